This design comes from an exercise in tuning for small area, a short achievable clock period and few clock cycles on the open sky130 flow, not from production work.
At most, simulation tests tie the RTL to the original design; equivalence was not proved.
Order is by start time. A run may have started before the one above it ended, and the first run may already hold edits.
The series may have gaps, and a smaller design here may also do less where the tests do not look.
Only the layout flow was run in runs 5 to 12, 14, 15 and 22 to 26; the RTL was not checked for function there.

[flow/run.sh]
#!/bin/bash
# synth_recipe.tcl (not shown) runs the flow's synth.tcl, then flattens the netlist and writes it again
# the make line also repeats each setting of config.mk as NAME=value (left out here)
make -C /OpenROAD-flow-scripts/flow DESIGN_CONFIG=/design/flow/config.mk WORK_HOME=/design/flow/orfs CLKGATE_MAP_FILE= SYNTH_SCRIPT=/design/flow/synth_recipe.tcl finish
[flow/config.mk]
export PLATFORM = sky130hd
export DESIGN_NAME = buddy_block_allocator
export DESIGN_NICKNAME = buddy_block_allocator
export VERILOG_FILES = /design/flow/design.v
export SDC_FILE = /design/flow/constraint.sdc
export NUM_CORES = 4
export LEC_CHECK = 0
export CAP_MARGIN = 20
export CORE_MARGIN = 2
export CORE_UTILIZATION = 40
export SLEW_MARGIN = 20
[flow/constraint.sdc]
create_clock -name core_clock -period 5.0 [get_ports {i_clk}]
set_input_delay 1.0000 -clock core_clock [delete_from_list [all_inputs] [get_ports {i_clk}]]
set_output_delay 1.0000 -clock core_clock [all_outputs]
set_load 0.01 [all_outputs]
[flow/design.v]
`default_nettype none
package bba_pkg;
    localparam int SIZE_W  = 16;   
    localparam int VALUE_W = 16;   
    localparam int ORDER_W = 3;    
    localparam int NEED_W  = 5;    
    typedef enum logic [2:0] {
        ST_IDLE,
        ST_SCAN,
        ST_SHIFT,
        ST_BUDDY,
        ST_OWN,
        ST_RESP,
        ST_QCNT,
        ST_QENT
    } t_state;
    typedef enum logic [1:0] {
        KIND_ALLOC = 2'd0,
        KIND_FAIL  = 2'd1,
        KIND_COUNT = 2'd2,
        KIND_ENTRY = 2'd3
    } t_kind;
    typedef struct packed {
        logic               valid;
        t_kind              kind;
        logic [VALUE_W-1:0] value;
        logic               last;
    } t_result;
    function automatic logic [NEED_W-1:0] f_need(input logic [SIZE_W-1:0] size);
        logic [SIZE_W-1:0] v;
        logic [NEED_W-1:0] n;
        v = (size == '0) ? '0 : size - SIZE_W'(1);
        n = '0;
        for (int b = 0; b < SIZE_W; b++) begin
            if (v[b]) begin
                n = NEED_W'(b + 1);
            end
        end
        f_need = n;
    endfunction
endpackage
`default_nettype wire
`default_nettype none
import bba_pkg::*;
module bba_store #(
    parameter int AW       = 5,
    parameter int ID_WIDTH = 16
) (
    input  wire                         i_clk,
    input  wire                         i_rst_n,
    input  wire                         i_init,
    input  wire [bba_pkg::ORDER_W-1:0]  i_init_order,
    input  wire                         i_rd_en,
    input  wire [AW-1:0]                i_rd_addr,
    input  wire                         i_wr_en,
    input  wire [AW-1:0]                i_wr_addr,
    input  wire [bba_pkg::ORDER_W-1:0]  i_wr_order,
    input  wire [ID_WIDTH-1:0]          i_wr_owner,
    output logic [bba_pkg::ORDER_W-1:0] o_rd_order,
    output logic [ID_WIDTH-1:0]         o_rd_owner
);
    localparam int DEPTH = 1 << AW;
    localparam int DW    = ORDER_W + ID_WIDTH;
    logic [DW-1:0] mem [DEPTH];
    logic [DW-1:0] r_rd_data;
    logic          r_fresh;
    logic          r_rd_fresh;
    always_ff @(posedge i_clk) begin
        if (i_wr_en) begin
            mem[i_wr_addr] <= {i_wr_order, i_wr_owner};
        end
        if (i_rd_en) begin
            r_rd_data <= mem[i_rd_addr];
        end
    end
    always_ff @(posedge i_clk) begin
        if (!i_rst_n) begin
            r_fresh    <= 1'b1;
            r_rd_fresh <= 1'b0;
        end else begin
            if (i_init) begin
                r_fresh <= 1'b1;
            end else if (i_wr_en && (i_wr_addr == '0)) begin
                r_fresh <= 1'b0;
            end
            if (i_rd_en) begin
                r_rd_fresh <= r_fresh && (i_rd_addr == '0);
            end
        end
    end
    assign o_rd_order = r_rd_fresh ? i_init_order : r_rd_data[DW-1 -: ORDER_W];
    assign o_rd_owner = r_rd_fresh ? '0 : r_rd_data[ID_WIDTH-1:0];
endmodule
`default_nettype wire
`default_nettype none
import bba_pkg::*;
module bba_ctrl #(
    parameter int MAX_ORDER = 5,
    parameter int ID_WIDTH  = 16
) (
    input  wire                         i_clk,
    input  wire                         i_rst_n,
    input  wire                         i_cfg_wr_en,
    input  wire [bba_pkg::ORDER_W-1:0]  i_cfg_wr_data,
    input  wire                         i_in_valid,
    output logic                        o_in_ready,
    input  wire                         i_func,
    input  wire [bba_pkg::SIZE_W-1:0]   i_owner_id,
    input  wire [bba_pkg::SIZE_W-1:0]   i_request_size,
    input  wire                         i_out_free,
    output bba_pkg::t_result            o_res,
    output logic [bba_pkg::ORDER_W-1:0] o_total_order,
    output logic                        o_rd_en,
    output logic [MAX_ORDER-1:0]        o_rd_addr,
    output logic                        o_wr_en,
    output logic [MAX_ORDER-1:0]        o_wr_addr,
    output logic [bba_pkg::ORDER_W-1:0] o_wr_order,
    output logic [ID_WIDTH-1:0]         o_wr_owner,
    input  wire [bba_pkg::ORDER_W-1:0]  i_rd_order,
    input  wire [ID_WIDTH-1:0]          i_rd_owner
);
    localparam int AW = MAX_ORDER;
    localparam int CW = MAX_ORDER + 1;
    localparam logic [ORDER_W-1:0] RST_ORDER =
        (MAX_ORDER < 5) ? ORDER_W'(MAX_ORDER) : ORDER_W'(5);
    function automatic logic [ORDER_W-1:0] f_clamp(input logic [ORDER_W-1:0] v);
        f_clamp = (int'(v) > MAX_ORDER) ? ORDER_W'(MAX_ORDER) : v;
    endfunction
    bba_pkg::t_state               r_state;
    bba_pkg::t_state               n_state;
    logic [ORDER_W-1:0]   r_total_order;
    logic [CW-1:0]        r_count;
    logic [AW-1:0]        r_idx;
    logic [AW-1:0]        r_i;
    logic [AW-1:0]        r_j;
    logic [ORDER_W-1:0]   r_k;
    logic [ORDER_W-1:0]   r_need;
    logic [ORDER_W-1:0]   r_bord;
    logic [ID_WIDTH-1:0]  r_id;
    bba_pkg::t_kind                r_kind;
    logic [NEED_W-1:0]          w_need;
    logic                       w_too_big;
    logic                       w_fit;
    logic [ORDER_W-1:0]         w_k;
    logic [CW-1:0]              w_idx_inc;
    logic                       w_scan_end;
    logic                       w_q_last;
    logic [AW-1:0]              w_last_addr;
    logic                       w_shift_more;
    logic                       w_buddy_end;
    logic [CW-1:0]              w_shift_dst;
    logic [ID_WIDTH+SIZE_W-1:0] w_id_ext;
    logic [ID_WIDTH+VALUE_W-1:0] w_own_ext;
    assign w_need       = bba_pkg::f_need(i_request_size);
    assign w_too_big    = w_need > NEED_W'(r_total_order);
    assign w_fit        = (i_rd_owner == '0) && (i_rd_order >= r_need);
    assign w_k          = i_rd_order - r_need;
    assign w_idx_inc    = {1'b0, r_idx} + CW'(1);
    assign w_scan_end   = w_idx_inc >= r_count;
    assign w_q_last     = w_idx_inc == r_count;
    assign w_last_addr  = AW'(r_count - CW'(1));
    assign w_shift_more = {1'b0, r_j} > ({1'b0, r_i} + CW'(1));
    assign w_buddy_end  = {1'b0, r_j} == ({1'b0, r_i} + CW'(r_k));
    assign w_shift_dst  = {1'b0, r_j} + CW'(r_k);
    assign w_id_ext     = {{ID_WIDTH{1'b0}}, i_owner_id};
    assign w_own_ext    = {{VALUE_W{1'b0}}, i_rd_owner};
    assign o_total_order = r_total_order;
    logic                 w_res_valid;
    bba_pkg::t_kind       w_res_kind;
    logic [VALUE_W-1:0]   w_res_value;
    logic                 w_res_last;
    assign o_res = {w_res_valid, w_res_kind, w_res_value, w_res_last};
    always_comb begin
        n_state = r_state;
        unique case (r_state)
            ST_IDLE: begin
                if (i_in_valid) begin
                    if (i_func) begin
                        n_state = ST_QCNT;
                    end else if (w_too_big) begin
                        n_state = ST_RESP;
                    end else begin
                        n_state = ST_SCAN;
                    end
                end
            end
            ST_SCAN: begin
                if (w_fit) begin
                    if (w_k == '0) begin
                        n_state = ST_OWN;
                    end else if (!w_scan_end) begin
                        n_state = ST_SHIFT;
                    end else begin
                        n_state = ST_BUDDY;
                    end
                end else if (w_scan_end) begin
                    n_state = ST_RESP;
                end
            end
            ST_SHIFT: begin
                if (!w_shift_more) begin
                    n_state = ST_BUDDY;
                end
            end
            ST_BUDDY: begin
                if (w_buddy_end) begin
                    n_state = ST_OWN;
                end
            end
            ST_OWN:  n_state = ST_RESP;
            ST_RESP: begin
                if (i_out_free) begin
                    n_state = ST_IDLE;
                end
            end
            ST_QCNT: begin
                if (i_out_free) begin
                    n_state = ST_QENT;
                end
            end
            ST_QENT: begin
                if (i_out_free && w_q_last) begin
                    n_state = ST_IDLE;
                end
            end
            default: n_state = ST_IDLE;
        endcase
    end
    always_comb begin
        o_in_ready = 1'b0;
        o_rd_en    = 1'b0;
        o_rd_addr  = '0;
        o_wr_en    = 1'b0;
        o_wr_addr  = r_j;
        o_wr_order = i_rd_order;
        o_wr_owner = i_rd_owner;
        w_res_valid = 1'b0;
        w_res_kind = KIND_ALLOC;
        w_res_value = '0;
        w_res_last = 1'b1;
        unique case (r_state)
            ST_IDLE: begin
                o_in_ready = 1'b1;
                o_rd_en    = i_in_valid && !i_func;
            end
            ST_SCAN: begin
                if (!w_fit) begin
                    o_rd_en   = !w_scan_end;
                    o_rd_addr = w_idx_inc[AW-1:0];
                end else begin
                    o_rd_en   = (w_k != '0) && !w_scan_end;
                    o_rd_addr = w_last_addr;
                end
            end
            ST_SHIFT: begin
                o_wr_en   = 1'b1;
                o_wr_addr = w_shift_dst[AW-1:0];
                o_rd_en   = w_shift_more;
                o_rd_addr = r_j - AW'(1);
            end
            ST_BUDDY: begin
                o_wr_en    = 1'b1;
                o_wr_addr  = r_j;
                o_wr_order = r_bord;
                o_wr_owner = '0;
            end
            ST_OWN: begin
                o_wr_en    = 1'b1;
                o_wr_addr  = r_i;
                o_wr_order = r_need;
                o_wr_owner = r_id;
            end
            ST_RESP: begin
                w_res_valid = i_out_free;
                w_res_kind = r_kind;
                w_res_value = '0;
                w_res_last = 1'b1;
            end
            ST_QCNT: begin
                o_rd_en = i_out_free;
                w_res_valid = i_out_free;
                w_res_kind = KIND_COUNT;
                w_res_value = VALUE_W'(r_count);
                w_res_last = (r_count == '0);
            end
            ST_QENT: begin
                o_rd_en   = i_out_free && !w_q_last;
                o_rd_addr = w_idx_inc[AW-1:0];
                w_res_valid = i_out_free;
                w_res_kind = KIND_ENTRY;
                w_res_value = w_own_ext[VALUE_W-1:0];
                w_res_last = w_q_last;
            end
            default: o_in_ready = 1'b0;
        endcase
    end
    always_ff @(posedge i_clk) begin
        if (!i_rst_n) begin
            r_state       <= ST_IDLE;
            r_total_order <= RST_ORDER;
            r_count       <= CW'(1);
        end else begin
            r_state <= n_state;
            if (i_cfg_wr_en) begin
                r_total_order <= f_clamp(i_cfg_wr_data);
                r_count       <= CW'(1);
            end else if (r_state == ST_OWN) begin
                r_count <= r_count + CW'(r_k);
            end
        end
    end
    always_ff @(posedge i_clk) begin
        case (r_state)
            ST_IDLE: begin
                r_idx  <= '0;
                r_id   <= w_id_ext[ID_WIDTH-1:0];
                r_need <= w_need[ORDER_W-1:0];
                r_kind <= KIND_FAIL;
            end
            ST_SCAN: begin
                if (w_fit) begin
                    r_i    <= r_idx;
                    r_k    <= w_k;
                    r_bord <= r_need;
                    r_j    <= w_scan_end ? w_idx_inc[AW-1:0] : w_last_addr;
                end else if (!w_scan_end) begin
                    r_idx <= w_idx_inc[AW-1:0];
                end
            end
            ST_SHIFT: begin
                r_j <= w_shift_more ? r_j - AW'(1) : r_i + AW'(1);
            end
            ST_BUDDY: begin
                if (!w_buddy_end) begin
                    r_j    <= r_j + AW'(1);
                    r_bord <= r_bord + ORDER_W'(1);
                end
            end
            ST_OWN: begin
                r_kind <= KIND_ALLOC;
            end
            ST_QENT: begin
                if (i_out_free && !w_q_last) begin
                    r_idx <= w_idx_inc[AW-1:0];
                end
            end
            default: begin
            end
        endcase
    end
endmodule
`default_nettype wire
`default_nettype none
import bba_pkg::*;
module buddy_block_allocator #(
    parameter int MAX_ORDER = 5,
    parameter int ID_WIDTH  = 16
) (
    input  wire         i_clk,
    input  wire         i_rst_n,
    input  wire         i_cfg_wr_en,
    input  wire [2:0]   i_cfg_wr_data,     
    input  wire         i_s_axis_tvalid,
    output logic        o_s_axis_tready,
    input  wire [31:0]  i_s_axis_tdata,    
    input  wire [0:0]   i_s_axis_tuser,    
    output logic        o_m_axis_tvalid,
    input  wire         i_m_axis_tready,
    output logic [15:0] o_m_axis_tdata,    
    output logic [1:0]  o_m_axis_tuser,    
    output logic        o_m_axis_tlast     
);
    bba_pkg::t_result                w_res;
    logic                   w_out_free;
    logic [ORDER_W-1:0]     w_total_order;
    logic                   w_rd_en;
    logic [MAX_ORDER-1:0]   w_rd_addr;
    logic                   w_wr_en;
    logic [MAX_ORDER-1:0]   w_wr_addr;
    logic [ORDER_W-1:0]     w_wr_order;
    logic [ID_WIDTH-1:0]    w_wr_owner;
    logic [ORDER_W-1:0]     w_rd_order;
    logic [ID_WIDTH-1:0]    w_rd_owner;
    logic                   r_ov;
    bba_pkg::t_kind                  r_okind;
    logic [VALUE_W-1:0]     r_ovalue;
    logic                   r_olast;
    assign w_out_free = !r_ov || i_m_axis_tready;
    bba_ctrl #(
        .MAX_ORDER (MAX_ORDER),
        .ID_WIDTH  (ID_WIDTH)
    ) u_ctrl (
        .i_clk          (i_clk),
        .i_rst_n        (i_rst_n),
        .i_cfg_wr_en    (i_cfg_wr_en),
        .i_cfg_wr_data  (i_cfg_wr_data),
        .i_in_valid     (i_s_axis_tvalid),
        .o_in_ready     (o_s_axis_tready),
        .i_func         (i_s_axis_tuser[0]),
        .i_owner_id     (i_s_axis_tdata[15:0]),
        .i_request_size (i_s_axis_tdata[31:16]),
        .i_out_free     (w_out_free),
        .o_res          (w_res),
        .o_total_order  (w_total_order),
        .o_rd_en        (w_rd_en),
        .o_rd_addr      (w_rd_addr),
        .o_wr_en        (w_wr_en),
        .o_wr_addr      (w_wr_addr),
        .o_wr_order     (w_wr_order),
        .o_wr_owner     (w_wr_owner),
        .i_rd_order     (w_rd_order),
        .i_rd_owner     (w_rd_owner)
    );
    bba_store #(
        .AW       (MAX_ORDER),
        .ID_WIDTH (ID_WIDTH)
    ) u_store (
        .i_clk        (i_clk),
        .i_rst_n      (i_rst_n),
        .i_init       (i_cfg_wr_en),
        .i_init_order (w_total_order),
        .i_rd_en      (w_rd_en),
        .i_rd_addr    (w_rd_addr),
        .i_wr_en      (w_wr_en),
        .i_wr_addr    (w_wr_addr),
        .i_wr_order   (w_wr_order),
        .i_wr_owner   (w_wr_owner),
        .o_rd_order   (w_rd_order),
        .o_rd_owner   (w_rd_owner)
    );
    always_ff @(posedge i_clk) begin
        if (!i_rst_n) begin
            r_ov <= 1'b0;
        end else if (w_res.valid) begin
            r_ov <= 1'b1;
        end else if (i_m_axis_tready) begin
            r_ov <= 1'b0;
        end
    end
    always_ff @(posedge i_clk) begin
        if (w_res.valid) begin
            r_okind  <= w_res.kind;
            r_ovalue <= w_res.value;
            r_olast  <= w_res.last;
        end
    end
    assign o_m_axis_tvalid = r_ov;
    assign o_m_axis_tdata  = r_ovalue;
    assign o_m_axis_tuser  = r_okind;
    assign o_m_axis_tlast  = r_olast;
endmodule
`default_nettype wire
==> qor.tcl, run 1 <==
set qor(fill_cell_count) 6388
set qor(worst_hold_path_type) {flop to flop}
set qor(cts.root.buffer_cell) {clkbuf_16}
set qor(place.port_buffers) 61
set qor(tritoncts) {done}
set qor(synth-seq-area-share_pct) 69.1
set qor(cts_hold_repair.buffers) 0
set qor(synth-seq-cells) 702
set qor(cts_buffer_count) 74
set qor(die_area_sq_um) 78000
set qor(area_growth_pct) 16.7
set qor(post-route-drc-count) 0
set qor(dp_worst_setup_slack_ns) 0.111
set qor(std_cell_rows) 100
set qor(critPathArrivalTime_ns) 4.92
set qor(timing.critical_path.required_ns) 5.35
set qor(chipHeight_um) 279
set qor(report.final.hold_viol_count) 0
set qor(final-setup-viol-count) 0
set qor(cts_num_sinks) 702
set qor(grt_max_degree) 82
set qor(via_count) 19600
set qor(period_needed_ns) 4.57
set qor(min-delay-start) {u_store.r_fresh}
set qor(worst_pin_slew_ns) 1.06
set qor(endpoint_kind) {flop}
set qor(cp-startpoint) {u_store.r_rd_fresh}
set qor(clock_tree.buffer_depth) 3
set qor(achievable-frequency_mhz) 219
set qor(finalWorstSetupSlack_ns) 0.435
set qor(async_flop_share_pct) 0
set qor(boundaryPins) 62
set qor(ys_dominant_reg_cell) {edfxtp_1}
set qor(netlist.area_leader.share_pct) 68.1
set qor(postSynthNetCount) 2321
set qor(post_cts.repair.setup_buffers) 0
set qor(final.setup_skew_ns) 0.0424
set qor(endpoint) {u_store.r_rd_data[3]}
set qor(ctsHtreeMaxLevel) 3
set qor(cts.clk_slew.worst_paths_ns) 0.06
set qor(post-dp-hpwl_um) 54300
set qor(tightest_slew_margin_relative_to_the_limit_pct) 29.4
set qor(tns_ns) 0
set qor(run_status) {finished clean}
set qor(drt-total-wl_um) 83900
set qor(drive_gt1_share_pct) 13.8
set qor(regToRegEndpoint) {u_store.r_rd_data[3]}
set qor(synthDominantAreaCellType) {edfxtp_1}
set qor(total_global_routing_track_utilization_pct) 21.3
set qor(synth_enable_flop_cells) 687
set qor(routed_antenna_nets) 0
set qor(rrSetupSlack_ns) 0.43
set qor(die_x_um) 279
set qor(drv.max_cap_violation_count) 0
set qor(yosys-top-cells-area) {edfxtp_1 (68%), mux2i_1 (5.8%), nand2_1 (4.8%)}
set qor(crit_type) {flop to flop}
set qor(crit_path_max_fanout) 10
set qor(nNetsFinal) 2467
set qor(drtPass1Iterations) 5
set qor(wire_length_of_the_first_global_routing_pass_um) 124000
set qor(start_util_pct) 40.6
set qor(drv_slew) 0
set qor(timing.final.crit_share_pct) 91.3
set qor(detail_route.vias_per_cell) 5.75
set qor(yosys_warnings) 3
set qor(grt_overflow) 0
set qor(core_area_sq_um) 74700
set qor(rsz0062_at_grt) {false}
set qor(first_global_vias) 19200
set qor(gpl.final_weighted_congestion) 0.891
set qor(cp_launch_type) {flop}
set qor(timing.rr.start) {u_store.r_rd_fresh}
set qor(cts_repair_resize_count) 0
set qor(mappedNetlistArea_sq_um) 30300
set qor(insertedDiodeCount) 0
set qor(drtIter0Drc) 1776
set qor(clkLatencyLatePin_ns) 0.63
set qor(netlist_instances) 2241
set qor(synthDistinctLibCells) 77
set qor(grt_antenna_before_repair) 0
set qor(syn-mean-instance-area_sq_um) 13.5
set qor(ff2ff_path_depth) 11
set qor(post_drt_wl_per_cell_um) 24.5
-- kinds of logic after synthesis --
kind of cell               synth area share [%]
xor gates and xnor gates                  0.983
DFF                                        69.1
adders and majority gates                  1.71
AOI/OAI and AO/OA                          8.20
and+or+nand+nor                            11.4
muxes                                      6.29
buffers and inverters                      2.38
-- metrics by stage --
stage          std cells  utilization [%]  hold WS, ns  cell area (sq um)
6_report            3417             47.4        0.493              35400
5_1_grt             3417             47.4        0.521              35400
4_1_cts             3416             47.3        0.493              35400
3_5_place_dp        3279             44.1        0.479              32900
3_3_place_gp        3279             44.1        0.456              32900
2_1_floorplan       2241                -        0.445              30300
-- synthesized netlist by cell type, types with 5 or more instances --
cell	instances
nor2b_1	12
dfxtp_1	15
o2111ai_1	12
ha_1	35
nor3_1	13
nand3b_1	18
o21a_1	9
o22ai_1	20
mux2i_1	177
o211ai_1	27
nand2b_1	14
nand2_1	387
inv_1	38
a22oi_1	19
o31ai_1	6
nor2_1	90
buf_2	48
a21o_1	8
mux2_2	12
nor4b_1	5
a211oi_1	6
or3_1	9
a31oi_1	18
xnor2_1	20
a32oi_1	37
edfxtp_1	687
a22o_1	7
a21oi_1	92
and3_1	8
nand4_1	36
o221ai_1	18
buf_1	10
clkbuf_1	68
o21ai_0	29
and2_1	16
nand3_1	117
nor4_2	5
xor2_1	14
-- critical path, cell delays in order (launching register included) --
cell and delay [ns]:
dfxtp_1 0.43, mux2_2 0.37, ha_1 0.34, nand2_1 0.09, o21a_1 0.35, nor3_2 0.55
mux2_2 0.53, nor2_2 0.58, buf_4 0.30, a32oi_1 0.14, a31oi_1 0.45, o211ai_1 0.16
-- cells in the final DEF, fill, tap and decap left out, types with 18 or more instances in the layout --
cell               n
buf_4            130
inv_1             38
nand2_1          387
o22ai_1           20
ha_1              35
a21oi_1           75
nor2_1            53
mux2i_1          176
clkbuf_16         76
a32oi_1           37
o211ai_1          27
o21ai_0           28
nand3_1          116
nand3b_1          18
clkdlybuf4s50_1   61
a22oi_1           19
xnor2_1           20
nand4_1           36
o221ai_1          18
clkinv_1          20
nor2_2            36
edfxtp_1         687
-- registers in the layout, indices dropped and copies added, names as in the netlist, 5 cells and up --
register	cells
u_ctrl.r_i	5
u_ctrl.r_j	5
u_ctrl.r_id	16
u_store.mem	608
r_ovalue	16
u_ctrl.r_count	6
u_ctrl.r_idx	5
u_store.r_rd_data	19
-- routing by layer --
metal  vias to the layer above  wire (um)  track usage [%]
li1                       8816          -                -
met1                      9914      34900             28.8
met2                       785      40600             35.8
met3                       131       6290             3.56
met4                         0       2020             5.79
met5                         -          0                0
-- how the worst min path moves through the flow --
stage | end | slack (ns) | cells after the start
2_1_floorplan | u_store.r_fresh | 0.45 | 2
3_3_place_gp | u_store.r_fresh | 0.46 | 2
3_5_place_dp | u_store.r_fresh | 0.48 | 2
4_1_cts | u_store.r_fresh | 0.49 | 2
5_1_grt | u_ctrl.r_i[4] | 0.52 | 0
6_report | u_store.r_fresh | 0.49 | 2
-- final cells by class --
class | count | area (sq um) | share of cell area [%]
well taps | 969 | 1210 | 3.43
repair buffers | 200 | 1760 | 4.97
clock inverters | 48 | 484 | 1.37
inverters | 41 | 154 | 0.435
flip-flops and latches | 702 | 20900 | 59.2
clock buffers | 89 | 1950 | 5.51
multi-input cells | 1368 | 8880 | 25.1
Testbench counts, summed over its fixed seeds: cycles 12,933.
Power of run 1 is not shown: the default activity estimate is doubtful for this run.
==> run 2: changes to the inputs <==
==> flow/design.v (replaced) <==
`default_nettype none
package bba_pkg;
    localparam int SIZE_W  = 16;   
    localparam int VALUE_W = 16;   
    localparam int ORDER_W = 3;    
    localparam logic [1:0] KIND_ALLOC = 2'd0;
    localparam logic [1:0] KIND_FAIL  = 2'd1;
    localparam logic [1:0] KIND_COUNT = 2'd2;
    localparam logic [1:0] KIND_ENTRY = 2'd3;
endpackage
`default_nettype wire
`default_nettype none
module buddy_block_allocator #(
    parameter int MAX_ORDER = 5,
    parameter int ID_WIDTH  = 16
) (
    input  wire         i_clk,
    input  wire         i_rst_n,
    input  wire         i_cfg_wr_en,
    input  wire [2:0]   i_cfg_wr_data,     
    input  wire         i_s_axis_tvalid,
    output logic        o_s_axis_tready,
    input  wire [31:0]  i_s_axis_tdata,    
    input  wire [0:0]   i_s_axis_tuser,    
    output logic        o_m_axis_tvalid,
    input  wire         i_m_axis_tready,
    output logic [15:0] o_m_axis_tdata,    
    output logic [1:0]  o_m_axis_tuser,    
    output logic        o_m_axis_tlast     
);
    localparam int NS = 32;                
    logic [2:0]          r_t;              
    logic [31:1]         r_split;          
    logic [NS-1:0]       r_used;           
    logic [ID_WIDTH-1:0] r_owner [NS];     
    logic [5:0]          r_count;          
    logic [5:1]          r_pend;           
    logic                r_cv;
    logic                r_cfunc;
    logic [ID_WIDTH-1:0] r_cid;
    logic                r_cidnz;
    logic [5:0]          r_cge;            
    logic                r_qact;
    logic [4:0]          r_qslot;
    logic [4:0]          r_qrem;           
    logic                r_ov;
    logic [1:0]          r_okind;
    logic [15:0]         r_ovalue;
    logic                r_olast;
    logic [5:0]  w_lvl_ok;                 
    logic [63:1] w_exists;
    logic [63:1] w_fit;
    logic [NS-1:0] w_cand;
    logic [NS-1:0] w_before;
    logic [NS-1:0] w_sel;
    logic [31:1] w_set;
    logic [5:1]  w_lvl_set;
    logic        w_found;
    always_comb begin
        for (int l = 0; l < 6; l++) w_lvl_ok[l] = (3'(l) <= r_t);
    end
    for (genvar l = 0; l < 6; l++) begin : g_lvl
        for (genvar j = 0; j < (1 << (5 - l)); j++) begin : g_node
            localparam int N = (1 << (5 - l)) + j;
            localparam int S = j << l;
            if (N > 1) begin : g_par
                assign w_exists[N] = r_split[N >> 1] | ((j == 0) && (r_t == 3'(l)));
            end else begin : g_root
                assign w_exists[N] = (r_t == 3'(l));
            end
            if (N < 32) begin : g_inner
                assign w_fit[N] = w_exists[N] & !r_split[N] & !r_used[S] & r_cge[l];
            end else begin : g_leaf
                assign w_fit[N] = w_exists[N] & !r_used[S] & r_cge[l];
            end
        end
    end
    for (genvar s = 0; s < NS; s++) begin : g_cand
        localparam int TZ = (s == 0) ? 5 : (s % 2 != 0) ? 0 : (s % 4 != 0) ? 1 :
                            (s % 8 != 0) ? 2 : (s % 16 != 0) ? 3 : 4;
        logic [5:0] w_at;
        for (genvar l = 0; l < 6; l++) begin : g_at
            if (l <= TZ) begin : g_y
                assign w_at[l] = w_fit[(1 << (5 - l)) + (s >> l)];
            end else begin : g_n
                assign w_at[l] = 1'b0;
            end
        end
        assign w_cand[s] = |w_at;
    end
    always_comb begin
        w_before[0] = 1'b0;
        for (int s = 1; s < NS; s++) w_before[s] = w_before[s-1] | w_cand[s-1];
    end
    assign w_sel   = w_cand & ~w_before;
    assign w_found = |w_cand;
    for (genvar l = 1; l < 6; l++) begin : g_set
        logic [(1 << (5 - l))-1:0] w_any;
        for (genvar j = 0; j < (1 << (5 - l)); j++) begin : g_node
            localparam int N = (1 << (5 - l)) + j;
            assign w_set[N] = w_sel[j << l] & !r_split[N] & w_lvl_ok[l] & r_cge[l-1];
            assign w_any[j] = w_set[N];
        end
        assign w_lvl_set[l] = |w_any;
    end
    logic [5:0] w_qa;
    logic [5:0] w_qstep;
    logic [4:0] w_qnext;
    logic [2:0] w_pendcnt;
    logic [5:0] w_count;
    always_comb begin
        w_qa[0] = 1'b1;
        for (int l = 1; l < 6; l++) begin
            w_qa[l] = ((r_qslot & 5'((1 << l) - 1)) == '0) & w_lvl_ok[l]
                    & !r_split[(1 << (5 - l)) + (r_qslot >> l)];
        end
        for (int l = 0; l < 6; l++) begin
            w_qstep[l] = w_qa[l] & ((l == 5) ? 1'b1 : !w_qa[l+1]);
        end
    end
    assign w_qnext   = r_qslot + w_qstep[4:0];
    assign w_pendcnt = 3'(r_pend[1]) + 3'(r_pend[2]) + 3'(r_pend[3])
                     + 3'(r_pend[4]) + 3'(r_pend[5]);
    assign w_count   = r_count + 6'(w_pendcnt);
    logic w_go;         
    logic w_alloc;      
    logic w_qcnt;       
    logic w_qent;       
    logic w_done;       
    logic w_take;
    assign w_go    = r_cv && (!r_ov || i_m_axis_tready);
    assign w_alloc = w_go && !r_cfunc;
    assign w_qcnt  = w_go && r_cfunc && !r_qact;
    assign w_qent  = w_go && r_cfunc && r_qact;
    assign w_done  = w_alloc || (w_qent && (r_qrem == '0));
    assign o_s_axis_tready = !r_cv || w_done;
    assign w_take  = i_s_axis_tvalid && o_s_axis_tready;
    logic [15:0] w_size;
    assign w_size = i_s_axis_tdata[31:16];
    always_ff @(posedge i_clk) begin
        if (!i_rst_n) begin
            r_cv   <= 1'b0;
            r_qact <= 1'b0;
            r_ov   <= 1'b0;
        end else begin
            if (o_s_axis_tready) r_cv <= i_s_axis_tvalid;
            if (w_qcnt) r_qact <= 1'b1;
            else if (w_done) r_qact <= 1'b0;
            if (w_go) r_ov <= 1'b1;
            else if (i_m_axis_tready) r_ov <= 1'b0;
        end
    end
    always_ff @(posedge i_clk) begin
        if (w_take) begin
            r_cfunc <= i_s_axis_tuser[0];
            r_cid   <= i_s_axis_tdata[15:0];
            r_cidnz <= |i_s_axis_tdata[15:0];
            for (int l = 0; l < 6; l++) r_cge[l] <= (w_size <= 16'(1 << l));
        end
        if (w_qcnt) begin
            r_qslot <= '0;
            r_qrem  <= 5'(w_count - 6'd1);
        end else if (w_qent) begin
            r_qslot <= w_qnext;
            r_qrem  <= r_qrem - 5'd1;
        end
        if (w_alloc) begin
            r_okind  <= w_found ? bba_pkg::KIND_ALLOC : bba_pkg::KIND_FAIL;
            r_ovalue <= '0;
            r_olast  <= 1'b1;
        end else if (w_qcnt) begin
            r_okind  <= bba_pkg::KIND_COUNT;
            r_ovalue <= 16'(w_count);
            r_olast  <= 1'b0;
        end else if (w_qent) begin
            r_okind  <= bba_pkg::KIND_ENTRY;
            r_ovalue <= r_used[r_qslot] ? r_owner[r_qslot] : '0;
            r_olast  <= (r_qrem == '0);
        end
    end
    always_ff @(posedge i_clk) begin
        if (!i_rst_n || i_cfg_wr_en) begin
            r_t     <= (!i_rst_n || i_cfg_wr_data > 3'd5) ? 3'd5 : i_cfg_wr_data;
            r_split <= '0;
            r_used  <= '0;
            r_count <= 6'd1;
            r_pend  <= '0;
        end else begin
            r_count <= w_count;
            r_pend  <= w_alloc ? w_lvl_set : '0;
            if (w_alloc) begin
                r_split <= r_split | w_set;
                r_used  <= r_used | (w_sel & {NS{r_cidnz}});
            end
        end
    end
    always_ff @(posedge i_clk) begin
        for (int s = 0; s < NS; s++) begin
            if (w_alloc && w_sel[s]) r_owner[s] <= r_cid;
        end
    end
    assign o_m_axis_tvalid = r_ov;
    assign o_m_axis_tdata  = r_ovalue;
    assign o_m_axis_tuser  = r_okind;
    assign o_m_axis_tlast  = r_olast;
endmodule
`default_nettype wire
==> qor.tcl, run 2 <==
set qor(run_status) {finished clean} ;# unchanged
set qor(worst_hold_check_slack_ns) 0.452 ;# was 0.493 ns
set qor(synth-seq-area-share_pct) 70.7 ;# was 69.1%
set qor(grt_max_degree) 69 ;# was 82
set qor(final-setup-viol-count) 0 ;# unchanged
set qor(final.setup_skew_ns) 0.0230 ;# was 0.0424 ns
set qor(drtIter0Drc) 2776 ;# was 1776
set qor(die_x_um) 259 ;# was 279 um
set qor(clkLatencyLatePin_ns) 0.60 ;# was 0.63 ns
set qor(timing.rr.start) {r_qslot[2]} ;# was u_store.r_rd_fresh
set qor(tritoncts) {done} ;# unchanged
set qor(drive_gt1_share_pct) 14.0 ;# was 13.8%
set qor(worst_hold_path_type) {flop to flop} ;# unchanged
set qor(post_drt_wl_per_cell_um) 31.1 ;# was 24.5 um
set qor(fill_cell_count) 5492 ;# was 6388
set qor(post_cts.repair.setup_buffers) 0 ;# unchanged
set qor(cp_launch_type) {input pin} ;# was flop
set qor(tightest_slew_margin_relative_to_the_limit_pct) 21.3 ;# was 29.4%
set qor(cts_repair_resize_count) 0 ;# unchanged
set qor(synth-seq-cells) 645 ;# was 702
set qor(worst_pin_slew_ns) 1.18 ;# was 1.06 ns
set qor(regToRegEndpoint) {r_qslot[4]} ;# was u_store.r_rd_data[3]
set qor(postSynthNetCount) 1838 ;# was 2321
set qor(chipHeight_um) 259 ;# was 279 um
set qor(achievable-frequency_mhz) 234 ;# was 219 MHz
set qor(cts_hold_repair.buffers) 0 ;# unchanged
set qor(ctsHtreeMaxLevel) 3 ;# unchanged
set qor(layout_common_cells) {edfxtp_1 (546), nor2_1 (115), a22oi_1 (106), dfxtp_1 (96), buf_4 (92)} ;# was edfxtp_1 (687), nand2_1 (387), mux2i_1 (176), buf_4 (130), nand3_1 (116)
set qor(drv_slew) 0 ;# unchanged
set qor(post-dp-hpwl_um) 53600 ;# was 54300 um
set qor(critical_path.cell_chain) {clkdlybuf4s50_1 > nand2b_1 > nand2_1 > inv_1 > nand2_1 > inv_1 > nand2_1 > nor3_1 > nor2_1 > nand2_1 > clkdlybuf4s50_1} ;# was mux2_2 > ha_1 > nand2_1 > o21a_1 > nor3_2 > mux2_2 > nor2_2 > buf_4 > a32oi_1 > a31oi_1 > o211ai_1
set qor(crit_path_max_fanout) 7 ;# was 10
set qor(grt_overflow) 0 ;# unchanged
set qor(cts_buffer_count) 68 ;# was 74
set qor(reg_top3) {r_owner x512, r_used x32, r_split x31} ;# was u_store.mem x608, u_store.r_rd_data x19
set qor(netlist_instances) 1776 ;# was 2241
set qor(cts.clk_slew.worst_paths_ns) 0.06 ;# about the same
set qor(crit_type) {input pin to output port} ;# was flop to flop
set qor(cell_with_the_largest_stage_delay_on_the_worst_path) {clkdlybuf4s50_1} ;# was nor2_2
set qor(min-delay-start) {r_ovalue[6]} ;# was u_store.r_fresh
set qor(yosysMostFrequentCell) {edfxtp_1} ;# unchanged
set qor(boundaryPins) 62 ;# unchanged
set qor(total_global_routing_track_utilization_pct) 25.8 ;# was 21.3%
set qor(synth_enable_flop_cells) 546 ;# was 687
set qor(period_needed_ns) 4.28 ;# was 4.57 ns
set qor(place.port_buffers) 61 ;# unchanged
set qor(syn-mean-instance-area_sq_um) 14.6 ;# was 13.5 sq um
set qor(min_delay_worst_endpoint) {r_ovalue[6]} ;# was u_store.r_fresh
set qor(synthDistinctLibCells) 82 ;# was 77
set qor(clock_tree.buffer_depth) 3 ;# unchanged
set qor(std_cell_rows) 93 ;# was 100
set qor(async_flop_share_pct) 0 ;# unchanged
set qor(endpoint_kind) {output port} ;# was flop
set qor(rsz0062_at_grt) {false} ;# unchanged
set qor(critical_path_most_common_cell) {nand2_1} ;# was mux2_2
set qor(top_post_synthesis_cells_by_count) {edfxtp_1 (546), nor2_1 (121), a22oi_1 (106), dfxtp_1 (99), clkbuf_1 (93)} ;# was edfxtp_1 (687), nand2_1 (387), mux2i_1 (177), nand3_1 (117), a21oi_1 (92)
set qor(largest-register) {r_owner} ;# was u_store.mem
set qor(die_area_sq_um) 67100 ;# was 78000 sq um
set qor(drt-total-wl_um) 87200 ;# was 83900 um
set qor(tns_ns) 0 ;# unchanged
set qor(yosys-top-cells-area) {edfxtp_1 (63%), dfxtp_1 (7.6%), a22oi_1 (3.1%)} ;# was edfxtp_1 (68%), mux2i_1 (5.8%), nand2_1 (4.8%)
set qor(via_count) 17700 ;# was 19600
set qor(max_stage_delay_ns) 0.50 ;# was 0.58 ns
set qor(timing.final.crit_share_pct) 85.5 ;# was 91.3%
set qor(gpl.final_weighted_congestion) 0.917 ;# was 0.891
set qor(routed_antenna_nets) 0 ;# unchanged
set qor(grt_antenna_before_repair) 0 ;# unchanged
set qor(mostFrequentLayoutCell) {edfxtp_1} ;# unchanged
set qor(worst_hold_path.num_cells) 2 ;# unchanged
set qor(ys_dominant_reg_cell) {edfxtp_1} ;# unchanged
set qor(drtPass1Iterations) 6 ;# was 5
set qor(mappedNetlistArea_sq_um) 26000 ;# was 30300 sq um
set qor(max_reg_flops) 512 ;# was 608
set qor(post-route-drc-count) 0 ;# unchanged
set qor(insertedDiodeCount) 0 ;# unchanged
set qor(rrSetupSlack_ns) 0.74 ;# was 0.43 ns
set qor(drv.max_cap_violation_count) 0 ;# unchanged
set qor(first_global_vias) 17100 ;# was 19200
set qor(ff2ff_path_depth) 16 ;# was 11
set qor(wire_length_of_the_first_global_routing_pass_um) 124000 ;# about the same
set qor(synthDominantAreaCellType) {edfxtp_1} ;# unchanged
set qor(nNetsFinal) 1953 ;# was 2467
set qor(cts_num_sinks) 645 ;# was 702
set qor(timing.critical_path.required_ns) 4.00 ;# was 5.35 ns
set qor(core_area_sq_um) 64300 ;# was 74700 sq um
set qor(area_growth_pct) 17.3 ;# was 16.7%
set qor(netlist.area_leader.share_pct) 63.1 ;# was 68.1%
set qor(detail_route.vias_per_cell) 6.32 ;# was 5.75
set qor(start_util_pct) 40.4 ;# was 40.6%
set qor(report.final.hold_viol_count) 0 ;# unchanged
set qor(cts.root.buffer_cell) {clkbuf_16} ;# unchanged
set qor(yosys_warnings) 2 ;# was 3
set qor(critPathArrivalTime_ns) 3.28 ;# was 4.92 ns
## run 2: logic make-up after synthesis
| group | after synthesis | synth area share (%) |
|---|---|---|
| AO/OA/AOI/OAI | 435 | 12.6 |
| adder cells (fa/ha/maj) | 21 | 1.13 |
| AND/OR/NAND/NOR | 475 | 10.3 |
| multiplexers | 34 | 2.52 |
| flip-flops | 645 | 70.7 |
| buffers and inverters | 152 | 2.32 |
| XOR/XNOR | 14 | 0.472 |
## run 2: how the worst max path moves through the flow
stage,start,endpoint,slack (ns),depth (start not counted)
finish,i_m_axis_tready,o_s_axis_tready,0.72,11
global placement,i_m_axis_tready,o_s_axis_tready,0.76,11
CTS,i_m_axis_tready,o_s_axis_tready,0.71,11
global route,r_qslot[2],r_qslot[4],0.46,16
floorplan,i_m_axis_tready,r_cfunc,0.94,10
detailed placement,i_m_axis_tready,o_s_axis_tready,0.72,11
## run 2: metal layers
metal,vias up,share of wire [%],track usage (%)
met5,-,0,0
met4,0,3.4,9.51
met3,175,11,4.56
met2,1123,45,40.2
met1,8999,40,36.3
li1,7411,-,-
## run 2: through the flow
stage                     cells  area [sq um]  setup slack [ns]  util (%)
after global placement     2670         28200             0.761      43.9
after global routing       2800         30500             0.459      47.4
after detailed placement   2671         28200             0.721      43.9
after CTS                  2795         30400             0.709      47.3
final                      2800         30500             0.723      47.4
after floorplan            1776         26000             0.940         -
## run 2: worst max-delay path: cells and delay by family
kind / cells / cell delay (ns)
AND/OR/NAND/NOR: 7 / 1.16
buffers and inverters: 4 / 1.11
## run 2: layout make-up
cell class                 count  area, sq um  share of cell area [%]
clock buffer                  89         1860                    6.11
clock inverter                35          314                    1.03
inverter                      37          139                   0.455
multi-input combinational    979         7320                    24.0
sequential                   645        18400                    60.3
tap                          855         1070                    3.51
timing repair buffer         160         1410                    4.63
Testbench counts for the RTL of run 2, summed over its fixed seeds: cycles 2,690.
Power of run 2 is not shown: the default activity estimate is doubtful for this run.
==> run 3: changes to the inputs <==
--- a/flow/config.mk
+++ b/flow/config.mk
@@ -5,7 +5,9 @@
 export SDC_FILE = /design/flow/constraint.sdc
 export NUM_CORES = 4
 export LEC_CHECK = 0
+export ABC_CLOCK_PERIOD_IN_PS = 2000
 export CAP_MARGIN = 20
 export CORE_MARGIN = 2
 export CORE_UTILIZATION = 40
+export SETUP_SLACK_MARGIN = 2.5
 export SLEW_MARGIN = 20
==> qor.tcl, run 3 <==
set qor(grt_overflow) 0 ;# unchanged
set qor(cts.root.buffer_cell) {clkbuf_16} ;# unchanged
set qor(die_area_sq_um) 67100 ;# unchanged
set qor(wire_length_of_the_first_global_routing_pass_um) 134000 ;# was 124000 um
set qor(netlist_instances) 1776 ;# unchanged
set qor(std_cell_rows) 93 ;# unchanged
set qor(detail_route.vias_per_cell) 6.36 ;# was 6.32
set qor(timing.final.crit_share_pct) 68.1 ;# was 85.5%
set qor(period_needed_ns) 3.41 ;# was 4.28 ns
set qor(synthDominantAreaCellType) {edfxtp_1} ;# unchanged
set qor(netlist.area_leader.share_pct) 63.1 ;# unchanged
set qor(final_area_sq_um) 35900 ;# was 30500 sq um
set qor(area_growth_pct) 38.1 ;# was 17.3%
set qor(synth-simple-area-share_pct) 10.3 ;# unchanged
set qor(min-delay-start) {r_ovalue[6]} ;# unchanged
set qor(async_flop_share_pct) 0 ;# unchanged
set qor(ys_dominant_reg_cell) {edfxtp_1} ;# unchanged
set qor(regToRegEndpoint) {r_qslot[4]} ;# unchanged
set qor(largest-register) {r_owner} ;# unchanged
set qor(routed_antenna_nets) 0 ;# unchanged
set qor(worst_hold_path.num_cells) 2 ;# unchanged
set qor(cp_launch_type) {flop} ;# was input pin
set qor(yosys-top-cells-area) {edfxtp_1 (63%), dfxtp_1 (7.6%), a22oi_1 (3.1%)} ;# unchanged
set qor(critPathArrivalTime_ns) 3.92 ;# was 3.28 ns
set qor(yosysMostFrequentCell) {edfxtp_1} ;# unchanged
set qor(cts.clk_slew.worst_paths_ns) 0.06 ;# about the same
set qor(ff2ff_path_depth) 14 ;# was 16
set qor(drtPass1Iterations) 5 ;# was 6
set qor(area_fraction_in_compound_gates_after_synthesis_pct) 12.6 ;# unchanged
set qor(crit_path_max_fanout) 6 ;# was 7
set qor(clock_tree.buffer_depth) 3 ;# unchanged
set qor(synth_enable_flop_cells) 546 ;# unchanged
set qor(report.final.hold_viol_count) 0 ;# unchanged
set qor(finalWorstSetupSlack_ns) 1.59 ;# was 0.723 ns
set qor(drv_slew) 0 ;# unchanged
set qor(synth-seq-area-share_pct) 70.7 ;# unchanged
set qor(chipHeight_um) 259 ;# unchanged
set qor(worst_hold_path_type) {flop to flop} ;# unchanged
set qor(grt_antenna_before_repair) 2 ;# was 0
set qor(run_status) {finished clean} ;# unchanged
set qor(tritoncts) {done} ;# unchanged
set qor(final.setup_skew_ns) 0.0265 ;# was 0.0230 ns
set qor(reg_top3) {r_owner x512, r_used x32, r_split x31} ;# unchanged
set qor(die_x_um) 259 ;# unchanged
set qor(grt_max_degree) 47 ;# was 69
set qor(core_area_sq_um) 64300 ;# unchanged
set qor(mostFrequentLayoutCell) {edfxtp_1} ;# unchanged
set qor(rsz0062_at_grt) {true} ;# was false
set qor(drv.max_cap_violation_count) 0 ;# unchanged
set qor(max_reg_flops) 512 ;# unchanged
set qor(yosys_warnings) 2 ;# unchanged
set qor(top_post_synthesis_cells_by_count) {edfxtp_1 (546), nor2_1 (121), a22oi_1 (106), dfxtp_1 (99), clkbuf_1 (93)} ;# unchanged
set qor(crit_type) {flop to flop} ;# was input pin to output port
set qor(post-route-drc-count) 0 ;# unchanged
set qor(tns_ns) 0 ;# unchanged
set qor(via_count) 19600 ;# was 17700
set qor(drive_gt1_share_pct) 34.8 ;# was 14.0%
set qor(placed_area_sq_um) 28500 ;# was 28200 sq um
set qor(tightest_slew_margin_relative_to_the_limit_pct) 16.0 ;# was 21.3%
set qor(proportion_of_synthesized_area_in_mux_cells_pct) 2.52 ;# unchanged
set qor(min_delay_worst_endpoint) {r_ovalue[6]} ;# unchanged
set qor(post-dp-hpwl_um) 54500 ;# was 53600 um
set qor(gpl.final_weighted_congestion) 0.953 ;# was 0.917
set qor(cts_hold_repair.buffers) 0 ;# unchanged
set qor(mappedNetlistArea_sq_um) 26000 ;# unchanged
set qor(clkLatencyLatePin_ns) 0.63 ;# was 0.60 ns
set qor(rrSetupSlack_ns) 1.59 ;# was 0.74 ns
set qor(dp_worst_setup_slack_ns) 1.00 ;# was 0.721 ns
set qor(drt-total-wl_um) 98300 ;# was 87200 um
set qor(synthDistinctLibCells) 82 ;# unchanged
set qor(place.port_buffers) 61 ;# unchanged
set qor(boundaryPins) 62 ;# unchanged
set qor(ctsHtreeMaxLevel) 3 ;# unchanged
set qor(cts_num_sinks) 645 ;# unchanged
set qor(final-setup-viol-count) 0 ;# unchanged
set qor(combinational_family_with_the_most_area_after_synthesis) {compound AO/OA/AOI/OAI gates} ;# unchanged
set qor(nNetsFinal) 2230 ;# was 1953
set qor(drtIter0Drc) 3087 ;# was 2776
set qor(cts_buffer_count) 70 ;# was 68
set qor(post_drt_wl_per_cell_um) 31.9 ;# was 31.1 um
set qor(synth_adder_area_share_pct) 1.13 ;# unchanged
set qor(worst_pin_slew_ns) 1.26 ;# was 1.18 ns
set qor(layout_common_cells) {edfxtp_1 (546), buf_4 (179), nor2_1 (104), a22oi_1 (101), dfxtp_1 (90)} ;# was edfxtp_1 (546), nor2_1 (115), a22oi_1 (106), dfxtp_1 (96), buf_4 (92)
set qor(syn-mean-instance-area_sq_um) 14.6 ;# unchanged
set qor(endpoint_kind) {flop} ;# was output port
set qor(synth_xor_xnor_area_share_pct) 0.472 ;# unchanged
set qor(postSynthNetCount) 1838 ;# unchanged
set qor(synth-seq-cells) 645 ;# unchanged
set qor(achievable-frequency_mhz) 294 ;# was 234 MHz
set qor(start_util_pct) 40.4 ;# unchanged
set qor(first_global_vias) 18400 ;# was 17100
set qor(total_global_routing_track_utilization_pct) 28.0 ;# was 25.8%
set qor(timing.critical_path.required_ns) 5.51 ;# was 4.00 ns
set qor(timing.rr.start) {r_qslot[2]} ;# unchanged
==> run 3: cell counts after synthesis <==
Identical to the previous run, type by type.
==> run 3: layer usage <==
layer | share of wire, % | track usage [%] | wire length [um] | vias to the layer above
li1 | - | - | - | 7986
met1 | 38 | 38.4 | 37200 | 9821
met2 | 45 | 43.0 | 44300 | 1461
met3 | 12 | 5.85 | 11600 | 302
met4 | 5.3 | 13.0 | 5170 | 4
met5 | 0.026 | 0 | 26 | -
==> run 3: what timing repair did <==
| item | CTS | global route |
|---|---|---|
| gates cloned | 12 | 6 |
| gates resized for setup | 327 | 126 |
| pin swaps | 117 | 111 |
| hold endpoints to repair | 0 | 0 |
| setup buffers | 212 | 59 |
| setup endpoints to repair | 648 | 629 |
==> run 3: critical path: stages (launching register included) <==
cell and delay, ns:
dfxtp_4 0.36, clkinvlp_4 0.13, ha_4 0.36, mux4_2 0.36
mux4_2 0.53, nand2_2 0.07, o211ai_1 0.14, or2_4 0.29
fa_2 0.37, nor2b_1 0.11, o21ai_1 0.07, nand2b_1 0.12
xor2_1 0.16, o31ai_1 0.08, a22o_1 0.17
==> run 3: area by class of cell <==
type / count / area [sq um]
Sequential cell: 645 / 18400
Multi-Input combinational cell: 979 / 8910
Tap cell: 855 / 1070
Clock inverter: 35 / 333
Timing Repair Buffer: 435 / 5120
Fill cell: 4885 / 28400
Inverter: 37 / 159
Clock buffer: 92 / 1910
Antenna cell: 1 / 2.50
==> run 3: worst max path at each step <==
stage / cells past startpoint / to / slack, ns / start
after floorplan: 16 / r_qslot[4] / 1.65 / r_qslot[2]
after global placement: 11 / o_s_axis_tready / 1.02 / i_m_axis_tready
after detailed placement: 11 / o_s_axis_tready / 1.00 / i_m_axis_tready
after CTS: 11 / o_s_axis_tready / 1.63 / i_m_axis_tready
after global routing: 14 / r_qslot[4] / 1.48 / r_qslot[2]
final: 14 / r_qslot[4] / 1.59 / r_qslot[2]
==> run 3: cells by family after synthesis <==
logic type,count (synthesis)
flip-flops,645
AND/OR/NAND/NOR,475
AO/OA/AOI/OAI,435
buffers and inverters,152
multiplexers,34
adder cells (fa/ha/maj),21
XOR/XNOR,14
==> run 3: metrics by stage <==
stage / hold WS, ns / std cells / util, %
2_1_floorplan: 0.443 / 1776 / -
3_3_place_gp: 0.439 / 2653 / 44.3
3_5_place_dp: 0.447 / 2655 / 44.3
4_1_cts: 0.452 / 3006 / 53.7
5_1_grt: 0.476 / 3078 / 55.8
6_report: 0.448 / 3079 / 55.8
Power of run 3 is not shown: the default activity estimate is doubtful for this run.
==> run 4: changes to the inputs <==
--- a/flow/config.mk
+++ b/flow/config.mk
@@ -5,9 +5,9 @@
 export SDC_FILE = /design/flow/constraint.sdc
 export NUM_CORES = 4
 export LEC_CHECK = 0
-export ABC_CLOCK_PERIOD_IN_PS = 2000
+export ABC_CLOCK_PERIOD_IN_PS = 3000
 export CAP_MARGIN = 20
 export CORE_MARGIN = 2
 export CORE_UTILIZATION = 40
-export SETUP_SLACK_MARGIN = 2.5
+export SETUP_SLACK_MARGIN = 1.5
 export SLEW_MARGIN = 20
==> qor.tcl, run 4 <==
set qor(run_status) {finished clean} ;# unchanged
set qor(achievable-frequency_mhz) 281 ;# was 294 MHz
set qor(yosys-top-cells-area) {edfxtp_1 (63%), dfxtp_1 (7.6%), a22oi_1 (3.1%)} ;# unchanged
set qor(start_util_pct) 40.4 ;# unchanged
set qor(synthDistinctLibCells) 82 ;# unchanged
set qor(routed_antenna_nets) 0 ;# unchanged
set qor(post_drt_wl_per_cell_um) 31.5 ;# was 31.9 um
set qor(grt_antenna_before_repair) 0 ;# was 2
set qor(rrSetupSlack_ns) 1.57 ;# was 1.59 ns
set qor(yosysMostFrequentCell) {edfxtp_1} ;# unchanged
set qor(regToRegEndpoint) {r_ovalue[8]} ;# was r_qslot[4]
set qor(boundaryPins) 62 ;# unchanged
set qor(cts_buffer_count) 69 ;# was 70
set qor(crit_type) {input pin to output port} ;# was flop to flop
set qor(via_count) 17900 ;# was 19600
set qor(syn-mean-instance-area_sq_um) 14.6 ;# unchanged
set qor(first_global_vias) 17200 ;# was 18400
set qor(async_flop_share_pct) 0 ;# unchanged
set qor(final-setup-viol-count) 0 ;# unchanged
set qor(finalNonFillerCells) 2827 ;# was 3079
set qor(netlist_instances) 1776 ;# unchanged
set qor(core_area_sq_um) 64300 ;# unchanged
set qor(drv_slew) 0 ;# unchanged
set qor(insertedDiodeCount) 0 ;# was 1
set qor(postSynthNetCount) 1838 ;# unchanged
set qor(endpoint) {o_s_axis_tready} ;# was r_qslot[4]
set qor(cp_launch_type) {input pin} ;# was flop
set qor(mostFrequentLayoutCell) {edfxtp_1} ;# unchanged
set qor(area_growth_pct) 18.7 ;# was 38.1%
set qor(nNetsFinal) 1978 ;# was 2230
set qor(netlist.area_leader.share_pct) 63.1 ;# unchanged
set qor(drtIter0Drc) 2875 ;# was 3087
set qor(die_x_um) 259 ;# unchanged
set qor(detail_route.vias_per_cell) 6.35 ;# was 6.36
set qor(clkLatencyLatePin_ns) 0.62 ;# was 0.63 ns
set qor(timing.critical_path.required_ns) 4.00 ;# was 5.51 ns
set qor(max_stage_delay_ns) 0.45 ;# was 0.53 ns
set qor(reg_top3) {r_owner x512, r_used x32, r_split x31} ;# unchanged
set qor(wire_length_of_the_first_global_routing_pass_um) 126000 ;# was 134000 um
set qor(critPathArrivalTime_ns) 2.56 ;# was 3.92 ns
set qor(tightest_slew_margin_relative_to_the_limit_pct) 23.3 ;# was 16.0%
set qor(gpl.final_weighted_congestion) 0.924 ;# was 0.953
set qor(timing.final.crit_share_pct) 71.3 ;# was 68.1%
set qor(mappedNetlistArea_sq_um) 26000 ;# unchanged
set qor(max_reg_flops) 512 ;# unchanged
set qor(cts_hold_repair.buffers) 0 ;# unchanged
set qor(layout_common_cells) {edfxtp_1 (546), nor2_1 (114), buf_4 (114), a22oi_1 (106), dfxtp_1 (91)} ;# was edfxtp_1 (546), buf_4 (179), nor2_1 (104), a22oi_1 (101), dfxtp_1 (90)
set qor(cts.clk_slew.worst_paths_ns) 0.05 ;# was 0.06 ns
set qor(report.final.hold_viol_count) 0 ;# unchanged
set qor(drv.max_cap_violation_count) 0 ;# unchanged
set qor(critical_path.cell_chain) {clkdlybuf4s50_1 > nand2b_1 > nand2_2 > inv_4 > nand2_2 > inv_1 > nand2_1 > nor3_2 > nor2_2 > nand2_1 > clkbuf_2} ;# was clkinvlp_4 > ha_4 > mux4_2 > mux4_2 > nand2_2 > o211ai_1 > or2_4 > fa_2 > nor2b_1 > o21ai_1 > nand2b_1 > xor2_1 > o31ai_1 > a22o_1
set qor(drt-total-wl_um) 89100 ;# was 98300 um
set qor(drtPass1Iterations) 5 ;# unchanged
set qor(post-route-drc-count) 0 ;# unchanged
set qor(ctsHtreeMaxLevel) 3 ;# unchanged
set qor(ff2ff_path_depth) 9 ;# was 14
set qor(chipHeight_um) 259 ;# unchanged
set qor(tns_ns) 0 ;# unchanged
set qor(worst_hold_path_type) {flop to flop} ;# unchanged
set qor(synthDominantAreaCellType) {edfxtp_1} ;# unchanged
set qor(endpoint_kind) {output port} ;# was flop
set qor(synth-seq-area-share_pct) 70.7 ;# unchanged
set qor(dp.cells) 2666 ;# was 2655
set qor(std_cell_rows) 93 ;# unchanged
set qor(cell_with_the_largest_stage_delay_on_the_worst_path) {clkdlybuf4s50_1} ;# was mux4_2
set qor(final.setup_skew_ns) 0.0200 ;# was 0.0265 ns
set qor(rsz0062_at_grt) {true} ;# unchanged
set qor(timing.rr.start) {r_qslot[2]} ;# unchanged
set qor(post-dp-hpwl_um) 54000 ;# was 54500 um
set qor(total_global_routing_track_utilization_pct) 26.5 ;# was 28.0%
set qor(crit_path_max_fanout) 6 ;# unchanged
set qor(final_area_sq_um) 30900 ;# was 35900 sq um
set qor(cp-startpoint) {i_m_axis_tready} ;# was r_qslot[2]
set qor(clock_tree.buffer_depth) 3 ;# unchanged
set qor(drive_gt1_share_pct) 16.4 ;# was 34.8%
set qor(place.port_buffers) 61 ;# unchanged
set qor(worst_pin_slew_ns) 1.15 ;# was 1.26 ns
set qor(cts.root.buffer_cell) {clkbuf_16} ;# unchanged
set qor(die_area_sq_um) 67100 ;# unchanged
set qor(synth_enable_flop_cells) 546 ;# unchanged
set qor(largest-register) {r_owner} ;# unchanged
set qor(tritoncts) {done} ;# unchanged
set qor(period_needed_ns) 3.56 ;# was 3.41 ns
set qor(grt_overflow) 0 ;# unchanged
set qor(cts_num_sinks) 645 ;# unchanged
set qor(top_post_synthesis_cells_by_count) {edfxtp_1 (546), nor2_1 (121), a22oi_1 (106), dfxtp_1 (99), clkbuf_1 (93)} ;# unchanged
set qor(grt_max_degree) 69 ;# was 47
set qor(synth-seq-cells) 645 ;# unchanged
set qor(ys_dominant_reg_cell) {edfxtp_1} ;# unchanged
set qor(placed_area_sq_um) 28200 ;# was 28500 sq um
set qor(yosys_warnings) 2 ;# unchanged
-- run 4: cell counts after synthesis --
Identical to the previous run, type by type.
-- run 4: worst min path at each step --
stage,startpoint,end,cells after the start
after CTS,r_ovalue[10],r_ovalue[10],2
after global placement,r_ovalue[11],r_ovalue[11],2
after global routing,r_ovalue[10],r_ovalue[10],2
final,r_ovalue[10],r_ovalue[10],2
after floorplan,r_used[21],r_used[21],2
after detailed placement,r_ovalue[10],r_ovalue[10],2
-- run 4: cell type report --
class | count | area [sq um]
Fill cell | 5433 | 33500
Sequential cell | 645 | 18400
Multi-Input combinational cell | 979 | 7500
Clock buffer | 97 | 1900
Timing Repair Buffer | 184 | 1600
Tap cell | 855 | 1070
Clock inverter | 30 | 258
Inverter | 37 | 149
-- run 4: per-stage QoR --
step | hold slack (ns) | setup slack (ns) | util [%]
after global placement | 0.442 | 0.739 | 43.9
final | 0.452 | 1.44 | 48.0
after global routing | 0.467 | 1.33 | 48.0
after floorplan | 0.443 | 1.39 | -
after detailed placement | 0.452 | 0.726 | 43.9
after CTS | 0.460 | 1.37 | 47.7
-- run 4: metal layers --
metal  share of wire, %  track usage (%)
met1                 40             37.4
met2                 45             41.1
met3                 11             5.41
met4                3.1             8.25
met5                  0                0
-- run 4: cell families (layout without fill, tap and decap cells) --
logic type               count (synthesis)  count (layout)  synth area share (%)
flip-flops                             645             645                  70.7
XOR/XNOR                                14              14                 0.472
adder cells (fa/ha/maj)                 21              21                  1.13
buffers and inverters                  152             348                  2.32
multiplexers                            34              34                  2.52
AND/OR/NAND/NOR                        475             475                  10.3
AO/OA/AOI/OAI                          435             435                  12.6
-- run 4: what timing repair did --
action                                  in CTS  in global routing
resized for setup                           24                 18
pin swaps                                    5                  6
setup buffers                               22                  8
endpoints found under the setup margin     303                150
-- run 4: critical path, delay by kind of cell --
family        cells  cell delay (ns)
simple gates      7             0.81
buf+inv           4             0.75
Power of run 4 is not shown: the default activity estimate is doubtful for this run.
==> run 5: changes to the inputs <==
--- a/flow/design.v
+++ b/flow/design.v
@@ -43,19 +43,24 @@
     logic                r_qact;
     logic [4:0]          r_qslot;
     logic [4:0]          r_qrem;           
-    logic                r_ov;
-    logic [1:0]          r_okind;
-    logic [15:0]         r_ovalue;
-    logic                r_olast;
-    logic [5:0]  w_lvl_ok;                 
-    logic [63:1] w_exists;
-    logic [63:1] w_fit;
+    logic                r_av;
+    logic [1:0]          r_akind;
+    logic [15:0]         r_avalue;
+    logic                r_alast;
+    logic                r_bv;
+    logic [1:0]          r_bkind;
+    logic [15:0]         r_bvalue;
+    logic                r_blast;
+    logic [5:0]    w_lvl_ok;               
+    logic [63:1]   w_exists;
+    logic [63:1]   w_fit;
     logic [NS-1:0] w_cand;
+    logic [63:1]   w_any;                  
     logic [NS-1:0] w_before;
     logic [NS-1:0] w_sel;
-    logic [31:1] w_set;
-    logic [5:1]  w_lvl_set;
-    logic        w_found;
+    logic [31:1]   w_set;
+    logic [5:1]    w_lvl_set;
+    logic          w_found;
     always_comb begin
         for (int l = 0; l < 6; l++) w_lvl_ok[l] = (3'(l) <= r_t);
     end
@@ -70,8 +75,10 @@
             end
             if (N < 32) begin : g_inner
                 assign w_fit[N] = w_exists[N] & !r_split[N] & !r_used[S] & r_cge[l];
+                assign w_any[N] = w_any[2*N] | w_any[2*N+1];
             end else begin : g_leaf
                 assign w_fit[N] = w_exists[N] & !r_used[S] & r_cge[l];
+                assign w_any[N] = w_cand[j];
             end
         end
     end
@@ -79,6 +86,7 @@
         localparam int TZ = (s == 0) ? 5 : (s % 2 != 0) ? 0 : (s % 4 != 0) ? 1 :
                             (s % 8 != 0) ? 2 : (s % 16 != 0) ? 3 : 4;
         logic [5:0] w_at;
+        logic [4:0] w_left;
         for (genvar l = 0; l < 6; l++) begin : g_at
             if (l <= TZ) begin : g_y
                 assign w_at[l] = w_fit[(1 << (5 - l)) + (s >> l)];
@@ -86,25 +94,29 @@
                 assign w_at[l] = 1'b0;
             end
         end
-        assign w_cand[s] = |w_at;
-    end
-    always_comb begin
-        w_before[0] = 1'b0;
-        for (int s = 1; s < NS; s++) w_before[s] = w_before[s-1] | w_cand[s-1];
+        for (genvar l = 0; l < 5; l++) begin : g_left
+            if ((s >> l) % 2 == 1) begin : g_y
+                assign w_left[l] = w_any[(1 << (5 - l)) + (s >> l) - 1];
+            end else begin : g_n
+                assign w_left[l] = 1'b0;
+            end
+        end
+        assign w_cand[s]   = |w_at;
+        assign w_before[s] = |w_left;
     end
     assign w_sel   = w_cand & ~w_before;
-    assign w_found = |w_cand;
+    assign w_found = w_any[1];
     for (genvar l = 1; l < 6; l++) begin : g_set
-        logic [(1 << (5 - l))-1:0] w_any;
+        logic [(1 << (5 - l))-1:0] w_lany;
         for (genvar j = 0; j < (1 << (5 - l)); j++) begin : g_node
             localparam int N = (1 << (5 - l)) + j;
-            assign w_set[N] = w_sel[j << l] & !r_split[N] & w_lvl_ok[l] & r_cge[l-1];
-            assign w_any[j] = w_set[N];
-        end
-        assign w_lvl_set[l] = |w_any;
-    end
-    logic [5:0] w_qa;
-    logic [5:0] w_qstep;
+            assign w_set[N]  = w_sel[j << l] & !r_split[N] & w_lvl_ok[l] & r_cge[l-1];
+            assign w_lany[j] = w_set[N];
+        end
+        assign w_lvl_set[l] = |w_lany;
+    end
+    logic [5:0] w_qa;                      
+    logic [4:0] w_qcarry;
     logic [4:0] w_qnext;
     logic [2:0] w_pendcnt;
     logic [5:0] w_count;
@@ -114,11 +126,12 @@
             w_qa[l] = ((r_qslot & 5'((1 << l) - 1)) == '0) & w_lvl_ok[l]
                     & !r_split[(1 << (5 - l)) + (r_qslot >> l)];
         end
-        for (int l = 0; l < 6; l++) begin
-            w_qstep[l] = w_qa[l] & ((l == 5) ? 1'b1 : !w_qa[l+1]);
-        end
-    end
-    assign w_qnext   = r_qslot + w_qstep[4:0];
+        for (int b = 0; b < 5; b++) begin
+            w_qcarry[b] = 1'b1;
+            for (int i = 0; i < b; i++) w_qcarry[b] = w_qcarry[b] & (r_qslot[i] | w_qa[i+1]);
+            w_qnext[b] = !w_qa[b+1] & (r_qslot[b] ^ w_qcarry[b]);
+        end
+    end
     assign w_pendcnt = 3'(r_pend[1]) + 3'(r_pend[2]) + 3'(r_pend[3])
                      + 3'(r_pend[4]) + 3'(r_pend[5]);
     assign w_count   = r_count + 6'(w_pendcnt);
@@ -127,31 +140,74 @@
     logic w_qcnt;       
     logic w_qent;       
     logic w_done;       
-    logic w_take;
-    assign w_go    = r_cv && (!r_ov || i_m_axis_tready);
+    logic w_pop;        
+    assign w_go    = r_cv && !r_bv;
     assign w_alloc = w_go && !r_cfunc;
     assign w_qcnt  = w_go && r_cfunc && !r_qact;
     assign w_qent  = w_go && r_cfunc && r_qact;
     assign w_done  = w_alloc || (w_qent && (r_qrem == '0));
     assign o_s_axis_tready = !r_cv || w_done;
-    assign w_take  = i_s_axis_tvalid && o_s_axis_tready;
+    assign w_pop   = r_av && i_m_axis_tready;
+    logic [1:0]  w_rkind;
+    logic [15:0] w_rvalue;
+    logic        w_rlast;
+    always_comb begin
+        if (!r_cfunc) begin
+            w_rkind  = w_found ? bba_pkg::KIND_ALLOC : bba_pkg::KIND_FAIL;
+            w_rvalue = '0;
+            w_rlast  = 1'b1;
+        end else if (!r_qact) begin
+            w_rkind  = bba_pkg::KIND_COUNT;
+            w_rvalue = 16'(w_count);
+            w_rlast  = 1'b0;
+        end else begin
+            w_rkind  = bba_pkg::KIND_ENTRY;
+            w_rvalue = r_used[r_qslot] ? r_owner[r_qslot] : '0;
+            w_rlast  = (r_qrem == '0);
+        end
+    end
     logic [15:0] w_size;
     assign w_size = i_s_axis_tdata[31:16];
     always_ff @(posedge i_clk) begin
         if (!i_rst_n) begin
             r_cv   <= 1'b0;
             r_qact <= 1'b0;
-            r_ov   <= 1'b0;
+            r_av   <= 1'b0;
+            r_bv   <= 1'b0;
         end else begin
             if (o_s_axis_tready) r_cv <= i_s_axis_tvalid;
             if (w_qcnt) r_qact <= 1'b1;
             else if (w_done) r_qact <= 1'b0;
-            if (w_go) r_ov <= 1'b1;
-            else if (i_m_axis_tready) r_ov <= 1'b0;
-        end
-    end
-    always_ff @(posedge i_clk) begin
-        if (w_take) begin
+            if (r_bv) begin
+                if (w_pop) r_bv <= 1'b0;
+            end else if (w_go) begin
+                if (r_av && !w_pop) r_bv <= 1'b1;
+                else r_av <= 1'b1;
+            end else if (w_pop) begin
+                r_av <= 1'b0;
+            end
+        end
+    end
+    always_ff @(posedge i_clk) begin
+        if (r_bv) begin
+            if (w_pop) begin
+                r_akind  <= r_bkind;
+                r_avalue <= r_bvalue;
+                r_alast  <= r_blast;
+            end
+        end else if (w_go && (!r_av || w_pop)) begin
+            r_akind  <= w_rkind;
+            r_avalue <= w_rvalue;
+            r_alast  <= w_rlast;
+        end
+        if (!r_bv && w_go) begin
+            r_bkind  <= w_rkind;
+            r_bvalue <= w_rvalue;
+            r_blast  <= w_rlast;
+        end
+    end
+    always_ff @(posedge i_clk) begin
+        if (o_s_axis_tready) begin
             r_cfunc <= i_s_axis_tuser[0];
             r_cid   <= i_s_axis_tdata[15:0];
             r_cidnz <= |i_s_axis_tdata[15:0];
@@ -163,19 +219,6 @@
         end else if (w_qent) begin
             r_qslot <= w_qnext;
             r_qrem  <= r_qrem - 5'd1;
-        end
-        if (w_alloc) begin
-            r_okind  <= w_found ? bba_pkg::KIND_ALLOC : bba_pkg::KIND_FAIL;
-            r_ovalue <= '0;
-            r_olast  <= 1'b1;
-        end else if (w_qcnt) begin
-            r_okind  <= bba_pkg::KIND_COUNT;
-            r_ovalue <= 16'(w_count);
-            r_olast  <= 1'b0;
-        end else if (w_qent) begin
-            r_okind  <= bba_pkg::KIND_ENTRY;
-            r_ovalue <= r_used[r_qslot] ? r_owner[r_qslot] : '0;
-            r_olast  <= (r_qrem == '0);
         end
     end
     always_ff @(posedge i_clk) begin
@@ -196,12 +239,12 @@
     end
     always_ff @(posedge i_clk) begin
         for (int s = 0; s < NS; s++) begin
-            if (w_alloc && w_sel[s]) r_owner[s] <= r_cid;
-        end
-    end
-    assign o_m_axis_tvalid = r_ov;
-    assign o_m_axis_tdata  = r_ovalue;
-    assign o_m_axis_tuser  = r_okind;
-    assign o_m_axis_tlast  = r_olast;
+            if (w_sel[s]) r_owner[s] <= r_cid;
+        end
+    end
+    assign o_m_axis_tvalid = r_av;
+    assign o_m_axis_tdata  = r_avalue;
+    assign o_m_axis_tuser  = r_akind;
+    assign o_m_axis_tlast  = r_alast;
 endmodule
 `default_nettype wire
--- a/flow/config.mk
+++ b/flow/config.mk
@@ -5,9 +5,8 @@
 export SDC_FILE = /design/flow/constraint.sdc
 export NUM_CORES = 4
 export LEC_CHECK = 0
-export ABC_CLOCK_PERIOD_IN_PS = 3000
 export CAP_MARGIN = 20
 export CORE_MARGIN = 2
 export CORE_UTILIZATION = 40
-export SETUP_SLACK_MARGIN = 1.5
+export SETUP_SLACK_MARGIN = 2.0
 export SLEW_MARGIN = 20
==> qor.tcl, run 5 <==
set qor(yosysMostFrequentCell) {edfxtp_1} ;# unchanged
set qor(rsz0062_at_grt) {true} ;# unchanged
set qor(place.port_buffers) 61 ;# unchanged
set qor(timing.rr.start) {r_qslot[2]} ;# unchanged
set qor(area_growth_pct) 22.1 ;# was 18.7%
set qor(start_util_pct) 40.6 ;# was 40.4%
set qor(routed_antenna_nets) 0 ;# unchanged
set qor(netlist_instances) 1770 ;# was 1776
set qor(postSynthNetCount) 1827 ;# was 1838
set qor(cts.clk_slew.worst_paths_ns) 0.06 ;# was 0.05 ns
set qor(mostFrequentLayoutCell) {edfxtp_1} ;# unchanged
set qor(std_cell_rows) 94 ;# was 93
set qor(period_needed_ns) 3.26 ;# was 3.56 ns
set qor(max_reg_flops) 512 ;# unchanged
set qor(die_area_sq_um) 69100 ;# was 67100 sq um
set qor(drtPass1Iterations) 8 ;# was 5
set qor(drtIter0Drc) 2728 ;# was 2875
set qor(synth_enable_flop_cells) 582 ;# was 546
set qor(reg_top3) {r_owner x512, r_used x32, r_split x31} ;# unchanged
set qor(final.setup_skew_ns) 0.0427 ;# was 0.0200 ns
set qor(timing.critical_path.required_ns) 5.47 ;# was 4.00 ns
set qor(drt-total-wl_um) 92900 ;# was 89100 um
set qor(run_status) {finished clean} ;# unchanged
set qor(clock_tree.buffer_depth) 3 ;# unchanged
set qor(insertedDiodeCount) 0 ;# unchanged
set qor(mappedNetlistArea_sq_um) 26800 ;# was 26000 sq um
set qor(largest-register) {r_owner} ;# unchanged
set qor(ff2ff_path_depth) 9 ;# unchanged
set qor(yosys-top-cells-area) {edfxtp_1 (65%), dfxtp_1 (6.2%), a22oi_1 (3.6%)} ;# was edfxtp_1 (63%), dfxtp_1 (7.6%), a22oi_1 (3.1%)
set qor(layout_common_cells) {edfxtp_1 (582), a22oi_1 (130), buf_4 (117), nand2_1 (103), nor2_1 (81)} ;# was edfxtp_1 (546), nor2_1 (114), buf_4 (114), a22oi_1 (106), dfxtp_1 (91)
set qor(endpoint_kind) {flop} ;# was output port
set qor(regToRegEndpoint) {r_qslot[4]} ;# was r_ovalue[8]
set qor(synthDistinctLibCells) 90 ;# was 82
set qor(worst_hold_path_type) {flop to flop} ;# unchanged
set qor(post-route-drc-count) 0 ;# unchanged
set qor(grt_overflow) 0 ;# unchanged
set qor(final-setup-viol-count) 0 ;# unchanged
set qor(crit_path_max_fanout) 5 ;# was 6
set qor(drv_slew) 0 ;# unchanged
set qor(endpoint) {r_qslot[4]} ;# was o_s_axis_tready
set qor(cts.root.buffer_cell) {clkbuf_16} ;# unchanged
set qor(drive_gt1_share_pct) 23.4 ;# was 16.4%
set qor(finalNonFillerCells) 2875 ;# was 2827
set qor(clkLatencyLatePin_ns) 0.62 ;# about the same
set qor(worst_pin_slew_ns) 1.14 ;# was 1.15 ns
set qor(gpl.final_weighted_congestion) 0.905 ;# was 0.924
set qor(critPathArrivalTime_ns) 3.73 ;# was 2.56 ns
set qor(nNetsFinal) 2017 ;# was 1978
set qor(area.sequential_sq_um) 19200 ;# was 18400 sq um
set qor(report.final.hold_viol_count) 0 ;# unchanged
set qor(async_flop_share_pct) 0 ;# unchanged
set qor(cts_num_sinks) 665 ;# was 645
set qor(ys_dominant_reg_cell) {edfxtp_1} ;# unchanged
set qor(grt_max_degree) 45 ;# was 69
set qor(rrSetupSlack_ns) 1.74 ;# was 1.57 ns
set qor(ctsHtreeMaxLevel) 3 ;# unchanged
set qor(tns_ns) 0 ;# unchanged
set qor(fill_cell_count) 5532 ;# was 5433
set qor(cts_buffer_count) 67 ;# was 69
set qor(core_area_sq_um) 66100 ;# was 64300 sq um
set qor(dp.cells) 2653 ;# was 2666
set qor(cp-startpoint) {r_qslot[2]} ;# was i_m_axis_tready
set qor(via_count) 18400 ;# was 17900
set qor(chipHeight_um) 263 ;# was 259 um
set qor(wire_length_of_the_first_global_routing_pass_um) 128000 ;# was 126000 um
set qor(total_global_routing_track_utilization_pct) 26.0 ;# was 26.5%
set qor(drv.max_cap_violation_count) 0 ;# unchanged
set qor(yosys_warnings) 2 ;# unchanged
set qor(timing.final.crit_share_pct) 65.2 ;# was 71.3%
set qor(netlist.area_leader.share_pct) 65.2 ;# was 63.1%
set qor(top_post_synthesis_cells_by_count) {edfxtp_1 (582), a22oi_1 (130), nand2_1 (107), nor2_1 (88), dfxtp_1 (83)} ;# was edfxtp_1 (546), nor2_1 (121), a22oi_1 (106), dfxtp_1 (99), clkbuf_1 (93)
set qor(tightest_slew_margin_relative_to_the_limit_pct) 23.9 ;# was 23.3%
set qor(multi_input_area_sq_um) 7890 ;# was 7500 sq um
set qor(post-dp-hpwl_um) 53400 ;# was 54000 um
set qor(achievable-frequency_mhz) 307 ;# was 281 MHz
set qor(cts_hold_repair.buffers) 0 ;# unchanged
set qor(detail_route.vias_per_cell) 6.41 ;# was 6.35
set qor(post_drt_wl_per_cell_um) 32.3 ;# was 31.5 um
set qor(crit_type) {flop to flop} ;# was input pin to output port
set qor(first_global_vias) 17300 ;# was 17200
set qor(syn-mean-instance-area_sq_um) 15.2 ;# was 14.6 sq um
set qor(tritoncts) {done} ;# unchanged
set qor(synthDominantAreaCellType) {edfxtp_1} ;# unchanged
set qor(synth-seq-area-share_pct) 71.3 ;# was 70.7%
set qor(die_x_um) 263 ;# was 259 um
set qor(min-delay-start) {r_used[31]} ;# was r_ovalue[10]
set qor(cp_launch_type) {flop} ;# was input pin
set qor(boundaryPins) 62 ;# unchanged
set qor(synth-seq-cells) 665 ;# was 645
set qor(grt_antenna_before_repair) 1 ;# was 0
-- run 5: cell count changes after synthesis, moves of 18 or more --
cell and delta:
edfxtp_1 +36, nand2_1 +34, nor2_1 -33, a22oi_1 +24, mux2_2 +24, nor3_1 -23, a21oi_1 -18
-- run 5: how the worst min path moves through the flow --
stage            endpoint  slack, ns  cells past startpoint
2_1_floorplan  r_used[11]       0.44                      2
3_3_place_gp   r_used[31]       0.48                      2
3_5_place_dp   r_used[31]       0.49                      2
4_1_cts        r_used[31]       0.50                      2
5_1_grt        r_used[31]       0.53                      2
6_report       r_used[31]       0.51                      2
-- run 5: through the flow --
step	setup WS (ns)	instance area, sq um	hold WS [ns]	utilization, %
after floorplan	1.85	27000	0.445	-
after detailed placement	0.940	28900	0.493	43.8
after global routing	1.70	32800	0.527	49.6
final	1.74	32800	0.505	49.6
after CTS	1.75	32000	0.503	48.4
after global placement	1.05	28900	0.476	43.8
-- run 5: layout make-up --
class,count,area share (%)
Sequential cell,665,58.5
Multi-Input combinational cell,966,24.1
Timing Repair Buffer,229,7.14
Clock buffer,82,5.48
Tap cell,864,3.30
Clock inverter,38,1.08
Inverter,31,0.424
-- run 5: kinds of logic after synthesis --
kind of cell,after synthesis,synth area share [%]
DFF,665,71.3
and+or+nand+nor,453,9.53
AOI/OAI and AO/OA,426,12.1
buffers and inverters,139,2.32
muxes,60,3.53
adders and majority gates,16,0.830
xor gates and xnor gates,11,0.359
-- run 5: worst max-delay path, stage by stage (launching register included) --
cell     delay [ns]
dfxtp_4        0.41
inv_6          0.07
ha_4           0.31
mux4_2         0.53
mux4_2         0.51
o31ai_4        0.21
nand2_1        0.11
or4b_4         0.53
a21oi_4        0.14
mux2_4         0.31
-- run 5: routing by layer --
metal / GRT usage [%] / wire length (um) / share of wire [%] / vias to the layer above
met4: 9.03 / 3790 / 4.1 / 0
met3: 5.17 / 10800 / 12 / 238
met2: 41.5 / 42800 / 46 / 1306
met1: 35.5 / 35400 / 38 / 9338
li1: - / - / - / 7533
met5: 0 / 0 / 0 / -
-- run 5: repair_timing --
action	CTS	global route
gates cloned	2	7
setup buffers	60	28
pin swaps	27	21
setup endpoints to repair	469	339
resized for setup	96	75
Power of run 5 is not shown: the default activity estimate is doubtful for this run.
==> run 6: changes to the inputs <==
--- a/flow/config.mk
+++ b/flow/config.mk
@@ -5,6 +5,7 @@
 export SDC_FILE = /design/flow/constraint.sdc
 export NUM_CORES = 4
 export LEC_CHECK = 0
+export ABC_CLOCK_PERIOD_IN_PS = 3000
 export CAP_MARGIN = 20
 export CORE_MARGIN = 2
 export CORE_UTILIZATION = 40
==> qor.tcl, run 6 <==
set qor(layout_common_cells) {edfxtp_1 (582), a22oi_1 (130), buf_4 (117), nand2_1 (103), nor2_1 (81)} ;# unchanged
set qor(syn-mean-instance-area_sq_um) 15.2 ;# unchanged
set qor(drv.max_cap_violation_count) 0 ;# unchanged
set qor(ys_dominant_reg_cell) {edfxtp_1} ;# unchanged
set qor(timing.critical_path.required_ns) 5.47 ;# about the same
set qor(routed_antenna_nets) 0 ;# unchanged
set qor(cts.root.buffer_cell) {clkbuf_16} ;# unchanged
set qor(endpoint_kind) {flop} ;# unchanged
set qor(detail_route.vias_per_cell) 6.41 ;# unchanged
set qor(cts_buffer_count) 67 ;# unchanged
set qor(max_reg_flops) 512 ;# unchanged
set qor(std_cell_rows) 94 ;# unchanged
set qor(grt_antenna_before_repair) 1 ;# unchanged
set qor(grt_util_met1_pct) 35.5 ;# unchanged
set qor(drtPass1Iterations) 8 ;# unchanged
set qor(endpoint) {r_qslot[4]} ;# unchanged
set qor(wire_length_of_the_first_global_routing_pass_um) 128000 ;# unchanged
set qor(drive_gt1_share_pct) 23.4 ;# unchanged
set qor(insertedDiodeCount) 0 ;# unchanged
set qor(netlist.area_leader.share_pct) 65.2 ;# unchanged
set qor(grt_max_degree) 45 ;# unchanged
set qor(worst_hold_check_slack_ns) 0.505 ;# unchanged
set qor(fill_cell_count) 5532 ;# unchanged
set qor(tightest_slew_margin_relative_to_the_limit_pct) 23.9 ;# unchanged
set qor(final.setup_skew_ns) 0.0427 ;# unchanged
set qor(place.port_buffers) 61 ;# unchanged
set qor(start_util_pct) 40.6 ;# unchanged
set qor(cts_hold_repair.buffers) 0 ;# unchanged
set qor(clkLatencyLatePin_ns) 0.62 ;# about the same
set qor(grt_overflow) 0 ;# unchanged
set qor(cp-startpoint) {r_qslot[2]} ;# unchanged
set qor(synth_enable_flop_cells) 582 ;# unchanged
set qor(post_drt_wl_per_cell_um) 32.3 ;# unchanged
set qor(period_needed_ns) 3.26 ;# unchanged
set qor(crit_type) {flop to flop} ;# unchanged
set qor(cts.clk_slew.worst_paths_ns) 0.06 ;# about the same
set qor(via_count) 18400 ;# unchanged
set qor(post-dp-hpwl_um) 53400 ;# unchanged
set qor(cp_launch_type) {flop} ;# unchanged
set qor(async_flop_share_pct) 0 ;# unchanged
set qor(grt_most_used_layer) {met2} ;# unchanged
set qor(reg_top3) {r_owner x512, r_used x32, r_split x31} ;# unchanged
set qor(worst_hold_path_type) {flop to flop} ;# unchanged
set qor(achievable-frequency_mhz) 307 ;# unchanged
set qor(synthDominantAreaCellType) {edfxtp_1} ;# unchanged
set qor(mappedNetlistArea_sq_um) 26800 ;# unchanged
set qor(met3_usage_pct) 5.17 ;# unchanged
set qor(post-route-drc-count) 0 ;# unchanged
set qor(timing.rr.start) {r_qslot[2]} ;# unchanged
set qor(crit_path_max_fanout) 5 ;# unchanged
set qor(timing.final.crit_share_pct) 65.2 ;# unchanged
set qor(final-setup-viol-count) 0 ;# unchanged
set qor(synth-seq-area-share_pct) 71.3 ;# unchanged
set qor(rrSetupSlack_ns) 1.74 ;# about the same
set qor(run_status) {finished clean} ;# unchanged
set qor(largest-register) {r_owner} ;# unchanged
set qor(netlist_instances) 1770 ;# unchanged
set qor(report.final.hold_viol_count) 0 ;# unchanged
set qor(top_post_synthesis_cells_by_count) {edfxtp_1 (582), a22oi_1 (130), nand2_1 (107), nor2_1 (88), dfxtp_1 (83)} ;# unchanged
set qor(regToRegEndpoint) {r_qslot[4]} ;# unchanged
set qor(tritoncts) {done} ;# unchanged
set qor(yosysMostFrequentCell) {edfxtp_1} ;# unchanged
set qor(drtIter0Drc) 2728 ;# unchanged
set qor(mostFrequentLayoutCell) {edfxtp_1} ;# unchanged
set qor(grt_use_met2_pct) 41.5 ;# unchanged
set qor(chipHeight_um) 263 ;# unchanged
set qor(drt-total-wl_um) 92900 ;# unchanged
set qor(ctsHtreeMaxLevel) 3 ;# unchanged
set qor(boundaryPins) 62 ;# unchanged
set qor(synth-seq-cells) 665 ;# unchanged
set qor(rsz0062_at_grt) {true} ;# unchanged
set qor(die_x_um) 263 ;# unchanged
set qor(critPathArrivalTime_ns) 3.73 ;# about the same
set qor(nNetsFinal) 2017 ;# unchanged
set qor(total_global_routing_track_utilization_pct) 26.0 ;# unchanged
set qor(yosys_warnings) 2 ;# unchanged
set qor(core_area_sq_um) 66100 ;# unchanged
set qor(gpl.final_weighted_congestion) 0.905 ;# unchanged
set qor(clock_tree.buffer_depth) 3 ;# unchanged
set qor(die_area_sq_um) 69100 ;# unchanged
set qor(yosys-top-cells-area) {edfxtp_1 (65%), dfxtp_1 (6.2%), a22oi_1 (3.6%)} ;# unchanged
set qor(synthDistinctLibCells) 90 ;# unchanged
set qor(tns_ns) 0 ;# unchanged
set qor(cts_num_sinks) 665 ;# unchanged
set qor(drv_slew) 0 ;# unchanged
set qor(postSynthNetCount) 1827 ;# unchanged
set qor(worst_pin_slew_ns) 1.14 ;# unchanged
set qor(first_global_vias) 17300 ;# unchanged
set qor(area_growth_pct) 22.1 ;# unchanged
set qor(ff2ff_path_depth) 9 ;# unchanged
-- run 6: cell counts after synthesis --
Identical to the previous run, type by type.
-- run 6: logic make-up (layout without fill, tap and decap cells) --
group / Yosys count / count (layout) / share of synthesized area [%]
simple gates: 453 / 453 / 9.53
fa+ha+maj: 16 / 16 / 0.830
flops: 665 / 665 / 71.3
buf+inv: 139 / 380 / 2.32
xor+xnor: 11 / 11 / 0.359
compound gates: 426 / 426 / 12.1
mux: 60 / 60 / 3.53
-- run 6: final cells by class --
class	instances	area [sq um]	area share [%]
sequential	665	19200	58.5
multi-input combinational	966	7890	24.1
inverter	31	139	0.424
timing repair buffer	229	2340	7.14
tap	864	1080	3.30
clock buffer	82	1800	5.48
clock inverter	38	353	1.08
-- run 6: routing by layer --
metal | routed length (um) | part of all wire [%]
met1 | 35400 | 38
met5 | 0 | 0
met3 | 10800 | 12
met4 | 3790 | 4.1
met2 | 42800 | 46
-- run 6: how the worst min path moves through the flow --
stage,start,endpoint,slack (ns),depth (start not counted)
after global placement,r_used[31],r_used[31],0.48,2
after floorplan,r_used[11],r_used[11],0.44,2
after global routing,r_used[31],r_used[31],0.53,2
after CTS,r_used[31],r_used[31],0.50,2
final,r_used[31],r_used[31],0.51,2
after detailed placement,r_used[31],r_used[31],0.49,2
-- run 6: metrics by stage --
step,cells,instance area (sq um),utilization (%),setup slack [ns]
after floorplan,1770,27000,-,1.85
after global placement,2653,28900,43.8,1.05
after detailed placement,2653,28900,43.8,0.940
after CTS,2835,32000,48.4,1.75
after global routing,2875,32800,49.6,1.70
final,2875,32800,49.6,1.74
-- run 6: what timing repair did --
action / 4_1_cts / 5_1_grt
resized for setup: 96 / 75
setup buffers: 60 / 28
endpoints found under the setup margin: 469 / 339
pin swaps: 27 / 21
gates cloned: 2 / 7
-- run 6: critical path, cell delays in order, from the launching register on --
cell,delay (ns)
dfxtp_4,0.41
inv_6,0.07
ha_4,0.31
mux4_2,0.53
mux4_2,0.51
o31ai_4,0.21
nand2_1,0.11
or4b_4,0.53
a21oi_4,0.14
mux2_4,0.31
Power of run 6 is not shown: the default activity estimate is doubtful for this run.
==> run 7: changes to the inputs <==
--- a/flow/design.v
+++ b/flow/design.v
@@ -29,7 +29,7 @@
     output logic        o_m_axis_tlast     
 );
     localparam int NS = 32;                
-    logic [2:0]          r_t;              
+    logic [5:0]          r_lvlok;          
     logic [31:1]         r_split;          
     logic [NS-1:0]       r_used;           
     logic [ID_WIDTH-1:0] r_owner [NS];     
@@ -43,6 +43,8 @@
     logic                r_qact;
     logic [4:0]          r_qslot;
     logic [4:0]          r_qrem;           
+    logic                r_qlast;          
+    logic                r_ready;          
     logic                r_av;
     logic [1:0]          r_akind;
     logic [15:0]         r_avalue;
@@ -61,17 +63,17 @@
     logic [31:1]   w_set;
     logic [5:1]    w_lvl_set;
     logic          w_found;
-    always_comb begin
-        for (int l = 0; l < 6; l++) w_lvl_ok[l] = (3'(l) <= r_t);
-    end
+    logic [5:0]    w_root;                 
+    assign w_lvl_ok = r_lvlok;
+    assign w_root   = r_lvlok & ~{1'b0, r_lvlok[5:1]};
     for (genvar l = 0; l < 6; l++) begin : g_lvl
         for (genvar j = 0; j < (1 << (5 - l)); j++) begin : g_node
             localparam int N = (1 << (5 - l)) + j;
             localparam int S = j << l;
             if (N > 1) begin : g_par
-                assign w_exists[N] = r_split[N >> 1] | ((j == 0) && (r_t == 3'(l)));
+                assign w_exists[N] = r_split[N >> 1] | ((j == 0) ? w_root[l] : 1'b0);
             end else begin : g_root
-                assign w_exists[N] = (r_t == 3'(l));
+                assign w_exists[N] = w_root[l];
             end
             if (N < 32) begin : g_inner
                 assign w_fit[N] = w_exists[N] & !r_split[N] & !r_used[S] & r_cge[l];
@@ -115,9 +117,35 @@
         end
         assign w_lvl_set[l] = |w_lany;
     end
-    logic [5:0] w_qa;                      
-    logic [4:0] w_qcarry;
-    logic [4:0] w_qnext;
+    logic [NS-1:0] w_qdec;                 
+    logic [5:0]    w_qa;                   
+    logic [4:0]    w_qcarry;
+    logic [4:0]    w_qnext;
+    for (genvar s = 0; s < NS; s++) begin : g_qdec
+        assign w_qdec[s] = (r_qslot == 5'(s));
+    end
+    for (genvar l = 1; l < 6; l++) begin : g_qa
+        logic [(1 << (5 - l))-1:0] w_hit;
+        for (genvar j = 0; j < (1 << (5 - l)); j++) begin : g_node
+            assign w_hit[j] = w_qdec[j << l] & !r_split[(1 << (5 - l)) + j];
+        end
+        assign w_qa[l] = w_lvl_ok[l] & (|w_hit);
+    end
+    assign w_qa[0] = 1'b1;
+    always_comb begin
+        for (int b = 0; b < 5; b++) begin
+            w_qcarry[b] = 1'b1;
+            for (int i = 0; i < b; i++) w_qcarry[b] = w_qcarry[b] & (r_qslot[i] | w_qa[i+1]);
+            w_qnext[b] = !w_qa[b+1] & (r_qslot[b] ^ w_qcarry[b]);
+        end
+    end
+    logic [15:0] w_qowner;
+    always_comb begin
+        w_qowner = '0;
+        for (int s = 0; s < NS; s++) begin
+            w_qowner = w_qowner | (r_owner[s] & {16{w_qdec[s] & r_used[s]}});
+        end
+    end
     logic [2:0] w_pendcnt;
     logic [5:0] w_count;
     always_comb begin
@@ -145,9 +173,40 @@
     assign w_alloc = w_go && !r_cfunc;
     assign w_qcnt  = w_go && r_cfunc && !r_qact;
     assign w_qent  = w_go && r_cfunc && r_qact;
-    assign w_done  = w_alloc || (w_qent && (r_qrem == '0));
-    assign o_s_axis_tready = !r_cv || w_done;
+    assign w_done  = w_alloc || (w_qent && r_qlast);
     assign w_pop   = r_av && i_m_axis_tready;
+    logic       w_ready;
+    logic       n_cv;
+    logic       n_cfunc;
+    logic       n_qact;
+    logic       n_av;
+    logic       n_bv;
+    logic [4:0] n_qrem;
+    logic       n_qlast;
+    assign w_ready = !r_cv || w_done;
+    assign n_cv    = w_ready ? i_s_axis_tvalid : r_cv;
+    assign n_cfunc = w_ready ? i_s_axis_tuser[0] : r_cfunc;
+    assign n_qact  = w_qcnt || (r_qact && !w_done);
+    assign n_bv    = r_bv ? !w_pop : (w_go && r_av && !w_pop);
+    assign n_av    = r_bv || w_go || (r_av && !w_pop);
+    assign n_qrem  = w_qcnt ? 5'(w_count - 6'd1) : w_qent ? r_qrem - 5'd1 : r_qrem;
+    assign n_qlast = w_qcnt ? (w_count == 6'd1) : w_qent ? (r_qrem == 5'd1) : r_qlast;
+    always_ff @(posedge i_clk) begin
+        if (!i_rst_n) begin
+            r_cv    <= 1'b0;
+            r_qact  <= 1'b0;
+            r_av    <= 1'b0;
+            r_bv    <= 1'b0;
+            r_ready <= 1'b1;
+        end else begin
+            r_cv    <= n_cv;
+            r_qact  <= n_qact;
+            r_av    <= n_av;
+            r_bv    <= n_bv;
+            r_ready <= !n_cv || (!n_bv && (!n_cfunc || (n_qact && n_qlast)));
+        end
+    end
+    assign o_s_axis_tready = r_ready;
     logic [1:0]  w_rkind;
     logic [15:0] w_rvalue;
     logic        w_rlast;
@@ -162,32 +221,12 @@
             w_rlast  = 1'b0;
         end else begin
             w_rkind  = bba_pkg::KIND_ENTRY;
-            w_rvalue = r_used[r_qslot] ? r_owner[r_qslot] : '0;
-            w_rlast  = (r_qrem == '0);
+            w_rvalue = w_qowner;
+            w_rlast  = r_qlast;
         end
     end
     logic [15:0] w_size;
     assign w_size = i_s_axis_tdata[31:16];
-    always_ff @(posedge i_clk) begin
-        if (!i_rst_n) begin
-            r_cv   <= 1'b0;
-            r_qact <= 1'b0;
-            r_av   <= 1'b0;
-            r_bv   <= 1'b0;
-        end else begin
-            if (o_s_axis_tready) r_cv <= i_s_axis_tvalid;
-            if (w_qcnt) r_qact <= 1'b1;
-            else if (w_done) r_qact <= 1'b0;
-            if (r_bv) begin
-                if (w_pop) r_bv <= 1'b0;
-            end else if (w_go) begin
-                if (r_av && !w_pop) r_bv <= 1'b1;
-                else r_av <= 1'b1;
-            end else if (w_pop) begin
-                r_av <= 1'b0;
-            end
-        end
-    end
     always_ff @(posedge i_clk) begin
         if (r_bv) begin
             if (w_pop) begin
@@ -207,7 +246,9 @@
         end
     end
     always_ff @(posedge i_clk) begin
-        if (o_s_axis_tready) begin
+        r_qrem  <= n_qrem;
+        r_qlast <= n_qlast;
+        if (w_ready) begin
             r_cfunc <= i_s_axis_tuser[0];
             r_cid   <= i_s_axis_tdata[15:0];
             r_cidnz <= |i_s_axis_tdata[15:0];
@@ -215,15 +256,14 @@
         end
         if (w_qcnt) begin
             r_qslot <= '0;
-            r_qrem  <= 5'(w_count - 6'd1);
         end else if (w_qent) begin
             r_qslot <= w_qnext;
-            r_qrem  <= r_qrem - 5'd1;
         end
     end
     always_ff @(posedge i_clk) begin
         if (!i_rst_n || i_cfg_wr_en) begin
-            r_t     <= (!i_rst_n || i_cfg_wr_data > 3'd5) ? 3'd5 : i_cfg_wr_data;
+            for (int l = 0; l < 6; l++)
+                r_lvlok[l] <= !i_rst_n || (i_cfg_wr_data >= 3'(l));
             r_split <= '0;
             r_used  <= '0;
             r_count <= 6'd1;
--- a/flow/config.mk
+++ b/flow/config.mk
@@ -5,7 +5,6 @@
 export SDC_FILE = /design/flow/constraint.sdc
 export NUM_CORES = 4
 export LEC_CHECK = 0
-export ABC_CLOCK_PERIOD_IN_PS = 3000
 export CAP_MARGIN = 20
 export CORE_MARGIN = 2
 export CORE_UTILIZATION = 40
==> qor.tcl, run 7 <==
set qor(dp.cells) 2646 ;# was 2653
set qor(drtPass1Iterations) 6 ;# was 8
set qor(synthDominantAreaCellType) {edfxtp_1} ;# unchanged
set qor(core_area_sq_um) 64600 ;# was 66100 sq um
set qor(total_global_routing_track_utilization_pct) 25.8 ;# was 26.0%
set qor(post_drt_wl_per_cell_um) 31.2 ;# was 32.3 um
set qor(rrSetupSlack_ns) 1.86 ;# was 1.74 ns
set qor(reg_top3) {r_owner x512, r_used x32, r_split x31} ;# unchanged
set qor(wire_length_of_the_first_global_routing_pass_um) 123000 ;# was 128000 um
set qor(finalWorstSetupSlack_ns) 1.86 ;# was 1.74 ns
set qor(drtIter0Drc) 2874 ;# was 2728
set qor(worst_hold_path_type) {flop to flop} ;# unchanged
set qor(worst_hold_path.num_cells) 2 ;# unchanged
set qor(period_needed_ns) 3.14 ;# was 3.26 ns
set qor(async_flop_share_pct) 0 ;# unchanged
set qor(syn-mean-instance-area_sq_um) 14.9 ;# was 15.2 sq um
set qor(synth-seq-cells) 669 ;# was 665
set qor(grt_overflow) 0 ;# unchanged
set qor(min_delay_worst_endpoint) {r_used[13]} ;# was r_used[31]
set qor(grt_antenna_before_repair) 0 ;# was 1
set qor(std_cell_rows) 93 ;# was 94
set qor(postSynthNetCount) 1817 ;# was 1827
set qor(area_fraction_in_compound_gates_after_synthesis_pct) 12.5 ;# was 12.1%
set qor(synth_xor_xnor_area_share_pct) 0.468 ;# was 0.359%
set qor(cts_num_sinks) 669 ;# was 665
set qor(boundaryPins) 62 ;# unchanged
set qor(start_util_pct) 40.6 ;# about the same
set qor(synth_adder_area_share_pct) 0.993 ;# was 0.830%
set qor(top_post_synthesis_cells_by_count) {edfxtp_1 (583), a22oi_1 (164), nor2_1 (112), clkbuf_1 (91), nand2_1 (89)} ;# was edfxtp_1 (582), a22oi_1 (130), nand2_1 (107), nor2_1 (88), dfxtp_1 (83)
set qor(run_status) {finished clean} ;# unchanged
set qor(endpoint_kind) {flop} ;# unchanged
set qor(layout_common_cells) {edfxtp_1 (583), a22oi_1 (164), nor2_1 (97), buf_4 (88), nand2_1 (85)} ;# was edfxtp_1 (582), a22oi_1 (130), buf_4 (117), nand2_1 (103), nor2_1 (81)
set qor(worst_pin_slew_ns) 1.19 ;# was 1.14 ns
set qor(mostFrequentLayoutCell) {edfxtp_1} ;# unchanged
set qor(final.setup_skew_ns) 0.0390 ;# was 0.0427 ns
set qor(regToRegEndpoint) {r_ready} ;# was r_qslot[4]
set qor(mappedNetlistArea_sq_um) 26200 ;# was 26800 sq um
set qor(synth_enable_flop_cells) 583 ;# was 582
set qor(tritoncts) {done} ;# unchanged
set qor(critPathArrivalTime_ns) 3.68 ;# was 3.73 ns
set qor(die_x_um) 260 ;# was 263 um
set qor(combinational_family_with_the_most_area_after_synthesis) {compound AO/OA/AOI/OAI gates} ;# unchanged
set qor(netlist.area_leader.share_pct) 66.8 ;# was 65.2%
set qor(cp_launch_type) {flop} ;# unchanged
set qor(routed_antenna_nets) 0 ;# unchanged
set qor(synthDistinctLibCells) 79 ;# was 90
set qor(chipHeight_um) 260 ;# was 263 um
set qor(synth-seq-area-share_pct) 73.4 ;# was 71.3%
set qor(rsz0062_at_grt) {true} ;# unchanged
set qor(drv_slew) 0 ;# unchanged
set qor(worst_hold_check_slack_ns) 0.509 ;# was 0.505 ns
set qor(cts_buffer_count) 70 ;# was 67
set qor(place.port_buffers) 61 ;# unchanged
set qor(proportion_of_synthesized_area_in_mux_cells_pct) 1.90 ;# was 3.53%
set qor(die_area_sq_um) 67600 ;# was 69100 sq um
set qor(synth-simple-area-share_pct) 8.70 ;# was 9.53%
set qor(tightest_slew_margin_relative_to_the_limit_pct) 20.6 ;# was 23.9%
set qor(nNetsFinal) 1968 ;# was 2017
set qor(drt-total-wl_um) 87800 ;# was 92900 um
set qor(drv.max_cap_violation_count) 0 ;# unchanged
set qor(crit_type) {flop to flop} ;# unchanged
set qor(insertedDiodeCount) 0 ;# unchanged
set qor(via_count) 17600 ;# was 18400
set qor(cts.root.buffer_cell) {clkbuf_16} ;# unchanged
set qor(achievable-frequency_mhz) 318 ;# was 307 MHz
set qor(first_global_vias) 17100 ;# was 17300
set qor(area_growth_pct) 20.4 ;# was 22.1%
set qor(yosys-top-cells-area) {edfxtp_1 (67%), dfxtp_1 (6.6%), a22oi_1 (4.7%)} ;# was edfxtp_1 (65%), dfxtp_1 (6.2%), a22oi_1 (3.6%)
set qor(timing.final.crit_share_pct) 62.8 ;# was 65.2%
set qor(gpl.final_weighted_congestion) 0.905 ;# about the same
set qor(yosys_warnings) 16 ;# was 2
set qor(clock_tree.buffer_depth) 3 ;# unchanged
set qor(final-setup-viol-count) 0 ;# unchanged
set qor(cts_hold_repair.buffers) 0 ;# unchanged
set qor(ys_dominant_reg_cell) {edfxtp_1} ;# unchanged
set qor(report.final.hold_viol_count) 0 ;# unchanged
set qor(crit_path_max_fanout) 2 ;# was 5
set qor(post-route-drc-count) 0 ;# unchanged
set qor(timing.rr.start) {r_count[0]} ;# was r_qslot[2]
set qor(min-delay-start) {r_used[13]} ;# was r_used[31]
set qor(ctsHtreeMaxLevel) 3 ;# unchanged
set qor(clkLatencyLatePin_ns) 0.62 ;# about the same
set qor(detail_route.vias_per_cell) 6.25 ;# was 6.41
set qor(grt_max_degree) 35 ;# was 45
set qor(ff2ff_path_depth) 13 ;# was 9
set qor(post-dp-hpwl_um) 53300 ;# was 53400 um
set qor(max_reg_flops) 512 ;# unchanged
set qor(largest-register) {r_owner} ;# unchanged
set qor(finalNonFillerCells) 2812 ;# was 2875
set qor(dp_worst_setup_slack_ns) 1.09 ;# was 0.940 ns
set qor(drive_gt1_share_pct) 19.1 ;# was 23.4%
set qor(tns_ns) 0 ;# unchanged
set qor(cts.clk_slew.worst_paths_ns) 0.06 ;# about the same
set qor(timing.critical_path.required_ns) 5.54 ;# was 5.47 ns
set qor(netlist_instances) 1757 ;# was 1770
set qor(yosysMostFrequentCell) {edfxtp_1} ;# unchanged
==> run 7: logic make-up (layout without fill, tap and decap cells) <==
family          count (synthesis)  after routing
flops                         669            669
fa+ha+maj                      19             19
mux                            32             32
buf+inv                       136            335
xor+xnor                       14             14
compound gates                439            439
simple gates                  448            449
==> run 7: per-layer routing <==
layer | vias to the layer above | GRT usage [%] | share of wire [%]
met3 | 189 | 4.99 | 11
met4 | 0 | 10.1 | 4.3
met5 | - | 0.0712 | 0
met2 | 1119 | 41.2 | 47
met1 | 8948 | 34.8 | 38
li1 | 7329 | - | -
==> run 7: worst max-delay path: stages (launching register included) <==
cell,delay [ns]
dfxtp_2,0.32
fa_1,0.53
inv_1,0.05
fa_1,0.49
inv_2,0.05
ha_4,0.16
fa_2,0.34
a21o_1,0.19
nand2_2,0.07
xor2_2,0.18
nand3_2,0.12
o41ai_4,0.30
a21boi_1,0.13
o21ai_1,0.14
==> run 7: how the worst max path moves through the flow <==
| stage | from | to | slack (ns) | cells past startpoint |
|---|---|---|---|---|
| final | r_count[0] | r_ready | 1.86 | 13 |
| after global routing | r_count[0] | r_ready | 1.72 | 13 |
| after CTS | r_count[0] | r_ready | 1.74 | 13 |
| after detailed placement | r_cge[1] | r_owner[14][12] | 1.09 | 7 |
| after global placement | r_cge[1] | r_owner[14][15] | 1.12 | 7 |
| after floorplan | r_cge[0] | r_owner[23][0] | 1.46 | 9 |
==> run 7: timing repair <==
action	4_1_cts	5_1_grt
gates resized for setup	107	52
pin swaps	17	23
cloned	2	2
setup buffers	24	12
endpoints found under the setup margin	508	413
==> run 7: layout make-up <==
type | instances | area (sq um)
multi-input cells | 953 | 7100
inverters | 34 | 140
flip-flops and latches | 669 | 19200
well taps | 855 | 1070
fillers | 5498 | 33000
clock buffers | 81 | 1810
clock inverters | 40 | 412
repair buffers | 180 | 1780
==> run 7: through the flow <==
| stage | area (sq um) | utilization [%] |
|---|---|---|
| after CTS | 31100 | 48.2 |
| after global routing | 31600 | 48.9 |
| after detailed placement | 28300 | 43.8 |
| after floorplan | 26300 | - |
| after global placement | 28300 | 43.8 |
| final | 31600 | 48.9 |
Power of run 7 is not shown: the default activity estimate is doubtful for this run.
==> run 8: changes to the inputs <==
--- a/flow/design.v
+++ b/flow/design.v
@@ -42,7 +42,7 @@
     logic [5:0]          r_cge;            
     logic                r_qact;
     logic [4:0]          r_qslot;
-    logic [4:0]          r_qrem;           
+    logic [5:0]          r_qe2;            
     logic                r_qlast;          
     logic                r_ready;          
     logic                r_av;
@@ -146,7 +146,6 @@
             w_qowner = w_qowner | (r_owner[s] & {16{w_qdec[s] & r_used[s]}});
         end
     end
-    logic [2:0] w_pendcnt;
     logic [5:0] w_count;
     always_comb begin
         w_qa[0] = 1'b1;
@@ -160,9 +159,23 @@
             w_qnext[b] = !w_qa[b+1] & (r_qslot[b] ^ w_qcarry[b]);
         end
     end
-    assign w_pendcnt = 3'(r_pend[1]) + 3'(r_pend[2]) + 3'(r_pend[3])
-                     + 3'(r_pend[4]) + 3'(r_pend[5]);
-    assign w_count   = r_count + 6'(w_pendcnt);
+    logic [5:0] w_krun;                    
+    logic [5:0] w_k;                       
+    always_comb begin
+        w_krun[0] = 1'b1;
+        for (int m = 1; m < 6; m++) begin
+            w_krun[m] = 1'b0;
+            for (int l = 1; l + m - 1 < 6; l++) w_krun[m] = w_krun[m] | (r_pend[l] & r_pend[l+m-1]);
+        end
+        for (int m = 0; m < 6; m++) w_k[m] = w_krun[m] & ((m == 5) ? 1'b1 : !w_krun[m+1]);
+        w_count = '0;
+        for (int m = 0; m < 6; m++) w_count = w_count | ({6{w_k[m]}} & (r_count + 6'(m)));
+    end
+    logic w_one;
+    always_comb begin
+        w_one = 1'b1;
+        for (int l = 1; l < 6; l++) w_one = w_one & !(w_root[l] & r_split[1 << (5 - l)]);
+    end
     logic w_go;         
     logic w_alloc;      
     logic w_qcnt;       
@@ -181,7 +194,6 @@
     logic       n_qact;
     logic       n_av;
     logic       n_bv;
-    logic [4:0] n_qrem;
     logic       n_qlast;
     assign w_ready = !r_cv || w_done;
     assign n_cv    = w_ready ? i_s_axis_tvalid : r_cv;
@@ -189,8 +201,7 @@
     assign n_qact  = w_qcnt || (r_qact && !w_done);
     assign n_bv    = r_bv ? !w_pop : (w_go && r_av && !w_pop);
     assign n_av    = r_bv || w_go || (r_av && !w_pop);
-    assign n_qrem  = w_qcnt ? 5'(w_count - 6'd1) : w_qent ? r_qrem - 5'd1 : r_qrem;
-    assign n_qlast = w_qcnt ? (w_count == 6'd1) : w_qent ? (r_qrem == 5'd1) : r_qlast;
+    assign n_qlast = w_qcnt ? w_one : w_qent ? (r_qe2 == r_count) : r_qlast;
     always_ff @(posedge i_clk) begin
         if (!i_rst_n) begin
             r_cv    <= 1'b0;
@@ -246,7 +257,6 @@
         end
     end
     always_ff @(posedge i_clk) begin
-        r_qrem  <= n_qrem;
         r_qlast <= n_qlast;
         if (w_ready) begin
             r_cfunc <= i_s_axis_tuser[0];
@@ -256,8 +266,10 @@
         end
         if (w_qcnt) begin
             r_qslot <= '0;
+            r_qe2   <= 6'd2;
         end else if (w_qent) begin
             r_qslot <= w_qnext;
+            r_qe2   <= r_qe2 + 6'd1;
         end
     end
     always_ff @(posedge i_clk) begin
==> qor.tcl, run 8 <==
set qor(layout_common_cells) {edfxtp_1 (578), a22oi_1 (139), buf_4 (103), dfxtp_1 (84)} ;# was edfxtp_1 (583), a22oi_1 (164), nor2_1 (97), buf_4 (88), nand2_1 (85)
set qor(grt_antenna_before_repair) 6 ;# was 0
set qor(clkLatencyLatePin_ns) 0.63 ;# was 0.62 ns
set qor(final.setup_skew_ns) 0.0268 ;# was 0.0390 ns
set qor(synth-simple-area-share_pct) 11.0 ;# was 8.70%
set qor(cts_num_sinks) 670 ;# was 669
set qor(area_fraction_in_compound_gates_after_synthesis_pct) 12.9 ;# was 12.5%
set qor(top_signal_layer_used) {met5} ;# was met4
set qor(mostFrequentLayoutCell) {edfxtp_1} ;# unchanged
set qor(detail_route.vias_per_cell) 6.41 ;# was 6.25
set qor(cp_launch_type) {flop} ;# unchanged
set qor(largest-register) {r_owner} ;# unchanged
set qor(first_global_vias) 18200 ;# was 17100
set qor(std_cell_rows) 95 ;# was 93
set qor(proportion_of_synthesized_area_in_mux_cells_pct) 2.14 ;# was 1.90%
set qor(post-route-drc-count) 0 ;# unchanged
set qor(achievable-frequency_mhz) 324 ;# was 318 MHz
set qor(drt-total-wl_um) 94400 ;# was 87800 um
set qor(boundaryPins) 62 ;# unchanged
set qor(synthDistinctLibCells) 85 ;# was 79
set qor(place.port_buffers) 61 ;# unchanged
set qor(drtPass1Iterations) 6 ;# unchanged
set qor(top_post_synthesis_cells_by_count) {edfxtp_1 (578), a22oi_1 (148), clkbuf_1 (96), dfxtp_1 (92), nor2_1 (88)} ;# was edfxtp_1 (583), a22oi_1 (164), nor2_1 (112), clkbuf_1 (91), nand2_1 (89)
set qor(final_area_sq_um) 33000 ;# was 31600 sq um
set qor(syn-mean-instance-area_sq_um) 14.5 ;# was 14.9 sq um
set qor(cts.clk_slew.worst_paths_ns) 0.06 ;# about the same
set qor(start_util_pct) 40.4 ;# was 40.6%
set qor(post-dp-hpwl_um) 59700 ;# was 53300 um
set qor(tns_ns) 0 ;# unchanged
set qor(reg_top3) {r_owner x512, r_used x32, r_split x31} ;# unchanged
set qor(tritoncts) {done} ;# unchanged
set qor(grt_max_degree) 51 ;# was 35
set qor(routed-wl-met3_um) 11100 ;# was 9600 um
set qor(routed_antenna_nets) 0 ;# unchanged
set qor(synth-seq-area-share_pct) 70.6 ;# was 73.4%
set qor(drv_slew) 0 ;# unchanged
set qor(clock_tree.buffer_depth) 3 ;# unchanged
set qor(via_count) 19000 ;# was 17600
set qor(core_area_sq_um) 67300 ;# was 64600 sq um
set qor(nNetsFinal) 2094 ;# was 1968
set qor(worst_pin_slew_ns) 1.13 ;# was 1.19 ns
set qor(drtIter0Drc) 2810 ;# was 2874
set qor(die_x_um) 265 ;# was 260 um
set qor(ys_dominant_reg_cell) {edfxtp_1} ;# unchanged
set qor(postSynthNetCount) 1930 ;# was 1817
set qor(finalNonFillerCells) 2965 ;# was 2812
set qor(mappedNetlistArea_sq_um) 27200 ;# was 26200 sq um
set qor(yosys_warnings) 16 ;# unchanged
set qor(total_global_routing_track_utilization_pct) 26.6 ;# was 25.8%
set qor(drv.max_cap_violation_count) 0 ;# unchanged
set qor(netlist_instances) 1873 ;# was 1757
set qor(timing.critical_path.required_ns) 5.36 ;# was 5.54 ns
set qor(finalWorstSetupSlack_ns) 1.91 ;# was 1.86 ns
set qor(drive_gt1_share_pct) 20.7 ;# was 19.1%
set qor(cts_buffer_count) 69 ;# was 70
set qor(dr_wl_met2_um) 43000 ;# was 40900 um
set qor(placed_area_sq_um) 29300 ;# was 28300 sq um
set qor(cell_with_the_largest_stage_delay_on_the_worst_path) {a2111oi_2} ;# was fa_1
set qor(synth_xor_xnor_area_share_pct) 0.479 ;# was 0.468%
set qor(synth_adder_area_share_pct) 0.736 ;# was 0.993%
set qor(dp_worst_setup_slack_ns) 0.850 ;# was 1.09 ns
set qor(gpl.final_weighted_congestion) 0.897 ;# was 0.905
set qor(cts_hold_repair.buffers) 0 ;# unchanged
set qor(die_area_sq_um) 70100 ;# was 67600 sq um
set qor(wire_length_of_the_first_global_routing_pass_um) 133000 ;# was 123000 um
set qor(synth-seq-cells) 670 ;# was 669
set qor(critical_path.cell_chain) {clkinvlp_4 > ha_4 > and4_2 > a2111oi_2 > buf_4 > nand4_1 > o31a_1 > o21a_1 > mux2_2} ;# was fa_1 > inv_1 > fa_1 > inv_2 > ha_4 > fa_2 > a21o_1 > nand2_2 > xor2_2 > nand3_2 > o41ai_4 > a21boi_1 > o21ai_1
set qor(area_growth_pct) 21.5 ;# was 20.4%
set qor(crit_type) {flop to flop} ;# unchanged
set qor(critPathArrivalTime_ns) 3.45 ;# was 3.68 ns
set qor(timing.final.crit_share_pct) 61.7 ;# was 62.8%
set qor(synth_enable_flop_cells) 578 ;# was 583
set qor(grt_overflow) 0 ;# unchanged
set qor(yosys-top-cells-area) {edfxtp_1 (64%), dfxtp_1 (6.8%), a22oi_1 (4.1%)} ;# was edfxtp_1 (67%), dfxtp_1 (6.6%), a22oi_1 (4.7%)
set qor(netlist.area_leader.share_pct) 63.8 ;# was 66.8%
set qor(async_flop_share_pct) 0 ;# unchanged
set qor(cts.root.buffer_cell) {clkbuf_16} ;# unchanged
set qor(insertedDiodeCount) 0 ;# unchanged
set qor(report.final.hold_viol_count) 0 ;# unchanged
set qor(chipHeight_um) 265 ;# was 260 um
set qor(crit_path_max_fanout) 10 ;# was 2
set qor(synthDominantAreaCellType) {edfxtp_1} ;# unchanged
set qor(post_drt_wl_per_cell_um) 31.8 ;# was 31.2 um
set qor(rsz0062_at_grt) {true} ;# unchanged
set qor(worst_hold_path_type) {flop to flop} ;# unchanged
set qor(yosysMostFrequentCell) {edfxtp_1} ;# unchanged
set qor(ctsHtreeMaxLevel) 3 ;# unchanged
set qor(drt-met1-wl_um) 37300 ;# was 33600 um
set qor(combinational_family_with_the_most_area_after_synthesis) {compound AO/OA/AOI/OAI gates} ;# unchanged
set qor(final-setup-viol-count) 0 ;# unchanged
set qor(dp.cells) 2772 ;# was 2646
set qor(endpoint_kind) {flop} ;# unchanged
set qor(tightest_slew_margin_relative_to_the_limit_pct) 24.7 ;# was 20.6%
set qor(max_reg_flops) 512 ;# unchanged
set qor(run_status) {finished clean} ;# unchanged
set qor(period_needed_ns) 3.09 ;# was 3.14 ns
set qor(max_stage_delay_ns) 0.64 ;# was 0.53 ns
==> run 8: changes by cell type after synthesis, sizes merged, moves of 8 or more <==
cell,previous run,this run
and3,48,64
and4,2,19
and2,15,35
a22oi,164,148
nor2b,15,29
nand3b,11,22
and4b,0,8
a2111oi,1,19
a21oi,53,63
o21ai,28,39
nor2,112,89
nand2b,5,13
==> run 8: area by class of cell <==
cell class | count | area [sq um]
Inverter | 32 | 139
Fill cell | 5667 | 34300
Clock buffer | 92 | 1920
Sequential cell | 670 | 19200
Timing Repair Buffer | 203 | 1960
Tap cell | 873 | 1090
Multi-Input combinational cell | 1061 | 8340
Clock inverter | 34 | 357
==> run 8: logic make-up after synthesis <==
kind of cell,Yosys count
compound gates,470
xor+xnor,14
fa+ha+maj,16
buf+inv,142
flops,670
mux,37
simple gates,524
==> run 8: layer usage <==
layer | vias to the layer above | GRT usage [%]
li1 | 7889 | -
met1 | 9669 | 37.1
met2 | 1263 | 41.5
met3 | 173 | 5.62
met4 | 4 | 9.05
met5 | - | 0
==> run 8: path summary, 6_finish.rpt <==
path,end,from,slack (ns),depth (start not counted)
max,r_avalue[2],r_qslot[3],1.91,9
min,r_qlast,r_qlast,0.50,2
min reg2reg,r_qlast,r_qlast,0.50,2
max reg2reg,r_avalue[2],r_qslot[3],1.91,9
==> run 8: stage by stage <==
step / util (%) / hold slack, ns
6_report: 49.1 / 0.504
3_3_place_gp: 43.5 / 0.501
4_1_cts: 48.0 / 0.513
3_5_place_dp: 43.6 / 0.498
2_1_floorplan: - / 0.444
5_1_grt: 49.1 / 0.547
==> run 8: repair_timing <==
| item | CTS | global route |
|---|---|---|
| endpoints found under the setup margin | 606 | 298 |
| pin swaps | 24 | 43 |
| setup buffers | 34 | 26 |
| gates resized for setup | 130 | 96 |
==> run 8: critical path: cells and delay by family, from the launching register on <==
kind	cells	cell delay [ns]
compound gates	3	1.09
fa+ha+maj	1	0.23
buf+inv	2	0.35
flops	1	0.38
mux	1	0.26
simple gates	2	0.52
Power of run 8 is not shown: the default activity estimate is doubtful for this run.
==> run 9: changes to the inputs <==
--- a/flow/config.mk
+++ b/flow/config.mk
@@ -8,5 +8,6 @@
 export CAP_MARGIN = 20
 export CORE_MARGIN = 2
 export CORE_UTILIZATION = 40
+export CTS_CLUSTER_SIZE = 24
 export SETUP_SLACK_MARGIN = 2.0
 export SLEW_MARGIN = 20
==> qor.tcl, run 9 <==
set qor(run_status) {finished clean} ;# unchanged
set qor(place.port_buffers) 61 ;# unchanged
set qor(drtPass1Iterations) 6 ;# unchanged
set qor(nNetsFinal) 2094 ;# unchanged
set qor(wire_length_of_the_first_global_routing_pass_um) 133000 ;# unchanged
set qor(regToRegEndpoint) {r_avalue[2]} ;# unchanged
set qor(cts_hold_repair.buffers) 0 ;# unchanged
set qor(timing.rr.start) {r_qslot[3]} ;# unchanged
set qor(total_global_routing_track_utilization_pct) 26.6 ;# unchanged
set qor(worst_pin_slew_ns) 1.13 ;# unchanged
set qor(synthDominantAreaCellType) {edfxtp_1} ;# unchanged
set qor(post-dp-hpwl_um) 59700 ;# unchanged
set qor(dp.cells) 2772 ;# unchanged
set qor(grt_overflow) 0 ;# unchanged
set qor(die_area_sq_um) 70100 ;# unchanged
set qor(synthDistinctLibCells) 85 ;# unchanged
set qor(mappedNetlistArea_sq_um) 27200 ;# unchanged
set qor(clkLatencyLatePin_ns) 0.63 ;# about the same
set qor(ctsHtreeMaxLevel) 3 ;# unchanged
set qor(yosys-top-cells-area) {edfxtp_1 (64%), dfxtp_1 (6.8%), a22oi_1 (4.1%)} ;# unchanged
set qor(proportion_of_synthesized_area_in_mux_cells_pct) 2.14 ;# unchanged
set qor(cell_with_the_largest_stage_delay_on_the_worst_path) {a2111oi_2} ;# unchanged
set qor(drtIter0Drc) 2810 ;# unchanged
set qor(max_stage_delay_ns) 0.64 ;# about the same
set qor(timing.critical_path.required_ns) 5.36 ;# about the same
set qor(tritoncts) {done} ;# unchanged
set qor(report.final.hold_viol_count) 0 ;# unchanged
set qor(syn-mean-instance-area_sq_um) 14.5 ;# unchanged
set qor(synth-seq-cells) 670 ;# unchanged
set qor(rrSetupSlack_ns) 1.91 ;# about the same
set qor(die_x_um) 265 ;# unchanged
set qor(detail_route.vias_per_cell) 6.41 ;# unchanged
set qor(netlist_instances) 1873 ;# unchanged
set qor(area_fraction_in_compound_gates_after_synthesis_pct) 12.9 ;# unchanged
set qor(boundaryPins) 62 ;# unchanged
set qor(placed_area_sq_um) 29300 ;# unchanged
set qor(mostFrequentLayoutCell) {edfxtp_1} ;# unchanged
set qor(cts.root.buffer_cell) {clkbuf_16} ;# unchanged
set qor(post-route-drc-count) 0 ;# unchanged
set qor(synth_adder_area_share_pct) 0.736 ;# unchanged
set qor(grt_antenna_before_repair) 6 ;# unchanged
set qor(achievable-frequency_mhz) 324 ;# unchanged
set qor(synth_xor_xnor_area_share_pct) 0.479 ;# unchanged
set qor(final_area_sq_um) 33000 ;# unchanged
set qor(cts_num_sinks) 670 ;# unchanged
set qor(timing.final.crit_share_pct) 61.7 ;# unchanged
set qor(netlist.area_leader.share_pct) 63.8 ;# unchanged
set qor(cts_buffer_count) 69 ;# unchanged
set qor(largest-register) {r_owner} ;# unchanged
set qor(tns_ns) 0 ;# unchanged
set qor(async_flop_share_pct) 0 ;# unchanged
set qor(routed_antenna_nets) 0 ;# unchanged
set qor(start_util_pct) 40.4 ;# unchanged
set qor(tightest_slew_margin_relative_to_the_limit_pct) 24.7 ;# unchanged
set qor(synth-simple-area-share_pct) 11.0 ;# unchanged
set qor(layout_common_cells) {edfxtp_1 (578), a22oi_1 (139), buf_4 (103), dfxtp_1 (84)} ;# unchanged
set qor(synth-seq-area-share_pct) 70.6 ;# unchanged
set qor(drv.max_cap_violation_count) 0 ;# unchanged
set qor(synth_enable_flop_cells) 578 ;# unchanged
set qor(rsz0062_at_grt) {true} ;# unchanged
set qor(std_cell_rows) 95 ;# unchanged
set qor(via_count) 19000 ;# unchanged
set qor(first_global_vias) 18200 ;# unchanged
set qor(worst_hold_path_type) {flop to flop} ;# unchanged
set qor(combinational_family_with_the_most_area_after_synthesis) {compound AO/OA/AOI/OAI gates} ;# unchanged
set qor(reg_top3) {r_owner x512, r_used x32, r_split x31} ;# unchanged
set qor(ys_dominant_reg_cell) {edfxtp_1} ;# unchanged
set qor(top_post_synthesis_cells_by_count) {edfxtp_1 (578), a22oi_1 (148), clkbuf_1 (96), dfxtp_1 (92), nor2_1 (88)} ;# unchanged
set qor(cp_launch_type) {flop} ;# unchanged
set qor(critical_path.cell_chain) {clkinvlp_4 > ha_4 > and4_2 > a2111oi_2 > buf_4 > nand4_1 > o31a_1 > o21a_1 > mux2_2} ;# unchanged
set qor(finalNonFillerCells) 2965 ;# unchanged
set qor(chipHeight_um) 265 ;# unchanged
set qor(yosysMostFrequentCell) {edfxtp_1} ;# unchanged
set qor(min-delay-start) {r_qlast} ;# unchanged
set qor(max_reg_flops) 512 ;# unchanged
set qor(grt_max_degree) 51 ;# unchanged
set qor(core_area_sq_um) 67300 ;# unchanged
set qor(period_needed_ns) 3.09 ;# unchanged
set qor(critPathArrivalTime_ns) 3.45 ;# about the same
set qor(yosys_warnings) 16 ;# unchanged
set qor(fill_cell_count) 5667 ;# unchanged
set qor(clock_tree.buffer_depth) 3 ;# unchanged
set qor(insertedDiodeCount) 0 ;# unchanged
set qor(drive_gt1_share_pct) 20.7 ;# unchanged
set qor(area_growth_pct) 21.5 ;# unchanged
set qor(final-setup-viol-count) 0 ;# unchanged
set qor(postSynthNetCount) 1930 ;# unchanged
set qor(crit_path_max_fanout) 10 ;# unchanged
set qor(endpoint_kind) {flop} ;# unchanged
set qor(drv_slew) 0 ;# unchanged
set qor(worst_hold_path.num_cells) 2 ;# unchanged
set qor(min_delay_worst_endpoint) {r_qlast} ;# unchanged
set qor(ff2ff_path_depth) 9 ;# unchanged
set qor(gpl.final_weighted_congestion) 0.897 ;# unchanged
set qor(drt-total-wl_um) 94400 ;# unchanged
set qor(cts.clk_slew.worst_paths_ns) 0.06 ;# about the same
set qor(crit_type) {flop to flop} ;# unchanged
set qor(final.setup_skew_ns) 0.0268 ;# unchanged
set qor(post_drt_wl_per_cell_um) 31.8 ;# unchanged
-- run 9: cell counts after synthesis --
Identical to the previous run, type by type.
-- run 9: per-stage QoR --
| step | setup WS [ns] | util, % | hold WS (ns) |
|---|---|---|---|
| 4_1_cts | 1.93 | 48.0 | 0.513 |
| 6_report | 1.91 | 49.1 | 0.504 |
| 5_1_grt | 1.89 | 49.1 | 0.547 |
| 2_1_floorplan | 1.84 | - | 0.444 |
| 3_5_place_dp | 0.850 | 43.6 | 0.498 |
| 3_3_place_gp | 0.864 | 43.5 | 0.501 |
-- run 9: final cells by class --
class / count / area, sq um / area share (%)
Sequential cell: 670 / 19200 / 58.2
Inverter: 32 / 139 / 0.421
Tap cell: 873 / 1090 / 3.31
Clock inverter: 34 / 357 / 1.08
Clock buffer: 92 / 1920 / 5.80
Multi-Input combinational cell: 1061 / 8340 / 25.3
Timing Repair Buffer: 203 / 1960 / 5.93
-- run 9: how the worst max path moves through the flow --
| stage | startpoint | depth (start not counted) | slack (ns) | to |
|---|---|---|---|---|
| 3_3_place_gp | r_qslot[1] | 8 | 0.86 | r_avalue[2] |
| 6_report | r_qslot[3] | 9 | 1.91 | r_avalue[2] |
| 2_1_floorplan | r_cge[0] | 8 | 1.84 | r_owner[28][0] |
| 5_1_grt | r_qslot[2] | 10 | 1.89 | r_avalue[5] |
| 3_5_place_dp | r_cge[0] | 7 | 0.85 | r_owner[22][6] |
| 4_1_cts | r_qslot[2] | 10 | 1.93 | r_avalue[7] |
-- run 9: what timing repair did --
item | in CTS | in global routing
pin swaps | 24 | 43
gates resized for setup | 130 | 96
setup buffers | 34 | 26
endpoints found under the setup margin | 606 | 298
-- run 9: routing by layer --
metal  track usage, %  vias up  part of all wire (%)
met5                0        -                 0.024
met4             9.05        4                   3.1
met3             5.62      173                    12
met2             41.5     1263                    46
met1             37.1     9669                    40
li1                 -     7889                     -
-- run 9: kinds of logic after synthesis --
| group | after synthesis |
|---|---|
| flops | 670 |
| fa+ha+maj | 16 |
| simple gates | 524 |
| xor+xnor | 14 |
| mux | 37 |
| compound gates | 470 |
| buf+inv | 142 |
-- run 9: critical path, delay by kind of cell (launching register included) --
| kind | cells | cell delay (ns) |
|---|---|---|
| compound gates | 3 | 1.09 |
| fa+ha+maj | 1 | 0.23 |
| buf+inv | 2 | 0.35 |
| flops | 1 | 0.38 |
| mux | 1 | 0.26 |
| simple gates | 2 | 0.52 |
Power of run 9 is not shown: the default activity estimate is doubtful for this run.
==> run 10: changes to the inputs <==
--- a/flow/config.mk
+++ b/flow/config.mk
@@ -8,6 +8,7 @@
 export CAP_MARGIN = 20
 export CORE_MARGIN = 2
 export CORE_UTILIZATION = 40
-export CTS_CLUSTER_SIZE = 24
+export CTS_CLUSTER_DIAMETER = 100
+export CTS_CLUSTER_SIZE = 30
 export SETUP_SLACK_MARGIN = 2.0
 export SLEW_MARGIN = 20
==> qor.tcl, run 10 <==
set qor(routed_antenna_nets) 0 ;# unchanged
set qor(synthDominantAreaCellType) {edfxtp_1} ;# unchanged
set qor(core_area_sq_um) 67300 ;# unchanged
set qor(period_needed_ns) 3.04 ;# was 3.09 ns
set qor(boundaryPins) 62 ;# unchanged
set qor(cp_launch_type) {flop} ;# unchanged
set qor(dr_wl_met2_um) 42100 ;# was 43000 um
set qor(endpoint) {r_qslot[3]} ;# was r_avalue[2]
set qor(yosysMostFrequentCell) {edfxtp_1} ;# unchanged
set qor(achievable-frequency_mhz) 329 ;# was 324 MHz
set qor(reg_top3) {r_owner x512, r_used x32, r_split x31} ;# unchanged
set qor(report.final.hold_viol_count) 0 ;# unchanged
set qor(synth-seq-area-share_pct) 70.6 ;# unchanged
set qor(post-route-drc-count) 0 ;# unchanged
set qor(synth_enable_flop_cells) 578 ;# unchanged
set qor(mappedNetlistArea_sq_um) 27200 ;# unchanged
set qor(rrSetupSlack_ns) 1.96 ;# was 1.91 ns
set qor(worstSetupPathDepth) 10 ;# was 9
set qor(gpl.final_weighted_congestion) 0.897 ;# unchanged
set qor(tns_ns) 0 ;# unchanged
set qor(max_stage_delay_ns) 0.60 ;# was 0.64 ns
set qor(yosys-top-cells-area) {edfxtp_1 (64%), dfxtp_1 (6.8%), a22oi_1 (4.1%)} ;# unchanged
set qor(first_global_vias) 17900 ;# was 18200
set qor(worst_pin_slew_ns) 1.18 ;# was 1.13 ns
set qor(run_status) {finished clean} ;# unchanged
set qor(crit_type) {flop to flop} ;# unchanged
set qor(final-setup-viol-count) 0 ;# unchanged
set qor(grt_antenna_before_repair) 8 ;# was 6
set qor(drive_gt1_share_pct) 18.3 ;# was 20.7%
set qor(synth-seq-cells) 670 ;# unchanged
set qor(netlist_instances) 1873 ;# unchanged
set qor(drtPass1Iterations) 5 ;# was 6
set qor(tritoncts) {done} ;# unchanged
set qor(clock_tree.buffer_depth) 3 ;# unchanged
set qor(yosys_warnings) 16 ;# unchanged
set qor(top_post_synthesis_cells_by_count) {edfxtp_1 (578), a22oi_1 (148), clkbuf_1 (96), dfxtp_1 (92), nor2_1 (88)} ;# unchanged
set qor(largest-register) {r_owner} ;# unchanged
set qor(post_drt_wl_per_cell_um) 32.2 ;# was 31.8 um
set qor(critical_path.cell_chain) {clkinvlp_4 > buf_4 > ha_4 > mux4_2 > mux2i_4 > nand2_1 > nand4b_2 > o2111ai_4 > or4_1 > a21oi_1} ;# was clkinvlp_4 > ha_4 > and4_2 > a2111oi_2 > buf_4 > nand4_1 > o31a_1 > o21a_1 > mux2_2
set qor(syn-mean-instance-area_sq_um) 14.5 ;# unchanged
set qor(cp.buffers_inverters) 2 ;# unchanged
set qor(drt-total-wl_um) 93000 ;# was 94400 um
set qor(start_util_pct) 40.4 ;# unchanged
set qor(dp_worst_setup_slack_ns) 0.850 ;# unchanged
set qor(via_count) 18700 ;# was 19000
set qor(total_global_routing_track_utilization_pct) 26.0 ;# was 26.6%
set qor(finalWorstSetupSlack_ns) 1.96 ;# was 1.91 ns
set qor(ctsHtreeMaxLevel) 1 ;# was 3
set qor(place.port_buffers) 61 ;# unchanged
set qor(ff2ff_path_depth) 10 ;# was 9
set qor(crit_family) {simple AND/OR/NAND/NOR gates} ;# was compound AO/OA/AOI/OAI gates
set qor(max_reg_flops) 512 ;# unchanged
set qor(grt_overflow) 0 ;# unchanged
set qor(cts.clk_slew.worst_paths_ns) 0.12 ;# was 0.06 ns
set qor(netlist.area_leader.share_pct) 63.8 ;# unchanged
set qor(chipHeight_um) 265 ;# unchanged
set qor(timing.final.crit_share_pct) 60.7 ;# was 61.7%
set qor(final.setup_skew_ns) 0.0363 ;# was 0.0268 ns
set qor(cts_num_sinks) 670 ;# unchanged
set qor(crit_path_max_fanout) 8 ;# was 10
set qor(drtIter0Drc) 2671 ;# was 2810
set qor(layout_common_cells) {edfxtp_1 (578), a22oi_1 (142), buf_4 (113), dfxtp_1 (84), nand2_1 (82)} ;# was edfxtp_1 (578), a22oi_1 (139), buf_4 (103), dfxtp_1 (84)
set qor(postSynthNetCount) 1930 ;# unchanged
set qor(final_core_utilization_pct) 47.0 ;# was 49.1%
set qor(timing.critical_path.required_ns) 5.56 ;# was 5.36 ns
set qor(ys_dominant_reg_cell) {edfxtp_1} ;# unchanged
set qor(drv_slew) 0 ;# unchanged
set qor(drv.max_cap_violation_count) 0 ;# unchanged
set qor(wire_length_of_the_first_global_routing_pass_um) 131000 ;# was 133000 um
set qor(dp.cells) 2772 ;# unchanged
set qor(mostFrequentLayoutCell) {edfxtp_1} ;# unchanged
set qor(std_cell_rows) 95 ;# unchanged
set qor(die_x_um) 265 ;# unchanged
set qor(finalNonFillerCells) 2886 ;# was 2965
set qor(rsz0062_at_grt) {true} ;# unchanged
set qor(worst_hold_path.num_cells) 2 ;# unchanged
set qor(cts_buffer_count) 28 ;# was 69
set qor(post-dp-hpwl_um) 59700 ;# unchanged
set qor(synthDistinctLibCells) 85 ;# unchanged
set qor(worst_hold_path_type) {flop to flop} ;# unchanged
set qor(top_signal_layer_used) {met5} ;# unchanged
set qor(routed-wl-met3_um) 10900 ;# was 11100 um
set qor(cp-startpoint) {r_qslot[2]} ;# was r_qslot[3]
set qor(area_growth_pct) 16.4 ;# was 21.5%
set qor(timing.rr.start) {r_qslot[2]} ;# was r_qslot[3]
set qor(critPathArrivalTime_ns) 3.60 ;# was 3.45 ns
set qor(regToRegEndpoint) {r_qslot[3]} ;# was r_avalue[2]
set qor(cell_with_the_largest_stage_delay_on_the_worst_path) {mux4_2} ;# was a2111oi_2
set qor(async_flop_share_pct) 0 ;# unchanged
set qor(nNetsFinal) 2059 ;# was 2094
set qor(cts.root.buffer_cell) {clkbuf_16} ;# unchanged
set qor(grt_max_degree) 51 ;# unchanged
set qor(tightest_slew_margin_relative_to_the_limit_pct) 21.2 ;# was 24.7%
set qor(endpoint_kind) {flop} ;# unchanged
set qor(die_area_sq_um) 70100 ;# unchanged
set qor(clkLatencyLatePin_ns) 0.65 ;# was 0.63 ns
set qor(detail_route.vias_per_cell) 6.49 ;# was 6.41
set qor(drt-met1-wl_um) 37300 ;# about the same
## run 10: changes by cell type in the layout (fill, tap and decap cells not counted), sizes merged
cell | previous run | this run
clkinv | 26 | 6
bufinv | 5 | 1
buf | 142 | 148
clkbuf | 92 | 31
diode | 0 | 1
clkinvlp | 5 | 3
inv | 30 | 31
## run 10: how the worst min path moves through the flow
stage / from / to
3_3_place_gp: r_qlast / r_qlast
3_5_place_dp: r_qlast / r_qlast
5_1_grt: r_bkind[1] / r_akind[1]
2_1_floorplan: r_used[1] / r_used[1]
4_1_cts: r_qlast / r_qlast
6_report: r_qlast / r_qlast
## run 10: cell type report
| type | count | area, sq um |
|---|---|---|
| Fill cell | 5763 | 35600 |
| Tap cell | 873 | 1090 |
| Sequential cell | 670 | 19200 |
| Inverter | 32 | 141 |
| Multi-Input combinational cell | 1061 | 8320 |
| Antenna cell | 1 | 2.50 |
| Clock buffer | 31 | 712 |
| Clock inverter | 9 | 140 |
| Timing Repair Buffer | 209 | 2010 |
## run 10: kinds of logic after synthesis
family | after synthesis | synth area share, %
compound gates | 470 | 12.9
xor+xnor | 14 | 0.479
fa+ha+maj | 16 | 0.736
buf+inv | 142 | 2.09
flops | 670 | 70.6
mux | 37 | 2.14
simple gates | 524 | 11.0
## run 10: metrics by stage
stage / instance area, sq um / hold WS [ns]
after CTS: 30900 / 0.523
after global routing: 31600 / 0.554
after detailed placement: 29300 / 0.498
after floorplan: 27400 / 0.444
final: 31600 / 0.518
after global placement: 29300 / 0.501
## run 10: worst register-to-register path, cell delays in order, from the launching register on
cell and delay (ns):
dfxtp_4 0.39, clkinvlp_4 0.11, buf_4 0.16, ha_4 0.37
mux4_2 0.61, mux2i_4 0.20, nand2_1 0.12, nand4b_2 0.14
o2111ai_4 0.17, or4_1 0.57, a21oi_1 0.15
## run 10: metal layers
metal | global-route usage (%) | vias up
met5 | 0 | -
met4 | 7.09 | 8
met3 | 5.95 | 152
met2 | 41.1 | 1191
met1 | 36.3 | 9621
li1 | - | 7763
## run 10: timing repair
item / CTS / global route
resized for setup: 122 / 104
pin swaps: 15 / 43
setup buffers: 36 / 30
cloned: 0 / 0
setup endpoints to repair: 598 / 324
hold buffers: 0 / 0
hold endpoints to repair: 0 / 0
Power of run 10 is not shown: the default activity estimate is doubtful for this run.
==> run 11: changes to the inputs <==
--- a/flow/config.mk
+++ b/flow/config.mk
@@ -7,8 +7,6 @@
 export LEC_CHECK = 0
 export CAP_MARGIN = 20
 export CORE_MARGIN = 2
-export CORE_UTILIZATION = 40
-export CTS_CLUSTER_DIAMETER = 100
-export CTS_CLUSTER_SIZE = 30
+export CORE_UTILIZATION = 65
 export SETUP_SLACK_MARGIN = 2.0
 export SLEW_MARGIN = 20
==> qor.tcl, run 11 <==
set qor(std_cell_rows) 74 ;# was 95
set qor(grt_overflow) 0 ;# unchanged
set qor(async_flop_share_pct) 0 ;# unchanged
set qor(fill_cell_count) 2269 ;# was 5763
set qor(first_global_vias) 18600 ;# was 17900
set qor(core_area_sq_um) 41000 ;# was 67300 sq um
set qor(clock_tree.buffer_depth) 3 ;# unchanged
set qor(final-setup-viol-count) 0 ;# unchanged
set qor(report.final.hold_viol_count) 0 ;# unchanged
set qor(clkLatencyLatePin_ns) 0.59 ;# was 0.65 ns
set qor(chipHeight_um) 209 ;# was 265 um
set qor(gpl.final_weighted_congestion) 0.948 ;# was 0.897
set qor(layout_common_cells) {edfxtp_1 (578), a22oi_1 (142), buf_4 (110), dfxtp_1 (85), nor2_1 (82)} ;# was edfxtp_1 (578), a22oi_1 (142), buf_4 (113), dfxtp_1 (84), nand2_1 (82)
set qor(ctsHtreeMaxLevel) 3 ;# was 1
set qor(worst_pin_slew_ns) 1.17 ;# was 1.18 ns
set qor(insertedDiodeCount) 0 ;# was 1
set qor(drtPass1Iterations) 6 ;# was 5
set qor(postSynthNetCount) 1930 ;# unchanged
set qor(yosysMostFrequentCell) {edfxtp_1} ;# unchanged
set qor(place.port_buffers) 61 ;# unchanged
set qor(drtIter0Drc) 3871 ;# was 2671
set qor(grt_max_degree) 52 ;# was 51
set qor(die_x_um) 209 ;# was 265 um
set qor(mappedNetlistArea_sq_um) 27200 ;# unchanged
set qor(cts.root.buffer_cell) {clkbuf_16} ;# unchanged
set qor(endpoint_kind) {flop} ;# unchanged
set qor(die_area_sq_um) 43500 ;# was 70100 sq um
set qor(tritoncts) {done} ;# unchanged
set qor(boundaryPins) 62 ;# unchanged
set qor(cts.clk_slew.worst_paths_ns) 0.06 ;# was 0.12 ns
set qor(routed_antenna_nets) 0 ;# unchanged
set qor(yosys-top-cells-area) {edfxtp_1 (64%), dfxtp_1 (6.8%), a22oi_1 (4.1%)} ;# unchanged
set qor(largest-register) {r_owner} ;# unchanged
set qor(synthDistinctLibCells) 85 ;# unchanged
set qor(achievable-frequency_mhz) 319 ;# was 329 MHz
set qor(ys_dominant_reg_cell) {edfxtp_1} ;# unchanged
set qor(drt-total-wl_um) 93200 ;# was 93000 um
set qor(netlist_instances) 1873 ;# unchanged
set qor(via_count) 19800 ;# was 18700
set qor(cts_num_sinks) 670 ;# unchanged
set qor(crit_path_max_fanout) 8 ;# unchanged
set qor(synth-seq-cells) 670 ;# unchanged
set qor(synth_enable_flop_cells) 578 ;# unchanged
set qor(cp_launch_type) {flop} ;# unchanged
set qor(period_needed_ns) 3.13 ;# was 3.04 ns
set qor(tns_ns) 0 ;# unchanged
set qor(syn-mean-instance-area_sq_um) 14.5 ;# unchanged
set qor(cts_hold_repair.buffers) 0 ;# unchanged
set qor(netlist.area_leader.share_pct) 63.8 ;# unchanged
set qor(drive_gt1_share_pct) 20.4 ;# was 18.3%
set qor(start_util_pct) 66.3 ;# was 40.4%
set qor(worst_hold_path_type) {flop to flop} ;# unchanged
set qor(final.setup_skew_ns) 0.0221 ;# was 0.0363 ns
set qor(area_growth_pct) 19.4 ;# was 16.4%
set qor(total_global_routing_track_utilization_pct) 42.0 ;# was 26.0%
set qor(detail_route.vias_per_cell) 7.56 ;# was 6.49
set qor(cts_buffer_count) 66 ;# was 28
set qor(reg_top3) {r_owner x512, r_used x32, r_split x31} ;# unchanged
set qor(post_drt_wl_per_cell_um) 35.5 ;# was 32.2 um
set qor(post-dp-hpwl_um) 54700 ;# was 59700 um
set qor(critPathArrivalTime_ns) 3.48 ;# was 3.60 ns
set qor(max_reg_flops) 512 ;# unchanged
set qor(wire_length_of_the_first_global_routing_pass_um) 129000 ;# was 131000 um
set qor(synthDominantAreaCellType) {edfxtp_1} ;# unchanged
set qor(final_core_utilization_pct) 79.1 ;# was 47.0%
set qor(run_status) {finished clean} ;# unchanged
set qor(crit_type) {flop to flop} ;# unchanged
set qor(drv.max_cap_violation_count) 0 ;# unchanged
set qor(drv_slew) 0 ;# unchanged
set qor(post-route-drc-count) 0 ;# unchanged
set qor(grt_antenna_before_repair) 1 ;# was 8
set qor(synth-seq-area-share_pct) 70.6 ;# unchanged
set qor(yosys_warnings) 16 ;# unchanged
set qor(rsz0062_at_grt) {true} ;# unchanged
set qor(timing.critical_path.required_ns) 5.34 ;# was 5.56 ns
set qor(tightest_slew_margin_relative_to_the_limit_pct) 22.1 ;# was 21.2%
set qor(mostFrequentLayoutCell) {edfxtp_1} ;# unchanged
set qor(timing.final.crit_share_pct) 62.7 ;# was 60.7%
set qor(top_post_synthesis_cells_by_count) {edfxtp_1 (578), a22oi_1 (148), clkbuf_1 (96), dfxtp_1 (92), nor2_1 (88)} ;# unchanged
set qor(nNetsFinal) 2099 ;# was 2059
-- run 11: cell counts after synthesis --
Identical to the previous run, type by type.
-- run 11: through the flow --
stage,instances,hold slack [ns],worst slack [ns],cell area (sq um)
6_report,2624,0.519,1.87,32500
3_5_place_dp,2426,0.491,1.13,28800
3_3_place_gp,2425,0.495,1.24,28800
2_1_floorplan,1873,0.444,1.84,27400
5_1_grt,2624,0.559,1.83,32500
4_1_cts,2592,0.506,1.88,31700
-- run 11: worst max-delay path, cell delays in order, from the launching register on --
cell        delay [ns]
dfxtp_4           0.40
clkinvlp_4        0.16
ha_4              0.25
and4b_2           0.30
and2_4            0.23
buf_6             0.15
a22o_1            0.24
a221oi_2          0.26
nand3_2           0.18
o41a_1            0.43
mux2_2            0.29
-- run 11: path summary, 6_finish.rpt --
kind	endpoint	start	depth (start not counted)	slack, ns
setup reg to reg	r_avalue[15]	r_qslot[3]	10	1.87
setup / recovery	r_avalue[15]	r_qslot[3]	10	1.87
hold reg to reg	r_qlast	r_qlast	2	0.52
hold / removal	r_qlast	r_qlast	2	0.52
-- run 11: logic make-up (layout without fill, tap and decap cells) --
kind of cell | Yosys count | in the layout | synth area share, %
flip-flops | 670 | 670 | 70.6
AND/OR/NAND/NOR | 524 | 524 | 11.0
AO/OA/AOI/OAI | 470 | 470 | 12.9
buffers and inverters | 142 | 361 | 2.09
multiplexers | 37 | 37 | 2.14
adder cells (fa/ha/maj) | 16 | 16 | 0.736
XOR/XNOR | 14 | 14 | 0.479
-- run 11: layout make-up --
| type | instances | area (sq um) | share of cell area, % |
|---|---|---|---|
| repair buffers | 211 | 2050 | 6.33 |
| inverters | 32 | 136 | 0.420 |
| clock buffers | 84 | 1760 | 5.43 |
| flip-flops and latches | 670 | 19200 | 59.2 |
| well taps | 532 | 666 | 2.05 |
| clock inverters | 34 | 260 | 0.802 |
| multi-input cells | 1061 | 8370 | 25.8 |
-- run 11: repair_timing --
item	CTS	global route
pin swaps	23	34
setup endpoints to repair	565	326
resized for setup	130	95
setup buffers	48	27
-- run 11: metal layers --
metal	share of wire, %	global-route usage (%)
met1	34	58.2
met2	44	62.8
met3	17	12.6
met4	5.4	17.4
met5	0.050	0
Power of run 11 is not shown: the default activity estimate is doubtful for this run.
==> run 12: changes to the inputs <==
--- a/flow/design.v
+++ b/flow/design.v
@@ -41,7 +41,7 @@
     logic                r_cidnz;
     logic [5:0]          r_cge;            
     logic                r_qact;
-    logic [4:0]          r_qslot;
+    logic [NS-1:0]       r_qh;             
     logic [5:0]          r_qe2;            
     logic                r_qlast;          
     logic                r_ready;          
@@ -117,48 +117,39 @@
         end
         assign w_lvl_set[l] = |w_lany;
     end
-    logic [NS-1:0] w_qdec;                 
     logic [5:0]    w_qa;                   
-    logic [4:0]    w_qcarry;
-    logic [4:0]    w_qnext;
-    for (genvar s = 0; s < NS; s++) begin : g_qdec
-        assign w_qdec[s] = (r_qslot == 5'(s));
-    end
+    logic [5:0]    w_qstep;                
+    logic [NS-1:0] w_qnext;
     for (genvar l = 1; l < 6; l++) begin : g_qa
         logic [(1 << (5 - l))-1:0] w_hit;
         for (genvar j = 0; j < (1 << (5 - l)); j++) begin : g_node
-            assign w_hit[j] = w_qdec[j << l] & !r_split[(1 << (5 - l)) + j];
+            assign w_hit[j] = r_qh[j << l] & !r_split[(1 << (5 - l)) + j];
         end
         assign w_qa[l] = w_lvl_ok[l] & (|w_hit);
     end
     assign w_qa[0] = 1'b1;
-    always_comb begin
-        for (int b = 0; b < 5; b++) begin
-            w_qcarry[b] = 1'b1;
-            for (int i = 0; i < b; i++) w_qcarry[b] = w_qcarry[b] & (r_qslot[i] | w_qa[i+1]);
-            w_qnext[b] = !w_qa[b+1] & (r_qslot[b] ^ w_qcarry[b]);
-        end
-    end
-    logic [15:0] w_qowner;
+    assign w_qstep = w_qa & ~{1'b0, w_qa[5:1]};
+    for (genvar s = 0; s < NS; s++) begin : g_qnext
+        logic [5:0] w_from;
+        for (genvar l = 0; l < 6; l++) begin : g_l
+            if (s >= (1 << l) && (s % (1 << l)) == 0) begin : g_y
+                assign w_from[l] = r_qh[s - (1 << l)] & w_qstep[l];
+            end else begin : g_n
+                assign w_from[l] = 1'b0;
+            end
+        end
+        assign w_qnext[s] = |w_from;
+    end
+    logic [NS-1:0] w_qsel;
+    logic [15:0]   w_qowner;
+    assign w_qsel = r_qh & r_used;
     always_comb begin
         w_qowner = '0;
         for (int s = 0; s < NS; s++) begin
-            w_qowner = w_qowner | (r_owner[s] & {16{w_qdec[s] & r_used[s]}});
+            w_qowner = w_qowner | (r_owner[s] & {16{w_qsel[s]}});
         end
     end
     logic [5:0] w_count;
-    always_comb begin
-        w_qa[0] = 1'b1;
-        for (int l = 1; l < 6; l++) begin
-            w_qa[l] = ((r_qslot & 5'((1 << l) - 1)) == '0) & w_lvl_ok[l]
-                    & !r_split[(1 << (5 - l)) + (r_qslot >> l)];
-        end
-        for (int b = 0; b < 5; b++) begin
-            w_qcarry[b] = 1'b1;
-            for (int i = 0; i < b; i++) w_qcarry[b] = w_qcarry[b] & (r_qslot[i] | w_qa[i+1]);
-            w_qnext[b] = !w_qa[b+1] & (r_qslot[b] ^ w_qcarry[b]);
-        end
-    end
     logic [5:0] w_krun;                    
     logic [5:0] w_k;                       
     always_comb begin
@@ -265,10 +256,10 @@
             for (int l = 0; l < 6; l++) r_cge[l] <= (w_size <= 16'(1 << l));
         end
         if (w_qcnt) begin
-            r_qslot <= '0;
+            r_qh    <= NS'(1);
             r_qe2   <= 6'd2;
         end else if (w_qent) begin
-            r_qslot <= w_qnext;
+            r_qh    <= w_qnext;
             r_qe2   <= r_qe2 + 6'd1;
         end
     end
--- a/flow/config.mk
+++ b/flow/config.mk
@@ -7,6 +7,8 @@
 export LEC_CHECK = 0
 export CAP_MARGIN = 20
 export CORE_MARGIN = 2
-export CORE_UTILIZATION = 65
+export CORE_UTILIZATION = 40
+export CTS_CLUSTER_DIAMETER = 100
+export CTS_CLUSTER_SIZE = 30
 export SETUP_SLACK_MARGIN = 2.0
 export SLEW_MARGIN = 20
==> qor.tcl, run 12 <==
set qor(run_status) {finished clean} ;# unchanged
set qor(synthDominantAreaCellType) {edfxtp_1} ;# unchanged
set qor(tritoncts) {done} ;# unchanged
set qor(worst_hold_path_type) {flop to flop} ;# unchanged
set qor(post-dp-hpwl_um) 56800 ;# was 54700 um
set qor(area_growth_pct) 15.8 ;# was 19.4%
set qor(crit_type) {flop to flop} ;# unchanged
set qor(reg_top3) {r_owner x512, r_qh x32, r_used x32} ;# was r_owner x512, r_used x32, r_split x31
set qor(mostFrequentLayoutCell) {edfxtp_1} ;# unchanged
set qor(clock_tree.buffer_depth) 3 ;# unchanged
set qor(drv_slew) 0 ;# unchanged
set qor(timing.rr.start) {r_cge[1]} ;# was r_qslot[3]
set qor(endpoint_kind) {flop} ;# unchanged
set qor(ctsHtreeMaxLevel) 1 ;# was 3
set qor(tightest_slew_margin_relative_to_the_limit_pct) 22.2 ;# was 22.1%
set qor(post-route-drc-count) 0 ;# unchanged
set qor(combinational_family_with_the_most_area_after_synthesis) {compound AO/OA/AOI/OAI gates} ;# unchanged
set qor(drtIter0Drc) 3218 ;# was 3871
set qor(std_cell_rows) 95 ;# was 74
set qor(final.setup_skew_ns) 0.0394 ;# was 0.0221 ns
set qor(regToRegEndpoint) {r_owner[31][12]} ;# was r_avalue[15]
set qor(synth-simple-area-share_pct) 9.71 ;# was 11.0%
set qor(total_global_routing_track_utilization_pct) 25.4 ;# was 42.0%
set qor(rrSetupSlack_ns) 1.80 ;# was 1.87 ns
set qor(ys_dominant_reg_cell) {edfxtp_1} ;# unchanged
set qor(wire_length_of_the_first_global_routing_pass_um) 129000 ;# about the same
set qor(dp_worst_setup_slack_ns) 1.23 ;# was 1.13 ns
set qor(netlist_instances) 1930 ;# was 1873
set qor(crit_path_max_fanout) 8 ;# unchanged
set qor(yosys-top-cells-area) {edfxtp_1 (63%), dfxtp_1 (8.7%), a22o_1 (3.1%)} ;# was edfxtp_1 (64%), dfxtp_1 (6.8%), a22oi_1 (4.1%)
set qor(cts.root.buffer_cell) {clkbuf_16} ;# unchanged
set qor(area_fraction_in_compound_gates_after_synthesis_pct) 14.9 ;# was 12.9%
set qor(netlist.area_leader.share_pct) 63.3 ;# was 63.8%
set qor(period_needed_ns) 3.20 ;# was 3.13 ns
set qor(rsz0062_at_grt) {true} ;# unchanged
set qor(achievable-frequency_mhz) 312 ;# was 319 MHz
set qor(grt_util_met1_pct) 35.8 ;# was 58.2%
set qor(critPathArrivalTime_ns) 3.59 ;# was 3.48 ns
set qor(nNetsFinal) 2086 ;# was 2099
set qor(yosysMostFrequentCell) {edfxtp_1} ;# unchanged
set qor(cp_launch_type) {flop} ;# unchanged
set qor(max_reg_flops) 512 ;# unchanged
set qor(endpoint) {r_owner[31][12]} ;# was r_avalue[15]
set qor(via_count) 18800 ;# was 19800
set qor(met3_usage_pct) 4.99 ;# was 12.6%
set qor(place.port_buffers) 61 ;# unchanged
set qor(grt_most_used_layer) {met2} ;# unchanged
set qor(synth-seq-cells) 697 ;# was 670
set qor(tns_ns) 0 ;# unchanged
set qor(die_x_um) 266 ;# was 209 um
set qor(syn-mean-instance-area_sq_um) 14.2 ;# was 14.5 sq um
set qor(cts.clk_slew.worst_paths_ns) 0.11 ;# was 0.06 ns
set qor(timing.final.crit_share_pct) 64.0 ;# was 62.7%
set qor(drtPass1Iterations) 8 ;# was 6
set qor(proportion_of_synthesized_area_in_mux_cells_pct) 0.288 ;# was 2.14%
set qor(finalWorstSetupSlack_ns) 1.80 ;# was 1.87 ns
set qor(final_area_sq_um) 31700 ;# was 32500 sq um
set qor(clkLatencyLatePin_ns) 0.66 ;# was 0.59 ns
set qor(grt_use_met2_pct) 39.8 ;# was 62.8%
set qor(cp-startpoint) {r_cge[1]} ;# was r_qslot[3]
set qor(core_area_sq_um) 67500 ;# was 41000 sq um
set qor(gpl.final_weighted_congestion) 0.926 ;# was 0.948
set qor(die_area_sq_um) 70600 ;# was 43500 sq um
set qor(report.final.hold_viol_count) 0 ;# unchanged
set qor(cts_buffer_count) 29 ;# was 66
set qor(grt_max_degree) 47 ;# was 52
set qor(insertedDiodeCount) 0 ;# unchanged
set qor(boundaryPins) 62 ;# unchanged
set qor(grt_overflow) 0 ;# unchanged
set qor(first_global_vias) 17500 ;# was 18600
set qor(worst_hold_check_slack_ns) 0.499 ;# was 0.519 ns
set qor(yosys_warnings) 2 ;# was 16
set qor(synth_enable_flop_cells) 578 ;# unchanged
set qor(synth_adder_area_share_pct) 0.365 ;# was 0.736%
set qor(grt_antenna_before_repair) 3 ;# was 1
set qor(layout_common_cells) {edfxtp_1 (578), nand2_1 (117), dfxtp_1 (114), a22oi_1 (110), a22o_1 (96)} ;# was edfxtp_1 (578), a22oi_1 (142), buf_4 (110), dfxtp_1 (85), nor2_1 (82)
set qor(start_util_pct) 40.6 ;# was 66.3%
set qor(detail_route.vias_per_cell) 6.41 ;# was 7.56
set qor(mappedNetlistArea_sq_um) 27400 ;# was 27200 sq um
set qor(worst_pin_slew_ns) 1.17 ;# about the same
set qor(ff2ff_path_depth) 11 ;# was 10
set qor(placed_area_sq_um) 29500 ;# was 28800 sq um
set qor(final-setup-viol-count) 0 ;# unchanged
set qor(synthDistinctLibCells) 69 ;# was 85
set qor(synth_xor_xnor_area_share_pct) 0.352 ;# was 0.479%
set qor(postSynthNetCount) 1979 ;# was 1930
set qor(timing.critical_path.required_ns) 5.38 ;# was 5.34 ns
set qor(drt-total-wl_um) 93600 ;# was 93200 um
set qor(synth-seq-area-share_pct) 72.0 ;# was 70.6%
set qor(drv.max_cap_violation_count) 0 ;# unchanged
set qor(cts_num_sinks) 697 ;# was 670
set qor(chipHeight_um) 266 ;# was 209 um
set qor(drive_gt1_share_pct) 13.6 ;# was 20.4%
set qor(routed_antenna_nets) 0 ;# unchanged
set qor(top_post_synthesis_cells_by_count) {edfxtp_1 (578), nand2_1 (120), dfxtp_1 (119), clkbuf_1 (113), a22oi_1 (111)} ;# was edfxtp_1 (578), a22oi_1 (148), clkbuf_1 (96), dfxtp_1 (92), nor2_1 (88)
set qor(async_flop_share_pct) 0 ;# unchanged
set qor(largest-register) {r_owner} ;# unchanged
set qor(post_drt_wl_per_cell_um) 31.9 ;# was 35.5 um
[run 12: cell families (layout without fill, tap and decap cells)]
family | Yosys count | count (layout)
multiplexers | 7 | 7
adder cells (fa/ha/maj) | 8 | 8
AND/OR/NAND/NOR | 498 | 498
XOR/XNOR | 11 | 11
flip-flops | 697 | 697
buffers and inverters | 170 | 300
AO/OA/AOI/OAI | 539 | 539
[run 12: critical path, stage by stage (launching register included)]
cell and delay [ns]:
edfxtp_1 0.45, buf_6 0.15, nor4bb_4 0.17, nor3b_4 0.20, o2111a_1 0.26, or4b_4 0.49
buf_6 0.15, buf_6 0.12, nor3_4 0.30, nor3b_4 0.31, buf_6 0.16, clkbuf_16 0.17
[run 12: what timing repair did]
action | CTS | global route
pin swaps | 9 | 15
endpoints found under the setup margin | 437 | 390
hold buffers | 0 | 0
gates cloned | 2 | 11
gates resized for setup | 72 | 86
setup buffers | 26 | 9
[run 12: routing by layer]
metal	vias to the layer above	wire, um	part of all wire (%)
met5	-	13	0.014
met4	2	3400	3.6
met3	178	10900	12
met2	1172	42400	45
met1	9580	36900	39
li1	7881	-	-
[run 12: cell type report]
class                   instances  area, sq um
inverters                      53          225
fillers                      5824        35800
multi-input cells            1063         7510
clock inverters                 9          119
well taps                     873         1090
flip-flops and latches        697        19700
clock buffers                  45          786
repair buffers                193         2250
[run 12: worst min path at each step]
stage          startpoint         end  slack, ns  depth (start not counted)
6_report       r_used[31]  r_used[31]       0.50                          2
2_1_floorplan  r_used[31]  r_used[31]       0.43                          2
4_1_cts        r_used[31]  r_used[31]       0.49                          2
5_1_grt        r_used[31]  r_used[31]       0.51                          2
3_3_place_gp     r_qh[31]    r_qh[31]       0.46                          1
3_5_place_dp     r_qh[31]    r_qh[31]       0.47                          1
[run 12: per-stage QoR]
step	std cells	util (%)
final	2933	47.0
after global routing	2933	47.0
after CTS	2908	45.9
after detailed placement	2826	43.7
after global placement	2825	43.7
after floorplan	1930	-
Power of run 12 is not shown: the default activity estimate is doubtful for this run.
==> run 13: changes to the inputs <==
--- a/flow/design.v
+++ b/flow/design.v
@@ -41,7 +41,7 @@
     logic                r_cidnz;
     logic [5:0]          r_cge;            
     logic                r_qact;
-    logic [NS-1:0]       r_qh;             
+    logic [4:0]          r_qslot;
     logic [5:0]          r_qe2;            
     logic                r_qlast;          
     logic                r_ready;          
@@ -117,36 +117,33 @@
         end
         assign w_lvl_set[l] = |w_lany;
     end
+    logic [NS-1:0] w_qdec;                 
     logic [5:0]    w_qa;                   
-    logic [5:0]    w_qstep;                
-    logic [NS-1:0] w_qnext;
+    logic [4:0]    w_qcarry;
+    logic [4:0]    w_qnext;
+    for (genvar s = 0; s < NS; s++) begin : g_qdec
+        assign w_qdec[s] = (r_qslot == 5'(s));
+    end
     for (genvar l = 1; l < 6; l++) begin : g_qa
         logic [(1 << (5 - l))-1:0] w_hit;
         for (genvar j = 0; j < (1 << (5 - l)); j++) begin : g_node
-            assign w_hit[j] = r_qh[j << l] & !r_split[(1 << (5 - l)) + j];
+            assign w_hit[j] = w_qdec[j << l] & !r_split[(1 << (5 - l)) + j];
         end
         assign w_qa[l] = w_lvl_ok[l] & (|w_hit);
     end
     assign w_qa[0] = 1'b1;
-    assign w_qstep = w_qa & ~{1'b0, w_qa[5:1]};
-    for (genvar s = 0; s < NS; s++) begin : g_qnext
-        logic [5:0] w_from;
-        for (genvar l = 0; l < 6; l++) begin : g_l
-            if (s >= (1 << l) && (s % (1 << l)) == 0) begin : g_y
-                assign w_from[l] = r_qh[s - (1 << l)] & w_qstep[l];
-            end else begin : g_n
-                assign w_from[l] = 1'b0;
-            end
-        end
-        assign w_qnext[s] = |w_from;
-    end
-    logic [NS-1:0] w_qsel;
-    logic [15:0]   w_qowner;
-    assign w_qsel = r_qh & r_used;
+    always_comb begin
+        for (int b = 0; b < 5; b++) begin
+            w_qcarry[b] = 1'b1;
+            for (int i = 0; i < b; i++) w_qcarry[b] = w_qcarry[b] & (r_qslot[i] | w_qa[i+1]);
+            w_qnext[b] = !w_qa[b+1] & (r_qslot[b] ^ w_qcarry[b]);
+        end
+    end
+    logic [15:0] w_qowner;
     always_comb begin
         w_qowner = '0;
         for (int s = 0; s < NS; s++) begin
-            w_qowner = w_qowner | (r_owner[s] & {16{w_qsel[s]}});
+            w_qowner = w_qowner | (r_owner[s] & {16{w_qdec[s] & r_used[s]}});
         end
     end
     logic [5:0] w_count;
@@ -256,10 +253,10 @@
             for (int l = 0; l < 6; l++) r_cge[l] <= (w_size <= 16'(1 << l));
         end
         if (w_qcnt) begin
-            r_qh    <= NS'(1);
+            r_qslot <= '0;
             r_qe2   <= 6'd2;
         end else if (w_qent) begin
-            r_qh    <= w_qnext;
+            r_qslot <= w_qnext;
             r_qe2   <= r_qe2 + 6'd1;
         end
     end
==> qor.tcl, run 13 <==
set qor(period_needed_ns) 2.98 ;# was 3.20 ns
set qor(die_area_sq_um) 69000 ;# was 70600 sq um
set qor(ff2ff_path_depth) 7 ;# was 11
set qor(post-dp-hpwl_um) 55200 ;# was 56800 um
set qor(syn-mean-instance-area_sq_um) 14.4 ;# was 14.2 sq um
set qor(final-setup-viol-count) 0 ;# unchanged
set qor(worst_hold_path_type) {flop to flop} ;# unchanged
set qor(tritoncts) {done} ;# unchanged
set qor(cts_buffer_count) 27 ;# was 29
set qor(cts.root.buffer_cell) {clkbuf_16} ;# unchanged
set qor(synth_enable_flop_cells) 578 ;# unchanged
set qor(worst_pin_slew_ns) 1.16 ;# was 1.17 ns
set qor(worst_hold_path.num_cells) 2 ;# unchanged
set qor(grt_max_degree) 76 ;# was 47
set qor(core_area_sq_um) 66000 ;# was 67500 sq um
set qor(timing.final.crit_share_pct) 59.6 ;# was 64.0%
set qor(cts.clk_slew.worst_paths_ns) 0.11 ;# about the same
set qor(insertedDiodeCount) 0 ;# unchanged
set qor(rsz0062_at_grt) {true} ;# unchanged
set qor(post_drt_wl_per_cell_um) 30.6 ;# was 31.9 um
set qor(first_global_vias) 16800 ;# was 17500
set qor(die_x_um) 263 ;# was 266 um
set qor(area_growth_pct) 14.3 ;# was 15.8%
set qor(cell_with_the_largest_stage_delay_on_the_worst_path) {or3b_2} ;# was or4b_4
set qor(routed_antenna_nets) 0 ;# unchanged
set qor(fill_cell_count) 5656 ;# was 5824
set qor(cts_num_sinks) 670 ;# was 697
set qor(async_flop_share_pct) 0 ;# unchanged
set qor(mappedNetlistArea_sq_um) 26800 ;# was 27400 sq um
set qor(chipHeight_um) 263 ;# was 266 um
set qor(cp_launch_type) {flop} ;# unchanged
set qor(tns_ns) 0 ;# unchanged
set qor(critical_path.cell_chain) {buf_6 > buf_4 > clkinvlp_4 > mux2_2 > a31o_2 > or3b_2 > nor2_4} ;# was buf_6 > nor4bb_4 > nor3b_4 > o2111a_1 > or4b_4 > buf_6 > buf_6 > nor3_4 > nor3b_4 > buf_6 > clkbuf_16
set qor(max_reg_flops) 512 ;# unchanged
set qor(cp.buffers_inverters) 3 ;# was 5
set qor(yosysMostFrequentCell) {edfxtp_1} ;# unchanged
set qor(drive_gt1_share_pct) 16.1 ;# was 13.6%
set qor(max_stage_delay_ns) 0.61 ;# was 0.49 ns
set qor(synth-seq-area-share_pct) 71.8 ;# was 72.0%
set qor(achievable-frequency_mhz) 335 ;# was 312 MHz
set qor(grt_overflow) 0 ;# unchanged
set qor(timing.rr.start) {r_cge[0]} ;# was r_cge[1]
set qor(clock_tree.buffer_depth) 3 ;# unchanged
set qor(ys_dominant_reg_cell) {edfxtp_1} ;# unchanged
set qor(boundaryPins) 62 ;# unchanged
set qor(clkLatencyLatePin_ns) 0.64 ;# was 0.66 ns
set qor(start_util_pct) 40.5 ;# was 40.6%
set qor(drt-total-wl_um) 87100 ;# was 93600 um
set qor(post-route-drc-count) 0 ;# unchanged
set qor(postSynthNetCount) 1908 ;# was 1979
set qor(largest-register) {r_owner} ;# unchanged
set qor(drtPass1Iterations) 7 ;# was 8
set qor(nNetsFinal) 2021 ;# was 2086
set qor(netlist.area_leader.share_pct) 64.9 ;# was 63.3%
set qor(mostFrequentLayoutCell) {edfxtp_1} ;# unchanged
set qor(yosys-top-cells-area) {edfxtp_1 (65%), dfxtp_1 (6.9%), a22oi_1 (5.0%)} ;# was edfxtp_1 (63%), dfxtp_1 (8.7%), a22o_1 (3.1%)
set qor(synthDistinctLibCells) 80 ;# was 69
set qor(detail_route.vias_per_cell) 6.34 ;# was 6.41
set qor(total_global_routing_track_utilization_pct) 24.4 ;# was 25.4%
set qor(crit_path_max_fanout) 10 ;# was 8
set qor(crit_type) {flop to flop} ;# unchanged
set qor(synthDominantAreaCellType) {edfxtp_1} ;# unchanged
set qor(place.port_buffers) 61 ;# unchanged
set qor(report.final.hold_viol_count) 0 ;# unchanged
set qor(via_count) 18000 ;# was 18800
set qor(drv_slew) 0 ;# unchanged
set qor(drtIter0Drc) 2643 ;# was 3218
set qor(drv.max_cap_violation_count) 0 ;# unchanged
set qor(reg_top3) {r_owner x512, r_used x32, r_split x31} ;# was r_owner x512, r_qh x32, r_used x32
set qor(synth-seq-cells) 670 ;# was 697
set qor(ctsHtreeMaxLevel) 1 ;# unchanged
set qor(wire_length_of_the_first_global_routing_pass_um) 122000 ;# was 129000 um
set qor(area.sequential_sq_um) 19200 ;# was 19700 sq um
set qor(final.setup_skew_ns) 0.0208 ;# was 0.0394 ns
set qor(top_post_synthesis_cells_by_count) {edfxtp_1 (578), a22oi_1 (178), nor2_1 (111), dfxtp_1 (92), nand2_1 (92)} ;# was edfxtp_1 (578), nand2_1 (120), dfxtp_1 (119), clkbuf_1 (113), a22oi_1 (111)
set qor(crit_family) {simple AND/OR/NAND/NOR gates} ;# unchanged
set qor(grt_antenna_before_repair) 1 ;# was 3
set qor(regToRegEndpoint) {r_owner[8][2]} ;# was r_owner[31][12]
set qor(endpoint) {r_owner[8][2]} ;# was r_owner[31][12]
set qor(endpoint_kind) {flop} ;# unchanged
set qor(tightest_slew_margin_relative_to_the_limit_pct) 22.5 ;# was 22.2%
set qor(worstSetupPathDepth) 7 ;# was 11
set qor(std_cell_rows) 94 ;# was 95
set qor(rrSetupSlack_ns) 2.02 ;# was 1.80 ns
set qor(timing.critical_path.required_ns) 5.27 ;# was 5.38 ns
set qor(layout_common_cells) {edfxtp_1 (578), a22oi_1 (178), nor2_1 (104), buf_4 (101), nand2_1 (88)} ;# was edfxtp_1 (578), nand2_1 (117), dfxtp_1 (114), a22oi_1 (110), a22o_1 (96)
set qor(yosys_warnings) 2 ;# unchanged
set qor(critPathArrivalTime_ns) 3.25 ;# was 3.59 ns
set qor(run_status) {finished clean} ;# unchanged
set qor(multi_input_area_sq_um) 7510 ;# unchanged
set qor(netlist_instances) 1859 ;# was 1930
set qor(cp-startpoint) {r_cge[0]} ;# was r_cge[1]
set qor(gpl.final_weighted_congestion) 0.937 ;# was 0.926
[run 13: changes by cell type in the layout (fill, tap and decap cells not counted), moves of 17 or more]
| cell | before | now |
|---|---|---|
| dfxtp_1 | 114 | 85 |
| a221oi_1 | 74 | 20 |
| a22oi_1 | 110 | 178 |
| buf_12 | 22 | 5 |
| a22o_1 | 96 | 22 |
| nor2_1 | 82 | 104 |
| a32oi_1 | 0 | 19 |
| nand2_1 | 117 | 88 |
| a31oi_1 | 12 | 44 |
| and2_1 | 34 | 16 |
| buf_4 | 73 | 101 |
| o31ai_1 | 32 | 1 |
[run 13: metal layers]
layer | global-route usage (%) | wire length, um | part of all wire [%] | up-vias
met5 | 0 | 0 | 0 | -
met4 | 5.76 | 1910 | 2.2 | 0
met3 | 4.57 | 9840 | 11 | 127
met2 | 38.3 | 39700 | 46 | 1110
met1 | 35.2 | 35700 | 41 | 9154
li1 | - | - | - | 7640
[run 13: worst min-delay path by stage]
stage                from         end
2_1_floorplan     r_cfunc  r_bkind[1]
3_3_place_gp   r_split[1]  r_split[1]
3_5_place_dp   r_split[1]  r_split[1]
4_1_cts        r_split[1]  r_split[1]
5_1_grt        r_split[1]  r_split[1]
6_report       r_split[1]  r_split[1]
[run 13: stage by stage]
stage | setup WS, ns | instance area [sq um] | utilization, % | std cells | hold slack [ns]
3_5_place_dp | 0.978 | 28700 | 43.5 | 2744 | 0.484
5_1_grt | 1.97 | 30600 | 46.3 | 2844 | 0.543
2_1_floorplan | 1.88 | 26800 | - | 1859 | 0.428
4_1_cts | 1.96 | 29900 | 45.3 | 2802 | 0.502
6_report | 2.02 | 30600 | 46.3 | 2844 | 0.499
3_3_place_gp | 0.983 | 28700 | 43.5 | 2743 | 0.479
[run 13: cell families after synthesis]
logic type                 count (synthesis)  synth area share [%]
xor gates and xnor gates                  13                 0.426
buffers and inverters                    145                  2.18
AOI/OAI and AO/OA                        477                  13.2
DFF                                      670                  71.8
adders and majority gates                  8                 0.374
and+or+nand+nor                          518                  10.9
muxes                                     28                  1.15
[run 13: timing repair]
item	CTS	global route
resized for setup	90	58
setup buffers	19	31
endpoints found under the setup margin	506	336
pin swaps	9	17
gates cloned	2	0
hold buffers	0	0
[run 13: final cells by class]
class | count | share of cell area (%)
sequential | 670 | 62.9
multi-input combinational | 1045 | 24.6
timing repair buffer | 196 | 6.08
tap | 864 | 3.54
clock buffer | 32 | 2.27
inverter | 32 | 0.405
clock inverter | 5 | 0.258
[run 13: worst reg2reg max path: cells and delay by family (launching register included)]
kind,cells,cell delay [ns]
compound gates,1,0.31
buf+inv,3,0.40
flops,1,0.43
mux,1,0.28
simple gates,2,1.18
Testbench counts for the RTL of run 13, summed over its fixed seeds: cycles 2,690.
Power of run 13 is not shown: the default activity estimate is doubtful for this run.
==> run 14: changes to the inputs <==
--- a/flow/design.v
+++ b/flow/design.v
@@ -35,13 +35,15 @@
     logic [ID_WIDTH-1:0] r_owner [NS];     
     logic [5:0]          r_count;          
     logic [5:1]          r_pend;           
+    logic [5:0]          r_free;           
+    logic [5:0]          r_pair;           
     logic                r_cv;
     logic                r_cfunc;
     logic [ID_WIDTH-1:0] r_cid;
     logic                r_cidnz;
     logic [5:0]          r_cge;            
     logic                r_qact;
-    logic [4:0]          r_qslot;
+    logic [NS-1:0]       r_qh;             
     logic [5:0]          r_qe2;            
     logic                r_qlast;          
     logic                r_ready;          
@@ -55,10 +57,10 @@
     logic                r_blast;
     logic [5:0]    w_lvl_ok;               
     logic [63:1]   w_exists;
-    logic [63:1]   w_fit;
-    logic [NS-1:0] w_cand;
-    logic [63:1]   w_any;                  
-    logic [NS-1:0] w_before;
+    logic [63:1]   w_fl;                   
+    logic [63:1]   w_first;                
+    logic [5:0]    w_fitl;                 
+    logic [5:0]    w_osel;                 
     logic [NS-1:0] w_sel;
     logic [31:1]   w_set;
     logic [5:1]    w_lvl_set;
@@ -76,74 +78,92 @@
                 assign w_exists[N] = w_root[l];
             end
             if (N < 32) begin : g_inner
-                assign w_fit[N] = w_exists[N] & !r_split[N] & !r_used[S] & r_cge[l];
-                assign w_any[N] = w_any[2*N] | w_any[2*N+1];
+                assign w_fl[N] = w_exists[N] & !r_split[N] & !r_used[S];
             end else begin : g_leaf
-                assign w_fit[N] = w_exists[N] & !r_used[S] & r_cge[l];
-                assign w_any[N] = w_cand[j];
+                assign w_fl[N] = w_exists[N] & !r_used[S];
             end
+            if (j % 2 == 1) begin : g_right
+                assign w_first[N] = w_fl[N] & !w_fl[N-1];
+            end else begin : g_left
+                assign w_first[N] = w_fl[N];
+            end
+        end
+    end
+    assign w_fitl  = r_free & r_cge;
+    assign w_found = |w_fitl;
+    always_comb begin
+        for (int l = 0; l < 6; l++) begin
+            w_osel[l] = w_fitl[l];
+            for (int k = 0; k < l; k++) w_osel[l] = w_osel[l] & !w_fitl[k];
         end
     end
-    for (genvar s = 0; s < NS; s++) begin : g_cand
+    for (genvar s = 0; s < NS; s++) begin : g_sel
         localparam int TZ = (s == 0) ? 5 : (s % 2 != 0) ? 0 : (s % 4 != 0) ? 1 :
                             (s % 8 != 0) ? 2 : (s % 16 != 0) ? 3 : 4;
         logic [5:0] w_at;
-        logic [4:0] w_left;
         for (genvar l = 0; l < 6; l++) begin : g_at
             if (l <= TZ) begin : g_y
-                assign w_at[l] = w_fit[(1 << (5 - l)) + (s >> l)];
+                assign w_at[l] = w_first[(1 << (5 - l)) + (s >> l)] & w_osel[l];
             end else begin : g_n
                 assign w_at[l] = 1'b0;
             end
         end
-        for (genvar l = 0; l < 5; l++) begin : g_left
-            if ((s >> l) % 2 == 1) begin : g_y
-                assign w_left[l] = w_any[(1 << (5 - l)) + (s >> l) - 1];
-            end else begin : g_n
-                assign w_left[l] = 1'b0;
-            end
-        end
-        assign w_cand[s]   = |w_at;
-        assign w_before[s] = |w_left;
+        assign w_sel[s] = |w_at;
     end
-    assign w_sel   = w_cand & ~w_before;
-    assign w_found = w_any[1];
     for (genvar l = 1; l < 6; l++) begin : g_set
-        logic [(1 << (5 - l))-1:0] w_lany;
         for (genvar j = 0; j < (1 << (5 - l)); j++) begin : g_node
             localparam int N = (1 << (5 - l)) + j;
-            assign w_set[N]  = w_sel[j << l] & !r_split[N] & w_lvl_ok[l] & r_cge[l-1];
-            assign w_lany[j] = w_set[N];
+            assign w_set[N] = w_sel[j << l] & !r_split[N] & w_lvl_ok[l] & r_cge[l-1];
         end
-        assign w_lvl_set[l] = |w_lany;
     end
-    logic [NS-1:0] w_qdec;                 
-    logic [5:0]    w_qa;                   
-    logic [4:0]    w_qcarry;
-    logic [4:0]    w_qnext;
-    for (genvar s = 0; s < NS; s++) begin : g_qdec
-        assign w_qdec[s] = (r_qslot == 5'(s));
+    logic [5:0] w_oabove;                  
+    logic [5:0] w_buddy;
+    logic [5:0] w_nlvl;                    
+    logic [5:0] w_rem;
+    logic [5:0] n_free;
+    logic [5:0] n_pair;
+    always_comb begin
+        for (int l = 0; l < 6; l++) begin
+            w_oabove[l] = 1'b0;
+            for (int k = l + 1; k < 6; k++) w_oabove[l] = w_oabove[l] | w_osel[k];
+        end
     end
+    assign w_lvl_set = r_cge[4:0] & (w_oabove[4:0] | w_osel[5:1]) & w_lvl_ok[5:1];
+    assign w_buddy   = r_cge & w_oabove;
+    assign w_nlvl    = r_cge & ~{r_cge[4:0], 1'b0};
+    assign w_rem     = w_osel & ~({6{!r_cidnz}} & w_nlvl);
+    assign n_free    = (r_free & ~(w_rem & ~r_pair)) | w_buddy;
+    assign n_pair    = (r_pair & ~w_rem) | ({6{!r_cidnz}} & w_buddy & w_nlvl);
+    logic [5:0]    w_qa;                   
+    logic [5:0]    w_qstep;                
+    logic [NS-1:0] w_qnext;
     for (genvar l = 1; l < 6; l++) begin : g_qa
         logic [(1 << (5 - l))-1:0] w_hit;
         for (genvar j = 0; j < (1 << (5 - l)); j++) begin : g_node
-            assign w_hit[j] = w_qdec[j << l] & !r_split[(1 << (5 - l)) + j];
+            assign w_hit[j] = r_qh[j << l] & !r_split[(1 << (5 - l)) + j];
         end
         assign w_qa[l] = w_lvl_ok[l] & (|w_hit);
     end
     assign w_qa[0] = 1'b1;
-    always_comb begin
-        for (int b = 0; b < 5; b++) begin
-            w_qcarry[b] = 1'b1;
-            for (int i = 0; i < b; i++) w_qcarry[b] = w_qcarry[b] & (r_qslot[i] | w_qa[i+1]);
-            w_qnext[b] = !w_qa[b+1] & (r_qslot[b] ^ w_qcarry[b]);
+    assign w_qstep = w_qa & ~{1'b0, w_qa[5:1]};
+    for (genvar s = 0; s < NS; s++) begin : g_qnext
+        logic [5:0] w_from;
+        for (genvar l = 0; l < 6; l++) begin : g_l
+            if (s >= (1 << l) && (s % (1 << l)) == 0) begin : g_y
+                assign w_from[l] = r_qh[s - (1 << l)] & w_qstep[l];
+            end else begin : g_n
+                assign w_from[l] = 1'b0;
+            end
         end
+        assign w_qnext[s] = |w_from;
     end
-    logic [15:0] w_qowner;
+    logic [NS-1:0] w_qsel;
+    logic [15:0]   w_qowner;
+    assign w_qsel = r_qh & r_used;
     always_comb begin
         w_qowner = '0;
         for (int s = 0; s < NS; s++) begin
-            w_qowner = w_qowner | (r_owner[s] & {16{w_qdec[s] & r_used[s]}});
+            w_qowner = w_qowner | (r_owner[s] & {16{w_qsel[s]}});
         end
     end
     logic [5:0] w_count;
@@ -253,10 +273,10 @@
             for (int l = 0; l < 6; l++) r_cge[l] <= (w_size <= 16'(1 << l));
         end
         if (w_qcnt) begin
-            r_qslot <= '0;
+            r_qh    <= NS'(1);
             r_qe2   <= 6'd2;
         end else if (w_qent) begin
-            r_qslot <= w_qnext;
+            r_qh    <= w_qnext;
             r_qe2   <= r_qe2 + 6'd1;
         end
     end
@@ -268,10 +288,15 @@
             r_used  <= '0;
             r_count <= 6'd1;
             r_pend  <= '0;
+            for (int l = 0; l < 6; l++)
+                r_free[l] <= !i_rst_n ? (l == 5) : (i_cfg_wr_data == 3'(l)) || (l == 5 && i_cfg_wr_data > 3'd5);
+            r_pair  <= '0;
         end else begin
             r_count <= w_count;
             r_pend  <= w_alloc ? w_lvl_set : '0;
             if (w_alloc) begin
+                r_free  <= n_free;
+                r_pair  <= n_pair;
                 r_split <= r_split | w_set;
                 r_used  <= r_used | (w_sel & {NS{r_cidnz}});
             end
--- a/flow/config.mk
+++ b/flow/config.mk
@@ -10,5 +10,5 @@
 export CORE_UTILIZATION = 40
 export CTS_CLUSTER_DIAMETER = 100
 export CTS_CLUSTER_SIZE = 30
-export SETUP_SLACK_MARGIN = 2.0
+export SETUP_SLACK_MARGIN = 2.4
 export SLEW_MARGIN = 20
==> qor.tcl, run 14 <==
set qor(min_delay_worst_endpoint) {r_pair[5]} ;# was r_split[1]
set qor(proportion_of_synthesized_area_in_mux_cells_pct) 0.479 ;# was 1.15%
set qor(synth_adder_area_share_pct) 0.365 ;# was 0.374%
set qor(first_global_vias) 17300 ;# was 16800
set qor(grt_overflow) 0 ;# unchanged
set qor(endpoint_kind) {flop} ;# unchanged
set qor(std_cell_rows) 96 ;# was 94
set qor(run_status) {finished clean} ;# unchanged
set qor(cts_hold_repair.buffers) 0 ;# unchanged
set qor(place.port_buffers) 61 ;# unchanged
set qor(core_area_sq_um) 68200 ;# was 66000 sq um
set qor(timing.rr.start) {r_used[20]} ;# was r_cge[0]
set qor(nNetsFinal) 2069 ;# was 2021
set qor(ff2ff_path_depth) 8 ;# was 7
set qor(synthDistinctLibCells) 69 ;# was 80
set qor(cts.root.buffer_cell) {clkbuf_16} ;# unchanged
set qor(met3_usage_pct) 3.11 ;# was 4.57%
set qor(drive_gt1_share_pct) 15.6 ;# was 16.1%
set qor(total_global_routing_track_utilization_pct) 24.4 ;# about the same
set qor(boundaryPins) 62 ;# unchanged
set qor(start_util_pct) 40.2 ;# was 40.5%
set qor(rsz0062_at_grt) {true} ;# unchanged
set qor(grt_util_met1_pct) 35.2 ;# about the same
set qor(clock_tree.buffer_depth) 3 ;# unchanged
set qor(crit_type) {flop to flop} ;# unchanged
set qor(report.final.hold_viol_count) 0 ;# unchanged
set qor(synth_xor_xnor_area_share_pct) 0.447 ;# was 0.426%
set qor(post_drt_wl_per_cell_um) 30.5 ;# was 30.6 um
set qor(syn-mean-instance-area_sq_um) 14.4 ;# about the same
set qor(min-delay-start) {r_pair[5]} ;# was r_split[1]
set qor(ys_dominant_reg_cell) {edfxtp_1} ;# unchanged
set qor(regToRegEndpoint) {r_avalue[4]} ;# was r_owner[8][2]
set qor(crit_path_max_fanout) 10 ;# unchanged
set qor(async_flop_share_pct) 0 ;# unchanged
set qor(multi_input_area_sq_um) 7390 ;# was 7510 sq um
set qor(tightest_slew_margin_relative_to_the_limit_pct) 26.1 ;# was 22.5%
set qor(worst_hold_path.num_cells) 1 ;# was 2
set qor(area_growth_pct) 15.0 ;# was 14.3%
set qor(postSynthNetCount) 1956 ;# was 1908
set qor(detail_route.vias_per_cell) 6.30 ;# was 6.34
set qor(post-dp-hpwl_um) 54100 ;# was 55200 um
set qor(chipHeight_um) 266 ;# was 263 um
set qor(die_x_um) 266 ;# was 263 um
set qor(max_reg_flops) 512 ;# unchanged
set qor(area_fraction_in_compound_gates_after_synthesis_pct) 15.1 ;# was 13.2%
set qor(largest-register) {r_owner} ;# unchanged
set qor(fill_cell_count) 5933 ;# was 5656
set qor(period_needed_ns) 2.63 ;# was 2.98 ns
set qor(insertedDiodeCount) 0 ;# unchanged
set qor(yosysMostFrequentCell) {edfxtp_1} ;# unchanged
set qor(mappedNetlistArea_sq_um) 27400 ;# was 26800 sq um
set qor(ctsHtreeMaxLevel) 1 ;# unchanged
set qor(drt-total-wl_um) 89000 ;# was 87100 um
set qor(drtIter0Drc) 2978 ;# was 2643
set qor(final.setup_skew_ns) 0.0238 ;# was 0.0208 ns
set qor(clkLatencyLatePin_ns) 0.64 ;# about the same
set qor(tns_ns) 0 ;# unchanged
set qor(yosys-top-cells-area) {edfxtp_1 (64%), dfxtp_1 (9.1%), a22o_1 (3.0%)} ;# was edfxtp_1 (65%), dfxtp_1 (6.9%), a22oi_1 (5.0%)
set qor(top_post_synthesis_cells_by_count) {edfxtp_1 (584), nor2_1 (135), dfxtp_1 (125), clkbuf_1 (102), a21oi_1 (101)} ;# was edfxtp_1 (578), a22oi_1 (178), nor2_1 (111), dfxtp_1 (92), nand2_1 (92)
set qor(die_area_sq_um) 70700 ;# was 69000 sq um
set qor(grt_max_degree) 60 ;# was 76
set qor(area.sequential_sq_um) 20100 ;# was 19200 sq um
set qor(drv.max_cap_violation_count) 0 ;# unchanged
set qor(grt_most_used_layer) {met2} ;# unchanged
set qor(cts.clk_slew.worst_paths_ns) 0.12 ;# was 0.11 ns
set qor(via_count) 18400 ;# was 18000
set qor(grt_use_met2_pct) 38.7 ;# was 38.3%
set qor(timing.final.crit_share_pct) 52.5 ;# was 59.6%
set qor(gpl.final_weighted_congestion) 0.911 ;# was 0.937
set qor(synth_enable_flop_cells) 584 ;# was 578
set qor(drtPass1Iterations) 8 ;# was 7
set qor(synthDominantAreaCellType) {edfxtp_1} ;# unchanged
set qor(post-route-drc-count) 0 ;# unchanged
set qor(netlist.area_leader.share_pct) 63.9 ;# was 64.9%
set qor(routed_antenna_nets) 0 ;# unchanged
set qor(cts_num_sinks) 709 ;# was 670
set qor(rrSetupSlack_ns) 2.37 ;# was 2.02 ns
set qor(grt_antenna_before_repair) 0 ;# was 1
set qor(synth-seq-cells) 709 ;# was 670
set qor(tritoncts) {done} ;# unchanged
set qor(worst_hold_path_type) {flop to flop} ;# unchanged
set qor(drv_slew) 0 ;# unchanged
set qor(layout_common_cells) {edfxtp_1 (584), nor2_1 (128), buf_4 (97), a22o_1 (95), a22oi_1 (94)} ;# was edfxtp_1 (578), a22oi_1 (178), nor2_1 (104), buf_4 (101), nand2_1 (88)
set qor(cts_buffer_count) 27 ;# unchanged
set qor(critPathArrivalTime_ns) 3.01 ;# was 3.25 ns
set qor(final-setup-viol-count) 0 ;# unchanged
set qor(reg_top3) {r_owner x512, r_qh x32, r_used x32} ;# was r_owner x512, r_used x32, r_split x31
set qor(synth-simple-area-share_pct) 8.37 ;# was 10.9%
set qor(wire_length_of_the_first_global_routing_pass_um) 125000 ;# was 122000 um
set qor(cp_launch_type) {flop} ;# unchanged
set qor(netlist_instances) 1907 ;# was 1859
set qor(worst_pin_slew_ns) 1.11 ;# was 1.16 ns
set qor(timing.critical_path.required_ns) 5.38 ;# was 5.27 ns
set qor(mostFrequentLayoutCell) {edfxtp_1} ;# unchanged
set qor(yosys_warnings) 2 ;# unchanged
set qor(synth-seq-area-share_pct) 73.1 ;# was 71.8%
set qor(combinational_family_with_the_most_area_after_synthesis) {compound AO/OA/AOI/OAI gates} ;# unchanged
set qor(achievable-frequency_mhz) 381 ;# was 335 MHz
## run 14: cell types whose count changed after synthesis, moves of 33 or more
cell	before	now
a221oi_1	23	82
a31oi_1	44	11
dfxtp_1	92	125
a22oi_1	178	94
a21oi_1	63	101
a22o_1	22	95
## run 14: metrics by stage
step                cells  hold WS [ns]  utilization (%)  area (sq um)  setup slack (ns)
global route         2922         0.520             46.2         31600              2.31
detailed placement   2806         0.469             43.2         29500              1.53
floorplan            1907         0.406                -         27500              2.40
global placement     2805         0.451             43.2         29500              1.66
CTS                  2870         0.488             45.1         30800              2.26
finish               2922         0.482             46.2         31600              2.37
## run 14: area by class of cell
cell class	count	area share, %
sequential	709	63.8
multi-input combinational	1041	23.4
timing repair buffer	201	6.27
tap	882	3.50
clock buffer	46	2.37
inverter	40	0.476
clock inverter	3	0.186
## run 14: critical path, cell delays in order, from the launching register on
cell and delay (ns):
dfxtp_2 0.39, and2_4 0.24, buf_4 0.24, a22o_1 0.22
a221oi_1 0.21, nand4_1 0.17, o31a_1 0.44, o31a_1 0.18
mux2_2 0.28
## run 14: metal layers
layer  vias up  routed length [um]
li1       7786                   -
met1      9452               36700
met2      1042               40600
met3       139                8700
met4         0                3040
met5         -                   0
## run 14: how the worst max path moves through the flow
stage	to	slack [ns]	cells past startpoint	from
floorplan	r_owner[20][0]	2.40	6	r_cge[0]
global placement	r_split[16]	1.66	5	i_rst_n
detailed placement	r_pair[4]	1.53	5	i_rst_n
CTS	r_avalue[4]	2.26	7	r_pend[5]
global route	r_avalue[4]	2.31	9	r_pend[5]
finish	r_avalue[4]	2.37	8	r_used[20]
## run 14: timing repair
action | CTS | global route
pin swaps | 15 | 27
gates resized for setup | 103 | 101
setup endpoints to repair | 407 | 222
setup buffers | 15 | 48
## run 14: cells by family after synthesis
kind of cell | count (synthesis)
AO/OA/AOI/OAI | 554
buffers and inverters | 157
flip-flops | 709
multiplexers | 12
adder cells (fa/ha/maj) | 8
AND/OR/NAND/NOR | 453
XOR/XNOR | 14
Power of run 14 is not shown: the default activity estimate is doubtful for this run.
==> run 15: changes to the inputs <==
--- a/flow/design.v
+++ b/flow/design.v
@@ -43,7 +43,7 @@
     logic                r_cidnz;
     logic [5:0]          r_cge;            
     logic                r_qact;
-    logic [NS-1:0]       r_qh;             
+    logic [4:0]          r_qslot;
     logic [5:0]          r_qe2;            
     logic                r_qlast;          
     logic                r_ready;          
@@ -134,36 +134,33 @@
     assign w_rem     = w_osel & ~({6{!r_cidnz}} & w_nlvl);
     assign n_free    = (r_free & ~(w_rem & ~r_pair)) | w_buddy;
     assign n_pair    = (r_pair & ~w_rem) | ({6{!r_cidnz}} & w_buddy & w_nlvl);
+    logic [NS-1:0] w_qdec;                 
     logic [5:0]    w_qa;                   
-    logic [5:0]    w_qstep;                
-    logic [NS-1:0] w_qnext;
+    logic [4:0]    w_qcarry;
+    logic [4:0]    w_qnext;
+    for (genvar s = 0; s < NS; s++) begin : g_qdec
+        assign w_qdec[s] = (r_qslot == 5'(s));
+    end
     for (genvar l = 1; l < 6; l++) begin : g_qa
         logic [(1 << (5 - l))-1:0] w_hit;
         for (genvar j = 0; j < (1 << (5 - l)); j++) begin : g_node
-            assign w_hit[j] = r_qh[j << l] & !r_split[(1 << (5 - l)) + j];
+            assign w_hit[j] = w_qdec[j << l] & !r_split[(1 << (5 - l)) + j];
         end
         assign w_qa[l] = w_lvl_ok[l] & (|w_hit);
     end
     assign w_qa[0] = 1'b1;
-    assign w_qstep = w_qa & ~{1'b0, w_qa[5:1]};
-    for (genvar s = 0; s < NS; s++) begin : g_qnext
-        logic [5:0] w_from;
-        for (genvar l = 0; l < 6; l++) begin : g_l
-            if (s >= (1 << l) && (s % (1 << l)) == 0) begin : g_y
-                assign w_from[l] = r_qh[s - (1 << l)] & w_qstep[l];
-            end else begin : g_n
-                assign w_from[l] = 1'b0;
-            end
+    always_comb begin
+        for (int b = 0; b < 5; b++) begin
+            w_qcarry[b] = 1'b1;
+            for (int i = 0; i < b; i++) w_qcarry[b] = w_qcarry[b] & (r_qslot[i] | w_qa[i+1]);
+            w_qnext[b] = !w_qa[b+1] & (r_qslot[b] ^ w_qcarry[b]);
         end
-        assign w_qnext[s] = |w_from;
     end
-    logic [NS-1:0] w_qsel;
-    logic [15:0]   w_qowner;
-    assign w_qsel = r_qh & r_used;
+    logic [15:0] w_qowner;
     always_comb begin
         w_qowner = '0;
         for (int s = 0; s < NS; s++) begin
-            w_qowner = w_qowner | (r_owner[s] & {16{w_qsel[s]}});
+            w_qowner = w_qowner | (r_owner[s] & {16{w_qdec[s] & r_used[s]}});
         end
     end
     logic [5:0] w_count;
@@ -273,10 +270,10 @@
             for (int l = 0; l < 6; l++) r_cge[l] <= (w_size <= 16'(1 << l));
         end
         if (w_qcnt) begin
-            r_qh    <= NS'(1);
+            r_qslot <= '0;
             r_qe2   <= 6'd2;
         end else if (w_qent) begin
-            r_qh    <= w_qnext;
+            r_qslot <= w_qnext;
             r_qe2   <= r_qe2 + 6'd1;
         end
     end
==> qor.tcl, run 15 <==
set qor(run_status) {finished clean} ;# unchanged
set qor(grt_overflow) 0 ;# unchanged
set qor(cp-startpoint) {r_qslot[3]} ;# was r_used[20]
set qor(grt_antenna_before_repair) 0 ;# unchanged
set qor(tritoncts) {done} ;# unchanged
set qor(rrSetupSlack_ns) 2.33 ;# was 2.37 ns
set qor(rsz0062_at_grt) {true} ;# unchanged
set qor(netlist_instances) 1865 ;# was 1907
set qor(final.setup_skew_ns) 0.0521 ;# was 0.0238 ns
set qor(area_growth_pct) 17.9 ;# was 15.0%
set qor(boundaryPins) 62 ;# unchanged
set qor(async_flop_share_pct) 0 ;# unchanged
set qor(timing.critical_path.required_ns) 5.38 ;# about the same
set qor(syn-mean-instance-area_sq_um) 14.4 ;# about the same
set qor(detail_route.vias_per_cell) 6.47 ;# was 6.30
set qor(finalWorstSetupSlack_ns) 2.33 ;# was 2.37 ns
set qor(yosys-top-cells-area) {edfxtp_1 (65%), dfxtp_1 (7.3%), a22oi_1 (4.3%)} ;# was edfxtp_1 (64%), dfxtp_1 (9.1%), a22o_1 (3.0%)
set qor(endpoint_kind) {flop} ;# unchanged
set qor(report.final.hold_viol_count) 0 ;# unchanged
set qor(finalNonFillerCells) 2910 ;# was 2922
set qor(synth-seq-area-share_pct) 72.6 ;# was 73.1%
set qor(die_x_um) 263 ;# was 266 um
set qor(std_cell_rows) 94 ;# was 96
set qor(timing.final.crit_share_pct) 53.4 ;# was 52.5%
set qor(chipHeight_um) 263 ;# was 266 um
set qor(grt_max_degree) 51 ;# was 60
set qor(netlist.area_leader.share_pct) 65.3 ;# was 63.9%
set qor(drt-total-wl_um) 92600 ;# was 89000 um
set qor(tns_ns) 0 ;# unchanged
set qor(regToRegEndpoint) {r_avalue[3]} ;# was r_avalue[4]
set qor(crit_type) {flop to flop} ;# unchanged
set qor(largest-register) {r_owner} ;# unchanged
set qor(ff2ff_path_depth) 9 ;# was 8
set qor(clock_tree.buffer_depth) 3 ;# unchanged
set qor(post_drt_wl_per_cell_um) 31.8 ;# was 30.5 um
set qor(top_post_synthesis_cells_by_count) {edfxtp_1 (584), a22oi_1 (153), nor2_1 (122), nand2_1 (113)} ;# was edfxtp_1 (584), nor2_1 (135), dfxtp_1 (125), clkbuf_1 (102), a21oi_1 (101)
set qor(critPathArrivalTime_ns) 3.05 ;# was 3.01 ns
set qor(postSynthNetCount) 1914 ;# was 1956
set qor(synth_enable_flop_cells) 584 ;# unchanged
set qor(core_area_sq_um) 66100 ;# was 68200 sq um
set qor(reg_top3) {r_owner x512, r_used x32, r_split x31} ;# was r_owner x512, r_qh x32, r_used x32
set qor(worst_hold_path.num_cells) 2 ;# was 1
set qor(post-route-drc-count) 0 ;# unchanged
set qor(yosysMostFrequentCell) {edfxtp_1} ;# unchanged
set qor(mostFrequentLayoutCell) {edfxtp_1} ;# unchanged
set qor(nNetsFinal) 2071 ;# was 2069
set qor(drv.max_cap_violation_count) 0 ;# unchanged
set qor(drive_gt1_share_pct) 20.2 ;# was 15.6%
set qor(crit_path_max_fanout) 11 ;# was 10
set qor(clkLatencyLatePin_ns) 0.65 ;# was 0.64 ns
set qor(endpoint) {r_avalue[3]} ;# was r_avalue[4]
set qor(cts.clk_slew.worst_paths_ns) 0.12 ;# about the same
set qor(worst_hold_path_type) {flop to flop} ;# unchanged
set qor(achievable-frequency_mhz) 374 ;# was 381 MHz
set qor(layout_common_cells) {edfxtp_1 (584), a22oi_1 (129), buf_4 (128), nor2_1 (120), nand2_1 (111)} ;# was edfxtp_1 (584), nor2_1 (128), buf_4 (97), a22o_1 (95), a22oi_1 (94)
set qor(routed_antenna_nets) 0 ;# unchanged
set qor(tightest_slew_margin_relative_to_the_limit_pct) 23.9 ;# was 26.1%
set qor(yosys_warnings) 2 ;# unchanged
set qor(dp.cells) 2753 ;# was 2806
set qor(first_global_vias) 17400 ;# was 17300
set qor(synthDistinctLibCells) 77 ;# was 69
set qor(timing.rr.start) {r_qslot[3]} ;# was r_used[20]
set qor(place.port_buffers) 61 ;# unchanged
set qor(max_reg_flops) 512 ;# unchanged
set qor(cts_hold_repair.buffers) 0 ;# unchanged
set qor(post-dp-hpwl_um) 55300 ;# was 54100 um
set qor(start_util_pct) 40.6 ;# was 40.2%
set qor(die_area_sq_um) 69200 ;# was 70700 sq um
set qor(via_count) 18800 ;# was 18400
set qor(worst_pin_slew_ns) 1.14 ;# was 1.11 ns
set qor(final-setup-viol-count) 0 ;# unchanged
set qor(cp_launch_type) {flop} ;# unchanged
set qor(cts_num_sinks) 682 ;# was 709
set qor(synth-seq-cells) 682 ;# was 709
set qor(gpl.final_weighted_congestion) 0.876 ;# was 0.911
set qor(drv_slew) 0 ;# unchanged
set qor(synthDominantAreaCellType) {edfxtp_1} ;# unchanged
set qor(dp_worst_setup_slack_ns) 1.20 ;# was 1.53 ns
set qor(ys_dominant_reg_cell) {edfxtp_1} ;# unchanged
set qor(wire_length_of_the_first_global_routing_pass_um) 128000 ;# was 125000 um
set qor(cts_buffer_count) 28 ;# was 27
set qor(ctsHtreeMaxLevel) 1 ;# unchanged
set qor(drtPass1Iterations) 6 ;# was 8
set qor(mappedNetlistArea_sq_um) 26900 ;# was 27400 sq um
set qor(period_needed_ns) 2.67 ;# was 2.63 ns
set qor(total_global_routing_track_utilization_pct) 25.4 ;# was 24.4%
set qor(drtIter0Drc) 3220 ;# was 2978
set qor(cts.root.buffer_cell) {clkbuf_16} ;# unchanged
==> run 15: cells by family (layout without fill, tap and decap cells) <==
kind of cell / after synthesis / count (layout) / synth area share [%]
multiplexers: 22 / 22 / 1.10
XOR/XNOR: 12 / 12 / 0.391
buffers and inverters: 138 / 313 / 2.12
flip-flops: 682 / 682 / 72.6
AO/OA/AOI/OAI: 483 / 485 / 13.2
AND/OR/NAND/NOR: 520 / 522 / 10.2
adder cells (fa/ha/maj): 8 / 8 / 0.373
other: 0 / 2 / 0
==> run 15: metrics by stage <==
step,hold slack [ns],util [%],area (sq um)
floorplan,0.406,-,26900
global placement,0.418,43.6,28900
detailed placement,0.422,43.7,28900
CTS,0.439,46.5,30800
global route,0.447,47.9,31600
finish,0.442,47.9,31600
==> run 15: worst min-delay path by stage <==
stage / slack [ns] / startpoint / endpoint
detailed placement: 0.42 / r_pair[5] / r_pair[5]
floorplan: 0.41 / r_cfunc / r_bkind[1]
global placement: 0.42 / r_pair[5] / r_pair[5]
CTS: 0.44 / r_pair[5] / r_pair[5]
global route: 0.45 / r_pair[5] / r_pair[5]
finish: 0.44 / r_pair[5] / r_pair[5]
==> run 15: critical path: stages, from the launching register on <==
cell      delay [ns]
dfxtp_4         0.36
buf_2           0.16
and2_4          0.19
and3_4          0.20
buf_4           0.19
a222oi_1        0.35
nand3_1         0.15
or3_4           0.42
o311a_1         0.13
mux2_2          0.27
==> run 15: metal layers <==
layer  GRT usage [%]  vias up  share of wire, %
li1                -     7722                 -
met1            36.2     9575                40
met2            39.5     1335                45
met3            4.84      189                11
met4            7.88        0               3.7
met5               0        -                 0
==> run 15: cell type report <==
cell class | count | area [sq um]
inverters | 25 | 95.1
multi-input cells | 1049 | 7750
well taps | 864 | 1080
clock inverters | 8 | 123
repair buffers | 236 | 2300
flip-flops and latches | 682 | 19500
fillers | 5622 | 34500
diodes | 2 | 5.00
clock buffers | 44 | 761
==> run 15: repair_timing <==
item | CTS | global route
endpoints found under the hold margin | 0 | 0
pin swaps | 35 | 49
gates resized for setup | 152 | 99
gates cloned | 3 | 3
setup buffers | 51 | 41
setup endpoints to repair | 278 | 173
Power of run 15 is not shown: the default activity estimate is doubtful for this run.
==> run 16: changes to the inputs <==
--- a/flow/design.v
+++ b/flow/design.v
@@ -43,7 +43,7 @@
     logic                r_cidnz;
     logic [5:0]          r_cge;            
     logic                r_qact;
-    logic [4:0]          r_qslot;
+    logic [NS-1:0]       r_qh;             
     logic [5:0]          r_qe2;            
     logic                r_qlast;          
     logic                r_ready;          
@@ -134,33 +134,36 @@
     assign w_rem     = w_osel & ~({6{!r_cidnz}} & w_nlvl);
     assign n_free    = (r_free & ~(w_rem & ~r_pair)) | w_buddy;
     assign n_pair    = (r_pair & ~w_rem) | ({6{!r_cidnz}} & w_buddy & w_nlvl);
-    logic [NS-1:0] w_qdec;                 
     logic [5:0]    w_qa;                   
-    logic [4:0]    w_qcarry;
-    logic [4:0]    w_qnext;
-    for (genvar s = 0; s < NS; s++) begin : g_qdec
-        assign w_qdec[s] = (r_qslot == 5'(s));
-    end
+    logic [5:0]    w_qstep;                
+    logic [NS-1:0] w_qnext;
     for (genvar l = 1; l < 6; l++) begin : g_qa
         logic [(1 << (5 - l))-1:0] w_hit;
         for (genvar j = 0; j < (1 << (5 - l)); j++) begin : g_node
-            assign w_hit[j] = w_qdec[j << l] & !r_split[(1 << (5 - l)) + j];
+            assign w_hit[j] = r_qh[j << l] & !r_split[(1 << (5 - l)) + j];
         end
         assign w_qa[l] = w_lvl_ok[l] & (|w_hit);
     end
     assign w_qa[0] = 1'b1;
-    always_comb begin
-        for (int b = 0; b < 5; b++) begin
-            w_qcarry[b] = 1'b1;
-            for (int i = 0; i < b; i++) w_qcarry[b] = w_qcarry[b] & (r_qslot[i] | w_qa[i+1]);
-            w_qnext[b] = !w_qa[b+1] & (r_qslot[b] ^ w_qcarry[b]);
+    assign w_qstep = w_qa & ~{1'b0, w_qa[5:1]};
+    for (genvar s = 0; s < NS; s++) begin : g_qnext
+        logic [5:0] w_from;
+        for (genvar l = 0; l < 6; l++) begin : g_l
+            if (s >= (1 << l) && (s % (1 << l)) == 0) begin : g_y
+                assign w_from[l] = r_qh[s - (1 << l)] & w_qstep[l];
+            end else begin : g_n
+                assign w_from[l] = 1'b0;
+            end
         end
+        assign w_qnext[s] = |w_from;
     end
-    logic [15:0] w_qowner;
+    logic [NS-1:0] w_qsel;
+    logic [15:0]   w_qowner;
+    assign w_qsel = r_qh & r_used;
     always_comb begin
         w_qowner = '0;
         for (int s = 0; s < NS; s++) begin
-            w_qowner = w_qowner | (r_owner[s] & {16{w_qdec[s] & r_used[s]}});
+            w_qowner = w_qowner | (r_owner[s] & {16{w_qsel[s]}});
         end
     end
     logic [5:0] w_count;
@@ -270,10 +273,10 @@
             for (int l = 0; l < 6; l++) r_cge[l] <= (w_size <= 16'(1 << l));
         end
         if (w_qcnt) begin
-            r_qslot <= '0;
+            r_qh    <= NS'(1);
             r_qe2   <= 6'd2;
         end else if (w_qent) begin
-            r_qslot <= w_qnext;
+            r_qh    <= w_qnext;
             r_qe2   <= r_qe2 + 6'd1;
         end
     end
@@ -301,7 +304,7 @@
     end
     always_ff @(posedge i_clk) begin
         for (int s = 0; s < NS; s++) begin
-            if (w_sel[s]) r_owner[s] <= r_cid;
+            if (!r_used[s]) r_owner[s] <= r_cid;
         end
     end
     assign o_m_axis_tvalid = r_av;
==> qor.tcl, run 16 <==
set qor(run_status) {finished clean} ;# unchanged
set qor(rrSetupSlack_ns) 2.39 ;# was 2.33 ns
set qor(top_post_synthesis_cells_by_count) {edfxtp_1 (584), dfxtp_1 (125), nor2_1 (106), a22oi_1 (102), clkbuf_1 (98)} ;# was edfxtp_1 (584), a22oi_1 (153), nor2_1 (122), nand2_1 (113)
set qor(syn-mean-instance-area_sq_um) 14.5 ;# was 14.4 sq um
set qor(synth-seq-cells) 709 ;# was 682
set qor(post-dp-hpwl_um) 51000 ;# was 55300 um
set qor(grt_max_degree) 41 ;# was 51
set qor(total_global_routing_track_utilization_pct) 23.9 ;# was 25.4%
set qor(drv.max_cap_violation_count) 0 ;# unchanged
set qor(drive_gt1_share_pct) 8.82 ;# was 20.2%
set qor(routed_antenna_nets) 0 ;# unchanged
set qor(final_core_utilization_pct) 44.5 ;# was 47.9%
set qor(insertedDiodeCount) 0 ;# was 2
set qor(rsz0062_at_grt) {true} ;# unchanged
set qor(drt-total-wl_um) 86200 ;# was 92600 um
set qor(cp_launch_type) {flop} ;# unchanged
set qor(layout_common_cells) {edfxtp_1 (584), dfxtp_1 (114), nor2_1 (106), a22oi_1 (101), a22o_1 (97)} ;# was edfxtp_1 (584), a22oi_1 (129), buf_4 (128), nor2_1 (120), nand2_1 (111)
set qor(wire_length_of_the_first_global_routing_pass_um) 122000 ;# was 128000 um
set qor(report.final.hold_viol_count) 0 ;# unchanged
set qor(boundaryPins) 62 ;# unchanged
set qor(grt_overflow) 0 ;# unchanged
set qor(worst_pin_slew_ns) 1.14 ;# about the same
set qor(std_cell_rows) 96 ;# was 94
set qor(timing.critical_path.required_ns) 5.39 ;# was 5.38 ns
set qor(ctsHtreeMaxLevel) 1 ;# unchanged
set qor(grt_antenna_before_repair) 1 ;# was 0
set qor(tightest_slew_margin_relative_to_the_limit_pct) 24.2 ;# was 23.9%
set qor(cts.root.buffer_cell) {clkbuf_16} ;# unchanged
set qor(drv_slew) 0 ;# unchanged
set qor(synthDominantAreaCellType) {edfxtp_1} ;# unchanged
set qor(chipHeight_um) 266 ;# was 263 um
set qor(critPathArrivalTime_ns) 3.00 ;# was 3.05 ns
set qor(netlist_instances) 1897 ;# was 1865
set qor(place.port_buffers) 61 ;# unchanged
set qor(timing.final.crit_share_pct) 52.2 ;# was 53.4%
set qor(first_global_vias) 16800 ;# was 17400
set qor(drtPass1Iterations) 6 ;# unchanged
set qor(final.setup_skew_ns) 0.0361 ;# was 0.0521 ns
set qor(nNetsFinal) 2000 ;# was 2071
set qor(largest-register) {r_owner} ;# unchanged
set qor(max_stage_delay_ns) 0.39 ;# was 0.42 ns
set qor(area_growth_pct) 10.5 ;# was 17.9%
set qor(gpl.final_weighted_congestion) 0.925 ;# was 0.876
set qor(detail_route.vias_per_cell) 6.25 ;# was 6.47
set qor(ys_dominant_reg_cell) {edfxtp_1} ;# unchanged
set qor(cts_buffer_count) 27 ;# was 28
set qor(post-route-drc-count) 0 ;# unchanged
set qor(synth_enable_flop_cells) 584 ;# unchanged
set qor(critical_path.cell_chain) {and2_1 > buf_4 > a22o_1 > a221oi_1 > and4_1 > nand3_1 > o211a_1 > mux2_2} ;# was buf_2 > and2_4 > and3_4 > buf_4 > a222oi_1 > nand3_1 > or3_4 > o311a_1 > mux2_2
set qor(postSynthNetCount) 1946 ;# was 1914
set qor(tritoncts) {done} ;# unchanged
set qor(endpoint_kind) {flop} ;# unchanged
set qor(tns_ns) 0 ;# unchanged
set qor(yosys-top-cells-area) {edfxtp_1 (64%), dfxtp_1 (9.1%), a22o_1 (3.1%)} ;# was edfxtp_1 (65%), dfxtp_1 (7.3%), a22oi_1 (4.3%)
set qor(start_util_pct) 40.2 ;# was 40.6%
set qor(netlist.area_leader.share_pct) 63.9 ;# was 65.3%
set qor(crit_type) {flop to flop} ;# unchanged
set qor(period_needed_ns) 2.61 ;# was 2.67 ns
set qor(drtIter0Drc) 2755 ;# was 3220
set qor(core_area_sq_um) 68200 ;# was 66100 sq um
set qor(clkLatencyLatePin_ns) 0.65 ;# about the same
set qor(via_count) 17800 ;# was 18800
set qor(yosys_warnings) 2 ;# unchanged
set qor(reg_top3) {r_owner x512, r_qh x32, r_used x32} ;# was r_owner x512, r_used x32, r_split x31
set qor(synthDistinctLibCells) 79 ;# was 77
set qor(cell_with_the_largest_stage_delay_on_the_worst_path) {dfxtp_1} ;# was or3_4
set qor(final-setup-viol-count) 0 ;# unchanged
set qor(worst_hold_path_type) {flop to flop} ;# unchanged
set qor(post_drt_wl_per_cell_um) 30.2 ;# was 31.8 um
set qor(mappedNetlistArea_sq_um) 27400 ;# was 26900 sq um
set qor(crit_path_max_fanout) 16 ;# was 11
set qor(max_reg_flops) 512 ;# unchanged
set qor(mostFrequentLayoutCell) {edfxtp_1} ;# unchanged
set qor(cts.clk_slew.worst_paths_ns) 0.11 ;# was 0.12 ns
set qor(die_x_um) 266 ;# was 263 um
set qor(fill_cell_count) 6048 ;# was 5622
set qor(synth-seq-area-share_pct) 73.0 ;# was 72.6%
set qor(cts_hold_repair.buffers) 0 ;# unchanged
set qor(clock_tree.buffer_depth) 3 ;# unchanged
set qor(yosysMostFrequentCell) {edfxtp_1} ;# unchanged
set qor(achievable-frequency_mhz) 383 ;# was 374 MHz
set qor(cts_num_sinks) 709 ;# was 682
set qor(async_flop_share_pct) 0 ;# unchanged
set qor(die_area_sq_um) 70700 ;# was 69200 sq um
==> run 16: repair_timing <==
action,in CTS,in global routing
setup buffers,0,5
pin swaps,1,9
endpoints found under the setup margin,73,50
resized for setup,37,28
==> run 16: metrics by stage <==
step           area [sq um]  hold slack, ns  std cells  setup WS [ns]
2_1_floorplan         27500           0.441       1897           2.44
3_3_place_gp          29200           0.453       2793           1.73
3_5_place_dp          29200           0.457       2793           1.64
4_1_cts               30100           0.474       2843           2.35
5_1_grt               30300           0.502       2854           2.29
6_report              30300           0.478       2854           2.39
==> run 16: logic make-up after synthesis <==
| logic type | after synthesis | synth area share [%] |
|---|---|---|
| buf+inv | 179 | 2.59 |
| flops | 709 | 73.0 |
| fa+ha+maj | 8 | 0.365 |
| compound gates | 538 | 14.9 |
| xor+xnor | 13 | 0.415 |
| simple gates | 442 | 8.37 |
| mux | 8 | 0.342 |
==> run 16: area by class of cell <==
type                       count  area [sq um]  area share (%)
clock buffer                  47           751            2.48
clock inverter                 3          35.0           0.116
inverter                      64           245           0.809
multi-input combinational   1009          6860            22.6
sequential                   709         20100            66.2
tap                          882          1100            3.64
timing repair buffer         140          1260            4.16
==> run 16: worst paths after layout <==
| kind | startpoint | to | cells past startpoint |
|---|---|---|---|
| max | r_qh[6] | r_avalue[4] | 8 |
| min | r_used[31] | r_used[31] | 2 |
| max reg2reg | r_qh[6] | r_avalue[4] | 8 |
| min reg2reg | r_used[31] | r_used[31] | 2 |
==> run 16: worst max-delay path, delay by kind of cell (launching register included) <==
family / cells / cell delay [ns]
AOI/OAI and AO/OA: 3 / 0.77
and+or+nand+nor: 3 / 0.68
DFF: 1 / 0.39
buffers and inverters: 1 / 0.25
muxes: 1 / 0.25
==> run 16: per-layer routing <==
metal  wire (um)  vias to the layer above  GRT usage [%]
met5           0                        -          0.347
met1       35300                     9082           34.2
met3        8520                      111           3.38
li1            -                     7620              -
met4        2180                        0           5.88
met2       40300                     1016           38.6
Testbench counts for the RTL of run 16, summed over its fixed seeds: cycles 2,690.
Power of run 16 is not shown: the default activity estimate is doubtful for this run.
==> run 17: changes to the inputs <==
==> flow/flow/run.sh (new file) <==
#!/bin/bash
set -euo pipefail
export BUFFER_PORTS_ARGS="-buffer_cell sky130_fd_sc_hd__buf_2"
bash standard.sh > flow_make.log 2>&1
==> flow/standard.sh (new file) <==
#!/bin/bash
# synth_recipe.tcl (not shown) runs the flow's synth.tcl, then flattens the netlist and writes it again
# the make line also repeats each setting of config.mk as NAME=value (left out here)
make -C /OpenROAD-flow-scripts/flow DESIGN_CONFIG=/design/flow/config.mk WORK_HOME=/design/flow/orfs CLKGATE_MAP_FILE= SYNTH_SCRIPT=/design/flow/synth_recipe.tcl "${@:-finish}"
--- a/flow/config.mk
+++ b/flow/config.mk
@@ -8,7 +8,7 @@
 export CAP_MARGIN = 20
 export CORE_MARGIN = 2
 export CORE_UTILIZATION = 40
-export CTS_CLUSTER_DIAMETER = 100
-export CTS_CLUSTER_SIZE = 30
+export CTS_CLUSTER_DIAMETER = 80
+export CTS_CLUSTER_SIZE = 24
 export SETUP_SLACK_MARGIN = 2.4
 export SLEW_MARGIN = 20
removed: flow/run.sh
==> qor.tcl, run 17 <==
set qor(run_status) {finished clean} ;# unchanged
set qor(worst_hold_path_type) {flop to flop} ;# unchanged
set qor(area.sequential_sq_um) 20100 ;# unchanged
set qor(area_growth_pct) 10.7 ;# was 10.5%
set qor(std_cell_rows) 96 ;# unchanged
set qor(total_global_routing_track_utilization_pct) 24.9 ;# was 23.9%
set qor(synth_enable_flop_cells) 584 ;# unchanged
set qor(synth_adder_area_share_pct) 0.365 ;# unchanged
set qor(async_flop_share_pct) 0 ;# unchanged
set qor(ys_dominant_reg_cell) {edfxtp_1} ;# unchanged
set qor(grt_max_degree) 45 ;# was 41
set qor(final-setup-viol-count) 0 ;# unchanged
set qor(post_drt_wl_per_cell_um) 31.3 ;# was 30.2 um
set qor(grt_overflow) 0 ;# unchanged
set qor(die_area_sq_um) 70700 ;# unchanged
set qor(yosysMostFrequentCell) {edfxtp_1} ;# unchanged
set qor(synthDistinctLibCells) 79 ;# unchanged
set qor(cts_num_sinks) 709 ;# unchanged
set qor(syn-mean-instance-area_sq_um) 14.5 ;# unchanged
set qor(tns_ns) 0 ;# unchanged
set qor(drive_gt1_share_pct) 13.6 ;# was 8.82%
set qor(drtIter0Drc) 2631 ;# was 2755
set qor(cts.clk_slew.worst_paths_ns) 0.10 ;# was 0.11 ns
set qor(synth-seq-cells) 709 ;# unchanged
set qor(routed_antenna_nets) 0 ;# unchanged
set qor(synthDominantAreaCellType) {edfxtp_1} ;# unchanged
set qor(combinational_family_with_the_most_area_after_synthesis) {compound AO/OA/AOI/OAI gates} ;# unchanged
set qor(synth_xor_xnor_area_share_pct) 0.415 ;# unchanged
set qor(crit_path_max_fanout) 16 ;# unchanged
set qor(critPathArrivalTime_ns) 2.96 ;# was 3.00 ns
set qor(postSynthNetCount) 1946 ;# unchanged
set qor(synth-simple-area-share_pct) 8.37 ;# unchanged
set qor(rsz0062_at_grt) {true} ;# unchanged
set qor(report.final.hold_viol_count) 0 ;# unchanged
set qor(drt-total-wl_um) 89500 ;# was 86200 um
set qor(max_reg_flops) 512 ;# unchanged
set qor(gpl.final_weighted_congestion) 0.890 ;# was 0.925
set qor(mostFrequentLayoutCell) {edfxtp_1} ;# unchanged
set qor(layout_common_cells) {edfxtp_1 (584), dfxtp_1 (112), nor2_1 (103), a22oi_1 (102), a22o_1 (97)} ;# was edfxtp_1 (584), dfxtp_1 (114), nor2_1 (106), a22oi_1 (101), a22o_1 (97)
set qor(crit_type) {flop to flop} ;# unchanged
set qor(yosys_warnings) 2 ;# unchanged
set qor(post-dp-hpwl_um) 54100 ;# was 51000 um
set qor(clock_tree.buffer_depth) 3 ;# unchanged
set qor(detail_route.vias_per_cell) 6.32 ;# was 6.25
set qor(insertedDiodeCount) 0 ;# unchanged
set qor(cts.root.buffer_cell) {clkbuf_16} ;# unchanged
set qor(tritoncts) {done} ;# unchanged
set qor(wire_length_of_the_first_global_routing_pass_um) 125000 ;# was 122000 um
set qor(netlist_instances) 1897 ;# unchanged
set qor(final_area_sq_um) 30400 ;# was 30300 sq um
set qor(timing.critical_path.required_ns) 5.35 ;# was 5.39 ns
set qor(drtPass1Iterations) 6 ;# unchanged
set qor(cts_hold_repair.buffers) 0 ;# unchanged
set qor(placed_area_sq_um) 28900 ;# was 29200 sq um
set qor(via_count) 18100 ;# was 17800
set qor(tightest_slew_margin_relative_to_the_limit_pct) 21.1 ;# was 24.2%
set qor(die_x_um) 266 ;# unchanged
set qor(endpoint_kind) {flop} ;# unchanged
set qor(cts_buffer_count) 36 ;# was 27
set qor(proportion_of_synthesized_area_in_mux_cells_pct) 0.342 ;# unchanged
set qor(period_needed_ns) 2.60 ;# was 2.61 ns
set qor(ctsHtreeMaxLevel) 2 ;# was 1
set qor(achievable-frequency_mhz) 385 ;# was 383 MHz
set qor(core_area_sq_um) 68200 ;# unchanged
set qor(worst_pin_slew_ns) 1.18 ;# was 1.14 ns
set qor(largest-register) {r_owner} ;# unchanged
set qor(grt_antenna_before_repair) 1 ;# unchanged
set qor(nNetsFinal) 2012 ;# was 2000
set qor(start_util_pct) 40.2 ;# unchanged
set qor(place.port_buffers) 61 ;# unchanged
set qor(reg_top3) {r_owner x512, r_qh x32, r_used x32} ;# unchanged
set qor(timing.final.crit_share_pct) 52.0 ;# was 52.2%
set qor(mappedNetlistArea_sq_um) 27400 ;# unchanged
set qor(first_global_vias) 17000 ;# was 16800
set qor(post-route-drc-count) 0 ;# unchanged
set qor(drv_slew) 0 ;# unchanged
set qor(boundaryPins) 62 ;# unchanged
set qor(multi_input_area_sq_um) 6900 ;# was 6860 sq um
set qor(yosys-top-cells-area) {edfxtp_1 (64%), dfxtp_1 (9.1%), a22o_1 (3.1%)} ;# unchanged
set qor(cp_launch_type) {flop} ;# unchanged
set qor(fill_cell_count) 6015 ;# was 6048
set qor(synth-seq-area-share_pct) 73.0 ;# unchanged
set qor(clkLatencyLatePin_ns) 0.62 ;# was 0.65 ns
set qor(final.setup_skew_ns) 0.0321 ;# was 0.0361 ns
set qor(drv.max_cap_violation_count) 0 ;# unchanged
set qor(top_post_synthesis_cells_by_count) {edfxtp_1 (584), dfxtp_1 (125), nor2_1 (106), a22oi_1 (102), clkbuf_1 (98)} ;# unchanged
set qor(netlist.area_leader.share_pct) 63.9 ;# unchanged
set qor(area_fraction_in_compound_gates_after_synthesis_pct) 14.9 ;# unchanged
set qor(chipHeight_um) 266 ;# unchanged
==> run 17: final timing paths <==
check                 start          end  slack, ns  cells after the start
hold reg to reg   r_pair[5]    r_pair[5]       0.47                      1
hold / removal    r_pair[5]    r_pair[5]       0.47                      1
setup / recovery   r_qh[12]  r_avalue[3]       2.40                      8
setup reg to reg   r_qh[12]  r_avalue[3]       2.40                      8
==> run 17: critical path, stage by stage (launching register included) <==
cell      delay, ns
dfxtp_1        0.42
and2_1         0.18
buf_4          0.26
a22o_1         0.23
a221oi_1       0.22
nand3_1        0.12
nor4_1         0.41
nand2_1        0.19
a32o_1         0.29
==> run 17: logic make-up after synthesis <==
group / count (synthesis)
buffers and inverters: 179
and+or+nand+nor: 442
DFF: 709
xor gates and xnor gates: 13
adders and majority gates: 8
AOI/OAI and AO/OA: 538
muxes: 8
==> run 17: routing by layer <==
metal	vias to the layer above	part of all wire [%]	global-route usage, %
met5	-	0.015	0
met4	2	3.1	7.64
met3	149	11	4.72
met2	1147	46	39.0
met1	9144	40	35.2
li1	7647	-	-
==> run 17: layout make-up <==
class                           count  area share, %
Clock buffer                       51           3.29
Clock inverter                      6          0.329
Inverter                           64          0.791
Multi-Input combinational cell   1010           22.7
Sequential cell                   709           66.1
Tap cell                          882           3.63
Timing Repair Buffer              142           3.20
==> run 17: stage by stage <==
step | setup slack, ns | utilization, % | cells | hold WS (ns)
after floorplan | 2.44 | - | 1897 | 0.441
after global placement | 1.91 | 42.3 | 2789 | 0.451
after detailed placement | 1.94 | 42.3 | 2789 | 0.454
after CTS | 2.34 | 44.2 | 2850 | 0.469
after global routing | 2.33 | 44.5 | 2864 | 0.496
final | 2.40 | 44.5 | 2864 | 0.466
==> run 17: timing repair <==
action,4_1_cts,5_1_grt
setup endpoints to repair,52,82
gates resized for setup,44,26
pin swaps,5,10
setup buffers,3,7
cloned,1,0
Power of run 17 is not shown: the default activity estimate is doubtful for this run.
==> run 18: changes to the inputs <==
--- a/flow/design.v
+++ b/flow/design.v
@@ -44,6 +44,7 @@
     logic [5:0]          r_cge;            
     logic                r_qact;
     logic [NS-1:0]       r_qh;             
+    logic [15:0]         r_qv;             
     logic [5:0]          r_qe2;            
     logic                r_qlast;          
     logic                r_ready;          
@@ -157,6 +158,18 @@
         end
         assign w_qnext[s] = |w_from;
     end
+    logic [5:0]    w_za;
+    logic [5:0]    w_zstep;
+    logic [NS-1:0] w_znext;
+    assign w_za[0] = 1'b1;
+    for (genvar l = 1; l < 6; l++) begin : g_za
+        assign w_za[l] = w_lvl_ok[l] & !r_split[1 << (5 - l)];
+    end
+    assign w_zstep = w_za & ~{1'b0, w_za[5:1]};
+    always_comb begin
+        w_znext = '0;
+        for (int l = 0; l < 5; l++) w_znext[1 << l] = w_zstep[l];
+    end
     logic [NS-1:0] w_qsel;
     logic [15:0]   w_qowner;
     assign w_qsel = r_qh & r_used;
@@ -240,7 +253,7 @@
             w_rlast  = 1'b0;
         end else begin
             w_rkind  = bba_pkg::KIND_ENTRY;
-            w_rvalue = w_qowner;
+            w_rvalue = r_qv;
             w_rlast  = r_qlast;
         end
     end
@@ -273,10 +286,12 @@
             for (int l = 0; l < 6; l++) r_cge[l] <= (w_size <= 16'(1 << l));
         end
         if (w_qcnt) begin
-            r_qh    <= NS'(1);
+            r_qh    <= w_znext;
+            r_qv    <= r_used[0] ? r_owner[0] : '0;
             r_qe2   <= 6'd2;
         end else if (w_qent) begin
             r_qh    <= w_qnext;
+            r_qv    <= w_qowner;
             r_qe2   <= r_qe2 + 6'd1;
         end
     end
==> qor.tcl, run 18 <==
set qor(multi_input_area_sq_um) 6890 ;# was 6900 sq um
set qor(post-route-drc-count) 0 ;# unchanged
set qor(crit_type) {flop to flop} ;# unchanged
set qor(drv.max_cap_violation_count) 0 ;# unchanged
set qor(fill_cell_count) 6191 ;# was 6015
set qor(ys_dominant_reg_cell) {edfxtp_1} ;# unchanged
set qor(mostFrequentLayoutCell) {edfxtp_1} ;# unchanged
set qor(area.sequential_sq_um) 20600 ;# was 20100 sq um
set qor(ff2ff_path_depth) 7 ;# was 8
set qor(netlist_instances) 1942 ;# was 1897
set qor(top_post_synthesis_cells_by_count) {edfxtp_1 (605), a21oi_1 (131), dfxtp_1 (119), a22oi_1 (99), clkbuf_1 (95)} ;# was edfxtp_1 (584), dfxtp_1 (125), nor2_1 (106), a22oi_1 (102), clkbuf_1 (98)
set qor(combinational_family_with_the_most_area_after_synthesis) {compound AO/OA/AOI/OAI gates} ;# unchanged
set qor(gpl.final_weighted_congestion) 0.903 ;# was 0.890
set qor(die_area_sq_um) 72300 ;# was 70700 sq um
set qor(drtIter0Drc) 3000 ;# was 2631
set qor(synth-seq-area-share_pct) 73.2 ;# was 73.0%
set qor(reg_top3) {r_owner x512, r_used x32} ;# was r_owner x512, r_qh x32, r_used x32
set qor(start_util_pct) 40.2 ;# about the same
set qor(place.port_buffers) 61 ;# unchanged
set qor(layout_common_cells) {edfxtp_1 (605), a21oi_1 (131), dfxtp_1 (111), a22oi_1 (99), nor2_1 (84)} ;# was edfxtp_1 (584), dfxtp_1 (112), nor2_1 (103), a22oi_1 (102), a22o_1 (97)
set qor(min_delay_worst_endpoint) {r_pair[5]} ;# unchanged
set qor(critPathArrivalTime_ns) 2.94 ;# was 2.96 ns
set qor(postSynthNetCount) 1991 ;# was 1946
set qor(regToRegEndpoint) {r_qv[12]} ;# was r_avalue[3]
set qor(synth-seq-cells) 724 ;# was 709
set qor(tightest_slew_margin_relative_to_the_limit_pct) 27.9 ;# was 21.1%
set qor(rsz0062_at_grt) {true} ;# unchanged
set qor(synthDistinctLibCells) 87 ;# was 79
set qor(endpoint_kind) {flop} ;# unchanged
set qor(first_global_vias) 17200 ;# was 17000
set qor(drv_slew) 0 ;# unchanged
set qor(yosys_warnings) 2 ;# unchanged
set qor(grt_antenna_before_repair) 1 ;# unchanged
set qor(wire_length_of_the_first_global_routing_pass_um) 127000 ;# was 125000 um
set qor(ctsHtreeMaxLevel) 2 ;# unchanged
set qor(synth_enable_flop_cells) 605 ;# was 584
set qor(async_flop_share_pct) 0 ;# unchanged
set qor(die_x_um) 269 ;# was 266 um
set qor(final-setup-viol-count) 0 ;# unchanged
set qor(final.setup_skew_ns) 0.0398 ;# was 0.0321 ns
set qor(rrSetupSlack_ns) 2.39 ;# was 2.40 ns
set qor(post-dp-hpwl_um) 53000 ;# was 54100 um
set qor(worst_pin_slew_ns) 1.07 ;# was 1.18 ns
set qor(tns_ns) 0 ;# unchanged
set qor(cts_buffer_count) 38 ;# was 36
set qor(drt-total-wl_um) 90500 ;# was 89500 um
set qor(syn-mean-instance-area_sq_um) 14.5 ;# about the same
set qor(worst_hold_path.num_cells) 1 ;# unchanged
set qor(cp_launch_type) {flop} ;# unchanged
set qor(tritoncts) {done} ;# unchanged
set qor(mappedNetlistArea_sq_um) 28100 ;# was 27400 sq um
set qor(synth-simple-area-share_pct) 8.31 ;# was 8.37%
set qor(drtPass1Iterations) 6 ;# unchanged
set qor(grt_max_degree) 55 ;# was 45
set qor(core_area_sq_um) 69800 ;# was 68200 sq um
set qor(timing.critical_path.required_ns) 5.33 ;# was 5.35 ns
set qor(timing.final.crit_share_pct) 52.3 ;# was 52.0%
set qor(drive_gt1_share_pct) 12.3 ;# was 13.6%
set qor(max_reg_flops) 512 ;# unchanged
set qor(total_global_routing_track_utilization_pct) 24.8 ;# was 24.9%
set qor(placed_area_sq_um) 29700 ;# was 28900 sq um
set qor(insertedDiodeCount) 0 ;# unchanged
set qor(achievable-frequency_mhz) 383 ;# was 385 MHz
set qor(proportion_of_synthesized_area_in_mux_cells_pct) 0.798 ;# was 0.342%
set qor(yosysMostFrequentCell) {edfxtp_1} ;# unchanged
set qor(chipHeight_um) 269 ;# was 266 um
set qor(final_area_sq_um) 30900 ;# was 30400 sq um
set qor(std_cell_rows) 97 ;# was 96
set qor(cts_num_sinks) 724 ;# was 709
set qor(timing.rr.start) {r_used[10]} ;# was r_qh[12]
set qor(largest-register) {r_owner} ;# unchanged
set qor(yosys-top-cells-area) {edfxtp_1 (65%), dfxtp_1 (8.5%), a22oi_1 (2.6%)} ;# was edfxtp_1 (64%), dfxtp_1 (9.1%), a22o_1 (3.1%)
set qor(cts_hold_repair.buffers) 0 ;# unchanged
set qor(via_count) 18600 ;# was 18100
set qor(routed_antenna_nets) 0 ;# unchanged
set qor(period_needed_ns) 2.61 ;# was 2.60 ns
set qor(synth_adder_area_share_pct) 0.356 ;# was 0.365%
set qor(min-delay-start) {r_pair[5]} ;# unchanged
set qor(synth_xor_xnor_area_share_pct) 0.343 ;# was 0.415%
set qor(netlist.area_leader.share_pct) 64.7 ;# was 63.9%
set qor(nNetsFinal) 2049 ;# was 2012
set qor(post_drt_wl_per_cell_um) 30.6 ;# was 31.3 um
set qor(area_fraction_in_compound_gates_after_synthesis_pct) 14.5 ;# was 14.9%
set qor(area_growth_pct) 10.0 ;# was 10.7%
set qor(cts.root.buffer_cell) {clkbuf_16} ;# unchanged
set qor(cts.clk_slew.worst_paths_ns) 0.10 ;# about the same
set qor(worst_hold_path_type) {flop to flop} ;# unchanged
set qor(synthDominantAreaCellType) {edfxtp_1} ;# unchanged
set qor(grt_overflow) 0 ;# unchanged
set qor(clock_tree.buffer_depth) 3 ;# unchanged
set qor(boundaryPins) 62 ;# unchanged
set qor(detail_route.vias_per_cell) 6.28 ;# was 6.32
set qor(report.final.hold_viol_count) 0 ;# unchanged
set qor(run_status) {finished clean} ;# unchanged
set qor(crit_path_max_fanout) 11 ;# was 16
set qor(clkLatencyLatePin_ns) 0.62 ;# about the same
==> run 18: cell count changes after synthesis, moves of 12 or more <==
cell and change:
a21oi_1 +45, a22o_1 -22, nor2_1 -22, edfxtp_1 +21, o31ai_1 -18, o21ai_0 +17
a221oi_1 -12, and2_1 -12, buf_2 +12
==> run 18: worst max path at each step <==
stage / startpoint / end / slack (ns)
after floorplan: r_qact / r_ready / 2.49
after global routing: r_pend[2] / r_avalue[0] / 2.36
after global placement: r_cfunc / r_qh[4] / 2.12
after CTS: r_split[29] / r_qh[4] / 2.37
after detailed placement: r_split[29] / r_qh[4] / 2.13
final: r_used[10] / r_qv[12] / 2.39
==> run 18: cell families (layout without fill, tap and decap cells) <==
| kind of cell | after synthesis | after routing |
|---|---|---|
| buf+inv | 179 | 254 |
| fa+ha+maj | 8 | 8 |
| simple gates | 443 | 443 |
| flops | 724 | 724 |
| mux | 20 | 20 |
| xor+xnor | 11 | 11 |
| compound gates | 557 | 557 |
==> run 18: metrics by stage <==
stage	hold WS, ns	setup slack (ns)	std cells	utilization (%)
2_1_floorplan	0.440	2.49	1942	-
3_3_place_gp	0.448	2.12	2892	42.4
3_5_place_dp	0.452	2.13	2894	42.5
4_1_cts	0.464	2.37	2951	44.1
5_1_grt	0.480	2.36	2957	44.3
6_report	0.462	2.39	2957	44.3
==> run 18: cell type report <==
| type | instances | share of cell area [%] |
|---|---|---|
| Sequential cell | 724 | 66.6 |
| Multi-Input combinational cell | 1039 | 22.3 |
| Tap cell | 940 | 3.81 |
| Clock buffer | 43 | 3.21 |
| Timing Repair Buffer | 141 | 3.06 |
| Inverter | 56 | 0.680 |
| Clock inverter | 14 | 0.381 |
==> run 18: what timing repair did <==
action | in CTS | in global routing
setup endpoints to repair | 38 | 40
resized for setup | 12 | 10
setup buffers | 0 | 5
gates cloned | 0 | 0
==> run 18: critical path: stages (launching register included) <==
cell and delay [ns]:
dfxtp_1 0.37, and2_1 0.37, buf_4 0.33, a22o_1 0.28, a221oi_1 0.38, nand4_1 0.18, nor3_2 0.27, a21oi_1 0.15
==> run 18: metal layers <==
layer  global-route usage, %  up-vias  wire (um)
met2                    39.8     1173      41400
met3                    4.06      198       9760
met1                    34.7     9391      35900
li1                        -     7800          -
met4                    7.94        0       3470
met5                       0        -          0
Testbench counts for the RTL of run 18, summed over its fixed seeds: cycles 2,690.
Power of run 18 is not shown: the default activity estimate is doubtful for this run.
==> run 19: changes to the inputs <==
--- a/flow/design.v
+++ b/flow/design.v
@@ -44,7 +44,6 @@
     logic [5:0]          r_cge;            
     logic                r_qact;
     logic [NS-1:0]       r_qh;             
-    logic [15:0]         r_qv;             
     logic [5:0]          r_qe2;            
     logic                r_qlast;          
     logic                r_ready;          
@@ -158,18 +157,6 @@
         end
         assign w_qnext[s] = |w_from;
     end
-    logic [5:0]    w_za;
-    logic [5:0]    w_zstep;
-    logic [NS-1:0] w_znext;
-    assign w_za[0] = 1'b1;
-    for (genvar l = 1; l < 6; l++) begin : g_za
-        assign w_za[l] = w_lvl_ok[l] & !r_split[1 << (5 - l)];
-    end
-    assign w_zstep = w_za & ~{1'b0, w_za[5:1]};
-    always_comb begin
-        w_znext = '0;
-        for (int l = 0; l < 5; l++) w_znext[1 << l] = w_zstep[l];
-    end
     logic [NS-1:0] w_qsel;
     logic [15:0]   w_qowner;
     assign w_qsel = r_qh & r_used;
@@ -253,7 +240,7 @@
             w_rlast  = 1'b0;
         end else begin
             w_rkind  = bba_pkg::KIND_ENTRY;
-            w_rvalue = r_qv;
+            w_rvalue = w_qowner;
             w_rlast  = r_qlast;
         end
     end
@@ -286,12 +273,10 @@
             for (int l = 0; l < 6; l++) r_cge[l] <= (w_size <= 16'(1 << l));
         end
         if (w_qcnt) begin
-            r_qh    <= w_znext;
-            r_qv    <= r_used[0] ? r_owner[0] : '0;
+            r_qh    <= NS'(1);
             r_qe2   <= 6'd2;
         end else if (w_qent) begin
             r_qh    <= w_qnext;
-            r_qv    <= w_qowner;
             r_qe2   <= r_qe2 + 6'd1;
         end
     end
--- a/flow/config.mk
+++ b/flow/config.mk
@@ -10,5 +10,5 @@
 export CORE_UTILIZATION = 40
 export CTS_CLUSTER_DIAMETER = 80
 export CTS_CLUSTER_SIZE = 24
-export SETUP_SLACK_MARGIN = 2.4
+export SETUP_SLACK_MARGIN = 2.7
 export SLEW_MARGIN = 20
==> qor.tcl, run 19 <==
set qor(final-setup-viol-count) 0 ;# unchanged
set qor(yosys_warnings) 2 ;# unchanged
set qor(cts_buffer_count) 36 ;# was 38
set qor(crit_type) {flop to flop} ;# unchanged
set qor(cts_num_sinks) 709 ;# was 724
set qor(mappedNetlistArea_sq_um) 27400 ;# was 28100 sq um
set qor(postSynthNetCount) 1946 ;# was 1991
set qor(multi_input_area_sq_um) 7440 ;# was 6890 sq um
set qor(synthDistinctLibCells) 79 ;# was 87
set qor(drt-total-wl_um) 92200 ;# was 90500 um
set qor(async_flop_share_pct) 0 ;# unchanged
set qor(tritoncts) {done} ;# unchanged
set qor(cts_hold_repair.buffers) 0 ;# unchanged
set qor(synthDominantAreaCellType) {edfxtp_1} ;# unchanged
set qor(ctsHtreeMaxLevel) 2 ;# unchanged
set qor(via_count) 18700 ;# was 18600
set qor(run_status) {finished clean} ;# unchanged
set qor(worst_hold_path_type) {flop to flop} ;# unchanged
set qor(drv_slew) 0 ;# unchanged
set qor(first_global_vias) 17500 ;# was 17200
set qor(drtIter0Drc) 2897 ;# was 3000
set qor(cts.clk_slew.worst_paths_ns) 0.10 ;# about the same
set qor(grt_max_degree) 51 ;# was 55
set qor(drtPass1Iterations) 6 ;# unchanged
set qor(post_drt_wl_per_cell_um) 31.2 ;# was 30.6 um
set qor(chipHeight_um) 266 ;# was 269 um
set qor(place.port_buffers) 61 ;# unchanged
set qor(period_needed_ns) 2.48 ;# was 2.61 ns
set qor(synth-seq-cells) 709 ;# was 724
set qor(tightest_slew_margin_relative_to_the_limit_pct) 22.2 ;# was 27.9%
set qor(fill_cell_count) 5854 ;# was 6191
set qor(syn-mean-instance-area_sq_um) 14.5 ;# about the same
set qor(die_x_um) 266 ;# was 269 um
set qor(yosysMostFrequentCell) {edfxtp_1} ;# unchanged
set qor(cts.root.buffer_cell) {clkbuf_16} ;# unchanged
set qor(clkLatencyLatePin_ns) 0.60 ;# was 0.62 ns
set qor(endpoint_kind) {flop} ;# unchanged
set qor(die_area_sq_um) 70700 ;# was 72300 sq um
set qor(detail_route.vias_per_cell) 6.33 ;# was 6.28
set qor(timing.final.crit_share_pct) 49.6 ;# was 52.3%
set qor(largest-register) {r_owner} ;# unchanged
set qor(area.sequential_sq_um) 20100 ;# was 20600 sq um
set qor(reg_top3) {r_owner x512, r_qh x32, r_used x32} ;# was r_owner x512, r_used x32
set qor(critPathArrivalTime_ns) 2.80 ;# was 2.94 ns
set qor(post-route-drc-count) 0 ;# unchanged
set qor(tns_ns) 0 ;# unchanged
set qor(clock_tree.buffer_depth) 3 ;# unchanged
set qor(synth_enable_flop_cells) 584 ;# was 605
set qor(drive_gt1_share_pct) 22.7 ;# was 12.3%
set qor(cp_launch_type) {flop} ;# unchanged
set qor(achievable-frequency_mhz) 403 ;# was 383 MHz
set qor(boundaryPins) 62 ;# unchanged
set qor(rsz0062_at_grt) {true} ;# unchanged
set qor(crit_path_max_fanout) 12 ;# was 11
set qor(worst_pin_slew_ns) 1.17 ;# was 1.07 ns
set qor(netlist.area_leader.share_pct) 63.9 ;# was 64.7%
set qor(routed_antenna_nets) 0 ;# unchanged
set qor(grt_overflow) 0 ;# unchanged
set qor(insertedDiodeCount) 0 ;# unchanged
set qor(report.final.hold_viol_count) 0 ;# unchanged
set qor(top_post_synthesis_cells_by_count) {edfxtp_1 (584), dfxtp_1 (125), nor2_1 (106), a22oi_1 (102), clkbuf_1 (98)} ;# was edfxtp_1 (605), a21oi_1 (131), dfxtp_1 (119), a22oi_1 (99), clkbuf_1 (95)
set qor(netlist_instances) 1897 ;# was 1942
set qor(timing.critical_path.required_ns) 5.32 ;# was 5.33 ns
set qor(wire_length_of_the_first_global_routing_pass_um) 129000 ;# was 127000 um
set qor(post-dp-hpwl_um) 54200 ;# was 53000 um
set qor(final.setup_skew_ns) 0.0443 ;# was 0.0398 ns
set qor(start_util_pct) 40.2 ;# about the same
set qor(nNetsFinal) 2105 ;# was 2049
set qor(total_global_routing_track_utilization_pct) 25.6 ;# was 24.8%
set qor(gpl.final_weighted_congestion) 0.899 ;# was 0.903
set qor(std_cell_rows) 96 ;# was 97
set qor(core_area_sq_um) 68200 ;# was 69800 sq um
set qor(grt_antenna_before_repair) 0 ;# was 1
set qor(layout_common_cells) {edfxtp_1 (584), buf_4 (116), nor2_1 (99), a22oi_1 (98), a22o_1 (96)} ;# was edfxtp_1 (605), a21oi_1 (131), dfxtp_1 (111), a22oi_1 (99), nor2_1 (84)
set qor(ys_dominant_reg_cell) {edfxtp_1} ;# unchanged
set qor(synth-seq-area-share_pct) 73.0 ;# was 73.2%
set qor(drv.max_cap_violation_count) 0 ;# unchanged
set qor(mostFrequentLayoutCell) {edfxtp_1} ;# unchanged
set qor(max_reg_flops) 512 ;# unchanged
set qor(area_growth_pct) 16.7 ;# was 10.0%
set qor(yosys-top-cells-area) {edfxtp_1 (64%), dfxtp_1 (9.1%), a22o_1 (3.1%)} ;# was edfxtp_1 (65%), dfxtp_1 (8.5%), a22oi_1 (2.6%)
## run 19: cells by family after synthesis
group / count (synthesis) / synth area share [%]
compound gates: 538 / 14.9
xor+xnor: 13 / 0.415
fa+ha+maj: 8 / 0.365
buf+inv: 179 / 2.59
flops: 709 / 73.0
mux: 8 / 0.342
simple gates: 442 / 8.37
## run 19: area by class of cell
cell class              instances  area share [%]
clock inverters                 8           0.293
multi-input cells            1010            23.2
flip-flops and latches        709            62.8
repair buffers                234            6.46
inverters                      64           0.781
clock buffers                  51            2.99
repair inverters                1          0.0156
well taps                     882            3.44
## run 19: repair_timing
action                                 4_1_cts  5_1_grt
setup buffers                               72       28
pin swaps                                   51       44
setup endpoints to repair                  176       54
endpoints found under the hold margin        0        0
gates resized for setup                    196       81
gates cloned                                 3        1
## run 19: final timing paths
path	slack, ns	depth (start not counted)	to	start
min reg2reg	0.48	1	r_pair[5]	r_pair[5]
max	2.52	8	r_avalue[3]	r_pend[1]
max reg2reg	2.52	8	r_avalue[3]	r_pend[1]
min	0.48	1	r_pair[5]	r_pair[5]
## run 19: worst max-delay path, stage by stage (launching register included)
cell	delay, ns
dfxtp_4	0.42
buf_6	0.17
nor3_1	0.07
a211oi_2	0.17
o2bb2ai_1	0.11
or3_4	0.40
mux2_4	0.27
or3_4	0.33
a32o_1	0.25
## run 19: metrics by stage
step                instances  util (%)  cell area [sq um]  hold slack, ns  setup WS (ns)
floorplan                1897         -              27500           0.441           2.69
global placement         2788      42.3              28900           0.453           1.88
detailed placement       2789      42.3              28900           0.460           1.86
CTS                      2923      45.9              31300           0.478           2.53
global route             2959      47.0              32000           0.503           2.44
finish                   2959      47.0              32000           0.479           2.52
## run 19: per-layer routing
metal / GRT usage [%] / up-vias / part of all wire, %
met5: 0 / - / 0
met4: 8.15 / 0 / 3.3
met3: 4.28 / 157 / 11
met2: 40.4 / 1166 / 46
met1: 36.3 / 9558 / 40
li1: - / 7850 / -
Testbench counts for the RTL of run 19, summed over its fixed seeds: cycles 2,690.
Power of run 19 is not shown: the default activity estimate is doubtful for this run.
==> run 20: changes to the inputs <==
--- a/flow/design.v
+++ b/flow/design.v
@@ -44,6 +44,7 @@
     logic [5:0]          r_cge;            
     logic                r_qact;
     logic [NS-1:0]       r_qh;             
+    logic [15:0]         r_qv;             
     logic [5:0]          r_qe2;            
     logic                r_qlast;          
     logic                r_ready;          
@@ -157,6 +158,18 @@
         end
         assign w_qnext[s] = |w_from;
     end
+    logic [5:0]    w_za;
+    logic [5:0]    w_zstep;
+    logic [NS-1:0] w_znext;
+    assign w_za[0] = 1'b1;
+    for (genvar l = 1; l < 6; l++) begin : g_za
+        assign w_za[l] = w_lvl_ok[l] & !r_split[1 << (5 - l)];
+    end
+    assign w_zstep = w_za & ~{1'b0, w_za[5:1]};
+    always_comb begin
+        w_znext = '0;
+        for (int l = 0; l < 5; l++) w_znext[1 << l] = w_zstep[l];
+    end
     logic [NS-1:0] w_qsel;
     logic [15:0]   w_qowner;
     assign w_qsel = r_qh & r_used;
@@ -240,7 +253,7 @@
             w_rlast  = 1'b0;
         end else begin
             w_rkind  = bba_pkg::KIND_ENTRY;
-            w_rvalue = w_qowner;
+            w_rvalue = r_qv;
             w_rlast  = r_qlast;
         end
     end
@@ -273,10 +286,12 @@
             for (int l = 0; l < 6; l++) r_cge[l] <= (w_size <= 16'(1 << l));
         end
         if (w_qcnt) begin
-            r_qh    <= NS'(1);
+            r_qh    <= w_znext;
+            r_qv    <= r_used[0] ? r_owner[0] : '0;
             r_qe2   <= 6'd2;
         end else if (w_qent) begin
             r_qh    <= w_qnext;
+            r_qv    <= w_qowner;
             r_qe2   <= r_qe2 + 6'd1;
         end
     end
--- a/flow/config.mk
+++ b/flow/config.mk
@@ -10,5 +10,5 @@
 export CORE_UTILIZATION = 40
 export CTS_CLUSTER_DIAMETER = 80
 export CTS_CLUSTER_SIZE = 24
-export SETUP_SLACK_MARGIN = 2.7
+export SETUP_SLACK_MARGIN = 2.9
 export SLEW_MARGIN = 20
==> qor.tcl, run 20 <==
set qor(run_status) {finished clean} ;# unchanged
set qor(mostFrequentLayoutCell) {edfxtp_1} ;# unchanged
set qor(cts.root.buffer_cell) {clkbuf_16} ;# unchanged
set qor(total_global_routing_track_utilization_pct) 25.1 ;# was 25.6%
set qor(timing.final.crit_share_pct) 47.1 ;# was 49.6%
set qor(netlist.area_leader.share_pct) 64.7 ;# was 63.9%
set qor(post-route-drc-count) 0 ;# unchanged
set qor(multi_input_area_sq_um) 7830 ;# was 7440 sq um
set qor(cts_buffer_count) 39 ;# was 36
set qor(yosys_warnings) 2 ;# unchanged
set qor(worst_hold_path.num_cells) 2 ;# was 1
set qor(cp.buffers_inverters) 2 ;# was 1
set qor(crit_path_max_fanout) 6 ;# was 12
set qor(tritoncts) {done} ;# unchanged
set qor(final-setup-viol-count) 0 ;# unchanged
set qor(fill_cell_count) 6002 ;# was 5854
set qor(die_area_sq_um) 72300 ;# was 70700 sq um
set qor(detail_route.vias_per_cell) 6.28 ;# was 6.33
set qor(rrSetupSlack_ns) 2.64 ;# was 2.52 ns
set qor(rsz0062_at_grt) {true} ;# unchanged
set qor(cp_launch_type) {flop} ;# unchanged
set qor(period_needed_ns) 2.36 ;# was 2.48 ns
set qor(std_cell_rows) 97 ;# was 96
set qor(worstSetupPathDepth) 8 ;# unchanged
set qor(finalNonFillerCells) 3050 ;# was 2959
set qor(yosysMostFrequentCell) {edfxtp_1} ;# unchanged
set qor(ff2ff_path_depth) 8 ;# unchanged
set qor(chipHeight_um) 269 ;# was 266 um
set qor(core_area_sq_um) 69800 ;# was 68200 sq um
set qor(postSynthNetCount) 1991 ;# was 1946
set qor(nNetsFinal) 2135 ;# was 2105
set qor(gpl.final_weighted_congestion) 0.891 ;# was 0.899
set qor(largest-register) {r_owner} ;# unchanged
set qor(timing.rr.start) {r_cge[1]} ;# was r_pend[1]
set qor(synthDistinctLibCells) 87 ;# was 79
set qor(reg_top3) {r_owner x512, r_used x32} ;# was r_owner x512, r_qh x32, r_used x32
set qor(netlist_instances) 1942 ;# was 1897
set qor(dp_worst_setup_slack_ns) 1.84 ;# was 1.86 ns
set qor(synthDominantAreaCellType) {edfxtp_1} ;# unchanged
set qor(die_x_um) 269 ;# was 266 um
set qor(place.port_buffers) 61 ;# unchanged
set qor(post_drt_wl_per_cell_um) 30.6 ;# was 31.2 um
set qor(ys_dominant_reg_cell) {edfxtp_1} ;# unchanged
set qor(critical_path.cell_chain) {a222oi_1 > buf_4 > buf_4 > nand4_1 > o32ai_2 > a21oi_2 > or3_1 > a21oi_2} ;# was buf_6 > nor3_1 > a211oi_2 > o2bb2ai_1 > or3_4 > mux2_4 > or3_4 > a32o_1
set qor(boundaryPins) 62 ;# unchanged
set qor(grt_antenna_before_repair) 2 ;# was 0
set qor(top_post_synthesis_cells_by_count) {edfxtp_1 (605), a21oi_1 (131), dfxtp_1 (119), a22oi_1 (99), clkbuf_1 (95)} ;# was edfxtp_1 (584), dfxtp_1 (125), nor2_1 (106), a22oi_1 (102), clkbuf_1 (98)
set qor(routed_antenna_nets) 0 ;# unchanged
set qor(clock_tree.buffer_depth) 3 ;# unchanged
set qor(max_reg_flops) 512 ;# unchanged
set qor(cts_num_sinks) 724 ;# was 709
set qor(timing.critical_path.required_ns) 5.52 ;# was 5.32 ns
set qor(area.sequential_sq_um) 20600 ;# was 20100 sq um
set qor(endpoint_kind) {flop} ;# unchanged
set qor(min_delay_worst_endpoint) {r_qh[5]} ;# was r_pair[5]
set qor(finalWorstSetupSlack_ns) 2.64 ;# was 2.52 ns
set qor(crit_type) {flop to flop} ;# unchanged
set qor(async_flop_share_pct) 0 ;# unchanged
set qor(achievable-frequency_mhz) 424 ;# was 403 MHz
set qor(drv.max_cap_violation_count) 0 ;# unchanged
set qor(regToRegEndpoint) {r_split[3]} ;# was r_avalue[3]
set qor(yosys-top-cells-area) {edfxtp_1 (65%), dfxtp_1 (8.5%), a22oi_1 (2.6%)} ;# was edfxtp_1 (64%), dfxtp_1 (9.1%), a22o_1 (3.1%)
set qor(drtPass1Iterations) 6 ;# unchanged
set qor(final.setup_skew_ns) 0.0243 ;# was 0.0443 ns
set qor(tns_ns) 0 ;# unchanged
set qor(cts.clk_slew.worst_paths_ns) 0.09 ;# was 0.10 ns
set qor(grt_max_degree) 51 ;# unchanged
set qor(post-dp-hpwl_um) 53700 ;# was 54200 um
set qor(synth-seq-cells) 724 ;# was 709
set qor(worst_hold_path_type) {flop to flop} ;# unchanged
set qor(start_util_pct) 40.2 ;# about the same
set qor(min-delay-start) {r_qh[5]} ;# was r_pair[5]
set qor(drt-total-wl_um) 93500 ;# was 92200 um
set qor(clkLatencyLatePin_ns) 0.60 ;# about the same
set qor(drive_gt1_share_pct) 23.6 ;# was 22.7%
set qor(synth-seq-area-share_pct) 73.2 ;# was 73.0%
set qor(area_growth_pct) 16.9 ;# was 16.7%
set qor(worst_pin_slew_ns) 1.17 ;# about the same
set qor(mappedNetlistArea_sq_um) 28100 ;# was 27400 sq um
set qor(dp.cells) 2890 ;# was 2789
set qor(crit_family) {compound AO/OA/AOI/OAI gates} ;# was simple AND/OR/NAND/NOR gates
set qor(synth_enable_flop_cells) 605 ;# was 584
set qor(report.final.hold_viol_count) 0 ;# unchanged
set qor(syn-mean-instance-area_sq_um) 14.5 ;# about the same
set qor(wire_length_of_the_first_global_routing_pass_um) 129000 ;# about the same
set qor(ctsHtreeMaxLevel) 2 ;# unchanged
set qor(cell_with_the_largest_stage_delay_on_the_worst_path) {edfxtp_1} ;# was dfxtp_4
set qor(via_count) 19200 ;# was 18700
set qor(grt_overflow) 0 ;# unchanged
set qor(critPathArrivalTime_ns) 2.88 ;# was 2.80 ns
set qor(drv_slew) 0 ;# unchanged
set qor(max_stage_delay_ns) 0.49 ;# was 0.42 ns
set qor(first_global_vias) 17700 ;# was 17500
set qor(drtIter0Drc) 3090 ;# was 2897
set qor(tightest_slew_margin_relative_to_the_limit_pct) 22.2 ;# about the same
set qor(layout_common_cells) {edfxtp_1 (605), a21oi_1 (112), buf_4 (107), dfxtp_1 (97), a22oi_1 (96)} ;# was edfxtp_1 (584), buf_4 (116), nor2_1 (99), a22oi_1 (98), a22o_1 (96)
set qor(worst_hold_check_slack_ns) 0.479 ;# about the same
[run 20: cell types whose count changed after synthesis, moves of 17 or more]
cell,before,now
a22o_1,97,75
a21oi_1,86,131
o21ai_0,26,43
nor2_1,106,84
o31ai_1,21,3
edfxtp_1,584,605
[run 20: what timing repair did]
action	CTS	global route
setup endpoints to repair	219	166
gates resized for setup	195	116
setup buffers	54	33
cloned	1	5
pin swaps	57	82
hold buffers	0	0
[run 20: kinds of logic (layout without fill, tap and decap cells)]
| logic type | Yosys count | count (layout) | synth area share, % |
|---|---|---|---|
| flops | 724 | 724 | 73.2 |
| compound gates | 557 | 559 | 14.5 |
| simple gates | 443 | 445 | 8.31 |
| buf+inv | 179 | 342 | 2.55 |
| mux | 20 | 20 | 0.798 |
| xor+xnor | 11 | 11 | 0.343 |
| fa+ha+maj | 8 | 8 | 0.356 |
| other cells | 0 | 1 | 0 |
[run 20: area by class of cell]
class                           instances  area share (%)
Antenna cell                            1         0.00762
Clock buffer                           52            3.12
Clock inverter                         12           0.434
Inverter                               56           0.663
Multi-Input combinational cell       1043            23.8
Sequential cell                       724            62.8
Tap cell                              940            3.58
Timing Repair Buffer                  221            5.56
Timing Repair inverter                  1          0.0152
[run 20: worst max-delay path by stage]
stage | to | from | slack, ns
4_1_cts | r_free[4] | r_cge[0] | 2.73
3_3_place_gp | r_qv[10] | r_qh[25] | 1.88
5_1_grt | r_split[3] | r_cge[1] | 2.53
6_report | r_split[3] | r_cge[1] | 2.64
3_5_place_dp | r_qh[4] | r_cfunc | 1.84
2_1_floorplan | r_cge[1] | i_s_axis_tdata[29] | 2.82
[run 20: tightest hold or removal path, delay by kind of cell, from the launching register on]
kind,cells,cell delay (ns)
flops,1,0.33
compound gates,1,0.05
simple gates,1,0.06
[run 20: per-stage QoR]
step | area (sq um) | utilization, %
6_report | 32800 | 47.0
5_1_grt | 32800 | 47.0
4_1_cts | 32000 | 45.8
3_5_place_dp | 29600 | 42.5
3_3_place_gp | 29600 | 42.5
2_1_floorplan | 28100 | -
[run 20: layer usage]
layer	vias up	share of wire (%)	global-route usage [%]	routed length, um
li1	7998	-	-	-
met1	9691	38	34.6	35300
met2	1259	47	40.6	43700
met3	221	11	3.92	10600
met4	0	4.1	8.33	3850
met5	-	0	0	0
Testbench counts for the RTL of run 20, summed over its fixed seeds: cycles 2,690.
Power of run 20 is not shown: the default activity estimate is doubtful for this run.
==> run 21: changes to the inputs <==
--- a/flow/config.mk
+++ b/flow/config.mk
@@ -10,5 +10,5 @@
 export CORE_UTILIZATION = 40
 export CTS_CLUSTER_DIAMETER = 80
 export CTS_CLUSTER_SIZE = 24
-export SETUP_SLACK_MARGIN = 2.9
+export SETUP_SLACK_MARGIN = 2.7
 export SLEW_MARGIN = 20
==> qor.tcl, run 21 <==
set qor(synth-seq-area-share_pct) 73.2 ;# unchanged
set qor(proportion_of_synthesized_area_in_mux_cells_pct) 0.798 ;# unchanged
set qor(tightest_slew_margin_relative_to_the_limit_pct) 23.2 ;# was 22.2%
set qor(wire_length_of_the_first_global_routing_pass_um) 128000 ;# was 129000 um
set qor(largest-register) {r_owner} ;# unchanged
set qor(reg_top3) {r_owner x512, r_used x32} ;# unchanged
set qor(core_area_sq_um) 69800 ;# unchanged
set qor(yosysMostFrequentCell) {edfxtp_1} ;# unchanged
set qor(die_area_sq_um) 72300 ;# unchanged
set qor(endpoint) {r_qv[0]} ;# was r_split[3]
set qor(cts.clk_slew.worst_paths_ns) 0.10 ;# was 0.09 ns
set qor(grt_overflow) 0 ;# unchanged
set qor(achievable-frequency_mhz) 425 ;# was 424 MHz
set qor(chipHeight_um) 269 ;# unchanged
set qor(place.port_buffers) 61 ;# unchanged
set qor(period_needed_ns) 2.35 ;# was 2.36 ns
set qor(gpl.final_weighted_congestion) 0.882 ;# was 0.891
set qor(insertedDiodeCount) 0 ;# was 1
set qor(layout_common_cells) {edfxtp_1 (605), a21oi_1 (130), dfxtp_1 (108), a22oi_1 (98), buf_4 (93)} ;# was edfxtp_1 (605), a21oi_1 (112), buf_4 (107), dfxtp_1 (97), a22oi_1 (96)
set qor(grt_max_degree) 49 ;# was 51
set qor(critPathArrivalTime_ns) 2.71 ;# was 2.88 ns
set qor(top_post_synthesis_cells_by_count) {edfxtp_1 (605), a21oi_1 (131), dfxtp_1 (119), a22oi_1 (99), clkbuf_1 (95)} ;# unchanged
set qor(synth-seq-cells) 724 ;# unchanged
set qor(drive_gt1_share_pct) 16.9 ;# was 23.6%
set qor(mappedNetlistArea_sq_um) 28100 ;# unchanged
set qor(rrSetupSlack_ns) 2.65 ;# was 2.64 ns
set qor(clkLatencyLatePin_ns) 0.62 ;# was 0.60 ns
set qor(timing.rr.start) {r_qh[7]} ;# was r_cge[1]
set qor(worst_hold_path_type) {flop to flop} ;# unchanged
set qor(post-dp-hpwl_um) 52100 ;# was 53700 um
set qor(fill_cell_count) 6128 ;# was 6002
set qor(nNetsFinal) 2080 ;# was 2135
set qor(area_fraction_in_compound_gates_after_synthesis_pct) 14.5 ;# unchanged
set qor(area_growth_pct) 12.7 ;# was 16.9%
set qor(post-route-drc-count) 0 ;# unchanged
set qor(endpoint_kind) {flop} ;# unchanged
set qor(postSynthNetCount) 1991 ;# unchanged
set qor(std_cell_rows) 97 ;# unchanged
set qor(ctsHtreeMaxLevel) 2 ;# unchanged
set qor(drt-total-wl_um) 90700 ;# was 93500 um
set qor(ff2ff_path_depth) 7 ;# was 8
set qor(drv.max_cap_violation_count) 0 ;# unchanged
set qor(total_global_routing_track_utilization_pct) 24.8 ;# was 25.1%
set qor(netlist_instances) 1942 ;# unchanged
set qor(detail_route.vias_per_cell) 6.24 ;# was 6.28
set qor(drtPass1Iterations) 6 ;# unchanged
set qor(cts_hold_repair.buffers) 0 ;# unchanged
set qor(max_reg_flops) 512 ;# unchanged
set qor(worst_pin_slew_ns) 1.15 ;# was 1.17 ns
set qor(crit_path_max_fanout) 9 ;# was 6
set qor(die_x_um) 269 ;# unchanged
set qor(timing.final.crit_share_pct) 47.0 ;# was 47.1%
set qor(grt_antenna_before_repair) 0 ;# was 2
set qor(tritoncts) {done} ;# unchanged
set qor(routed_antenna_nets) 0 ;# unchanged
set qor(finalNonFillerCells) 2994 ;# was 3050
set qor(start_util_pct) 40.2 ;# unchanged
set qor(drv_slew) 0 ;# unchanged
set qor(mostFrequentLayoutCell) {edfxtp_1} ;# unchanged
set qor(cts_buffer_count) 40 ;# was 39
set qor(via_count) 18700 ;# was 19200
set qor(post_drt_wl_per_cell_um) 30.3 ;# was 30.6 um
set qor(tns_ns) 0 ;# unchanged
set qor(regToRegEndpoint) {r_qv[0]} ;# was r_split[3]
set qor(synth_enable_flop_cells) 605 ;# unchanged
set qor(report.final.hold_viol_count) 0 ;# unchanged
set qor(combinational_family_with_the_most_area_after_synthesis) {compound AO/OA/AOI/OAI gates} ;# unchanged
set qor(synth-simple-area-share_pct) 8.31 ;# unchanged
set qor(timing.critical_path.required_ns) 5.36 ;# was 5.52 ns
set qor(boundaryPins) 62 ;# unchanged
set qor(first_global_vias) 17500 ;# was 17700
set qor(netlist.area_leader.share_pct) 64.7 ;# unchanged
set qor(crit_type) {flop to flop} ;# unchanged
set qor(syn-mean-instance-area_sq_um) 14.5 ;# unchanged
set qor(ys_dominant_reg_cell) {edfxtp_1} ;# unchanged
set qor(synth_xor_xnor_area_share_pct) 0.343 ;# unchanged
set qor(rsz0062_at_grt) {true} ;# unchanged
set qor(dp.cells) 2891 ;# was 2890
set qor(drtIter0Drc) 3062 ;# was 3090
set qor(synth_adder_area_share_pct) 0.356 ;# unchanged
set qor(run_status) {finished clean} ;# unchanged
set qor(final-setup-viol-count) 0 ;# unchanged
set qor(clock_tree.buffer_depth) 3 ;# unchanged
set qor(async_flop_share_pct) 0 ;# unchanged
set qor(synthDominantAreaCellType) {edfxtp_1} ;# unchanged
set qor(synthDistinctLibCells) 87 ;# unchanged
set qor(yosys-top-cells-area) {edfxtp_1 (65%), dfxtp_1 (8.5%), a22oi_1 (2.6%)} ;# unchanged
set qor(cts.root.buffer_cell) {clkbuf_16} ;# unchanged
set qor(cp_launch_type) {flop} ;# unchanged
set qor(cp-startpoint) {r_qh[7]} ;# was r_cge[1]
set qor(cts_num_sinks) 724 ;# unchanged
set qor(yosys_warnings) 2 ;# unchanged
set qor(final.setup_skew_ns) 0.0370 ;# was 0.0243 ns
## run 21: worst min path at each step
stage               startpoint   endpoint  cells past startpoint
floorplan             r_qh[11]   r_qh[11]                      2
global placement     r_pair[5]  r_pair[5]                      1
detailed placement    r_qh[29]   r_qh[29]                      2
CTS                   r_qh[29]   r_qh[29]                      2
global route         r_pair[5]  r_pair[5]                      1
finish               r_pair[5]  r_pair[5]                      1
## run 21: stage by stage
stage / hold slack (ns) / worst slack, ns / util (%) / instance area (sq um)
6_report: 0.474 / 2.65 / 45.3 / 31600
2_1_floorplan: 0.440 / 2.71 / - / 28100
3_5_place_dp: 0.460 / 1.51 / 42.4 / 29600
3_3_place_gp: 0.449 / 1.63 / 42.4 / 29600
4_1_cts: 0.475 / 2.62 / 44.7 / 31200
5_1_grt: 0.490 / 2.60 / 45.3 / 31600
## run 21: area by class of cell
| type | count | area (sq um) | area share, % |
|---|---|---|---|
| clock buffers | 51 | 1060 | 3.36 |
| clock inverters | 14 | 156 | 0.494 |
| inverters | 56 | 214 | 0.676 |
| multi-input cells | 1039 | 7270 | 23.0 |
| flip-flops and latches | 724 | 20600 | 65.0 |
| well taps | 940 | 1180 | 3.72 |
| repair buffers | 169 | 1170 | 3.71 |
| repair inverters | 1 | 5.00 | 0.0158 |
## run 21: metal layers
layer / wire length (um) / share of wire, % / up-vias / GRT usage (%)
met5: 0 / 0 / - / 0
met4: 3270 / 3.6 / 0 / 8.05
met3: 9610 / 11 / 189 / 5.06
met2: 42400 / 47 / 1143 / 40.1
met1: 35400 / 39 / 9510 / 33.6
li1: - / - / 7852 / -
## run 21: critical path, cell delays in order, from the launching register on
cell and delay, ns:
dfxtp_1 0.38, and2_2 0.35, buf_4 0.28, a22o_1 0.25, a221oi_1 0.23, nand4_1 0.21, nor3_1 0.31, a21oi_1 0.11
## run 21: repair_timing
action	4_1_cts	5_1_grt
setup buffers	16	21
pin swaps	18	23
endpoints found under the hold margin	0	0
gates resized for setup	73	58
setup endpoints to repair	120	97
gates cloned	1	0
## run 21: cells by family (layout without fill, tap and decap cells)
kind of cell,Yosys count,in the layout
buffers and inverters,179,291
and+or+nand+nor,443,443
xor gates and xnor gates,11,11
adders and majority gates,8,8
DFF,724,724
AOI/OAI and AO/OA,557,557
muxes,20,20
Power of run 21 is not shown: the default activity estimate is doubtful for this run.
==> run 22: changes to the inputs <==
--- a/flow/design.v
+++ b/flow/design.v
@@ -43,7 +43,7 @@
     logic                r_cidnz;
     logic [5:0]          r_cge;            
     logic                r_qact;
-    logic [NS-1:0]       r_qh;             
+    logic [4:0]          r_qslot;          
     logic [15:0]         r_qv;             
     logic [5:0]          r_qe2;            
     logic                r_qlast;          
@@ -135,48 +135,40 @@
     assign w_rem     = w_osel & ~({6{!r_cidnz}} & w_nlvl);
     assign n_free    = (r_free & ~(w_rem & ~r_pair)) | w_buddy;
     assign n_pair    = (r_pair & ~w_rem) | ({6{!r_cidnz}} & w_buddy & w_nlvl);
+    logic [NS-1:0] w_qdec;                 
     logic [5:0]    w_qa;                   
-    logic [5:0]    w_qstep;                
-    logic [NS-1:0] w_qnext;
+    logic [4:0]    w_qcarry;
+    logic [4:0]    w_qnext;
+    for (genvar s = 0; s < NS; s++) begin : g_qdec
+        assign w_qdec[s] = (r_qslot == 5'(s));
+    end
     for (genvar l = 1; l < 6; l++) begin : g_qa
         logic [(1 << (5 - l))-1:0] w_hit;
         for (genvar j = 0; j < (1 << (5 - l)); j++) begin : g_node
-            assign w_hit[j] = r_qh[j << l] & !r_split[(1 << (5 - l)) + j];
+            assign w_hit[j] = w_qdec[j << l] & !r_split[(1 << (5 - l)) + j];
         end
         assign w_qa[l] = w_lvl_ok[l] & (|w_hit);
     end
     assign w_qa[0] = 1'b1;
-    assign w_qstep = w_qa & ~{1'b0, w_qa[5:1]};
-    for (genvar s = 0; s < NS; s++) begin : g_qnext
-        logic [5:0] w_from;
-        for (genvar l = 0; l < 6; l++) begin : g_l
-            if (s >= (1 << l) && (s % (1 << l)) == 0) begin : g_y
-                assign w_from[l] = r_qh[s - (1 << l)] & w_qstep[l];
-            end else begin : g_n
-                assign w_from[l] = 1'b0;
-            end
+    always_comb begin
+        for (int b = 0; b < 5; b++) begin
+            w_qcarry[b] = 1'b1;
+            for (int i = 0; i < b; i++) w_qcarry[b] = w_qcarry[b] & (r_qslot[i] | w_qa[i+1]);
+            w_qnext[b] = !w_qa[b+1] & (r_qslot[b] ^ w_qcarry[b]);
         end
-        assign w_qnext[s] = |w_from;
     end
-    logic [5:0]    w_za;
-    logic [5:0]    w_zstep;
-    logic [NS-1:0] w_znext;
+    logic [5:0] w_za;
+    logic [4:0] w_znext;
     assign w_za[0] = 1'b1;
     for (genvar l = 1; l < 6; l++) begin : g_za
         assign w_za[l] = w_lvl_ok[l] & !r_split[1 << (5 - l)];
     end
-    assign w_zstep = w_za & ~{1'b0, w_za[5:1]};
-    always_comb begin
-        w_znext = '0;
-        for (int l = 0; l < 5; l++) w_znext[1 << l] = w_zstep[l];
-    end
-    logic [NS-1:0] w_qsel;
-    logic [15:0]   w_qowner;
-    assign w_qsel = r_qh & r_used;
+    assign w_znext = w_za[4:0] & ~w_za[5:1];
+    logic [15:0] w_qowner;
     always_comb begin
         w_qowner = '0;
         for (int s = 0; s < NS; s++) begin
-            w_qowner = w_qowner | (r_owner[s] & {16{w_qsel[s]}});
+            w_qowner = w_qowner | (r_owner[s] & {16{w_qdec[s] & r_used[s]}});
         end
     end
     logic [5:0] w_count;
@@ -286,11 +278,11 @@
             for (int l = 0; l < 6; l++) r_cge[l] <= (w_size <= 16'(1 << l));
         end
         if (w_qcnt) begin
-            r_qh    <= w_znext;
+            r_qslot <= w_znext;
             r_qv    <= r_used[0] ? r_owner[0] : '0;
             r_qe2   <= 6'd2;
         end else if (w_qent) begin
-            r_qh    <= w_qnext;
+            r_qslot <= w_qnext;
             r_qv    <= w_qowner;
             r_qe2   <= r_qe2 + 6'd1;
         end
==> qor.tcl, run 22 <==
set qor(rsz0062_at_grt) {true} ;# unchanged
set qor(mostFrequentLayoutCell) {edfxtp_1} ;# unchanged
set qor(timing.critical_path.required_ns) 5.32 ;# was 5.36 ns
set qor(std_cell_rows) 96 ;# was 97
set qor(grt_max_degree) 52 ;# was 49
set qor(cp_launch_type) {flop} ;# unchanged
set qor(syn-mean-instance-area_sq_um) 14.2 ;# was 14.5 sq um
set qor(cts_buffer_count) 38 ;# was 40
set qor(cts_hold_repair.buffers) 0 ;# unchanged
set qor(worst_pin_slew_ns) 1.15 ;# about the same
set qor(critical_path_most_common_cell) {buf_6}
set qor(worst_hold_path.num_cells) 2 ;# was 1
set qor(tightest_slew_margin_relative_to_the_limit_pct) 23.0 ;# was 23.2%
set qor(drtIter0Drc) 3410 ;# was 3062
set qor(final.setup_skew_ns) 0.0248 ;# was 0.0370 ns
set qor(synth_enable_flop_cells) 605 ;# unchanged
set qor(post-route-drc-count) 0 ;# unchanged
set qor(drv.max_cap_violation_count) 0 ;# unchanged
set qor(drive_gt1_share_pct) 25.1 ;# was 16.9%
set qor(post_drt_wl_per_cell_um) 30.0 ;# was 30.3 um
set qor(tritoncts) {done} ;# unchanged
set qor(min_delay_worst_endpoint) {r_pair[5]} ;# unchanged
set qor(max_stage_delay_ns) 0.56 ;# was 0.38 ns
set qor(clock_tree.buffer_depth) 3 ;# unchanged
set qor(cts.clk_slew.worst_paths_ns) 0.10 ;# about the same
set qor(core_area_sq_um) 68700 ;# was 69800 sq um
set qor(die_x_um) 268 ;# was 269 um
set qor(boundaryPins) 62 ;# unchanged
set qor(period_needed_ns) 2.62 ;# was 2.35 ns
set qor(cell_with_the_largest_stage_delay_on_the_worst_path) {nor4_4} ;# was dfxtp_1
set qor(top_post_synthesis_cells_by_count) {edfxtp_1 (605), a22oi_1 (204), a21oi_1 (112), nand2_1 (99), dfxtp_1 (93)} ;# was edfxtp_1 (605), a21oi_1 (131), dfxtp_1 (119), a22oi_1 (99), clkbuf_1 (95)
set qor(cts.root.buffer_cell) {clkbuf_16} ;# unchanged
set qor(wire_length_of_the_first_global_routing_pass_um) 132000 ;# was 128000 um
set qor(fill_cell_count) 5897 ;# was 6128
set qor(nNetsFinal) 2215 ;# was 2080
set qor(regToRegEndpoint) {r_qv[5]} ;# was r_qv[0]
set qor(die_area_sq_um) 71700 ;# was 72300 sq um
set qor(largest-register) {r_owner} ;# unchanged
set qor(clkLatencyLatePin_ns) 0.60 ;# was 0.62 ns
set qor(dp.cells) 2895 ;# was 2891
set qor(place.port_buffers) 61 ;# unchanged
set qor(yosysMostFrequentCell) {edfxtp_1} ;# unchanged
set qor(crit_path_max_fanout) 5 ;# was 9
set qor(detail_route.vias_per_cell) 6.30 ;# was 6.24
set qor(crit_type) {flop to flop} ;# unchanged
set qor(total_global_routing_track_utilization_pct) 25.7 ;# was 24.8%
set qor(gpl.final_weighted_congestion) 0.892 ;# was 0.882
set qor(min-delay-start) {r_pair[5]} ;# unchanged
set qor(cp.buffers_inverters) 2 ;# was 1
set qor(ys_dominant_reg_cell) {edfxtp_1} ;# unchanged
set qor(grt_antenna_before_repair) 2 ;# was 0
set qor(final_core_utilization_pct) 48.1 ;# was 45.3%
set qor(finalNonFillerCells) 3120 ;# was 2994
set qor(endpoint_kind) {flop} ;# unchanged
set qor(synth-seq-cells) 698 ;# was 724
set qor(ff2ff_path_depth) 8 ;# was 7
set qor(yosys-top-cells-area) {edfxtp_1 (65%), dfxtp_1 (6.7%), a22oi_1 (5.5%)} ;# was edfxtp_1 (65%), dfxtp_1 (8.5%), a22oi_1 (2.6%)
set qor(final-setup-viol-count) 0 ;# unchanged
set qor(critical_path.cell_chain) {buf_6 > buf_6 > nor3b_2 > and3_4 > a22oi_2 > nand4_1 > nor4_4 > a31oi_1} ;# was and2_2 > buf_4 > a22o_1 > a221oi_1 > nand4_1 > nor3_1 > a21oi_1
set qor(ctsHtreeMaxLevel) 2 ;# unchanged
set qor(netlist.area_leader.share_pct) 65.3 ;# was 64.7%
set qor(post-dp-hpwl_um) 54700 ;# was 52100 um
set qor(drt-total-wl_um) 93700 ;# was 90700 um
set qor(via_count) 19700 ;# was 18700
set qor(drv_slew) 0 ;# unchanged
set qor(critPathArrivalTime_ns) 2.94 ;# was 2.71 ns
set qor(layout_common_cells) {edfxtp_1 (605), buf_4 (150), a22oi_1 (148), a21oi_1 (109), nand2_1 (94)} ;# was edfxtp_1 (605), a21oi_1 (130), dfxtp_1 (108), a22oi_1 (98), buf_4 (93)
set qor(netlist_instances) 1965 ;# was 1942
set qor(chipHeight_um) 268 ;# was 269 um
set qor(report.final.hold_viol_count) 0 ;# unchanged
set qor(achievable-frequency_mhz) 381 ;# was 425 MHz
set qor(synthDominantAreaCellType) {edfxtp_1} ;# unchanged
set qor(cts_num_sinks) 698 ;# was 724
set qor(first_global_vias) 18600 ;# was 17500
set qor(run_status) {finished clean} ;# unchanged
set qor(yosys_warnings) 2 ;# unchanged
set qor(grt_overflow) 0 ;# unchanged
set qor(timing.final.crit_share_pct) 52.5 ;# was 47.0%
set qor(synth-seq-area-share_pct) 72.0 ;# was 73.2%
set qor(start_util_pct) 40.5 ;# was 40.2%
set qor(postSynthNetCount) 2014 ;# was 1991
set qor(area_growth_pct) 18.8 ;# was 12.7%
set qor(synthDistinctLibCells) 94 ;# was 87
set qor(max_reg_flops) 512 ;# unchanged
set qor(tns_ns) 0 ;# unchanged
set qor(reg_top3) {r_owner x512, r_used x32, r_split x31} ;# was r_owner x512, r_used x32
set qor(rrSetupSlack_ns) 2.38 ;# was 2.65 ns
set qor(crit_family) {simple AND/OR/NAND/NOR gates} ;# unchanged
set qor(timing.rr.start) {r_qslot[0]} ;# was r_qh[7]
set qor(routed_antenna_nets) 0 ;# unchanged
set qor(mappedNetlistArea_sq_um) 27800 ;# was 28100 sq um
set qor(worst_hold_path_type) {flop to flop} ;# unchanged
set qor(async_flop_share_pct) 0 ;# unchanged
set qor(drtPass1Iterations) 7 ;# was 6
set qor(worst_hold_check_slack_ns) 0.457 ;# was 0.474 ns
## run 22: changes by cell type in the layout (fill, tap and decap cells not counted), moves of 19 or more
cell      delta
a22o_1      -58
buf_4       +57
a22oi_2     +54
a22oi_1     +50
a221oi_1    -47
and3_4      +34
dfxtp_1     -25
buf_6       +23
a21oi_1     -21
nand2_1     +21
buf_12      +20
nand3_1     -19
## run 22: worst register-to-register path, stage by stage, from the launching register on
cell and delay (ns):
edfxtp_1 0.42, buf_6 0.15, buf_6 0.12, nor3b_2 0.18, and3_4 0.23, a22oi_2 0.19
nand4_1 0.30, nor4_4 0.56, a31oi_1 0.20
## run 22: logic make-up (layout without fill, tap and decap cells)
kind of cell             Yosys count  in the layout  share of synthesized area, %
flip-flops                       698            698                          72.0
XOR/XNOR                           9              9                         0.283
AO/OA/AOI/OAI                    541            541                          13.7
other                              0              2                             0
AND/OR/NAND/NOR                  500            503                          9.76
buffers and inverters            183            402                          2.91
multiplexers                      26             26                          1.01
adder cells (fa/ha/maj)            8              8                         0.360
## run 22: per-stage QoR
step / worst slack [ns] / instance area, sq um
after floorplan: 2.54 / 27800
after global placement: 1.24 / 29200
after detailed placement: 1.23 / 29200
after CTS: 2.52 / 32200
after global routing: 2.36 / 33100
final: 2.38 / 33100
## run 22: repair_timing
action	CTS	global route
gates cloned	4	2
endpoints found under the setup margin	100	55
setup buffers	104	45
gates resized for setup	230	76
pin swaps	81	87
## run 22: metal layers
metal  share of wire (%)  track usage [%]  wire length, um
met2                  45             40.3            42600
met4                 4.0             9.24             3770
met5                   0                0                0
met3                  12             5.90            11100
met1                  39             34.9            36300
## run 22: cell type report
cell class,count,area [sq um],area share [%]
repair inverters,1,8.76,0.0265
well taps,931,1160,3.52
inverters,57,233,0.704
diodes,2,5.00,0.0151
multi-input cells,1087,7910,23.9
flip-flops and latches,698,20100,60.7
repair buffers,283,2530,7.66
clock buffers,48,988,2.99
clock inverters,13,150,0.454
## run 22: worst max-delay path by stage
stage               startpoint      end  slack (ns)  cells after the start
floorplan               r_qact  r_ready        2.54                      6
global placement          r_cv  r_qv[5]        1.24                      8
detailed placement  r_qslot[3]  r_qv[5]        1.23                      6
CTS                 r_qslot[1]  r_qv[5]        2.52                      9
global route        r_qslot[0]  r_qv[6]        2.36                     11
finish              r_qslot[0]  r_qv[5]        2.38                      8
Power of run 22 is not shown: the default activity estimate is doubtful for this run.
==> run 23: changes to the inputs <==
--- a/flow/design.v
+++ b/flow/design.v
@@ -43,9 +43,8 @@
     logic                r_cidnz;
     logic [5:0]          r_cge;            
     logic                r_qact;
-    logic [4:0]          r_qslot;          
+    logic [NS-1:0]       r_qh;             
     logic [15:0]         r_qv;             
-    logic [5:0]          r_qe2;            
     logic                r_qlast;          
     logic                r_ready;          
     logic                r_av;
@@ -135,40 +134,55 @@
     assign w_rem     = w_osel & ~({6{!r_cidnz}} & w_nlvl);
     assign n_free    = (r_free & ~(w_rem & ~r_pair)) | w_buddy;
     assign n_pair    = (r_pair & ~w_rem) | ({6{!r_cidnz}} & w_buddy & w_nlvl);
-    logic [NS-1:0] w_qdec;                 
     logic [5:0]    w_qa;                   
-    logic [4:0]    w_qcarry;
-    logic [4:0]    w_qnext;
-    for (genvar s = 0; s < NS; s++) begin : g_qdec
-        assign w_qdec[s] = (r_qslot == 5'(s));
-    end
+    logic [5:0]    w_qstep;                
+    logic [NS-1:0] w_qnext;
     for (genvar l = 1; l < 6; l++) begin : g_qa
         logic [(1 << (5 - l))-1:0] w_hit;
         for (genvar j = 0; j < (1 << (5 - l)); j++) begin : g_node
-            assign w_hit[j] = w_qdec[j << l] & !r_split[(1 << (5 - l)) + j];
+            assign w_hit[j] = r_qh[j << l] & !r_split[(1 << (5 - l)) + j];
         end
         assign w_qa[l] = w_lvl_ok[l] & (|w_hit);
     end
     assign w_qa[0] = 1'b1;
+    assign w_qstep = w_qa & ~{1'b0, w_qa[5:1]};
+    for (genvar s = 0; s < NS; s++) begin : g_qnext
+        logic [5:0] w_from;
+        for (genvar l = 0; l < 6; l++) begin : g_l
+            if (s >= (1 << l) && (s % (1 << l)) == 0) begin : g_y
+                assign w_from[l] = r_qh[s - (1 << l)] & w_qstep[l];
+            end else begin : g_n
+                assign w_from[l] = 1'b0;
+            end
+        end
+        assign w_qnext[s] = |w_from;
+    end
+    logic [5:0] w_qend;
     always_comb begin
-        for (int b = 0; b < 5; b++) begin
-            w_qcarry[b] = 1'b1;
-            for (int i = 0; i < b; i++) w_qcarry[b] = w_qcarry[b] & (r_qslot[i] | w_qa[i+1]);
-            w_qnext[b] = !w_qa[b+1] & (r_qslot[b] ^ w_qcarry[b]);
+        for (int t = 0; t < 6; t++) begin
+            w_qend[t] = 1'b0;
+            for (int l = 0; l <= t; l++) w_qend[t] = w_qend[t] | (r_qh[(1 << t) - (1 << l)] & w_qstep[l]);
         end
     end
-    logic [5:0] w_za;
-    logic [4:0] w_znext;
+    logic [5:0]    w_za;
+    logic [5:0]    w_zstep;
+    logic [NS-1:0] w_znext;
     assign w_za[0] = 1'b1;
     for (genvar l = 1; l < 6; l++) begin : g_za
         assign w_za[l] = w_lvl_ok[l] & !r_split[1 << (5 - l)];
     end
-    assign w_znext = w_za[4:0] & ~w_za[5:1];
-    logic [15:0] w_qowner;
+    assign w_zstep = w_za & ~{1'b0, w_za[5:1]};
+    always_comb begin
+        w_znext = '0;
+        for (int l = 0; l < 5; l++) w_znext[1 << l] = w_zstep[l];
+    end
+    logic [NS-1:0] w_qsel;
+    logic [15:0]   w_qowner;
+    assign w_qsel = r_qh & r_used;
     always_comb begin
         w_qowner = '0;
         for (int s = 0; s < NS; s++) begin
-            w_qowner = w_qowner | (r_owner[s] & {16{w_qdec[s] & r_used[s]}});
+            w_qowner = w_qowner | (r_owner[s] & {16{w_qsel[s]}});
         end
     end
     logic [5:0] w_count;
@@ -214,7 +228,7 @@
     assign n_qact  = w_qcnt || (r_qact && !w_done);
     assign n_bv    = r_bv ? !w_pop : (w_go && r_av && !w_pop);
     assign n_av    = r_bv || w_go || (r_av && !w_pop);
-    assign n_qlast = w_qcnt ? w_one : w_qent ? (r_qe2 == r_count) : r_qlast;
+    assign n_qlast = w_qcnt ? w_one : w_qent ? |(w_qend & w_root) : r_qlast;
     always_ff @(posedge i_clk) begin
         if (!i_rst_n) begin
             r_cv    <= 1'b0;
@@ -278,13 +292,11 @@
             for (int l = 0; l < 6; l++) r_cge[l] <= (w_size <= 16'(1 << l));
         end
         if (w_qcnt) begin
-            r_qslot <= w_znext;
+            r_qh    <= w_znext;
             r_qv    <= r_used[0] ? r_owner[0] : '0;
-            r_qe2   <= 6'd2;
         end else if (w_qent) begin
-            r_qslot <= w_qnext;
+            r_qh    <= w_qnext;
             r_qv    <= w_qowner;
-            r_qe2   <= r_qe2 + 6'd1;
         end
     end
     always_ff @(posedge i_clk) begin
==> qor.tcl, run 23 <==
set qor(postSynthNetCount) 1993 ;# was 2014
set qor(rrSetupSlack_ns) 2.61 ;# was 2.38 ns
set qor(grt_most_used_layer) {met2} ;# unchanged
set qor(grt_overflow) 0 ;# unchanged
set qor(endpoint_kind) {flop} ;# unchanged
set qor(worst_hold_path_type) {flop to flop} ;# unchanged
set qor(netlist_instances) 1945 ;# was 1965
set qor(yosys-top-cells-area) {edfxtp_1 (65%), dfxtp_1 (8.1%), a22o_1 (2.6%)} ;# was edfxtp_1 (65%), dfxtp_1 (6.7%), a22oi_1 (5.5%)
set qor(ctsHtreeMaxLevel) 2 ;# unchanged
set qor(netlist.area_leader.share_pct) 65.3 ;# about the same
set qor(tritoncts) {done} ;# unchanged
set qor(met3_usage_pct) 5.63 ;# was 5.90%
set qor(synthDominantAreaCellType) {edfxtp_1} ;# unchanged
set qor(timing.critical_path.required_ns) 5.39 ;# was 5.32 ns
set qor(mappedNetlistArea_sq_um) 27800 ;# about the same
set qor(drv_slew) 0 ;# unchanged
set qor(start_util_pct) 40.5 ;# about the same
set qor(final-setup-viol-count) 0 ;# unchanged
set qor(grt_max_degree) 42 ;# was 52
set qor(grt_antenna_before_repair) 1 ;# was 2
set qor(die_area_sq_um) 71700 ;# about the same
set qor(drv.max_cap_violation_count) 0 ;# unchanged
set qor(layout_common_cells) {edfxtp_1 (605), a21oi_1 (121), nor2_1 (114), buf_4 (109), dfxtp_1 (99)} ;# was edfxtp_1 (605), buf_4 (150), a22oi_1 (148), a21oi_1 (109), nand2_1 (94)
set qor(wire_length_of_the_first_global_routing_pass_um) 128000 ;# was 132000 um
set qor(finalWorstSetupSlack_ns) 2.61 ;# was 2.38 ns
set qor(largest-register) {r_owner} ;# unchanged
set qor(crit_path_max_fanout) 5 ;# unchanged
set qor(final.setup_skew_ns) 0.0448 ;# was 0.0248 ns
set qor(tns_ns) 0 ;# unchanged
set qor(ys_dominant_reg_cell) {edfxtp_1} ;# unchanged
set qor(first_global_vias) 17800 ;# was 18600
set qor(rsz0062_at_grt) {true} ;# unchanged
set qor(std_cell_rows) 96 ;# unchanged
set qor(synth-seq-area-share_pct) 73.5 ;# was 72.0%
set qor(drtPass1Iterations) 8 ;# was 7
set qor(detail_route.vias_per_cell) 6.21 ;# was 6.30
set qor(yosys_warnings) 2 ;# unchanged
set qor(dp_worst_setup_slack_ns) 1.89 ;# was 1.23 ns
set qor(routed_antenna_nets) 0 ;# unchanged
set qor(async_flop_share_pct) 0 ;# unchanged
set qor(post_drt_wl_per_cell_um) 30.0 ;# about the same
set qor(insertedDiodeCount) 0 ;# was 2
set qor(grt_use_met2_pct) 40.3 ;# about the same
set qor(timing.rr.start) {r_pend[1]} ;# was r_qslot[0]
set qor(cts_hold_repair.buffers) 0 ;# unchanged
set qor(yosysMostFrequentCell) {edfxtp_1} ;# unchanged
set qor(report.final.hold_viol_count) 0 ;# unchanged
set qor(cp-startpoint) {r_pend[1]} ;# was r_qslot[0]
set qor(boundaryPins) 62 ;# unchanged
set qor(area_growth_pct) 15.4 ;# was 18.8%
set qor(syn-mean-instance-area_sq_um) 14.3 ;# was 14.2 sq um
set qor(synth_enable_flop_cells) 605 ;# unchanged
set qor(crit_type) {flop to flop} ;# unchanged
set qor(synthDistinctLibCells) 77 ;# was 94
set qor(place.port_buffers) 61 ;# unchanged
set qor(core_area_sq_um) 68700 ;# unchanged
set qor(nNetsFinal) 2133 ;# was 2215
set qor(gpl.final_weighted_congestion) 0.876 ;# was 0.892
set qor(critPathArrivalTime_ns) 2.78 ;# was 2.94 ns
set qor(period_needed_ns) 2.39 ;# was 2.62 ns
set qor(top_post_synthesis_cells_by_count) {edfxtp_1 (605), a21oi_1 (127), nor2_1 (122), dfxtp_1 (113), clkbuf_1 (102)} ;# was edfxtp_1 (605), a22oi_1 (204), a21oi_1 (112), nand2_1 (99), dfxtp_1 (93)
set qor(total_global_routing_track_utilization_pct) 25.1 ;# was 25.7%
set qor(reg_top3) {r_owner x512, r_used x32} ;# was r_owner x512, r_used x32, r_split x31
set qor(synth-seq-cells) 718 ;# was 698
set qor(drive_gt1_share_pct) 18.7 ;# was 25.1%
set qor(max_reg_flops) 512 ;# unchanged
set qor(chipHeight_um) 268 ;# about the same
set qor(ff2ff_path_depth) 8 ;# unchanged
set qor(cp_launch_type) {flop} ;# unchanged
set qor(timing.final.crit_share_pct) 47.8 ;# was 52.5%
set qor(die_x_um) 268 ;# about the same
set qor(cts.clk_slew.worst_paths_ns) 0.10 ;# about the same
set qor(drtIter0Drc) 2972 ;# was 3410
set qor(drt-total-wl_um) 91100 ;# was 93700 um
set qor(via_count) 18900 ;# was 19700
set qor(run_status) {finished clean} ;# unchanged
set qor(worst_pin_slew_ns) 1.17 ;# was 1.15 ns
set qor(cts.root.buffer_cell) {clkbuf_16} ;# unchanged
set qor(achievable-frequency_mhz) 418 ;# was 381 MHz
set qor(tightest_slew_margin_relative_to_the_limit_pct) 22.0 ;# was 23.0%
set qor(endpoint) {r_avalue[3]} ;# was r_qv[5]
set qor(post-dp-hpwl_um) 52400 ;# was 54700 um
set qor(grt_util_met1_pct) 33.7 ;# was 34.9%
set qor(post-route-drc-count) 0 ;# unchanged
set qor(clkLatencyLatePin_ns) 0.63 ;# was 0.60 ns
set qor(mostFrequentLayoutCell) {edfxtp_1} ;# unchanged
set qor(regToRegEndpoint) {r_avalue[3]} ;# was r_qv[5]
set qor(cts_buffer_count) 38 ;# unchanged
set qor(cts_num_sinks) 718 ;# was 698
set qor(clock_tree.buffer_depth) 3 ;# unchanged
[run 23: changes by cell type in the layout (fill, tap and decap cells not counted), sizes merged, moves of 28 or more]
cell    before  now
a22oi      204   93
nand4       56   28
nor2        87  122
buf        281  204
a22o        18   81
a221oi      14   77
and3        73   21
[run 23: cells by family after synthesis]
logic type | Yosys count | synth area share (%)
flops | 718 | 73.5
fa+ha+maj | 9 | 0.387
simple gates | 485 | 8.78
mux | 20 | 0.787
xor+xnor | 2 | 0.0630
compound gates | 542 | 14.2
buf+inv | 169 | 2.30
[run 23: worst min-delay path by stage]
stage,from,endpoint,cells past startpoint
after floorplan,r_cfunc,r_bkind[1],0
after CTS,r_pair[5],r_pair[5],2
after detailed placement,r_pair[5],r_pair[5],2
after global placement,r_pair[5],r_pair[5],2
after global routing,r_pair[5],r_pair[5],2
final,r_pair[5],r_pair[5],2
[run 23: area by class of cell]
type	instances	area, sq um
clock inverter	15	201
clock buffer	47	995
timing repair buffer	205	1660
fill	6009	36600
multi-input combinational	1061	7350
timing repair inverter	1	7.51
sequential	718	20500
inverter	60	235
tap	931	1160
[run 23: critical path: stages (launching register included)]
cell and delay (ns):
dfxtp_4 0.38, buf_6 0.12, or2_4 0.26, a41o_1 0.24, a21o_1 0.21, a221oi_2 0.26, a21oi_2 0.08, or3_4 0.34
a32o_2 0.27
[run 23: metal layers]
metal  part of all wire, %  wire [um]
met5                     0          0
met4                   3.9       3600
met3                    11      10300
met2                    46      42300
met1                    38      34900
[run 23: per-stage QoR]
stage                     cell area (sq um)  util (%)  hold WS [ns]  std cells
after global placement                29500      42.9         0.423       2904
after CTS                             31500      45.8         0.438       3003
after floorplan                       27800         -         0.406       1945
after global routing                  32100      46.7         0.460       3038
after detailed placement              29500      42.9         0.425       2904
final                                 32100      46.7         0.444       3038
[run 23: what timing repair did]
action,CTS,global route
endpoints found under the setup margin,173,109
pin swaps,34,33
setup buffers,34,26
gates cloned,3,2
resized for setup,120,67
Power of run 23 is not shown: the default activity estimate is doubtful for this run.
==> run 24: changes to the inputs <==
--- a/flow/config.mk
+++ b/flow/config.mk
@@ -8,7 +8,7 @@
 export CAP_MARGIN = 20
 export CORE_MARGIN = 2
 export CORE_UTILIZATION = 40
-export CTS_CLUSTER_DIAMETER = 80
-export CTS_CLUSTER_SIZE = 24
+export CTS_CLUSTER_DIAMETER = 90
+export CTS_CLUSTER_SIZE = 28
 export SETUP_SLACK_MARGIN = 2.7
 export SLEW_MARGIN = 20
==> qor.tcl, run 24 <==
set qor(synthDistinctLibCells) 77 ;# unchanged
set qor(mostFrequentLayoutCell) {edfxtp_1} ;# unchanged
set qor(nNetsFinal) 2142 ;# was 2133
set qor(core_area_sq_um) 68700 ;# unchanged
set qor(post-dp-hpwl_um) 52400 ;# unchanged
set qor(achievable-frequency_mhz) 419 ;# was 418 MHz
set qor(crit_type) {flop to flop} ;# unchanged
set qor(endpoint_kind) {flop} ;# unchanged
set qor(timing.final.crit_share_pct) 47.8 ;# about the same
set qor(post-route-drc-count) 0 ;# unchanged
set qor(period_needed_ns) 2.39 ;# about the same
set qor(critPathArrivalTime_ns) 2.80 ;# was 2.78 ns
set qor(clock_tree.buffer_depth) 3 ;# unchanged
set qor(routed_antenna_nets) 0 ;# unchanged
set qor(first_global_vias) 17800 ;# about the same
set qor(detail_route.vias_per_cell) 6.25 ;# was 6.21
set qor(cts_hold_repair.buffers) 0 ;# unchanged
set qor(tritoncts) {done} ;# unchanged
set qor(worst_hold_check_slack_ns) 0.440 ;# was 0.444 ns
set qor(grt_overflow) 0 ;# unchanged
set qor(drive_gt1_share_pct) 19.3 ;# was 18.7%
set qor(die_x_um) 268 ;# unchanged
set qor(top_post_synthesis_cells_by_count) {edfxtp_1 (605), a21oi_1 (127), nor2_1 (122), dfxtp_1 (113), clkbuf_1 (102)} ;# unchanged
set qor(cts_num_sinks) 718 ;# unchanged
set qor(tns_ns) 0 ;# unchanged
set qor(async_flop_share_pct) 0 ;# unchanged
set qor(tightest_slew_margin_relative_to_the_limit_pct) 20.7 ;# was 22.0%
set qor(netlist.area_leader.share_pct) 65.3 ;# unchanged
set qor(final-setup-viol-count) 0 ;# unchanged
set qor(run_status) {finished clean} ;# unchanged
set qor(worst_hold_path_type) {flop to flop} ;# unchanged
set qor(min-delay-start) {r_pair[5]} ;# unchanged
set qor(synth-seq-cells) 718 ;# unchanged
set qor(reg_top3) {r_owner x512, r_used x32} ;# unchanged
set qor(drtIter0Drc) 2878 ;# was 2972
set qor(die_area_sq_um) 71700 ;# unchanged
set qor(synth_enable_flop_cells) 605 ;# unchanged
set qor(yosys_warnings) 2 ;# unchanged
set qor(post_drt_wl_per_cell_um) 30.2 ;# was 30.0 um
set qor(synthDominantAreaCellType) {edfxtp_1} ;# unchanged
set qor(grt_antenna_before_repair) 2 ;# was 1
set qor(synth-seq-area-share_pct) 73.5 ;# unchanged
set qor(gpl.final_weighted_congestion) 0.876 ;# unchanged
set qor(report.final.hold_viol_count) 0 ;# unchanged
set qor(netlist_instances) 1945 ;# unchanged
set qor(ctsHtreeMaxLevel) 1 ;# was 2
set qor(drv.max_cap_violation_count) 0 ;# unchanged
set qor(chipHeight_um) 268 ;# unchanged
set qor(yosysMostFrequentCell) {edfxtp_1} ;# unchanged
set qor(wire_length_of_the_first_global_routing_pass_um) 128000 ;# about the same
set qor(start_util_pct) 40.5 ;# unchanged
set qor(via_count) 19000 ;# was 18900
set qor(total_global_routing_track_utilization_pct) 25.0 ;# was 25.1%
set qor(mappedNetlistArea_sq_um) 27800 ;# unchanged
set qor(finalNonFillerCells) 3040 ;# was 3038
set qor(grt_max_degree) 42 ;# unchanged
set qor(std_cell_rows) 96 ;# unchanged
set qor(clkLatencyLatePin_ns) 0.65 ;# was 0.63 ns
set qor(drt-total-wl_um) 91800 ;# was 91100 um
set qor(timing.critical_path.required_ns) 5.41 ;# was 5.39 ns
set qor(timing.rr.start) {r_pend[1]} ;# unchanged
set qor(rsz0062_at_grt) {true} ;# unchanged
set qor(cp_launch_type) {flop} ;# unchanged
set qor(max_reg_flops) 512 ;# unchanged
set qor(layout_common_cells) {edfxtp_1 (605), buf_4 (123), a21oi_1 (117), nor2_1 (115), dfxtp_1 (99)} ;# was edfxtp_1 (605), a21oi_1 (121), nor2_1 (114), buf_4 (109), dfxtp_1 (99)
set qor(cts.root.buffer_cell) {clkbuf_16} ;# unchanged
set qor(crit_path_max_fanout) 5 ;# unchanged
set qor(fill_cell_count) 6021 ;# was 6009
set qor(area_growth_pct) 15.1 ;# was 15.4%
set qor(ys_dominant_reg_cell) {edfxtp_1} ;# unchanged
set qor(cts_buffer_count) 31 ;# was 38
set qor(postSynthNetCount) 1993 ;# unchanged
set qor(insertedDiodeCount) 0 ;# unchanged
set qor(yosys-top-cells-area) {edfxtp_1 (65%), dfxtp_1 (8.1%), a22o_1 (2.6%)} ;# unchanged
set qor(syn-mean-instance-area_sq_um) 14.3 ;# unchanged
set qor(worst_pin_slew_ns) 1.19 ;# was 1.17 ns
set qor(final_core_utilization_pct) 46.6 ;# was 46.7%
set qor(dp.cells) 2904 ;# unchanged
set qor(drv_slew) 0 ;# unchanged
set qor(cts.clk_slew.worst_paths_ns) 0.11 ;# was 0.10 ns
set qor(drtPass1Iterations) 6 ;# was 8
set qor(cp-startpoint) {r_pend[1]} ;# unchanged
set qor(place.port_buffers) 61 ;# unchanged
set qor(largest-register) {r_owner} ;# unchanged
set qor(final.setup_skew_ns) 0.0215 ;# was 0.0448 ns
set qor(boundaryPins) 62 ;# unchanged
run 24: cells by family (layout without fill, tap and decap cells):
kind of cell               count (synthesis)  in the layout  share of synthesized area [%]
DFF                                      718            718                           73.5
AOI/OAI and AO/OA                        542            544                           14.2
and+or+nand+nor                          485            486                           8.78
buffers and inverters                    169            330                           2.30
muxes                                     20             20                          0.787
adders and majority gates                  9              9                          0.387
xor gates and xnor gates                   2              2                         0.0630
run 24: critical path, cell delays in order (launching register included):
cell	delay, ns
dfxtp_4	0.37
buf_12	0.13
or2_4	0.26
a41o_1	0.25
a21o_1	0.20
a221oi_2	0.26
a21oi_2	0.07
or3_4	0.34
a32o_2	0.27
run 24: path summary, 6_finish.rpt:
check	to	slack, ns	depth (start not counted)
worst min register to register	r_pair[5]	0.44	2
worst min-delay path	r_pair[5]	0.44	2
worst max-delay path	r_avalue[3]	2.61	8
worst max register to register	r_avalue[3]	2.61	8
run 24: routing by layer:
layer	wire [um]	share of wire [%]	track usage (%)	vias up
met4	4050	4.4	8.80	0
met3	9390	10	4.75	241
met2	42800	47	40.7	1192
met5	0	0	0	-
met1	35500	39	33.5	9589
li1	-	-	-	7967
run 24: layout make-up:
type                            count  area, sq um  area share [%]
Inverter                           60          235           0.735
Timing Repair Buffer              221         1790            5.60
Multi-Input combinational cell   1061         7420            23.2
Tap cell                          931         1160            3.64
Clock inverter                      8         85.1           0.266
Clock buffer                       40          831            2.60
Sequential cell                   718        20500            64.0
Timing Repair inverter              1         7.51          0.0235
run 24: repair_timing:
item,in CTS,in global routing
gates resized for setup,122,77
cloned,3,1
endpoints found under the setup margin,173,122
setup buffers,39,39
pin swaps,34,48
run 24: stage by stage:
stage	area, sq um	setup WS (ns)
floorplan	27800	2.70
global placement	29500	1.92
detailed placement	29500	1.89
CTS	31200	2.62
global route	32000	2.55
finish	32000	2.61
Power of run 24 is not shown: the default activity estimate is doubtful for this run.
==> run 25: changes to the inputs <==
--- a/flow/design.v
+++ b/flow/design.v
@@ -53,7 +53,6 @@
     logic                r_alast;
     logic                r_bv;
     logic [1:0]          r_bkind;
-    logic [15:0]         r_bvalue;
     logic                r_blast;
     logic [5:0]    w_lvl_ok;               
     logic [63:1]   w_exists;
@@ -246,40 +245,43 @@
     end
     assign o_s_axis_tready = r_ready;
     logic [1:0]  w_rkind;
-    logic [15:0] w_rvalue;
     logic        w_rlast;
     always_comb begin
         if (!r_cfunc) begin
             w_rkind  = w_found ? bba_pkg::KIND_ALLOC : bba_pkg::KIND_FAIL;
-            w_rvalue = '0;
             w_rlast  = 1'b1;
         end else if (!r_qact) begin
             w_rkind  = bba_pkg::KIND_COUNT;
-            w_rvalue = 16'(w_count);
             w_rlast  = 1'b0;
         end else begin
             w_rkind  = bba_pkg::KIND_ENTRY;
-            w_rvalue = r_qv;
             w_rlast  = r_qlast;
         end
     end
+    logic [1:0]  w_akind;                  
+    logic [15:0] w_avalue;
+    logic        w_qadv;                   
+    assign w_akind  = r_bv ? r_bkind : w_rkind;
+    assign w_avalue = (w_akind == bba_pkg::KIND_ENTRY) ? r_qv :
+                      (w_akind == bba_pkg::KIND_COUNT) ? 16'(w_count) : '0;
+    assign w_qadv   = r_bv ? (w_pop && r_bkind == bba_pkg::KIND_ENTRY)
+                           : (w_qent && (!r_av || w_pop));
     logic [15:0] w_size;
     assign w_size = i_s_axis_tdata[31:16];
     always_ff @(posedge i_clk) begin
         if (r_bv) begin
             if (w_pop) begin
                 r_akind  <= r_bkind;
-                r_avalue <= r_bvalue;
+                r_avalue <= w_avalue;
                 r_alast  <= r_blast;
             end
         end else if (w_go && (!r_av || w_pop)) begin
             r_akind  <= w_rkind;
-            r_avalue <= w_rvalue;
+            r_avalue <= w_avalue;
             r_alast  <= w_rlast;
         end
         if (!r_bv && w_go) begin
             r_bkind  <= w_rkind;
-            r_bvalue <= w_rvalue;
             r_blast  <= w_rlast;
         end
     end
@@ -294,7 +296,7 @@
         if (w_qcnt) begin
             r_qh    <= w_znext;
             r_qv    <= r_used[0] ? r_owner[0] : '0;
-        end else if (w_qent) begin
+        end else if (w_qadv) begin
             r_qh    <= w_qnext;
             r_qv    <= w_qowner;
         end
--- a/flow/config.mk
+++ b/flow/config.mk
@@ -8,7 +8,7 @@
 export CAP_MARGIN = 20
 export CORE_MARGIN = 2
 export CORE_UTILIZATION = 40
-export CTS_CLUSTER_DIAMETER = 90
-export CTS_CLUSTER_SIZE = 28
+export CTS_CLUSTER_DIAMETER = 80
+export CTS_CLUSTER_SIZE = 24
 export SETUP_SLACK_MARGIN = 2.7
 export SLEW_MARGIN = 20
==> qor.tcl, run 25 <==
set qor(final-setup-viol-count) 0 ;# unchanged
set qor(netlist_instances) 1861 ;# was 1945
set qor(critPathArrivalTime_ns) 2.96 ;# was 2.80 ns
set qor(drt-met1-wl_um) 33800 ;# was 35500 um
set qor(area_growth_pct) 13.3 ;# was 15.1%
set qor(synth_enable_flop_cells) 589 ;# was 605
set qor(async_flop_share_pct) 0 ;# unchanged
set qor(gpl.final_weighted_congestion) 0.919 ;# was 0.876
set qor(top_post_synthesis_cells_by_count) {edfxtp_1 (589), a22oi_1 (133), a21oi_1 (117), dfxtp_1 (113), nor2_1 (99)} ;# was edfxtp_1 (605), a21oi_1 (127), nor2_1 (122), dfxtp_1 (113), clkbuf_1 (102)
set qor(clock_tree.buffer_depth) 3 ;# unchanged
set qor(routed-wl-met3_um) 10200 ;# was 9390 um
set qor(max_stage_delay_ns) 0.53 ;# was 0.37 ns
set qor(cts.clk_slew.worst_paths_ns) 0.09 ;# was 0.11 ns
set qor(synth-seq-area-share_pct) 74.1 ;# was 73.5%
set qor(routed_antenna_nets) 0 ;# unchanged
set qor(dr_wl_met2_um) 40800 ;# was 42800 um
set qor(post-dp-hpwl_um) 51200 ;# was 52400 um
set qor(regToRegEndpoint) {r_ready} ;# was r_avalue[3]
set qor(drtPass1Iterations) 12 ;# was 6
set qor(die_x_um) 264 ;# was 268 um
set qor(syn-mean-instance-area_sq_um) 14.5 ;# was 14.3 sq um
set qor(synthDistinctLibCells) 73 ;# was 77
set qor(post-route-drc-count) 0 ;# unchanged
set qor(nNetsFinal) 2011 ;# was 2142
set qor(worst_hold_path_type) {flop to flop} ;# unchanged
set qor(run_status) {finished clean} ;# unchanged
set qor(crit_type) {flop to flop} ;# unchanged
set qor(yosysMostFrequentCell) {edfxtp_1} ;# unchanged
set qor(ys_dominant_reg_cell) {edfxtp_1} ;# unchanged
set qor(postSynthNetCount) 1909 ;# was 1993
set qor(rrSetupSlack_ns) 2.53 ;# was 2.61 ns
set qor(clkLatencyLatePin_ns) 0.61 ;# was 0.65 ns
set qor(final.setup_skew_ns) 0.0199 ;# was 0.0215 ns
set qor(tightest_slew_margin_relative_to_the_limit_pct) 20.1 ;# was 20.7%
set qor(max_reg_flops) 512 ;# unchanged
set qor(die_area_sq_um) 69400 ;# was 71700 sq um
set qor(core_area_sq_um) 66900 ;# was 68700 sq um
set qor(rsz0062_at_grt) {true} ;# unchanged
set qor(top_signal_layer_used) {met5} ;# was met4
set qor(synthDominantAreaCellType) {edfxtp_1} ;# unchanged
set qor(yosys-top-cells-area) {edfxtp_1 (66%), dfxtp_1 (8.4%), a22oi_1 (3.7%)} ;# was edfxtp_1 (65%), dfxtp_1 (8.1%), a22o_1 (2.6%)
set qor(detail_route.vias_per_cell) 6.32 ;# was 6.25
set qor(timing.rr.start) {r_qh[16]} ;# was r_pend[1]
set qor(synth-seq-cells) 702 ;# was 718
set qor(drtIter0Drc) 3215 ;# was 2878
set qor(grt_antenna_before_repair) 3 ;# was 2
set qor(achievable-frequency_mhz) 406 ;# was 419 MHz
set qor(total_global_routing_track_utilization_pct) 24.4 ;# was 25.0%
set qor(cts_hold_repair.buffers) 0 ;# unchanged
set qor(largest-register) {r_owner} ;# unchanged
set qor(min_delay_worst_endpoint) {r_pair[5]} ;# unchanged
set qor(tritoncts) {done} ;# unchanged
set qor(timing.critical_path.required_ns) 5.49 ;# was 5.41 ns
set qor(cts.root.buffer_cell) {clkbuf_16} ;# unchanged
set qor(cell_with_the_largest_stage_delay_on_the_worst_path) {edfxtp_1} ;# was dfxtp_4
set qor(ctsHtreeMaxLevel) 2 ;# was 1
set qor(std_cell_rows) 95 ;# was 96
set qor(grt_overflow) 0 ;# unchanged
set qor(drt-total-wl_um) 87600 ;# was 91800 um
set qor(drv_slew) 0 ;# unchanged
set qor(mappedNetlistArea_sq_um) 26900 ;# was 27800 sq um
set qor(cp_launch_type) {flop} ;# unchanged
set qor(drive_gt1_share_pct) 16.9 ;# was 19.3%
set qor(worst_hold_path.num_cells) 2 ;# unchanged
set qor(reg_top3) {r_owner x512, r_used x32} ;# unchanged
set qor(period_needed_ns) 2.47 ;# was 2.39 ns
set qor(critical_path.cell_chain) {nor2b_1 > a221o_1 > o311a_4 > and2_4 > o31a_1 > a2111o_1 > a211o_1} ;# was buf_12 > or2_4 > a41o_1 > a21o_1 > a221oi_2 > a21oi_2 > or3_4 > a32o_2
set qor(layout_common_cells) {edfxtp_1 (589), a22oi_1 (132), a21oi_1 (112), dfxtp_1 (104), nor2_1 (90)} ;# was edfxtp_1 (605), buf_4 (123), a21oi_1 (117), nor2_1 (115), dfxtp_1 (99)
set qor(worst_pin_slew_ns) 1.20 ;# was 1.19 ns
set qor(via_count) 18000 ;# was 19000
set qor(chipHeight_um) 264 ;# was 268 um
set qor(cts_num_sinks) 702 ;# was 718
set qor(tns_ns) 0 ;# unchanged
set qor(mostFrequentLayoutCell) {edfxtp_1} ;# unchanged
set qor(cp.buffers_inverters) 0 ;# was 1
set qor(netlist.area_leader.share_pct) 65.7 ;# was 65.3%
set qor(start_util_pct) 40.3 ;# was 40.5%
set qor(timing.final.crit_share_pct) 49.3 ;# was 47.8%
set qor(wire_length_of_the_first_global_routing_pass_um) 122000 ;# was 128000 um
set qor(yosys_warnings) 2 ;# unchanged
set qor(boundaryPins) 62 ;# unchanged
set qor(crit_family) {compound AO/OA/AOI/OAI gates} ;# unchanged
set qor(endpoint_kind) {flop} ;# unchanged
set qor(drv.max_cap_violation_count) 0 ;# unchanged
set qor(report.final.hold_viol_count) 0 ;# unchanged
set qor(crit_path_max_fanout) 6 ;# was 5
set qor(first_global_vias) 16900 ;# was 17800
set qor(ff2ff_path_depth) 7 ;# was 8
set qor(post_drt_wl_per_cell_um) 30.7 ;# was 30.2 um
set qor(grt_max_degree) 51 ;# was 42
set qor(min-delay-start) {r_pair[5]} ;# unchanged
set qor(place.port_buffers) 61 ;# unchanged
set qor(cts_buffer_count) 37 ;# was 31
run 25: cell count changes after synthesis, moves of 11 or more:
cell / before / now
a22oi_1: 93 / 133
nor2_1: 122 / 99
a22o_1: 81 / 64
edfxtp_1: 605 / 589
nand2_1: 95 / 79
a211oi_1: 21 / 7
mux2_2: 15 / 2
a31oi_1: 6 / 18
o22ai_1: 16 / 5
run 25: kinds of logic after synthesis:
kind of cell	after synthesis	synth area share [%]
buf+inv	176	2.49
flops	702	74.1
simple gates	433	8.18
mux	9	0.344
fa+ha+maj	9	0.399
compound gates	531	14.5
xor+xnor	1	0.0325
run 25: how the worst max path moves through the flow:
stage	from	end	slack [ns]	cells past startpoint
after global routing	r_qh[16]	r_ready	2.48	7
after CTS	r_qh[16]	r_ready	2.55	7
final	r_qh[16]	r_ready	2.53	7
after detailed placement	i_m_axis_tready	r_qv[6]	1.87	5
after global placement	i_m_axis_tready	r_qv[6]	1.93	5
after floorplan	i_m_axis_tready	r_qh[16]	2.70	6
run 25: worst register-to-register path: stages (launching register included):
cell and delay, ns:
edfxtp_1 0.53, nor2b_1 0.19, a221o_1 0.29, o311a_4 0.34, and2_4 0.17, o31a_1 0.30
a2111o_1 0.30, a211o_1 0.25
run 25: through the flow:
step | worst slack, ns | instance area [sq um] | hold slack, ns | std cells | util, %
global placement | 1.93 | 28400 | 0.421 | 2751 | 42.5
global route | 2.48 | 30500 | 0.477 | 2851 | 45.6
detailed placement | 1.87 | 28500 | 0.422 | 2753 | 42.5
CTS | 2.55 | 30000 | 0.437 | 2828 | 44.8
finish | 2.53 | 30500 | 0.437 | 2853 | 45.6
floorplan | 2.70 | 27000 | 0.406 | 1861 | -
run 25: cell type report:
cell class / count / area (sq um)
Antenna cell: 2 / 5.00
Clock buffer: 41 / 962
Clock inverter: 13 / 143
Fill cell: 5820 / 36400
Inverter: 69 / 268
Multi-Input combinational cell: 985 / 6840
Sequential cell: 702 / 20000
Tap cell: 873 / 1090
Timing Repair Buffer: 167 / 1230
Timing Repair inverter: 1 / 7.51
run 25: metal layers:
layer | global-route usage (%) | vias up
li1 | - | 7567
met1 | 33.3 | 9144
met2 | 38.6 | 1132
met3 | 6.01 | 170
met4 | 7.74 | 4
met5 | 0 | -
run 25: repair_timing:
action                                  4_1_cts  5_1_grt
endpoints found under the setup margin      154      107
setup buffers                                19       18
gates resized for setup                      70       70
cloned                                        2        1
pin swaps                                     8       28
Power of run 25 is not shown: the default activity estimate is doubtful for this run.
==> run 26: changes to the inputs <==
--- a/flow/config.mk
+++ b/flow/config.mk
@@ -8,7 +8,7 @@
 export CAP_MARGIN = 20
 export CORE_MARGIN = 2
 export CORE_UTILIZATION = 40
-export CTS_CLUSTER_DIAMETER = 80
-export CTS_CLUSTER_SIZE = 24
+export CTS_CLUSTER_DIAMETER = 90
+export CTS_CLUSTER_SIZE = 28
 export SETUP_SLACK_MARGIN = 2.7
 export SLEW_MARGIN = 20
==> qor.tcl, run 26 <==
set qor(netlist_instances) 1861 ;# unchanged
set qor(area_growth_pct) 13.0 ;# was 13.3%
set qor(detail_route.vias_per_cell) 6.31 ;# was 6.32
set qor(chipHeight_um) 264 ;# unchanged
set qor(place.port_buffers) 61 ;# unchanged
set qor(die_area_sq_um) 69400 ;# unchanged
set qor(worst_hold_check_slack_ns) 0.443 ;# was 0.437 ns
set qor(max_reg_flops) 512 ;# unchanged
set qor(timing.critical_path.required_ns) 5.55 ;# was 5.49 ns
set qor(achievable-frequency_mhz) 406 ;# about the same
set qor(critPathArrivalTime_ns) 3.01 ;# was 2.96 ns
set qor(async_flop_share_pct) 0 ;# unchanged
set qor(dp_worst_setup_slack_ns) 1.87 ;# unchanged
set qor(cp.buffers_inverters) 0 ;# unchanged
set qor(drv.max_cap_violation_count) 0 ;# unchanged
set qor(reg_top3) {r_owner x512, r_used x32} ;# unchanged
set qor(yosysMostFrequentCell) {edfxtp_1} ;# unchanged
set qor(final_core_utilization_pct) 45.5 ;# was 45.6%
set qor(layout_common_cells) {edfxtp_1 (589), a22oi_1 (130), a21oi_1 (112), dfxtp_1 (102), buf_4 (91)} ;# was edfxtp_1 (589), a22oi_1 (132), a21oi_1 (112), dfxtp_1 (104), nor2_1 (90)
set qor(cts_num_sinks) 702 ;# unchanged
set qor(post-dp-hpwl_um) 51200 ;# unchanged
set qor(start_util_pct) 40.3 ;# unchanged
set qor(drive_gt1_share_pct) 17.2 ;# was 16.9%
set qor(endpoint_kind) {flop} ;# unchanged
set qor(cp-startpoint) {r_qh[16]} ;# unchanged
set qor(synth-seq-area-share_pct) 74.1 ;# unchanged
set qor(yosys-top-cells-area) {edfxtp_1 (66%), dfxtp_1 (8.4%), a22oi_1 (3.7%)} ;# unchanged
set qor(finalWorstSetupSlack_ns) 2.54 ;# was 2.53 ns
set qor(crit_path_max_fanout) 6 ;# unchanged
set qor(drv_slew) 0 ;# unchanged
set qor(drtPass1Iterations) 6 ;# was 12
set qor(drt-total-wl_um) 87800 ;# was 87600 um
set qor(cts_buffer_count) 31 ;# was 37
set qor(synth_enable_flop_cells) 589 ;# unchanged
set qor(core_area_sq_um) 66900 ;# unchanged
set qor(tritoncts) {done} ;# unchanged
set qor(period_needed_ns) 2.46 ;# was 2.47 ns
set qor(via_count) 18000 ;# about the same
set qor(cts.clk_slew.worst_paths_ns) 0.11 ;# was 0.09 ns
set qor(crit_family) {compound AO/OA/AOI/OAI gates} ;# unchanged
set qor(worst_hold_path_type) {flop to flop} ;# unchanged
set qor(syn-mean-instance-area_sq_um) 14.5 ;# unchanged
set qor(tns_ns) 0 ;# unchanged
set qor(total_global_routing_track_utilization_pct) 24.2 ;# was 24.4%
set qor(mostFrequentLayoutCell) {edfxtp_1} ;# unchanged
set qor(run_status) {finished clean} ;# unchanged
set qor(mappedNetlistArea_sq_um) 26900 ;# unchanged
set qor(post-route-drc-count) 0 ;# unchanged
set qor(rrSetupSlack_ns) 2.54 ;# was 2.53 ns
set qor(min-delay-start) {r_pair[5]} ;# unchanged
set qor(cell_with_the_largest_stage_delay_on_the_worst_path) {edfxtp_1} ;# unchanged
set qor(first_global_vias) 16800 ;# was 16900
set qor(grt_antenna_before_repair) 1 ;# was 3
set qor(yosys_warnings) 2 ;# unchanged
set qor(cp_launch_type) {flop} ;# unchanged
set qor(postSynthNetCount) 1909 ;# unchanged
set qor(std_cell_rows) 95 ;# unchanged
set qor(max_stage_delay_ns) 0.53 ;# about the same
set qor(synth-seq-cells) 702 ;# unchanged
set qor(nNetsFinal) 2010 ;# was 2011
set qor(drtIter0Drc) 2886 ;# was 3215
set qor(timing.rr.start) {r_qh[16]} ;# unchanged
set qor(critical_path.cell_chain) {nor2b_1 > a221o_1 > o311a_4 > and2_4 > o31a_1 > a2111o_1 > a211o_1} ;# unchanged
set qor(post_drt_wl_per_cell_um) 30.8 ;# was 30.7 um
set qor(netlist.area_leader.share_pct) 65.7 ;# unchanged
set qor(rsz0062_at_grt) {true} ;# unchanged
set qor(routed_antenna_nets) 0 ;# unchanged
set qor(timing.final.crit_share_pct) 49.2 ;# was 49.3%
set qor(worst_pin_slew_ns) 1.18 ;# was 1.20 ns
set qor(tightest_slew_margin_relative_to_the_limit_pct) 21.0 ;# was 20.1%
set qor(grt_overflow) 0 ;# unchanged
set qor(boundaryPins) 62 ;# unchanged
set qor(ctsHtreeMaxLevel) 1 ;# was 2
set qor(crit_type) {flop to flop} ;# unchanged
set qor(synthDistinctLibCells) 73 ;# unchanged
set qor(grt_max_degree) 51 ;# unchanged
set qor(die_x_um) 264 ;# unchanged
set qor(gpl.final_weighted_congestion) 0.919 ;# unchanged
set qor(clock_tree.buffer_depth) 3 ;# unchanged
set qor(report.final.hold_viol_count) 0 ;# unchanged
set qor(final.setup_skew_ns) 0.0363 ;# was 0.0199 ns
set qor(clkLatencyLatePin_ns) 0.65 ;# was 0.61 ns
set qor(final-setup-viol-count) 0 ;# unchanged
set qor(synthDominantAreaCellType) {edfxtp_1} ;# unchanged
set qor(largest-register) {r_owner} ;# unchanged
set qor(wire_length_of_the_first_global_routing_pass_um) 121000 ;# was 122000 um
set qor(top_post_synthesis_cells_by_count) {edfxtp_1 (589), a22oi_1 (133), a21oi_1 (117), dfxtp_1 (113), nor2_1 (99)} ;# unchanged
set qor(ys_dominant_reg_cell) {edfxtp_1} ;# unchanged
set qor(cts.root.buffer_cell) {clkbuf_16} ;# unchanged
==> run 26: cell counts after synthesis <==
Identical to the previous run, type by type.
==> run 26: repair_timing <==
action                                  in CTS  in global routing
setup buffers                               17                 22
gates cloned                                 2                  3
pin swaps                                   10                 34
endpoints found under the setup margin     155                132
hold buffers                                 0                  0
gates resized for setup                     76                 83
==> run 26: cells by family after synthesis <==
logic type	share of synthesized area, %
simple gates	8.18
compound gates	14.5
fa+ha+maj	0.399
buf+inv	2.49
flops	74.1
mux	0.344
xor+xnor	0.0325
==> run 26: stage by stage <==
stage	instances	area (sq um)
final	2850	30400
after detailed placement	2753	28500
after global routing	2848	30400
after global placement	2751	28400
after CTS	2818	29800
after floorplan	1861	27000
==> run 26: path summary, 6_finish.rpt <==
check                                 end  depth (start not counted)
worst max-delay path              r_ready                          7
worst min-delay path            r_pair[5]                          2
worst max register to register    r_ready                          7
worst min register to register  r_pair[5]                          2
==> run 26: routing by layer <==
metal	GRT usage (%)	vias to the layer above	routed length, um
met2	38.4	1115	40500
met5	0	-	100
met4	7.24	2	2750
met1	33.3	9128	33900
li1	-	7566	-
met3	5.67	172	10500
==> run 26: area by class of cell <==
class	instances	area, sq um
antenna	2	5.00
clock buffer	37	798
clock inverter	9	124
fill	5819	36500
inverter	69	268
multi-input combinational	987	6920
sequential	702	20000
tap	873	1090
timing repair buffer	170	1260
timing repair inverter	1	7.51
==> run 26: worst reg2reg max path: cells and delay by family, from the launching register on <==
kind | cells | cell delay, ns
DFF | 1 | 0.53
and+or+nand+nor | 2 | 0.36
AOI/OAI and AO/OA | 5 | 1.48
Power of run 26 is not shown: the default activity estimate is doubtful for this run.
==> run 27: changes to the inputs <==
--- a/flow/design.v
+++ b/flow/design.v
@@ -45,6 +45,7 @@
     logic                r_qact;
     logic [NS-1:0]       r_qh;             
     logic [15:0]         r_qv;             
+    logic [5:0]          r_qe2;            
     logic                r_qlast;          
     logic                r_ready;          
     logic                r_av;
@@ -156,13 +157,6 @@
         end
         assign w_qnext[s] = |w_from;
     end
-    logic [5:0] w_qend;
-    always_comb begin
-        for (int t = 0; t < 6; t++) begin
-            w_qend[t] = 1'b0;
-            for (int l = 0; l <= t; l++) w_qend[t] = w_qend[t] | (r_qh[(1 << t) - (1 << l)] & w_qstep[l]);
-        end
-    end
     logic [5:0]    w_za;
     logic [5:0]    w_zstep;
     logic [NS-1:0] w_znext;
@@ -227,7 +221,7 @@
     assign n_qact  = w_qcnt || (r_qact && !w_done);
     assign n_bv    = r_bv ? !w_pop : (w_go && r_av && !w_pop);
     assign n_av    = r_bv || w_go || (r_av && !w_pop);
-    assign n_qlast = w_qcnt ? w_one : w_qent ? |(w_qend & w_root) : r_qlast;
+    assign n_qlast = w_qcnt ? w_one : w_qent ? (r_qe2 == r_count) : r_qlast;
     always_ff @(posedge i_clk) begin
         if (!i_rst_n) begin
             r_cv    <= 1'b0;
@@ -296,9 +290,11 @@
         if (w_qcnt) begin
             r_qh    <= w_znext;
             r_qv    <= r_used[0] ? r_owner[0] : '0;
+            r_qe2   <= 6'd2;
         end else if (w_qadv) begin
             r_qh    <= w_qnext;
             r_qv    <= w_qowner;
+            r_qe2   <= r_qe2 + 6'd1;
         end
     end
     always_ff @(posedge i_clk) begin
--- a/flow/config.mk
+++ b/flow/config.mk
@@ -8,7 +8,7 @@
 export CAP_MARGIN = 20
 export CORE_MARGIN = 2
 export CORE_UTILIZATION = 40
-export CTS_CLUSTER_DIAMETER = 90
-export CTS_CLUSTER_SIZE = 28
+export CTS_CLUSTER_DIAMETER = 80
+export CTS_CLUSTER_SIZE = 24
 export SETUP_SLACK_MARGIN = 2.7
 export SLEW_MARGIN = 20
==> qor.tcl, run 27 <==
set qor(rsz0062_at_grt) {true} ;# unchanged
set qor(achievable-frequency_mhz) 422 ;# was 406 MHz
set qor(yosysMostFrequentCell) {edfxtp_1} ;# unchanged
set qor(wire_length_of_the_first_global_routing_pass_um) 124000 ;# was 121000 um
set qor(gpl.final_weighted_congestion) 0.858 ;# was 0.919
set qor(grt_most_used_layer) {met2} ;# unchanged
set qor(boundaryPins) 62 ;# unchanged
set qor(synth-seq-area-share_pct) 73.2 ;# was 74.1%
set qor(endpoint_kind) {flop} ;# unchanged
set qor(ctsHtreeMaxLevel) 2 ;# was 1
set qor(worst_pin_slew_ns) 1.12 ;# was 1.18 ns
set qor(netlist_instances) 1901 ;# was 1861
set qor(start_util_pct) 40.6 ;# was 40.3%
set qor(top_post_synthesis_cells_by_count) {edfxtp_1 (589), dfxtp_1 (119), a21oi_1 (116), a22oi_1 (104), clkbuf_1 (99)} ;# was edfxtp_1 (589), a22oi_1 (133), a21oi_1 (117), dfxtp_1 (113), nor2_1 (99)
set qor(layout_common_cells) {edfxtp_1 (589), a21oi_1 (114), dfxtp_1 (109), a22oi_1 (103), buf_4 (96)} ;# was edfxtp_1 (589), a22oi_1 (130), a21oi_1 (112), dfxtp_1 (102), buf_4 (91)
set qor(yosys_warnings) 2 ;# unchanged
set qor(clock_tree.buffer_depth) 3 ;# unchanged
set qor(first_global_vias) 17000 ;# was 16800
set qor(final.setup_skew_ns) 0.0440 ;# was 0.0363 ns
set qor(cp_launch_type) {flop} ;# unchanged
set qor(cts_hold_repair.buffers) 0 ;# unchanged
set qor(die_x_um) 266 ;# was 264 um
set qor(yosys-top-cells-area) {edfxtp_1 (65%), dfxtp_1 (8.7%), a22oi_1 (2.8%)} ;# was edfxtp_1 (66%), dfxtp_1 (8.4%), a22oi_1 (3.7%)
set qor(largest-register) {r_owner} ;# unchanged
set qor(fill_cell_count) 5906 ;# was 5819
set qor(grt_antenna_before_repair) 4 ;# was 1
set qor(crit_type) {flop to flop} ;# unchanged
set qor(report.final.hold_viol_count) 0 ;# unchanged
set qor(nNetsFinal) 2046 ;# was 2010
set qor(synthDominantAreaCellType) {edfxtp_1} ;# unchanged
set qor(ys_dominant_reg_cell) {edfxtp_1} ;# unchanged
set qor(grt_overflow) 0 ;# unchanged
set qor(timing.final.crit_share_pct) 47.4 ;# was 49.2%
set qor(syn-mean-instance-area_sq_um) 14.4 ;# was 14.5 sq um
set qor(run_status) {finished clean} ;# unchanged
set qor(tns_ns) 0 ;# unchanged
set qor(post_drt_wl_per_cell_um) 31.0 ;# was 30.8 um
set qor(max_reg_flops) 512 ;# unchanged
set qor(drive_gt1_share_pct) 14.8 ;# was 17.2%
set qor(crit_path_max_fanout) 16 ;# was 6
set qor(drtPass1Iterations) 6 ;# unchanged
set qor(cts_buffer_count) 39 ;# was 31
set qor(insertedDiodeCount) 0 ;# was 2
set qor(async_flop_share_pct) 0 ;# unchanged
set qor(mappedNetlistArea_sq_um) 27400 ;# was 26900 sq um
set qor(die_area_sq_um) 70600 ;# was 69400 sq um
set qor(netlist.area_leader.share_pct) 64.5 ;# was 65.7%
set qor(grt_use_met2_pct) 39.5 ;# was 38.4%
set qor(area_growth_pct) 11.8 ;# was 13.0%
set qor(worst_hold_path_type) {flop to flop} ;# unchanged
set qor(tightest_slew_margin_relative_to_the_limit_pct) 25.1 ;# was 21.0%
set qor(cts.clk_slew.worst_paths_ns) 0.11 ;# about the same
set qor(synthDistinctLibCells) 78 ;# was 73
set qor(cts_num_sinks) 708 ;# was 702
set qor(drtIter0Drc) 2791 ;# was 2886
set qor(post-dp-hpwl_um) 52500 ;# was 51200 um
set qor(grt_util_met1_pct) 34.6 ;# was 33.3%
set qor(tritoncts) {done} ;# unchanged
set qor(drv_slew) 0 ;# unchanged
set qor(mostFrequentLayoutCell) {edfxtp_1} ;# unchanged
set qor(met3_usage_pct) 5.51 ;# was 5.67%
set qor(postSynthNetCount) 1950 ;# was 1909
set qor(place.port_buffers) 61 ;# unchanged
set qor(synth-seq-cells) 708 ;# was 702
set qor(cts.root.buffer_cell) {clkbuf_16} ;# unchanged
set qor(core_area_sq_um) 67500 ;# was 66900 sq um
set qor(multi_input_area_sq_um) 6860 ;# was 6920 sq um
set qor(drv.max_cap_violation_count) 0 ;# unchanged
set qor(total_global_routing_track_utilization_pct) 24.8 ;# was 24.2%
set qor(area.sequential_sq_um) 20100 ;# was 20000 sq um
set qor(clkLatencyLatePin_ns) 0.61 ;# was 0.65 ns
set qor(via_count) 18200 ;# was 18000
set qor(final-setup-viol-count) 0 ;# unchanged
set qor(routed_antenna_nets) 0 ;# unchanged
set qor(synth_enable_flop_cells) 589 ;# unchanged
set qor(post-route-drc-count) 0 ;# unchanged
set qor(rrSetupSlack_ns) 2.63 ;# was 2.54 ns
set qor(detail_route.vias_per_cell) 6.29 ;# was 6.31
set qor(critPathArrivalTime_ns) 2.69 ;# was 3.01 ns
set qor(drt-total-wl_um) 89400 ;# was 87800 um
set qor(std_cell_rows) 95 ;# unchanged
set qor(chipHeight_um) 266 ;# was 264 um
set qor(grt_max_degree) 56 ;# was 51
set qor(reg_top3) {r_owner x512, r_used x32} ;# unchanged
set qor(period_needed_ns) 2.37 ;# was 2.46 ns
set qor(timing.critical_path.required_ns) 5.32 ;# was 5.55 ns
[run 27: what timing repair did]
item / in CTS / in global routing
cloned: 1 / 1
pin swaps: 5 / 10
setup endpoints to repair: 154 / 75
setup buffers: 15 / 18
gates resized for setup: 38 / 29
[run 27: worst max-delay path, stage by stage (launching register included)]
cell and delay (ns):
dfxtp_1 0.42, and2_1 0.21, buf_4 0.26, a22o_1 0.23, a221oi_1 0.42, nand4_1 0.17
nor3_1 0.25, a21oi_1 0.13
[run 27: layer usage]
metal / wire length, um / vias to the layer above / part of all wire (%)
li1: - / 7715 / -
met1: 35400 / 9190 / 40
met2: 41100 / 1106 / 46
met3: 10700 / 135 / 12
met4: 2300 / 8 / 2.6
met5: 53 / - / 0.059
[run 27: cell type report]
type / count / area share [%]
repair inverters: 1 / 0.0245
multi-input cells: 1014 / 22.4
repair buffers: 168 / 3.84
clock inverters: 12 / 0.482
well taps: 873 / 3.56
flip-flops and latches: 708 / 65.6
clock buffers: 45 / 3.33
inverters: 65 / 0.821
[run 27: stage by stage]
| step | hold WS [ns] | instances | setup WS, ns | area, sq um | util, % |
|---|---|---|---|---|---|
| 6_report | 0.480 | 2886 | 2.63 | 30600 | 45.4 |
| 5_1_grt | 0.501 | 2886 | 2.58 | 30600 | 45.4 |
| 4_1_cts | 0.477 | 2862 | 2.58 | 30300 | 44.9 |
| 3_5_place_dp | 0.448 | 2789 | 1.90 | 28900 | 42.8 |
| 3_3_place_gp | 0.445 | 2788 | 1.81 | 28900 | 42.8 |
| 2_1_floorplan | 0.406 | 1901 | 2.73 | 27400 | - |
[run 27: path summary, 6_finish.rpt]
kind / start / to / cells after the start
setup / recovery: r_used[28] / r_qv[0] / 7
hold / removal: r_pair[5] / r_pair[5] / 1
setup reg to reg: r_used[28] / r_qv[0] / 7
hold reg to reg: r_pair[5] / r_pair[5] / 1
[run 27: cell families (layout without fill, tap and decap cells)]
| kind of cell | after synthesis | count (layout) | synth area share [%] |
|---|---|---|---|
| flops | 708 | 708 | 73.2 |
| buf+inv | 180 | 291 | 2.57 |
| xor+xnor | 13 | 13 | 0.415 |
| compound gates | 540 | 540 | 14.5 |
| simple gates | 440 | 441 | 8.42 |
| mux | 12 | 12 | 0.502 |
| fa+ha+maj | 8 | 8 | 0.365 |
Testbench counts for the RTL of run 27, summed over its fixed seeds: cycles 2,690.
Power of run 27 is not shown: the default activity estimate is doubtful for this run.
==> run 28: changes to the inputs <==
--- a/flow/config.mk
+++ b/flow/config.mk
@@ -8,7 +8,7 @@
 export CAP_MARGIN = 20
 export CORE_MARGIN = 2
 export CORE_UTILIZATION = 40
-export CTS_CLUSTER_DIAMETER = 80
-export CTS_CLUSTER_SIZE = 24
+export CTS_CLUSTER_DIAMETER = 90
+export CTS_CLUSTER_SIZE = 28
 export SETUP_SLACK_MARGIN = 2.7
 export SLEW_MARGIN = 20
==> qor.tcl, run 28 <==
set qor(yosys-top-cells-area) {edfxtp_1 (65%), dfxtp_1 (8.7%), a22oi_1 (2.8%)} ;# unchanged
set qor(final_core_utilization_pct) 45.2 ;# was 45.4%
set qor(timing.critical_path.required_ns) 5.38 ;# was 5.32 ns
set qor(worst_pin_slew_ns) 1.17 ;# was 1.12 ns
set qor(worst_hold_path_type) {flop to flop} ;# unchanged
set qor(rsz0062_at_grt) {true} ;# unchanged
set qor(drv_slew) 0 ;# unchanged
set qor(post-route-drc-count) 0 ;# unchanged
set qor(postSynthNetCount) 1950 ;# unchanged
set qor(total_global_routing_track_utilization_pct) 24.5 ;# was 24.8%
set qor(largest-register) {r_owner} ;# unchanged
set qor(reg_top3) {r_owner x512, r_used x32} ;# unchanged
set qor(drive_gt1_share_pct) 14.4 ;# was 14.8%
set qor(max_reg_flops) 512 ;# unchanged
set qor(start_util_pct) 40.6 ;# unchanged
set qor(timing.final.crit_share_pct) 46.3 ;# was 47.4%
set qor(drtIter0Drc) 2588 ;# was 2791
set qor(tightest_slew_margin_relative_to_the_limit_pct) 21.8 ;# was 25.1%
set qor(cts.root.buffer_cell) {clkbuf_16} ;# unchanged
set qor(detail_route.vias_per_cell) 6.27 ;# was 6.29
set qor(synth-seq-cells) 708 ;# unchanged
set qor(clock_tree.buffer_depth) 3 ;# unchanged
set qor(syn-mean-instance-area_sq_um) 14.4 ;# unchanged
set qor(fill_cell_count) 5904 ;# was 5906
set qor(final.setup_skew_ns) 0.0431 ;# was 0.0440 ns
set qor(top_post_synthesis_cells_by_count) {edfxtp_1 (589), dfxtp_1 (119), a21oi_1 (116), a22oi_1 (104), clkbuf_1 (99)} ;# unchanged
set qor(tritoncts) {done} ;# unchanged
set qor(yosys_warnings) 2 ;# unchanged
set qor(grt_overflow) 0 ;# unchanged
set qor(run_status) {finished clean} ;# unchanged
set qor(final-setup-viol-count) 0 ;# unchanged
set qor(period_needed_ns) 2.32 ;# was 2.37 ns
set qor(core_area_sq_um) 67500 ;# unchanged
set qor(insertedDiodeCount) 0 ;# unchanged
set qor(report.final.hold_viol_count) 0 ;# unchanged
set qor(drtPass1Iterations) 5 ;# was 6
set qor(first_global_vias) 16700 ;# was 17000
set qor(std_cell_rows) 95 ;# unchanged
set qor(nNetsFinal) 2040 ;# was 2046
set qor(area_growth_pct) 11.3 ;# was 11.8%
set qor(cp_launch_type) {flop} ;# unchanged
set qor(drt-total-wl_um) 88900 ;# was 89400 um
set qor(yosysMostFrequentCell) {edfxtp_1} ;# unchanged
set qor(synth_enable_flop_cells) 589 ;# unchanged
set qor(synthDominantAreaCellType) {edfxtp_1} ;# unchanged
set qor(grt_most_used_layer) {met2} ;# unchanged
set qor(via_count) 18100 ;# was 18200
set qor(post-dp-hpwl_um) 52500 ;# unchanged
set qor(worst_hold_check_slack_ns) 0.476 ;# was 0.480 ns
set qor(mappedNetlistArea_sq_um) 27400 ;# unchanged
set qor(place.port_buffers) 61 ;# unchanged
set qor(layout_common_cells) {edfxtp_1 (589), a21oi_1 (114), dfxtp_1 (106), a22oi_1 (103), buf_4 (95)} ;# was edfxtp_1 (589), a21oi_1 (114), dfxtp_1 (109), a22oi_1 (103), buf_4 (96)
set qor(ctsHtreeMaxLevel) 1 ;# was 2
set qor(netlist.area_leader.share_pct) 64.5 ;# unchanged
set qor(boundaryPins) 62 ;# unchanged
set qor(synthDistinctLibCells) 78 ;# unchanged
set qor(chipHeight_um) 266 ;# unchanged
set qor(cts.clk_slew.worst_paths_ns) 0.12 ;# was 0.11 ns
set qor(cts_buffer_count) 31 ;# was 39
set qor(dp_worst_setup_slack_ns) 1.90 ;# unchanged
set qor(synth-seq-area-share_pct) 73.2 ;# unchanged
set qor(cts_num_sinks) 708 ;# unchanged
set qor(wire_length_of_the_first_global_routing_pass_um) 123000 ;# was 124000 um
set qor(crit_type) {flop to flop} ;# unchanged
set qor(tns_ns) 0 ;# unchanged
set qor(grt_max_degree) 56 ;# unchanged
set qor(drv.max_cap_violation_count) 0 ;# unchanged
set qor(ys_dominant_reg_cell) {edfxtp_1} ;# unchanged
set qor(clkLatencyLatePin_ns) 0.67 ;# was 0.61 ns
set qor(grt_antenna_before_repair) 2 ;# was 4
set qor(async_flop_share_pct) 0 ;# unchanged
set qor(routed_antenna_nets) 0 ;# unchanged
set qor(die_area_sq_um) 70600 ;# unchanged
set qor(critPathArrivalTime_ns) 2.69 ;# about the same
set qor(grt_use_met2_pct) 38.8 ;# was 39.5%
set qor(endpoint_kind) {flop} ;# unchanged
set qor(mostFrequentLayoutCell) {edfxtp_1} ;# unchanged
set qor(finalWorstSetupSlack_ns) 2.68 ;# was 2.63 ns
set qor(met3_usage_pct) 5.04 ;# was 5.51%
set qor(crit_path_max_fanout) 16 ;# unchanged
set qor(die_x_um) 266 ;# unchanged
set qor(post_drt_wl_per_cell_um) 30.8 ;# was 31.0 um
set qor(cts_hold_repair.buffers) 0 ;# unchanged
set qor(grt_util_met1_pct) 34.4 ;# was 34.6%
set qor(gpl.final_weighted_congestion) 0.858 ;# unchanged
set qor(achievable-frequency_mhz) 432 ;# was 422 MHz
set qor(netlist_instances) 1901 ;# unchanged
## run 28: what timing repair did
item,in CTS,in global routing
resized for setup,36,37
cloned,1,1
setup buffers,9,26
setup endpoints to repair,155,75
pin swaps,5,11
## run 28: cells by family (layout without fill, tap and decap cells)
logic type               count (synthesis)  after routing  synth area share [%]
XOR/XNOR                                13             13                 0.415
buffers and inverters                  180            294                  2.57
multiplexers                            12             12                 0.502
flip-flops                             708            708                  73.2
adder cells (fa/ha/maj)                  8              8                 0.365
AO/OA/AOI/OAI                          540            540                  14.5
AND/OR/NAND/NOR                        440            441                  8.42
## run 28: path summary, 6_finish.rpt
kind / from / to / cells after the start / slack, ns
min reg2reg: r_pair[5] / r_pair[5] / 1 / 0.48
max: r_qh[16] / r_qv[0] / 7 / 2.68
max reg2reg: r_qh[16] / r_qv[0] / 7 / 2.68
min: r_pair[5] / r_pair[5] / 1 / 0.48
## run 28: layout make-up
type	instances	area (sq um)	share of cell area, %
Sequential cell	708	20100	65.9
Multi-Input combinational cell	1014	6860	22.5
Timing Repair Buffer	170	1220	4.01
Tap cell	873	1090	3.58
Clock buffer	50	847	2.78
Inverter	65	251	0.825
Clock inverter	8	120	0.394
Timing Repair inverter	1	7.51	0.0246
## run 28: worst max-delay path: stages (launching register included)
cell and delay, ns:
edfxtp_1 0.50, and2_1 0.20, buf_4 0.25, a22o_1 0.32, a221oi_1 0.23, nand3_1 0.20, nor3_2 0.20, a21oi_1 0.11
## run 28: per-layer routing
layer | vias to the layer above | wire (um)
met3 | 156 | 10400
met2 | 1095 | 40900
met5 | - | 21
li1 | 7709 | -
met1 | 9145 | 35200
met4 | 4 | 2490
## run 28: stage by stage
stage,cell area (sq um),cells
4_1_cts,30100,2857
3_5_place_dp,28900,2789
6_report,30500,2889
3_3_place_gp,28900,2788
2_1_floorplan,27400,1901
5_1_grt,30500,2889
Power of run 28 is not shown: the default activity estimate is doubtful for this run.
==> run 29: changes to the inputs <==
--- a/flow/config.mk
+++ b/flow/config.mk
@@ -10,5 +10,5 @@
 export CORE_UTILIZATION = 40
 export CTS_CLUSTER_DIAMETER = 90
 export CTS_CLUSTER_SIZE = 28
-export SETUP_SLACK_MARGIN = 2.7
+export SETUP_SLACK_MARGIN = 2.85
 export SLEW_MARGIN = 20
==> qor.tcl, run 29 <==
set qor(worst_hold_path_type) {flop to flop} ;# unchanged
set qor(fill_cell_count) 5828 ;# was 5904
set qor(post-dp-hpwl_um) 50500 ;# was 52500 um
set qor(largest-register) {r_owner} ;# unchanged
set qor(total_global_routing_track_utilization_pct) 24.5 ;# about the same
set qor(timing.final.crit_share_pct) 46.2 ;# was 46.3%
set qor(grt_overflow) 0 ;# unchanged
set qor(gpl.final_weighted_congestion) 0.856 ;# was 0.858
set qor(endpoint) {r_qh[4]} ;# was r_qv[0]
set qor(run_status) {finished clean} ;# unchanged
set qor(yosys-top-cells-area) {edfxtp_1 (65%), dfxtp_1 (8.7%), a22oi_1 (2.8%)} ;# unchanged
set qor(mostFrequentLayoutCell) {edfxtp_1} ;# unchanged
set qor(clkLatencyLatePin_ns) 0.66 ;# was 0.67 ns
set qor(tritoncts) {done} ;# unchanged
set qor(boundaryPins) 62 ;# unchanged
set qor(nNetsFinal) 2092 ;# was 2040
set qor(multi_input_area_sq_um) 7460 ;# was 6860 sq um
set qor(rsz0062_at_grt) {true} ;# unchanged
set qor(synth_enable_flop_cells) 589 ;# unchanged
set qor(crit_type) {flop to flop} ;# unchanged
set qor(die_x_um) 266 ;# unchanged
set qor(cp_launch_type) {flop} ;# unchanged
set qor(std_cell_rows) 95 ;# unchanged
set qor(place.port_buffers) 61 ;# unchanged
set qor(period_needed_ns) 2.31 ;# was 2.32 ns
set qor(cts.root.buffer_cell) {clkbuf_16} ;# unchanged
set qor(max_reg_flops) 512 ;# unchanged
set qor(drive_gt1_share_pct) 21.0 ;# was 14.4%
set qor(synth-seq-area-share_pct) 73.2 ;# unchanged
set qor(cts_num_sinks) 708 ;# unchanged
set qor(worst_pin_slew_ns) 1.13 ;# was 1.17 ns
set qor(insertedDiodeCount) 0 ;# unchanged
set qor(core_area_sq_um) 67500 ;# unchanged
set qor(area.sequential_sq_um) 20100 ;# about the same
set qor(max_stage_delay_ns) 0.54 ;# was 0.50 ns
set qor(endpoint_kind) {flop} ;# unchanged
set qor(timing.rr.start) {r_qh[4]} ;# was r_qh[16]
set qor(async_flop_share_pct) 0 ;# unchanged
set qor(reg_top3) {r_owner x512, r_used x32} ;# unchanged
set qor(ys_dominant_reg_cell) {edfxtp_1} ;# unchanged
set qor(top_post_synthesis_cells_by_count) {edfxtp_1 (589), dfxtp_1 (119), a21oi_1 (116), a22oi_1 (104), clkbuf_1 (99)} ;# unchanged
set qor(drv_slew) 0 ;# unchanged
set qor(cts_hold_repair.buffers) 0 ;# unchanged
set qor(netlist_instances) 1901 ;# unchanged
set qor(tightest_slew_margin_relative_to_the_limit_pct) 24.8 ;# was 21.8%
set qor(netlist.area_leader.share_pct) 64.5 ;# unchanged
set qor(drt-total-wl_um) 89600 ;# was 88900 um
set qor(ctsHtreeMaxLevel) 1 ;# unchanged
set qor(wire_length_of_the_first_global_routing_pass_um) 124000 ;# was 123000 um
set qor(syn-mean-instance-area_sq_um) 14.4 ;# unchanged
set qor(post-route-drc-count) 0 ;# unchanged
set qor(critPathArrivalTime_ns) 2.72 ;# was 2.69 ns
set qor(grt_max_degree) 56 ;# unchanged
set qor(yosysMostFrequentCell) {edfxtp_1} ;# unchanged
set qor(timing.critical_path.required_ns) 5.41 ;# was 5.38 ns
set qor(routed_antenna_nets) 0 ;# unchanged
set qor(first_global_vias) 17100 ;# was 16700
set qor(area_growth_pct) 15.3 ;# was 11.3%
set qor(cts.clk_slew.worst_paths_ns) 0.11 ;# was 0.12 ns
set qor(post_drt_wl_per_cell_um) 30.6 ;# was 30.8 um
set qor(synth-seq-cells) 708 ;# unchanged
set qor(synthDistinctLibCells) 78 ;# unchanged
set qor(report.final.hold_viol_count) 0 ;# unchanged
set qor(crit_path_max_fanout) 5 ;# was 16
set qor(rrSetupSlack_ns) 2.69 ;# was 2.68 ns
set qor(chipHeight_um) 266 ;# unchanged
set qor(final.setup_skew_ns) 0.0499 ;# was 0.0431 ns
set qor(cp-startpoint) {r_qh[4]} ;# was r_qh[16]
set qor(drv.max_cap_violation_count) 0 ;# unchanged
set qor(final-setup-viol-count) 0 ;# unchanged
set qor(cts_buffer_count) 30 ;# was 31
set qor(regToRegEndpoint) {r_qh[4]} ;# was r_qv[0]
set qor(start_util_pct) 40.6 ;# unchanged
set qor(critical_path.cell_chain) {a222oi_1 > o2111ai_2 > o21ai_4 > nor3_4 > a221o_1} ;# was and2_1 > buf_4 > a22o_1 > a221oi_1 > nand3_1 > nor3_2 > a21oi_1
set qor(yosys_warnings) 2 ;# unchanged
set qor(via_count) 18700 ;# was 18100
set qor(die_area_sq_um) 70600 ;# unchanged
set qor(detail_route.vias_per_cell) 6.38 ;# was 6.27
set qor(achievable-frequency_mhz) 433 ;# was 432 MHz
set qor(cell_with_the_largest_stage_delay_on_the_worst_path) {edfxtp_1} ;# unchanged
set qor(grt_antenna_before_repair) 0 ;# was 2
set qor(drtIter0Drc) 2678 ;# was 2588
set qor(layout_common_cells) {edfxtp_1 (589), buf_4 (122), a21oi_1 (103), a22oi_1 (101), dfxtp_1 (92)} ;# was edfxtp_1 (589), a21oi_1 (114), dfxtp_1 (106), a22oi_1 (103), buf_4 (95)
set qor(mappedNetlistArea_sq_um) 27400 ;# unchanged
set qor(postSynthNetCount) 1950 ;# unchanged
set qor(drtPass1Iterations) 8 ;# was 5
set qor(synthDominantAreaCellType) {edfxtp_1} ;# unchanged
set qor(ff2ff_path_depth) 5 ;# was 7
set qor(clock_tree.buffer_depth) 3 ;# unchanged
set qor(tns_ns) 0 ;# unchanged
-- run 29: cell counts after synthesis --
Identical to the previous run, type by type.
-- run 29: area by class of cell --
| cell class | instances | share of cell area [%] |
|---|---|---|
| clock buffers | 35 | 2.50 |
| well taps | 873 | 3.46 |
| inverters | 65 | 0.796 |
| multi-input cells | 1018 | 23.6 |
| clock inverters | 8 | 0.352 |
| repair buffers | 219 | 5.52 |
| flip-flops and latches | 708 | 63.7 |
| repair inverters | 1 | 0.0238 |
-- run 29: worst min-delay path by stage --
stage	start	end	depth (start not counted)
final	r_pair[5]	r_pair[5]	1
after global placement	r_pair[4]	r_pair[4]	2
after detailed placement	r_pair[5]	r_pair[5]	1
after floorplan	r_cfunc	r_bkind[1]	0
after CTS	r_pair[5]	r_pair[5]	1
after global routing	r_pair[5]	r_pair[5]	1
-- run 29: repair_timing --
action,CTS,global route
endpoints found under the setup margin,198,159
setup buffers,45,42
pin swaps,38,58
gates resized for setup,141,101
gates cloned,4,2
-- run 29: worst max-delay path, delay by kind of cell (launching register included) --
family	cells	cell delay (ns)
AO/OA/AOI/OAI	4	1.42
AND/OR/NAND/NOR	1	0.11
flip-flops	1	0.54
-- run 29: cells by family after synthesis --
kind of cell	Yosys count	synth area share, %
xor gates and xnor gates	13	0.415
and+or+nand+nor	440	8.42
adders and majority gates	8	0.365
muxes	12	0.502
DFF	708	73.2
AOI/OAI and AO/OA	540	14.5
buffers and inverters	180	2.57
-- run 29: layer usage --
| layer | share of wire (%) | vias up | GRT usage (%) |
|---|---|---|---|
| met5 | 0 | - | 0 |
| met4 | 3.3 | 0 | 6.80 |
| met3 | 11 | 179 | 5.45 |
| met2 | 46 | 1148 | 39.1 |
| met1 | 40 | 9560 | 33.9 |
| li1 | - | 7801 | - |
-- run 29: stage by stage --
step           hold WS [ns]  cells  cell area [sq um]  setup WS, ns  util [%]
2_1_floorplan         0.406   1901              27400          2.82         -
3_5_place_dp          0.457   2786              28900          1.61      42.8
6_report              0.476   2927              31600          2.69      46.8
4_1_cts               0.473   2878              30700          2.71      45.5
5_1_grt               0.493   2927              31600          2.68      46.8
3_3_place_gp          0.446   2785              28900          1.66      42.8
Power of run 29 is not shown: the default activity estimate is doubtful for this run.
==> run 30: changes to the inputs <==
--- a/flow/config.mk
+++ b/flow/config.mk
@@ -10,5 +10,5 @@
 export CORE_UTILIZATION = 40
 export CTS_CLUSTER_DIAMETER = 90
 export CTS_CLUSTER_SIZE = 28
-export SETUP_SLACK_MARGIN = 2.85
+export SETUP_SLACK_MARGIN = 2.6
 export SLEW_MARGIN = 20
==> qor.tcl, run 30 <==
set qor(gpl.final_weighted_congestion) 0.871 ;# was 0.856
set qor(cts_num_sinks) 708 ;# unchanged
set qor(mappedNetlistArea_sq_um) 27400 ;# unchanged
set qor(run_status) {finished clean} ;# unchanged
set qor(rsz0062_at_grt) {true} ;# unchanged
set qor(routed_antenna_nets) 0 ;# unchanged
set qor(report.final.hold_viol_count) 0 ;# unchanged
set qor(core_area_sq_um) 67500 ;# unchanged
set qor(timing.final.crit_share_pct) 47.8 ;# was 46.2%
set qor(yosysMostFrequentCell) {edfxtp_1} ;# unchanged
set qor(synthDistinctLibCells) 78 ;# unchanged
set qor(final.setup_skew_ns) 0.0400 ;# was 0.0499 ns
set qor(max_stage_delay_ns) 0.50 ;# was 0.54 ns
set qor(std_cell_rows) 95 ;# unchanged
set qor(fill_cell_count) 5984 ;# was 5828
set qor(top_post_synthesis_cells_by_count) {edfxtp_1 (589), dfxtp_1 (119), a21oi_1 (116), a22oi_1 (104), clkbuf_1 (99)} ;# unchanged
set qor(drtIter0Drc) 2999 ;# was 2678
set qor(chipHeight_um) 266 ;# unchanged
set qor(worst_pin_slew_ns) 1.17 ;# was 1.13 ns
set qor(first_global_vias) 17000 ;# was 17100
set qor(worst_hold_path_type) {flop to flop} ;# unchanged
set qor(cp_launch_type) {flop} ;# unchanged
set qor(yosys_warnings) 2 ;# unchanged
set qor(grt_overflow) 0 ;# unchanged
set qor(drtPass1Iterations) 6 ;# was 8
set qor(detail_route.vias_per_cell) 6.37 ;# was 6.38
set qor(mostFrequentLayoutCell) {edfxtp_1} ;# unchanged
set qor(place.port_buffers) 61 ;# unchanged
set qor(final_core_utilization_pct) 44.9 ;# was 46.8%
set qor(cts_buffer_count) 31 ;# was 30
set qor(grt_max_degree) 42 ;# was 56
set qor(reg_top3) {r_owner x512, r_used x32} ;# unchanged
set qor(drv_slew) 0 ;# unchanged
set qor(post_drt_wl_per_cell_um) 31.4 ;# was 30.6 um
set qor(drive_gt1_share_pct) 13.5 ;# was 21.0%
set qor(crit_type) {flop to flop} ;# unchanged
set qor(critical_path.cell_chain) {and2_2 > buf_4 > a22o_1 > a221oi_1 > nand3_1 > nor3_2 > a21oi_1} ;# was a222oi_1 > o2111ai_2 > o21ai_4 > nor3_4 > a221o_1
set qor(syn-mean-instance-area_sq_um) 14.4 ;# unchanged
set qor(dp_worst_setup_slack_ns) 1.75 ;# was 1.61 ns
set qor(tns_ns) 0 ;# unchanged
set qor(drt-total-wl_um) 90100 ;# was 89600 um
set qor(die_area_sq_um) 70600 ;# unchanged
set qor(cts_hold_repair.buffers) 0 ;# unchanged
set qor(layout_common_cells) {edfxtp_1 (589), a21oi_1 (112), dfxtp_1 (111), a22oi_1 (102), nor2_1 (90)} ;# was edfxtp_1 (589), buf_4 (122), a21oi_1 (103), a22oi_1 (101), dfxtp_1 (92)
set qor(finalWorstSetupSlack_ns) 2.61 ;# was 2.69 ns
set qor(ys_dominant_reg_cell) {edfxtp_1} ;# unchanged
set qor(drv.max_cap_violation_count) 0 ;# unchanged
set qor(timing.critical_path.required_ns) 5.41 ;# about the same
set qor(boundaryPins) 62 ;# unchanged
set qor(wire_length_of_the_first_global_routing_pass_um) 127000 ;# was 124000 um
set qor(crit_path_max_fanout) 9 ;# was 5
set qor(die_x_um) 266 ;# unchanged
set qor(yosys-top-cells-area) {edfxtp_1 (65%), dfxtp_1 (8.7%), a22oi_1 (2.8%)} ;# unchanged
set qor(tightest_slew_margin_relative_to_the_limit_pct) 21.7 ;# was 24.8%
set qor(clkLatencyLatePin_ns) 0.66 ;# about the same
set qor(via_count) 18300 ;# was 18700
set qor(netlist_instances) 1901 ;# unchanged
set qor(post-dp-hpwl_um) 53300 ;# was 50500 um
set qor(async_flop_share_pct) 0 ;# unchanged
set qor(cell_with_the_largest_stage_delay_on_the_worst_path) {and2_2} ;# was edfxtp_1
set qor(grt_antenna_before_repair) 2 ;# was 0
set qor(total_global_routing_track_utilization_pct) 25.1 ;# was 24.5%
set qor(clock_tree.buffer_depth) 3 ;# unchanged
set qor(cts.clk_slew.worst_paths_ns) 0.11 ;# about the same
set qor(synth-seq-area-share_pct) 73.2 ;# unchanged
set qor(start_util_pct) 40.6 ;# unchanged
set qor(critPathArrivalTime_ns) 2.80 ;# was 2.72 ns
set qor(postSynthNetCount) 1950 ;# unchanged
set qor(synth-seq-cells) 708 ;# unchanged
set qor(insertedDiodeCount) 0 ;# unchanged
set qor(final-setup-viol-count) 0 ;# unchanged
set qor(largest-register) {r_owner} ;# unchanged
set qor(netlist.area_leader.share_pct) 64.5 ;# unchanged
set qor(area_growth_pct) 10.6 ;# was 15.3%
set qor(ctsHtreeMaxLevel) 1 ;# unchanged
set qor(synthDominantAreaCellType) {edfxtp_1} ;# unchanged
set qor(period_needed_ns) 2.39 ;# was 2.31 ns
set qor(worst_hold_check_slack_ns) 0.476 ;# about the same
set qor(post-route-drc-count) 0 ;# unchanged
set qor(achievable-frequency_mhz) 418 ;# was 433 MHz
set qor(endpoint_kind) {flop} ;# unchanged
set qor(max_reg_flops) 512 ;# unchanged
set qor(nNetsFinal) 2021 ;# was 2092
set qor(synth_enable_flop_cells) 589 ;# unchanged
set qor(tritoncts) {done} ;# unchanged
set qor(cts.root.buffer_cell) {clkbuf_16} ;# unchanged
-- run 30: cell counts after synthesis --
Identical to the previous run, type by type.
-- run 30: cell type report --
type                            count  area [sq um]  share of cell area, %
Multi-Input combinational cell   1013          6840                   22.6
Sequential cell                   708         20100                   66.3
Inverter                           65           254                  0.838
Timing Repair Buffer              152          1040                   3.45
Clock inverter                      8           116                  0.384
Timing Repair inverter              1          7.51                 0.0248
Tap cell                          873          1090                   3.60
Clock buffer                       50           857                   2.83
-- run 30: what timing repair did --
action | 4_1_cts | 5_1_grt
pin swaps | 2 | 8
gates resized for setup | 37 | 32
endpoints found under the setup margin | 136 | 65
endpoints found under the hold margin | 0 | 0
setup buffers | 8 | 6
gates cloned | 1 | 0
-- run 30: worst max-delay path, delay by kind of cell (launching register included) --
kind	cells	cell delay, ns
simple gates	3	0.70
flops	1	0.47
compound gates	3	0.63
buf+inv	1	0.33
-- run 30: routing by layer --
| layer | vias up | wire (um) | GRT usage [%] |
|---|---|---|---|
| met3 | 143 | 10000 | 4.15 |
| met1 | 9343 | 36200 | 35.8 |
| li1 | 7657 | - | - |
| met2 | 1128 | 41600 | 40.2 |
| met5 | - | 0 | 0 |
| met4 | 0 | 2230 | 6.00 |
-- run 30: final timing paths --
check	from	endpoint	slack (ns)	cells past startpoint
max	r_qh[22]	r_qv[1]	2.61	7
min	r_pair[5]	r_pair[5]	0.48	1
max reg2reg	r_qh[22]	r_qv[1]	2.61	7
min reg2reg	r_pair[5]	r_pair[5]	0.48	1
-- run 30: kinds of logic after synthesis --
group                    Yosys count  synth area share, %
AO/OA/AOI/OAI                    540                 14.5
XOR/XNOR                          13                0.415
adder cells (fa/ha/maj)            8                0.365
buffers and inverters            180                 2.57
flip-flops                       708                 73.2
multiplexers                      12                0.502
AND/OR/NAND/NOR                  440                 8.42
-- run 30: metrics by stage --
stage / std cells / cell area [sq um]
finish: 2870 / 30300
global route: 2870 / 30300
CTS: 2857 / 30000
detailed placement: 2790 / 28900
global placement: 2790 / 28900
floorplan: 1901 / 27400
Power of run 30 is not shown: the default activity estimate is doubtful for this run.

[what the ideal ports hide]
The results above use ideal ports. As a check the final layouts listed here were re-extracted and re-timed, cells and wires unchanged. Step 1 sets driving cells, clkbuf_16 on the clock port and buf_2 on the other inputs (assumed; they add their load-dependent delay and slew). Step 2, shift: input delay + t, output delay - t, t = (earliest + latest rising clock arrival at the registers) / 2. This alone moves slack from input paths to output paths. a / b / c = no drivers / after step 1 / after step 2; a / b = the first two.
run	shift t [ns]	slack for setup (ns)	worst setup path after step 2	latest minus earliest clock arrival (ns)
run 1	0.669	0.435 / 0.435 / 0.084	input to register	0.049 / 0.049
run 2	0.657	0.723 / 0.697 / 0.697	input to output	0.030 / 0.029
run 3	0.674	1.594 / 1.594 / 1.397	input to register	0.027 / 0.026
run 4	0.677	1.435 / 1.410 / 1.170	input to register	0.020 / 0.020
run 5	0.667	1.741 / 1.720 / 1.661	input to register	0.045 / 0.044
run 6	0.667	1.741 / 1.720 / 1.661	input to register	0.045 / 0.044
run 7	0.665	1.859 / 1.859 / 1.602	input to register	0.045 / 0.045
run 8	0.675	1.913 / 1.913 / 1.583	input to register	0.028 / 0.028
run 9	0.675	1.913 / 1.913 / 1.583	input to register	0.028 / 0.028
run 10	0.687	1.965 / 1.965 / 1.540	input to register	0.038 / 0.038
run 11	0.642	1.866 / 1.866 / 1.475	input to register	0.023 / 0.022
run 12	0.700	1.798 / 1.798 / 1.685	input to register	0.040 / 0.040
run 13	0.695	2.018 / 2.018 / 2.018	register to register	0.021 / 0.022
run 14	0.687	2.373 / 2.373 / 1.908	input to register	0.026 / 0.026
run 15	0.689	2.328 / 2.328 / 1.819	input to register	0.053 / 0.052
run 16	0.694	2.391 / 2.391 / 1.985	input to register	0.038 / 0.039
run 17	0.664	2.399 / 2.399 / 2.047	input to register	0.036 / 0.036
run 18	0.656	2.386 / 2.386 / 2.253	input to register	0.039 / 0.040
run 19	0.639	2.518 / 2.518 / 2.200	input to register	0.045 / 0.045
run 20	0.654	2.644 / 2.644 / 2.284	input to register	0.027 / 0.028
run 21	0.664	2.648 / 2.648 / 2.084	input to register	0.037 / 0.038
run 22	0.653	2.377 / 2.377 / 2.307	input to register	0.026 / 0.026
run 23	0.659	2.610 / 2.610 / 2.257	input to register	0.047 / 0.047
run 24	0.699	2.612 / 2.612 / 2.247	input to register	0.021 / 0.022
run 25	0.659	2.534 / 2.534 / 2.293	input to register	0.025 / 0.025
run 26	0.700	2.540 / 2.540 / 2.322	input to register	0.041 / 0.041
run 27	0.653	2.628 / 2.628 / 2.330	input to register	0.046 / 0.046
run 28	0.712	2.685 / 2.653 / 2.154	input to register	0.045 / 0.045
run 29	0.701	2.689 / 2.685 / 2.334	input to register	0.051 / 0.051
run 30	0.706	2.608 / 2.608 / 2.117	input to register	0.046 / 0.046
After both steps every run listed still meets setup and hold. For run 21, which loses most, drivers alone change the setup slack by 0.000 ns; drivers and shift together by -0.564 ns.
